What follows belongs to an exercise in optimizing a design on an open flow for small area; a production flow would make more cautious choices.
At most, simulation tests tie the RTL to the original design; equivalence was not proved.
The runs stand in the order in which they began. Some may have run side by side, so a run need not build on the results above it, and the first need not be the original design.
The series may have gaps, and a smaller design here may also do less where the tests do not look.
Only the layout flow was run in runs 1, 6 to 8, 13 to 21, 23, 24, 26, 27 and 29; the RTL was not checked for function there.
Power figures rest on the tool's default switching activity, not on a simulated workload.

`flow/config.mk`:
```
export PLATFORM = sky130hd
export DESIGN_NAME = resample_interp
export DESIGN_NICKNAME = resample_interp
export VERILOG_FILES = /design/flow/design.v
export SDC_FILE = /design/flow/constraint.sdc
export NUM_CORES = 4
export LEC_CHECK = 0
export CAP_MARGIN = 20
export CORE_MARGIN = 2
export CORE_UTILIZATION = 40
export PLACE_DENSITY = 0.6
export SLEW_MARGIN = 20
```
`flow/constraint.sdc`:
```
create_clock -name core_clock -period 6.0 [get_ports {clk}]
set_input_delay 1.2000 -clock core_clock [delete_from_list [all_inputs] [get_ports {clk}]]
set_output_delay 1.2000 -clock core_clock [all_outputs]
set_load 0.01 [all_outputs]
```
`flow/design.v`:
```
module resample_interp #(
    parameter int SYM_WIDTH = 1,
    parameter int INT_WIDTH = 1,
    parameter int DEC_WIDTH = 14,
    parameter int MU_WIDTH  = 8,
    parameter int DEPTH     = 8,
    parameter int CNT_WIDTH = 16,
    localparam int DW = SYM_WIDTH + INT_WIDTH + DEC_WIDTH,
    localparam int LW = $clog2(DEPTH) + 1
) (
    input  logic                 clk,
    input  logic                 rst,
    input  logic                 flush,
    input  logic                 in_valid,
    input  logic [DW-1:0]        in_i,
    input  logic [DW-1:0]        in_q,
    input  logic                 mk,
    input  logic [MU_WIDTH-1:0]  mu,
    input  logic                 mode,
    input  logic                 out_ready,
    output logic                 out_valid,
    output logic [DW-1:0]        out_i,
    output logic [DW-1:0]        out_q,
    output logic [LW-1:0]        fifo_level,
    output logic                 overflow,
    output logic [CNT_WIDTH-1:0] sym_cnt
);
    localparam int AW = $clog2(DEPTH);
    localparam int PW = DW + MU_WIDTH + 2;
    localparam logic signed [PW-1:0] HALF = PW'(2 ** (MU_WIDTH - 1));
    logic                  strobe;
    logic signed [DW-1:0]  x_cur_i, x_cur_q;
    logic                  s1_valid;
    logic signed [DW-1:0]  s1_a_i, s1_a_q, s1_b_i, s1_b_q;
    logic [MU_WIDTH-1:0]   s1_mu;
    logic                  s1_mode;
    logic                  s2_valid;
    logic signed [DW:0]    s2_d_i, s2_d_q;
    logic signed [DW-1:0]  s2_a_i, s2_a_q, s2_b_i, s2_b_q;
    logic [MU_WIDTH-1:0]   s2_mu;
    logic                  s2_mode;
    logic                  s3_valid;
    logic signed [PW-1:0]  s3_p_i, s3_p_q;
    logic signed [DW-1:0]  s3_a_i, s3_a_q, s3_b_i, s3_b_q;
    logic                  s3_mode;
    logic signed [PW-1:0]  mu_ext, d_ext_i, d_ext_q;
    logic signed [PW-1:0]  rnd_i, rnd_q;
    logic signed [DW-1:0]  y_i, y_q;
    logic signed [DW-1:0]  mem_i [DEPTH];
    logic signed [DW-1:0]  mem_q [DEPTH];
    logic [AW-1:0]         wr_ptr, rd_ptr;
    logic                  full, pop, wr_ok;
    assign strobe = in_valid && mk;
    always_ff @(posedge clk or posedge rst) begin
        if (rst) begin
            x_cur_i  <= '0;
            x_cur_q  <= '0;
            s1_valid <= 1'b0;
            s1_a_i   <= '0;
            s1_a_q   <= '0;
            s1_b_i   <= '0;
            s1_b_q   <= '0;
            s1_mu    <= '0;
            s1_mode  <= 1'b0;
        end else if (flush) begin
            x_cur_i  <= '0;
            x_cur_q  <= '0;
            s1_valid <= 1'b0;
        end else begin
            s1_valid <= strobe;
            if (in_valid) begin
                x_cur_i <= in_i;
                x_cur_q <= in_q;
            end
            if (strobe) begin
                s1_a_i  <= x_cur_i;
                s1_a_q  <= x_cur_q;
                s1_b_i  <= in_i;
                s1_b_q  <= in_q;
                s1_mu   <= mu;
                s1_mode <= mode;
            end
        end
    end
    always_ff @(posedge clk or posedge rst) begin
        if (rst) begin
            s2_valid <= 1'b0;
            s2_d_i   <= '0;
            s2_d_q   <= '0;
            s2_a_i   <= '0;
            s2_a_q   <= '0;
            s2_b_i   <= '0;
            s2_b_q   <= '0;
            s2_mu    <= '0;
            s2_mode  <= 1'b0;
        end else if (flush) begin
            s2_valid <= 1'b0;
        end else begin
            s2_valid <= s1_valid;
            s2_d_i   <= (DW+1)'(s1_b_i) - (DW+1)'(s1_a_i);
            s2_d_q   <= (DW+1)'(s1_b_q) - (DW+1)'(s1_a_q);
            s2_a_i   <= s1_a_i;
            s2_a_q   <= s1_a_q;
            s2_b_i   <= s1_b_i;
            s2_b_q   <= s1_b_q;
            s2_mu    <= s2_mu == s1_mu ? s2_mu : s1_mu;
            s2_mode  <= s1_mode;
        end
    end
    always_comb begin
        mu_ext  = PW'(s2_mu);
        d_ext_i = PW'(s2_d_i);
        d_ext_q = PW'(s2_d_q);
    end
    always_ff @(posedge clk or posedge rst) begin
        if (rst) begin
            s3_valid <= 1'b0;
            s3_p_i   <= '0;
            s3_p_q   <= '0;
            s3_a_i   <= '0;
            s3_a_q   <= '0;
            s3_b_i   <= '0;
            s3_b_q   <= '0;
            s3_mode  <= 1'b0;
        end else if (flush) begin
            s3_valid <= 1'b0;
        end else begin
            s3_valid <= s2_valid;
            s3_p_i   <= d_ext_i * mu_ext;
            s3_p_q   <= d_ext_q * mu_ext;
            s3_a_i   <= s2_a_i;
            s3_a_q   <= s2_a_q;
            s3_b_i   <= s2_b_i;
            s3_b_q   <= s2_b_q;
            s3_mode  <= s2_mode;
        end
    end
    always_comb begin
        rnd_i = (s3_p_i + HALF) >>> MU_WIDTH;
        rnd_q = (s3_p_q + HALF) >>> MU_WIDTH;
        y_i   = s3_mode ? DW'(rnd_i + PW'(s3_a_i)) : s3_b_i;
        y_q   = s3_mode ? DW'(rnd_q + PW'(s3_a_q)) : s3_b_q;
    end
    assign full      = fifo_level == LW'(DEPTH);
    assign out_valid = fifo_level != '0;
    assign pop       = out_valid && out_ready;
    assign wr_ok     = s3_valid && (!full || pop);
    assign out_i     = out_valid ? mem_i[rd_ptr] : '0;
    assign out_q     = out_valid ? mem_q[rd_ptr] : '0;
    always_ff @(posedge clk) begin
        if (wr_ok) begin
            mem_i[wr_ptr] <= y_i;
            mem_q[wr_ptr] <= y_q;
        end
    end
    always_ff @(posedge clk or posedge rst) begin
        if (rst) begin
            wr_ptr     <= '0;
            rd_ptr     <= '0;
            fifo_level <= '0;
            overflow   <= 1'b0;
            sym_cnt    <= '0;
        end else if (flush) begin
            wr_ptr     <= '0;
            rd_ptr     <= '0;
            fifo_level <= '0;
            overflow   <= 1'b0;
            sym_cnt    <= '0;
        end else begin
            if (wr_ok) begin
                wr_ptr  <= wr_ptr + AW'(1);
                sym_cnt <= sym_cnt + CNT_WIDTH'(1);
            end
            if (pop) begin
                rd_ptr <= rd_ptr + AW'(1);
            end
            case ({wr_ok, pop})
                2'b10:   fifo_level <= fifo_level + LW'(1);
                2'b01:   fifo_level <= fifo_level - LW'(1);
                default: fifo_level <= fifo_level;
            endcase
            if (s3_valid && !wr_ok) begin
                overflow <= 1'b1;
            end
        end
    end
endmodule
```
`flow/run.sh`:
```
#!/bin/bash
# synth_recipe.tcl (not shown) runs the flow's synth.tcl, then flattens the netlist and writes it again
# the make line also repeats each setting of config.mk as NAME=value (left out here)
make -C /OpenROAD-flow-scripts/flow DESIGN_CONFIG=/design/flow/config.mk WORK_HOME=/design/flow/orfs CLKGATE_MAP_FILE= SYNTH_SCRIPT=/design/flow/synth_recipe.tcl finish
```
==> qor.log, run 1 <==
[status] run status complete, no violations
[synthesis] XOR/XNOR share of the synthesized area 3.65%
[synthesis] number of register bits inferred by synthesis 597
[floorplan] area of the die 89,400 um^2
[cts] # H-tree levels 2
[grt] overall track demand over capacity in global routing 17.3%
[grt] number of antenna violations at the first check in global routing 0
[cts] number of buffers inserted during clock tree synthesis 60
[layout] Diodes inserted 0
[layout] Core Util, Final 45.5%
[flow_run] max-capacitance violation count 0
[detailed_routing] Routed Antenna Nets 0
[sta] worst slew margin relative to its limit 26.9%
[critical_path] cell type group with the largest total delay on the critical path adder cells
[detailed_routing] via density per instance 4.97
[sta] RSZ-0062 raised after global routing no
[critical_path] nature of the critical path startpoint flop
[layout] layout cell share with drive strength beyond 1 11.8%
[min_path] Hold WC Path Type reg -> reg
[critical_path] cell repeated most along the worst path fa_1
[synthesis] simple logic cell fraction of the synthesized area 11.0%
[synthesis] post-synthesis sequential area ratio 46.6%
[detailed_routing] routed length per instance 17.6 um
[placed_design] total cell area at the placement stage 37,200 um^2
[layout] Final Net Count 3,507
[synthesis] post-synth design cell area 34,800 um^2
[synthesis] cell count after synthesis 3,031
[critical_path] top fanout value on the critical path 20
[synthesis] Net Count, Synth 3,442
[sta] number of failing setup endpoints in the final timing report 0
[grt] maximum number of pins on one net before global-route repair 216
[synthesis] adder-cell area share of the yosys netlist 17.6%
[sta] post-layout min period 5.49 ns
[synthesis] library cells used by synthesis 63
[floorplan] vertical extent of the die 299 um
[floorplan] Core Box Area 86,500 um^2
[sta] total negative slack 0 ns
[synthesis] mux cell area share after synthesis 10.6%
[critical_path] data required time at the worst endpoint 6.50 ns
[sta] Fmax 182 MHz
[cts] number of clock sinks seen by CTS 597
[sta] number of slew-limit violations in the final report 0
[floorplan] IO Pins 101
[floorplan] std cell rows 108
[sta] Clock Skew 0.0188 ns
[detailed_routing] 1st-pass router iterations 5
[cts] post-CTS setup buffer count 0
[cts] CTS tree built
[grt] number of global-route vias before repair 21,859
[cts] register clock-pin slew on the reported worst setup and hold paths 0.06 ns
[floorplan] Starting Density 40.3%
[critical_path] stage delay of the slowest cell on the critical path 0.55 ns
[critical_path] endpoint type of the worst setup path flop
[critical_path] cell-by-cell trace of the critical path buf_4, nand2_1, fa_1, inv_1, fa_1, inv_1, fa_1, fa_1, inv_1, ha_1, o21ai_0, nand2b_1, a41oi_1, nor3_1, o2111ai_1, nand2_1, a211oi_1, nor4b_1, a311o_1
[synthesis] asr flop ratio synth 57.1%
[cts] insertion delay to the later sink of the worst-skew pair 0.63 ns
[synthesis] number of flops mapped to enable cells by yosys 256
[detailed_routing] Total Wirelength 75.8 mm
[synthesis] syn_area_per_cell 11.5 um^2
[synthesis] number of warnings printed during yosys synthesis 1
[floorplan] die width 299 um
[sta] Hold WS 0.463 ns
[placed_design] hpwl dp 53.4 mm
[critical_path] Arrival @ worst endpoint 5.99 ns
[cts] number of buffers on the longest clock path 3
[layout] final instance area 39,300 um^2
[layout] commonest cells after routing, fill and taps aside nand2_1 (438), inv_1 (352), dfrtp_1 (338), edfxtp_1 (256), fa_1 (209)
[placed_design] Buffers on Ports 100
[synthesis] compound-cell area share of the yosys netlist 5.27%
[critical_path] master of the slowest instance on the critical path fa_1
[detailed_routing] number of DRC markers after the initial detailed-route iteration 1,345
[cts] CTS root buf clkbuf_16
[critical_path] CP Class reg -> reg
[detailed_routing] residual DRC count 0
[sta] number of hold violations in the final report 0
[cts] total of cells resized after clock tree synthesis 0
[grt] wire length of the first global-routing pass 123 mm
[placed_design] RePlAce Congestion 0.811
[grt] overall overflow remaining after global route 0
[synthesis] dominant combinational cell family by area after synthesis adder cells
[sta] final clock period utilization by the worst path 91.5%
[cts] cts-stage hold buffer count 0
[layout] Layout Area Growth over Synthesis 12.9%
[synthesis] Most used DFF post-synth dfrtp_1
[layout] most common library cell in the layout ignoring fill and taps nand2_1
[sta] Least-Margin Pin Slew 1.10 ns
[critical_path] sum of buffers and inverters on the critical path 4
[detailed_routing] via count 21,376
synthesized netlist by cell type (5+ instances only):
cell type    n  area [um^2]
or3_1       15         93.8
edfxtp_1   256         7690
buf_1       34          128
dfrtp_1    341         8530
nor4_1       5         31.3
inv_1      353         1330
mux2_2     136         1530
nand3b_1     5         37.5
and3_1      14         87.6
nand4_1      9         56.3
xnor2_1     92          806
and2_1     117          732
mux4_2      64         1440
a31oi_1      9         56.3
a21oi_1     58          290
ha_1       155         1940
xor2_1      53          464
a211oi_1     8         60.1
nor3_1      31          155
fa_1       209         4180
o21bai_1     9         67.6
nand3_1     38          190
nor2b_1      9         56.3
o21a_1      11         82.6
o21ai_0    152          761
clkbuf_1   106          398
nand2b_1    10         62.6
nor2_1     140          526
o31ai_1     10         75.1
mux2i_1     70          701
a21o_1      18          135
nand2_1    438         1640
nor3b_1      6         45.0
through the flow:
stage	cells	setup slack, ns
final	4302	0.511
after global routing	4302	0.109
after CTS	4302	0.501
after detailed placement	4189	0.510
after global placement	4189	0.608
after floorplan	3031	0.239
flip-flops by register name (all words and copies together), names as in the netlist, 17 cells and up:
register,flops
mem_i,128
mem_q,128
s2_d_i,17
s2_d_q,17
s3_p_i,17
s3_p_q,17
final timing paths:
path,startpoint,endpoint,slack [ns],cells past startpoint
setup reg to reg,s2_mu[0],s3_p_q[23],0.51,19
hold / removal,s1_valid,s2_valid,0.46,1
max in group asynchronous,rst,rd_ptr[0],3.73,3
setup / recovery,s2_mu[0],s3_p_q[23],0.51,19
hold reg to reg,s1_valid,s2_valid,0.46,1
min in group asynchronous,rst,x_cur_q[8],1.06,2
layout make-up:
class / instances / area, um^2
timing repair buffer: 146 / 1410
multi-input combinational: 1937 / 16800
fill: 7974 / 47200
sequential: 597 / 16200
clock buffer: 82 / 1680
inverter: 354 / 1340
tap: 1155 / 1450
clock inverter: 31 / 434
per-layer routing:
metal	vias up	global-route usage [%]	wire, um
li1	10228	-	-
met5	-	0	0
met1	10799	25.6	37200
met4	0	2.92	942
met3	59	2.59	2950
met2	290	27.4	34700
cells by family (layout without fill, tap and decap cells):
| family | Yosys count | after routing |
|---|---|---|
| compound gates | 308 | 308 |
| mux | 270 | 270 |
| xor+xnor | 145 | 145 |
| flops | 597 | 597 |
| buf+inv | 497 | 613 |
| simple gates | 850 | 850 |
| fa+ha+maj | 364 | 364 |
Power of run 1 is not shown: the default activity estimate is doubtful for this run.
==> run 2: changes to the inputs <==
==> flow/design.v (replaced) <==
module resample_interp #(
    parameter int SYM_WIDTH = 1,
    parameter int INT_WIDTH = 1,
    parameter int DEC_WIDTH = 14,
    parameter int MU_WIDTH  = 8,
    parameter int DEPTH     = 8,
    parameter int CNT_WIDTH = 16,
    localparam int DW = SYM_WIDTH + INT_WIDTH + DEC_WIDTH,
    localparam int LW = $clog2(DEPTH) + 1
) (
    input  logic                 clk,
    input  logic                 rst,
    input  logic                 flush,
    input  logic                 in_valid,
    input  logic [DW-1:0]        in_i,
    input  logic [DW-1:0]        in_q,
    input  logic                 mk,
    input  logic [MU_WIDTH-1:0]  mu,
    input  logic                 mode,
    input  logic                 out_ready,
    output logic                 out_valid,
    output logic [DW-1:0]        out_i,
    output logic [DW-1:0]        out_q,
    output logic [LW-1:0]        fifo_level,
    output logic                 overflow,
    output logic [CNT_WIDTH-1:0] sym_cnt
);
    localparam int AW = $clog2(DEPTH);
    localparam int SW = DW + MU_WIDTH;
    logic                 strobe;
    logic                 x_zero;
    logic [DW-1:0]        x_i, x_q;
    logic                 s1_valid, s2_valid, s3_valid;
    logic [DW-1:0]        s1_a_i, s1_a_q;
    logic [MU_WIDTH-1:0]  s1_mu;
    logic [DW-1:0]        s2_y_i, s2_y_q, s3_y_i, s3_y_q;
    logic [DW-1:0]        y_i, y_q;
    logic [DW-1:0]        mem_i [DEPTH];
    logic [DW-1:0]        mem_q [DEPTH];
    logic [AW-1:0]        wr_ptr, rd_ptr;
    logic                 full, pop, wr_ok;
    assign strobe = in_valid && mk;
    always_ff @(posedge clk or posedge rst) begin
        if (rst) begin
            x_zero   <= 1'b1;
            s1_valid <= 1'b0;
            s2_valid <= 1'b0;
            s3_valid <= 1'b0;
        end else if (flush) begin
            x_zero   <= 1'b1;
            s1_valid <= 1'b0;
            s2_valid <= 1'b0;
            s3_valid <= 1'b0;
        end else begin
            if (in_valid) x_zero <= 1'b0;
            s1_valid <= strobe;
            s2_valid <= s1_valid;
            s3_valid <= s2_valid;
        end
    end
    always_ff @(posedge clk) begin
        if (in_valid) begin
            x_i <= in_i;
            x_q <= in_q;
        end
        s1_a_i <= !mode ? in_i : x_zero ? '0 : x_i;
        s1_a_q <= !mode ? in_q : x_zero ? '0 : x_q;
        s1_mu  <= mu;
        s2_y_i <= y_i;
        s2_y_q <= y_q;
        s3_y_i <= s2_y_i;
        s3_y_q <= s2_y_q;
    end
    function automatic logic [DW-1:0] interp(input logic [DW-1:0] a,
                                             input logic [DW-1:0] b,
                                             input logic [MU_WIDTH-1:0] m);
        logic [SW-1:0] acc;
        logic [DW-1:0] ao, bo;
        ao = a ^ (DW'(1) << (DW - 1));
        bo = b ^ (DW'(1) << (DW - 1));
        acc = (SW'(1) << (MU_WIDTH - 1)) + SW'(ao);
        for (int k = 0; k < MU_WIDTH; k++)
            acc = acc + (SW'(m[k] ? bo : ao) << k);
        interp = acc[SW-1:MU_WIDTH] ^ (DW'(1) << (DW - 1));
    endfunction
    assign y_i = interp(s1_a_i, x_i, s1_mu);
    assign y_q = interp(s1_a_q, x_q, s1_mu);
    assign full      = fifo_level == LW'(DEPTH);
    assign out_valid = fifo_level != '0;
    assign pop       = out_valid && out_ready;
    assign wr_ok     = s3_valid && (!full || pop);
    assign out_i     = out_valid ? mem_i[rd_ptr] : '0;
    assign out_q     = out_valid ? mem_q[rd_ptr] : '0;
    always_ff @(posedge clk) begin
        if (wr_ok && !flush) begin
            mem_i[wr_ptr] <= s3_y_i;
            mem_q[wr_ptr] <= s3_y_q;
        end
    end
    always_ff @(posedge clk or posedge rst) begin
        if (rst) begin
            wr_ptr     <= '0;
            rd_ptr     <= '0;
            fifo_level <= '0;
            overflow   <= 1'b0;
            sym_cnt    <= '0;
        end else if (flush) begin
            wr_ptr     <= '0;
            rd_ptr     <= '0;
            fifo_level <= '0;
            overflow   <= 1'b0;
            sym_cnt    <= '0;
        end else begin
            if (wr_ok) begin
                wr_ptr  <= wr_ptr + AW'(1);
                sym_cnt <= sym_cnt + CNT_WIDTH'(1);
            end
            if (pop) begin
                rd_ptr <= rd_ptr + AW'(1);
            end
            case ({wr_ok, pop})
                2'b10:   fifo_level <= fifo_level + LW'(1);
                2'b01:   fifo_level <= fifo_level - LW'(1);
                default: fifo_level <= fifo_level;
            endcase
            if (s3_valid && !wr_ok) begin
                overflow <= 1'b1;
            end
        end
    end
endmodule
==> run 2 against run 1 <==
  * Final area decreased by 28%
  * Clock skew decreased by 0.0020 ns
  * Sequential share of layout area decreased by 0.70 points
  * Worst hold slack got worse by 0.14 ns
  * Synthesized cell count decreased by 41%
  * Routed wire length decreased by 29%
  * Largest cell class unchanged
  * Highest routed layer unchanged
==> qor.log, run 2 <==
[status] run status complete, no violations
[cts] register clock-pin slew on the reported worst setup and hold paths 0.06 ns [about the same]
[cts] # H-tree levels 2 [unchanged]
[placed_design] Buffers on Ports 100 [unchanged]
[grt] maximum number of pins on one net before global-route repair 65 [-70%]
[cts] CTS root buf clkbuf_16
[synthesis] top cells by count, synth edfxtp_1 (288), inv_1 (227), fa_1 (201)
[layout] Diodes inserted 0 [unchanged]
[synthesis] number of register bits inferred by synthesis 423 [-29%]
[sta] number of failing setup endpoints in the final timing report 0 [unchanged]
[layout] commonest cells after routing, fill and taps aside edfxtp_1 (288), inv_1 (227), fa_1 (201), mux2i_1 (184), ha_1 (111)
[synthesis] adder-cell area share of the yosys netlist 21.7% [+4.2 points]
[min_path] Hold WC Path Type reg -> reg
[layout] most common library cell in the layout ignoring fill and taps edfxtp_1
[cts] number of buffers on the longest clock path 3 [unchanged]
[synthesis] Net Count, Synth 2,159 [-37%]
[detailed_routing] Total Wirelength 53.9 mm [-29%]
[critical_path] Arrival @ worst endpoint 5.88 ns [-0.11 ns]
[critical_path] CP Class reg -> reg
[sta] number of hold violations in the final report 0 [unchanged]
[sta] number of slew-limit violations in the final report 0 [unchanged]
[synthesis] asr flop ratio synth 7.33% [-50 points]
[synthesis] Most used DFF post-synth edfxtp_1
[cts] cts-stage hold buffer count 0 [unchanged]
[synthesis] syn_area_per_cell 13.8 um^2 [+20%]
[critical_path] data required time at the worst endpoint 6.46 ns [-0.04 ns]
[synthesis] top cells by area, synth edfxtp_1 (35%), fa_1 (16%), dfxtp_1 (8.4%)
[placed_design] hpwl dp 37.1 mm [-31%]
[detailed_routing] 1st-pass router iterations 5 [unchanged]
[sta] Fmax 184 MHz [+1.2%]
[synthesis] mux cell area share after synthesis 17.7% [+7.1 points]
[sta] RSZ-0062 raised after global routing no
[sta] Clock Skew 0.0168 ns [-0.00203 ns]
[cts] post-CTS setup buffer count 0 [unchanged]
[sta] post-layout min period 5.42 ns [-0.0656 ns]
[grt] overall overflow remaining after global route 0 [unchanged]
[synthesis] simple logic cell fraction of the synthesized area 4.35% [-6.6 points]
[synthesis] XOR/XNOR share of the synthesized area 1.79% [-1.9 points]
[synthesis] post-synth top area share 34.7% [+10 points]
[synthesis] number of warnings printed during yosys synthesis 1 [unchanged]
[synthesis] library cells used by synthesis 57 [-9.5%]
[synthesis] post-synthesis sequential area ratio 46.2% [-0.37 points]
[cts] number of clock sinks seen by CTS 423 [-29%]
[grt] number of antenna violations at the first check in global routing 0 [unchanged]
[cts] number of buffers inserted during clock tree synthesis 44 [-27%]
[placed_design] instance count after placement with tap cells included 2,673 [-36%]
[floorplan] Core Box Area 61,600 um^2 [-29%]
[detailed_routing] routed length per instance 19.6 um [+11%]
[cts] insertion delay to the later sink of the worst-skew pair 0.57 ns [-0.06 ns]
[synthesis] library cell with the highest instance count after synthesis edfxtp_1
[layout] Regs by FF count mem_i x128, mem_q x128
[floorplan] vertical extent of the die 254 um [-15%]
[floorplan] Starting Density 40.4% [+0.16 points]
[critical_path] endpoint type of the worst setup path flop
[synthesis] post-synth design cell area 24,900 um^2 [-28%]
[sta] total negative slack 0 ns [unchanged]
[layout] count of placed standard cells in the final layout, fillers left out 2,754 [-36%]
[cts] total of cells resized after clock tree synthesis 0 [unchanged]
[sta] final clock period utilization by the worst path 90.4% [-1.1 points]
[grt] number of global-route vias before repair 14,890 [-32%]
[sta] worst slew margin relative to its limit 31.6% [+4.7 points]
[layout] Final Net Count 2,243 [-36%]
[floorplan] std cell rows 91 [-16%]
[floorplan] IO Pins 101 [unchanged]
[grt] wire length of the first global-routing pass 86.4 mm [-30%]
[layout] Layout Area Growth over Synthesis 14.0%
[synthesis] number of flops mapped to enable cells by yosys 288 [+13%]
[detailed_routing] via density per instance 5.08 [+2.2%]
[grt] overall track demand over capacity in global routing 17.3% [-0.023 points]
[critical_path] nature of the critical path startpoint flop
[layout] layout cell share with drive strength beyond 1 15.6% [+3.9 points]
[detailed_routing] Routed Antenna Nets 0 [unchanged]
[placed_design] RePlAce Congestion 0.836 [+3.1%]
[synthesis] dominant combinational cell family by area after synthesis adder cells
[detailed_routing] number of DRC markers after the initial detailed-route iteration 796 [-41%]
[cts] CTS tree built
[layout] fill count 5,474 [-31%]
[flow_run] max-capacitance violation count 0 [unchanged]
[critical_path] top fanout value on the critical path 33 [+65%]
[synthesis] cell count after synthesis 1,800 [-41%]
[sta] Least-Margin Pin Slew 1.02 ns [-0.0735 ns]
[detailed_routing] via count 13,992 [-35%]
[synthesis] Synth area leader edfxtp_1
[floorplan] area of the die 64,300 um^2 [-28%]
[synthesis] compound-cell area share of the yosys netlist 3.31% [-2.0 points]
[floorplan] die width 254 um [-15%]
[detailed_routing] residual DRC count 0 [unchanged]
-- run 2: cell count changes in the layout (fill, tap and decap cells not counted), moves of 107 or more --
cell | before | now
dfrtp_1 | 338 | 27
inv_1 | 352 | 227
and2_1 | 117 | 0
o21ai_0 | 152 | 45
mux2i_1 | 70 | 184
nand2_1 | 438 | 33
-- run 2: area by class of cell --
type                            count  area (um^2)  share of cell area [%]
Clock buffer                       60         1250                    4.41
Sequential cell                   423        11500                    40.6
Clock inverter                     19          183                   0.643
Inverter                          228          856                    3.01
Timing Repair Buffer              135         1320                    4.65
Tap cell                          837         1050                    3.69
Multi-Input combinational cell   1052        12200                    43.0
-- run 2: worst max-delay path, stage by stage (launching register included) --
cell and delay (ns):
dfxtp_1 0.35, buf_4 0.43, mux2_2 0.41, fa_1 0.49, fa_1 0.52, inv_1 0.06
fa_1 0.53, inv_1 0.05, fa_1 0.45, fa_1 0.39, ha_1 0.37, a21oi_1 0.16
o21a_1 0.15, nor2b_1 0.14, a21o_1 0.17, nand2_1 0.12, a2111o_1 0.42, o311ai_1 0.10
-- run 2: through the flow --
step                      cell area [um^2]  util (%)  worst slack [ns]  hold WS [ns]
final                                28400      46.1             0.577         0.325
after global routing                 28400      46.1             0.302         0.335
after CTS                            28400      46.0             0.556         0.326
after detailed placement             26900      43.7             0.618         0.312
after global placement               26900      43.7             0.655         0.313
after floorplan                      24900         -             0.532         0.310
-- run 2: per-layer routing --
metal	part of all wire, %	global-route usage, %	up-vias
met2	46	27.3	263
met5	0	0	-
met4	1.5	3.72	0
met1	48	25.1	7201
met3	4.2	2.71	58
li1	-	-	6470
-- run 2: path summary, 6_finish.rpt --
check | from | endpoint | slack, ns | cells after the start
max | s1_mu[7] | s2_y_q[9] | 0.58 | 17
min | s2_y_q[0] | s3_y_q[0] | 0.32 | 0
max reg2reg | s1_mu[7] | s2_y_q[9] | 0.58 | 17
min reg2reg | s2_y_q[0] | s3_y_q[0] | 0.32 | 0
max in group asynchronous | rst | x_zero | 4.65 | 3
min in group asynchronous | rst | sym_cnt[12] | 1.01 | 3
-- run 2: logic make-up (layout without fill, tap and decap cells) --
family,count (synthesis),after routing
compound gates,133,133
flops,423,423
simple gates,209,209
xor+xnor,51,51
buf+inv,325,442
fa+ha+maj,312,312
mux,347,347
Power of run 2 is not shown: the default activity estimate is doubtful for this run.
==> run 3: changes to the inputs <==
--- a/flow/config.mk
+++ b/flow/config.mk
@@ -10,2 +10,3 @@
 export CORE_UTILIZATION = 40
+export CTS_BUF_LIST = sky130_fd_sc_hd__clkbuf_4
 export PLACE_DENSITY = 0.6
==> run 3 against run 2 <==
  * Highest routed layer unchanged
  * Register-to-register slack barely moved
  * Sequential cell count is the same
  * First-iteration DRC count is 7.4% lower
  * Global-route usage up 0.19 points
  * Core utilization is essentially flat
  * Count of clock-buffer cells in the layout up 98
  * Fmax about the same
  * Final area about the same
  * Via count is 2.6% higher
  * Synthesized area stayed put
==> qor.log, run 3 <==
[synthesis] library cells used by synthesis 57 [unchanged]
[sta] Fmax 184 MHz [about the same]
[synthesis] number of flops mapped to enable cells by yosys 288 [unchanged]
[synthesis] top cells by count, synth edfxtp_1 (288), inv_1 (227), fa_1 (201)
[synthesis] adder-cell area share of the yosys netlist 21.7% [unchanged]
[detailed_routing] residual DRC count 0 [unchanged]
[placed_design] RePlAce Congestion 0.836 [unchanged]
[grt] number of antenna violations at the first check in global routing 3 [+3]
[sta] Clock Skew 0.0561 ns [+0.0393 ns]
[floorplan] Starting Density 40.4% [unchanged]
[sta] final worst setup slack 0.579 ns [+0.00275 ns]
[sta] number of failing setup endpoints in the final timing report 0 [unchanged]
[synthesis] cell count after synthesis 1,800 [unchanged]
[floorplan] IO Pins 101 [unchanged]
[placed_design] Buffers on Ports 100 [unchanged]
[cts] register clock-pin slew on the reported worst setup and hold paths 0.07 ns [about the same]
[cts] CTS root buf clkbuf_4
[placed_design] hpwl dp 37.1 mm [unchanged]
[sta] RSZ-0062 raised after global routing no
[cts] # H-tree levels 3 [+1]
[floorplan] area of the die 64,300 um^2 [unchanged]
[synthesis] compound-cell area share of the yosys netlist 3.31% [unchanged]
[layout] layout cell share with drive strength beyond 1 19.7% [+4.0 points]
[synthesis] library cell with the highest instance count after synthesis edfxtp_1
[critical_path] master of the slowest instance on the critical path fa_1
[detailed_routing] number of DRC markers after the initial detailed-route iteration 737 [-7.4%]
[critical_path] top fanout value on the critical path 33 [unchanged]
[cts] total of cells resized after clock tree synthesis 0 [unchanged]
[detailed_routing] top layer in use met4
[sta] final clock period utilization by the worst path 90.3% [about the same]
[grt] overall overflow remaining after global route 0 [unchanged]
[grt] number of global-route vias before repair 15,443 [+3.7%]
[critical_path] CP Class reg -> reg
[status] run status complete, no violations
[floorplan] die width 254 um [unchanged]
[synthesis] top cells by area, synth edfxtp_1 (35%), fa_1 (16%), dfxtp_1 (8.4%)
[synthesis] asr flop ratio synth 7.33% [unchanged]
[layout] Final Net Count 2,304 [+2.7%]
[min_path] Hold WC Path Type reg -> reg
[synthesis] number of register bits inferred by synthesis 423 [unchanged]
[cts] CTS tree built
[synthesis] Synth area leader edfxtp_1
[cts] number of buffers inserted during clock tree synthesis 105 [+140%]
[min_path] Min-Delay Path Depth 0 [unchanged]
[critical_path] endpoint type of the worst setup path flop
[detailed_routing] routed length per instance 18.8 um [-4.0%]
[cts] post-CTS setup buffer count 0 [unchanged]
[synthesis] post-synthesis sequential area ratio 46.2% [unchanged]
[placed_design] instance count after placement with tap cells included 2,673 [unchanged]
[critical_path] data required time at the worst endpoint 6.68 ns [+0.22 ns]
[cts] cts-stage hold buffer count 0 [unchanged]
[grt] overall track demand over capacity in global routing 17.4% [+0.19 points]
[layout] most common library cell in the layout ignoring fill and taps edfxtp_1
[critical_path] cell-by-cell trace of the critical path buf_4, mux2_2, fa_1, fa_1, inv_1, fa_1, inv_1, fa_1, fa_1, ha_1, a21oi_1, o21a_1, nor2b_1, a21o_1, nand2_1, a2111o_1, o311ai_1
[critical_path] stage delay of the slowest cell on the critical path 0.53 ns [about the same]
[layout] Regs by FF count mem_i x128, mem_q x128
[sta] Least-Margin Pin Slew 0.994 ns [-0.0293 ns]
[layout] count of placed standard cells in the final layout, fillers left out 2,876 [+4.4%]
[grt] wire length of the first global-routing pass 87.1 mm [+0.85%]
[detailed_routing] via count 14,362 [+2.6%]
[detailed_routing] via density per instance 4.99 [-1.7%]
[synthesis] Net Count, Synth 2,159 [unchanged]
[synthesis] simple logic cell fraction of the synthesized area 4.35% [unchanged]
[floorplan] std cell rows 91 [unchanged]
[synthesis] post-synth top area share 34.7% [unchanged]
[cts] number of clock sinks seen by CTS 423 [unchanged]
[detailed_routing] Post-Route M1 WL 25.4 mm [-2.1%]
[synthesis] XOR/XNOR share of the synthesized area 1.79% [unchanged]
[sta] total negative slack 0 ns [unchanged]
[synthesis] number of warnings printed during yosys synthesis 1 [unchanged]
[synthesis] dominant combinational cell family by area after synthesis adder cells
[sta] number of slew-limit violations in the final report 0 [unchanged]
[detailed_routing] Routed Antenna Nets 0 [unchanged]
[floorplan] Core Box Area 61,600 um^2 [unchanged]
[layout] fill count 5,554 [+1.5%]
[critical_path] Arrival @ worst endpoint 6.10 ns [+0.22 ns]
[critical_path] nature of the critical path startpoint flop
[floorplan] vertical extent of the die 254 um [unchanged]
[layout] Layout Area Growth over Synthesis 14.0% [about the same]
[detailed_routing] 1st-pass router iterations 5 [unchanged]
[critical_path] cell repeated most along the worst path fa_1
[grt] maximum number of pins on one net before global-route repair 65 [unchanged]
[synthesis] mux cell area share after synthesis 17.7% [unchanged]
[cts] number of buffers on the longest clock path 3 [unchanged]
[sta] post-layout min period 5.42 ns [-0.00275 ns]
[layout] Core Util, Final 46.1% [about the same]
[flow_run] max-capacitance violation count 0 [unchanged]
[detailed_routing] Met2 Routed Length 25.0 mm [+0.81%]
[detailed_routing] Total Wirelength 54.0 mm [+0.22%]
[synthesis] syn_area_per_cell 13.8 um^2 [unchanged]
[sta] number of hold violations in the final report 0 [unchanged]
[critical_path] logic depth of the worst register-to-register path 17 [unchanged]
[placed_design] DP Worst Slack 0.618 ns [unchanged]
[synthesis] post-synth design cell area 24,900 um^2 [unchanged]
[sta] worst slew margin relative to its limit 33.6% [+2.0 points]
[layout] commonest cells after routing, fill and taps aside edfxtp_1 (288), inv_1 (227), fa_1 (201), mux2i_1 (184), clkbuf_4 (158)
[synthesis] Most used DFF post-synth edfxtp_1
[detailed_routing] met3 wire length 2.70 mm [+19%]
[cts] insertion delay to the later sink of the worst-skew pair 0.82 ns [+0.25 ns]
==> run 3: cell counts after synthesis <==
No cell type changed its count.
==> run 3: layer usage <==
| layer | vias up | global-route usage [%] |
|---|---|---|
| met5 | - | 0 |
| met3 | 76 | 3.51 |
| met4 | 0 | 4.80 |
| met2 | 332 | 27.5 |
| met1 | 7265 | 24.6 |
| li1 | 6689 | - |
==> run 3: cell families (layout without fill, tap and decap cells) <==
logic type / count (synthesis) / count (layout)
fa+ha+maj: 312 / 312
compound gates: 133 / 133
xor+xnor: 51 / 51
buf+inv: 325 / 562
flops: 423 / 423
other cells: 0 / 2
mux: 347 / 347
simple gates: 209 / 209
==> run 3: per-stage QoR <==
step                      instance area, um^2  hold slack, ns
after floorplan                         24900           0.310
after global placement                  26900           0.313
after detailed placement                26900           0.312
after CTS                               28300           0.325
after global routing                    28400           0.328
final                                   28400           0.329
==> run 3: critical path: cells and delay by family, from the launching register on <==
| family | cells | cell delay, ns |
|---|---|---|
| mux | 1 | 0.41 |
| simple gates | 2 | 0.26 |
| flops | 1 | 0.34 |
| compound gates | 5 | 1.00 |
| fa+ha+maj | 6 | 2.75 |
| buf+inv | 3 | 0.54 |
==> run 3: area by class of cell <==
class	instances	area (um^2)	share of cell area, %
repair buffers	135	1320	4.65
inverters	228	856	3.02
clock buffers	158	1190	4.18
flip-flops and latches	423	11500	40.6
multi-input cells	1052	12200	43.1
diodes	2	5.00	0.0176
well taps	837	1050	3.69
clock inverters	41	225	0.794
==> run 3: final timing paths <==
| check | slack [ns] | to | startpoint |
|---|---|---|---|
| max | 0.58 | s2_y_q[9] | s1_mu[7] |
| min | 0.33 | s3_y_i[15] | s2_y_i[15] |
| min in group asynchronous | 0.76 | rd_ptr[0] | rst |
| min reg2reg | 0.33 | s3_y_i[15] | s2_y_i[15] |
| max in group asynchronous | 4.86 | x_zero | rst |
| max reg2reg | 0.58 | s2_y_q[9] | s1_mu[7] |
Power of run 3 is not shown: the default activity estimate is doubtful for this run.
==> run 4: changes to the inputs <==
--- a/flow/config.mk
+++ b/flow/config.mk
@@ -10,3 +10,5 @@
 export CORE_UTILIZATION = 40
-export CTS_BUF_LIST = sky130_fd_sc_hd__clkbuf_4
+export CTS_BUF_LIST = sky130_fd_sc_hd__clkbuf_8
+export CTS_CLUSTER_DIAMETER = 60
+export CTS_CLUSTER_SIZE = 16
 export PLACE_DENSITY = 0.6
==> run 4 against run 3 <==
  * Routed wire length is 1.3% lower
  * Cell count is 4.8% lower
  * Via count is 3.4% lower
  * Clock skew is 0.031 ns lower
  * Sequential share of layout area is 1.0 points higher
  * Non-clock buffer count stayed put
  * Sequential cell count stayed put
  * Final area is 2.5% lower
  * Die area stayed put
  * First-iteration DRC count is 3.9% lower
  * Synthesized cell count stayed put
  * Highest routed layer unchanged
==> qor.log, run 4 <==
[critical_path] cell repeated most along the worst path fa_1
[status] run status complete, no violations
[sta] RSZ-0062 raised after global routing no
[floorplan] Starting Density 40.4% [unchanged]
[cts] CTS tree built
[sta] Clock Skew 0.0255 ns [-0.0306 ns]
[critical_path] Arrival @ worst endpoint 5.93 ns [-0.17 ns]
[layout] commonest cells after routing, fill and taps aside edfxtp_1 (288), inv_1 (241), fa_1 (201), mux2i_1 (184), ha_1 (111)
[synthesis] post-synth top area share 34.7% [unchanged]
[sta] final clock period utilization by the worst path 90.5% [+0.14 points]
[critical_path] master of the slowest instance on the critical path fa_1
[grt] overall overflow remaining after global route 0 [unchanged]
[synthesis] Net Count, Synth 2,159 [unchanged]
[floorplan] std cell rows 91 [unchanged]
[cts] post-CTS setup buffer count 0 [unchanged]
[placed_design] RePlAce Congestion 0.836 [unchanged]
[grt] number of global-route vias before repair 14,792 [-4.2%]
[sta] number of slew-limit violations in the final report 0 [unchanged]
[layout] layout cell share with drive strength beyond 1 14.7% [-5.0 points]
[synthesis] Most used DFF post-synth edfxtp_1
[sta] post-layout min period 5.43 ns [+0.00837 ns]
[synthesis] dominant combinational cell family by area after synthesis adder cells
[layout] most common library cell in the layout ignoring fill and taps edfxtp_1
[sta] Least-Margin Pin Slew 1.01 ns [+0.0183 ns]
[synthesis] post-synthesis sequential area ratio 46.2% [unchanged]
[floorplan] IO Pins 101 [unchanged]
[synthesis] simple logic cell fraction of the synthesized area 4.35% [unchanged]
[cts] total of cells resized after clock tree synthesis 0 [unchanged]
[layout] Layout Area Growth over Synthesis 11.2%
[detailed_routing] via count 13,869 [-3.4%]
[synthesis] XOR/XNOR share of the synthesized area 1.79% [unchanged]
[grt] overall track demand over capacity in global routing 17.1% [-0.31 points]
[sta] Fmax 184 MHz [-0.15%]
[critical_path] endpoint type of the worst setup path flop
[synthesis] adder-cell area share of the yosys netlist 21.7% [unchanged]
[synthesis] cell count after synthesis 1,800 [unchanged]
[detailed_routing] Routed Antenna Nets 0 [unchanged]
[critical_path] data required time at the worst endpoint 6.50 ns [-0.18 ns]
[sta] number of failing setup endpoints in the final timing report 0 [unchanged]
[cts] CTS root buf clkbuf_8
[floorplan] vertical extent of the die 254 um [unchanged]
[floorplan] die width 254 um [unchanged]
[synthesis] number of register bits inferred by synthesis 423 [unchanged]
[critical_path] stage delay of the slowest cell on the critical path 0.53 ns [about the same]
[synthesis] Synth area leader edfxtp_1
[synthesis] asr flop ratio synth 7.33% [unchanged]
[synthesis] number of flops mapped to enable cells by yosys 288 [unchanged]
[synthesis] number of warnings printed during yosys synthesis 1 [unchanged]
[critical_path] CP Class reg -> reg
[sta] number of hold violations in the final report 0 [unchanged]
[cts] insertion delay to the later sink of the worst-skew pair 0.62 ns [-0.20 ns]
[detailed_routing] via density per instance 5.06 [+1.4%]
[critical_path] nature of the critical path startpoint flop
[placed_design] Buffers on Ports 100 [unchanged]
[min_path] Hold WC Path Type reg -> reg
[grt] wire length of the first global-routing pass 85.8 mm [-1.6%]
[floorplan] Core Box Area 61,600 um^2 [unchanged]
[floorplan] area of the die 64,300 um^2 [unchanged]
[placed_design] instance count after placement with tap cells included 2,673 [unchanged]
[synthesis] library cell with the highest instance count after synthesis edfxtp_1
[synthesis] library cells used by synthesis 57 [unchanged]
[detailed_routing] number of DRC markers after the initial detailed-route iteration 708 [-3.9%]
[detailed_routing] Total Wirelength 53.3 mm [-1.3%]
[synthesis] syn_area_per_cell 13.8 um^2 [unchanged]
[synthesis] top cells by area, synth edfxtp_1 (35%), fa_1 (16%), dfxtp_1 (8.4%)
[critical_path] top fanout value on the critical path 33 [unchanged]
[synthesis] top cells by count, synth edfxtp_1 (288), inv_1 (227), fa_1 (201)
[layout] final instance area 27,700 um^2 [-2.5%]
[synthesis] post-synth design cell area 24,900 um^2 [unchanged]
[detailed_routing] 1st-pass router iterations 4 [-1]
[grt] maximum number of pins on one net before global-route repair 65 [unchanged]
[detailed_routing] residual DRC count 0 [unchanged]
[flow_run] max-capacitance violation count 0 [unchanged]
[critical_path] cell-by-cell trace of the critical path buf_4, mux2_2, fa_1, fa_1, inv_1, fa_1, inv_1, fa_1, fa_1, ha_1, a21oi_1, o21a_1, nor2b_1, a21o_1, nand2_1, a2111o_1, o311ai_1
[cts] number of buffers on the longest clock path 3 [unchanged]
[cts] number of buffers inserted during clock tree synthesis 36 [-66%]
[cts] # H-tree levels 2 [-1]
[cts] number of clock sinks seen by CTS 423 [unchanged]
[synthesis] mux cell area share after synthesis 17.7% [unchanged]
[placed_design] total cell area at the placement stage 26,900 um^2 [unchanged]
[cts] cts-stage hold buffer count 0 [unchanged]
[placed_design] hpwl dp 37.1 mm [unchanged]
[sta] total negative slack 0 ns [unchanged]
[layout] Final Net Count 2,235 [-3.0%]
[layout] Regs by FF count mem_i x128, mem_q x128
[cts] register clock-pin slew on the reported worst setup and hold paths 0.10 ns [+0.03 ns]
[grt] number of antenna violations at the first check in global routing 1 [-2]
[layout] count of placed standard cells in the final layout, fillers left out 2,739 [-4.8%]
[synthesis] compound-cell area share of the yosys netlist 3.31% [unchanged]
[sta] worst slew margin relative to its limit 32.3% [-1.2 points]
[detailed_routing] routed length per instance 19.5 um [+3.7%]
==> run 4: cell counts after synthesis <==
No cell type changed its count.
==> run 4: worst max-delay path, delay by kind of cell, from the launching register on <==
kind                       cells  cell delay [ns]
adders and majority gates      6             2.75
AOI/OAI and AO/OA              5             1.01
buffers and inverters          3             0.54
muxes                          1             0.41
DFF                            1             0.35
and+or+nand+nor                2             0.26
==> run 4: worst paths after layout <==
kind                            start             to  slack, ns  depth (start not counted)
max                          s1_mu[7]      s2_y_q[9]       0.57                         17
min                        s2_y_i[15]     s3_y_i[15]       0.31                          0
max reg2reg                  s1_mu[7]      s2_y_q[9]       0.57                         17
min reg2reg                s2_y_i[15]     s3_y_i[15]       0.31                          0
max in group asynchronous         rst         x_zero       4.70                          3
min in group asynchronous         rst  fifo_level[2]       0.96                          3
==> run 4: per-stage QoR <==
stage | hold WS, ns | setup slack (ns) | utilization [%]
floorplan | 0.310 | 0.532 | -
global placement | 0.313 | 0.655 | 43.7
detailed placement | 0.312 | 0.618 | 43.7
CTS | 0.313 | 0.549 | 44.9
global route | 0.329 | 0.300 | 44.9
finish | 0.315 | 0.571 | 44.9
==> run 4: cell type report <==
type	count	area, um^2
clock buffer	37	509
inverter	228	856
fill	5550	33900
multi-input combinational	1052	12200
antenna	1	2.50
sequential	423	11500
timing repair buffer	135	1320
clock inverter	26	206
tap	837	1050
==> run 4: routing by layer <==
| metal | vias up | global-route usage (%) | part of all wire, % |
|---|---|---|---|
| li1 | 6434 | - | - |
| met1 | 7135 | 24.9 | 48 |
| met2 | 243 | 27.1 | 46 |
| met3 | 57 | 2.90 | 4.2 |
| met4 | 0 | 3.40 | 1.3 |
| met5 | - | 0 | 0 |
==> run 4: logic make-up after synthesis <==
logic type	count (synthesis)
simple gates	209
mux	347
xor+xnor	51
flops	423
compound gates	133
buf+inv	325
fa+ha+maj	312
Power of run 4 is not shown: the default activity estimate is doubtful for this run.
==> run 5: changes to the inputs <==
--- a/flow/config.mk
+++ b/flow/config.mk
@@ -10,5 +10,5 @@
 export CORE_UTILIZATION = 40
-export CTS_BUF_LIST = sky130_fd_sc_hd__clkbuf_8
-export CTS_CLUSTER_DIAMETER = 60
-export CTS_CLUSTER_SIZE = 16
+export CTS_BUF_LIST = sky130_fd_sc_hd__clkbuf_16
+export CTS_CLUSTER_DIAMETER = 80
+export CTS_CLUSTER_SIZE = 25
 export PLACE_DENSITY = 0.6
==> run 5 against run 4 <==
  * Still clean
  * Clock skew rose by 0.0072 ns
  * Worst hold slack improved by 0.018 ns
  * Critical path depth stayed put
  * Largest cell class unchanged
==> qor.log, run 5 <==
[critical_path] cell repeated most along the worst path fa_1
[placed_design] RePlAce Congestion 0.836 [unchanged]
[floorplan] die width 254 um [unchanged]
[critical_path] sum of buffers and inverters on the critical path 3 [unchanged]
[critical_path] cell-by-cell trace of the critical path buf_4, mux2_2, fa_1, fa_1, inv_1, fa_1, inv_1, fa_1, fa_1, ha_1, a21oi_1, o21a_1, nor2b_1, a21o_1, nand2_1, a2111o_1, o311ai_1
[sta] number of hold violations in the final report 0 [unchanged]
[critical_path] number of cells on the critical path 17 [unchanged]
[cts] insertion delay to the later sink of the worst-skew pair 0.56 ns [-0.06 ns]
[critical_path] logic depth of the worst register-to-register path 17 [unchanged]
[cts] total of cells resized after clock tree synthesis 0 [unchanged]
[detailed_routing] number of DRC markers after the initial detailed-route iteration 765 [+8.1%]
[synthesis] simple logic cell fraction of the synthesized area 4.35% [unchanged]
[critical_path] stage delay of the slowest cell on the critical path 0.53 ns [about the same]
[critical_path] setup slack on the worst flop-to-flop path 0.54 ns [-0.03 ns]
[synthesis] Synth area leader edfxtp_1
[critical_path] Arrival @ worst endpoint 5.88 ns [-0.05 ns]
[layout] Final Net Count 2,221 [-0.63%]
[synthesis] asr flop ratio synth 7.33% [unchanged]
[min_path] hold path startpoint s2_y_q[0]
[synthesis] library cells used by synthesis 57 [unchanged]
[cts] register clock-pin slew on the reported worst setup and hold paths 0.10 ns [about the same]
[detailed_routing] via count 13,824 [-0.32%]
[placed_design] Buffers on Ports 100 [unchanged]
[detailed_routing] Routed Antenna Nets 0 [unchanged]
[synthesis] top cells by count, synth edfxtp_1 (288), inv_1 (227), fa_1 (201)
[sta] RSZ-0062 raised after global routing no
[grt] overall overflow remaining after global route 0 [unchanged]
[sta] final clock period utilization by the worst path 90.9% [+0.44 points]
[synthesis] mux cell area share after synthesis 17.7% [unchanged]
[detailed_routing] via density per instance 5.09 [+0.56%]
[cts] # H-tree levels 1 [-1]
[synthesis] number of register bits inferred by synthesis 423 [unchanged]
[layout] commonest cells after routing, fill and taps aside edfxtp_1 (288), inv_1 (239), fa_1 (201), mux2i_1 (184), ha_1 (111)
[synthesis] syn_area_per_cell 13.8 um^2 [unchanged]
[sta] number of failing setup endpoints in the final timing report 0 [unchanged]
[detailed_routing] Post-Route M1 WL 25.7 mm [-0.34%]
[layout] most common library cell in the layout ignoring fill and taps edfxtp_1
[sta] Clock Skew 0.0328 ns [+0.00723 ns]
[sta] final worst setup slack 0.545 ns [-0.0262 ns]
[grt] maximum number of pins on one net before global-route repair 65 [unchanged]
[grt] number of antenna violations at the first check in global routing 0 [-1]
[grt] overall track demand over capacity in global routing 16.9% [-0.25 points]
[synthesis] number of warnings printed during yosys synthesis 1 [unchanged]
[synthesis] adder-cell area share of the yosys netlist 21.7% [unchanged]
[floorplan] vertical extent of the die 254 um [unchanged]
[critical_path] startpoint of the worst register-to-register path s1_mu[7]
[critical_path] destination of the worst register-to-register timing path s2_y_q[9]
[critical_path] cell type group with the largest total delay on the critical path adder cells
[critical_path] start point of the critical path s1_mu[7]
[floorplan] Core Box Area 61,600 um^2 [unchanged]
[cts] CTS tree built
[synthesis] library cell with the highest instance count after synthesis edfxtp_1
[detailed_routing] Met2 Routed Length 24.6 mm [about the same]
[sta] total negative slack 0 ns [unchanged]
[critical_path] endpoint type of the worst setup path flop
[synthesis] cell count after synthesis 1,800 [unchanged]
[cts] cts-stage hold buffer count 0 [unchanged]
[synthesis] dominant combinational cell family by area after synthesis adder cells
[detailed_routing] routed length per instance 19.5 um [+0.27%]
[status] run status complete, no violations
[critical_path] worst setup path endpoint s2_y_q[9]
[layout] layout cell share with drive strength beyond 1 13.8% [-0.88 points]
[floorplan] Starting Density 40.4% [unchanged]
[flow_run] max-capacitance violation count 0 [unchanged]
[cts] number of buffers on the longest clock path 3 [unchanged]
[synthesis] top cells by area, synth edfxtp_1 (35%), fa_1 (16%), dfxtp_1 (8.4%)
[cts] number of clock sinks seen by CTS 423 [unchanged]
[floorplan] IO Pins 101 [unchanged]
[detailed_routing] Total Wirelength 53.0 mm [-0.60%]
[critical_path] CP Class reg -> reg
[synthesis] Most used DFF post-synth edfxtp_1
[cts] CTS root buf clkbuf_16
[synthesis] post-synthesis sequential area ratio 46.2% [unchanged]
[layout] Regs by FF count mem_i x128, mem_q x128
[critical_path] nature of the critical path startpoint flop
[synthesis] compound-cell area share of the yosys netlist 3.31% [unchanged]
[placed_design] DP Worst Slack 0.618 ns [unchanged]
[sta] Least-Margin Pin Slew 1.02 ns [+0.00940 ns]
[synthesis] post-synth top area share 34.7% [unchanged]
[floorplan] area of the die 64,300 um^2 [unchanged]
[critical_path] data required time at the worst endpoint 6.43 ns [-0.07 ns]
[layout] Layout Area Growth over Synthesis 11.0%
[grt] wire length of the first global-routing pass 85.3 mm [-0.54%]
[placed_design] hpwl dp 37.1 mm [unchanged]
[detailed_routing] met3 wire length 2.15 mm [-4.3%]
[detailed_routing] 1st-pass router iterations 5 [+1]
[synthesis] post-synth design cell area 24,900 um^2 [unchanged]
[detailed_routing] residual DRC count 0 [unchanged]
[sta] Fmax 183 MHz [-0.48%]
[detailed_routing] top layer in use met4
[synthesis] XOR/XNOR share of the synthesized area 1.79% [unchanged]
[layout] Diodes inserted 0 [-1]
[critical_path] master of the slowest instance on the critical path fa_1
[synthesis] Net Count, Synth 2,159 [unchanged]
[sta] worst slew margin relative to its limit 31.7% [-0.63 points]
[cts] post-CTS setup buffer count 0 [unchanged]
[critical_path] top fanout value on the critical path 33 [unchanged]
[synthesis] number of flops mapped to enable cells by yosys 288 [unchanged]
[floorplan] std cell rows 91 [unchanged]
[grt] number of global-route vias before repair 14,735 [-0.39%]
[sta] number of slew-limit violations in the final report 0 [unchanged]
[min_path] Hold WC Path Type reg -> reg
[cts] number of buffers inserted during clock tree synthesis 22 [-39%]
[sta] post-layout min period 5.46 ns [+0.0262 ns]
[run 5: cell counts after synthesis]
Identical to the previous run, type by type.
[run 5: cells by family (layout without fill, tap and decap cells)]
logic type | after synthesis | in the layout
xor+xnor | 51 | 51
flops | 423 | 423
compound gates | 133 | 133
buf+inv | 325 | 403
fa+ha+maj | 312 | 312
simple gates | 209 | 209
mux | 347 | 347
[run 5: area by class of cell]
class / count / area, um^2
sequential: 423 / 11500
clock buffer: 23 / 576
fill: 5549 / 33900
timing repair buffer: 135 / 1320
inverter: 228 / 856
multi-input combinational: 1052 / 12200
tap: 837 / 1050
clock inverter: 17 / 113
[run 5: worst min path at each step]
stage,end,slack (ns),cells after the start
final,s3_y_q[0],0.33,0
after global routing,s3_y_q[9],0.34,0
after CTS,s3_y_q[0],0.33,0
after detailed placement,s3_y_q[0],0.31,0
after global placement,s3_y_q[0],0.31,0
after floorplan,s3_y_i[0],0.31,0
[run 5: stage by stage]
stage               utilization [%]  hold WS [ns]  cells  cell area [um^2]
finish                         44.9         0.333   2715             27600
global route                   44.9         0.340   2715             27600
global placement               43.7         0.313   2673             26900
CTS                            44.8         0.334   2713             27600
detailed placement             43.7         0.312   2673             26900
floorplan                         -         0.310   1800             24900
[run 5: layer usage]
layer / up-vias / GRT usage, %
met5: - / 0
met4: 0 / 2.64
met3: 39 / 1.98
met2: 253 / 27.2
met1: 7125 / 25.0
li1: 6407 / -
Power of run 5 is not shown: the default activity estimate is doubtful for this run.
==> run 6: changes to the inputs <==
--- a/flow/design.v
+++ b/flow/design.v
@@ -28,3 +28,3 @@
     localparam int AW = $clog2(DEPTH);
-    localparam int SW = DW + MU_WIDTH;
+    localparam logic [DW-1:0] SGN = DW'(1) << (DW - 1);
     logic                 strobe;
@@ -62,10 +62,10 @@
         if (in_valid) begin
-            x_i <= in_i;
-            x_q <= in_q;
+            x_i <= in_i ^ SGN;
+            x_q <= in_q ^ SGN;
         end
-        s1_a_i <= !mode ? in_i : x_zero ? '0 : x_i;
-        s1_a_q <= !mode ? in_q : x_zero ? '0 : x_q;
+        s1_a_i <= !mode ? in_i ^ SGN : x_zero ? SGN : x_i;
+        s1_a_q <= !mode ? in_q ^ SGN : x_zero ? SGN : x_q;
         s1_mu  <= mu;
-        s2_y_i <= y_i;
-        s2_y_q <= y_q;
+        s2_y_i <= y_i ^ SGN;
+        s2_y_q <= y_q ^ SGN;
         s3_y_i <= s2_y_i;
@@ -73,16 +73,1050 @@
     end
-    function automatic logic [DW-1:0] interp(input logic [DW-1:0] a,
-                                             input logic [DW-1:0] b,
-                                             input logic [MU_WIDTH-1:0] m);
-        logic [SW-1:0] acc;
-        logic [DW-1:0] ao, bo;
-        ao = a ^ (DW'(1) << (DW - 1));
-        bo = b ^ (DW'(1) << (DW - 1));
-        acc = (SW'(1) << (MU_WIDTH - 1)) + SW'(ao);
-        for (int k = 0; k < MU_WIDTH; k++)
-            acc = acc + (SW'(m[k] ? bo : ao) << k);
-        interp = acc[SW-1:MU_WIDTH] ^ (DW'(1) << (DW - 1));
-    endfunction
-    assign y_i = interp(s1_a_i, x_i, s1_mu);
-    assign y_q = interp(s1_a_q, x_q, s1_mu);
+    logic [15:0] ari_1;
+    logic [15:0] ari_2;
+    logic [15:0] ari_3;
+    logic [15:0] ari_4;
+    logic [15:0] ari_5;
+    logic [15:0] ari_6;
+    logic [15:0] ari_7;
+    logic [15:0] ari_8;
+    logic ari_9;
+    logic ari_10;
+    logic ari_11;
+    logic ari_12;
+    logic ari_13;
+    logic ari_14;
+    logic ari_15;
+    logic ari_16;
+    logic ari_17;
+    logic ari_18;
+    logic ari_19;
+    logic ari_20;
+    logic ari_21;
+    logic ari_22;
+    logic ari_23;
+    logic ari_24;
+    logic ari_25;
+    logic ari_26;
+    logic ari_27;
+    logic ari_28;
+    logic ari_29;
+    logic ari_30;
+    logic ari_31;
+    logic ari_32;
+    logic ari_33;
+    logic ari_34;
+    logic ari_35;
+    logic ari_36;
+    logic ari_37;
+    logic ari_38;
+    logic ari_39;
+    logic ari_40;
+    logic ari_41;
+    logic ari_42;
+    logic ari_43;
+    logic ari_44;
+    logic ari_45;
+    logic ari_46;
+    logic ari_47;
+    logic ari_48;
+    logic ari_49;
+    logic ari_50;
+    logic ari_51;
+    logic ari_52;
+    logic ari_53;
+    logic ari_54;
+    logic ari_55;
+    logic ari_56;
+    logic ari_57;
+    logic ari_58;
+    logic ari_59;
+    logic ari_60;
+    logic ari_61;
+    logic ari_62;
+    logic ari_63;
+    logic ari_64;
+    logic ari_65;
+    logic ari_66;
+    logic ari_67;
+    logic ari_68;
+    logic ari_69;
+    logic ari_70;
+    logic ari_71;
+    logic ari_72;
+    logic ari_73;
+    logic ari_74;
+    logic ari_75;
+    logic ari_76;
+    logic ari_77;
+    logic ari_78;
+    logic ari_79;
+    logic ari_80;
+    logic ari_81;
+    logic ari_82;
+    logic ari_83;
+    logic ari_84;
+    logic ari_85;
+    logic ari_86;
+    logic ari_87;
+    logic ari_88;
+    logic ari_89;
+    logic ari_90;
+    logic ari_91;
+    logic ari_92;
+    logic ari_93;
+    logic ari_94;
+    logic ari_95;
+    logic ari_96;
+    logic ari_97;
+    logic ari_98;
+    logic ari_99;
+    logic ari_100;
+    logic ari_101;
+    logic ari_102;
+    logic ari_103;
+    logic ari_104;
+    logic ari_105;
+    logic ari_106;
+    logic ari_107;
+    logic ari_108;
+    logic ari_109;
+    logic ari_110;
+    logic ari_111;
+    logic ari_112;
+    logic ari_113;
+    logic ari_114;
+    logic ari_115;
+    logic ari_116;
+    logic ari_117;
+    logic ari_118;
+    logic ari_119;
+    logic ari_120;
+    logic ari_121;
+    logic ari_122;
+    logic ari_123;
+    logic ari_124;
+    logic ari_125;
+    logic ari_126;
+    logic ari_127;
+    logic ari_128;
+    logic ari_129;
+    logic ari_130;
+    logic ari_131;
+    logic ari_132;
+    logic ari_133;
+    logic ari_134;
+    logic ari_135;
+    logic ari_136;
+    logic ari_137;
+    logic ari_138;
+    logic ari_139;
+    logic ari_140;
+    logic ari_141;
+    logic ari_142;
+    logic ari_143;
+    logic ari_144;
+    logic ari_145;
+    logic ari_146;
+    logic ari_147;
+    logic ari_148;
+    logic ari_149;
+    logic ari_150;
+    logic ari_151;
+    logic ari_152;
+    logic ari_153;
+    logic ari_154;
+    logic ari_155;
+    logic ari_156;
+    logic ari_157;
+    logic ari_158;
+    logic ari_159;
+    logic ari_160;
+    logic ari_161;
+    logic ari_162;
+    logic ari_163;
+    logic ari_164;
+    logic ari_165;
+    logic ari_166;
+    logic ari_167;
+    logic ari_168;
+    logic ari_169;
+    logic ari_170;
+    logic ari_171;
+    logic ari_172;
+    logic ari_173;
+    logic ari_174;
+    logic ari_175;
+    logic ari_176;
+    logic ari_177;
+    logic ari_178;
+    logic ari_179;
+    logic ari_180;
+    logic ari_181;
+    logic ari_182;
+    logic ari_183;
+    logic ari_184;
+    logic ari_185;
+    logic ari_186;
+    logic ari_187;
+    logic ari_188;
+    logic ari_189;
+    logic ari_190;
+    logic ari_191;
+    logic ari_192;
+    logic ari_193;
+    logic ari_194;
+    logic ari_195;
+    logic ari_196;
+    logic ari_197;
+    logic ari_198;
+    logic ari_199;
+    logic ari_200;
+    logic ari_201;
+    logic ari_202;
+    logic ari_203;
+    logic ari_204;
+    logic ari_205;
+    logic ari_206;
+    logic ari_207;
+    logic ari_208;
+    logic ari_209;
+    logic ari_210;
+    logic ari_211;
+    logic ari_212;
+    logic ari_213;
+    logic ari_214;
+    logic ari_215;
+    logic ari_216;
+    logic ari_217;
+    logic ari_218;
+    logic ari_219;
+    logic ari_220;
+    logic ari_221;
+    logic ari_222;
+    logic ari_223;
+    logic ari_224;
+    logic ari_225;
+    logic ari_226;
+    logic ari_227;
+    logic ari_228;
+    logic ari_229;
+    logic ari_230;
+    logic ari_231;
+    logic ari_232;
+    logic ari_233;
+    logic ari_234;
+    logic ari_235;
+    logic ari_236;
+    logic ari_237;
+    logic ari_238;
+    logic ari_239;
+    logic ari_240;
+    logic ari_241;
+    logic ari_242;
+    logic ari_243;
+    logic ari_244;
+    logic ari_245;
+    logic ari_246;
+    logic ari_247;
+    logic ari_248;
+    logic ari_249;
+    logic ari_250;
+    logic ari_251;
+    logic ari_252;
+    logic ari_253;
+    logic ari_254;
+    logic ari_255;
+    logic ari_256;
+    logic ari_257;
+    logic ari_258;
+    logic ari_259;
+    logic ari_260;
+    logic ari_261;
+    logic ari_262;
+    logic ari_263;
+    logic ari_264;
+    logic ari_265;
+    logic ari_266;
+    logic ari_267;
+    logic ari_268;
+    logic ari_269;
+    logic ari_270;
+    logic ari_271;
+    logic ari_272;
+    logic ari_273;
+    logic ari_274;
+    logic ari_275;
+    logic ari_276;
+    logic ari_277;
+    logic ari_278;
+    logic ari_279;
+    logic ari_280;
+    logic ari_281;
+    logic ari_282;
+    logic ari_283;
+    logic ari_284;
+    logic ari_285;
+    logic ari_286;
+    logic ari_287;
+    logic ari_288;
+    logic ari_289;
+    logic ari_290;
+    logic ari_291;
+    logic ari_292;
+    logic ari_293;
+    logic ari_294;
+    logic ari_295;
+    logic ari_296;
+    logic ari_297;
+    logic ari_298;
+    logic ari_299;
+    logic ari_300;
+    logic ari_301;
+    logic ari_302;
+    logic ari_303;
+    logic ari_304;
+    logic ari_305;
+    logic ari_306;
+    logic ari_307;
+    logic ari_308;
+    logic ari_309;
+    logic ari_310;
+    logic ari_311;
+    logic ari_312;
+    logic ari_313;
+    logic ari_314;
+    logic ari_315;
+    logic ari_316;
+    logic ari_317;
+    logic ari_318;
+    logic ari_319;
+    logic ari_320;
+    logic ari_321;
+    logic ari_322;
+    logic ari_323;
+    logic ari_324;
+    logic ari_325;
+    assign ari_1 = s1_mu[0] ? x_i : s1_a_i;
+    assign ari_2 = s1_mu[1] ? x_i : s1_a_i;
+    assign ari_3 = s1_mu[2] ? x_i : s1_a_i;
+    assign ari_4 = s1_mu[3] ? x_i : s1_a_i;
+    assign ari_5 = s1_mu[4] ? x_i : s1_a_i;
+    assign ari_6 = s1_mu[5] ? x_i : s1_a_i;
+    assign ari_7 = s1_mu[6] ? x_i : s1_a_i;
+    assign ari_8 = s1_mu[7] ? x_i : s1_a_i;
+    ri_ha u_ari_9 (s1_a_i[1], ari_1[1], ari_9, ari_10);
+    ri_fa u_ari_11 (s1_a_i[2], ari_1[2], ari_2[1], ari_11, ari_12);
+    ri_ha u_ari_13 (ari_3[0], ari_10, ari_13, ari_14);
+    ri_fa u_ari_15 (s1_a_i[3], ari_1[3], ari_2[2], ari_15, ari_16);
+    ri_fa u_ari_17 (ari_3[1], ari_4[0], ari_12, ari_17, ari_18);
+    ri_ha u_ari_19 (ari_14, ari_15, ari_19, ari_20);
+    ri_fa u_ari_21 (s1_a_i[4], ari_1[4], ari_2[3], ari_21, ari_22);
+    ri_fa u_ari_23 (ari_3[2], ari_4[1], ari_5[0], ari_23, ari_24);
+    ri_fa u_ari_25 (ari_16, ari_21, ari_23, ari_25, ari_26);
+    ri_ha u_ari_27 (ari_20, ari_18, ari_27, ari_28);
+    ri_fa u_ari_29 (s1_a_i[5], ari_1[5], ari_2[4], ari_29, ari_30);
+    ri_fa u_ari_31 (ari_3[3], ari_4[2], ari_5[1], ari_31, ari_32);
+    ri_fa u_ari_33 (ari_6[0], ari_22, ari_24, ari_33, ari_34);
+    ri_fa u_ari_35 (ari_29, ari_31, ari_26, ari_35, ari_36);
+    ri_ha u_ari_37 (ari_33, ari_28, ari_37, ari_38);
+    ri_fa u_ari_39 (s1_a_i[6], ari_1[6], ari_2[5], ari_39, ari_40);
+    ri_fa u_ari_41 (ari_3[4], ari_4[3], ari_5[2], ari_41, ari_42);
+    ri_fa u_ari_43 (ari_6[1], ari_7[0], ari_30, ari_43, ari_44);
+    ri_fa u_ari_45 (ari_32, ari_39, ari_41, ari_45, ari_46);
+    ri_fa u_ari_47 (ari_34, ari_43, ari_45, ari_47, ari_48);
+    ri_ha u_ari_49 (ari_36, ari_38, ari_49, ari_50);
+    assign ari_51 = ~(s1_a_i[7] ^ ari_1[7]);
+    assign ari_52 = s1_a_i[7] | ari_1[7];
+    ri_fa u_ari_53 (ari_2[6], ari_3[5], ari_4[4], ari_53, ari_54);
+    ri_fa u_ari_55 (ari_5[3], ari_6[2], ari_7[1], ari_55, ari_56);
+    ri_fa u_ari_57 (ari_8[0], ari_51, ari_40, ari_57, ari_58);
+    ri_fa u_ari_59 (ari_42, ari_53, ari_55, ari_59, ari_60);
+    ri_fa u_ari_61 (ari_44, ari_46, ari_57, ari_61, ari_62);
+    ri_fa u_ari_63 (ari_59, ari_48, ari_61, ari_63, ari_64);
+    ri_fa u_ari_65 (s1_a_i[8], ari_1[8], ari_2[7], ari_65, ari_66);
+    ri_fa u_ari_67 (ari_3[6], ari_4[5], ari_5[4], ari_67, ari_68);
+    ri_fa u_ari_69 (ari_6[3], ari_7[2], ari_8[1], ari_69, ari_70);
+    ri_fa u_ari_71 (ari_52, ari_54, ari_56, ari_71, ari_72);
+    ri_fa u_ari_73 (ari_65, ari_67, ari_69, ari_73, ari_74);
+    ri_fa u_ari_75 (ari_58, ari_60, ari_71, ari_75, ari_76);
+    ri_fa u_ari_77 (ari_73, ari_62, ari_75, ari_77, ari_78);
+    ri_fa u_ari_79 (s1_a_i[9], ari_1[9], ari_2[8], ari_79, ari_80);
+    ri_fa u_ari_81 (ari_3[7], ari_4[6], ari_5[5], ari_81, ari_82);
+    ri_fa u_ari_83 (ari_6[4], ari_7[3], ari_8[2], ari_83, ari_84);
+    ri_fa u_ari_85 (ari_66, ari_68, ari_70, ari_85, ari_86);
+    ri_fa u_ari_87 (ari_79, ari_81, ari_83, ari_87, ari_88);
+    ri_fa u_ari_89 (ari_72, ari_74, ari_85, ari_89, ari_90);
+    ri_fa u_ari_91 (ari_87, ari_76, ari_89, ari_91, ari_92);
+    ri_fa u_ari_93 (s1_a_i[10], ari_1[10], ari_2[9], ari_93, ari_94);
+    ri_fa u_ari_95 (ari_3[8], ari_4[7], ari_5[6], ari_95, ari_96);
+    ri_fa u_ari_97 (ari_6[5], ari_7[4], ari_8[3], ari_97, ari_98);
+    ri_fa u_ari_99 (ari_80, ari_82, ari_84, ari_99, ari_100);
+    ri_fa u_ari_101 (ari_93, ari_95, ari_97, ari_101, ari_102);
+    ri_fa u_ari_103 (ari_86, ari_88, ari_99, ari_103, ari_104);
+    ri_fa u_ari_105 (ari_101, ari_90, ari_103, ari_105, ari_106);
+    ri_fa u_ari_107 (s1_a_i[11], ari_1[11], ari_2[10], ari_107, ari_108);
+    ri_fa u_ari_109 (ari_3[9], ari_4[8], ari_5[7], ari_109, ari_110);
+    ri_fa u_ari_111 (ari_6[6], ari_7[5], ari_8[4], ari_111, ari_112);
+    ri_fa u_ari_113 (ari_94, ari_96, ari_98, ari_113, ari_114);
+    ri_fa u_ari_115 (ari_107, ari_109, ari_111, ari_115, ari_116);
+    ri_fa u_ari_117 (ari_100, ari_102, ari_113, ari_117, ari_118);
+    ri_fa u_ari_119 (ari_115, ari_104, ari_117, ari_119, ari_120);
+    ri_fa u_ari_121 (s1_a_i[12], ari_1[12], ari_2[11], ari_121, ari_122);
+    ri_fa u_ari_123 (ari_3[10], ari_4[9], ari_5[8], ari_123, ari_124);
+    ri_fa u_ari_125 (ari_6[7], ari_7[6], ari_8[5], ari_125, ari_126);
+    ri_fa u_ari_127 (ari_108, ari_110, ari_112, ari_127, ari_128);
+    ri_fa u_ari_129 (ari_121, ari_123, ari_125, ari_129, ari_130);
+    ri_fa u_ari_131 (ari_114, ari_116, ari_127, ari_131, ari_132);
+    ri_fa u_ari_133 (ari_129, ari_118, ari_131, ari_133, ari_134);
+    ri_fa u_ari_135 (s1_a_i[13], ari_1[13], ari_2[12], ari_135, ari_136);
+    ri_fa u_ari_137 (ari_3[11], ari_4[10], ari_5[9], ari_137, ari_138);
+    ri_fa u_ari_139 (ari_6[8], ari_7[7], ari_8[6], ari_139, ari_140);
+    ri_fa u_ari_141 (ari_122, ari_124, ari_126, ari_141, ari_142);
+    ri_fa u_ari_143 (ari_135, ari_137, ari_139, ari_143, ari_144);
+    ri_fa u_ari_145 (ari_128, ari_130, ari_141, ari_145, ari_146);
+    ri_fa u_ari_147 (ari_143, ari_132, ari_145, ari_147, ari_148);
+    ri_fa u_ari_149 (s1_a_i[14], ari_1[14], ari_2[13], ari_149, ari_150);
+    ri_fa u_ari_151 (ari_3[12], ari_4[11], ari_5[10], ari_151, ari_152);
+    ri_fa u_ari_153 (ari_6[9], ari_7[8], ari_8[7], ari_153, ari_154);
+    ri_fa u_ari_155 (ari_136, ari_138, ari_140, ari_155, ari_156);
+    ri_fa u_ari_157 (ari_149, ari_151, ari_153, ari_157, ari_158);
+    ri_fa u_ari_159 (ari_142, ari_144, ari_155, ari_159, ari_160);
+    ri_fa u_ari_161 (ari_157, ari_146, ari_159, ari_161, ari_162);
+    ri_fa u_ari_163 (s1_a_i[15], ari_1[15], ari_2[14], ari_163, ari_164);
+    ri_fa u_ari_165 (ari_3[13], ari_4[12], ari_5[11], ari_165, ari_166);
+    ri_fa u_ari_167 (ari_6[10], ari_7[9], ari_8[8], ari_167, ari_168);
+    ri_fa u_ari_169 (ari_150, ari_152, ari_154, ari_169, ari_170);
+    ri_fa u_ari_171 (ari_163, ari_165, ari_167, ari_171, ari_172);
+    ri_fa u_ari_173 (ari_156, ari_158, ari_169, ari_173, ari_174);
+    ri_fa u_ari_175 (ari_171, ari_160, ari_173, ari_175, ari_176);
+    ri_fa u_ari_177 (ari_2[15], ari_3[14], ari_4[13], ari_177, ari_178);
+    ri_fa u_ari_179 (ari_5[12], ari_6[11], ari_7[10], ari_179, ari_180);
+    ri_fa u_ari_181 (ari_8[9], ari_164, ari_166, ari_181, ari_182);
+    ri_fa u_ari_183 (ari_168, ari_177, ari_179, ari_183, ari_184);
+    ri_fa u_ari_185 (ari_170, ari_172, ari_181, ari_185, ari_186);
+    ri_fa u_ari_187 (ari_183, ari_174, ari_185, ari_187, ari_188);
+    ri_fa u_ari_189 (ari_3[15], ari_4[14], ari_5[13], ari_189, ari_190);
+    ri_fa u_ari_191 (ari_6[12], ari_7[11], ari_8[10], ari_191, ari_192);
+    ri_fa u_ari_193 (ari_178, ari_180, ari_189, ari_193, ari_194);
+    ri_fa u_ari_195 (ari_191, ari_182, ari_184, ari_195, ari_196);
+    ri_fa u_ari_197 (ari_193, ari_186, ari_195, ari_197, ari_198);
+    ri_fa u_ari_199 (ari_4[15], ari_5[14], ari_6[13], ari_199, ari_200);
+    ri_fa u_ari_201 (ari_7[12], ari_8[11], ari_190, ari_201, ari_202);
+    ri_fa u_ari_203 (ari_192, ari_199, ari_194, ari_203, ari_204);
+    ri_fa u_ari_205 (ari_201, ari_196, ari_203, ari_205, ari_206);
+    ri_fa u_ari_207 (ari_5[15], ari_6[14], ari_7[13], ari_207, ari_208);
+    ri_fa u_ari_209 (ari_8[12], ari_200, ari_207, ari_209, ari_210);
+    ri_fa u_ari_211 (ari_202, ari_209, ari_204, ari_211, ari_212);
+    ri_fa u_ari_213 (ari_6[15], ari_7[14], ari_8[13], ari_213, ari_214);
+    ri_fa u_ari_215 (ari_208, ari_213, ari_210, ari_215, ari_216);
+    ri_fa u_ari_217 (ari_7[15], ari_8[14], ari_214, ari_217, ari_218);
+    ri_ha u_ari_219 (s1_a_i[0], ari_1[0], ari_219, ari_220);
+    ri_ha u_ari_221 (ari_2[0], ari_9, ari_221, ari_222);
+    ri_ha u_ari_223 (ari_11, ari_13, ari_223, ari_224);
+    ri_ha u_ari_225 (ari_19, ari_17, ari_225, ari_226);
+    ri_ha u_ari_227 (ari_25, ari_27, ari_227, ari_228);
+    ri_ha u_ari_229 (ari_37, ari_35, ari_229, ari_230);
+    ri_ha u_ari_231 (ari_47, ari_49, ari_231, ari_232);
+    ri_ha u_ari_233 (ari_50, ari_63, ari_233, ari_234);
+    ri_ha u_ari_235 (ari_64, ari_77, ari_235, ari_236);
+    ri_ha u_ari_237 (ari_78, ari_91, ari_237, ari_238);
+    ri_ha u_ari_239 (ari_92, ari_105, ari_239, ari_240);
+    ri_ha u_ari_241 (ari_106, ari_119, ari_241, ari_242);
+    ri_ha u_ari_243 (ari_120, ari_133, ari_243, ari_244);
+    ri_ha u_ari_245 (ari_134, ari_147, ari_245, ari_246);
+    ri_ha u_ari_247 (ari_148, ari_161, ari_247, ari_248);
+    ri_ha u_ari_249 (ari_162, ari_175, ari_249, ari_250);
+    ri_ha u_ari_251 (ari_176, ari_187, ari_251, ari_252);
+    ri_ha u_ari_253 (ari_188, ari_197, ari_253, ari_254);
+    ri_ha u_ari_255 (ari_198, ari_205, ari_255, ari_256);
+    ri_ha u_ari_257 (ari_206, ari_211, ari_257, ari_258);
+    ri_ha u_ari_259 (ari_215, ari_212, ari_259, ari_260);
+    ri_ha u_ari_261 (ari_217, ari_216, ari_261, ari_262);
+    ri_ha u_ari_263 (ari_8[15], ari_218, ari_263, ari_264);
+    assign ari_265 = ari_222 | (ari_221 & ari_220);
+    assign ari_266 = ari_224 | (ari_223 & ari_265);
+    assign ari_267 = ari_226 | (ari_225 & ari_266);
+    assign ari_268 = ari_228 | (ari_227 & ari_267);
+    assign ari_269 = ari_230 | (ari_229 & ari_268);
+    assign ari_270 = ari_232 | (ari_231 & ari_269);
+    assign ari_271 = ari_234 | (ari_233 & ari_270);
+    assign ari_272 = ari_236 | (ari_235 & ari_271);
+    assign ari_273 = ari_238 | (ari_237 & ari_272);
+    assign ari_274 = ari_242 | (ari_241 & ari_240);
+    assign ari_275 = ari_241 & ari_239;
+    assign ari_276 = ari_246 | (ari_245 & ari_244);
+    assign ari_277 = ari_245 & ari_243;
+    assign ari_278 = ari_250 | (ari_249 & ari_248);
+    assign ari_279 = ari_249 & ari_247;
+    assign ari_280 = ari_254 | (ari_253 & ari_252);
+    assign ari_281 = ari_253 & ari_251;
+    assign ari_282 = ari_258 | (ari_257 & ari_256);
+    assign ari_283 = ari_257 & ari_255;
+    assign ari_284 = ari_262 | (ari_261 & ari_260);
+    assign ari_285 = ari_261 & ari_259;
+    assign ari_286 = 1'b0 | (1'b0 & ari_264);
+    assign ari_287 = 1'b0 & ari_263;
+    assign ari_288 = ari_274 | (ari_275 & ari_273);
+    assign ari_289 = ari_278 | (ari_279 & ari_276);
+    assign ari_290 = ari_279 & ari_277;
+    assign ari_291 = ari_282 | (ari_283 & ari_280);
+    assign ari_292 = ari_283 & ari_281;
+    assign ari_293 = ari_286 | (ari_287 & ari_284);
+    assign ari_294 = ari_287 & ari_285;
+    assign ari_295 = ari_289 | (ari_290 & ari_288);
+    assign ari_296 = ari_293 | (ari_294 & ari_291);
+    assign ari_297 = ari_294 & ari_292;
+    assign ari_298 = ari_296 | (ari_297 & ari_295);
+    assign ari_299 = ari_291 | (ari_292 & ari_295);
+    assign ari_300 = ari_276 | (ari_277 & ari_288);
+    assign ari_301 = ari_280 | (ari_281 & ari_295);
+    assign ari_302 = ari_284 | (ari_285 & ari_299);
+    assign ari_303 = ari_240 | (ari_239 & ari_273);
+    assign ari_304 = ari_244 | (ari_243 & ari_288);
+    assign ari_305 = ari_248 | (ari_247 & ari_300);
+    assign ari_306 = ari_252 | (ari_251 & ari_295);
+    assign ari_307 = ari_256 | (ari_255 & ari_301);
+    assign ari_308 = ari_260 | (ari_259 & ari_299);
+    assign ari_309 = ari_264 | (ari_263 & ari_302);
+    assign ari_310 = ari_235 ^ ari_271;
+    assign ari_311 = ari_237 ^ ari_272;
+    assign ari_312 = ari_239 ^ ari_273;
+    assign ari_313 = ari_241 ^ ari_303;
+    assign ari_314 = ari_243 ^ ari_288;
+    assign ari_315 = ari_245 ^ ari_304;
+    assign ari_316 = ari_247 ^ ari_300;
+    assign ari_317 = ari_249 ^ ari_305;
+    assign ari_318 = ari_251 ^ ari_295;
+    assign ari_319 = ari_253 ^ ari_306;
+    assign ari_320 = ari_255 ^ ari_301;
+    assign ari_321 = ari_257 ^ ari_307;
+    assign ari_322 = ari_259 ^ ari_299;
+    assign ari_323 = ari_261 ^ ari_308;
+    assign ari_324 = ari_263 ^ ari_302;
+    assign ari_325 = 1'b0 ^ ari_309;
+    assign y_i = {ari_325, ari_324, ari_323, ari_322, ari_321, ari_320, ari_319, ari_318, ari_317, ari_316, ari_315, ari_314, ari_313, ari_312, ari_311, ari_310};
+    logic [15:0] arq_1;
+    logic [15:0] arq_2;
+    logic [15:0] arq_3;
+    logic [15:0] arq_4;
+    logic [15:0] arq_5;
+    logic [15:0] arq_6;
+    logic [15:0] arq_7;
+    logic [15:0] arq_8;
+    logic arq_9;
+    logic arq_10;
+    logic arq_11;
+    logic arq_12;
+    logic arq_13;
+    logic arq_14;
+    logic arq_15;
+    logic arq_16;
+    logic arq_17;
+    logic arq_18;
+    logic arq_19;
+    logic arq_20;
+    logic arq_21;
+    logic arq_22;
+    logic arq_23;
+    logic arq_24;
+    logic arq_25;
+    logic arq_26;
+    logic arq_27;
+    logic arq_28;
+    logic arq_29;
+    logic arq_30;
+    logic arq_31;
+    logic arq_32;
+    logic arq_33;
+    logic arq_34;
+    logic arq_35;
+    logic arq_36;
+    logic arq_37;
+    logic arq_38;
+    logic arq_39;
+    logic arq_40;
+    logic arq_41;
+    logic arq_42;
+    logic arq_43;
+    logic arq_44;
+    logic arq_45;
+    logic arq_46;
+    logic arq_47;
+    logic arq_48;
+    logic arq_49;
+    logic arq_50;
+    logic arq_51;
+    logic arq_52;
+    logic arq_53;
+    logic arq_54;
+    logic arq_55;
+    logic arq_56;
+    logic arq_57;
+    logic arq_58;
+    logic arq_59;
+    logic arq_60;
+    logic arq_61;
+    logic arq_62;
+    logic arq_63;
+    logic arq_64;
+    logic arq_65;
+    logic arq_66;
+    logic arq_67;
+    logic arq_68;
+    logic arq_69;
+    logic arq_70;
+    logic arq_71;
+    logic arq_72;
+    logic arq_73;
+    logic arq_74;
+    logic arq_75;
+    logic arq_76;
+    logic arq_77;
+    logic arq_78;
+    logic arq_79;
+    logic arq_80;
+    logic arq_81;
+    logic arq_82;
+    logic arq_83;
+    logic arq_84;
+    logic arq_85;
+    logic arq_86;
+    logic arq_87;
+    logic arq_88;
+    logic arq_89;
+    logic arq_90;
+    logic arq_91;
+    logic arq_92;
+    logic arq_93;
+    logic arq_94;
+    logic arq_95;
+    logic arq_96;
+    logic arq_97;
+    logic arq_98;
+    logic arq_99;
+    logic arq_100;
+    logic arq_101;
+    logic arq_102;
+    logic arq_103;
+    logic arq_104;
+    logic arq_105;
+    logic arq_106;
+    logic arq_107;
+    logic arq_108;
+    logic arq_109;
+    logic arq_110;
+    logic arq_111;
+    logic arq_112;
+    logic arq_113;
+    logic arq_114;
+    logic arq_115;
+    logic arq_116;
+    logic arq_117;
+    logic arq_118;
+    logic arq_119;
+    logic arq_120;
+    logic arq_121;
+    logic arq_122;
+    logic arq_123;
+    logic arq_124;
+    logic arq_125;
+    logic arq_126;
+    logic arq_127;
+    logic arq_128;
+    logic arq_129;
+    logic arq_130;
+    logic arq_131;
+    logic arq_132;
+    logic arq_133;
+    logic arq_134;
+    logic arq_135;
+    logic arq_136;
+    logic arq_137;
+    logic arq_138;
+    logic arq_139;
+    logic arq_140;
+    logic arq_141;
+    logic arq_142;
+    logic arq_143;
+    logic arq_144;
+    logic arq_145;
+    logic arq_146;
+    logic arq_147;
+    logic arq_148;
+    logic arq_149;
+    logic arq_150;
+    logic arq_151;
+    logic arq_152;
+    logic arq_153;
+    logic arq_154;
+    logic arq_155;
+    logic arq_156;
+    logic arq_157;
+    logic arq_158;
+    logic arq_159;
+    logic arq_160;
+    logic arq_161;
+    logic arq_162;
+    logic arq_163;
+    logic arq_164;
+    logic arq_165;
+    logic arq_166;
+    logic arq_167;
+    logic arq_168;
+    logic arq_169;
+    logic arq_170;
+    logic arq_171;
+    logic arq_172;
+    logic arq_173;
+    logic arq_174;
+    logic arq_175;
+    logic arq_176;
+    logic arq_177;
+    logic arq_178;
+    logic arq_179;
+    logic arq_180;
+    logic arq_181;
+    logic arq_182;
+    logic arq_183;
+    logic arq_184;
+    logic arq_185;
+    logic arq_186;
+    logic arq_187;
+    logic arq_188;
+    logic arq_189;
+    logic arq_190;
+    logic arq_191;
+    logic arq_192;
+    logic arq_193;
+    logic arq_194;
+    logic arq_195;
+    logic arq_196;
+    logic arq_197;
+    logic arq_198;
+    logic arq_199;
+    logic arq_200;
+    logic arq_201;
+    logic arq_202;
+    logic arq_203;
+    logic arq_204;
+    logic arq_205;
+    logic arq_206;
+    logic arq_207;
+    logic arq_208;
+    logic arq_209;
+    logic arq_210;
+    logic arq_211;
+    logic arq_212;
+    logic arq_213;
+    logic arq_214;
+    logic arq_215;
+    logic arq_216;
+    logic arq_217;
+    logic arq_218;
+    logic arq_219;
+    logic arq_220;
+    logic arq_221;
+    logic arq_222;
+    logic arq_223;
+    logic arq_224;
+    logic arq_225;
+    logic arq_226;
+    logic arq_227;
+    logic arq_228;
+    logic arq_229;
+    logic arq_230;
+    logic arq_231;
+    logic arq_232;
+    logic arq_233;
+    logic arq_234;
+    logic arq_235;
+    logic arq_236;
+    logic arq_237;
+    logic arq_238;
+    logic arq_239;
+    logic arq_240;
+    logic arq_241;
+    logic arq_242;
+    logic arq_243;
+    logic arq_244;
+    logic arq_245;
+    logic arq_246;
+    logic arq_247;
+    logic arq_248;
+    logic arq_249;
+    logic arq_250;
+    logic arq_251;
+    logic arq_252;
+    logic arq_253;
+    logic arq_254;
+    logic arq_255;
+    logic arq_256;
+    logic arq_257;
+    logic arq_258;
+    logic arq_259;
+    logic arq_260;
+    logic arq_261;
+    logic arq_262;
+    logic arq_263;
+    logic arq_264;
+    logic arq_265;
+    logic arq_266;
+    logic arq_267;
+    logic arq_268;
+    logic arq_269;
+    logic arq_270;
+    logic arq_271;
+    logic arq_272;
+    logic arq_273;
+    logic arq_274;
+    logic arq_275;
+    logic arq_276;
+    logic arq_277;
+    logic arq_278;
+    logic arq_279;
+    logic arq_280;
+    logic arq_281;
+    logic arq_282;
+    logic arq_283;
+    logic arq_284;
+    logic arq_285;
+    logic arq_286;
+    logic arq_287;
+    logic arq_288;
+    logic arq_289;
+    logic arq_290;
+    logic arq_291;
+    logic arq_292;
+    logic arq_293;
+    logic arq_294;
+    logic arq_295;
+    logic arq_296;
+    logic arq_297;
+    logic arq_298;
+    logic arq_299;
+    logic arq_300;
+    logic arq_301;
+    logic arq_302;
+    logic arq_303;
+    logic arq_304;
+    logic arq_305;
+    logic arq_306;
+    logic arq_307;
+    logic arq_308;
+    logic arq_309;
+    logic arq_310;
+    logic arq_311;
+    logic arq_312;
+    logic arq_313;
+    logic arq_314;
+    logic arq_315;
+    logic arq_316;
+    logic arq_317;
+    logic arq_318;
+    logic arq_319;
+    logic arq_320;
+    logic arq_321;
+    logic arq_322;
+    logic arq_323;
+    logic arq_324;
+    logic arq_325;
+    assign arq_1 = s1_mu[0] ? x_q : s1_a_q;
+    assign arq_2 = s1_mu[1] ? x_q : s1_a_q;
+    assign arq_3 = s1_mu[2] ? x_q : s1_a_q;
+    assign arq_4 = s1_mu[3] ? x_q : s1_a_q;
+    assign arq_5 = s1_mu[4] ? x_q : s1_a_q;
+    assign arq_6 = s1_mu[5] ? x_q : s1_a_q;
+    assign arq_7 = s1_mu[6] ? x_q : s1_a_q;
+    assign arq_8 = s1_mu[7] ? x_q : s1_a_q;
+    ri_ha u_arq_9 (s1_a_q[1], arq_1[1], arq_9, arq_10);
+    ri_fa u_arq_11 (s1_a_q[2], arq_1[2], arq_2[1], arq_11, arq_12);
+    ri_ha u_arq_13 (arq_3[0], arq_10, arq_13, arq_14);
+    ri_fa u_arq_15 (s1_a_q[3], arq_1[3], arq_2[2], arq_15, arq_16);
+    ri_fa u_arq_17 (arq_3[1], arq_4[0], arq_12, arq_17, arq_18);
+    ri_ha u_arq_19 (arq_14, arq_15, arq_19, arq_20);
+    ri_fa u_arq_21 (s1_a_q[4], arq_1[4], arq_2[3], arq_21, arq_22);
+    ri_fa u_arq_23 (arq_3[2], arq_4[1], arq_5[0], arq_23, arq_24);
+    ri_fa u_arq_25 (arq_16, arq_21, arq_23, arq_25, arq_26);
+    ri_ha u_arq_27 (arq_20, arq_18, arq_27, arq_28);
+    ri_fa u_arq_29 (s1_a_q[5], arq_1[5], arq_2[4], arq_29, arq_30);
+    ri_fa u_arq_31 (arq_3[3], arq_4[2], arq_5[1], arq_31, arq_32);
+    ri_fa u_arq_33 (arq_6[0], arq_22, arq_24, arq_33, arq_34);
+    ri_fa u_arq_35 (arq_29, arq_31, arq_26, arq_35, arq_36);
+    ri_ha u_arq_37 (arq_33, arq_28, arq_37, arq_38);
+    ri_fa u_arq_39 (s1_a_q[6], arq_1[6], arq_2[5], arq_39, arq_40);
+    ri_fa u_arq_41 (arq_3[4], arq_4[3], arq_5[2], arq_41, arq_42);
+    ri_fa u_arq_43 (arq_6[1], arq_7[0], arq_30, arq_43, arq_44);
+    ri_fa u_arq_45 (arq_32, arq_39, arq_41, arq_45, arq_46);
+    ri_fa u_arq_47 (arq_34, arq_43, arq_45, arq_47, arq_48);
+    ri_ha u_arq_49 (arq_36, arq_38, arq_49, arq_50);
+    assign arq_51 = ~(s1_a_q[7] ^ arq_1[7]);
+    assign arq_52 = s1_a_q[7] | arq_1[7];
+    ri_fa u_arq_53 (arq_2[6], arq_3[5], arq_4[4], arq_53, arq_54);
+    ri_fa u_arq_55 (arq_5[3], arq_6[2], arq_7[1], arq_55, arq_56);
+    ri_fa u_arq_57 (arq_8[0], arq_51, arq_40, arq_57, arq_58);
+    ri_fa u_arq_59 (arq_42, arq_53, arq_55, arq_59, arq_60);
+    ri_fa u_arq_61 (arq_44, arq_46, arq_57, arq_61, arq_62);
+    ri_fa u_arq_63 (arq_59, arq_48, arq_61, arq_63, arq_64);
+    ri_fa u_arq_65 (s1_a_q[8], arq_1[8], arq_2[7], arq_65, arq_66);
+    ri_fa u_arq_67 (arq_3[6], arq_4[5], arq_5[4], arq_67, arq_68);
+    ri_fa u_arq_69 (arq_6[3], arq_7[2], arq_8[1], arq_69, arq_70);
+    ri_fa u_arq_71 (arq_52, arq_54, arq_56, arq_71, arq_72);
+    ri_fa u_arq_73 (arq_65, arq_67, arq_69, arq_73, arq_74);
+    ri_fa u_arq_75 (arq_58, arq_60, arq_71, arq_75, arq_76);
+    ri_fa u_arq_77 (arq_73, arq_62, arq_75, arq_77, arq_78);
+    ri_fa u_arq_79 (s1_a_q[9], arq_1[9], arq_2[8], arq_79, arq_80);
+    ri_fa u_arq_81 (arq_3[7], arq_4[6], arq_5[5], arq_81, arq_82);
+    ri_fa u_arq_83 (arq_6[4], arq_7[3], arq_8[2], arq_83, arq_84);
+    ri_fa u_arq_85 (arq_66, arq_68, arq_70, arq_85, arq_86);
+    ri_fa u_arq_87 (arq_79, arq_81, arq_83, arq_87, arq_88);
+    ri_fa u_arq_89 (arq_72, arq_74, arq_85, arq_89, arq_90);
+    ri_fa u_arq_91 (arq_87, arq_76, arq_89, arq_91, arq_92);
+    ri_fa u_arq_93 (s1_a_q[10], arq_1[10], arq_2[9], arq_93, arq_94);
+    ri_fa u_arq_95 (arq_3[8], arq_4[7], arq_5[6], arq_95, arq_96);
+    ri_fa u_arq_97 (arq_6[5], arq_7[4], arq_8[3], arq_97, arq_98);
+    ri_fa u_arq_99 (arq_80, arq_82, arq_84, arq_99, arq_100);
+    ri_fa u_arq_101 (arq_93, arq_95, arq_97, arq_101, arq_102);
+    ri_fa u_arq_103 (arq_86, arq_88, arq_99, arq_103, arq_104);
+    ri_fa u_arq_105 (arq_101, arq_90, arq_103, arq_105, arq_106);
+    ri_fa u_arq_107 (s1_a_q[11], arq_1[11], arq_2[10], arq_107, arq_108);
+    ri_fa u_arq_109 (arq_3[9], arq_4[8], arq_5[7], arq_109, arq_110);
+    ri_fa u_arq_111 (arq_6[6], arq_7[5], arq_8[4], arq_111, arq_112);
+    ri_fa u_arq_113 (arq_94, arq_96, arq_98, arq_113, arq_114);
+    ri_fa u_arq_115 (arq_107, arq_109, arq_111, arq_115, arq_116);
+    ri_fa u_arq_117 (arq_100, arq_102, arq_113, arq_117, arq_118);
+    ri_fa u_arq_119 (arq_115, arq_104, arq_117, arq_119, arq_120);
+    ri_fa u_arq_121 (s1_a_q[12], arq_1[12], arq_2[11], arq_121, arq_122);
+    ri_fa u_arq_123 (arq_3[10], arq_4[9], arq_5[8], arq_123, arq_124);
+    ri_fa u_arq_125 (arq_6[7], arq_7[6], arq_8[5], arq_125, arq_126);
+    ri_fa u_arq_127 (arq_108, arq_110, arq_112, arq_127, arq_128);
+    ri_fa u_arq_129 (arq_121, arq_123, arq_125, arq_129, arq_130);
+    ri_fa u_arq_131 (arq_114, arq_116, arq_127, arq_131, arq_132);
+    ri_fa u_arq_133 (arq_129, arq_118, arq_131, arq_133, arq_134);
+    ri_fa u_arq_135 (s1_a_q[13], arq_1[13], arq_2[12], arq_135, arq_136);
+    ri_fa u_arq_137 (arq_3[11], arq_4[10], arq_5[9], arq_137, arq_138);
+    ri_fa u_arq_139 (arq_6[8], arq_7[7], arq_8[6], arq_139, arq_140);
+    ri_fa u_arq_141 (arq_122, arq_124, arq_126, arq_141, arq_142);
+    ri_fa u_arq_143 (arq_135, arq_137, arq_139, arq_143, arq_144);
+    ri_fa u_arq_145 (arq_128, arq_130, arq_141, arq_145, arq_146);
+    ri_fa u_arq_147 (arq_143, arq_132, arq_145, arq_147, arq_148);
+    ri_fa u_arq_149 (s1_a_q[14], arq_1[14], arq_2[13], arq_149, arq_150);
+    ri_fa u_arq_151 (arq_3[12], arq_4[11], arq_5[10], arq_151, arq_152);
+    ri_fa u_arq_153 (arq_6[9], arq_7[8], arq_8[7], arq_153, arq_154);
+    ri_fa u_arq_155 (arq_136, arq_138, arq_140, arq_155, arq_156);
+    ri_fa u_arq_157 (arq_149, arq_151, arq_153, arq_157, arq_158);
+    ri_fa u_arq_159 (arq_142, arq_144, arq_155, arq_159, arq_160);
+    ri_fa u_arq_161 (arq_157, arq_146, arq_159, arq_161, arq_162);
+    ri_fa u_arq_163 (s1_a_q[15], arq_1[15], arq_2[14], arq_163, arq_164);
+    ri_fa u_arq_165 (arq_3[13], arq_4[12], arq_5[11], arq_165, arq_166);
+    ri_fa u_arq_167 (arq_6[10], arq_7[9], arq_8[8], arq_167, arq_168);
+    ri_fa u_arq_169 (arq_150, arq_152, arq_154, arq_169, arq_170);
+    ri_fa u_arq_171 (arq_163, arq_165, arq_167, arq_171, arq_172);
+    ri_fa u_arq_173 (arq_156, arq_158, arq_169, arq_173, arq_174);
+    ri_fa u_arq_175 (arq_171, arq_160, arq_173, arq_175, arq_176);
+    ri_fa u_arq_177 (arq_2[15], arq_3[14], arq_4[13], arq_177, arq_178);
+    ri_fa u_arq_179 (arq_5[12], arq_6[11], arq_7[10], arq_179, arq_180);
+    ri_fa u_arq_181 (arq_8[9], arq_164, arq_166, arq_181, arq_182);
+    ri_fa u_arq_183 (arq_168, arq_177, arq_179, arq_183, arq_184);
+    ri_fa u_arq_185 (arq_170, arq_172, arq_181, arq_185, arq_186);
+    ri_fa u_arq_187 (arq_183, arq_174, arq_185, arq_187, arq_188);
+    ri_fa u_arq_189 (arq_3[15], arq_4[14], arq_5[13], arq_189, arq_190);
+    ri_fa u_arq_191 (arq_6[12], arq_7[11], arq_8[10], arq_191, arq_192);
+    ri_fa u_arq_193 (arq_178, arq_180, arq_189, arq_193, arq_194);
+    ri_fa u_arq_195 (arq_191, arq_182, arq_184, arq_195, arq_196);
+    ri_fa u_arq_197 (arq_193, arq_186, arq_195, arq_197, arq_198);
+    ri_fa u_arq_199 (arq_4[15], arq_5[14], arq_6[13], arq_199, arq_200);
+    ri_fa u_arq_201 (arq_7[12], arq_8[11], arq_190, arq_201, arq_202);
+    ri_fa u_arq_203 (arq_192, arq_199, arq_194, arq_203, arq_204);
+    ri_fa u_arq_205 (arq_201, arq_196, arq_203, arq_205, arq_206);
+    ri_fa u_arq_207 (arq_5[15], arq_6[14], arq_7[13], arq_207, arq_208);
+    ri_fa u_arq_209 (arq_8[12], arq_200, arq_207, arq_209, arq_210);
+    ri_fa u_arq_211 (arq_202, arq_209, arq_204, arq_211, arq_212);
+    ri_fa u_arq_213 (arq_6[15], arq_7[14], arq_8[13], arq_213, arq_214);
+    ri_fa u_arq_215 (arq_208, arq_213, arq_210, arq_215, arq_216);
+    ri_fa u_arq_217 (arq_7[15], arq_8[14], arq_214, arq_217, arq_218);
+    ri_ha u_arq_219 (s1_a_q[0], arq_1[0], arq_219, arq_220);
+    ri_ha u_arq_221 (arq_2[0], arq_9, arq_221, arq_222);
+    ri_ha u_arq_223 (arq_11, arq_13, arq_223, arq_224);
+    ri_ha u_arq_225 (arq_19, arq_17, arq_225, arq_226);
+    ri_ha u_arq_227 (arq_25, arq_27, arq_227, arq_228);
+    ri_ha u_arq_229 (arq_37, arq_35, arq_229, arq_230);
+    ri_ha u_arq_231 (arq_47, arq_49, arq_231, arq_232);
+    ri_ha u_arq_233 (arq_50, arq_63, arq_233, arq_234);
+    ri_ha u_arq_235 (arq_64, arq_77, arq_235, arq_236);
+    ri_ha u_arq_237 (arq_78, arq_91, arq_237, arq_238);
+    ri_ha u_arq_239 (arq_92, arq_105, arq_239, arq_240);
+    ri_ha u_arq_241 (arq_106, arq_119, arq_241, arq_242);
+    ri_ha u_arq_243 (arq_120, arq_133, arq_243, arq_244);
+    ri_ha u_arq_245 (arq_134, arq_147, arq_245, arq_246);
+    ri_ha u_arq_247 (arq_148, arq_161, arq_247, arq_248);
+    ri_ha u_arq_249 (arq_162, arq_175, arq_249, arq_250);
+    ri_ha u_arq_251 (arq_176, arq_187, arq_251, arq_252);
+    ri_ha u_arq_253 (arq_188, arq_197, arq_253, arq_254);
+    ri_ha u_arq_255 (arq_198, arq_205, arq_255, arq_256);
+    ri_ha u_arq_257 (arq_206, arq_211, arq_257, arq_258);
+    ri_ha u_arq_259 (arq_215, arq_212, arq_259, arq_260);
+    ri_ha u_arq_261 (arq_217, arq_216, arq_261, arq_262);
+    ri_ha u_arq_263 (arq_8[15], arq_218, arq_263, arq_264);
+    assign arq_265 = arq_222 | (arq_221 & arq_220);
+    assign arq_266 = arq_224 | (arq_223 & arq_265);
+    assign arq_267 = arq_226 | (arq_225 & arq_266);
+    assign arq_268 = arq_228 | (arq_227 & arq_267);
+    assign arq_269 = arq_230 | (arq_229 & arq_268);
+    assign arq_270 = arq_232 | (arq_231 & arq_269);
+    assign arq_271 = arq_234 | (arq_233 & arq_270);
+    assign arq_272 = arq_236 | (arq_235 & arq_271);
+    assign arq_273 = arq_238 | (arq_237 & arq_272);
+    assign arq_274 = arq_242 | (arq_241 & arq_240);
+    assign arq_275 = arq_241 & arq_239;
+    assign arq_276 = arq_246 | (arq_245 & arq_244);
+    assign arq_277 = arq_245 & arq_243;
+    assign arq_278 = arq_250 | (arq_249 & arq_248);
+    assign arq_279 = arq_249 & arq_247;
+    assign arq_280 = arq_254 | (arq_253 & arq_252);
+    assign arq_281 = arq_253 & arq_251;
+    assign arq_282 = arq_258 | (arq_257 & arq_256);
+    assign arq_283 = arq_257 & arq_255;
+    assign arq_284 = arq_262 | (arq_261 & arq_260);
+    assign arq_285 = arq_261 & arq_259;
+    assign arq_286 = 1'b0 | (1'b0 & arq_264);
+    assign arq_287 = 1'b0 & arq_263;
+    assign arq_288 = arq_274 | (arq_275 & arq_273);
+    assign arq_289 = arq_278 | (arq_279 & arq_276);
+    assign arq_290 = arq_279 & arq_277;
+    assign arq_291 = arq_282 | (arq_283 & arq_280);
+    assign arq_292 = arq_283 & arq_281;
+    assign arq_293 = arq_286 | (arq_287 & arq_284);
+    assign arq_294 = arq_287 & arq_285;
+    assign arq_295 = arq_289 | (arq_290 & arq_288);
+    assign arq_296 = arq_293 | (arq_294 & arq_291);
+    assign arq_297 = arq_294 & arq_292;
+    assign arq_298 = arq_296 | (arq_297 & arq_295);
+    assign arq_299 = arq_291 | (arq_292 & arq_295);
+    assign arq_300 = arq_276 | (arq_277 & arq_288);
+    assign arq_301 = arq_280 | (arq_281 & arq_295);
+    assign arq_302 = arq_284 | (arq_285 & arq_299);
+    assign arq_303 = arq_240 | (arq_239 & arq_273);
+    assign arq_304 = arq_244 | (arq_243 & arq_288);
+    assign arq_305 = arq_248 | (arq_247 & arq_300);
+    assign arq_306 = arq_252 | (arq_251 & arq_295);
+    assign arq_307 = arq_256 | (arq_255 & arq_301);
+    assign arq_308 = arq_260 | (arq_259 & arq_299);
+    assign arq_309 = arq_264 | (arq_263 & arq_302);
+    assign arq_310 = arq_235 ^ arq_271;
+    assign arq_311 = arq_237 ^ arq_272;
+    assign arq_312 = arq_239 ^ arq_273;
+    assign arq_313 = arq_241 ^ arq_303;
+    assign arq_314 = arq_243 ^ arq_288;
+    assign arq_315 = arq_245 ^ arq_304;
+    assign arq_316 = arq_247 ^ arq_300;
+    assign arq_317 = arq_249 ^ arq_305;
+    assign arq_318 = arq_251 ^ arq_295;
+    assign arq_319 = arq_253 ^ arq_306;
+    assign arq_320 = arq_255 ^ arq_301;
+    assign arq_321 = arq_257 ^ arq_307;
+    assign arq_322 = arq_259 ^ arq_299;
+    assign arq_323 = arq_261 ^ arq_308;
+    assign arq_324 = arq_263 ^ arq_302;
+    assign arq_325 = 1'b0 ^ arq_309;
+    assign y_q = {arq_325, arq_324, arq_323, arq_322, arq_321, arq_320, arq_319, arq_318, arq_317, arq_316, arq_315, arq_314, arq_313, arq_312, arq_311, arq_310};
     assign full      = fifo_level == LW'(DEPTH);
@@ -91,4 +1125,12 @@
     assign wr_ok     = s3_valid && (!full || pop);
-    assign out_i     = out_valid ? mem_i[rd_ptr] : '0;
-    assign out_q     = out_valid ? mem_q[rd_ptr] : '0;
+    always_comb begin
+        out_i = '0;
+        out_q = '0;
+        for (int k = 0; k < DEPTH; k++) begin
+            if (out_valid && rd_ptr == AW'(k)) begin
+                out_i = out_i | mem_i[k];
+                out_q = out_q | mem_q[k];
+            end
+        end
+    end
     always_ff @(posedge clk) begin
@@ -131 +1173,15 @@
 endmodule
+module ri_fa (
+    input  logic a, b, c,
+    output logic s, co
+);
+    assign s  = a ^ b ^ c;
+    assign co = (a & b) | (c & (a ^ b));
+endmodule
+module ri_ha (
+    input  logic a, b,
+    output logic s, co
+);
+    assign s  = a ^ b;
+    assign co = a & b;
+endmodule
--- a/flow/config.mk
+++ b/flow/config.mk
@@ -15 +15,3 @@
 export SLEW_MARGIN = 20
+export SYNTH_HIERARCHICAL = 1
+export SYNTH_MINIMUM_KEEP_SIZE = 0
==> run 6 against run 5 <==
  * Global-route usage increased by 1.5 points
  * Critical path depth grew 4
  * Worst hold slack worse by 0.032 ns
  * Core utilization increased by 0.67 points
  * Non-clock buffer count stayed put
  * Die area shrank 7.4%
  * Final area fell by 6.5%
  * Routed wire length rose by 3.3%
  * Highest routed layer unchanged
==> qor.log, run 6 <==
[pwr] Clk network pwr share 15.7%
[sta] number of failing setup endpoints in the final timing report 0 [unchanged]
[grt] maximum number of pins on one net before global-route repair 63 [-3.1%]
[cts] # H-tree levels 1 [unchanged]
[sta] number of slew-limit violations in the final report 0 [unchanged]
[pwr] maximum vdd ir drop 0.285 mV
[placed_design] instance count after placement with tap cells included 2,381 [-11%]
[grt] met2 Track Usage GR 29.9% [+2.7 points]
[pwr] power share of the combinational group 48.7%
[layout] Final Net Count 1,984 [-11%]
[sta] total negative slack 0 ns [unchanged]
[placed_design] hpwl dp 37.1 mm [about the same]
[cts] post-CTS setup buffer count 0 [unchanged]
[pwr] cell internal power dissipation 0.00737 W
[min_path] hold path startpoint s2_y_i[1]
[grt] routing usage on met1 26.9% [+1.9 points]
[synthesis] syn_area_per_cell 14.6 um^2 [+5.8%]
[floorplan] std cell rows 87 [-4.4%]
[layout] most common library cell in the layout ignoring fill and taps edfxtp_1
[detailed_routing] residual DRC count 0 [unchanged]
[layout] Diodes inserted 0 [unchanged]
[critical_path] start point of the critical path s1_mu[2]
[critical_path] CP Class reg -> reg
[cts] CTS root buf clkbuf_16
[detailed_routing] number of DRC markers after the initial detailed-route iteration 1,046 [+37%]
[layout] layout cell share with drive strength beyond 1 21.4% [+7.5 points]
[sta] number of hold violations in the final report 0 [unchanged]
[cts] total of cells resized after clock tree synthesis 0 [unchanged]
[sta] final clock period utilization by the worst path 93.8% [+2.8 points]
[critical_path] stage delay of the slowest cell on the critical path 0.53 ns [about the same]
[floorplan] Core Box Area 56,700 um^2 [-7.9%]
[grt] number of global-route vias before repair 13,838 [-6.1%]
[placed_design] Buffers on Ports 100 [unchanged]
[grt] Global Route met3 Usage 2.32% [+0.34 points]
[grt] overall overflow remaining after global route 0 [unchanged]
[layout] Regs by FF count mem_i x128, mem_q x128
[layout] Layout Area Growth over Synthesis 12.1%
[detailed_routing] routed length per instance 22.6 um [+16%]
[grt] number of antenna violations at the first check in global routing 0 [unchanged]
[detailed_routing] via density per instance 5.40 [+6.1%]
[critical_path] Arrival @ worst endpoint 6.14 ns [+0.26 ns]
[critical_path] nature of the critical path startpoint flop
[pwr] sequential fraction of design power 35.5%
[layout] commonest cells after routing, fill and taps aside edfxtp_1 (288), mux2_2 (258), fa_1 (197), dfxtp_1 (102), clkdlybuf4s50_1 (98)
[synthesis] number of register bits inferred by synthesis 423 [unchanged]
[placed_design] RePlAce Congestion 0.836 [about the same]
[grt] overall track demand over capacity in global routing 18.4% [+1.5 points]
[floorplan] vertical extent of the die 244 um [-3.7%]
[synthesis] cell count after synthesis 1,574 [-13%]
[cts] number of buffers inserted during clock tree synthesis 25 [+14%]
[grt] layer carrying the most global-route usage met2
[sta] final worst setup slack 0.375 ns [-0.170 ns]
[cts] CTS tree built
[critical_path] endpoint type of the worst setup path flop
[floorplan] Starting Density 40.6% [+0.20 points]
[critical_path] top fanout value on the critical path 23 [-30%]
[synthesis] library cells used by synthesis 53 [-7.0%]
[detailed_routing] 1st-pass router iterations 5 [unchanged]
[synthesis] post-synth design cell area 23,000 um^2 [-7.5%]
[detailed_routing] via count 13,115 [-5.1%]
[cts] cts-stage hold buffer count 0 [unchanged]
[synthesis] post-synthesis sequential area ratio 49.9% [+3.7 points]
[critical_path] data required time at the worst endpoint 6.52 ns [+0.09 ns]
[cts] insertion delay to the later sink of the worst-skew pair 0.59 ns [+0.03 ns]
[critical_path] sum of buffers and inverters on the critical path 2 [-1]
[pwr] total power divided by cell area 457 nW/um^2
[synthesis] asr flop ratio synth 7.33% [unchanged]
[layout] count of placed standard cells in the final layout, fillers left out 2,427 [-11%]
[placed_design] DP Worst Slack 0.268 ns [-0.350 ns]
[status] run status complete, no violations
[critical_path] cell type group with the largest total delay on the critical path adder cells
[floorplan] area of the die 59,500 um^2 [-7.4%]
[sta] worst slew margin relative to its limit 23.5% [-8.2 points]
[flow_run] max-capacitance violation count 0 [unchanged]
[critical_path] startpoint of the worst register-to-register path s1_mu[2]
[critical_path] cell-by-cell trace of the critical path buf_12, mux2_2, fa_1, fa_1, fa_1, fa_1, ha_1, or4_1, a211oi_1, o21ai_0, ha_1, or2_2, ha_1, o211ai_1, a21oi_1, o21ai_1, buf_4, nand2b_1, ha_1, nor2_1, xnor2_1
[critical_path] master of the slowest instance on the critical path fa_1
[pwr] switching share of power 37.6%
[cts] number of clock sinks seen by CTS 423 [unchanged]
[sta] RSZ-0062 raised after global routing no
[detailed_routing] Routed Antenna Nets 0 [unchanged]
[min_path] Hold WC Path Type reg -> reg
[synthesis] post-synth top area share 37.5% [+2.8 points]
[synthesis] top cells by count, synth edfxtp_1 (288), mux2_2 (258), fa_1 (197)
[synthesis] number of warnings printed during yosys synthesis 7 [+6]
[grt] wire length of the first global-routing pass 84.8 mm [-0.64%]
[pwr] Lkg Pwr 9.59 nW
[sta] post-layout min period 5.63 ns [+0.170 ns]
[synthesis] Synth area leader edfxtp_1
[floorplan] die width 244 um [-3.7%]
[floorplan] IO Pins 101 [unchanged]
[synthesis] top cells by area, synth edfxtp_1 (38%), fa_1 (17%), mux2_2 (13%)
[cts] number of buffers on the longest clock path 3 [unchanged]
[synthesis] Most used DFF post-synth edfxtp_1
[sta] Fmax 178 MHz [-3.0%]
[synthesis] number of flops mapped to enable cells by yosys 288 [unchanged]
[sta] Least-Margin Pin Slew 1.15 ns [+0.126 ns]
[detailed_routing] Total Wirelength 54.7 mm [+3.3%]
[sta] Clock Skew 0.0272 ns [-0.00557 ns]
[synthesis] Net Count, Synth 1,906 [-12%]
[cts] register clock-pin slew on the reported worst setup and hold paths 0.10 ns [about the same]
[synthesis] library cell with the highest instance count after synthesis edfxtp_1
[pwr] NetSw 0.00445 W
run 6: per-stage QoR:
stage / util [%] / area (um^2) / hold WS [ns] / power (W)
after global placement: 44.1 / 25000 / 0.311 / 0.0100
final: 45.6 / 25800 / 0.301 / 0.0118
after global routing: 45.6 / 25800 / 0.306 / 0.0129
after detailed placement: 44.1 / 25000 / 0.312 / 0.0101
after CTS: 45.6 / 25800 / 0.312 / 0.0120
after floorplan: - / 23000 / 0.310 / 0.00818
run 6: power by group through the flow:
stage / clock (W) / sequential [W] / combinational [W]
2_1_floorplan: 0 / 0.00407 / 0.00411
3_3_place_gp: 0 / 0.00423 / 0.00577
3_5_place_dp: 0 / 0.00426 / 0.00581
4_1_cts: 0.00192 / 0.00419 / 0.00588
5_1_grt: 0.00202 / 0.00425 / 0.00667
6_report: 0.00186 / 0.00420 / 0.00576
run 6: kinds of logic (layout without fill, tap and decap cells):
group                    count (synthesis)  count (layout)  share of synthesized area, %
multiplexers                           265             265                          12.9
AND/OR/NAND/NOR                        235             235                          5.41
adder cells (fa/ha/maj)                285             285                          21.9
XOR/XNOR                                24              24                         0.912
buffers and inverters                  132             229                          2.38
flip-flops                             423             423                          49.9
AO/OA/AOI/OAI                          210             210                          6.54
run 6: layout make-up:
cell class | instances | area (um^2)
tap | 756 | 946
multi-input combinational | 1019 | 11000
inverter | 48 | 180
fill | 5012 | 30900
clock buffer | 25 | 626
clock inverter | 21 | 198
timing repair buffer | 135 | 1340
sequential | 423 | 11500
run 6: worst paths after layout:
kind | depth (start not counted) | end | slack [ns]
setup / recovery | 21 | s2_y_i[11] | 0.37
hold / removal | 0 | s3_y_i[1] | 0.30
setup reg to reg | 21 | s2_y_i[11] | 0.37
hold reg to reg | 0 | s3_y_i[1] | 0.30
max in group asynchronous | 3 | x_zero | 4.67
min in group asynchronous | 3 | s1_valid | 0.99
run 6: worst register-to-register path, cell delays in order, from the launching register on:
cell and delay [ns]:
dfxtp_1 0.38, buf_12 0.20, mux2_2 0.38, fa_1 0.46, fa_1 0.45, fa_1 0.53
fa_1 0.44, ha_1 0.22, or4_1 0.40, a211oi_1 0.21, o21ai_0 0.17, ha_1 0.20
or2_2 0.27, ha_1 0.19, o211ai_1 0.20, a21oi_1 0.13, o21ai_1 0.14, buf_4 0.14
nand2b_1 0.05, ha_1 0.17, nor2_1 0.11, xnor2_1 0.12
run 6: per-module statistics from Yosys, one instance, submodules excluded:
module / cells / flops+latches / area, um^2 / copies in the design
ri_fa: 1 / 0 / 20.0 / 196
resample_interp: 1320 / 423 / 18400 / 1
ri_ha: 1 / 0 / 12.5 / 58
run 6: per-layer routing:
metal / wire length (um) / part of all wire [%] / up-vias
li1: - / - / 5995
met1: 25500 / 47 / 6732
met2: 25800 / 47 / 339
met3: 2610 / 4.8 / 49
met4: 796 / 1.5 / 0
met5: 0 / 0 / -
==> run 7: changes to the inputs <==
--- a/flow/config.mk
+++ b/flow/config.mk
@@ -11,4 +11,4 @@
 export CTS_BUF_LIST = sky130_fd_sc_hd__clkbuf_16
-export CTS_CLUSTER_DIAMETER = 80
-export CTS_CLUSTER_SIZE = 25
+export CTS_CLUSTER_DIAMETER = 100
+export CTS_CLUSTER_SIZE = 30
 export PLACE_DENSITY = 0.6
==> run 7 against run 6 <==
  * Still clean
  * Global-route usage is essentially flat
  * Synthesized area is the same
  * Register-to-register slack is essentially flat
  * Power shrank 2.6%
  * Fmax grew 0.12%
  * Routed wire length is essentially flat
==> qor.log, run 7 <==
[grt] overall overflow remaining after global route 0 [unchanged]
[synthesis] dominant combinational cell family by area after synthesis adder cells
[floorplan] area of the die 59,500 um^2 [unchanged]
[cts] CTS tree built
[detailed_routing] number of DRC markers after the initial detailed-route iteration 1,112 [+6.3%]
[sta] Fmax 178 MHz [+0.12%]
[detailed_routing] via density per instance 5.38 [-0.36%]
[cts] number of buffers on the longest clock path 3 [unchanged]
[synthesis] XOR/XNOR share of the synthesized area 0.912% [unchanged]
[cts] CTS root buf clkbuf_16
[pwr] Clk network pwr share 13.4% [-2.3 points]
[placed_design] Buffers on Ports 100 [unchanged]
[layout] Layout Area Growth over Synthesis 11.2%
[floorplan] vertical extent of the die 244 um [unchanged]
[floorplan] IO Pins 101 [unchanged]
[cts] # H-tree levels 1 [unchanged]
[pwr] maximum vdd ir drop 0.320 mV [+12%]
[cts] number of buffers inserted during clock tree synthesis 19 [-24%]
[sta] Clock Skew 0.0228 ns [-0.00439 ns]
[placed_design] DP Worst Slack 0.268 ns [unchanged]
[synthesis] Net Count, Synth 1,906 [unchanged]
[critical_path] nature of the critical path startpoint flop
[grt] number of global-route vias before repair 13,776 [-0.45%]
[cts] register clock-pin slew on the reported worst setup and hold paths 0.12 ns [+0.02 ns]
[detailed_routing] routed length per instance 22.6 um [+0.42%]
[pwr] switching share of power 37.8% [+0.13 points]
[detailed_routing] 1st-pass router iterations 7 [+2]
[layout] most common library cell in the layout ignoring fill and taps edfxtp_1
[layout] final instance area 25,600 um^2 [-0.83%]
[detailed_routing] via count 13,008 [-0.82%]
[cts] cts-stage hold buffer count 0 [unchanged]
[min_path] Hold WC Path Type reg -> reg
[sta] RSZ-0062 raised after global routing no
[placed_design] RePlAce Congestion 0.836 [unchanged]
[detailed_routing] Routed Antenna Nets 0 [unchanged]
[placed_design] total cell area at the placement stage 25,000 um^2 [unchanged]
[layout] fill count 5,030 [+0.36%]
[detailed_routing] Total Wirelength 54.7 mm [about the same]
[critical_path] data required time at the worst endpoint 6.48 ns [-0.04 ns]
[synthesis] library cells used by synthesis 53 [unchanged]
[floorplan] std cell rows 87 [unchanged]
[grt] number of antenna violations at the first check in global routing 0 [unchanged]
[critical_path] CP Class reg -> reg
[synthesis] Synth area leader edfxtp_1
[sta] number of slew-limit violations in the final report 0 [unchanged]
[floorplan] Core Box Area 56,700 um^2 [unchanged]
[synthesis] post-synth top area share 37.5% [unchanged]
[sta] Least-Margin Pin Slew 1.01 ns [-0.140 ns]
[synthesis] cell count after synthesis 1,574 [unchanged]
[floorplan] die width 244 um [unchanged]
[synthesis] post-synthesis sequential area ratio 49.9% [unchanged]
[grt] wire length of the first global-routing pass 84.7 mm [about the same]
[flow_run] max-capacitance violation count 0 [unchanged]
[synthesis] library cell with the highest instance count after synthesis edfxtp_1
[pwr] power share of the combinational group 50.1% [+1.4 points]
[synthesis] top cells by count, synth edfxtp_1 (288), mux2_2 (258), fa_1 (197)
[sta] number of hold violations in the final report 0 [unchanged]
[synthesis] number of warnings printed during yosys synthesis 7 [unchanged]
[layout] Regs by FF count mem_i x128, mem_q x128
[layout] Core Util, Final 45.2% [-0.38 points]
[layout] commonest cells after routing, fill and taps aside edfxtp_1 (288), mux2_2 (258), fa_1 (197), dfxtp_1 (102), clkdlybuf4s50_1 (98)
[synthesis] number of register bits inferred by synthesis 423 [unchanged]
[synthesis] syn_area_per_cell 14.6 um^2 [unchanged]
[synthesis] mux cell area share after synthesis 12.9% [unchanged]
[sta] post-layout min period 5.62 ns [-0.00668 ns]
[sta] final worst setup slack 0.382 ns [+0.00668 ns]
[synthesis] asr flop ratio synth 7.33% [unchanged]
[sta] final clock period utilization by the worst path 93.6% [-0.11 points]
[layout] layout cell share with drive strength beyond 1 20.9% [-0.46 points]
[sta] total negative slack 0 ns [unchanged]
[layout] Final Net Count 1,979 [-0.25%]
[layout] Diodes inserted 0 [unchanged]
[grt] overall track demand over capacity in global routing 18.4% [about the same]
[grt] maximum number of pins on one net before global-route repair 63 [unchanged]
[detailed_routing] residual DRC count 0 [unchanged]
[sta] worst slew margin relative to its limit 32.8% [+9.4 points]
[critical_path] endpoint type of the worst setup path flop
[synthesis] compound-cell area share of the yosys netlist 6.54% [unchanged]
[synthesis] number of flops mapped to enable cells by yosys 288 [unchanged]
[critical_path] top fanout value on the critical path 23 [unchanged]
[pwr] sequential fraction of design power 36.5% [+1.0 points]
[synthesis] adder-cell area share of the yosys netlist 21.9% [unchanged]
[pwr] cell internal power dissipation 0.00716 W [-2.8%]
[synthesis] post-synth design cell area 23,000 um^2 [unchanged]
[floorplan] Starting Density 40.6% [unchanged]
[pwr] Lkg Pwr 9.48 nW [-1.1%]
[pwr] NetSw 0.00435 W [-2.3%]
[placed_design] hpwl dp 37.1 mm [unchanged]
[cts] insertion delay to the later sink of the worst-skew pair 0.56 ns [-0.03 ns]
[synthesis] simple logic cell fraction of the synthesized area 5.41% [unchanged]
[synthesis] Most used DFF post-synth edfxtp_1
[sta] number of failing setup endpoints in the final timing report 0 [unchanged]
[critical_path] Arrival @ worst endpoint 6.10 ns [-0.04 ns]
[pwr] total power divided by cell area 449 nW/um^2 [-1.8%]
[status] run status complete, no violations
[cts] number of clock sinks seen by CTS 423 [unchanged]
[synthesis] top cells by area, synth edfxtp_1 (38%), fa_1 (17%), mux2_2 (13%)
## run 7: timing repair
| action | in CTS | in global routing |
|---|---|---|
| endpoints found under the setup margin | 0 | 4 |
| setup buffers | 0 | 0 |
| resized for setup | 0 | 5 |
## run 7: per-layer routing
layer / part of all wire, % / routed length [um] / up-vias / global-route usage (%)
met1: 47 / 25800 / 6701 / 26.8
met3: 3.8 / 2090 / 41 / 2.15
met2: 48 / 26000 / 289 / 30.2
li1: - / - / 5977 / -
met5: 0 / 0 / - / 0
met4: 1.4 / 784 / 0 / 2.82
## run 7: worst max-delay path, cell delays in order, from the launching register on
cell,delay (ns)
dfxtp_1,0.39
buf_12,0.20
mux2_2,0.37
fa_1,0.57
fa_1,0.44
fa_1,0.40
fa_1,0.51
ha_1,0.23
or4_1,0.40
a211oi_1,0.22
o21ai_0,0.12
ha_1,0.18
or2_2,0.27
ha_1,0.19
o211ai_1,0.21
a21oi_1,0.12
o21ai_1,0.22
nand2b_1,0.09
ha_1,0.17
nor2_1,0.11
xnor2_1,0.14
## run 7: worst paths after layout
path	endpoint	depth (start not counted)	start	slack, ns
worst min register to register	s3_y_q[0]	0	s2_y_q[0]	0.34
worst min-delay path	s3_y_q[0]	0	s2_y_q[0]	0.34
worst max register to register	s2_y_q[11]	20	s1_mu[2]	0.38
min in group asynchronous	s1_valid	3	rst	1.01
max in group asynchronous	x_zero	3	rst	4.65
worst max-delay path	s2_y_q[11]	20	s1_mu[2]	0.38
## run 7: metrics by stage
| step | power, W | hold WS, ns | cells |
|---|---|---|---|
| floorplan | 0.00818 | 0.310 | 1574 |
| global placement | 0.0100 | 0.311 | 2381 |
| detailed placement | 0.0101 | 0.312 | 2381 |
| CTS | 0.0117 | 0.338 | 2415 |
| global route | 0.0126 | 0.346 | 2416 |
| finish | 0.0115 | 0.337 | 2416 |
## run 7: cell type report
type / count / area (um^2) / share of cell area (%)
multi-input cells: 1019 / 11000 / 43.1
well taps: 756 / 946 / 3.69
inverters: 48 / 180 / 0.703
flip-flops and latches: 423 / 11500 / 44.9
clock inverters: 15 / 118 / 0.459
repair buffers: 136 / 1360 / 5.30
clock buffers: 19 / 475 / 1.86
## run 7: kinds of logic (layout without fill, tap and decap cells)
kind of cell	count (synthesis)	in the layout
buffers and inverters	132	218
multiplexers	265	265
adder cells (fa/ha/maj)	285	285
AND/OR/NAND/NOR	235	235
XOR/XNOR	24	24
AO/OA/AOI/OAI	210	210
flip-flops	423	423
## run 7: modules after synthesis (local to each module, per instance)
module | cell area (um^2) | flip-flops and latches | copies in the design | cells
resample_interp | 18400 | 423 | 1 | 1320
ri_ha | 12.5 | 0 | 58 | 1
ri_fa | 20.0 | 0 | 196 | 1
## run 7: power by group through the flow
stage	clock [W]	sequential [W]	combinational [W]
after floorplan	0	0.00407	0.00411
after global placement	0	0.00423	0.00577
after detailed placement	0	0.00426	0.00581
after CTS	0.00160	0.00419	0.00588
after global routing	0.00169	0.00425	0.00667
final	0.00155	0.00420	0.00576
==> run 8: changes to the inputs <==
==> flow/flow/run.sh (new file) <==
#!/bin/bash
# Layout flow: the standard ORFS flow (standard.sh, unchanged synthesis)
# with two changes to the layout steps:
#   * port buffers use the smallest buffer (buf_1) instead of the resizer's
#     default choice; every input and output port still gets a buffer;
#   * clock tree synthesis runs without dummy loads, with the same clustering
#     settings as config.mk.
# Each tool's full output is in orfs/logs/ (one log per step); make's own
# output goes to flow_make.log in the work folder.
set -euo pipefail
export BUFFER_PORTS_ARGS="-buffer_cell sky130_fd_sc_hd__buf_1"
export CTS_ARGS="-sink_clustering_enable -repair_clock_nets -dont_use_dummy_load -buf_list sky130_fd_sc_hd__clkbuf_16 -sink_clustering_size 25 -sink_clustering_max_diameter 80"
bash standard.sh > flow_make.log 2>&1
==> flow/standard.sh (new file) <==
#!/bin/bash
# synth_recipe.tcl (not shown) runs the flow's synth.tcl, then flattens the netlist and writes it again
# the make line also repeats each setting of config.mk as NAME=value (left out here)
make -C /OpenROAD-flow-scripts/flow DESIGN_CONFIG=/design/flow/config.mk WORK_HOME=/design/flow/orfs CLKGATE_MAP_FILE= SYNTH_SCRIPT=/design/flow/synth_recipe.tcl "${@:-finish}"
--- a/flow/config.mk
+++ b/flow/config.mk
@@ -11,4 +11,4 @@
 export CTS_BUF_LIST = sky130_fd_sc_hd__clkbuf_16
-export CTS_CLUSTER_DIAMETER = 100
-export CTS_CLUSTER_SIZE = 30
+export CTS_CLUSTER_DIAMETER = 80
+export CTS_CLUSTER_SIZE = 25
 export PLACE_DENSITY = 0.6
removed: flow/run.sh
==> run 8 against run 7 <==
  * First-iteration DRC count down 6.5%
  * Register-to-register slack worse by 0.11 ns
  * Still clean on timing, DRC and antenna
  * Non-clock buffer count up 4
  * Critical endpoint is now s2_y_i[13]
  * Sequential share of layout area up 1.0 points
  * Worst hold slack worse by 0.026 ns
  * Clock power up 5%
  * Critical path depth unchanged
  * Sequential cell count unchanged
  * Sequential power about the same
  * Die area unchanged
  * Core utilization down 1.0 points
==> qor.log, run 8 <==
[status] run status complete, no violations
[floorplan] die width 244 um [unchanged]
[critical_path] logic depth of the worst register-to-register path 20 [unchanged]
[floorplan] Core Box Area 56,700 um^2 [unchanged]
[cts] # H-tree levels 1 [unchanged]
[detailed_routing] number of DRC markers after the initial detailed-route iteration 1,040 [-6.5%]
[critical_path] stage delay of the slowest cell on the critical path 0.54 ns [-0.03 ns]
[cts] number of buffers inserted during clock tree synthesis 25 [+6]
[floorplan] std cell rows 87 [unchanged]
[synthesis] library cells used by synthesis 53 [unchanged]
[critical_path] cell-by-cell trace of the critical path buf_12, mux2_2, fa_1, fa_1, fa_1, fa_1, ha_1, or4_1, a211oi_2, o21ai_2, ha_1, or2_2, ha_1, o211ai_1, a21oi_1, o21ai_2, a21oi_1, ha_1, nor2_1, xnor2_1
[cts] register clock-pin slew on the reported worst setup and hold paths 0.09 ns [-0.03 ns]
[cts] insertion delay to the later sink of the worst-skew pair 0.59 ns [+0.03 ns]
[synthesis] compound-cell area share of the yosys netlist 6.54% [unchanged]
[synthesis] number of register bits inferred by synthesis 423 [unchanged]
[cts] post-CTS setup buffer count 0 [unchanged]
[synthesis] dominant combinational cell family by area after synthesis adder cells
[synthesis] post-synthesis sequential area ratio 49.9% [unchanged]
[critical_path] setup slack on the worst flop-to-flop path 0.27 ns [-0.11 ns]
[grt] layer carrying the most global-route usage met2
[pwr] Lkg Pwr 9.24 nW [-2.6%]
[layout] fill count 5,024 [-0.12%]
[sta] number of slew-limit violations in the final report 0 [unchanged]
[placed_design] Buffers on Ports 100 [unchanged]
[layout] most common library cell in the layout ignoring fill and taps edfxtp_1
[grt] number of antenna violations at the first check in global routing 1 [+1]
[critical_path] top fanout value on the critical path 23 [unchanged]
[synthesis] simple logic cell fraction of the synthesized area 5.41% [unchanged]
[detailed_routing] via density per instance 5.41 [+0.41%]
[layout] Layout Area Growth over Synthesis 8.71%
[synthesis] post-synth design cell area 23,000 um^2 [unchanged]
[flow_run] max-capacitance violation count 0 [unchanged]
[sta] number of failing setup endpoints in the final timing report 0 [unchanged]
[synthesis] adder-cell area share of the yosys netlist 21.9% [unchanged]
[pwr] total power divided by cell area 459 nW/um^2 [+2.2%]
[synthesis] post-synth top area share 37.5% [unchanged]
[sta] final worst setup slack 0.275 ns [-0.107 ns]
[layout] Core Util, Final 44.2% [-1.0 points]
[placed_design] RePlAce Congestion 0.849 [+1.6%]
[synthesis] Synth area leader edfxtp_1
[cts] cts-stage hold buffer count 0 [unchanged]
[pwr] maximum vdd ir drop 0.273 mV [-15%]
[grt] number of global-route vias before repair 13,597 [-1.3%]
[detailed_routing] Total Wirelength 54.0 mm [-1.3%]
[detailed_routing] via count 13,040 [+0.25%]
[critical_path] cell type group with the largest total delay on the critical path adder cells
[floorplan] IO Pins 101 [unchanged]
[synthesis] mux cell area share after synthesis 12.9% [unchanged]
[critical_path] master of the slowest instance on the critical path fa_1
[sta] Hold WS 0.312 ns [-0.0255 ns]
[cts] CTS root buf clkbuf_16
[synthesis] Net Count, Synth 1,906 [unchanged]
[grt] routing usage on met1 27.1% [+0.24 points]
[floorplan] area of the die 59,500 um^2 [unchanged]
[synthesis] top cells by count, synth edfxtp_1 (288), mux2_2 (258), fa_1 (197)
[sta] Least-Margin Pin Slew 1.14 ns [+0.135 ns]
[detailed_routing] residual DRC count 0 [unchanged]
[critical_path] destination of the worst register-to-register timing path s2_y_i[13]
[sta] Clock Skew 0.0903 ns [+0.0675 ns]
[critical_path] CP Class reg -> reg
[sta] final clock period utilization by the worst path 95.4% [+1.8 points]
[floorplan] vertical extent of the die 244 um [unchanged]
[sta] number of hold violations in the final report 0 [unchanged]
[sta] RSZ-0062 raised after global routing yes
[synthesis] cell count after synthesis 1,574 [unchanged]
[min_path] Hold WC Path Type reg -> reg
[critical_path] startpoint of the worst register-to-register path s1_mu[2]
[synthesis] syn_area_per_cell 14.6 um^2 [unchanged]
[min_path] hold path startpoint s2_y_q[1]
[layout] Regs by FF count mem_i x128, mem_q x128
[grt] maximum number of pins on one net before global-route repair 63 [unchanged]
[floorplan] Starting Density 40.6% [unchanged]
[placed_design] DP Worst Slack -0.0813 ns [-0.350 ns]
[min_path] Min-Delay Path Depth 0 [unchanged]
[synthesis] asr flop ratio synth 7.33% [unchanged]
[detailed_routing] 1st-pass router iterations 8 [+1]
[critical_path] Arrival @ worst endpoint 6.21 ns [+0.11 ns]
[grt] wire length of the first global-routing pass 83.9 mm [-0.94%]
[placed_design] hpwl dp 36.9 mm [-0.53%]
[detailed_routing] routed length per instance 22.4 um [-1.1%]
[grt] overall track demand over capacity in global routing 18.2% [-0.20 points]
[sta] worst slew margin relative to its limit 23.8% [-9.0 points]
[layout] layout cell share with drive strength beyond 1 21.5% [+0.61 points]
[grt] met2 Track Usage GR 29.3% [-0.89 points]
[grt] Global Route met3 Usage 2.16% [+0.011 points]
[grt] overall overflow remaining after global route 0 [unchanged]
[synthesis] Most used DFF post-synth edfxtp_1
[synthesis] number of warnings printed during yosys synthesis 7 [unchanged]
[cts] number of buffers on the longest clock path 3 [unchanged]
[critical_path] nature of the critical path startpoint flop
[cts] number of clock sinks seen by CTS 423 [unchanged]
[critical_path] sum of buffers and inverters on the critical path 1 [unchanged]
[sta] post-layout min period 5.73 ns [+0.107 ns]
[synthesis] XOR/XNOR share of the synthesized area 0.912% [unchanged]
[detailed_routing] Routed Antenna Nets 0 [unchanged]
[sta] Fmax 175 MHz [-1.9%]
[layout] commonest cells after routing, fill and taps aside edfxtp_1 (288), mux2_2 (258), fa_1 (197), dfxtp_1 (103), buf_1 (97)
[min_path] Min-Delay Endpoint s3_y_q[1]
[synthesis] top cells by area, synth edfxtp_1 (38%), fa_1 (17%), mux2_2 (13%)
[synthesis] library cell with the highest instance count after synthesis edfxtp_1
[layout] Final Net Count 1,989 [+0.51%]
[critical_path] endpoint type of the worst setup path flop
[synthesis] number of flops mapped to enable cells by yosys 288 [unchanged]
[critical_path] data required time at the worst endpoint 6.49 ns [about the same]
[cts] CTS tree built
-- run 8: cell counts after synthesis --
No cell type changed its count.
-- run 8: per-module statistics from Yosys (local to each module, per instance) --
module           times used  flops+latches  cells
resample_interp           1            423   1320
ri_fa                   196              0      1
ri_ha                    58              0      1
-- run 8: final cells by class --
class                      instances  area [um^2]  area share [%]
antenna                            1         2.50         0.00999
clock buffer                      25          626            2.50
inverter                          48          180           0.719
multi-input combinational       1019        11100            44.2
sequential                       423        11500            45.9
tap                              756          946            3.78
timing repair buffer             140          717            2.86
-- run 8: where the power goes --
group,leakage (nW),total [W],switching (W),internal [W]
combinational,5.01,0.00566,0.00304,0.00262
clock,0.308,0.00163,0.000897,0.000737
sequential,3.92,0.00421,0.000412,0.00380
total,9.24,0.0115,0.00435,0.00715
-- run 8: kinds of logic after synthesis --
logic type / count (synthesis)
buf+inv: 132
xor+xnor: 24
simple gates: 235
compound gates: 210
fa+ha+maj: 285
mux: 265
flops: 423
-- run 8: worst max-delay path by stage --
stage / start / end / slack (ns) / depth (start not counted)
after floorplan: s1_mu[2] / s2_y_i[13] / 0.32 / 21
after global placement: s1_mu[2] / s2_y_i[13] / -0.01 / 20
after detailed placement: s1_mu[2] / s2_y_i[13] / -0.08 / 20
after CTS: s1_mu[2] / s2_y_i[13] / 0.04 / 20
after global routing: s1_mu[2] / s2_y_i[13] / -0.03 / 20
final: s1_mu[2] / s2_y_i[13] / 0.27 / 20
-- run 8: timing repair --
action	CTS	global route
setup endpoints to repair	1	15
resized for setup	1	9
pin swaps	0	1
endpoints found under the hold margin	0	0
-- run 8: per-stage QoR --
step | area (um^2) | total power (W) | instances | setup TNS [ns]
finish | 25000 | 0.0115 | 2412 | 0
global route | 25000 | 0.0126 | 2411 | -0.0334
CTS | 25000 | 0.0116 | 2411 | 0
detailed placement | 24400 | 0.00990 | 2386 | -0.0877
global placement | 24400 | 0.00978 | 2386 | -0.0125
floorplan | 23000 | 0.00818 | 1574 | 0
-- run 8: layer usage --
layer	wire length, um	vias up
li1	-	5996
met1	25600	6713
met2	25300	293
met3	2430	38
met4	676	0
met5	0	-
==> run 9: changes to the inputs <==
--- a/flow/design.v
+++ b/flow/design.v
@@ -395,5 +395,2 @@
     logic ari_322;
-    logic ari_323;
-    logic ari_324;
-    logic ari_325;
     assign ari_1 = s1_mu[0] ? x_i : s1_a_i;
@@ -406,31 +403,31 @@
     assign ari_8 = s1_mu[7] ? x_i : s1_a_i;
-    ri_ha u_ari_9 (s1_a_i[1], ari_1[1], ari_9, ari_10);
-    ri_fa u_ari_11 (s1_a_i[2], ari_1[2], ari_2[1], ari_11, ari_12);
-    ri_ha u_ari_13 (ari_3[0], ari_10, ari_13, ari_14);
-    ri_fa u_ari_15 (s1_a_i[3], ari_1[3], ari_2[2], ari_15, ari_16);
-    ri_fa u_ari_17 (ari_3[1], ari_4[0], ari_12, ari_17, ari_18);
-    ri_ha u_ari_19 (ari_14, ari_15, ari_19, ari_20);
-    ri_fa u_ari_21 (s1_a_i[4], ari_1[4], ari_2[3], ari_21, ari_22);
-    ri_fa u_ari_23 (ari_3[2], ari_4[1], ari_5[0], ari_23, ari_24);
-    ri_fa u_ari_25 (ari_16, ari_21, ari_23, ari_25, ari_26);
-    ri_ha u_ari_27 (ari_20, ari_18, ari_27, ari_28);
-    ri_fa u_ari_29 (s1_a_i[5], ari_1[5], ari_2[4], ari_29, ari_30);
-    ri_fa u_ari_31 (ari_3[3], ari_4[2], ari_5[1], ari_31, ari_32);
-    ri_fa u_ari_33 (ari_6[0], ari_22, ari_24, ari_33, ari_34);
-    ri_fa u_ari_35 (ari_29, ari_31, ari_26, ari_35, ari_36);
-    ri_ha u_ari_37 (ari_33, ari_28, ari_37, ari_38);
-    ri_fa u_ari_39 (s1_a_i[6], ari_1[6], ari_2[5], ari_39, ari_40);
-    ri_fa u_ari_41 (ari_3[4], ari_4[3], ari_5[2], ari_41, ari_42);
-    ri_fa u_ari_43 (ari_6[1], ari_7[0], ari_30, ari_43, ari_44);
-    ri_fa u_ari_45 (ari_32, ari_39, ari_41, ari_45, ari_46);
-    ri_fa u_ari_47 (ari_34, ari_43, ari_45, ari_47, ari_48);
-    ri_ha u_ari_49 (ari_36, ari_38, ari_49, ari_50);
-    assign ari_51 = ~(s1_a_i[7] ^ ari_1[7]);
-    assign ari_52 = s1_a_i[7] | ari_1[7];
+    assign ari_9 = ~(s1_a_i[7] ^ ari_1[7]);
+    assign ari_10 = s1_a_i[7] | ari_1[7];
+    ri_ha u_ari_11 (s1_a_i[1], ari_1[1], ari_11, ari_12);
+    ri_fa u_ari_13 (s1_a_i[2], ari_1[2], ari_2[1], ari_13, ari_14);
+    ri_ha u_ari_15 (ari_3[0], ari_12, ari_15, ari_16);
+    ri_fa u_ari_17 (s1_a_i[3], ari_1[3], ari_2[2], ari_17, ari_18);
+    ri_fa u_ari_19 (ari_3[1], ari_4[0], ari_14, ari_19, ari_20);
+    ri_ha u_ari_21 (ari_16, ari_17, ari_21, ari_22);
+    ri_fa u_ari_23 (s1_a_i[4], ari_1[4], ari_2[3], ari_23, ari_24);
+    ri_fa u_ari_25 (ari_3[2], ari_4[1], ari_5[0], ari_25, ari_26);
+    ri_fa u_ari_27 (ari_18, ari_23, ari_25, ari_27, ari_28);
+    ri_ha u_ari_29 (ari_22, ari_20, ari_29, ari_30);
+    ri_fa u_ari_31 (s1_a_i[5], ari_1[5], ari_2[4], ari_31, ari_32);
+    ri_fa u_ari_33 (ari_3[3], ari_4[2], ari_5[1], ari_33, ari_34);
+    ri_fa u_ari_35 (ari_6[0], ari_24, ari_26, ari_35, ari_36);
+    ri_fa u_ari_37 (ari_31, ari_33, ari_28, ari_37, ari_38);
+    ri_ha u_ari_39 (ari_35, ari_30, ari_39, ari_40);
+    ri_fa u_ari_41 (s1_a_i[6], ari_1[6], ari_2[5], ari_41, ari_42);
+    ri_fa u_ari_43 (ari_3[4], ari_4[3], ari_5[2], ari_43, ari_44);
+    ri_fa u_ari_45 (ari_6[1], ari_7[0], ari_32, ari_45, ari_46);
+    ri_fa u_ari_47 (ari_34, ari_41, ari_43, ari_47, ari_48);
+    ri_fa u_ari_49 (ari_36, ari_45, ari_47, ari_49, ari_50);
+    ri_ha u_ari_51 (ari_38, ari_40, ari_51, ari_52);
     ri_fa u_ari_53 (ari_2[6], ari_3[5], ari_4[4], ari_53, ari_54);
     ri_fa u_ari_55 (ari_5[3], ari_6[2], ari_7[1], ari_55, ari_56);
-    ri_fa u_ari_57 (ari_8[0], ari_51, ari_40, ari_57, ari_58);
-    ri_fa u_ari_59 (ari_42, ari_53, ari_55, ari_59, ari_60);
-    ri_fa u_ari_61 (ari_44, ari_46, ari_57, ari_61, ari_62);
-    ri_fa u_ari_63 (ari_59, ari_48, ari_61, ari_63, ari_64);
+    ri_fa u_ari_57 (ari_8[0], ari_9, ari_42, ari_57, ari_58);
+    ri_fa u_ari_59 (ari_44, ari_53, ari_55, ari_59, ari_60);
+    ri_fa u_ari_61 (ari_46, ari_48, ari_57, ari_61, ari_62);
+    ri_fa u_ari_63 (ari_59, ari_50, ari_61, ari_63, ari_64);
     ri_fa u_ari_65 (s1_a_i[8], ari_1[8], ari_2[7], ari_65, ari_66);
@@ -438,3 +435,3 @@
     ri_fa u_ari_69 (ari_6[3], ari_7[2], ari_8[1], ari_69, ari_70);
-    ri_fa u_ari_71 (ari_52, ari_54, ari_56, ari_71, ari_72);
+    ri_fa u_ari_71 (ari_10, ari_54, ari_56, ari_71, ari_72);
     ri_fa u_ari_73 (ari_65, ari_67, ari_69, ari_73, ari_74);
@@ -512,87 +509,92 @@
     ri_fa u_ari_217 (ari_7[15], ari_8[14], ari_214, ari_217, ari_218);
-    ri_ha u_ari_219 (s1_a_i[0], ari_1[0], ari_219, ari_220);
-    ri_ha u_ari_221 (ari_2[0], ari_9, ari_221, ari_222);
-    ri_ha u_ari_223 (ari_11, ari_13, ari_223, ari_224);
-    ri_ha u_ari_225 (ari_19, ari_17, ari_225, ari_226);
-    ri_ha u_ari_227 (ari_25, ari_27, ari_227, ari_228);
-    ri_ha u_ari_229 (ari_37, ari_35, ari_229, ari_230);
-    ri_ha u_ari_231 (ari_47, ari_49, ari_231, ari_232);
-    ri_ha u_ari_233 (ari_50, ari_63, ari_233, ari_234);
-    ri_ha u_ari_235 (ari_64, ari_77, ari_235, ari_236);
-    ri_ha u_ari_237 (ari_78, ari_91, ari_237, ari_238);
-    ri_ha u_ari_239 (ari_92, ari_105, ari_239, ari_240);
-    ri_ha u_ari_241 (ari_106, ari_119, ari_241, ari_242);
-    ri_ha u_ari_243 (ari_120, ari_133, ari_243, ari_244);
-    ri_ha u_ari_245 (ari_134, ari_147, ari_245, ari_246);
-    ri_ha u_ari_247 (ari_148, ari_161, ari_247, ari_248);
-    ri_ha u_ari_249 (ari_162, ari_175, ari_249, ari_250);
-    ri_ha u_ari_251 (ari_176, ari_187, ari_251, ari_252);
-    ri_ha u_ari_253 (ari_188, ari_197, ari_253, ari_254);
-    ri_ha u_ari_255 (ari_198, ari_205, ari_255, ari_256);
-    ri_ha u_ari_257 (ari_206, ari_211, ari_257, ari_258);
-    ri_ha u_ari_259 (ari_215, ari_212, ari_259, ari_260);
-    ri_ha u_ari_261 (ari_217, ari_216, ari_261, ari_262);
-    ri_ha u_ari_263 (ari_8[15], ari_218, ari_263, ari_264);
-    assign ari_265 = ari_222 | (ari_221 & ari_220);
-    assign ari_266 = ari_224 | (ari_223 & ari_265);
-    assign ari_267 = ari_226 | (ari_225 & ari_266);
-    assign ari_268 = ari_228 | (ari_227 & ari_267);
-    assign ari_269 = ari_230 | (ari_229 & ari_268);
-    assign ari_270 = ari_232 | (ari_231 & ari_269);
-    assign ari_271 = ari_234 | (ari_233 & ari_270);
-    assign ari_272 = ari_236 | (ari_235 & ari_271);
-    assign ari_273 = ari_238 | (ari_237 & ari_272);
-    assign ari_274 = ari_242 | (ari_241 & ari_240);
-    assign ari_275 = ari_241 & ari_239;
-    assign ari_276 = ari_246 | (ari_245 & ari_244);
-    assign ari_277 = ari_245 & ari_243;
-    assign ari_278 = ari_250 | (ari_249 & ari_248);
-    assign ari_279 = ari_249 & ari_247;
-    assign ari_280 = ari_254 | (ari_253 & ari_252);
-    assign ari_281 = ari_253 & ari_251;
-    assign ari_282 = ari_258 | (ari_257 & ari_256);
-    assign ari_283 = ari_257 & ari_255;
-    assign ari_284 = ari_262 | (ari_261 & ari_260);
-    assign ari_285 = ari_261 & ari_259;
-    assign ari_286 = 1'b0 | (1'b0 & ari_264);
-    assign ari_287 = 1'b0 & ari_263;
-    assign ari_288 = ari_274 | (ari_275 & ari_273);
-    assign ari_289 = ari_278 | (ari_279 & ari_276);
-    assign ari_290 = ari_279 & ari_277;
-    assign ari_291 = ari_282 | (ari_283 & ari_280);
-    assign ari_292 = ari_283 & ari_281;
-    assign ari_293 = ari_286 | (ari_287 & ari_284);
-    assign ari_294 = ari_287 & ari_285;
-    assign ari_295 = ari_289 | (ari_290 & ari_288);
-    assign ari_296 = ari_293 | (ari_294 & ari_291);
-    assign ari_297 = ari_294 & ari_292;
-    assign ari_298 = ari_296 | (ari_297 & ari_295);
-    assign ari_299 = ari_291 | (ari_292 & ari_295);
-    assign ari_300 = ari_276 | (ari_277 & ari_288);
-    assign ari_301 = ari_280 | (ari_281 & ari_295);
-    assign ari_302 = ari_284 | (ari_285 & ari_299);
-    assign ari_303 = ari_240 | (ari_239 & ari_273);
-    assign ari_304 = ari_244 | (ari_243 & ari_288);
-    assign ari_305 = ari_248 | (ari_247 & ari_300);
-    assign ari_306 = ari_252 | (ari_251 & ari_295);
-    assign ari_307 = ari_256 | (ari_255 & ari_301);
-    assign ari_308 = ari_260 | (ari_259 & ari_299);
-    assign ari_309 = ari_264 | (ari_263 & ari_302);
-    assign ari_310 = ari_235 ^ ari_271;
-    assign ari_311 = ari_237 ^ ari_272;
-    assign ari_312 = ari_239 ^ ari_273;
-    assign ari_313 = ari_241 ^ ari_303;
-    assign ari_314 = ari_243 ^ ari_288;
-    assign ari_315 = ari_245 ^ ari_304;
-    assign ari_316 = ari_247 ^ ari_300;
-    assign ari_317 = ari_249 ^ ari_305;
-    assign ari_318 = ari_251 ^ ari_295;
-    assign ari_319 = ari_253 ^ ari_306;
-    assign ari_320 = ari_255 ^ ari_301;
-    assign ari_321 = ari_257 ^ ari_307;
-    assign ari_322 = ari_259 ^ ari_299;
-    assign ari_323 = ari_261 ^ ari_308;
-    assign ari_324 = ari_263 ^ ari_302;
-    assign ari_325 = 1'b0 ^ ari_309;
-    assign y_i = {ari_325, ari_324, ari_323, ari_322, ari_321, ari_320, ari_319, ari_318, ari_317, ari_316, ari_315, ari_314, ari_313, ari_312, ari_311, ari_310};
+    assign ari_219 = s1_a_i[0] & ari_1[0];
+    ri_maj u_ari_220 (ari_2[0], ari_11, ari_219, ari_220);
+    ri_maj u_ari_221 (ari_13, ari_15, ari_220, ari_221);
+    ri_maj u_ari_222 (ari_21, ari_19, ari_221, ari_222);
+    ri_maj u_ari_223 (ari_27, ari_29, ari_222, ari_223);
+    ri_maj u_ari_224 (ari_39, ari_37, ari_223, ari_224);
+    ri_maj u_ari_225 (ari_49, ari_51, ari_224, ari_225);
+    ri_maj u_ari_226 (ari_52, ari_63, ari_225, ari_226);
+    ri_ha u_ari_227 (ari_64, ari_77, ari_227, ari_228);
+    ri_ha u_ari_229 (ari_78, ari_91, ari_229, ari_230);
+    ri_ha u_ari_231 (ari_92, ari_105, ari_231, ari_232);
+    ri_ha u_ari_233 (ari_106, ari_119, ari_233, ari_234);
+    ri_ha u_ari_235 (ari_120, ari_133, ari_235, ari_236);
+    ri_ha u_ari_237 (ari_134, ari_147, ari_237, ari_238);
+    ri_ha u_ari_239 (ari_148, ari_161, ari_239, ari_240);
+    ri_ha u_ari_241 (ari_162, ari_175, ari_241, ari_242);
+    ri_ha u_ari_243 (ari_176, ari_187, ari_243, ari_244);
+    ri_ha u_ari_245 (ari_188, ari_197, ari_245, ari_246);
+    ri_ha u_ari_247 (ari_198, ari_205, ari_247, ari_248);
+    ri_ha u_ari_249 (ari_206, ari_211, ari_249, ari_250);
+    ri_ha u_ari_251 (ari_215, ari_212, ari_251, ari_252);
+    ri_ha u_ari_253 (ari_217, ari_216, ari_253, ari_254);
+    ri_ha u_ari_255 (ari_8[15], ari_218, ari_255, ari_256);
+    assign ari_257 = ari_228 | (ari_227 & ari_226);
+    assign ari_258 = ari_230 | (ari_229 & ari_257);
+    assign ari_259 = ari_234 | (ari_233 & ari_232);
+    assign ari_260 = ari_233 & ari_231;
+    assign ari_261 = ari_238 | (ari_237 & ari_236);
+    assign ari_262 = ari_237 & ari_235;
+    assign ari_263 = ari_242 | (ari_241 & ari_240);
+    assign ari_264 = ari_241 & ari_239;
+    assign ari_265 = ari_246 | (ari_245 & ari_244);
+    assign ari_266 = ari_245 & ari_243;
+    assign ari_267 = ari_250 | (ari_249 & ari_248);
+    assign ari_268 = ari_249 & ari_247;
+    assign ari_269 = ari_254 | (ari_253 & ari_252);
+    assign ari_270 = ari_253 & ari_251;
+    assign ari_271 = 1'b0 | (1'b0 & ari_256);
+    assign ari_272 = 1'b0 & ari_255;
+    assign ari_273 = ari_232 | (ari_231 & ari_258);
+    assign ari_274 = ari_259 | (ari_260 & ari_258);
+    assign ari_275 = ari_240 | (ari_239 & ari_261);
+    assign ari_276 = ari_239 & ari_262;
+    assign ari_277 = ari_263 | (ari_264 & ari_261);
+    assign ari_278 = ari_264 & ari_262;
+    assign ari_279 = ari_248 | (ari_247 & ari_265);
+    assign ari_280 = ari_247 & ari_266;
+    assign ari_281 = ari_267 | (ari_268 & ari_265);
+    assign ari_282 = ari_268 & ari_266;
+    assign ari_283 = ari_256 | (ari_255 & ari_269);
+    assign ari_284 = ari_255 & ari_270;
+    assign ari_285 = ari_271 | (ari_272 & ari_269);
+    assign ari_286 = ari_272 & ari_270;
+    assign ari_287 = ari_236 | (ari_235 & ari_274);
+    assign ari_288 = ari_261 | (ari_262 & ari_274);
+    assign ari_289 = ari_275 | (ari_276 & ari_274);
+    assign ari_290 = ari_277 | (ari_278 & ari_274);
+    assign ari_291 = ari_252 | (ari_251 & ari_281);
+    assign ari_292 = ari_251 & ari_282;
+    assign ari_293 = ari_269 | (ari_270 & ari_281);
+    assign ari_294 = ari_270 & ari_282;
+    assign ari_295 = ari_283 | (ari_284 & ari_281);
+    assign ari_296 = ari_284 & ari_282;
+    assign ari_297 = ari_285 | (ari_286 & ari_281);
+    assign ari_298 = ari_286 & ari_282;
+    assign ari_299 = ari_244 | (ari_243 & ari_290);
+    assign ari_300 = ari_265 | (ari_266 & ari_290);
+    assign ari_301 = ari_279 | (ari_280 & ari_290);
+    assign ari_302 = ari_281 | (ari_282 & ari_290);
+    assign ari_303 = ari_291 | (ari_292 & ari_290);
+    assign ari_304 = ari_293 | (ari_294 & ari_290);
+    assign ari_305 = ari_295 | (ari_296 & ari_290);
+    assign ari_306 = ari_297 | (ari_298 & ari_290);
+    assign ari_307 = ari_227 ^ ari_226;
+    assign ari_308 = ari_229 ^ ari_257;
+    assign ari_309 = ari_231 ^ ari_258;
+    assign ari_310 = ari_233 ^ ari_273;
+    assign ari_311 = ari_235 ^ ari_274;
+    assign ari_312 = ari_237 ^ ari_287;
+    assign ari_313 = ari_239 ^ ari_288;
+    assign ari_314 = ari_241 ^ ari_289;
+    assign ari_315 = ari_243 ^ ari_290;
+    assign ari_316 = ari_245 ^ ari_299;
+    assign ari_317 = ari_247 ^ ari_300;
+    assign ari_318 = ari_249 ^ ari_301;
+    assign ari_319 = ari_251 ^ ari_302;
+    assign ari_320 = ari_253 ^ ari_303;
+    assign ari_321 = ari_255 ^ ari_304;
+    assign ari_322 = 1'b0 ^ ari_305;
+    assign y_i = {ari_322, ari_321, ari_320, ari_319, ari_318, ari_317, ari_316, ari_315, ari_314, ari_313, ari_312, ari_311, ari_310, ari_309, ari_308, ari_307};
     logic [15:0] arq_1;
@@ -919,5 +921,2 @@
     logic arq_322;
-    logic arq_323;
-    logic arq_324;
-    logic arq_325;
     assign arq_1 = s1_mu[0] ? x_q : s1_a_q;
@@ -930,31 +929,31 @@
     assign arq_8 = s1_mu[7] ? x_q : s1_a_q;
-    ri_ha u_arq_9 (s1_a_q[1], arq_1[1], arq_9, arq_10);
-    ri_fa u_arq_11 (s1_a_q[2], arq_1[2], arq_2[1], arq_11, arq_12);
-    ri_ha u_arq_13 (arq_3[0], arq_10, arq_13, arq_14);
-    ri_fa u_arq_15 (s1_a_q[3], arq_1[3], arq_2[2], arq_15, arq_16);
-    ri_fa u_arq_17 (arq_3[1], arq_4[0], arq_12, arq_17, arq_18);
-    ri_ha u_arq_19 (arq_14, arq_15, arq_19, arq_20);
-    ri_fa u_arq_21 (s1_a_q[4], arq_1[4], arq_2[3], arq_21, arq_22);
-    ri_fa u_arq_23 (arq_3[2], arq_4[1], arq_5[0], arq_23, arq_24);
-    ri_fa u_arq_25 (arq_16, arq_21, arq_23, arq_25, arq_26);
-    ri_ha u_arq_27 (arq_20, arq_18, arq_27, arq_28);
-    ri_fa u_arq_29 (s1_a_q[5], arq_1[5], arq_2[4], arq_29, arq_30);
-    ri_fa u_arq_31 (arq_3[3], arq_4[2], arq_5[1], arq_31, arq_32);
-    ri_fa u_arq_33 (arq_6[0], arq_22, arq_24, arq_33, arq_34);
-    ri_fa u_arq_35 (arq_29, arq_31, arq_26, arq_35, arq_36);
-    ri_ha u_arq_37 (arq_33, arq_28, arq_37, arq_38);
-    ri_fa u_arq_39 (s1_a_q[6], arq_1[6], arq_2[5], arq_39, arq_40);
-    ri_fa u_arq_41 (arq_3[4], arq_4[3], arq_5[2], arq_41, arq_42);
-    ri_fa u_arq_43 (arq_6[1], arq_7[0], arq_30, arq_43, arq_44);
-    ri_fa u_arq_45 (arq_32, arq_39, arq_41, arq_45, arq_46);
-    ri_fa u_arq_47 (arq_34, arq_43, arq_45, arq_47, arq_48);
-    ri_ha u_arq_49 (arq_36, arq_38, arq_49, arq_50);
-    assign arq_51 = ~(s1_a_q[7] ^ arq_1[7]);
-    assign arq_52 = s1_a_q[7] | arq_1[7];
+    assign arq_9 = ~(s1_a_q[7] ^ arq_1[7]);
+    assign arq_10 = s1_a_q[7] | arq_1[7];
+    ri_ha u_arq_11 (s1_a_q[1], arq_1[1], arq_11, arq_12);
+    ri_fa u_arq_13 (s1_a_q[2], arq_1[2], arq_2[1], arq_13, arq_14);
+    ri_ha u_arq_15 (arq_3[0], arq_12, arq_15, arq_16);
+    ri_fa u_arq_17 (s1_a_q[3], arq_1[3], arq_2[2], arq_17, arq_18);
+    ri_fa u_arq_19 (arq_3[1], arq_4[0], arq_14, arq_19, arq_20);
+    ri_ha u_arq_21 (arq_16, arq_17, arq_21, arq_22);
+    ri_fa u_arq_23 (s1_a_q[4], arq_1[4], arq_2[3], arq_23, arq_24);
+    ri_fa u_arq_25 (arq_3[2], arq_4[1], arq_5[0], arq_25, arq_26);
+    ri_fa u_arq_27 (arq_18, arq_23, arq_25, arq_27, arq_28);
+    ri_ha u_arq_29 (arq_22, arq_20, arq_29, arq_30);
+    ri_fa u_arq_31 (s1_a_q[5], arq_1[5], arq_2[4], arq_31, arq_32);
+    ri_fa u_arq_33 (arq_3[3], arq_4[2], arq_5[1], arq_33, arq_34);
+    ri_fa u_arq_35 (arq_6[0], arq_24, arq_26, arq_35, arq_36);
+    ri_fa u_arq_37 (arq_31, arq_33, arq_28, arq_37, arq_38);
+    ri_ha u_arq_39 (arq_35, arq_30, arq_39, arq_40);
+    ri_fa u_arq_41 (s1_a_q[6], arq_1[6], arq_2[5], arq_41, arq_42);
+    ri_fa u_arq_43 (arq_3[4], arq_4[3], arq_5[2], arq_43, arq_44);
+    ri_fa u_arq_45 (arq_6[1], arq_7[0], arq_32, arq_45, arq_46);
+    ri_fa u_arq_47 (arq_34, arq_41, arq_43, arq_47, arq_48);
+    ri_fa u_arq_49 (arq_36, arq_45, arq_47, arq_49, arq_50);
+    ri_ha u_arq_51 (arq_38, arq_40, arq_51, arq_52);
     ri_fa u_arq_53 (arq_2[6], arq_3[5], arq_4[4], arq_53, arq_54);
     ri_fa u_arq_55 (arq_5[3], arq_6[2], arq_7[1], arq_55, arq_56);
-    ri_fa u_arq_57 (arq_8[0], arq_51, arq_40, arq_57, arq_58);
-    ri_fa u_arq_59 (arq_42, arq_53, arq_55, arq_59, arq_60);
-    ri_fa u_arq_61 (arq_44, arq_46, arq_57, arq_61, arq_62);
-    ri_fa u_arq_63 (arq_59, arq_48, arq_61, arq_63, arq_64);
+    ri_fa u_arq_57 (arq_8[0], arq_9, arq_42, arq_57, arq_58);
+    ri_fa u_arq_59 (arq_44, arq_53, arq_55, arq_59, arq_60);
+    ri_fa u_arq_61 (arq_46, arq_48, arq_57, arq_61, arq_62);
+    ri_fa u_arq_63 (arq_59, arq_50, arq_61, arq_63, arq_64);
     ri_fa u_arq_65 (s1_a_q[8], arq_1[8], arq_2[7], arq_65, arq_66);
@@ -962,3 +961,3 @@
     ri_fa u_arq_69 (arq_6[3], arq_7[2], arq_8[1], arq_69, arq_70);
-    ri_fa u_arq_71 (arq_52, arq_54, arq_56, arq_71, arq_72);
+    ri_fa u_arq_71 (arq_10, arq_54, arq_56, arq_71, arq_72);
     ri_fa u_arq_73 (arq_65, arq_67, arq_69, arq_73, arq_74);
@@ -1036,87 +1035,92 @@
     ri_fa u_arq_217 (arq_7[15], arq_8[14], arq_214, arq_217, arq_218);
-    ri_ha u_arq_219 (s1_a_q[0], arq_1[0], arq_219, arq_220);
-    ri_ha u_arq_221 (arq_2[0], arq_9, arq_221, arq_222);
-    ri_ha u_arq_223 (arq_11, arq_13, arq_223, arq_224);
-    ri_ha u_arq_225 (arq_19, arq_17, arq_225, arq_226);
-    ri_ha u_arq_227 (arq_25, arq_27, arq_227, arq_228);
-    ri_ha u_arq_229 (arq_37, arq_35, arq_229, arq_230);
-    ri_ha u_arq_231 (arq_47, arq_49, arq_231, arq_232);
-    ri_ha u_arq_233 (arq_50, arq_63, arq_233, arq_234);
-    ri_ha u_arq_235 (arq_64, arq_77, arq_235, arq_236);
-    ri_ha u_arq_237 (arq_78, arq_91, arq_237, arq_238);
-    ri_ha u_arq_239 (arq_92, arq_105, arq_239, arq_240);
-    ri_ha u_arq_241 (arq_106, arq_119, arq_241, arq_242);
-    ri_ha u_arq_243 (arq_120, arq_133, arq_243, arq_244);
-    ri_ha u_arq_245 (arq_134, arq_147, arq_245, arq_246);
-    ri_ha u_arq_247 (arq_148, arq_161, arq_247, arq_248);
-    ri_ha u_arq_249 (arq_162, arq_175, arq_249, arq_250);
-    ri_ha u_arq_251 (arq_176, arq_187, arq_251, arq_252);
-    ri_ha u_arq_253 (arq_188, arq_197, arq_253, arq_254);
-    ri_ha u_arq_255 (arq_198, arq_205, arq_255, arq_256);
-    ri_ha u_arq_257 (arq_206, arq_211, arq_257, arq_258);
-    ri_ha u_arq_259 (arq_215, arq_212, arq_259, arq_260);
-    ri_ha u_arq_261 (arq_217, arq_216, arq_261, arq_262);
-    ri_ha u_arq_263 (arq_8[15], arq_218, arq_263, arq_264);
-    assign arq_265 = arq_222 | (arq_221 & arq_220);
-    assign arq_266 = arq_224 | (arq_223 & arq_265);
-    assign arq_267 = arq_226 | (arq_225 & arq_266);
-    assign arq_268 = arq_228 | (arq_227 & arq_267);
-    assign arq_269 = arq_230 | (arq_229 & arq_268);
-    assign arq_270 = arq_232 | (arq_231 & arq_269);
-    assign arq_271 = arq_234 | (arq_233 & arq_270);
-    assign arq_272 = arq_236 | (arq_235 & arq_271);
-    assign arq_273 = arq_238 | (arq_237 & arq_272);
-    assign arq_274 = arq_242 | (arq_241 & arq_240);
-    assign arq_275 = arq_241 & arq_239;
-    assign arq_276 = arq_246 | (arq_245 & arq_244);
-    assign arq_277 = arq_245 & arq_243;
-    assign arq_278 = arq_250 | (arq_249 & arq_248);
-    assign arq_279 = arq_249 & arq_247;
-    assign arq_280 = arq_254 | (arq_253 & arq_252);
-    assign arq_281 = arq_253 & arq_251;
-    assign arq_282 = arq_258 | (arq_257 & arq_256);
-    assign arq_283 = arq_257 & arq_255;
-    assign arq_284 = arq_262 | (arq_261 & arq_260);
-    assign arq_285 = arq_261 & arq_259;
-    assign arq_286 = 1'b0 | (1'b0 & arq_264);
-    assign arq_287 = 1'b0 & arq_263;
-    assign arq_288 = arq_274 | (arq_275 & arq_273);
-    assign arq_289 = arq_278 | (arq_279 & arq_276);
-    assign arq_290 = arq_279 & arq_277;
-    assign arq_291 = arq_282 | (arq_283 & arq_280);
-    assign arq_292 = arq_283 & arq_281;
-    assign arq_293 = arq_286 | (arq_287 & arq_284);
-    assign arq_294 = arq_287 & arq_285;
-    assign arq_295 = arq_289 | (arq_290 & arq_288);
-    assign arq_296 = arq_293 | (arq_294 & arq_291);
-    assign arq_297 = arq_294 & arq_292;
-    assign arq_298 = arq_296 | (arq_297 & arq_295);
-    assign arq_299 = arq_291 | (arq_292 & arq_295);
-    assign arq_300 = arq_276 | (arq_277 & arq_288);
-    assign arq_301 = arq_280 | (arq_281 & arq_295);
-    assign arq_302 = arq_284 | (arq_285 & arq_299);
-    assign arq_303 = arq_240 | (arq_239 & arq_273);
-    assign arq_304 = arq_244 | (arq_243 & arq_288);
-    assign arq_305 = arq_248 | (arq_247 & arq_300);
-    assign arq_306 = arq_252 | (arq_251 & arq_295);
-    assign arq_307 = arq_256 | (arq_255 & arq_301);
-    assign arq_308 = arq_260 | (arq_259 & arq_299);
-    assign arq_309 = arq_264 | (arq_263 & arq_302);
-    assign arq_310 = arq_235 ^ arq_271;
-    assign arq_311 = arq_237 ^ arq_272;
-    assign arq_312 = arq_239 ^ arq_273;
-    assign arq_313 = arq_241 ^ arq_303;
-    assign arq_314 = arq_243 ^ arq_288;
-    assign arq_315 = arq_245 ^ arq_304;
-    assign arq_316 = arq_247 ^ arq_300;
-    assign arq_317 = arq_249 ^ arq_305;
-    assign arq_318 = arq_251 ^ arq_295;
-    assign arq_319 = arq_253 ^ arq_306;
-    assign arq_320 = arq_255 ^ arq_301;
-    assign arq_321 = arq_257 ^ arq_307;
-    assign arq_322 = arq_259 ^ arq_299;
-    assign arq_323 = arq_261 ^ arq_308;
-    assign arq_324 = arq_263 ^ arq_302;
-    assign arq_325 = 1'b0 ^ arq_309;
-    assign y_q = {arq_325, arq_324, arq_323, arq_322, arq_321, arq_320, arq_319, arq_318, arq_317, arq_316, arq_315, arq_314, arq_313, arq_312, arq_311, arq_310};
+    assign arq_219 = s1_a_q[0] & arq_1[0];
+    ri_maj u_arq_220 (arq_2[0], arq_11, arq_219, arq_220);
+    ri_maj u_arq_221 (arq_13, arq_15, arq_220, arq_221);
+    ri_maj u_arq_222 (arq_21, arq_19, arq_221, arq_222);
+    ri_maj u_arq_223 (arq_27, arq_29, arq_222, arq_223);
+    ri_maj u_arq_224 (arq_39, arq_37, arq_223, arq_224);
+    ri_maj u_arq_225 (arq_49, arq_51, arq_224, arq_225);
+    ri_maj u_arq_226 (arq_52, arq_63, arq_225, arq_226);
+    ri_ha u_arq_227 (arq_64, arq_77, arq_227, arq_228);
+    ri_ha u_arq_229 (arq_78, arq_91, arq_229, arq_230);
+    ri_ha u_arq_231 (arq_92, arq_105, arq_231, arq_232);
+    ri_ha u_arq_233 (arq_106, arq_119, arq_233, arq_234);
+    ri_ha u_arq_235 (arq_120, arq_133, arq_235, arq_236);
+    ri_ha u_arq_237 (arq_134, arq_147, arq_237, arq_238);
+    ri_ha u_arq_239 (arq_148, arq_161, arq_239, arq_240);
+    ri_ha u_arq_241 (arq_162, arq_175, arq_241, arq_242);
+    ri_ha u_arq_243 (arq_176, arq_187, arq_243, arq_244);
+    ri_ha u_arq_245 (arq_188, arq_197, arq_245, arq_246);
+    ri_ha u_arq_247 (arq_198, arq_205, arq_247, arq_248);
+    ri_ha u_arq_249 (arq_206, arq_211, arq_249, arq_250);
+    ri_ha u_arq_251 (arq_215, arq_212, arq_251, arq_252);
+    ri_ha u_arq_253 (arq_217, arq_216, arq_253, arq_254);
+    ri_ha u_arq_255 (arq_8[15], arq_218, arq_255, arq_256);
+    assign arq_257 = arq_228 | (arq_227 & arq_226);
+    assign arq_258 = arq_230 | (arq_229 & arq_257);
+    assign arq_259 = arq_234 | (arq_233 & arq_232);
+    assign arq_260 = arq_233 & arq_231;
+    assign arq_261 = arq_238 | (arq_237 & arq_236);
+    assign arq_262 = arq_237 & arq_235;
+    assign arq_263 = arq_242 | (arq_241 & arq_240);
+    assign arq_264 = arq_241 & arq_239;
+    assign arq_265 = arq_246 | (arq_245 & arq_244);
+    assign arq_266 = arq_245 & arq_243;
+    assign arq_267 = arq_250 | (arq_249 & arq_248);
+    assign arq_268 = arq_249 & arq_247;
+    assign arq_269 = arq_254 | (arq_253 & arq_252);
+    assign arq_270 = arq_253 & arq_251;
+    assign arq_271 = 1'b0 | (1'b0 & arq_256);
+    assign arq_272 = 1'b0 & arq_255;
+    assign arq_273 = arq_232 | (arq_231 & arq_258);
+    assign arq_274 = arq_259 | (arq_260 & arq_258);
+    assign arq_275 = arq_240 | (arq_239 & arq_261);
+    assign arq_276 = arq_239 & arq_262;
+    assign arq_277 = arq_263 | (arq_264 & arq_261);
+    assign arq_278 = arq_264 & arq_262;
+    assign arq_279 = arq_248 | (arq_247 & arq_265);
+    assign arq_280 = arq_247 & arq_266;
+    assign arq_281 = arq_267 | (arq_268 & arq_265);
+    assign arq_282 = arq_268 & arq_266;
+    assign arq_283 = arq_256 | (arq_255 & arq_269);
+    assign arq_284 = arq_255 & arq_270;
+    assign arq_285 = arq_271 | (arq_272 & arq_269);
+    assign arq_286 = arq_272 & arq_270;
+    assign arq_287 = arq_236 | (arq_235 & arq_274);
+    assign arq_288 = arq_261 | (arq_262 & arq_274);
+    assign arq_289 = arq_275 | (arq_276 & arq_274);
+    assign arq_290 = arq_277 | (arq_278 & arq_274);
+    assign arq_291 = arq_252 | (arq_251 & arq_281);
+    assign arq_292 = arq_251 & arq_282;
+    assign arq_293 = arq_269 | (arq_270 & arq_281);
+    assign arq_294 = arq_270 & arq_282;
+    assign arq_295 = arq_283 | (arq_284 & arq_281);
+    assign arq_296 = arq_284 & arq_282;
+    assign arq_297 = arq_285 | (arq_286 & arq_281);
+    assign arq_298 = arq_286 & arq_282;
+    assign arq_299 = arq_244 | (arq_243 & arq_290);
+    assign arq_300 = arq_265 | (arq_266 & arq_290);
+    assign arq_301 = arq_279 | (arq_280 & arq_290);
+    assign arq_302 = arq_281 | (arq_282 & arq_290);
+    assign arq_303 = arq_291 | (arq_292 & arq_290);
+    assign arq_304 = arq_293 | (arq_294 & arq_290);
+    assign arq_305 = arq_295 | (arq_296 & arq_290);
+    assign arq_306 = arq_297 | (arq_298 & arq_290);
+    assign arq_307 = arq_227 ^ arq_226;
+    assign arq_308 = arq_229 ^ arq_257;
+    assign arq_309 = arq_231 ^ arq_258;
+    assign arq_310 = arq_233 ^ arq_273;
+    assign arq_311 = arq_235 ^ arq_274;
+    assign arq_312 = arq_237 ^ arq_287;
+    assign arq_313 = arq_239 ^ arq_288;
+    assign arq_314 = arq_241 ^ arq_289;
+    assign arq_315 = arq_243 ^ arq_290;
+    assign arq_316 = arq_245 ^ arq_299;
+    assign arq_317 = arq_247 ^ arq_300;
+    assign arq_318 = arq_249 ^ arq_301;
+    assign arq_319 = arq_251 ^ arq_302;
+    assign arq_320 = arq_253 ^ arq_303;
+    assign arq_321 = arq_255 ^ arq_304;
+    assign arq_322 = 1'b0 ^ arq_305;
+    assign y_q = {arq_322, arq_321, arq_320, arq_319, arq_318, arq_317, arq_316, arq_315, arq_314, arq_313, arq_312, arq_311, arq_310, arq_309, arq_308, arq_307};
     assign full      = fifo_level == LW'(DEPTH);
@@ -1179,2 +1183,8 @@
     assign co = (a & b) | (c & (a ^ b));
+endmodule
+module ri_maj (
+    input  logic a, b, c,
+    output logic co
+);
+    assign co = (a & b) | (c & (a ^ b));
 endmodule
==> run 9 against run 8 <==
  * Register-to-register slack improved by 0.08 ns
  * Cell count fell by 1.7%
  * Non-clock buffer count fell by 7
  * Clock power barely moved
  * Synthesized cell count fell by 2.4%
  * Combinational power rose by 13%
  * Power rose by 6.4%
  * Synthesized area fell by 1.0%
  * Sequential power barely moved
  * Core utilization fell by 0.34 points
  * Critical endpoint is now s2_y_i[15]
  * Largest power group unchanged
==> qor.log, run 9 <==
[layout] Regs by FF count mem_i x128, mem_q x128
[sta] number of failing setup endpoints in the final timing report 0 [unchanged]
[synthesis] asr flop ratio synth 7.33% [unchanged]
[pwr] total power divided by cell area 495 nW/um^2 [+7.8%]
[detailed_routing] 1st-pass router iterations 8 [unchanged]
[synthesis] compound-cell area share of the yosys netlist 7.26% [+0.72 points]
[synthesis] Net Count, Synth 1,859 [-2.5%]
[floorplan] area of the die 58,900 um^2 [-0.99%]
[synthesis] number of warnings printed during yosys synthesis 7 [unchanged]
[floorplan] std cell rows 87 [unchanged]
[grt] maximum number of pins on one net before global-route repair 63 [unchanged]
[sta] Least-Margin Pin Slew 0.944 ns [-0.199 ns]
[critical_path] nature of the critical path startpoint flop
[critical_path] endpoint type of the worst setup path flop
[pwr] Lkg Pwr 9.10 nW [-1.5%]
[detailed_routing] Total Wirelength 54.3 mm [+0.59%]
[cts] CTS tree built
[synthesis] simple logic cell fraction of the synthesized area 4.91% [-0.50 points]
[cts] total of cells resized after clock tree synthesis 0 [-1]
[placed_design] Buffers on Ports 100 [unchanged]
[pwr] switching share of power 39.4% [+1.6 points]
[detailed_routing] Routed Antenna Nets 0 [unchanged]
[detailed_routing] number of DRC markers after the initial detailed-route iteration 1,179 [+13%]
[cts] number of buffers on the longest clock path 3 [unchanged]
[synthesis] dominant combinational cell family by area after synthesis adder cells
[sta] worst slew margin relative to its limit 37.1% [+13 points]
[layout] commonest cells after routing, fill and taps aside edfxtp_1 (288), mux2_2 (238), fa_1 (197), dfxtp_1 (104), buf_1 (97)
[sta] RSZ-0062 raised after global routing no
[pwr] Clk network pwr share 13.2% [-1.0 points]
[synthesis] XOR/XNOR share of the synthesized area 1.19% [+0.28 points]
[sta] final clock period utilization by the worst path 94.1% [-1.3 points]
[floorplan] Core Box Area 56,400 um^2 [-0.58%]
[synthesis] top cells by count, synth edfxtp_1 (288), mux2_2 (238), fa_1 (197)
[synthesis] post-synth design cell area 22,800 um^2 [-1.0%]
[floorplan] Starting Density 40.4% [-0.18 points]
[synthesis] library cell with the highest instance count after synthesis edfxtp_1
[sta] total negative slack 0 ns [unchanged]
[cts] # H-tree levels 1 [unchanged]
[sta] number of slew-limit violations in the final report 0 [unchanged]
[status] run status complete, no violations
[grt] number of antenna violations at the first check in global routing 0 [-1]
[pwr] power share of the combinational group 52.3% [+3.1 points]
[cts] insertion delay to the later sink of the worst-skew pair 0.58 ns [about the same]
[pwr] NetSw 0.00482 W [+11%]
[grt] overall overflow remaining after global route 0 [unchanged]
[grt] overall track demand over capacity in global routing 18.4% [+0.21 points]
[min_path] Hold WC Path Type reg -> reg
[detailed_routing] routed length per instance 22.9 um [+2.3%]
[critical_path] CP Class reg -> reg
[layout] Layout Area Growth over Synthesis 8.34%
[critical_path] top fanout value on the critical path 13 [-43%]
[synthesis] Most used DFF post-synth edfxtp_1
[pwr] cell internal power dissipation 0.00741 W [+3.6%]
[layout] Diodes inserted 0 [-1]
[pwr] maximum vdd ir drop 0.329 mV [+21%]
[synthesis] adder-cell area share of the yosys netlist 21.6% [-0.33 points]
[floorplan] die width 243 um [-0.50%]
[sta] post-layout min period 5.65 ns [-0.0790 ns]
[synthesis] mux cell area share after synthesis 12.1% [-0.77 points]
[critical_path] Arrival @ worst endpoint 6.15 ns [-0.06 ns]
[layout] layout cell share with drive strength beyond 1 20.4% [-1.1 points]
[synthesis] syn_area_per_cell 14.8 um^2 [+1.4%]
[min_path] hold path startpoint s2_y_q[12]
[sta] Hold WS 0.329 ns [+0.0168 ns]
[flow_run] max-capacitance violation count 0 [unchanged]
[detailed_routing] residual DRC count 0 [unchanged]
[synthesis] post-synthesis sequential area ratio 50.5% [+0.51 points]
[pwr] sequential fraction of design power 34.5% [-2.1 points]
[cts] post-CTS setup buffer count 0 [unchanged]
[synthesis] cell count after synthesis 1,537 [-2.4%]
[sta] Clock Skew 0.0575 ns [-0.0328 ns]
[synthesis] number of register bits inferred by synthesis 423 [unchanged]
[detailed_routing] via density per instance 5.48 [+1.3%]
[synthesis] top cells by area, synth edfxtp_1 (38%), fa_1 (17%), mux2_2 (12%)
[cts] register clock-pin slew on the reported worst setup and hold paths 0.09 ns [about the same]
[critical_path] startpoint of the worst register-to-register path s1_mu[2]
[sta] Fmax 177 MHz [+1.4%]
[synthesis] Synth area leader edfxtp_1
[critical_path] start point of the critical path s1_mu[2]
[placed_design] hpwl dp 36.1 mm [-2.0%]
[synthesis] number of flops mapped to enable cells by yosys 288 [unchanged]
[cts] cts-stage hold buffer count 0 [unchanged]
[placed_design] RePlAce Congestion 0.864 [+1.7%]
[layout] Final Net Count 1,939 [-2.5%]
[synthesis] library cells used by synthesis 54 [+1.9%]
[layout] most common library cell in the layout ignoring fill and taps edfxtp_1
[sta] number of hold violations in the final report 0 [unchanged]
[cts] CTS root buf clkbuf_16
[grt] number of global-route vias before repair 13,636 [+0.29%]
[floorplan] vertical extent of the die 243 um [-0.50%]
[synthesis] post-synth top area share 37.9% [+0.38 points]
[critical_path] data required time at the worst endpoint 6.50 ns [about the same]
[floorplan] IO Pins 101 [unchanged]
[cts] number of buffers inserted during clock tree synthesis 25 [unchanged]
[detailed_routing] via count 12,987 [-0.41%]
[grt] wire length of the first global-routing pass 84.2 mm [+0.33%]
[cts] number of clock sinks seen by CTS 423 [unchanged]
[run 9: cell count changes in the layout (fill, tap and decap cells not counted), moves of 6 or more]
| cell | change |
|---|---|
| and3_1 | -21 |
| nor2b_1 | -6 |
| mux2_2 | -20 |
| a22oi_1 | -12 |
| ha_1 | -10 |
| nor3_1 | +11 |
| a221oi_1 | -15 |
| nor2_1 | -9 |
| o211ai_1 | -7 |
| a222oi_1 | +33 |
| a21o_1 | +16 |
[run 9: cell type report]
type	count	area, um^2
fillers	5166	31700
well taps	756	946
flip-flops and latches	423	11500
multi-input cells	982	10800
repair buffers	133	639
clock buffers	25	626
inverters	52	195
[run 9: Yosys stat by module, one instance, submodules excluded]
module           times used  cells  area (um^2)  flops+latches
resample_interp           1   1271        18100            423
ri_fa                   196      1         20.0              0
ri_ha                    42      1         12.5              0
ri_maj                   14      2         20.0              0
[run 9: per-layer routing]
layer / part of all wire, % / track usage [%] / vias up / wire length (um)
li1: - / - / 5880 / -
met1: 46 / 26.1 / 6753 / 24800
met2: 48 / 30.8 / 303 / 26300
met3: 4.3 / 2.11 / 51 / 2360
met4: 1.5 / 3.37 / 0 / 803
met5: 0 / 0 / - / 0
[run 9: final timing paths]
kind | to | slack (ns) | cells after the start
worst max-delay path | s2_y_i[15] | 0.35 | 15
min in group asynchronous | sym_cnt[8] | 0.70 | 3
worst min-delay path | s3_y_q[12] | 0.33 | 0
worst max register to register | s2_y_i[15] | 0.35 | 15
worst min register to register | s3_y_q[12] | 0.33 | 0
max in group asynchronous | x_zero | 4.97 | 3
[run 9: power by group through the flow]
stage	Clock, W	Sequential, W	Combinational [W]
after floorplan	0	0.00408	0.00460
after global placement	0	0.00426	0.00629
after detailed placement	0	0.00428	0.00637
after CTS	0.00166	0.00422	0.00644
after global routing	0.00177	0.00428	0.00731
final	0.00161	0.00423	0.00639
[run 9: logic make-up (layout without fill, tap and decap cells)]
family | after synthesis | after routing
AOI/OAI and AO/OA | 218 | 218
xor gates and xnor gates | 31 | 31
adders and majority gates | 275 | 275
buffers and inverters | 132 | 210
DFF | 423 | 423
muxes | 247 | 247
and+or+nand+nor | 211 | 211
[run 9: critical path: stages (launching register included)]
cell	delay, ns
dfxtp_1	0.76
buf_4	0.29
mux2_2	0.36
fa_1	0.49
fa_1	0.44
fa_1	0.53
fa_1	0.42
ha_1	0.28
ha_1	0.17
or2_2	0.29
ha_1	0.19
o211ai_1	0.33
a211oi_1	0.15
or2_2	0.34
a221oi_1	0.40
o21ba_2	0.18
[run 9: through the flow]
step,setup slack [ns],power [W],util (%),cell area (um^2),instances
floorplan,0.413,0.00868,-,22800,1537
global placement,0.482,0.0105,42.7,24100,2346
detailed placement,0.389,0.0107,42.7,24100,2346
CTS,0.404,0.0123,43.8,24700,2371
global route,0.0789,0.0134,43.8,24700,2371
finish,0.354,0.0122,43.8,24700,2371
==> run 10: changes to the inputs <==
--- a/flow/config.mk
+++ b/flow/config.mk
@@ -9,7 +9,4 @@
 export CORE_MARGIN = 2
-export CORE_UTILIZATION = 40
-export CTS_BUF_LIST = sky130_fd_sc_hd__clkbuf_16
-export CTS_CLUSTER_DIAMETER = 80
-export CTS_CLUSTER_SIZE = 25
-export PLACE_DENSITY = 0.6
+export CORE_UTILIZATION = 65
+export PLACE_DENSITY = 0.75
 export SLEW_MARGIN = 20
==> run 10 against run 9 <==
  * Routed wire length down 9.1%
  * Synthesized area unchanged
  * Non-clock buffer count is 2 lower
==> qor.log, run 10 <==
[synthesis] Most used DFF post-synth edfxtp_1
[grt] wire length of the first global-routing pass 77.7 mm [-7.7%]
[synthesis] Synth area leader edfxtp_1
[synthesis] number of register bits inferred by synthesis 423 [unchanged]
[sta] worst slew margin relative to its limit 34.8% [-2.2 points]
[pwr] maximum vdd ir drop 0.355 mV [+8.1%]
[sta] final clock period utilization by the worst path 90.9% [-3.2 points]
[sta] number of slew-limit violations in the final report 0 [unchanged]
[synthesis] number of flops mapped to enable cells by yosys 288 [unchanged]
[sta] number of failing setup endpoints in the final timing report 0 [unchanged]
[cts] post-CTS setup buffer count 0 [unchanged]
[sta] post-layout min period 5.46 ns [-0.190 ns]
[layout] Final Net Count 1,934 [-0.26%]
[cts] cts-stage hold buffer count 0 [unchanged]
[grt] overall overflow remaining after global route 0 [unchanged]
[layout] layout cell share with drive strength beyond 1 20.2% [-0.25 points]
[synthesis] adder-cell area share of the yosys netlist 21.6% [unchanged]
[layout] Layout Area Growth over Synthesis 6.25%
[detailed_routing] 1st-pass router iterations 8 [unchanged]
[detailed_routing] via count 13,121 [+1.0%]
[synthesis] library cells used by synthesis 54 [unchanged]
[critical_path] data required time at the worst endpoint 6.46 ns [-0.04 ns]
[floorplan] Core Box Area 34,500 um^2 [-39%]
[pwr] sequential fraction of design power 35.2% [+0.7 points]
[critical_path] nature of the critical path startpoint flop
[critical_path] logic depth of the worst register-to-register path 15 [unchanged]
[synthesis] top cells by area, synth edfxtp_1 (38%), fa_1 (17%), mux2_2 (12%)
[cts] CTS tree built
[detailed_routing] routed length per instance 23.9 um [+4.3%]
[synthesis] Net Count, Synth 1,859 [unchanged]
[synthesis] mux cell area share after synthesis 12.1% [unchanged]
[synthesis] top cells by count, synth edfxtp_1 (288), mux2_2 (238), fa_1 (197)
[critical_path] stage delay of the slowest cell on the critical path 0.71 ns [-0.05 ns]
[placed_design] Buffers on Ports 100 [unchanged]
[critical_path] CP Class reg -> reg
[critical_path] cell type group with the largest total delay on the critical path adder cells
[cts] insertion delay to the later sink of the worst-skew pair 0.55 ns [-0.03 ns]
[floorplan] die width 191 um [-21%]
[pwr] Lkg Pwr 9.05 nW [-0.60%]
[layout] count of placed standard cells in the final layout, fillers left out 2,066 [-13%]
[sta] total negative slack 0 ns [unchanged]
[status] run status complete, no violations
[pwr] total power divided by cell area 493 nW/um^2 [-0.45%]
[grt] overall track demand over capacity in global routing 27.8% [+9.4 points]
[cts] total of cells resized after clock tree synthesis 0 [unchanged]
[sta] number of hold violations in the final report 0 [unchanged]
[placed_design] instance count after placement with tap cells included 2,043 [-13%]
[floorplan] area of the die 36,600 um^2 [-38%]
[synthesis] dominant combinational cell family by area after synthesis adder cells
[grt] number of antenna violations at the first check in global routing 1 [+1]
[synthesis] asr flop ratio synth 7.33% [unchanged]
[sta] Least-Margin Pin Slew 0.977 ns [+0.0334 ns]
[layout] commonest cells after routing, fill and taps aside edfxtp_1 (288), mux2_2 (238), fa_1 (197), dfxtp_1 (104), buf_1 (98)
[cts] CTS root buf clkbuf_16
[floorplan] std cell rows 68 [-22%]
[detailed_routing] Total Wirelength 49.4 mm [-9.1%]
[synthesis] post-synthesis sequential area ratio 50.5% [unchanged]
[synthesis] post-synth top area share 37.9% [unchanged]
[critical_path] Arrival @ worst endpoint 5.91 ns [-0.24 ns]
[pwr] Clk network pwr share 12.4% [-0.8 points]
[placed_design] RePlAce Congestion 0.931 [+7.8%]
[synthesis] number of warnings printed during yosys synthesis 7 [unchanged]
[synthesis] XOR/XNOR share of the synthesized area 1.19% [unchanged]
[synthesis] syn_area_per_cell 14.8 um^2 [unchanged]
[floorplan] vertical extent of the die 191 um [-21%]
[critical_path] cell-by-cell trace of the critical path mux2_2, fa_1, fa_1, fa_1, fa_1, ha_1, a21o_1, ha_1, or2_2, ha_1, o211ai_1, a211oi_1, or2_2, a221oi_1, xnor2_1
[synthesis] cell count after synthesis 1,537 [unchanged]
[synthesis] post-synth design cell area 22,800 um^2 [unchanged]
[min_path] Min-Delay Path Depth 0 [unchanged]
[cts] # H-tree levels 1 [unchanged]
[flow_run] max-capacitance violation count 0 [unchanged]
[critical_path] sum of buffers and inverters on the critical path 0 [-1]
[pwr] NetSw 0.00464 W [-3.8%]
[sta] Fmax 183 MHz [+3.5%]
[grt] maximum number of pins on one net before global-route repair 63 [unchanged]
[pwr] switching share of power 38.8% [-0.59 points]
[grt] number of global-route vias before repair 13,719 [+0.61%]
[cts] number of buffers on the longest clock path 3 [unchanged]
[floorplan] Starting Density 66.0% [+26 points]
[floorplan] IO Pins 101 [unchanged]
[layout] most common library cell in the layout ignoring fill and taps edfxtp_1
[critical_path] number of cells on the critical path 15 [unchanged]
[cts] number of buffers inserted during clock tree synthesis 22 [-12%]
[critical_path] top fanout value on the critical path 12 [-1]
[critical_path] cell repeated most along the worst path fa_1
[cts] register clock-pin slew on the reported worst setup and hold paths 0.09 ns [about the same]
[detailed_routing] Routed Antenna Nets 0 [unchanged]
[detailed_routing] residual DRC count 0 [unchanged]
[detailed_routing] number of DRC markers after the initial detailed-route iteration 1,083 [-8.1%]
[min_path] Hold WC Path Type reg -> reg
[synthesis] compound-cell area share of the yosys netlist 7.26% [unchanged]
[pwr] power share of the combinational group 52.3% [about the same]
[cts] number of clock sinks seen by CTS 423 [unchanged]
[layout] Regs by FF count mem_i x128, mem_q x128
[detailed_routing] via density per instance 6.35 [+16%]
[critical_path] master of the slowest instance on the critical path dfxtp_1
[synthesis] simple logic cell fraction of the synthesized area 4.91% [unchanged]
[pwr] cell internal power dissipation 0.00731 W [-1.4%]
[placed_design] hpwl dp 33.5 mm [-7.3%]
[synthesis] library cell with the highest instance count after synthesis edfxtp_1
[sta] Clock Skew 0.0800 ns [+0.0225 ns]
[sta] RSZ-0062 raised after global routing no
[critical_path] endpoint type of the worst setup path flop
## run 10: cell count changes in the layout (fill, tap and decap cells not counted), sizes merged
cell / change
diode: +1
clkbuf: -5
## run 10: cells by family (layout without fill, tap and decap cells)
| family | Yosys count | after routing |
|---|---|---|
| other | 0 | 1 |
| AOI/OAI and AO/OA | 218 | 218 |
| and+or+nand+nor | 211 | 211 |
| adders and majority gates | 275 | 275 |
| xor gates and xnor gates | 31 | 31 |
| muxes | 247 | 247 |
| buffers and inverters | 132 | 205 |
| DFF | 423 | 423 |
## run 10: through the flow
step	area [um^2]	setup slack, ns	utilization [%]	hold slack, ns	total power (W)
after floorplan	22800	0.413	-	0.310	0.00868
after global placement	23700	0.669	68.6	0.311	0.0103
after detailed placement	23700	0.562	68.6	0.312	0.0105
after CTS	24200	0.553	70.1	0.332	0.0120
after global routing	24200	0.317	70.1	0.339	0.0130
final	24200	0.544	70.2	0.330	0.0119
## run 10: metal layers
layer / track usage [%] / wire length (um)
met1: 39.3 / 21000
met2: 46.5 / 24100
met3: 3.41 / 3210
met4: 6.30 / 1120
met5: 0 / 0
## run 10: modules after synthesis, one instance, submodules excluded
module / copies in the design / cells / flip-flops and latches
resample_interp: 1 / 1271 / 423
ri_ha: 42 / 1 / 0
ri_fa: 196 / 1 / 0
ri_maj: 14 / 2 / 0
## run 10: path summary, 6_finish.rpt
check | start | to | slack, ns
setup / recovery | s1_mu[4] | s2_y_i[14] | 0.54
hold reg to reg | s2_y_q[12] | s3_y_q[12] | 0.33
max in group asynchronous | rst | x_zero | 4.94
min in group asynchronous | rst | sym_cnt[6] | 0.68
hold / removal | s2_y_q[12] | s3_y_q[12] | 0.33
setup reg to reg | s1_mu[4] | s2_y_i[14] | 0.54
## run 10: power groups by stage
stage / combinational [W] / sequential, W / clock [W]
5_1_grt: 0.00712 / 0.00426 / 0.00161
3_3_place_gp: 0.00611 / 0.00423 / 0
2_1_floorplan: 0.00460 / 0.00408 / 0
4_1_cts: 0.00629 / 0.00420 / 0.00151
3_5_place_dp: 0.00624 / 0.00426 / 0
6_report: 0.00625 / 0.00421 / 0.00148
## run 10: cell type report
cell class / instances / area, um^2
Multi-Input combinational cell: 982 / 10800
Timing Repair Buffer: 131 / 611
Clock buffer: 22 / 551
Sequential cell: 423 / 11500
Tap cell: 455 / 569
Fill cell: 2376 / 10300
Inverter: 52 / 195
Antenna cell: 1 / 2.50
## run 10: worst register-to-register path, delay by kind of cell (launching register included)
kind,cells,cell delay [ns]
compound gates,4,1.00
xor+xnor,1,0.17
simple gates,2,0.61
fa+ha+maj,7,2.50
mux,1,0.42
flops,1,0.71
==> run 11: changes to the inputs <==
--- a/flow/flow/run.sh
+++ b/flow/flow/run.sh
@@ -11,3 +11,3 @@
 export BUFFER_PORTS_ARGS="-buffer_cell sky130_fd_sc_hd__buf_1"
-export CTS_ARGS="-sink_clustering_enable -repair_clock_nets -dont_use_dummy_load -buf_list sky130_fd_sc_hd__clkbuf_16 -sink_clustering_size 25 -sink_clustering_max_diameter 80"
+export CTS_ARGS="-sink_clustering_enable -repair_clock_nets -dont_use_dummy_load -buf_list sky130_fd_sc_hd__clkbuf_16 -sink_clustering_size 32 -sink_clustering_max_diameter 60"
 bash standard.sh > flow_make.log 2>&1
==> run 11 against run 10 <==
  * Critical path depth is the same
  * Synthesized area is the same
  * Sequential share of layout area shrank 0.15 points
  * Clock power grew 6%
  * Synthesized cell count is the same
  * Non-clock buffer count is the same
  * Cell count grew 0.15%
  * Worst hold slack lost 0.0020 ns
  * Fmax grew 0.96%
  * Core utilization grew 0.22 points
  * Largest power group unchanged
==> qor.log, run 11 <==
[synthesis] Synth area leader edfxtp_1
[floorplan] Starting Density 66.0% [unchanged]
[synthesis] number of register bits inferred by synthesis 423 [unchanged]
[pwr] PnR Total Power 0.0120 W [+0.78%]
[synthesis] mux cell area share after synthesis 12.1% [unchanged]
[critical_path] Arrival @ worst endpoint 5.90 ns [about the same]
[synthesis] post-synth design cell area 22,800 um^2 [unchanged]
[detailed_routing] Routed Antenna Nets 0 [unchanged]
[cts] total of cells resized after clock tree synthesis 0 [unchanged]
[synthesis] compound-cell area share of the yosys netlist 7.26% [unchanged]
[layout] Final Net Count 1,937 [+0.16%]
[min_path] Hold WC Path Type reg -> reg
[sta] number of failing setup endpoints in the final timing report 0 [unchanged]
[placed_design] DP Worst Slack 0.562 ns [unchanged]
[synthesis] top cells by area, synth edfxtp_1 (38%), fa_1 (17%), mux2_2 (12%)
[grt] met2 Track Usage GR 45.3% [-1.2 points]
[sta] final clock period utilization by the worst path 90.1% [-0.86 points]
[critical_path] endpoint type of the worst setup path flop
[layout] count of placed standard cells in the final layout, fillers left out 2,069 [+0.15%]
[grt] number of antenna violations at the first check in global routing 1 [unchanged]
[detailed_routing] residual DRC count 0 [unchanged]
[sta] Clock Skew 0.0454 ns [-0.0346 ns]
[layout] final instance area 24,300 um^2 [+0.31%]
[flow_run] max-capacitance violation count 0 [unchanged]
[pwr] total power divided by cell area 495 nW/um^2 [+0.46%]
[critical_path] top fanout value on the critical path 12 [unchanged]
[synthesis] cell count after synthesis 1,537 [unchanged]
[min_path] Min-Delay Path Depth 0 [unchanged]
[sta] post-layout min period 5.40 ns [-0.0518 ns]
[synthesis] XOR/XNOR share of the synthesized area 1.19% [unchanged]
[pwr] maximum vdd ir drop 0.358 mV [+0.77%]
[placed_design] Buffers on Ports 100 [unchanged]
[grt] routing usage on met1 39.0% [-0.31 points]
[critical_path] startpoint of the worst register-to-register path s1_mu[4]
[grt] overall overflow remaining after global route 0 [unchanged]
[placed_design] total cell area at the placement stage 23,700 um^2 [unchanged]
[floorplan] die width 191 um [unchanged]
[grt] overall track demand over capacity in global routing 27.5% [-0.22 points]
[pwr] Lkg Pwr 9.08 nW [+0.41%]
[layout] Regs by FF count mem_i x128, mem_q x128
[critical_path] CP Class reg -> reg
[cts] # H-tree levels 1 [unchanged]
[floorplan] Core Box Area 34,500 um^2 [unchanged]
[cts] insertion delay to the later sink of the worst-skew pair 0.56 ns [about the same]
[synthesis] post-synthesis sequential area ratio 50.5% [unchanged]
[layout] commonest cells after routing, fill and taps aside edfxtp_1 (288), mux2_2 (238), fa_1 (197), dfxtp_1 (104), buf_1 (98)
[detailed_routing] number of DRC markers after the initial detailed-route iteration 1,218 [+12%]
[cts] number of clock sinks seen by CTS 423 [unchanged]
[cts] cts-stage hold buffer count 0 [unchanged]
[min_path] Min-Delay Endpoint s3_y_i[13]
[grt] number of global-route vias before repair 13,707 [-0.087%]
[detailed_routing] Total Wirelength 49.2 mm [-0.32%]
[cts] register clock-pin slew on the reported worst setup and hold paths 0.10 ns [about the same]
[synthesis] simple logic cell fraction of the synthesized area 4.91% [unchanged]
[placed_design] RePlAce Congestion 0.931 [unchanged]
[floorplan] vertical extent of the die 191 um [unchanged]
[detailed_routing] 1st-pass router iterations 9 [+1]
[critical_path] setup slack on the worst flop-to-flop path 0.60 ns [+0.05 ns]
[detailed_routing] routed length per instance 23.8 um [-0.46%]
[grt] maximum number of pins on one net before global-route repair 63 [unchanged]
[sta] final worst setup slack 0.596 ns [+0.0518 ns]
[synthesis] Most used DFF post-synth edfxtp_1
[floorplan] std cell rows 68 [unchanged]
[layout] layout cell share with drive strength beyond 1 20.3% [+0.15 points]
[placed_design] instance count after placement with tap cells included 2,043 [unchanged]
[sta] worst slew margin relative to its limit 34.6% [-0.22 points]
[grt] layer carrying the most global-route usage met2
[cts] CTS root buf clkbuf_16
[sta] number of hold violations in the final report 0 [unchanged]
[min_path] hold path startpoint s2_y_i[13]
[sta] RSZ-0062 raised after global routing no
[synthesis] number of warnings printed during yosys synthesis 7 [unchanged]
[synthesis] syn_area_per_cell 14.8 um^2 [unchanged]
[detailed_routing] via count 13,126 [+0.038%]
[cts] number of buffers on the longest clock path 3 [unchanged]
[critical_path] nature of the critical path startpoint flop
[cts] post-CTS setup buffer count 0 [unchanged]
[cts] CTS tree built
[placed_design] hpwl dp 33.5 mm [unchanged]
[synthesis] library cells used by synthesis 54 [unchanged]
[synthesis] library cell with the highest instance count after synthesis edfxtp_1
[floorplan] IO Pins 101 [unchanged]
[layout] most common library cell in the layout ignoring fill and taps edfxtp_1
[detailed_routing] via density per instance 6.34 [-0.11%]
[critical_path] destination of the worst register-to-register timing path s2_y_i[14]
[sta] Fmax 185 MHz [+0.96%]
[synthesis] dominant combinational cell family by area after synthesis adder cells
[synthesis] number of flops mapped to enable cells by yosys 288 [unchanged]
[sta] total negative slack 0 ns [unchanged]
[layout] Layout Area Growth over Synthesis 6.58%
[synthesis] adder-cell area share of the yosys netlist 21.6% [unchanged]
[synthesis] Net Count, Synth 1,859 [unchanged]
[sta] Least-Margin Pin Slew 0.981 ns [+0.00327 ns]
[critical_path] data required time at the worst endpoint 6.50 ns [+0.04 ns]
[synthesis] post-synth top area share 37.9% [unchanged]
[critical_path] logic depth of the worst register-to-register path 15 [unchanged]
[synthesis] asr flop ratio synth 7.33% [unchanged]
[grt] wire length of the first global-routing pass 77.1 mm [-0.80%]
[floorplan] area of the die 36,600 um^2 [unchanged]
[grt] Global Route met3 Usage 4.06% [+0.64 points]
[sta] number of slew-limit violations in the final report 0 [unchanged]
[status] run status complete, no violations
[cts] number of buffers inserted during clock tree synthesis 25 [+14%]
[synthesis] top cells by count, synth edfxtp_1 (288), mux2_2 (238), fa_1 (197)
==> run 11: worst max-delay path by stage <==
stage	slack [ns]	start	cells after the start	end
after detailed placement	0.56	s1_mu[4]	15	s2_y_i[15]
after CTS	0.58	s1_mu[4]	15	s2_y_i[14]
after floorplan	0.41	out_ready	4	mem_i[0][0]
final	0.60	s1_mu[4]	15	s2_y_i[14]
after global routing	0.29	s1_mu[3]	15	s2_y_q[11]
after global placement	0.67	s1_mu[4]	15	s2_y_i[15]
==> run 11: layer usage <==
| layer | vias to the layer above | wire [um] |
|---|---|---|
| met2 | 496 | 23700 |
| met1 | 6685 | 21000 |
| met3 | 63 | 3360 |
| met5 | - | 0 |
| li1 | 5882 | - |
| met4 | 0 | 1080 |
==> run 11: cells by family (layout without fill, tap and decap cells) <==
| logic type | Yosys count | count (layout) |
|---|---|---|
| xor gates and xnor gates | 31 | 31 |
| other | 0 | 1 |
| DFF | 423 | 423 |
| adders and majority gates | 275 | 275 |
| and+or+nand+nor | 211 | 211 |
| muxes | 247 | 247 |
| AOI/OAI and AO/OA | 218 | 218 |
| buffers and inverters | 132 | 208 |
==> run 11: power by group <==
| part | internal [W] | switching [W] | total (W) |
|---|---|---|---|
| Clock | 0.000737 | 0.000832 | 0.00157 |
| Sequential | 0.00379 | 0.000413 | 0.00421 |
| Combinational | 0.00286 | 0.00340 | 0.00626 |
| Total | 0.00739 | 0.00464 | 0.0120 |
==> run 11: per-stage QoR <==
step,hold slack (ns),util [%]
6_report,0.328,70.4
5_1_grt,0.335,70.4
4_1_cts,0.328,70.4
3_5_place_dp,0.312,68.6
3_3_place_gp,0.311,68.6
2_1_floorplan,0.310,-
==> run 11: layout make-up <==
class | count | area, um^2
fill | 2346 | 10200
timing repair buffer | 131 | 611
sequential | 423 | 11500
antenna | 1 | 2.50
tap | 455 | 569
clock buffer | 25 | 626
inverter | 52 | 195
multi-input combinational | 982 | 10800
==> run 11: modules after synthesis, one instance, submodules excluded <==
module           cells inside  flip-flops and latches  times used
ri_maj                      2                       0          14
ri_ha                       1                       0          42
ri_fa                       1                       0         196
resample_interp          1271                     423           1
==> run 11: worst max-delay path, cell delays in order, from the launching register on <==
cell and delay [ns]:
dfxtp_1 0.69, mux2_2 0.41, fa_1 0.40, fa_1 0.46
fa_1 0.53, fa_1 0.42, ha_1 0.29, a21o_1 0.19
ha_1 0.18, or2_2 0.29, ha_1 0.22, o211ai_1 0.24
a211oi_1 0.13, or2_2 0.32, a221oi_1 0.44, xnor2_1 0.17
==> run 12: changes to the inputs <==
--- a/flow/flow/run.sh
+++ b/flow/flow/run.sh
@@ -11,3 +11,3 @@
 export BUFFER_PORTS_ARGS="-buffer_cell sky130_fd_sc_hd__buf_1"
-export CTS_ARGS="-sink_clustering_enable -repair_clock_nets -dont_use_dummy_load -buf_list sky130_fd_sc_hd__clkbuf_16 -sink_clustering_size 32 -sink_clustering_max_diameter 60"
+export CTS_ARGS="-sink_clustering_enable -repair_clock_nets -dont_use_dummy_load -buf_list sky130_fd_sc_hd__clkbuf_16 -sink_clustering_size 25 -sink_clustering_max_diameter 80"
 bash standard.sh > flow_make.log 2>&1
--- a/flow/config.mk
+++ b/flow/config.mk
@@ -7,3 +7,3 @@
 export LEC_CHECK = 0
-export CAP_MARGIN = 20
+export CAP_MARGIN = 5
 export CORE_MARGIN = 2
@@ -11,3 +11,3 @@
 export PLACE_DENSITY = 0.75
-export SLEW_MARGIN = 20
+export SLEW_MARGIN = 5
 export SYNTH_HIERARCHICAL = 1
==> run 12 against run 11 <==
  * Still clean
  * Sequential power about the same
  * Clock skew up 0.034 ns
  * Sequential cell count unchanged
  * Sequential share of layout area rose by 0.15 points
  * Cell count decreased by 0.14%
  * Critical path depth unchanged
  * Critical endpoint unchanged
  * Largest power group unchanged
  * Highest routed layer unchanged
==> qor.log, run 12 <==
[critical_path] Arrival @ worst endpoint 5.91 ns [about the same]
[pwr] maximum vdd ir drop 0.356 mV [-0.72%]
[critical_path] top fanout value on the critical path 12 [unchanged]
[sta] final worst setup slack 0.543 ns [-0.0531 ns]
[detailed_routing] via count 13,158 [+0.24%]
[synthesis] syn_area_per_cell 14.8 um^2 [unchanged]
[critical_path] sum of buffers and inverters on the critical path 0 [unchanged]
[floorplan] IO Pins 101 [unchanged]
[critical_path] CP Class reg -> reg
[cts] post-CTS setup buffer count 0 [unchanged]
[synthesis] number of flops mapped to enable cells by yosys 288 [unchanged]
[sta] RSZ-0062 raised after global routing no
[cts] insertion delay to the later sink of the worst-skew pair 0.55 ns [about the same]
[cts] total of cells resized after clock tree synthesis 0 [unchanged]
[cts] CTS root buf clkbuf_16
[detailed_routing] Total Wirelength 49.4 mm [+0.33%]
[synthesis] post-synthesis sequential area ratio 50.5% [unchanged]
[critical_path] cell-by-cell trace of the critical path mux2_2, fa_1, fa_1, fa_1, fa_1, ha_1, a21o_1, ha_1, or2_2, ha_1, o211ai_1, a211oi_1, or2_2, a221oi_1, xnor2_1
[cts] cts-stage hold buffer count 0 [unchanged]
[flow_run] max-capacitance violation count 0 [unchanged]
[grt] maximum number of pins on one net before global-route repair 63 [unchanged]
[sta] number of slew-limit violations in the final report 0 [unchanged]
[layout] final instance area 24,200 um^2 [-0.31%]
[sta] worst slew margin relative to its limit 26.8% [-7.8 points]
[placed_design] total cell area at the placement stage 23,700 um^2 [unchanged]
[layout] Final Net Count 1,934 [-0.15%]
[sta] Least-Margin Pin Slew 1.10 ns [+0.117 ns]
[critical_path] endpoint type of the worst setup path flop
[sta] Fmax 183 MHz [-0.97%]
[detailed_routing] residual DRC count 0 [unchanged]
[critical_path] number of cells on the critical path 15 [unchanged]
[sta] number of hold violations in the final report 0 [unchanged]
[sta] Clock Skew 0.0795 ns [+0.0341 ns]
[cts] number of buffers on the longest clock path 3 [unchanged]
[layout] Regs by FF count mem_i x128, mem_q x128
[critical_path] nature of the critical path startpoint flop
[grt] number of antenna violations at the first check in global routing 1 [unchanged]
[sta] final clock period utilization by the worst path 91.0% [+0.89 points]
[layout] Layout Area Growth over Synthesis 6.25%
[floorplan] die width 191 um [unchanged]
[cts] CTS tree built
[synthesis] asr flop ratio synth 7.33% [unchanged]
[pwr] Lkg Pwr 9.05 nW [-0.40%]
[sta] number of failing setup endpoints in the final timing report 0 [unchanged]
[critical_path] cell repeated most along the worst path fa_1
[sta] Hold WS 0.331 ns [+0.00261 ns]
[placed_design] DP Worst Slack 0.562 ns [unchanged]
[detailed_routing] via density per instance 6.37 [+0.39%]
[floorplan] std cell rows 68 [unchanged]
[synthesis] library cell with the highest instance count after synthesis edfxtp_1
[placed_design] hpwl dp 33.5 mm [unchanged]
[layout] most common library cell in the layout ignoring fill and taps edfxtp_1
[critical_path] logic depth of the worst register-to-register path 15 [unchanged]
[min_path] Hold WC Path Type reg -> reg
[critical_path] stage delay of the slowest cell on the critical path 0.71 ns [+0.02 ns]
[grt] number of global-route vias before repair 13,719 [+0.088%]
[floorplan] Core Box Area 34,500 um^2 [unchanged]
[placed_design] instance count after placement with tap cells included 2,043 [unchanged]
[synthesis] post-synth top area share 37.9% [unchanged]
[floorplan] area of the die 36,600 um^2 [unchanged]
[critical_path] data required time at the worst endpoint 6.46 ns [-0.04 ns]
[synthesis] library cells used by synthesis 54 [unchanged]
[synthesis] cell count after synthesis 1,537 [unchanged]
[grt] overall track demand over capacity in global routing 27.8% [+0.22 points]
[synthesis] Most used DFF post-synth edfxtp_1
[synthesis] post-synth design cell area 22,800 um^2 [unchanged]
[synthesis] number of register bits inferred by synthesis 423 [unchanged]
[synthesis] top cells by count, synth edfxtp_1 (288), mux2_2 (238), fa_1 (197)
[synthesis] top cells by area, synth edfxtp_1 (38%), fa_1 (17%), mux2_2 (12%)
[cts] number of clock sinks seen by CTS 423 [unchanged]
[critical_path] master of the slowest instance on the critical path dfxtp_1
[pwr] total power divided by cell area 493 nW/um^2 [-0.49%]
[layout] layout cell share with drive strength beyond 1 20.2% [-0.15 points]
[detailed_routing] routed length per instance 23.9 um [+0.47%]
[layout] commonest cells after routing, fill and taps aside edfxtp_1 (288), mux2_2 (238), fa_1 (197), dfxtp_1 (104), buf_1 (98)
[synthesis] Net Count, Synth 1,859 [unchanged]
[layout] count of placed standard cells in the final layout, fillers left out 2,066 [-0.14%]
[synthesis] Synth area leader edfxtp_1
[grt] overall overflow remaining after global route 0 [unchanged]
[floorplan] Starting Density 66.0% [unchanged]
[status] run status complete, no violations
[detailed_routing] 1st-pass router iterations 8 [-1]
[detailed_routing] number of DRC markers after the initial detailed-route iteration 1,083 [-11%]
[layout] fill count 2,376 [+1.3%]
[critical_path] cell type group with the largest total delay on the critical path adder cells
[placed_design] Buffers on Ports 100 [unchanged]
[detailed_routing] Routed Antenna Nets 0 [unchanged]
[sta] post-layout min period 5.46 ns [+0.0531 ns]
[cts] number of buffers inserted during clock tree synthesis 22 [-12%]
[synthesis] number of warnings printed during yosys synthesis 7 [unchanged]
[cts] register clock-pin slew on the reported worst setup and hold paths 0.09 ns [about the same]
[min_path] Min-Delay Path Depth 0 [unchanged]
[sta] total negative slack 0 ns [unchanged]
[grt] wire length of the first global-routing pass 77.7 mm [+0.81%]
[placed_design] RePlAce Congestion 0.931 [unchanged]
[cts] # H-tree levels 1 [unchanged]
[floorplan] vertical extent of the die 191 um [unchanged]
## run 12: changes by cell type in the layout (fill, tap and decap cells not counted), sizes merged
| cell | change |
|---|---|
| clkbuf | -2 |
| buf | -1 |
## run 12: final cells by class
cell class	instances	area [um^2]	share of cell area, %
diodes	1	2.50	0.0103
clock buffers	22	551	2.27
inverters	52	195	0.805
multi-input cells	982	10800	44.6
flip-flops and latches	423	11500	47.5
well taps	455	569	2.35
repair buffers	131	611	2.52
## run 12: cells by family (layout without fill, tap and decap cells)
family / after synthesis / count (layout) / share of synthesized area (%)
compound gates: 218 / 218 / 7.26
flops: 423 / 423 / 50.5
simple gates: 211 / 211 / 4.91
other cells: 0 / 1 / 0
buf+inv: 132 / 205 / 2.47
xor+xnor: 31 / 31 / 1.19
fa+ha+maj: 275 / 275 / 21.6
mux: 247 / 247 / 12.1
## run 12: Yosys stat by module, one instance, submodules excluded
module	cell area (um^2)	cells inside
resample_interp	18100	1271
ri_fa	20.0	1
ri_ha	12.5	1
ri_maj	20.0	2
## run 12: path summary, 6_finish.rpt
kind	start	to	slack, ns
max	s1_mu[4]	s2_y_i[14]	0.54
max in group asynchronous	rst	x_zero	4.94
max reg2reg	s1_mu[4]	s2_y_i[14]	0.54
min reg2reg	s2_y_q[12]	s3_y_q[12]	0.33
min in group asynchronous	rst	sym_cnt[6]	0.68
min	s2_y_q[12]	s3_y_q[12]	0.33
## run 12: metrics by stage
stage | total power [W] | util, %
after floorplan | 0.00868 | -
after global placement | 0.0103 | 68.6
after detailed placement | 0.0105 | 68.6
after CTS | 0.0120 | 70.1
after global routing | 0.0130 | 70.1
final | 0.0119 | 70.2
## run 12: routing by layer
layer | global-route usage (%) | wire length, um | up-vias
met5 | 0 | 0 | -
met4 | 6.30 | 1120 | 0
met2 | 46.5 | 24100 | 513
met3 | 3.41 | 3290 | 67
li1 | - | - | 5879
met1 | 39.3 | 20900 | 6699
## run 12: power by group
part | total [W] | leakage [nW] | switching, W | internal [W]
sequential | 0.00421 | 3.91 | 0.000415 | 0.00379
combinational | 0.00625 | 4.86 | 0.00339 | 0.00286
clock | 0.00148 | 0.271 | 0.000831 | 0.000653
total | 0.0119 | 9.05 | 0.00463 | 0.00731
==> run 13: changes to the inputs <==
--- a/flow/design.v
+++ b/flow/design.v
@@ -1140,3 +1140,3 @@
     always_ff @(posedge clk) begin
-        if (wr_ok && !flush) begin
+        if (!full || pop) begin
             mem_i[wr_ptr] <= s3_y_i;
--- a/flow/flow/run.sh
+++ b/flow/flow/run.sh
@@ -11,3 +11,3 @@
 export BUFFER_PORTS_ARGS="-buffer_cell sky130_fd_sc_hd__buf_1"
-export CTS_ARGS="-sink_clustering_enable -repair_clock_nets -dont_use_dummy_load -buf_list sky130_fd_sc_hd__clkbuf_16 -sink_clustering_size 25 -sink_clustering_max_diameter 80"
+export CTS_ARGS="-sink_clustering_enable -repair_clock_nets -dont_use_dummy_load -buf_list sky130_fd_sc_hd__clkbuf_16 -sink_clustering_size 25 -sink_clustering_max_diameter 80 -balance_levels"
 bash standard.sh > flow_make.log 2>&1
--- a/flow/config.mk
+++ b/flow/config.mk
@@ -7,3 +7,3 @@
 export LEC_CHECK = 0
-export CAP_MARGIN = 5
+export CAP_MARGIN = 20
 export CORE_MARGIN = 2
@@ -11,3 +11,3 @@
 export PLACE_DENSITY = 0.75
-export SLEW_MARGIN = 5
+export SLEW_MARGIN = 20
 export SYNTH_HIERARCHICAL = 1
==> run 13 against run 12 <==
  * Critical endpoint is now s2_y_q[14]
  * Still clean on timing, DRC and antenna
  * Routed wire length increased by 1.6%
  * Sequential cell count unchanged
  * Core utilization decreased by 0.062 points
  * Largest power group unchanged
  * Sequential power increased by 4%
==> qor.log, run 13 <==
[floorplan] IO Pins 101 [unchanged]
[critical_path] Arrival @ worst endpoint 6.00 ns [+0.09 ns]
[layout] commonest cells after routing, fill and taps aside edfxtp_1 (288), mux2_2 (238), fa_1 (197), dfxtp_1 (104), buf_1 (98)
[sta] final clock period utilization by the worst path 92.2% [+1.2 points]
[layout] Regs by FF count mem_i x128, mem_q x128
[critical_path] sum of buffers and inverters on the critical path 1 [+1]
[synthesis] library cell with the highest instance count after synthesis edfxtp_1
[sta] Least-Margin Pin Slew 1.12 ns [+0.0210 ns]
[cts] cts-stage hold buffer count 0 [unchanged]
[critical_path] number of cells on the critical path 16 [+1]
[grt] maximum number of pins on one net before global-route repair 63 [unchanged]
[layout] Diodes inserted 0 [-1]
[layout] Layout Area Growth over Synthesis 6.34% [about the same]
[synthesis] top cells by area, synth edfxtp_1 (38%), fa_1 (17%), mux2_2 (12%)
[critical_path] logic depth of the worst register-to-register path 16 [+1]
[critical_path] stage delay of the slowest cell on the critical path 0.69 ns [-0.02 ns]
[synthesis] Synth area leader edfxtp_1
[sta] Clock Skew 0.0442 ns [-0.0354 ns]
[critical_path] top fanout value on the critical path 11 [-1]
[cts] CTS root buf clkbuf_16
[critical_path] cell repeated most along the worst path fa_1
[critical_path] CP Class reg -> reg
[synthesis] cell count after synthesis 1,530 [-0.46%]
[floorplan] Starting Density 65.9% [-0.11 points]
[detailed_routing] via count 13,096 [-0.47%]
[detailed_routing] Total Wirelength 50.2 mm [+1.6%]
[detailed_routing] via density per instance 6.35 [-0.23%]
[min_path] Min-Delay Path Depth 0 [unchanged]
[floorplan] std cell rows 68 [unchanged]
[detailed_routing] Routed Antenna Nets 0 [unchanged]
[sta] Hold WS 0.304 ns [-0.0265 ns]
[synthesis] post-synth top area share 38.0% [+0.063 points]
[layout] Core Util, Final 70.1% [about the same]
[cts] CTS tree built
[critical_path] data required time at the worst endpoint 6.47 ns [about the same]
[cts] number of buffers inserted during clock tree synthesis 23 [+4.5%]
[synthesis] Net Count, Synth 1,852 [-0.38%]
[floorplan] vertical extent of the die 191 um [about the same]
[sta] post-layout min period 5.53 ns [+0.0716 ns]
[floorplan] Core Box Area 34,500 um^2 [unchanged]
[layout] Final Net Count 1,930 [-0.21%]
[sta] final worst setup slack 0.471 ns [-0.0716 ns]
[sta] worst slew margin relative to its limit 24.6% [-2.2 points]
[pwr] Lkg Pwr 9.20 nW [+1.7%]
[cts] number of buffers on the longest clock path 3 [unchanged]
[placed_design] hpwl dp 33.3 mm [-0.46%]
[placed_design] RePlAce Congestion 0.882 [-5.3%]
[critical_path] nature of the critical path startpoint flop
[pwr] maximum vdd ir drop 0.339 mV [-4.6%]
[placed_design] instance count after placement with tap cells included 2,038 [-0.24%]
[cts] post-CTS setup buffer count 0 [unchanged]
[critical_path] cell type group with the largest total delay on the critical path adder cells
[floorplan] die width 191 um [about the same]
[layout] count of placed standard cells in the final layout, fillers left out 2,061 [-0.24%]
[detailed_routing] routed length per instance 24.3 um [+1.8%]
[detailed_routing] 1st-pass router iterations 9 [+1]
[detailed_routing] residual DRC count 0 [unchanged]
[layout] fill count 2,421 [+1.9%]
[critical_path] endpoint type of the worst setup path flop
[synthesis] syn_area_per_cell 14.9 um^2 [+0.29%]
[sta] total negative slack 0 ns [unchanged]
[critical_path] master of the slowest instance on the critical path dfxtp_1
[grt] wire length of the first global-routing pass 79.0 mm [+1.7%]
[flow_run] max-capacitance violation count 0 [unchanged]
[sta] number of hold violations in the final report 0 [unchanged]
[pwr] total power divided by cell area 504 nW/um^2 [+2.2%]
[synthesis] post-synthesis sequential area ratio 50.5% [+0.083 points]
[grt] number of global-route vias before repair 13,848 [+0.94%]
[cts] insertion delay to the later sink of the worst-skew pair 0.55 ns [about the same]
[sta] number of failing setup endpoints in the final timing report 0 [unchanged]
[placed_design] Buffers on Ports 100 [unchanged]
[synthesis] number of register bits inferred by synthesis 423 [unchanged]
[synthesis] asr flop ratio synth 7.33% [unchanged]
[synthesis] number of flops mapped to enable cells by yosys 288 [unchanged]
[grt] overall overflow remaining after global route 0 [unchanged]
[sta] RSZ-0062 raised after global routing no
[synthesis] Most used DFF post-synth edfxtp_1
[cts] number of clock sinks seen by CTS 423 [unchanged]
[layout] layout cell share with drive strength beyond 1 20.1% [-0.074 points]
[status] run status complete, no violations
[synthesis] number of warnings printed during yosys synthesis 7 [unchanged]
[layout] most common library cell in the layout ignoring fill and taps edfxtp_1
[synthesis] top cells by count, synth edfxtp_1 (288), mux2_2 (238), fa_1 (197)
[cts] total of cells resized after clock tree synthesis 0 [unchanged]
[sta] number of slew-limit violations in the final report 0 [unchanged]
[cts] # H-tree levels 1 [unchanged]
[detailed_routing] number of DRC markers after the initial detailed-route iteration 1,031 [-4.8%]
[synthesis] library cells used by synthesis 49 [-9.3%]
[cts] register clock-pin slew on the reported worst setup and hold paths 0.09 ns [about the same]
[floorplan] area of the die 36,500 um^2 [-0.16%]
[sta] Fmax 181 MHz [-1.3%]
[min_path] Hold WC Path Type reg -> reg
[grt] overall track demand over capacity in global routing 28.4% [+0.69 points]
[critical_path] cell-by-cell trace of the critical path buf_4, mux2_2, fa_1, fa_1, fa_1, fa_1, ha_1, a21o_1, ha_1, or2_2, ha_1, o211ai_1, a211oi_1, or2_2, a221oi_1, xnor2_1
[synthesis] post-synth design cell area 22,800 um^2 [-0.16%]
[placed_design] DP Worst Slack 0.433 ns [-0.130 ns]
[grt] number of antenna violations at the first check in global routing 0 [-1]
## run 13: cell types whose count changed after synthesis, sizes merged, moves of 2 or more
cell / delta
nor4: -3
nor2: +4
nand2: -5
and2b: -2
nand4: +3
xnor2: -5
or3: -4
a21oi: -4
xor2: +9
and3: +5
nor3: -2
o21ai: -3
## run 13: routing by layer
metal	part of all wire, %	vias to the layer above	GRT usage, %
li1	-	5849	-
met1	43	6707	40.7
met2	49	474	47.4
met3	6.6	66	3.64
met4	1.7	0	6.07
met5	0	-	0
## run 13: Yosys stat by module, one instance, submodules excluded
| module | times used | cells inside | flops+latches | area, um^2 |
|---|---|---|---|---|
| resample_interp | 1 | 1264 | 423 | 18000 |
| ri_fa | 196 | 1 | 0 | 20.0 |
| ri_ha | 42 | 1 | 0 | 12.5 |
| ri_maj | 14 | 2 | 0 | 20.0 |
## run 13: cell type report
class,instances,area [um^2],share of cell area (%)
Timing Repair Buffer,134,633,2.61
Sequential cell,423,11500,47.5
Tap cell,455,569,2.35
Inverter,52,195,0.806
Clock buffer,23,576,2.38
Multi-Input combinational cell,974,10700,44.3
## run 13: cells by family after synthesis
kind of cell | after synthesis | synth area share, %
flip-flops | 423 | 50.5
adder cells (fa/ha/maj) | 275 | 21.6
multiplexers | 247 | 12.2
AO/OA/AOI/OAI | 210 | 7.02
AND/OR/NAND/NOR | 207 | 4.74
buffers and inverters | 133 | 2.58
XOR/XNOR | 35 | 1.35
## run 13: path summary, 6_finish.rpt
| path | start | to | slack (ns) |
|---|---|---|---|
| setup / recovery | s1_mu[0] | s2_y_q[14] | 0.47 |
| hold / removal | s2_y_i[6] | s3_y_i[6] | 0.30 |
| setup reg to reg | s1_mu[0] | s2_y_q[14] | 0.47 |
| hold reg to reg | s2_y_i[6] | s3_y_i[6] | 0.30 |
| max in group asynchronous | rst | x_zero | 4.97 |
| min in group asynchronous | rst | sym_cnt[1] | 0.69 |
## run 13: metrics by stage
stage / instance area, um^2 / total power, W
2_1_floorplan: 22800 / 0.00883
3_3_place_gp: 23600 / 0.0105
5_1_grt: 24200 / 0.0133
4_1_cts: 24200 / 0.0123
3_5_place_dp: 23600 / 0.0107
6_report: 24200 / 0.0122
## run 13: power by group
group          internal, W  switching, W  leakage (nW)
Clock             0.000682      0.000856         0.283
Sequential         0.00392      0.000450          3.96
Combinational      0.00289       0.00339          4.96
Total              0.00749       0.00470          9.20
==> run 14: changes to the inputs <==
--- a/flow/flow/run.sh
+++ b/flow/flow/run.sh
@@ -11,3 +11,3 @@
 export BUFFER_PORTS_ARGS="-buffer_cell sky130_fd_sc_hd__buf_1"
-export CTS_ARGS="-sink_clustering_enable -repair_clock_nets -dont_use_dummy_load -buf_list sky130_fd_sc_hd__clkbuf_16 -sink_clustering_size 25 -sink_clustering_max_diameter 80 -balance_levels"
+export CTS_ARGS="-sink_clustering_enable -repair_clock_nets -dont_use_dummy_load -buf_list sky130_fd_sc_hd__clkbuf_8 -sink_clustering_size 20 -sink_clustering_max_diameter 50"
 bash standard.sh > flow_make.log 2>&1
==> run 14 against run 13 <==
  * Critical path type unchanged
  * Critical endpoint unchanged
  * Final area shrank 0.33%
  * Fmax shrank 0.17%
  * First-iteration DRC count grew 8.1%
  * Critical path depth is the same
  * Still clean
  * Cell count grew 0.63%
  * Largest cell class unchanged
  * Die area is the same
  * Clock power shrank 9.7%
==> qor.log, run 14 <==
[detailed_routing] residual DRC count 0 [unchanged]
[layout] Final Net Count 1,943 [+0.67%]
[cts] cts-stage hold buffer count 0 [unchanged]
[synthesis] post-synth design cell area 22,800 um^2 [unchanged]
[floorplan] Starting Density 65.9% [unchanged]
[placed_design] DP Worst Slack 0.433 ns [unchanged]
[synthesis] syn_area_per_cell 14.9 um^2 [unchanged]
[sta] Clock Skew 0.0823 ns [+0.0382 ns]
[pwr] PnR Total Power 0.0120 W [-1.4%]
[layout] Diodes inserted 0 [unchanged]
[floorplan] IO Pins 101 [unchanged]
[detailed_routing] via density per instance 6.34 [-0.19%]
[detailed_routing] Total Wirelength 50.2 mm [about the same]
[synthesis] Net Count, Synth 1,852 [unchanged]
[min_path] Hold WC Path Type reg -> reg
[grt] number of global-route vias before repair 13,929 [+0.58%]
[synthesis] top cells by count, synth edfxtp_1 (288), mux2_2 (238), fa_1 (197)
[critical_path] top fanout value on the critical path 11 [unchanged]
[sta] total negative slack 0 ns [unchanged]
[detailed_routing] via count 13,154 [+0.44%]
[layout] commonest cells after routing, fill and taps aside edfxtp_1 (288), mux2_2 (238), fa_1 (197), dfxtp_1 (104), buf_1 (98)
[synthesis] number of register bits inferred by synthesis 423 [unchanged]
[grt] number of antenna violations at the first check in global routing 0 [unchanged]
[pwr] total power divided by cell area 498 nW/um^2 [-1.0%]
[floorplan] std cell rows 68 [unchanged]
[placed_design] total cell area at the placement stage 23,600 um^2 [unchanged]
[critical_path] CP Class reg -> reg
[sta] number of hold violations in the final report 0 [unchanged]
[synthesis] top cells by area, synth edfxtp_1 (38%), fa_1 (17%), mux2_2 (12%)
[cts] number of buffers inserted during clock tree synthesis 36 [+57%]
[sta] Least-Margin Pin Slew 1.10 ns [-0.0221 ns]
[floorplan] area of the die 36,500 um^2 [unchanged]
[layout] fill count 2,442 [+0.87%]
[placed_design] RePlAce Congestion 0.882 [unchanged]
[detailed_routing] 1st-pass router iterations 6 [-3]
[cts] number of buffers on the longest clock path 3 [unchanged]
[floorplan] vertical extent of the die 191 um [unchanged]
[critical_path] endpoint type of the worst setup path flop
[placed_design] hpwl dp 33.3 mm [unchanged]
[synthesis] number of warnings printed during yosys synthesis 7 [unchanged]
[grt] overall track demand over capacity in global routing 28.7% [+0.29 points]
[detailed_routing] Routed Antenna Nets 0 [unchanged]
[sta] number of slew-limit violations in the final report 0 [unchanged]
[sta] Fmax 181 MHz [-0.17%]
[status] run status complete, no violations
[grt] wire length of the first global-routing pass 79.0 mm [about the same]
[cts] CTS root buf clkbuf_8
[synthesis] number of flops mapped to enable cells by yosys 288 [unchanged]
[detailed_routing] number of DRC markers after the initial detailed-route iteration 1,114 [+8.1%]
[sta] post-layout min period 5.54 ns [+0.00937 ns]
[synthesis] Synth area leader edfxtp_1
[synthesis] post-synthesis sequential area ratio 50.5% [unchanged]
[cts] total of cells resized after clock tree synthesis 0 [unchanged]
[flow_run] max-capacitance violation count 0 [unchanged]
[synthesis] post-synth top area share 38.0% [unchanged]
[layout] final instance area 24,100 um^2 [-0.33%]
[critical_path] nature of the critical path startpoint flop
[cts] number of clock sinks seen by CTS 423 [unchanged]
[sta] worst slew margin relative to its limit 26.1% [+1.5 points]
[detailed_routing] routed length per instance 24.2 um [-0.63%]
[critical_path] Arrival @ worst endpoint 6.05 ns [+0.05 ns]
[synthesis] asr flop ratio synth 7.33% [unchanged]
[synthesis] Most used DFF post-synth edfxtp_1
[grt] overall overflow remaining after global route 0 [unchanged]
[pwr] maximum vdd ir drop 0.288 mV [-15%]
[sta] final clock period utilization by the worst path 92.3% [+0.16 points]
[synthesis] library cells used by synthesis 49 [unchanged]
[sta] RSZ-0062 raised after global routing no
[floorplan] die width 191 um [unchanged]
[floorplan] Core Box Area 34,500 um^2 [unchanged]
[grt] maximum number of pins on one net before global-route repair 63 [unchanged]
[layout] most common library cell in the layout ignoring fill and taps edfxtp_1
[placed_design] Buffers on Ports 100 [unchanged]
[sta] number of failing setup endpoints in the final timing report 0 [unchanged]
[critical_path] data required time at the worst endpoint 6.52 ns [+0.05 ns]
[layout] layout cell share with drive strength beyond 1 20.8% [+0.64 points]
[layout] Regs by FF count mem_i x128, mem_q x128
[cts] register clock-pin slew on the reported worst setup and hold paths 0.10 ns [about the same]
[cts] post-CTS setup buffer count 0 [unchanged]
[sta] final worst setup slack 0.462 ns [-0.00937 ns]
[cts] # H-tree levels 2 [+1]
[synthesis] cell count after synthesis 1,530 [unchanged]
[synthesis] library cell with the highest instance count after synthesis edfxtp_1
[cts] insertion delay to the later sink of the worst-skew pair 0.63 ns [+0.08 ns]
[cts] CTS tree built
[layout] Layout Area Growth over Synthesis 5.98%
[pwr] Lkg Pwr 9.18 nW [-0.27%]
-- run 14: cell counts after synthesis --
No cell type changed its count.
-- run 14: path summary, 6_finish.rpt --
check,slack [ns],cells past startpoint,endpoint,startpoint
worst min-delay path,0.30,0,s3_y_q[3],s2_y_q[3]
min in group asynchronous,0.65,3,rd_ptr[2],rst
worst max-delay path,0.46,16,s2_y_q[14],s1_mu[0]
max in group asynchronous,5.01,3,x_zero,rst
worst max register to register,0.46,16,s2_y_q[14],s1_mu[0]
worst min register to register,0.30,0,s3_y_q[3],s2_y_q[3]
-- run 14: layout make-up --
| type | instances | area, um^2 | area share (%) |
|---|---|---|---|
| Clock buffer | 36 | 495 | 2.05 |
| Timing Repair Buffer | 134 | 633 | 2.62 |
| Tap cell | 455 | 569 | 2.36 |
| Multi-Input combinational cell | 974 | 10700 | 44.5 |
| Inverter | 52 | 195 | 0.809 |
| Sequential cell | 423 | 11500 | 47.7 |
-- run 14: routing by layer --
metal / global-route usage, % / vias up / share of wire, %
met2: 46.8 / 447 / 49
met3: 4.15 / 86 / 6.2
met1: 40.7 / 6741 / 43
met4: 8.70 / 0 / 2.2
li1: - / 5880 / -
met5: 0 / - / 0
-- run 14: cell families after synthesis --
kind of cell	count (synthesis)	synth area share, %
flops	423	50.5
fa+ha+maj	275	21.6
mux	247	12.2
compound gates	210	7.02
simple gates	207	4.74
buf+inv	133	2.58
xor+xnor	35	1.35
-- run 14: per-stage QoR --
| stage | cells | hold WS [ns] | utilization (%) |
|---|---|---|---|
| final | 2074 | 0.297 | 69.9 |
| after global routing | 2074 | 0.295 | 69.9 |
| after CTS | 2074 | 0.298 | 69.9 |
| after detailed placement | 2038 | 0.313 | 68.4 |
| after global placement | 2038 | 0.313 | 68.4 |
| after floorplan | 1530 | 0.310 | - |
-- run 14: Yosys stat by module (local to each module, per instance) --
module / area [um^2] / cells / times used
ri_fa: 20.0 / 1 / 196
resample_interp: 18000 / 1264 / 1
ri_ha: 12.5 / 1 / 42
ri_maj: 20.0 / 2 / 14
-- run 14: power by group --
part / leakage [nW] / internal (W) / switching, W
clock: 0.259 / 0.000538 / 0.000855
sequential: 3.96 / 0.00392 / 0.000450
combinational: 4.96 / 0.00289 / 0.00338
total: 9.18 / 0.00734 / 0.00468
-- run 14: critical path, stage by stage, from the launching register on --
cell and delay [ns]:
dfxtp_1 0.69, buf_4 0.25, mux2_2 0.35, fa_1 0.41, fa_1 0.44, fa_1 0.46
fa_1 0.49, ha_1 0.30, a21o_1 0.19, ha_1 0.18, or2_2 0.27, ha_1 0.19
o211ai_1 0.24, a211oi_1 0.14, or2_2 0.31, a221oi_1 0.39, xnor2_1 0.18
==> run 15: changes to the inputs <==
--- a/flow/flow/run.sh
+++ b/flow/flow/run.sh
@@ -11,3 +11,3 @@
 export BUFFER_PORTS_ARGS="-buffer_cell sky130_fd_sc_hd__buf_1"
-export CTS_ARGS="-sink_clustering_enable -repair_clock_nets -dont_use_dummy_load -buf_list sky130_fd_sc_hd__clkbuf_8 -sink_clustering_size 20 -sink_clustering_max_diameter 50"
+export CTS_ARGS="-sink_clustering_enable -repair_clock_nets -dont_use_dummy_load -buf_list sky130_fd_sc_hd__clkbuf_4 -sink_clustering_size 12 -sink_clustering_max_diameter 40"
 bash standard.sh > flow_make.log 2>&1
==> run 15 against run 14 <==
  * Highest routed layer unchanged
  * Setup slack got worse by 0.015 ns
  * Count of clock-buffer cells in the layout rose by 15
  * Clock skew rose by 0.013 ns
  * Synthesized cell count did not move
  * Final area fell by 0.46%
  * Core utilization fell by 0.32 points
  * Die area did not move
  * Worst hold slack got worse by 0.0087 ns
  * Critical path type unchanged
  * Synthesized area did not move
  * Largest cell class unchanged
  * Sequential share of layout area rose by 0.22 points
  * Sequential cell count did not move
==> qor.log, run 15 <==
[synthesis] post-synth design cell area 22,800 um^2 [unchanged]
[floorplan] die width 191 um [unchanged]
[detailed_routing] routed length per instance 24.1 um [-0.35%]
[pwr] Lkg Pwr 9.15 nW [-0.26%]
[placed_design] Buffers on Ports 100 [unchanged]
[floorplan] Starting Density 65.9% [unchanged]
[floorplan] Core Box Area 34,500 um^2 [unchanged]
[sta] final clock period utilization by the worst path 92.6% [+0.25 points]
[placed_design] RePlAce Congestion 0.882 [unchanged]
[sta] Fmax 180 MHz [-0.27%]
[detailed_routing] Total Wirelength 50.4 mm [+0.42%]
[floorplan] std cell rows 68 [unchanged]
[floorplan] IO Pins 101 [unchanged]
[detailed_routing] number of DRC markers after the initial detailed-route iteration 1,165 [+4.6%]
[cts] total of cells resized after clock tree synthesis 0 [unchanged]
[cts] post-CTS setup buffer count 0 [unchanged]
[synthesis] Synth area leader edfxtp_1
[flow_run] max-capacitance violation count 0 [unchanged]
[cts] number of clock sinks seen by CTS 423 [unchanged]
[layout] Layout Area Growth over Synthesis 5.50%
[detailed_routing] Routed Antenna Nets 0 [unchanged]
[synthesis] cell count after synthesis 1,530 [unchanged]
[critical_path] cell repeated most along the worst path fa_1
[synthesis] top cells by area, synth edfxtp_1 (38%), fa_1 (17%), mux2_2 (12%)
[cts] CTS tree built
[cts] number of buffers on the longest clock path 3 [unchanged]
[grt] overall track demand over capacity in global routing 28.8% [+0.12 points]
[critical_path] Arrival @ worst endpoint 6.24 ns [+0.19 ns]
[grt] number of global-route vias before repair 14,034 [+0.75%]
[sta] Least-Margin Pin Slew 1.10 ns [+0.00135 ns]
[critical_path] stage delay of the slowest cell on the critical path 0.69 ns [about the same]
[critical_path] CP Class reg -> reg
[sta] total negative slack 0 ns [unchanged]
[sta] number of failing setup endpoints in the final timing report 0 [unchanged]
[critical_path] endpoint type of the worst setup path flop
[floorplan] area of the die 36,500 um^2 [unchanged]
[layout] Regs by FF count mem_i x128, mem_q x128
[layout] Final Net Count 1,958 [+0.77%]
[sta] Clock Skew 0.0957 ns [+0.0133 ns]
[detailed_routing] residual DRC count 0 [unchanged]
[sta] number of slew-limit violations in the final report 0 [unchanged]
[sta] Hold WS 0.288 ns [-0.00871 ns]
[synthesis] Net Count, Synth 1,852 [unchanged]
[grt] overall overflow remaining after global route 0 [unchanged]
[synthesis] number of flops mapped to enable cells by yosys 288 [unchanged]
[synthesis] number of register bits inferred by synthesis 423 [unchanged]
[critical_path] cell-by-cell trace of the critical path buf_4, mux2_2, fa_1, fa_1, fa_1, fa_1, ha_1, a21o_1, ha_1, or2_2, ha_1, o211ai_1, a211oi_1, or2_2, a221oi_1, xnor2_1
[cts] insertion delay to the later sink of the worst-skew pair 0.81 ns [+0.18 ns]
[critical_path] sum of buffers and inverters on the critical path 1 [unchanged]
[synthesis] syn_area_per_cell 14.9 um^2 [unchanged]
[cts] register clock-pin slew on the reported worst setup and hold paths 0.11 ns [about the same]
[critical_path] data required time at the worst endpoint 6.69 ns [+0.17 ns]
[placed_design] hpwl dp 33.3 mm [unchanged]
[layout] layout cell share with drive strength beyond 1 21.5% [+0.73 points]
[critical_path] cell type group with the largest total delay on the critical path adder cells
[synthesis] library cells used by synthesis 49 [unchanged]
[pwr] total power divided by cell area 495 nW/um^2 [-0.75%]
[cts] number of buffers inserted during clock tree synthesis 51 [+42%]
[layout] most common library cell in the layout ignoring fill and taps edfxtp_1
[sta] RSZ-0062 raised after global routing no
[grt] wire length of the first global-routing pass 79.4 mm [+0.46%]
[synthesis] asr flop ratio synth 7.33% [unchanged]
[detailed_routing] 1st-pass router iterations 7 [+1]
[sta] post-layout min period 5.55 ns [+0.0152 ns]
[critical_path] master of the slowest instance on the critical path dfxtp_1
[sta] number of hold violations in the final report 0 [unchanged]
[grt] number of antenna violations at the first check in global routing 1 [+1]
[pwr] maximum vdd ir drop 0.289 mV [+0.55%]
[detailed_routing] via count 13,228 [+0.56%]
[cts] CTS root buf clkbuf_4
[synthesis] top cells by count, synth edfxtp_1 (288), mux2_2 (238), fa_1 (197)
[floorplan] vertical extent of the die 191 um [unchanged]
[critical_path] nature of the critical path startpoint flop
[cts] cts-stage hold buffer count 0 [unchanged]
[detailed_routing] via density per instance 6.33 [-0.21%]
[synthesis] Most used DFF post-synth edfxtp_1
[synthesis] post-synth top area share 38.0% [unchanged]
[critical_path] top fanout value on the critical path 11 [unchanged]
[min_path] Hold WC Path Type reg -> reg
[synthesis] library cell with the highest instance count after synthesis edfxtp_1
[layout] commonest cells after routing, fill and taps aside edfxtp_1 (288), mux2_2 (238), fa_1 (197), dfxtp_1 (104), buf_1 (98)
[sta] worst slew margin relative to its limit 26.0% [-0.091 points]
[synthesis] post-synthesis sequential area ratio 50.5% [unchanged]
[synthesis] number of warnings printed during yosys synthesis 7 [unchanged]
[cts] # H-tree levels 2 [unchanged]
[grt] maximum number of pins on one net before global-route repair 63 [unchanged]
[status] run status complete, no violations
-- run 15: cell count changes in the layout (fill, tap and decap cells not counted), sizes merged --
cell    change
clkbuf     +15
diode       +1
-- run 15: power by group --
| part | total [W] | internal, W | switching [W] |
|---|---|---|---|
| Combinational | 0.00627 | 0.00289 | 0.00339 |
| Clock | 0.00124 | 0.000388 | 0.000850 |
| Sequential | 0.00437 | 0.00392 | 0.000449 |
-- run 15: metal layers --
metal	share of wire, %	GRT usage [%]	up-vias
met4	2.4	8.70	0
met5	0	0	-
met1	43	40.8	6748
met2	49	46.9	468
met3	6.2	4.26	95
li1	-	-	5917
-- run 15: modules after synthesis (local to each module, per instance) --
module | flops+latches | cell area (um^2) | cells | copies in the design
resample_interp | 423 | 18000 | 1264 | 1
ri_fa | 0 | 20.0 | 1 | 196
ri_maj | 0 | 20.0 | 2 | 14
ri_ha | 0 | 12.5 | 1 | 42
-- run 15: final timing paths --
check | cells after the start | to | slack (ns) | start
hold / removal | 0 | s3_y_i[15] | 0.29 | s2_y_i[15]
hold reg to reg | 0 | s3_y_i[15] | 0.29 | s2_y_i[15]
max in group asynchronous | 3 | s1_valid | 5.20 | rst
setup reg to reg | 16 | s2_y_q[14] | 0.45 | s1_mu[0]
min in group asynchronous | 3 | sym_cnt[2] | 0.44 | rst
setup / recovery | 16 | s2_y_q[14] | 0.45 | s1_mu[0]
-- run 15: area by class of cell --
| class | instances | area (um^2) |
|---|---|---|
| repair buffers | 134 | 633 |
| inverters | 52 | 195 |
| multi-input cells | 974 | 10700 |
| flip-flops and latches | 423 | 11500 |
| clock buffers | 51 | 383 |
| diodes | 1 | 2.50 |
| fillers | 2459 | 10500 |
| well taps | 455 | 569 |
-- run 15: metrics by stage --
stage	setup slack [ns]	total power [W]	area, um^2	util (%)	cells
2_1_floorplan	0.643	0.00883	22800	-	1530
3_3_place_gp	0.560	0.0105	23600	68.4	2038
3_5_place_dp	0.433	0.0107	23600	68.4	2038
4_1_cts	0.430	0.0120	24000	69.5	2089
5_1_grt	0.114	0.0130	24000	69.5	2090
6_report	0.446	0.0119	24000	69.5	2090
-- run 15: kinds of logic (layout without fill, tap and decap cells) --
logic type	Yosys count	count (layout)	synth area share, %
flip-flops	423	423	50.5
adder cells (fa/ha/maj)	275	275	21.6
multiplexers	247	247	12.2
AO/OA/AOI/OAI	210	210	7.02
AND/OR/NAND/NOR	207	207	4.74
buffers and inverters	133	237	2.58
XOR/XNOR	35	35	1.35
other	0	1	0
==> run 16: changes to the inputs <==
--- a/flow/flow/run.sh
+++ b/flow/flow/run.sh
@@ -11,3 +11,3 @@
 export BUFFER_PORTS_ARGS="-buffer_cell sky130_fd_sc_hd__buf_1"
-export CTS_ARGS="-sink_clustering_enable -repair_clock_nets -dont_use_dummy_load -buf_list sky130_fd_sc_hd__clkbuf_4 -sink_clustering_size 12 -sink_clustering_max_diameter 40"
+export CTS_ARGS="-sink_clustering_enable -repair_clock_nets -dont_use_dummy_load -buf_list sky130_fd_sc_hd__clkbuf_8 -sink_clustering_size 22 -sink_clustering_max_diameter 45"
 bash standard.sh > flow_make.log 2>&1
==> run 16 against run 15 <==
  * Synthesized cell count stayed put
  * Power increased by 1.9%
  * Count of clock-buffer cells in the layout is 11 lower
  * Global-route usage hardly changed
  * Sequential share of layout area is 0.33 points lower
  * Via count is 0.22% lower
  * Final area is 0.69% higher
  * Core utilization up 0.48 points
  * Worst hold slack got worse by 0.0021 ns
  * Die area unchanged
  * Sequential power barely moved
  * Register-to-register slack better by 0.05 ns
  * Largest power group unchanged
==> qor.log, run 16 <==
[sta] Fmax 182 MHz [+0.87%]
[status] run status complete, no violations
[layout] multi-input logic area 10,700 um^2 [unchanged]
[min_path] Hold WC Path Type reg -> reg
[synthesis] library cells used by synthesis 49 [unchanged]
[synthesis] asr flop ratio synth 7.33% [unchanged]
[layout] most common library cell in the layout ignoring fill and taps edfxtp_1
[cts] number of clock sinks seen by CTS 423 [unchanged]
[critical_path] endpoint type of the worst setup path flop
[floorplan] vertical extent of the die 191 um [unchanged]
[critical_path] top fanout value on the critical path 11 [unchanged]
[placed_design] Buffers on Ports 100 [unchanged]
[layout] fill count 2,433 [-1.1%]
[detailed_routing] Routed Antenna Nets 0 [unchanged]
[floorplan] std cell rows 68 [unchanged]
[detailed_routing] via density per instance 6.35 [+0.36%]
[pwr] NetSw 0.00470 W [+0.36%]
[critical_path] cell-by-cell trace of the critical path buf_4, mux2_2, fa_1, fa_1, fa_1, ha_1, ha_1, a21o_1, a21o_1, ha_1, or2_2, ha_1, o211ai_1, a211oi_1, or2_2, a221oi_1, o21ba_2
[pwr] total power divided by cell area 501 nW/um^2 [+1.2%]
[sta] post-layout min period 5.51 ns [-0.0477 ns]
[flow_run] max-capacitance violation count 0 [unchanged]
[synthesis] Net Count, Synth 1,852 [unchanged]
[synthesis] Synth area leader edfxtp_1
[grt] number of global-route vias before repair 13,945 [-0.63%]
[synthesis] number of warnings printed during yosys synthesis 7 [unchanged]
[layout] commonest cells after routing, fill and taps aside edfxtp_1 (288), mux2_2 (238), fa_1 (197), dfxtp_1 (104), buf_1 (98)
[detailed_routing] Total Wirelength 50.3 mm [-0.24%]
[synthesis] number of register bits inferred by synthesis 423 [unchanged]
[layout] Final Net Count 1,947 [-0.56%]
[pwr] switching share of power 38.9% [-0.59 points]
[synthesis] number of flops mapped to enable cells by yosys 288 [unchanged]
[cts] cts-stage hold buffer count 0 [unchanged]
[grt] number of antenna violations at the first check in global routing 0 [-1]
[cts] total of cells resized after clock tree synthesis 0 [unchanged]
[pwr] cell internal power dissipation 0.00740 W [+2.9%]
[floorplan] Core Box Area 34,500 um^2 [unchanged]
[layout] layout cell share with drive strength beyond 1 20.9% [-0.53 points]
[floorplan] Starting Density 65.9% [unchanged]
[critical_path] stage delay of the slowest cell on the critical path 0.68 ns [about the same]
[sta] worst slew margin relative to its limit 26.1% [+0.10 points]
[detailed_routing] 1st-pass router iterations 6 [-1]
[synthesis] post-synthesis sequential area ratio 50.5% [unchanged]
[cts] CTS tree built
[sta] RSZ-0062 raised after global routing no
[synthesis] top cells by count, synth edfxtp_1 (288), mux2_2 (238), fa_1 (197)
[sta] number of hold violations in the final report 0 [unchanged]
[grt] wire length of the first global-routing pass 79.2 mm [-0.25%]
[layout] Layout Area Growth over Synthesis 6.23%
[floorplan] area of the die 36,500 um^2 [unchanged]
[grt] maximum number of pins on one net before global-route repair 63 [unchanged]
[detailed_routing] residual DRC count 0 [unchanged]
[critical_path] Arrival @ worst endpoint 6.03 ns [-0.21 ns]
[cts] post-CTS setup buffer count 0 [unchanged]
[placed_design] RePlAce Congestion 0.882 [unchanged]
[cts] number of buffers inserted during clock tree synthesis 40 [-22%]
[pwr] Lkg Pwr 9.21 nW [+0.58%]
[placed_design] hpwl dp 33.3 mm [unchanged]
[synthesis] syn_area_per_cell 14.9 um^2 [unchanged]
[synthesis] top cells by area, synth edfxtp_1 (38%), fa_1 (17%), mux2_2 (12%)
[floorplan] IO Pins 101 [unchanged]
[pwr] sequential fraction of design power 36.1% [-0.7 points]
[sta] Clock Skew 0.0828 ns [-0.0129 ns]
[pwr] PnR Total Power 0.0121 W [+1.9%]
[layout] Regs by FF count mem_i x128, mem_q x128
[pwr] maximum vdd ir drop 0.288 mV [-0.37%]
[sta] final clock period utilization by the worst path 91.8% [-0.80 points]
[critical_path] data required time at the worst endpoint 6.53 ns [-0.16 ns]
[layout] Diodes inserted 0 [-1]
[synthesis] library cell with the highest instance count after synthesis edfxtp_1
[cts] # H-tree levels 2 [unchanged]
[layout] flip-flop and latch area 11,500 um^2 [unchanged]
[grt] overall overflow remaining after global route 0 [unchanged]
[synthesis] post-synth top area share 38.0% [unchanged]
[cts] CTS root buf clkbuf_8
[critical_path] cell repeated most along the worst path ha_1
[grt] overall track demand over capacity in global routing 28.8% [about the same]
[critical_path] nature of the critical path startpoint flop
[detailed_routing] number of DRC markers after the initial detailed-route iteration 1,147 [-1.5%]
[cts] register clock-pin slew on the reported worst setup and hold paths 0.12 ns [about the same]
[detailed_routing] via count 13,199 [-0.22%]
[sta] number of failing setup endpoints in the final timing report 0 [unchanged]
[critical_path] cell type group with the largest total delay on the critical path adder cells
[pwr] power share of the combinational group 51.8% [-1.0 points]
[critical_path] CP Class reg -> reg
[synthesis] Most used DFF post-synth edfxtp_1
[synthesis] post-synth design cell area 22,800 um^2 [unchanged]
[cts] insertion delay to the later sink of the worst-skew pair 0.64 ns [-0.17 ns]
[sta] total negative slack 0 ns [unchanged]
[critical_path] master of the slowest instance on the critical path dfxtp_1
[cts] number of buffers on the longest clock path 3 [unchanged]
[pwr] Clk network pwr share 12.1% [+1.7 points]
[sta] Least-Margin Pin Slew 1.10 ns [-0.00149 ns]
[sta] number of slew-limit violations in the final report 0 [unchanged]
[synthesis] cell count after synthesis 1,530 [unchanged]
[detailed_routing] routed length per instance 24.2 um [+0.33%]
[critical_path] sum of buffers and inverters on the critical path 1 [unchanged]
[floorplan] die width 191 um [unchanged]
## run 16: cell counts after synthesis
Identical to the previous run, type by type.
## run 16: Yosys stat by module, one instance, submodules excluded
module           flops+latches  cells  copies in the design  cell area (um^2)
resample_interp            423   1264                     1             18000
ri_maj                       0      2                    14              20.0
ri_ha                        0      1                    42              12.5
ri_fa                        0      1                   196              20.0
## run 16: metrics by stage
step                hold WS [ns]  util (%)  cell area, um^2  std cells  setup WS [ns]
CTS                        0.290      70.0            24200       2078          0.472
finish                     0.286      70.0            24200       2078          0.494
global placement           0.313      68.4            23600       2038          0.560
floorplan                  0.310         -            22800       1530          0.643
detailed placement         0.313      68.4            23600       2038          0.433
global route               0.283      70.0            24200       2078          0.170
## run 16: logic make-up after synthesis
| kind of cell | synth area share (%) |
|---|---|
| compound gates | 7.02 |
| simple gates | 4.74 |
| fa+ha+maj | 21.6 |
| flops | 50.5 |
| xor+xnor | 1.35 |
| buf+inv | 2.58 |
| mux | 12.2 |
## run 16: area by class of cell
class	instances	share of cell area (%)
clock buffers	40	2.28
inverters	52	0.807
multi-input cells	974	44.4
flip-flops and latches	423	47.6
well taps	455	2.35
repair buffers	134	2.62
## run 16: worst paths after layout
| kind | slack, ns | to | from | cells past startpoint |
|---|---|---|---|---|
| max in group asynchronous | 5.02 | x_zero | rst | 3 |
| max | 0.49 | s2_y_i[15] | s1_mu[0] | 17 |
| min | 0.29 | s3_y_q[3] | s2_y_q[3] | 0 |
| min reg2reg | 0.29 | s3_y_q[3] | s2_y_q[3] | 0 |
| max reg2reg | 0.49 | s2_y_i[15] | s1_mu[0] | 17 |
| min in group asynchronous | 0.66 | sym_cnt[1] | rst | 3 |
## run 16: power groups by stage
| stage | combinational [W] | sequential [W] | clock [W] |
|---|---|---|---|
| finish | 0.00627 | 0.00437 | 0.00146 |
| global route | 0.00720 | 0.00444 | 0.00160 |
| CTS | 0.00631 | 0.00437 | 0.00150 |
| detailed placement | 0.00625 | 0.00443 | 0 |
| global placement | 0.00610 | 0.00439 | 0 |
| floorplan | 0.00461 | 0.00422 | 0 |
## run 16: per-layer routing
layer / routed length (um) / global-route usage [%]
met1: 21600 / 40.9
met2: 24500 / 46.8
met3: 2980 / 4.15
met4: 1240 / 8.93
met5: 0 / 0
==> run 17: changes to the inputs <==
--- a/flow/flow/run.sh
+++ b/flow/flow/run.sh
@@ -11,3 +11,3 @@
 export BUFFER_PORTS_ARGS="-buffer_cell sky130_fd_sc_hd__buf_1"
-export CTS_ARGS="-sink_clustering_enable -repair_clock_nets -dont_use_dummy_load -buf_list sky130_fd_sc_hd__clkbuf_8 -sink_clustering_size 22 -sink_clustering_max_diameter 45"
+export CTS_ARGS="-sink_clustering_enable -repair_clock_nets -dont_use_dummy_load -buf_list sky130_fd_sc_hd__clkbuf_4 -sink_clustering_size 10 -sink_clustering_max_diameter 35"
 bash standard.sh > flow_make.log 2>&1
==> run 17 against run 16 <==
  * Still clean
  * First-iteration DRC count up 5.6%
  * Worst hold slack worse by 0.0087 ns
  * Global-route usage increased by 0.23 points
  * Clock power fell by 4%
  * Combinational power barely moved
  * Clock skew grew 0.012 ns
  * Register-to-register slack worse by 0.04 ns
  * Power is 0.46% lower
==> qor.log, run 17 <==
[status] run status complete, no violations
[cts] # H-tree levels 3 [+1]
[sta] worst slew margin relative to its limit 26.6% [+0.45 points]
[grt] maximum number of pins on one net before global-route repair 63 [unchanged]
[critical_path] master of the slowest instance on the critical path dfxtp_1
[layout] Layout Area Growth over Synthesis 6.03%
[cts] number of buffers inserted during clock tree synthesis 67 [+68%]
[critical_path] top fanout value on the critical path 11 [unchanged]
[synthesis] Most used DFF post-synth edfxtp_1
[floorplan] area of the die 36,500 um^2 [unchanged]
[grt] overall overflow remaining after global route 0 [unchanged]
[critical_path] nature of the critical path startpoint flop
[pwr] total power divided by cell area 499 nW/um^2 [-0.27%]
[sta] number of failing setup endpoints in the final timing report 0 [unchanged]
[critical_path] data required time at the worst endpoint 6.65 ns [+0.12 ns]
[critical_path] cell-by-cell trace of the critical path buf_4, mux2_2, fa_1, fa_1, fa_1, fa_1, ha_1, a21o_1, ha_1, or2_2, ha_1, o211ai_1, a211oi_1, or2_2, a221oi_1, xnor2_1
[grt] met2 Track Usage GR 46.9% [+0.17 points]
[synthesis] Net Count, Synth 1,852 [unchanged]
[critical_path] stage delay of the slowest cell on the critical path 0.69 ns [about the same]
[detailed_routing] Routed Antenna Nets 0 [unchanged]
[layout] most common library cell in the layout ignoring fill and taps edfxtp_1
[pwr] maximum vdd ir drop 0.289 mV [+0.48%]
[placed_design] hpwl dp 33.3 mm [unchanged]
[sta] number of hold violations in the final report 0 [unchanged]
[synthesis] top cells by area, synth edfxtp_1 (38%), fa_1 (17%), mux2_2 (12%)
[cts] number of buffers on the longest clock path 3 [unchanged]
[floorplan] IO Pins 101 [unchanged]
[critical_path] start point of the critical path s1_mu[0]
[detailed_routing] number of DRC markers after the initial detailed-route iteration 1,211 [+5.6%]
[placed_design] total cell area at the placement stage 23,600 um^2 [unchanged]
[synthesis] cell count after synthesis 1,530 [unchanged]
[floorplan] std cell rows 68 [unchanged]
[cts] post-CTS setup buffer count 0 [unchanged]
[layout] Regs by FF count mem_i x128, mem_q x128
[critical_path] cell type group with the largest total delay on the critical path adder cells
[sta] total negative slack 0 ns [unchanged]
[sta] Fmax 180 MHz [-0.76%]
[synthesis] Synth area leader edfxtp_1
[synthesis] library cell with the highest instance count after synthesis edfxtp_1
[synthesis] top cells by count, synth edfxtp_1 (288), mux2_2 (238), fa_1 (197)
[synthesis] post-synth top area share 38.0% [unchanged]
[cts] insertion delay to the later sink of the worst-skew pair 0.78 ns [+0.14 ns]
[min_path] hold path startpoint s2_y_i[1]
[sta] number of slew-limit violations in the final report 0 [unchanged]
[cts] cts-stage hold buffer count 0 [unchanged]
[synthesis] asr flop ratio synth 7.33% [unchanged]
[min_path] Hold WC Path Type reg -> reg
[cts] number of clock sinks seen by CTS 423 [unchanged]
[detailed_routing] routed length per instance 24.0 um [-0.87%]
[detailed_routing] via density per instance 6.33 [-0.40%]
[synthesis] number of flops mapped to enable cells by yosys 288 [unchanged]
[sta] post-layout min period 5.55 ns [+0.0422 ns]
[grt] overall track demand over capacity in global routing 29.0% [+0.23 points]
[layout] multi-input logic area 10,700 um^2 [unchanged]
[placed_design] RePlAce Congestion 0.882 [unchanged]
[floorplan] vertical extent of the die 191 um [unchanged]
[sta] RSZ-0062 raised after global routing no
[grt] layer carrying the most global-route usage met2
[synthesis] number of register bits inferred by synthesis 423 [unchanged]
[cts] CTS tree built
[grt] wire length of the first global-routing pass 79.7 mm [+0.61%]
[synthesis] number of warnings printed during yosys synthesis 7 [unchanged]
[grt] routing usage on met1 40.9% [+0.044 points]
[sta] Least-Margin Pin Slew 1.09 ns [-0.00666 ns]
[critical_path] endpoint type of the worst setup path flop
[floorplan] die width 191 um [unchanged]
[sta] final clock period utilization by the worst path 92.5% [+0.70 points]
[grt] number of antenna violations at the first check in global routing 1 [+1]
[layout] fill count 2,449 [+0.66%]
[grt] number of global-route vias before repair 14,172 [+1.6%]
[cts] register clock-pin slew on the reported worst setup and hold paths 0.10 ns [-0.02 ns]
[layout] Final Net Count 1,974 [+1.4%]
[layout] commonest cells after routing, fill and taps aside edfxtp_1 (288), mux2_2 (238), fa_1 (197), dfxtp_1 (104), buf_1 (98)
[synthesis] syn_area_per_cell 14.9 um^2 [unchanged]
[layout] final instance area 24,100 um^2 [-0.19%]
[floorplan] Starting Density 65.9% [unchanged]
[synthesis] post-synthesis sequential area ratio 50.5% [unchanged]
[detailed_routing] via count 13,323 [+0.94%]
[critical_path] Arrival @ worst endpoint 6.20 ns [+0.17 ns]
[floorplan] Core Box Area 34,500 um^2 [unchanged]
[flow_run] max-capacitance violation count 0 [unchanged]
[critical_path] sum of buffers and inverters on the critical path 1 [unchanged]
[critical_path] CP Class reg -> reg
[cts] CTS root buf clkbuf_4
[grt] Global Route met3 Usage 4.41% [+0.26 points]
[layout] layout cell share with drive strength beyond 1 22.2% [+1.3 points]
[sta] Clock Skew 0.0947 ns [+0.0119 ns]
[sta] Hold WS 0.277 ns [-0.00871 ns]
[critical_path] cell repeated most along the worst path fa_1
[layout] Core Util, Final 69.9% [-0.13 points]
[detailed_routing] 1st-pass router iterations 11 [+5]
[detailed_routing] residual DRC count 0 [unchanged]
[synthesis] post-synth design cell area 22,800 um^2 [unchanged]
[layout] flip-flop and latch area 11,500 um^2 [unchanged]
[synthesis] library cells used by synthesis 49 [unchanged]
[cts] total of cells resized after clock tree synthesis 0 [unchanged]
[pwr] Lkg Pwr 9.23 nW [+0.22%]
[placed_design] Buffers on Ports 100 [unchanged]
[detailed_routing] Total Wirelength 50.5 mm [+0.47%]
[critical_path] startpoint of the worst register-to-register path s1_mu[0]
[run 17: cell counts after synthesis]
Identical to the previous run, type by type.
[run 17: cell families after synthesis]
family                   after synthesis  share of synthesized area, %
AO/OA/AOI/OAI                        210                          7.02
flip-flops                           423                          50.5
multiplexers                         247                          12.2
buffers and inverters                133                          2.58
AND/OR/NAND/NOR                      207                          4.74
adder cells (fa/ha/maj)              275                          21.6
XOR/XNOR                              35                          1.35
[run 17: where the power goes]
part | internal (W) | leakage (nW) | total (W) | switching, W
clock | 0.000512 | 0.308 | 0.00140 | 0.000887
sequential | 0.00392 | 3.96 | 0.00438 | 0.000453
combinational | 0.00289 | 4.96 | 0.00628 | 0.00339
total | 0.00732 | 9.23 | 0.0121 | 0.00473
[run 17: layout make-up]
type,count,share of cell area (%)
Multi-Input combinational cell,974,44.5
Inverter,52,0.808
Antenna cell,1,0.0104
Timing Repair Buffer,134,2.62
Sequential cell,423,47.7
Clock buffer,67,2.08
Tap cell,455,2.36
[run 17: per-module statistics from Yosys (local to each module, per instance)]
| module | cells | area (um^2) | flip-flops and latches | copies in the design |
|---|---|---|---|---|
| resample_interp | 1264 | 18000 | 423 | 1 |
| ri_fa | 1 | 20.0 | 0 | 196 |
| ri_ha | 1 | 12.5 | 0 | 42 |
| ri_maj | 2 | 20.0 | 0 | 14 |
[run 17: worst reg2reg max path: cells and delay by family (launching register included)]
kind | cells | cell delay [ns]
adders and majority gates | 7 | 2.45
AOI/OAI and AO/OA | 4 | 0.96
DFF | 1 | 0.69
and+or+nand+nor | 2 | 0.58
muxes | 1 | 0.35
buffers and inverters | 1 | 0.25
xor gates and xnor gates | 1 | 0.18
[run 17: worst paths after layout]
| path | slack (ns) | to | cells past startpoint |
|---|---|---|---|
| hold reg to reg | 0.28 | s3_y_i[1] | 0 |
| min in group asynchronous | 0.52 | overflow | 3 |
| setup reg to reg | 0.45 | s2_y_q[14] | 16 |
| hold / removal | 0.28 | s3_y_i[1] | 0 |
| setup / recovery | 0.45 | s2_y_q[14] | 16 |
| max in group asynchronous | 5.16 | x_zero | 3 |
[run 17: layer usage]
layer / vias up / part of all wire [%]
met2: 538 / 49
met5: - / 0
met3: 102 / 6.9
met4: 0 / 2.5
li1: 5960 / -
met1: 6723 / 42
[run 17: through the flow]
stage / setup WS [ns] / cells / power [W]
after floorplan: 0.643 / 1530 / 0.00883
after global placement: 0.560 / 2038 / 0.0105
after detailed placement: 0.433 / 2038 / 0.0107
after CTS: 0.412 / 2105 / 0.0121
after global routing: 0.106 / 2106 / 0.0132
final: 0.452 / 2106 / 0.0121
==> run 18: changes to the inputs <==
==> flow/flow/run.sh (replaced) <==
#!/bin/bash
# Layout flow: the standard ORFS flow (standard.sh) with the standard
# synthesis unchanged, and these changes to the layout steps only:
#   * port buffers use the smallest buffer (buf_1); every input and output
#     port still gets its buffer;
#   * clock tree synthesis without dummy loads, clkbuf_8 tree buffers;
#   * placement-time repair may not use the large buffers (buf_4 and up).
# Each ORFS step writes its full log under orfs/logs/; make's output goes to
# make_synth.log and make_layout.log in the work folder.
set -euo pipefail
bash standard.sh synth > make_synth.log 2>&1
export BUFFER_PORTS_ARGS="-buffer_cell sky130_fd_sc_hd__buf_1"
export CTS_ARGS="-sink_clustering_enable -repair_clock_nets -dont_use_dummy_load -buf_list sky130_fd_sc_hd__clkbuf_8 -sink_clustering_size 20 -sink_clustering_max_diameter 50"
export DONT_USE_CELLS="sky130_fd_sc_hd__buf_4 sky130_fd_sc_hd__buf_6 sky130_fd_sc_hd__buf_8 sky130_fd_sc_hd__buf_12 sky130_fd_sc_hd__buf_16 sky130_fd_sc_hd__bufbuf_8 sky130_fd_sc_hd__bufbuf_16"
bash standard.sh > make_layout.log 2>&1
==> run 18 against run 17 <==
  * Clock power about the same
  * Combinational power about the same
  * Sequential share of layout area about the same
  * Die area unchanged
  * Via count down 1.3%
  * Sequential power about the same
  * Critical path type unchanged
==> qor.log, run 18 <==
[status] run status complete, no violations
[synthesis] Most used DFF post-synth edfxtp_1
[layout] fill count 2,442 [-0.29%]
[synthesis] library cell with the highest instance count after synthesis edfxtp_1
[synthesis] post-synthesis sequential area ratio 50.5% [unchanged]
[cts] post-CTS setup buffer count 0 [unchanged]
[pwr] Clk network pwr share 11.6% [about the same]
[synthesis] dominant combinational cell family by area after synthesis adder cells
[synthesis] top cells by count, synth edfxtp_1 (288), mux2_2 (238), fa_1 (197)
[sta] number of failing setup endpoints in the final timing report 0 [unchanged]
[synthesis] post-synth top area share 38.0% [unchanged]
[synthesis] compound-cell area share of the yosys netlist 7.02% [unchanged]
[cts] insertion delay to the later sink of the worst-skew pair 0.63 ns [-0.15 ns]
[synthesis] adder-cell area share of the yosys netlist 21.6% [unchanged]
[layout] layout cell share with drive strength beyond 1 20.8% [-1.5 points]
[synthesis] post-synth design cell area 22,800 um^2 [unchanged]
[cts] CTS root buf clkbuf_8
[pwr] cell internal power dissipation 0.00734 W [+0.31%]
[sta] number of hold violations in the final report 0 [unchanged]
[synthesis] asr flop ratio synth 7.33% [unchanged]
[layout] most common library cell in the layout ignoring fill and taps edfxtp_1
[layout] flip-flop and latch area 11,500 um^2 [unchanged]
[synthesis] simple logic cell fraction of the synthesized area 4.74% [unchanged]
[sta] worst slew margin relative to its limit 26.1% [-0.46 points]
[critical_path] nature of the critical path startpoint flop
[critical_path] data required time at the worst endpoint 6.52 ns [-0.13 ns]
[sta] number of slew-limit violations in the final report 0 [unchanged]
[critical_path] CP Class reg -> reg
[synthesis] mux cell area share after synthesis 12.2% [unchanged]
[pwr] sequential fraction of design power 36.3% [about the same]
[cts] total of cells resized after clock tree synthesis 0 [unchanged]
[cts] number of buffers on the longest clock path 3 [unchanged]
[floorplan] die width 191 um [unchanged]
[detailed_routing] 1st-pass router iterations 6 [-5]
[placed_design] hpwl dp 33.3 mm [unchanged]
[synthesis] cell count after synthesis 1,530 [unchanged]
[grt] number of global-route vias before repair 13,929 [-1.7%]
[pwr] NetSw 0.00468 W [-1.0%]
[flow_run] max-capacitance violation count 0 [unchanged]
[cts] number of buffers inserted during clock tree synthesis 36 [-46%]
[cts] number of clock sinks seen by CTS 423 [unchanged]
[grt] maximum number of pins on one net before global-route repair 63 [unchanged]
[detailed_routing] residual DRC count 0 [unchanged]
[grt] wire length of the first global-routing pass 79.0 mm [-0.81%]
[floorplan] std cell rows 68 [unchanged]
[detailed_routing] via count 13,154 [-1.3%]
[layout] Diodes inserted 0 [-1]
[floorplan] Core Box Area 34,500 um^2 [unchanged]
[layout] multi-input logic area 10,700 um^2 [unchanged]
[synthesis] number of warnings printed during yosys synthesis 7 [unchanged]
[pwr] total power divided by cell area 498 nW/um^2 [-0.17%]
[grt] overall track demand over capacity in global routing 28.7% [-0.32 points]
[synthesis] library cells used by synthesis 49 [unchanged]
[sta] post-layout min period 5.54 ns [-0.00971 ns]
[pwr] switching share of power 38.9% [-0.32 points]
[detailed_routing] Total Wirelength 50.2 mm [-0.64%]
[placed_design] RePlAce Congestion 0.882 [unchanged]
[layout] Final Net Count 1,943 [-1.6%]
[floorplan] IO Pins 101 [unchanged]
[synthesis] top cells by area, synth edfxtp_1 (38%), fa_1 (17%), mux2_2 (12%)
[pwr] maximum vdd ir drop 0.288 mV [-0.65%]
[detailed_routing] Routed Antenna Nets 0 [unchanged]
[detailed_routing] routed length per instance 24.2 um [+0.90%]
[min_path] Min-Delay Path Depth 0 [unchanged]
[grt] overall overflow remaining after global route 0 [unchanged]
[floorplan] vertical extent of the die 191 um [unchanged]
[layout] commonest cells after routing, fill and taps aside edfxtp_1 (288), mux2_2 (238), fa_1 (197), dfxtp_1 (104), buf_1 (98)
[floorplan] area of the die 36,500 um^2 [unchanged]
[placed_design] Buffers on Ports 100 [unchanged]
[min_path] Hold WC Path Type reg -> reg
[layout] Core Util, Final 69.9% [about the same]
[cts] register clock-pin slew on the reported worst setup and hold paths 0.10 ns [about the same]
[cts] # H-tree levels 2 [-1]
[sta] RSZ-0062 raised after global routing no
[sta] total negative slack 0 ns [unchanged]
[critical_path] endpoint type of the worst setup path flop
[cts] cts-stage hold buffer count 0 [unchanged]
[synthesis] Synth area leader edfxtp_1
[synthesis] syn_area_per_cell 14.9 um^2 [unchanged]
[detailed_routing] via density per instance 6.34 [+0.25%]
[sta] Clock Skew 0.0823 ns [-0.0124 ns]
[synthesis] number of register bits inferred by synthesis 423 [unchanged]
[sta] final clock period utilization by the worst path 92.3% [-0.16 points]
[critical_path] logic depth of the worst register-to-register path 16 [unchanged]
[sta] Least-Margin Pin Slew 1.10 ns [+0.00681 ns]
[pwr] power share of the combinational group 52.1% [about the same]
[grt] number of antenna violations at the first check in global routing 0 [-1]
[pwr] Lkg Pwr 9.18 nW [-0.54%]
[floorplan] Starting Density 65.9% [unchanged]
[sta] Fmax 181 MHz [+0.18%]
[synthesis] number of flops mapped to enable cells by yosys 288 [unchanged]
[detailed_routing] number of DRC markers after the initial detailed-route iteration 1,114 [-8.0%]
[critical_path] Arrival @ worst endpoint 6.05 ns [-0.15 ns]
[synthesis] Net Count, Synth 1,852 [unchanged]
[cts] CTS tree built
[critical_path] top fanout value on the critical path 11 [unchanged]
[synthesis] XOR/XNOR share of the synthesized area 1.35% [unchanged]
[layout] Regs by FF count mem_i x128, mem_q x128
[layout] Layout Area Growth over Synthesis 5.98% [about the same]
-- run 18: cell counts after synthesis --
No cell type changed its count.
-- run 18: power groups by stage --
stage | Sequential (W) | Clock, W | Combinational (W)
after detailed placement | 0.00443 | 0 | 0.00625
after CTS | 0.00436 | 0.00143 | 0.00631
after global placement | 0.00439 | 0 | 0.00610
final | 0.00437 | 0.00139 | 0.00626
after floorplan | 0.00422 | 0 | 0.00461
after global routing | 0.00444 | 0.00153 | 0.00719
-- run 18: cells by family (layout without fill, tap and decap cells) --
group | after synthesis | after routing
compound gates | 210 | 210
xor+xnor | 35 | 35
fa+ha+maj | 275 | 275
buf+inv | 133 | 222
flops | 423 | 423
mux | 247 | 247
simple gates | 207 | 207
-- run 18: worst paths after layout --
kind	startpoint	endpoint	slack [ns]
worst max-delay path	s1_mu[0]	s2_y_q[14]	0.46
min in group asynchronous	rst	rd_ptr[2]	0.65
worst min-delay path	s2_y_q[3]	s3_y_q[3]	0.30
max in group asynchronous	rst	x_zero	5.01
worst min register to register	s2_y_q[3]	s3_y_q[3]	0.30
worst max register to register	s1_mu[0]	s2_y_q[14]	0.46
-- run 18: worst max-delay path, cell delays in order, from the launching register on --
cell and delay (ns):
dfxtp_1 0.69, buf_4 0.25, mux2_2 0.35, fa_1 0.41, fa_1 0.44, fa_1 0.46
fa_1 0.49, ha_1 0.30, a21o_1 0.19, ha_1 0.18, or2_2 0.27, ha_1 0.19
o211ai_1 0.24, a211oi_1 0.14, or2_2 0.31, a221oi_1 0.39, xnor2_1 0.18
-- run 18: modules after synthesis, one instance, submodules excluded --
module | flip-flops and latches | times used
ri_fa | 0 | 196
ri_maj | 0 | 14
ri_ha | 0 | 42
resample_interp | 423 | 1
-- run 18: final cells by class --
| class | instances | area share [%] |
|---|---|---|
| sequential | 423 | 47.7 |
| multi-input combinational | 974 | 44.5 |
| timing repair buffer | 134 | 2.62 |
| tap | 455 | 2.36 |
| clock buffer | 36 | 2.05 |
| inverter | 52 | 0.809 |
-- run 18: per-layer routing --
| layer | part of all wire, % | track usage (%) |
|---|---|---|
| met5 | 0 | 0 |
| met4 | 2.2 | 8.70 |
| met3 | 6.2 | 4.15 |
| met2 | 49 | 46.8 |
| met1 | 43 | 40.7 |
-- run 18: through the flow --
stage	instances	total power [W]	setup WS [ns]	cell area, um^2	hold slack [ns]
final	2074	0.0120	0.462	24100	0.297
after global placement	2038	0.0105	0.560	23600	0.313
after detailed placement	2038	0.0107	0.433	23600	0.313
after floorplan	1530	0.00883	0.643	22800	0.310
after CTS	2074	0.0121	0.439	24100	0.298
after global routing	2074	0.0132	0.129	24100	0.295
==> run 19: changes to the inputs <==
==> flow/flow/run.sh (replaced) <==
#!/bin/bash
# Layout flow: the standard ORFS flow (standard.sh, unchanged synthesis)
# with two changes to the layout steps:
#   * port buffers use the smallest buffer (buf_1) instead of the resizer's
#     default choice; every input and output port still gets a buffer;
#   * clock tree synthesis runs without dummy loads, with the same clustering
#     settings as config.mk.
# Each tool's full output is in orfs/logs/ (one log per step); make's own
# output goes to flow_make.log in the work folder.
set -euo pipefail
export BUFFER_PORTS_ARGS="-buffer_cell sky130_fd_sc_hd__buf_1"
export CTS_ARGS="-sink_clustering_enable -repair_clock_nets -dont_use_dummy_load -buf_list sky130_fd_sc_hd__clkbuf_8 -sink_clustering_size 20 -sink_clustering_max_diameter 50"
bash standard.sh > flow_make.log 2>&1
--- a/flow/config.mk
+++ b/flow/config.mk
@@ -10,2 +10,4 @@
 export CORE_UTILIZATION = 65
+export GPL_ROUTABILITY_DRIVEN = 0
+export GPL_TIMING_DRIVEN = 0
 export PLACE_DENSITY = 0.75
==> run 19 against run 18 <==
  * Power fell by 0.73%
  * Final area rose by 1.7%
  * Core utilization rose by 1.2 points
  * Setup slack got worse by 0.25 ns
  * Die area did not move
  * Sequential share of layout area fell by 0.78 points
  * Critical path depth rose by 1
  * Non-clock buffer count rose by 70
  * Sequential cell count did not move
  * Cell count rose by 3.3%
  * Fmax fell by 4.3%
  * Still clean
  * Critical path type unchanged
  * Highest routed layer unchanged
  * Worst hold slack got worse by 0.031 ns
  * Largest power group unchanged
==> qor.log, run 19 <==
[status] run status complete, no violations
[sta] number of hold violations in the final report 0 [unchanged]
[synthesis] Synth area leader edfxtp_1
[pwr] switching share of power 38.8% [-0.16 points]
[cts] post-CTS setup buffer count 0 [unchanged]
[sta] final clock period utilization by the worst path 96.5% [+4.1 points]
[cts] CTS root buf clkbuf_8
[sta] number of slew-limit violations in the final report 0 [unchanged]
[pwr] power share of the combinational group 51.9% [-0.2 points]
[detailed_routing] residual DRC count 0 [unchanged]
[grt] overall track demand over capacity in global routing 28.8% [+0.054 points]
[detailed_routing] number of DRC markers after the initial detailed-route iteration 1,192 [+7.0%]
[cts] number of clock sinks seen by CTS 423 [unchanged]
[synthesis] top cells by count, synth edfxtp_1 (288), mux2_2 (238), fa_1 (197)
[sta] post-layout min period 5.79 ns [+0.249 ns]
[synthesis] asr flop ratio synth 7.33% [unchanged]
[cts] # H-tree levels 2 [unchanged]
[synthesis] post-synth top area share 38.0% [unchanged]
[layout] layout cell share with drive strength beyond 1 21.4% [+0.69 points]
[synthesis] library cells used by synthesis 49 [unchanged]
[critical_path] nature of the critical path startpoint flop
[floorplan] die width 191 um [unchanged]
[pwr] NetSw 0.00463 W [-1.1%]
[synthesis] syn_area_per_cell 14.9 um^2 [unchanged]
[synthesis] library cell with the highest instance count after synthesis edfxtp_1
[layout] Layout Area Growth over Synthesis 7.79%
[detailed_routing] 1st-pass router iterations 6 [unchanged]
[floorplan] Core Box Area 34,500 um^2 [unchanged]
[pwr] Clk network pwr share 11.5% [about the same]
[detailed_routing] Routed Antenna Nets 0 [unchanged]
[pwr] maximum vdd ir drop 0.293 mV [+2.0%]
[synthesis] post-synth design cell area 22,800 um^2 [unchanged]
[synthesis] Most used DFF post-synth edfxtp_1
[min_path] Hold WC Path Type reg -> reg
[grt] number of global-route vias before repair 14,034 [+0.75%]
[pwr] cell internal power dissipation 0.00731 W [-0.48%]
[pwr] Lkg Pwr 9.39 nW [+2.3%]
[critical_path] data required time at the worst endpoint 6.51 ns [about the same]
[placed_design] Buffers on Ports 99 [-1.0%]
[layout] final instance area 24,500 um^2 [+1.7%]
[floorplan] IO Pins 101 [unchanged]
[critical_path] endpoint type of the worst setup path flop
[flow_run] max-capacitance violation count 0 [unchanged]
[detailed_routing] routed length per instance 23.7 um [-1.9%]
[layout] Diodes inserted 0 [unchanged]
[sta] Least-Margin Pin Slew 1.09 ns [-0.00241 ns]
[detailed_routing] via density per instance 6.32 [-0.42%]
[layout] Regs by FF count mem_i x128, mem_q x128
[floorplan] std cell rows 68 [unchanged]
[sta] RSZ-0062 raised after global routing no
[cts] number of buffers on the longest clock path 3 [unchanged]
[placed_design] hpwl dp 37.2 mm [+12%]
[synthesis] number of register bits inferred by synthesis 423 [unchanged]
[cts] insertion delay to the later sink of the worst-skew pair 0.62 ns [about the same]
[pwr] sequential fraction of design power 36.6% [+0.3 points]
[detailed_routing] via count 13,535 [+2.9%]
[sta] total negative slack 0 ns [unchanged]
[layout] commonest cells after routing, fill and taps aside edfxtp_1 (288), mux2_2 (238), fa_1 (197), dfxtp_1 (101), buf_1 (99)
[synthesis] number of warnings printed during yosys synthesis 7 [unchanged]
[layout] fill count 2,387 [-2.3%]
[synthesis] top cells by area, synth edfxtp_1 (38%), fa_1 (17%), mux2_2 (12%)
[synthesis] Net Count, Synth 1,852 [unchanged]
[floorplan] Starting Density 65.9% [unchanged]
[floorplan] vertical extent of the die 191 um [unchanged]
[placed_design] total cell area at the placement stage 24,000 um^2 [+1.7%]
[critical_path] Arrival @ worst endpoint 6.30 ns [+0.25 ns]
[cts] register clock-pin slew on the reported worst setup and hold paths 0.09 ns [about the same]
[detailed_routing] Total Wirelength 50.9 mm [+1.4%]
[grt] wire length of the first global-routing pass 78.8 mm [-0.30%]
[cts] total of cells resized after clock tree synthesis 8 [+8]
[cts] CTS tree built
[critical_path] CP Class reg -> reg
[sta] worst slew margin relative to its limit 26.3% [+0.16 points]
[floorplan] area of the die 36,500 um^2 [unchanged]
[synthesis] cell count after synthesis 1,530 [unchanged]
[grt] number of antenna violations at the first check in global routing 0 [unchanged]
[layout] Final Net Count 2,012 [+3.6%]
[grt] overall overflow remaining after global route 0 [unchanged]
[pwr] total power divided by cell area 486 nW/um^2 [-2.4%]
[sta] Fmax 173 MHz [-4.3%]
[layout] most common library cell in the layout ignoring fill and taps edfxtp_1
[grt] maximum number of pins on one net before global-route repair 32 [-49%]
[sta] number of failing setup endpoints in the final timing report 0 [unchanged]
[critical_path] top fanout value on the critical path 10 [-1]
[cts] cts-stage hold buffer count 0 [unchanged]
[sta] Hold WS 0.265 ns [-0.0314 ns]
[cts] number of buffers inserted during clock tree synthesis 35 [-2.8%]
[synthesis] number of flops mapped to enable cells by yosys 288 [unchanged]
[sta] Clock Skew 0.0966 ns [+0.0143 ns]
[synthesis] post-synthesis sequential area ratio 50.5% [unchanged]
==> run 19: cell count changes in the layout (fill, tap and decap cells not counted), sizes merged <==
cell    delta
buf       +20
clkbuf    +49
==> run 19: logic make-up after synthesis <==
logic type / after synthesis / synth area share, %
DFF: 423 / 50.5
adders and majority gates: 275 / 21.6
muxes: 247 / 12.2
AOI/OAI and AO/OA: 210 / 7.02
and+or+nand+nor: 207 / 4.74
buffers and inverters: 133 / 2.58
xor gates and xnor gates: 35 / 1.35
==> run 19: through the flow <==
step	setup slack [ns]	total power (W)	cells	util, %
floorplan	0.643	0.00883	1530	-
global placement	-2.11	0.0103	2084	68.6
detailed placement	-0.386	0.0106	2112	69.6
CTS	0.00754	0.0120	2144	71.0
global route	0.0219	0.0130	2143	71.1
finish	0.213	0.0119	2143	71.1
==> run 19: layout make-up <==
cell class                      instances  area, um^2  area share (%)
Buffer                                 77         399            1.63
Multi-Input combinational cell        974       10700            43.8
Timing Repair Buffer                  127         649            2.65
Inverter                               52         195           0.795
Clock buffer                           35         482            1.96
Tap cell                              455         569            2.32
Sequential cell                       423       11500            46.9
==> run 19: routing by layer <==
metal	global-route usage [%]	wire (um)	vias up	share of wire [%]
met3	3.80	3560	100	7.0
met5	0	0	-	0
met4	10.6	1580	0	3.1
met1	39.7	21000	6878	41
li1	-	-	6001	-
met2	47.4	24700	556	49
==> run 19: path summary, 6_finish.rpt <==
check / from / end / slack (ns) / cells after the start
worst max-delay path: s1_mu[0] / s2_y_q[14] / 0.21 / 17
worst min-delay path: s2_y_q[2] / s3_y_q[2] / 0.27 / 0
worst max register to register: s1_mu[0] / s2_y_q[14] / 0.21 / 17
worst min register to register: s2_y_q[2] / s3_y_q[2] / 0.27 / 0
max in group asynchronous: rst / s1_valid / 4.83 / 2
min in group asynchronous: rst / rd_ptr[0] / 0.66 / 2
==> run 19: power by group through the flow <==
stage / Sequential (W) / Combinational (W) / Clock (W)
after floorplan: 0.00422 / 0.00461 / 0
after global placement: 0.00436 / 0.00598 / 0
after detailed placement: 0.00441 / 0.00614 / 0
after CTS: 0.00435 / 0.00621 / 0.00141
after global routing: 0.00442 / 0.00707 / 0.00151
final: 0.00436 / 0.00620 / 0.00138
==> run 19: critical path: stages, from the launching register on <==
cell and delay [ns]:
dfxtp_1 0.31, clkbuf_1 0.25, clkbuf_4 0.35, mux2_2 0.38, fa_1 0.55, fa_1 0.47
fa_1 0.43, fa_1 0.50, ha_1 0.30, a21o_1 0.23, ha_1 0.20, or2_2 0.27
ha_1 0.18, o211ai_1 0.29, a211oi_1 0.16, or2_2 0.34, a221oi_2 0.33, xnor2_1 0.16
==> run 19: Yosys stat by module (local to each module, per instance) <==
module / area, um^2 / cells
resample_interp: 18000 / 1264
ri_fa: 20.0 / 1
ri_maj: 20.0 / 2
ri_ha: 12.5 / 1
==> run 20: changes to the inputs <==
--- a/flow/config.mk
+++ b/flow/config.mk
@@ -9,6 +9,4 @@
 export CORE_MARGIN = 2
-export CORE_UTILIZATION = 65
-export GPL_ROUTABILITY_DRIVEN = 0
-export GPL_TIMING_DRIVEN = 0
-export PLACE_DENSITY = 0.75
+export CORE_UTILIZATION = 55
+export PLACE_DENSITY = 0.65
 export SLEW_MARGIN = 20
==> run 20 against run 19 <==
  * Still clean on timing, DRC and antenna
  * Critical path depth did not move
  * Synthesized area unchanged
  * Register-to-register slack gained 0.24 ns
  * Setup slack improved by 0.24 ns
  * Worst hold slack gained 0.0012 ns
  * Combinational power is essentially flat
==> qor.log, run 20 <==
[status] run status complete, no violations
[synthesis] syn_area_per_cell 14.9 um^2 [unchanged]
[synthesis] number of flops mapped to enable cells by yosys 288 [unchanged]
[sta] Clock Skew 0.0819 ns [-0.0147 ns]
[synthesis] number of warnings printed during yosys synthesis 7 [unchanged]
[layout] flip-flop and latch area 11,500 um^2 [about the same]
[cts] cts-stage hold buffer count 0 [unchanged]
[synthesis] top cells by count, synth edfxtp_1 (288), mux2_2 (238), fa_1 (197)
[sta] Least-Margin Pin Slew 1.03 ns [-0.0592 ns]
[floorplan] Core Box Area 40,800 um^2 [+18%]
[grt] wire length of the first global-routing pass 80.2 mm [+1.8%]
[flow_run] max-capacitance violation count 0 [unchanged]
[layout] count of placed standard cells in the final layout, fillers left out 2,149 [+0.28%]
[critical_path] nature of the critical path startpoint flop
[cts] number of buffers inserted during clock tree synthesis 37 [+5.7%]
[pwr] maximum vdd ir drop 0.452 mV [+54%]
[cts] number of clock sinks seen by CTS 423 [unchanged]
[pwr] total power divided by cell area 496 nW/um^2 [+1.9%]
[placed_design] RePlAce Congestion 0.880
[sta] total negative slack 0 ns [unchanged]
[detailed_routing] Routed Antenna Nets 0 [unchanged]
[critical_path] Arrival @ worst endpoint 6.06 ns [-0.24 ns]
[synthesis] Net Count, Synth 1,852 [unchanged]
[sta] number of hold violations in the final report 0 [unchanged]
[detailed_routing] via count 12,961 [-4.2%]
[detailed_routing] top layer in use met4
[synthesis] cell count after synthesis 1,530 [unchanged]
[layout] Regs by FF count mem_i x128, mem_q x128
[synthesis] Most used DFF post-synth edfxtp_1
[sta] number of slew-limit violations in the final report 0 [unchanged]
[synthesis] Synth area leader edfxtp_1
[detailed_routing] routed length per instance 23.7 um [-0.17%]
[grt] number of antenna violations at the first check in global routing 0 [unchanged]
[synthesis] library cell with the highest instance count after synthesis edfxtp_1
[placed_design] instance count after placement with tap cells included 2,112 [unchanged]
[grt] overall track demand over capacity in global routing 24.0% [-4.8 points]
[layout] multi-input logic area 10,700 um^2 [about the same]
[cts] CTS tree built
[synthesis] library cells used by synthesis 49 [unchanged]
[detailed_routing] met3 wire length 2.95 mm [-17%]
[synthesis] post-synth top area share 38.0% [unchanged]
[grt] maximum number of pins on one net before global-route repair 63 [+97%]
[detailed_routing] number of DRC markers after the initial detailed-route iteration 1,126 [-5.5%]
[min_path] Hold WC Path Type reg -> reg
[placed_design] Buffers on Ports 100 [+1.0%]
[cts] number of buffers on the longest clock path 3 [unchanged]
[layout] layout cell share with drive strength beyond 1 20.7% [-0.79 points]
[grt] number of global-route vias before repair 13,648 [-2.8%]
[synthesis] number of register bits inferred by synthesis 423 [unchanged]
[cts] post-CTS setup buffer count 0 [unchanged]
[layout] most common library cell in the layout ignoring fill and taps edfxtp_1
[layout] Layout Area Growth over Synthesis 6.42%
[synthesis] post-synth design cell area 22,800 um^2 [unchanged]
[layout] Diodes inserted 0 [unchanged]
[sta] RSZ-0062 raised after global routing no
[sta] post-layout min period 5.55 ns [-0.236 ns]
[cts] insertion delay to the later sink of the worst-skew pair 0.62 ns [about the same]
[synthesis] asr flop ratio synth 7.33% [unchanged]
[detailed_routing] via density per instance 6.03 [-4.5%]
[floorplan] IO Pins 101 [unchanged]
[cts] total of cells resized after clock tree synthesis 0 [-8]
[floorplan] area of the die 43,000 um^2 [+18%]
[critical_path] endpoint type of the worst setup path flop
[sta] Fmax 180 MHz [+4.3%]
[critical_path] top fanout value on the critical path 12 [+2]
[synthesis] post-synthesis sequential area ratio 50.5% [unchanged]
[placed_design] hpwl dp 33.6 mm [-9.6%]
[floorplan] die width 207 um [+8.5%]
[cts] CTS root buf clkbuf_8
[critical_path] CP Class reg -> reg
[grt] overall overflow remaining after global route 0 [unchanged]
[detailed_routing] 1st-pass router iterations 7 [+1]
[cts] # H-tree levels 2 [unchanged]
[floorplan] std cell rows 74 [+8.8%]
[sta] worst slew margin relative to its limit 30.3% [+4.0 points]
[layout] Final Net Count 1,941 [-3.5%]
[sta] number of failing setup endpoints in the final timing report 0 [unchanged]
[floorplan] Starting Density 55.8% [-10 points]
[detailed_routing] residual DRC count 0 [unchanged]
[pwr] Lkg Pwr 9.17 nW [-2.3%]
[detailed_routing] Total Wirelength 50.9 mm [+0.11%]
[detailed_routing] Post-Route M1 WL 22.9 mm [+8.7%]
[sta] final clock period utilization by the worst path 92.5% [-3.9 points]
[layout] commonest cells after routing, fill and taps aside edfxtp_1 (288), mux2_2 (238), fa_1 (197), dfxtp_1 (104), buf_1 (98)
[layout] fill count 3,223 [+35%]
[critical_path] data required time at the worst endpoint 6.51 ns [about the same]
[synthesis] top cells by area, synth edfxtp_1 (38%), fa_1 (17%), mux2_2 (12%)
[detailed_routing] Met2 Routed Length 24.2 mm [-1.9%]
[floorplan] vertical extent of the die 207 um [+8.5%]
[cts] register clock-pin slew on the reported worst setup and hold paths 0.10 ns [about the same]
[run 20: changes by cell type in the layout (fill, tap and decap cells not counted), sizes merged]
cell / change
clkbuf: -49
buf: -22
[run 20: per-stage QoR]
step	area, um^2	setup slack [ns]	hold slack, ns	util, %	power, W
3_5_place_dp	23700	0.446	0.313	58.1	0.0107
2_1_floorplan	22800	0.643	0.310	-	0.00883
5_1_grt	24200	0.227	0.279	59.3	0.0131
4_1_cts	24200	0.449	0.276	59.3	0.0121
3_3_place_gp	23700	0.602	0.314	58.1	0.0105
6_report	24200	0.449	0.266	59.3	0.0120
[run 20: critical path, cell delays in order, from the launching register on]
cell and delay [ns]:
dfxtp_1 0.71, buf_4 0.26, mux2_2 0.35, fa_1 0.40, fa_1 0.44, fa_1 0.38, ha_1 0.31, ha_1 0.29
a21o_1 0.20, a21o_1 0.18, ha_1 0.19, or2_2 0.30, ha_1 0.20, o211ai_1 0.28, a211oi_1 0.14, or2_2 0.31
a221oi_1 0.38, o21ba_2 0.18
[run 20: Yosys stat by module (local to each module, per instance)]
module | flip-flops and latches | cells inside | cell area, um^2
resample_interp | 423 | 1264 | 18000
ri_maj | 0 | 2 | 20.0
ri_fa | 0 | 1 | 20.0
ri_ha | 0 | 1 | 12.5
[run 20: final cells by class]
type	count	area share, %
clock buffers	37	2.10
inverters	52	0.805
repair buffers	131	2.57
flip-flops and latches	423	47.5
well taps	532	2.75
multi-input cells	974	44.3
[run 20: report_power, final]
part | internal (W) | switching (W)
Sequential | 0.00392 | 0.000451
Combinational | 0.00287 | 0.00336
Clock | 0.000552 | 0.000862
Total | 0.00734 | 0.00467
[run 20: cell families (layout without fill, tap and decap cells)]
| group | count (synthesis) | after routing | synth area share [%] |
|---|---|---|---|
| AO/OA/AOI/OAI | 210 | 210 | 7.02 |
| flip-flops | 423 | 423 | 50.5 |
| adder cells (fa/ha/maj) | 275 | 275 | 21.6 |
| AND/OR/NAND/NOR | 207 | 207 | 4.74 |
| buffers and inverters | 133 | 220 | 2.58 |
| multiplexers | 247 | 247 | 12.2 |
| XOR/XNOR | 35 | 35 | 1.35 |
[run 20: final timing paths]
kind / start / endpoint / slack (ns) / cells after the start
max: s1_mu[1] / s2_y_i[15] / 0.45 / 17
min: s2_y_i[0] / s3_y_i[0] / 0.27 / 0
min in group asynchronous: rst / sym_cnt[2] / 0.61 / 3
min reg2reg: s2_y_i[0] / s3_y_i[0] / 0.27 / 0
max reg2reg: s1_mu[1] / s2_y_i[15] / 0.45 / 17
max in group asynchronous: rst / sym_cnt[4] / 5.00 / 3
[run 20: metal layers]
layer	global-route usage (%)	vias to the layer above
met2	38.6	418
met1	34.8	6635
met3	3.83	61
met4	5.49	0
li1	-	5847
met5	0	-
==> run 21: changes to the inputs <==
--- a/flow/config.mk
+++ b/flow/config.mk
@@ -9,4 +9,4 @@
 export CORE_MARGIN = 2
-export CORE_UTILIZATION = 55
-export PLACE_DENSITY = 0.65
+export CORE_UTILIZATION = 80
+export PLACE_DENSITY = 0.9
 export SLEW_MARGIN = 20
==> run 21 against run 20 <==
  * Global-route usage up 12 points
  * Sequential power is essentially flat
  * Critical path type unchanged
  * Core utilization up 26 points
  * Power rose by 1.7%
  * Highest routed layer unchanged
  * Sequential cell count did not move
==> qor.log, run 21 <==
[status] run status complete, no violations
[synthesis] cell count after synthesis 1,530 [unchanged]
[floorplan] area of the die 29,800 um^2 [-31%]
[layout] count of placed standard cells in the final layout, fillers left out 1,984 [-7.7%]
[sta] Clock Skew 0.0462 ns [-0.0357 ns]
[pwr] cell internal power dissipation 0.00728 W [-0.78%]
[sta] number of slew-limit violations in the final report 0 [unchanged]
[cts] post-CTS setup buffer count 0 [unchanged]
[cts] register clock-pin slew on the reported worst setup and hold paths 0.12 ns [+0.02 ns]
[floorplan] IO Pins 101 [unchanged]
[pwr] power share of the combinational group 53.7% [+1.9 points]
[critical_path] setup slack on the worst flop-to-flop path 0.36 ns [-0.09 ns]
[layout] Layout Area Growth over Synthesis 5.17%
[critical_path] startpoint of the worst register-to-register path s1_mu[0]
[sta] Least-Margin Pin Slew 1.13 ns [+0.0998 ns]
[pwr] Clk network pwr share 10.3% [-1.5 points]
[layout] Final Net Count 1,930 [-0.57%]
[critical_path] data required time at the worst endpoint 6.53 ns [+0.02 ns]
[layout] commonest cells after routing, fill and taps aside edfxtp_1 (288), mux2_2 (238), fa_1 (197), dfxtp_1 (104), buf_1 (98)
[sta] RSZ-0062 raised after global routing no
[critical_path] CP Class reg -> reg
[min_path] hold path startpoint s2_y_i[0]
[floorplan] Starting Density 81.5% [+26 points]
[sta] Fmax 177 MHz [-1.5%]
[grt] overall overflow remaining after global route 0 [unchanged]
[pwr] sequential fraction of design power 36.0% [-0.4 points]
[pwr] NetSw 0.00493 W [+5.5%]
[layout] final instance area 23,900 um^2 [-1.2%]
[detailed_routing] number of DRC markers after the initial detailed-route iteration 1,829 [+62%]
[synthesis] Most used DFF post-synth edfxtp_1
[synthesis] number of register bits inferred by synthesis 423 [unchanged]
[layout] most common library cell in the layout ignoring fill and taps edfxtp_1
[placed_design] Buffers on Ports 100 [unchanged]
[synthesis] syn_area_per_cell 14.9 um^2 [unchanged]
[detailed_routing] Total Wirelength 51.8 mm [+1.8%]
[synthesis] post-synthesis sequential area ratio 50.5% [unchanged]
[cts] number of buffers on the longest clock path 3 [unchanged]
[sta] number of failing setup endpoints in the final timing report 0 [unchanged]
[cts] number of buffers inserted during clock tree synthesis 30 [-19%]
[min_path] Hold WC Path Type reg -> reg
[placed_design] RePlAce Congestion 0.864 [-1.8%]
[critical_path] Arrival @ worst endpoint 6.17 ns [+0.11 ns]
[cts] number of clock sinks seen by CTS 423 [unchanged]
[layout] Core Util, Final 85.7% [+26 points]
[cts] insertion delay to the later sink of the worst-skew pair 0.63 ns [about the same]
[sta] final clock period utilization by the worst path 94.0% [+1.4 points]
[layout] Diodes inserted 0 [unchanged]
[detailed_routing] Routed Antenna Nets 0 [unchanged]
[detailed_routing] via count 13,756 [+6.1%]
[grt] number of antenna violations at the first check in global routing 0 [unchanged]
[pwr] maximum vdd ir drop 0.417 mV [-7.7%]
[critical_path] endpoint type of the worst setup path flop
[placed_design] total cell area at the placement stage 23,500 um^2 [-0.80%]
[layout] layout cell share with drive strength beyond 1 20.1% [-0.54 points]
[cts] total of cells resized after clock tree synthesis 0 [unchanged]
[cts] CTS tree built
[floorplan] std cell rows 61 [-18%]
[synthesis] Synth area leader edfxtp_1
[sta] total negative slack 0 ns [unchanged]
[synthesis] post-synth top area share 38.0% [unchanged]
[critical_path] top fanout value on the critical path 24 [+12]
[floorplan] vertical extent of the die 173 um [-17%]
[synthesis] asr flop ratio synth 7.33% [unchanged]
[placed_design] DP Worst Slack 0.489 ns [+0.0431 ns]
[grt] maximum number of pins on one net before global-route repair 63 [unchanged]
[synthesis] library cells used by synthesis 49 [unchanged]
[synthesis] post-synth design cell area 22,800 um^2 [unchanged]
[sta] worst slew margin relative to its limit 23.4% [-6.9 points]
[placed_design] instance count after placement with tap cells included 1,954 [-7.5%]
[flow_run] max-capacitance violation count 0 [unchanged]
[sta] number of hold violations in the final report 0 [unchanged]
[critical_path] nature of the critical path startpoint flop
[synthesis] Net Count, Synth 1,852 [unchanged]
[detailed_routing] routed length per instance 26.1 um [+10%]
[floorplan] die width 173 um [-17%]
[layout] Regs by FF count mem_i x128, mem_q x128
[synthesis] top cells by count, synth edfxtp_1 (288), mux2_2 (238), fa_1 (197)
[detailed_routing] 1st-pass router iterations 10 [+3]
[placed_design] hpwl dp 34.0 mm [+1.3%]
[cts] cts-stage hold buffer count 0 [unchanged]
[pwr] switching share of power 40.4% [+1.5 points]
[synthesis] number of warnings printed during yosys synthesis 7 [unchanged]
[sta] final worst setup slack 0.363 ns [-0.0864 ns]
[grt] wire length of the first global-routing pass 82.2 mm [+2.5%]
[cts] CTS root buf clkbuf_8
[synthesis] top cells by area, synth edfxtp_1 (38%), fa_1 (17%), mux2_2 (12%)
[grt] overall track demand over capacity in global routing 35.7% [+12 points]
[sta] post-layout min period 5.64 ns [+0.0864 ns]
[floorplan] Core Box Area 27,900 um^2 [-32%]
[pwr] Lkg Pwr 9.11 nW [-0.66%]
[synthesis] number of flops mapped to enable cells by yosys 288 [unchanged]
[detailed_routing] residual DRC count 0 [unchanged]
[synthesis] library cell with the highest instance count after synthesis edfxtp_1
[pwr] total power divided by cell area 510 nW/um^2 [+2.9%]
[cts] # H-tree levels 1 [-1]
[critical_path] start point of the critical path s1_mu[0]
[detailed_routing] via density per instance 6.93 [+15%]
[grt] number of global-route vias before repair 14,707 [+7.8%]
[run 21: path summary, 6_finish.rpt]
kind / to / depth (start not counted)
worst min register to register: s3_y_i[0] / 0
max in group asynchronous: x_zero / 3
worst max-delay path: s2_y_i[15] / 16
worst max register to register: s2_y_i[15] / 16
min in group asynchronous: sym_cnt[2] / 3
worst min-delay path: s3_y_i[0] / 0
[run 21: power groups by stage]
stage	clock, W	combinational [W]	sequential, W
after floorplan	0	0.00461	0.00422
after global placement	0	0.00595	0.00436
after detailed placement	0	0.00639	0.00443
after CTS	0.00127	0.00651	0.00437
after global routing	0.00134	0.00734	0.00445
final	0.00126	0.00655	0.00440
[run 21: layout make-up]
| type | count | area, um^2 |
|---|---|---|
| fill | 1323 | 3990 |
| timing repair buffer | 127 | 626 |
| clock buffer | 30 | 413 |
| multi-input combinational | 974 | 10700 |
| tap | 378 | 473 |
| sequential | 423 | 11500 |
| inverter | 52 | 195 |
[run 21: modules after synthesis, one instance, submodules excluded]
module           flops+latches  times used
resample_interp            423           1
ri_maj                       0          14
ri_ha                        0          42
ri_fa                        0         196
[run 21: critical path, cell delays in order, from the launching register on]
cell and delay [ns]:
dfxtp_1 0.31, buf_4 0.32, mux2_2 0.40, fa_1 0.48, fa_1 0.43, fa_1 0.56
fa_1 0.45, ha_1 0.29, a21o_1 0.18, ha_1 0.18, or2_2 0.30, ha_1 0.20
o211ai_1 0.26, a211oi_1 0.13, or2_2 0.33, a221oi_1 0.51, o21ba_2 0.20
[run 21: per-layer routing]
metal  global-route usage, %  up-vias  part of all wire [%]
met4                    11.8        0                   3.0
met3                    5.80      130                   9.3
met2                    60.2      827                    51
li1                        -     5836                     -
met5                       0        -                     0
met1                    48.4     6963                    37
[run 21: kinds of logic after synthesis]
group | Yosys count | synth area share (%)
compound gates | 210 | 7.02
xor+xnor | 35 | 1.35
fa+ha+maj | 275 | 21.6
buf+inv | 133 | 2.58
flops | 423 | 50.5
mux | 247 | 12.2
simple gates | 207 | 4.74
[run 21: stage by stage]
stage / hold WS, ns / total power, W
after floorplan: 0.310 / 0.00883
after CTS: 0.294 / 0.0121
after global routing: 0.277 / 0.0131
after global placement: 0.312 / 0.0103
after detailed placement: 0.312 / 0.0108
final: 0.295 / 0.0122
==> run 22: changes to the inputs <==
--- a/flow/design.v
+++ b/flow/design.v
@@ -1125,2 +1125,3 @@
     assign y_q = {arq_322, arq_321, arq_320, arq_319, arq_318, arq_317, arq_316, arq_315, arq_314, arq_313, arq_312, arq_311, arq_310, arq_309, arq_308, arq_307};
+    assign wr_ptr    = rd_ptr + fifo_level[AW-1:0];
     assign full      = fifo_level == LW'(DEPTH);
@@ -1147,3 +1148,2 @@
         if (rst) begin
-            wr_ptr     <= '0;
             rd_ptr     <= '0;
@@ -1153,3 +1153,2 @@
         end else if (flush) begin
-            wr_ptr     <= '0;
             rd_ptr     <= '0;
@@ -1160,3 +1159,2 @@
             if (wr_ok) begin
-                wr_ptr  <= wr_ptr + AW'(1);
                 sym_cnt <= sym_cnt + CNT_WIDTH'(1);
--- a/flow/flow/run.sh
+++ b/flow/flow/run.sh
@@ -1,3 +1,3 @@
 #!/bin/bash
-# Layout flow: the standard ORFS flow (standard.sh, unchanged synthesis)
+# Layout flow: the standard ORFS flow (standard.sh, synthesis unchanged)
 # with two changes to the layout steps:
@@ -5,4 +5,4 @@
 #     default choice; every input and output port still gets a buffer;
-#   * clock tree synthesis runs without dummy loads, with the same clustering
-#     settings as config.mk.
+#   * clock tree synthesis runs without dummy loads and builds the tree from
+#     clkbuf_8 cells with sink clusters of at most 20 flip-flops.
 # Each tool's full output is in orfs/logs/ (one log per step); make's own
--- a/flow/config.mk
+++ b/flow/config.mk
@@ -9,4 +9,4 @@
 export CORE_MARGIN = 2
-export CORE_UTILIZATION = 80
-export PLACE_DENSITY = 0.9
+export CORE_UTILIZATION = 65
+export PLACE_DENSITY = 0.75
 export SLEW_MARGIN = 20
==> run 22 against run 21 <==
  * Still clean on timing, DRC and antenna
  * Clock skew is 0.035 ns higher
  * Non-clock buffer count is 4 higher
  * Sequential cell count is 3 lower
  * Critical path depth is 1 lower
  * First-iteration DRC count is 35% lower
  * Cell count is 4.4% higher
  * Final area is 0.43% higher
  * Global-route usage is 8.6 points lower
  * Die area is 22% higher
  * Synthesized area is 0.17% lower
  * Routed wire length is 7.0% lower
  * Highest routed layer unchanged
==> qor.log, run 22 <==
[layout] Regs by FF count mem_i x128, mem_q x128
[synthesis] top cells by area, synth edfxtp_1 (38%), fa_1 (17%), mux2_2 (12%)
[layout] Final Net Count 1,941 [+0.57%]
[sta] final clock period utilization by the worst path 92.7% [-1.3 points]
[grt] number of global-route vias before repair 13,195 [-10%]
[layout] fill count 2,374 [+79%]
[status] run status complete, no violations
[critical_path] cell type group with the largest total delay on the critical path adder cells
[critical_path] cell repeated most along the worst path fa_1
[floorplan] die width 191 um [+11%]
[synthesis] number of flops mapped to enable cells by yosys 288 [unchanged]
[layout] layout cell share with drive strength beyond 1 20.7% [+0.56 points]
[cts] # H-tree levels 2 [+1]
[layout] Layout Area Growth over Synthesis 5.80%
[placed_design] Buffers on Ports 100 [unchanged]
[floorplan] Core Box Area 34,500 um^2 [+23%]
[detailed_routing] routed length per instance 23.3 um [-11%]
[synthesis] library cell with the highest instance count after synthesis edfxtp_1
[synthesis] number of warnings printed during yosys synthesis 7 [unchanged]
[detailed_routing] via count 12,929 [-6.0%]
[synthesis] cell count after synthesis 1,532 [+0.13%]
[sta] post-layout min period 5.56 ns [-0.0763 ns]
[synthesis] Synth area leader edfxtp_1
[synthesis] library cells used by synthesis 49 [unchanged]
[sta] worst slew margin relative to its limit 31.3% [+7.9 points]
[detailed_routing] via density per instance 6.24 [-10%]
[cts] number of clock sinks seen by CTS 420 [-0.71%]
[critical_path] nature of the critical path startpoint flop
[critical_path] cell-by-cell trace of the critical path buf_4, mux2_2, fa_1, fa_1, fa_1, fa_1, ha_1, ha_1, or2_2, ha_1, o211ai_1, a211oi_1, or2_2, a221oi_1, o21ba_2
[synthesis] top cells by count, synth edfxtp_1 (288), mux2_2 (238), fa_1 (198)
[critical_path] master of the slowest instance on the critical path dfxtp_1
[placed_design] RePlAce Congestion 0.911 [+5.4%]
[grt] wire length of the first global-routing pass 75.3 mm [-8.5%]
[critical_path] top fanout value on the critical path 13 [-46%]
[floorplan] std cell rows 68 [+11%]
[grt] overall track demand over capacity in global routing 27.1% [-8.6 points]
[detailed_routing] Total Wirelength 48.2 mm [-7.0%]
[detailed_routing] 1st-pass router iterations 8 [-2]
[critical_path] sum of buffers and inverters on the critical path 1 [unchanged]
[cts] CTS tree built
[min_path] Hold WC Path Type reg -> reg
[sta] number of slew-limit violations in the final report 0 [unchanged]
[cts] CTS root buf clkbuf_8
[synthesis] Net Count, Synth 1,855 [+0.16%]
[grt] overall overflow remaining after global route 0 [unchanged]
[placed_design] hpwl dp 31.9 mm [-6.4%]
[detailed_routing] residual DRC count 0 [unchanged]
[floorplan] IO Pins 101 [unchanged]
[sta] Clock Skew 0.0808 ns [+0.0345 ns]
[detailed_routing] Routed Antenna Nets 0 [unchanged]
[grt] number of antenna violations at the first check in global routing 0 [unchanged]
[synthesis] asr flop ratio synth 6.67% [-0.66 points]
[cts] number of buffers on the longest clock path 3 [unchanged]
[cts] number of buffers inserted during clock tree synthesis 34 [+13%]
[cts] insertion delay to the later sink of the worst-skew pair 0.57 ns [-0.06 ns]
[critical_path] data required time at the worst endpoint 6.48 ns [-0.05 ns]
[critical_path] Arrival @ worst endpoint 6.04 ns [-0.13 ns]
[layout] Diodes inserted 0 [unchanged]
[floorplan] vertical extent of the die 191 um [+11%]
[sta] RSZ-0062 raised after global routing no
[synthesis] number of register bits inferred by synthesis 420 [-0.71%]
[sta] Fmax 180 MHz [+1.4%]
[critical_path] endpoint type of the worst setup path flop
[synthesis] syn_area_per_cell 14.8 um^2 [-0.30%]
[floorplan] area of the die 36,500 um^2 [+22%]
[floorplan] Starting Density 66.0% [-16 points]
[cts] register clock-pin slew on the reported worst setup and hold paths 0.11 ns [about the same]
[layout] commonest cells after routing, fill and taps aside edfxtp_1 (288), mux2_2 (238), fa_1 (198), dfxtp_1 (104), buf_1 (98)
[synthesis] post-synth design cell area 22,700 um^2 [-0.17%]
[detailed_routing] number of DRC markers after the initial detailed-route iteration 1,190 [-35%]
[critical_path] CP Class reg -> reg
[synthesis] post-synth top area share 38.0% [+0.065 points]
[sta] Least-Margin Pin Slew 1.03 ns [-0.104 ns]
[cts] total of cells resized after clock tree synthesis 0 [unchanged]
[cts] post-CTS setup buffer count 0 [unchanged]
[sta] number of failing setup endpoints in the final timing report 0 [unchanged]
[grt] maximum number of pins on one net before global-route repair 63 [unchanged]
[layout] most common library cell in the layout ignoring fill and taps edfxtp_1
[flow_run] max-capacitance violation count 0 [unchanged]
[sta] total negative slack 0 ns [unchanged]
[critical_path] stage delay of the slowest cell on the critical path 0.76 ns [+0.20 ns]
[synthesis] post-synthesis sequential area ratio 50.3% [-0.24 points]
[sta] number of hold violations in the final report 0 [unchanged]
[synthesis] Most used DFF post-synth edfxtp_1
[cts] cts-stage hold buffer count 0 [unchanged]
run 22: changes by cell type in the layout (fill, tap and decap cells not counted), sizes merged, moves of 3 or more:
cell,previous run,this run
xor2,18,8
nand4,4,1
a21oi,15,18
or3,1,4
clkbuf,31,35
xnor2,17,25
nor2,47,38
buf,126,130
dfrtp,30,27
nor3,14,19
nand2,35,39
run 22: final cells by class:
| type | count | area (um^2) | share of cell area (%) |
|---|---|---|---|
| Timing Repair Buffer | 131 | 611 | 2.54 |
| Inverter | 52 | 195 | 0.812 |
| Clock buffer | 34 | 468 | 1.95 |
| Tap cell | 455 | 569 | 2.37 |
| Sequential cell | 420 | 11400 | 47.5 |
| Multi-Input combinational cell | 979 | 10800 | 44.8 |
run 22: worst register-to-register path, stage by stage, from the launching register on:
cell	delay [ns]
dfxtp_1	0.76
buf_4	0.34
mux2_2	0.37
fa_1	0.39
fa_1	0.51
fa_1	0.53
fa_1	0.42
ha_1	0.29
ha_1	0.19
or2_2	0.27
ha_1	0.19
o211ai_1	0.26
a211oi_1	0.13
or2_2	0.31
a221oi_1	0.39
o21ba_2	0.18
run 22: cell families after synthesis:
kind of cell	synth area share, %
flip-flops	50.3
XOR/XNOR	1.27
buffers and inverters	2.55
multiplexers	12.1
AND/OR/NAND/NOR	4.79
adder cells (fa/ha/maj)	21.7
AO/OA/AOI/OAI	7.26
run 22: per-layer routing:
layer | global-route usage (%) | vias to the layer above | share of wire, %
met1 | 38.2 | 6575 | 43
li1 | - | 5856 | -
met3 | 3.75 | 58 | 6.2
met4 | 5.22 | 0 | 1.5
met2 | 45.8 | 440 | 49
met5 | 0 | - | 0
run 22: path summary, 6_finish.rpt:
| path | start | depth (start not counted) | endpoint | slack, ns |
|---|---|---|---|---|
| worst max-delay path | s1_mu[3] | 15 | s2_y_q[15] | 0.44 |
| worst min-delay path | s2_y_q[14] | 0 | s3_y_q[14] | 0.31 |
| worst max register to register | s1_mu[3] | 15 | s2_y_q[15] | 0.44 |
| worst min register to register | s2_y_q[14] | 0 | s3_y_q[14] | 0.31 |
| max in group asynchronous | rst | 2 | fifo_level[1] | 4.87 |
| min in group asynchronous | rst | 2 | sym_cnt[9] | 0.69 |
run 22: metrics by stage:
step / instances / hold slack [ns] / setup WS, ns / cell area [um^2] / util [%]
after floorplan: 1532 / 0.310 / 0.663 / 22700 / -
after global placement: 2037 / 0.311 / 0.567 / 23600 / 68.4
after detailed placement: 2037 / 0.312 / 0.409 / 23600 / 68.4
after CTS: 2071 / 0.305 / 0.420 / 24000 / 69.8
after global routing: 2071 / 0.309 / 0.168 / 24000 / 69.8
final: 2071 / 0.307 / 0.439 / 24000 / 69.8
run 22: modules after synthesis (local to each module, per instance):
module,copies in the design,flops+latches,area (um^2),cells
resample_interp,1,420,18000,1266
ri_fa,196,0,20.0,1
ri_maj,14,0,20.0,2
ri_ha,42,0,12.5,1
Power of run 22 is not shown: the default activity estimate is doubtful for this run.
==> run 23: changes to the inputs <==
--- a/flow/design.v
+++ b/flow/design.v
@@ -395,23 +395,26 @@
     logic ari_322;
-    assign ari_1 = s1_mu[0] ? x_i : s1_a_i;
-    assign ari_2 = s1_mu[1] ? x_i : s1_a_i;
-    assign ari_3 = s1_mu[2] ? x_i : s1_a_i;
-    assign ari_4 = s1_mu[3] ? x_i : s1_a_i;
-    assign ari_5 = s1_mu[4] ? x_i : s1_a_i;
-    assign ari_6 = s1_mu[5] ? x_i : s1_a_i;
-    assign ari_7 = s1_mu[6] ? x_i : s1_a_i;
-    assign ari_8 = s1_mu[7] ? x_i : s1_a_i;
-    assign ari_9 = ~(s1_a_i[7] ^ ari_1[7]);
-    assign ari_10 = s1_a_i[7] | ari_1[7];
-    ri_ha u_ari_11 (s1_a_i[1], ari_1[1], ari_11, ari_12);
-    ri_fa u_ari_13 (s1_a_i[2], ari_1[2], ari_2[1], ari_13, ari_14);
-    ri_ha u_ari_15 (ari_3[0], ari_12, ari_15, ari_16);
-    ri_fa u_ari_17 (s1_a_i[3], ari_1[3], ari_2[2], ari_17, ari_18);
+    assign ari_1 = ~(s1_mu[0] ? x_i : s1_a_i);
+    assign ari_2 = ~(s1_mu[1] ? x_i : s1_a_i);
+    assign ari_3 = ~(s1_mu[2] ? x_i : s1_a_i);
+    assign ari_4 = ~(s1_mu[3] ? x_i : s1_a_i);
+    assign ari_5 = ~(s1_mu[4] ? x_i : s1_a_i);
+    assign ari_6 = ~(s1_mu[5] ? x_i : s1_a_i);
+    assign ari_7 = ~(s1_mu[6] ? x_i : s1_a_i);
+    assign ari_8 = ~(s1_mu[7] ? x_i : s1_a_i);
+    ri_ha u_ari_9 (~s1_a_i[7], ari_1[7], ari_9, ari_10);
+    assign ari_11 = ~(~s1_a_i[1] ^ ari_1[1]);
+    assign ari_12 = ~s1_a_i[1] | ari_1[1];
+    ri_fa u_ari_13 (~s1_a_i[2], ari_1[2], ari_2[1], ari_13, ari_14);
+    assign ari_15 = ~(ari_3[0] ^ ari_12);
+    assign ari_16 = ari_3[0] | ari_12;
+    ri_fa u_ari_17 (~s1_a_i[3], ari_1[3], ari_2[2], ari_17, ari_18);
     ri_fa u_ari_19 (ari_3[1], ari_4[0], ari_14, ari_19, ari_20);
-    ri_ha u_ari_21 (ari_16, ari_17, ari_21, ari_22);
-    ri_fa u_ari_23 (s1_a_i[4], ari_1[4], ari_2[3], ari_23, ari_24);
+    assign ari_21 = ~(ari_16 ^ ari_17);
+    assign ari_22 = ari_16 | ari_17;
+    ri_fa u_ari_23 (~s1_a_i[4], ari_1[4], ari_2[3], ari_23, ari_24);
     ri_fa u_ari_25 (ari_3[2], ari_4[1], ari_5[0], ari_25, ari_26);
     ri_fa u_ari_27 (ari_18, ari_23, ari_25, ari_27, ari_28);
-    ri_ha u_ari_29 (ari_22, ari_20, ari_29, ari_30);
-    ri_fa u_ari_31 (s1_a_i[5], ari_1[5], ari_2[4], ari_31, ari_32);
+    assign ari_29 = ~(ari_22 ^ ari_20);
+    assign ari_30 = ari_22 | ari_20;
+    ri_fa u_ari_31 (~s1_a_i[5], ari_1[5], ari_2[4], ari_31, ari_32);
     ri_fa u_ari_33 (ari_3[3], ari_4[2], ari_5[1], ari_33, ari_34);
@@ -419,4 +422,5 @@
     ri_fa u_ari_37 (ari_31, ari_33, ari_28, ari_37, ari_38);
-    ri_ha u_ari_39 (ari_35, ari_30, ari_39, ari_40);
-    ri_fa u_ari_41 (s1_a_i[6], ari_1[6], ari_2[5], ari_41, ari_42);
+    assign ari_39 = ~(ari_35 ^ ari_30);
+    assign ari_40 = ari_35 | ari_30;
+    ri_fa u_ari_41 (~s1_a_i[6], ari_1[6], ari_2[5], ari_41, ari_42);
     ri_fa u_ari_43 (ari_3[4], ari_4[3], ari_5[2], ari_43, ari_44);
@@ -425,3 +429,4 @@
     ri_fa u_ari_49 (ari_36, ari_45, ari_47, ari_49, ari_50);
-    ri_ha u_ari_51 (ari_38, ari_40, ari_51, ari_52);
+    assign ari_51 = ~(ari_38 ^ ari_40);
+    assign ari_52 = ari_38 | ari_40;
     ri_fa u_ari_53 (ari_2[6], ari_3[5], ari_4[4], ari_53, ari_54);
@@ -432,3 +437,3 @@
     ri_fa u_ari_63 (ari_59, ari_50, ari_61, ari_63, ari_64);
-    ri_fa u_ari_65 (s1_a_i[8], ari_1[8], ari_2[7], ari_65, ari_66);
+    ri_fa u_ari_65 (~s1_a_i[8], ari_1[8], ari_2[7], ari_65, ari_66);
     ri_fa u_ari_67 (ari_3[6], ari_4[5], ari_5[4], ari_67, ari_68);
@@ -439,3 +444,3 @@
     ri_fa u_ari_77 (ari_73, ari_62, ari_75, ari_77, ari_78);
-    ri_fa u_ari_79 (s1_a_i[9], ari_1[9], ari_2[8], ari_79, ari_80);
+    ri_fa u_ari_79 (~s1_a_i[9], ari_1[9], ari_2[8], ari_79, ari_80);
     ri_fa u_ari_81 (ari_3[7], ari_4[6], ari_5[5], ari_81, ari_82);
@@ -446,3 +451,3 @@
     ri_fa u_ari_91 (ari_87, ari_76, ari_89, ari_91, ari_92);
-    ri_fa u_ari_93 (s1_a_i[10], ari_1[10], ari_2[9], ari_93, ari_94);
+    ri_fa u_ari_93 (~s1_a_i[10], ari_1[10], ari_2[9], ari_93, ari_94);
     ri_fa u_ari_95 (ari_3[8], ari_4[7], ari_5[6], ari_95, ari_96);
@@ -453,3 +458,3 @@
     ri_fa u_ari_105 (ari_101, ari_90, ari_103, ari_105, ari_106);
-    ri_fa u_ari_107 (s1_a_i[11], ari_1[11], ari_2[10], ari_107, ari_108);
+    ri_fa u_ari_107 (~s1_a_i[11], ari_1[11], ari_2[10], ari_107, ari_108);
     ri_fa u_ari_109 (ari_3[9], ari_4[8], ari_5[7], ari_109, ari_110);
@@ -460,3 +465,3 @@
     ri_fa u_ari_119 (ari_115, ari_104, ari_117, ari_119, ari_120);
-    ri_fa u_ari_121 (s1_a_i[12], ari_1[12], ari_2[11], ari_121, ari_122);
+    ri_fa u_ari_121 (~s1_a_i[12], ari_1[12], ari_2[11], ari_121, ari_122);
     ri_fa u_ari_123 (ari_3[10], ari_4[9], ari_5[8], ari_123, ari_124);
@@ -467,3 +472,3 @@
     ri_fa u_ari_133 (ari_129, ari_118, ari_131, ari_133, ari_134);
-    ri_fa u_ari_135 (s1_a_i[13], ari_1[13], ari_2[12], ari_135, ari_136);
+    ri_fa u_ari_135 (~s1_a_i[13], ari_1[13], ari_2[12], ari_135, ari_136);
     ri_fa u_ari_137 (ari_3[11], ari_4[10], ari_5[9], ari_137, ari_138);
@@ -474,3 +479,3 @@
     ri_fa u_ari_147 (ari_143, ari_132, ari_145, ari_147, ari_148);
-    ri_fa u_ari_149 (s1_a_i[14], ari_1[14], ari_2[13], ari_149, ari_150);
+    ri_fa u_ari_149 (~s1_a_i[14], ari_1[14], ari_2[13], ari_149, ari_150);
     ri_fa u_ari_151 (ari_3[12], ari_4[11], ari_5[10], ari_151, ari_152);
@@ -481,3 +486,3 @@
     ri_fa u_ari_161 (ari_157, ari_146, ari_159, ari_161, ari_162);
-    ri_fa u_ari_163 (s1_a_i[15], ari_1[15], ari_2[14], ari_163, ari_164);
+    ri_fa u_ari_163 (~s1_a_i[15], ari_1[15], ari_2[14], ari_163, ari_164);
     ri_fa u_ari_165 (ari_3[13], ari_4[12], ari_5[11], ari_165, ari_166);
@@ -509,3 +514,3 @@
     ri_fa u_ari_217 (ari_7[15], ari_8[14], ari_214, ari_217, ari_218);
-    assign ari_219 = s1_a_i[0] & ari_1[0];
+    assign ari_219 = ~s1_a_i[0] | ari_1[0];
     ri_maj u_ari_220 (ari_2[0], ari_11, ari_219, ari_220);
@@ -598,3 +603,3 @@
     assign ari_322 = 1'b0 ^ ari_305;
-    assign y_i = {ari_322, ari_321, ari_320, ari_319, ari_318, ari_317, ari_316, ari_315, ari_314, ari_313, ari_312, ari_311, ari_310, ari_309, ari_308, ari_307};
+    assign y_i = ~{ari_322, ari_321, ari_320, ari_319, ari_318, ari_317, ari_316, ari_315, ari_314, ari_313, ari_312, ari_311, ari_310, ari_309, ari_308, ari_307};
     logic [15:0] arq_1;
@@ -921,23 +926,26 @@
     logic arq_322;
-    assign arq_1 = s1_mu[0] ? x_q : s1_a_q;
-    assign arq_2 = s1_mu[1] ? x_q : s1_a_q;
-    assign arq_3 = s1_mu[2] ? x_q : s1_a_q;
-    assign arq_4 = s1_mu[3] ? x_q : s1_a_q;
-    assign arq_5 = s1_mu[4] ? x_q : s1_a_q;
-    assign arq_6 = s1_mu[5] ? x_q : s1_a_q;
-    assign arq_7 = s1_mu[6] ? x_q : s1_a_q;
-    assign arq_8 = s1_mu[7] ? x_q : s1_a_q;
-    assign arq_9 = ~(s1_a_q[7] ^ arq_1[7]);
-    assign arq_10 = s1_a_q[7] | arq_1[7];
-    ri_ha u_arq_11 (s1_a_q[1], arq_1[1], arq_11, arq_12);
-    ri_fa u_arq_13 (s1_a_q[2], arq_1[2], arq_2[1], arq_13, arq_14);
-    ri_ha u_arq_15 (arq_3[0], arq_12, arq_15, arq_16);
-    ri_fa u_arq_17 (s1_a_q[3], arq_1[3], arq_2[2], arq_17, arq_18);
+    assign arq_1 = ~(s1_mu[0] ? x_q : s1_a_q);
+    assign arq_2 = ~(s1_mu[1] ? x_q : s1_a_q);
+    assign arq_3 = ~(s1_mu[2] ? x_q : s1_a_q);
+    assign arq_4 = ~(s1_mu[3] ? x_q : s1_a_q);
+    assign arq_5 = ~(s1_mu[4] ? x_q : s1_a_q);
+    assign arq_6 = ~(s1_mu[5] ? x_q : s1_a_q);
+    assign arq_7 = ~(s1_mu[6] ? x_q : s1_a_q);
+    assign arq_8 = ~(s1_mu[7] ? x_q : s1_a_q);
+    ri_ha u_arq_9 (~s1_a_q[7], arq_1[7], arq_9, arq_10);
+    assign arq_11 = ~(~s1_a_q[1] ^ arq_1[1]);
+    assign arq_12 = ~s1_a_q[1] | arq_1[1];
+    ri_fa u_arq_13 (~s1_a_q[2], arq_1[2], arq_2[1], arq_13, arq_14);
+    assign arq_15 = ~(arq_3[0] ^ arq_12);
+    assign arq_16 = arq_3[0] | arq_12;
+    ri_fa u_arq_17 (~s1_a_q[3], arq_1[3], arq_2[2], arq_17, arq_18);
     ri_fa u_arq_19 (arq_3[1], arq_4[0], arq_14, arq_19, arq_20);
-    ri_ha u_arq_21 (arq_16, arq_17, arq_21, arq_22);
-    ri_fa u_arq_23 (s1_a_q[4], arq_1[4], arq_2[3], arq_23, arq_24);
+    assign arq_21 = ~(arq_16 ^ arq_17);
+    assign arq_22 = arq_16 | arq_17;
+    ri_fa u_arq_23 (~s1_a_q[4], arq_1[4], arq_2[3], arq_23, arq_24);
     ri_fa u_arq_25 (arq_3[2], arq_4[1], arq_5[0], arq_25, arq_26);
     ri_fa u_arq_27 (arq_18, arq_23, arq_25, arq_27, arq_28);
-    ri_ha u_arq_29 (arq_22, arq_20, arq_29, arq_30);
-    ri_fa u_arq_31 (s1_a_q[5], arq_1[5], arq_2[4], arq_31, arq_32);
+    assign arq_29 = ~(arq_22 ^ arq_20);
+    assign arq_30 = arq_22 | arq_20;
+    ri_fa u_arq_31 (~s1_a_q[5], arq_1[5], arq_2[4], arq_31, arq_32);
     ri_fa u_arq_33 (arq_3[3], arq_4[2], arq_5[1], arq_33, arq_34);
@@ -945,4 +953,5 @@
     ri_fa u_arq_37 (arq_31, arq_33, arq_28, arq_37, arq_38);
-    ri_ha u_arq_39 (arq_35, arq_30, arq_39, arq_40);
-    ri_fa u_arq_41 (s1_a_q[6], arq_1[6], arq_2[5], arq_41, arq_42);
+    assign arq_39 = ~(arq_35 ^ arq_30);
+    assign arq_40 = arq_35 | arq_30;
+    ri_fa u_arq_41 (~s1_a_q[6], arq_1[6], arq_2[5], arq_41, arq_42);
     ri_fa u_arq_43 (arq_3[4], arq_4[3], arq_5[2], arq_43, arq_44);
@@ -951,3 +960,4 @@
     ri_fa u_arq_49 (arq_36, arq_45, arq_47, arq_49, arq_50);
-    ri_ha u_arq_51 (arq_38, arq_40, arq_51, arq_52);
+    assign arq_51 = ~(arq_38 ^ arq_40);
+    assign arq_52 = arq_38 | arq_40;
     ri_fa u_arq_53 (arq_2[6], arq_3[5], arq_4[4], arq_53, arq_54);
@@ -958,3 +968,3 @@
     ri_fa u_arq_63 (arq_59, arq_50, arq_61, arq_63, arq_64);
-    ri_fa u_arq_65 (s1_a_q[8], arq_1[8], arq_2[7], arq_65, arq_66);
+    ri_fa u_arq_65 (~s1_a_q[8], arq_1[8], arq_2[7], arq_65, arq_66);
     ri_fa u_arq_67 (arq_3[6], arq_4[5], arq_5[4], arq_67, arq_68);
@@ -965,3 +975,3 @@
     ri_fa u_arq_77 (arq_73, arq_62, arq_75, arq_77, arq_78);
-    ri_fa u_arq_79 (s1_a_q[9], arq_1[9], arq_2[8], arq_79, arq_80);
+    ri_fa u_arq_79 (~s1_a_q[9], arq_1[9], arq_2[8], arq_79, arq_80);
     ri_fa u_arq_81 (arq_3[7], arq_4[6], arq_5[5], arq_81, arq_82);
@@ -972,3 +982,3 @@
     ri_fa u_arq_91 (arq_87, arq_76, arq_89, arq_91, arq_92);
-    ri_fa u_arq_93 (s1_a_q[10], arq_1[10], arq_2[9], arq_93, arq_94);
+    ri_fa u_arq_93 (~s1_a_q[10], arq_1[10], arq_2[9], arq_93, arq_94);
     ri_fa u_arq_95 (arq_3[8], arq_4[7], arq_5[6], arq_95, arq_96);
@@ -979,3 +989,3 @@
     ri_fa u_arq_105 (arq_101, arq_90, arq_103, arq_105, arq_106);
-    ri_fa u_arq_107 (s1_a_q[11], arq_1[11], arq_2[10], arq_107, arq_108);
+    ri_fa u_arq_107 (~s1_a_q[11], arq_1[11], arq_2[10], arq_107, arq_108);
     ri_fa u_arq_109 (arq_3[9], arq_4[8], arq_5[7], arq_109, arq_110);
@@ -986,3 +996,3 @@
     ri_fa u_arq_119 (arq_115, arq_104, arq_117, arq_119, arq_120);
-    ri_fa u_arq_121 (s1_a_q[12], arq_1[12], arq_2[11], arq_121, arq_122);
+    ri_fa u_arq_121 (~s1_a_q[12], arq_1[12], arq_2[11], arq_121, arq_122);
     ri_fa u_arq_123 (arq_3[10], arq_4[9], arq_5[8], arq_123, arq_124);
@@ -993,3 +1003,3 @@
     ri_fa u_arq_133 (arq_129, arq_118, arq_131, arq_133, arq_134);
-    ri_fa u_arq_135 (s1_a_q[13], arq_1[13], arq_2[12], arq_135, arq_136);
+    ri_fa u_arq_135 (~s1_a_q[13], arq_1[13], arq_2[12], arq_135, arq_136);
     ri_fa u_arq_137 (arq_3[11], arq_4[10], arq_5[9], arq_137, arq_138);
@@ -1000,3 +1010,3 @@
     ri_fa u_arq_147 (arq_143, arq_132, arq_145, arq_147, arq_148);
-    ri_fa u_arq_149 (s1_a_q[14], arq_1[14], arq_2[13], arq_149, arq_150);
+    ri_fa u_arq_149 (~s1_a_q[14], arq_1[14], arq_2[13], arq_149, arq_150);
     ri_fa u_arq_151 (arq_3[12], arq_4[11], arq_5[10], arq_151, arq_152);
@@ -1007,3 +1017,3 @@
     ri_fa u_arq_161 (arq_157, arq_146, arq_159, arq_161, arq_162);
-    ri_fa u_arq_163 (s1_a_q[15], arq_1[15], arq_2[14], arq_163, arq_164);
+    ri_fa u_arq_163 (~s1_a_q[15], arq_1[15], arq_2[14], arq_163, arq_164);
     ri_fa u_arq_165 (arq_3[13], arq_4[12], arq_5[11], arq_165, arq_166);
@@ -1035,3 +1045,3 @@
     ri_fa u_arq_217 (arq_7[15], arq_8[14], arq_214, arq_217, arq_218);
-    assign arq_219 = s1_a_q[0] & arq_1[0];
+    assign arq_219 = ~s1_a_q[0] | arq_1[0];
     ri_maj u_arq_220 (arq_2[0], arq_11, arq_219, arq_220);
@@ -1124,3 +1134,3 @@
     assign arq_322 = 1'b0 ^ arq_305;
-    assign y_q = {arq_322, arq_321, arq_320, arq_319, arq_318, arq_317, arq_316, arq_315, arq_314, arq_313, arq_312, arq_311, arq_310, arq_309, arq_308, arq_307};
+    assign y_q = ~{arq_322, arq_321, arq_320, arq_319, arq_318, arq_317, arq_316, arq_315, arq_314, arq_313, arq_312, arq_311, arq_310, arq_309, arq_308, arq_307};
     assign wr_ptr    = rd_ptr + fifo_level[AW-1:0];
==> run 23 against run 22 <==
  * Still clean on timing, DRC and antenna
  * Setup slack improved by 0.18 ns
  * Sequential share of layout area is 0.13 points higher
  * Sequential cell count unchanged
  * Final area shrank 0.18%
  * Synthesized cell count grew 7.1%
  * Via count is 2.6% higher
  * Non-clock buffer count fell by 5
  * Synthesized area rose by 0.91%
  * Routed wire length increased by 1.9%
  * Core utilization shrank 0.47 points
  * Critical path depth stayed put
  * Critical path type unchanged
  * Largest cell class unchanged
  * Highest routed layer unchanged
==> qor.log, run 23 <==
[sta] Least-Margin Pin Slew 1.02 ns [-0.0133 ns]
[detailed_routing] routed length per instance 23.2 um [-0.39%]
[sta] worst slew margin relative to its limit 32.1% [+0.89 points]
[synthesis] Synth area leader edfxtp_1
[detailed_routing] via count 13,265 [+2.6%]
[flow_run] max-capacitance violation count 0 [unchanged]
[critical_path] data required time at the worst endpoint 6.40 ns [-0.08 ns]
[critical_path] cell-by-cell trace of the critical path buf_4, mux2i_1, fa_1, fa_1, fa_1, fa_1, ha_1, ha_1, or2_2, ha_1, o211ai_1, a21oi_1, o21bai_1, mux2i_1, a2111oi_0
[floorplan] Starting Density 66.2% [+0.27 points]
[layout] fill count 2,415 [+1.7%]
[placed_design] RePlAce Congestion 0.883 [-3.1%]
[floorplan] std cell rows 68 [unchanged]
[sta] Hold WS 0.236 ns [-0.0707 ns]
[layout] count of placed standard cells in the final layout, fillers left out 2,119 [+2.3%]
[synthesis] asr flop ratio synth 6.67% [unchanged]
[layout] layout cell share with drive strength beyond 1 6.25% [-14 points]
[floorplan] Core Box Area 34,600 um^2 [+0.49%]
[detailed_routing] 1st-pass router iterations 7 [-1]
[cts] total of cells resized after clock tree synthesis 0 [unchanged]
[placed_design] instance count after placement with tap cells included 2,084 [+2.3%]
[sta] total negative slack 0 ns [unchanged]
[synthesis] number of flops mapped to enable cells by yosys 288 [unchanged]
[min_path] Hold WC Path Type reg -> reg
[grt] wire length of the first global-routing pass 77.9 mm [+3.5%]
[critical_path] sum of buffers and inverters on the critical path 1 [unchanged]
[sta] number of slew-limit violations in the final report 0 [unchanged]
[cts] insertion delay to the later sink of the worst-skew pair 0.59 ns [+0.02 ns]
[critical_path] cell type group with the largest total delay on the critical path adder cells
[cts] number of buffers inserted during clock tree synthesis 35 [+2.9%]
[sta] final clock period utilization by the worst path 89.6% [-3.0 points]
[layout] multi-input logic area 10,500 um^2 [-2.3%]
[cts] post-CTS setup buffer count 0 [unchanged]
[synthesis] post-synth top area share 37.7% [-0.34 points]
[detailed_routing] Total Wirelength 49.2 mm [+1.9%]
[synthesis] library cells used by synthesis 55 [+12%]
[layout] Diodes inserted 0 [unchanged]
[cts] number of clock sinks seen by CTS 420 [unchanged]
[detailed_routing] via density per instance 6.26 [+0.27%]
[sta] RSZ-0062 raised after global routing no
[cts] cts-stage hold buffer count 0 [unchanged]
[critical_path] master of the slowest instance on the critical path dfxtp_2
[floorplan] die width 192 um [+0.45%]
[grt] overall track demand over capacity in global routing 27.7% [+0.61 points]
[cts] # H-tree levels 2 [unchanged]
[cts] CTS tree built
[layout] commonest cells after routing, fill and taps aside edfxtp_1 (288), mux2i_1 (256), fa_1 (198), inv_1 (108), buf_1 (98)
[grt] number of global-route vias before repair 13,797 [+4.6%]
[critical_path] CP Class reg -> reg
[floorplan] vertical extent of the die 192 um [+0.45%]
[critical_path] Arrival @ worst endpoint 5.78 ns [-0.26 ns]
[synthesis] Most used DFF post-synth edfxtp_1
[synthesis] library cell with the highest instance count after synthesis edfxtp_1
[synthesis] number of register bits inferred by synthesis 420 [unchanged]
[grt] overall overflow remaining after global route 0 [unchanged]
[synthesis] post-synth design cell area 22,900 um^2 [+0.91%]
[status] run status complete, no violations
[sta] number of failing setup endpoints in the final timing report 0 [unchanged]
[sta] Fmax 186 MHz [+3.4%]
[critical_path] cell repeated most along the worst path fa_1
[layout] Final Net Count 1,989 [+2.5%]
[layout] most common library cell in the layout ignoring fill and taps edfxtp_1
[floorplan] IO Pins 101 [unchanged]
[cts] number of buffers on the longest clock path 3 [unchanged]
[grt] maximum number of pins on one net before global-route repair 63 [unchanged]
[floorplan] area of the die 36,800 um^2 [+0.89%]
[critical_path] endpoint type of the worst setup path flop
[placed_design] hpwl dp 32.6 mm [+2.2%]
[layout] Layout Area Growth over Synthesis 4.65%
[grt] number of antenna violations at the first check in global routing 0 [unchanged]
[detailed_routing] residual DRC count 0 [unchanged]
[synthesis] post-synthesis sequential area ratio 49.8% [-0.45 points]
[synthesis] top cells by area, synth edfxtp_1 (38%), fa_1 (17%), mux2i_1 (11%)
[sta] Clock Skew 0.0942 ns [+0.0134 ns]
[synthesis] cell count after synthesis 1,641 [+7.1%]
[synthesis] number of warnings printed during yosys synthesis 7 [unchanged]
[cts] register clock-pin slew on the reported worst setup and hold paths 0.11 ns [about the same]
[sta] number of hold violations in the final report 0 [unchanged]
[sta] post-layout min period 5.38 ns [-0.183 ns]
[synthesis] syn_area_per_cell 14.0 um^2 [-5.8%]
[synthesis] Net Count, Synth 1,964 [+5.9%]
[critical_path] top fanout value on the critical path 13 [unchanged]
[layout] flip-flop and latch area 11,400 um^2 [about the same]
[cts] CTS root buf clkbuf_8
[detailed_routing] number of DRC markers after the initial detailed-route iteration 1,261 [+6.0%]
[critical_path] stage delay of the slowest cell on the critical path 0.61 ns [-0.15 ns]
[detailed_routing] Routed Antenna Nets 0 [unchanged]
[layout] Regs by FF count mem_i x128, mem_q x128
[synthesis] top cells by count, synth edfxtp_1 (288), mux2i_1 (256), fa_1 (198)
[placed_design] Buffers on Ports 100 [unchanged]
[critical_path] nature of the critical path startpoint flop
## run 23: cell types whose count changed in the layout (fill, tap and decap cells not counted), sizes merged, moves of 5 or more
| cell | change |
|---|---|
| mux2 | -234 |
| nor3 | -8 |
| xor2 | +11 |
| nand4 | +8 |
| inv | +57 |
| nand2 | -10 |
| and4 | -5 |
| a21o | -5 |
| buf | -5 |
| xnor2 | -14 |
| mux2i | +249 |
## run 23: final timing paths
kind                                     to       from  cells after the start  slack (ns)
worst max-delay path             s2_y_i[11]   s1_mu[2]                     15        0.62
worst min-delay path              s3_y_q[6]  s2_y_q[6]                      0        0.24
worst max register to register   s2_y_i[11]   s1_mu[2]                     15        0.62
worst min register to register    s3_y_q[6]  s2_y_q[6]                      0        0.24
max in group asynchronous       sym_cnt[11]        rst                      2        4.88
min in group asynchronous        sym_cnt[7]        rst                      2        0.69
## run 23: area by class of cell
| cell class | count | share of cell area [%] |
|---|---|---|
| Tap cell | 455 | 2.37 |
| Inverter | 109 | 1.70 |
| Multi-Input combinational cell | 974 | 43.9 |
| Sequential cell | 420 | 47.7 |
| Clock buffer | 35 | 2.01 |
| Timing Repair Buffer | 126 | 2.39 |
## run 23: cell families (layout without fill, tap and decap cells)
group           Yosys count  count (layout)  share of synthesized area (%)
mux                     260             260                           11.4
flops                   420             420                           49.8
buf+inv                 247             270                           4.49
xor+xnor                 30              30                           1.15
fa+ha+maj               276             276                           21.5
compound gates          208             208                           6.91
simple gates            200             200                           4.71
## run 23: modules after synthesis (local to each module, per instance)
module | cells | times used
ri_maj | 2 | 14
resample_interp | 1385 | 1
ri_fa | 1 | 196
ri_ha | 1 | 32
## run 23: per-layer routing
layer | vias to the layer above | wire length [um] | track usage [%]
li1 | 5969 | - | -
met1 | 6728 | 21600 | 40.7
met2 | 501 | 23300 | 44.4
met3 | 67 | 3350 | 3.95
met4 | 0 | 888 | 6.60
met5 | - | 0 | 0
## run 23: per-stage QoR
stage	worst slack [ns]	cell area (um^2)	utilization, %
finish	0.622	24000	69.3
global route	0.295	24000	69.3
CTS	0.717	24000	69.3
detailed placement	0.693	23500	67.9
global placement	0.738	23500	67.9
floorplan	0.651	22900	-
Power of run 23 is not shown: the default activity estimate is doubtful for this run.
==> run 24: changes to the inputs <==
--- a/flow/config.mk
+++ b/flow/config.mk
@@ -10,2 +10,3 @@
 export CORE_UTILIZATION = 65
+export GPL_TIMING_DRIVEN = 0
 export PLACE_DENSITY = 0.75
==> run 24 against run 23 <==
  * Largest cell class unchanged
  * Routed wire length increased by 0.87%
  * Core utilization increased by 1.9 points
  * Highest routed layer unchanged
  * Worst hold slack got worse by 0.0088 ns
  * Setup slack got worse by 0.40 ns
==> qor.log, run 24 <==
[synthesis] library cell with the highest instance count after synthesis edfxtp_1
[detailed_routing] 1st-pass router iterations 8 [+1]
[layout] Regs by FF count mem_i x128, mem_q x128
[sta] Least-Margin Pin Slew 0.924 ns [-0.0941 ns]
[cts] insertion delay to the later sink of the worst-skew pair 0.57 ns [-0.02 ns]
[layout] Final Net Count 2,117 [+6.4%]
[cts] number of buffers on the longest clock path 3 [unchanged]
[layout] fill count 2,369 [-1.9%]
[grt] number of global-route vias before repair 13,992 [+1.4%]
[critical_path] top fanout value on the critical path 10 [-3]
[detailed_routing] Total Wirelength 49.6 mm [+0.87%]
[placed_design] Buffers on Ports 99 [-1.0%]
[synthesis] Most used DFF post-synth edfxtp_1
[cts] number of buffers inserted during clock tree synthesis 34 [-2.9%]
[synthesis] Synth area leader edfxtp_1
[placed_design] hpwl dp 36.1 mm [+11%]
[synthesis] mux cell area share after synthesis 11.4% [unchanged]
[detailed_routing] Routed Antenna Nets 0 [unchanged]
[synthesis] asr flop ratio synth 6.67% [unchanged]
[synthesis] number of register bits inferred by synthesis 420 [unchanged]
[critical_path] cell-by-cell trace of the critical path clkdlybuf4s15_2, mux2i_1, fa_1, fa_1, fa_1, fa_1, ha_1, ha_1, or2_2, ha_1, o211ai_1, a21oi_1, o211a_1, or2_2, a211o_1
[sta] RSZ-0062 raised after global routing yes
[synthesis] number of flops mapped to enable cells by yosys 288 [unchanged]
[layout] Layout Area Growth over Synthesis 7.59%
[critical_path] data required time at the worst endpoint 6.42 ns [+0.02 ns]
[critical_path] Arrival @ worst endpoint 6.19 ns [+0.41 ns]
[sta] Hold WS 0.228 ns [-0.00880 ns]
[grt] maximum number of pins on one net before global-route repair 31 [-51%]
[layout] layout cell share with drive strength beyond 1 6.98% [+0.73 points]
[pwr] power share of the combinational group 55.3%
[critical_path] master of the slowest instance on the critical path dfxtp_1
[placed_design] RePlAce Congestion 0.847 [-4.1%]
[cts] CTS tree built
[floorplan] Starting Density 66.2% [unchanged]
[synthesis] XOR/XNOR share of the synthesized area 1.15% [unchanged]
[critical_path] CP Class reg -> reg
[status] run status complete, no violations
[floorplan] Core Box Area 34,600 um^2 [unchanged]
[pwr] switching share of power 40.6%
[cts] post-CTS setup buffer count 0 [unchanged]
[critical_path] stage delay of the slowest cell on the critical path 0.64 ns [+0.03 ns]
[synthesis] top cells by area, synth edfxtp_1 (38%), fa_1 (17%), mux2i_1 (11%)
[min_path] Hold WC Path Type reg -> reg
[grt] overall track demand over capacity in global routing 27.7% [about the same]
[synthesis] number of warnings printed during yosys synthesis 7 [unchanged]
[detailed_routing] via density per instance 6.08 [-2.8%]
[pwr] NetSw 0.00543 W
[detailed_routing] routed length per instance 22.1 um [-4.9%]
[floorplan] IO Pins 101 [unchanged]
[grt] wire length of the first global-routing pass 77.0 mm [-1.2%]
[pwr] cell internal power dissipation 0.00795 W
[synthesis] compound-cell area share of the yosys netlist 6.91% [unchanged]
[cts] CTS root buf clkbuf_8
[synthesis] post-synthesis sequential area ratio 49.8% [unchanged]
[synthesis] adder-cell area share of the yosys netlist 21.5% [unchanged]
[synthesis] post-synth top area share 37.7% [unchanged]
[floorplan] vertical extent of the die 192 um [unchanged]
[pwr] sequential fraction of design power 34.9%
[sta] final clock period utilization by the worst path 96.3% [+6.7 points]
[floorplan] area of the die 36,800 um^2 [unchanged]
[sta] post-layout min period 5.78 ns [+0.400 ns]
[grt] overall overflow remaining after global route 0 [unchanged]
[layout] Diodes inserted 0 [unchanged]
[synthesis] cell count after synthesis 1,641 [unchanged]
[critical_path] nature of the critical path startpoint flop
[layout] commonest cells after routing, fill and taps aside edfxtp_1 (288), mux2i_1 (256), fa_1 (198), buf_1 (108), inv_1 (108)
[detailed_routing] via count 13,670 [+3.1%]
[floorplan] std cell rows 68 [unchanged]
[sta] number of slew-limit violations in the final report 0 [unchanged]
[critical_path] setup slack on the worst flop-to-flop path 0.22 ns [-0.40 ns]
[sta] Fmax 173 MHz [-6.9%]
[pwr] total power divided by cell area 542 nW/um^2
[synthesis] syn_area_per_cell 14.0 um^2 [unchanged]
[flow_run] max-capacitance violation count 0 [unchanged]
[synthesis] top cells by count, synth edfxtp_1 (288), mux2i_1 (256), fa_1 (198)
[sta] Clock Skew 0.0829 ns [-0.0112 ns]
[synthesis] simple logic cell fraction of the synthesized area 4.71% [unchanged]
[pwr] Lkg Pwr 9.73 nW
[placed_design] DP Worst Slack -0.118 ns [-0.811 ns]
[layout] most common library cell in the layout ignoring fill and taps edfxtp_1
[synthesis] Net Count, Synth 1,964 [unchanged]
[synthesis] library cells used by synthesis 55 [unchanged]
[detailed_routing] number of DRC markers after the initial detailed-route iteration 1,123 [-11%]
[critical_path] endpoint type of the worst setup path flop
[sta] number of failing setup endpoints in the final timing report 0 [unchanged]
[grt] number of antenna violations at the first check in global routing 0 [unchanged]
[sta] final worst setup slack 0.222 ns [-0.400 ns]
[pwr] maximum vdd ir drop 0.371 mV
[synthesis] post-synth design cell area 22,900 um^2 [unchanged]
[detailed_routing] residual DRC count 0 [unchanged]
[cts] register clock-pin slew on the reported worst setup and hold paths 0.10 ns [about the same]
[synthesis] dominant combinational cell family by area after synthesis adder cells
[critical_path] cell repeated most along the worst path fa_1
[cts] # H-tree levels 2 [unchanged]
[pwr] Clk network pwr share 9.8%
[sta] worst slew margin relative to its limit 38.4% [+6.3 points]
[floorplan] die width 192 um [unchanged]
[cts] number of clock sinks seen by CTS 420 [unchanged]
[sta] number of hold violations in the final report 0 [unchanged]
[run 24: cell types whose count changed in the layout (fill, tap and decap cells not counted), moves of 2 or more]
cell | previous run | this run
buf_4 | 26 | 14
clkbuf_4 | 0 | 6
buf_2 | 1 | 13
dfxtp_1 | 96 | 104
clkbuf_1 | 0 | 86
dfxtp_2 | 8 | 0
buf_16 | 0 | 2
buf_1 | 98 | 108
and2_1 | 2 | 4
clkbuf_2 | 1 | 7
buf_6 | 0 | 15
buf_12 | 0 | 3
and2_2 | 2 | 0
[run 24: path summary, 6_finish.rpt]
check | start | endpoint | depth (start not counted)
worst max register to register | s1_mu[5] | s2_y_q[15] | 15
min in group asynchronous | rst | sym_cnt[0] | 2
worst min register to register | s2_y_i[12] | s3_y_i[12] | 0
worst min-delay path | s2_y_i[12] | s3_y_i[12] | 0
max in group asynchronous | rst | sym_cnt[14] | 2
worst max-delay path | s1_mu[5] | s2_y_q[15] | 15
[run 24: final cells by class]
type | instances | area [um^2] | area share [%]
clock buffer | 34 | 468 | 1.90
multi-input combinational | 974 | 10500 | 42.7
tap | 455 | 569 | 2.31
timing repair buffer | 120 | 619 | 2.51
buffer | 135 | 654 | 2.65
inverter | 109 | 409 | 1.66
sequential | 420 | 11400 | 46.3
[run 24: power by group through the flow]
stage	clock network [W]	registers [W]	logic, W
floorplan	0	0.00459	0.00531
global placement	0	0.00469	0.00692
detailed placement	0	0.00473	0.00735
CTS	0.00135	0.00466	0.00742
global route	0.00145	0.00473	0.00834
finish	0.00132	0.00466	0.00740
[run 24: per-stage QoR]
step	TNS (ns)	area [um^2]	power, W	util, %	instances
CTS	0	24700	0.0134	71.3	2250
finish	0	24700	0.0134	71.3	2247
floorplan	0	22900	0.00989	-	1641
detailed placement	-0.405	24200	0.0121	69.8	2216
global placement	-46.38	23900	0.0116	69.0	2195
global route	-0.0181	24700	0.0145	71.3	2247
[run 24: cell families after synthesis]
logic type | after synthesis
buffers and inverters | 247
flip-flops | 420
AO/OA/AOI/OAI | 208
adder cells (fa/ha/maj) | 276
AND/OR/NAND/NOR | 200
multiplexers | 260
XOR/XNOR | 30
[run 24: routing by layer]
layer	track usage, %	up-vias	wire length (um)
li1	-	6238	-
met5	0	-	0
met4	7.63	0	1160
met2	46.4	492	24100
met3	3.87	76	3100
met1	38.4	6864	21200
[run 24: repair_timing]
| item | in CTS | in global routing |
|---|---|---|
| pin swaps | 0 | 0 |
| hold buffers | 0 | 0 |
| resized for setup | 13 | 25 |
| setup endpoints to repair | 9 | 11 |
[run 24: modules after synthesis, one instance, submodules excluded]
module	copies in the design	cells	flip-flops and latches	area [um^2]
ri_fa	196	1	0	20.0
resample_interp	1	1385	420	18300
ri_maj	14	2	0	20.0
ri_ha	32	1	0	12.5
[run 24: critical path: cells and delay by family (launching register included)]
| kind | cells | cell delay, ns |
|---|---|---|
| simple gates | 2 | 0.62 |
| mux | 1 | 0.32 |
| flops | 1 | 0.64 |
| compound gates | 4 | 1.01 |
| fa+ha+maj | 7 | 2.52 |
| buf+inv | 1 | 0.54 |
==> run 25: changes to the inputs <==
==> flow/design.v: back to that of run 22 <==
==> run 25 against run 24 <==
  * Still clean on timing, DRC and antenna
  * Cell count decreased by 4.9%
  * Clock skew about the same
  * Fmax up 0.14%
  * First-iteration DRC count rose by 8.6%
  * Setup slack gained 0.0080 ns
  * Sequential share of layout area is 0.37 points higher
  * Routed wire length down 0.95%
  * Critical endpoint unchanged
  * Largest power group unchanged
  * Highest routed layer unchanged
==> qor.log, run 25 <==
[grt] number of antenna violations at the first check in global routing 0 [unchanged]
[synthesis] number of flops mapped to enable cells by yosys 288 [unchanged]
[detailed_routing] residual DRC count 0 [unchanged]
[critical_path] Arrival @ worst endpoint 6.31 ns [+0.12 ns]
[placed_design] RePlAce Congestion 0.871 [+2.9%]
[grt] overall overflow remaining after global route 0 [unchanged]
[synthesis] number of warnings printed during yosys synthesis 7 [unchanged]
[cts] number of buffers inserted during clock tree synthesis 35 [+2.9%]
[synthesis] top cells by count, synth edfxtp_1 (288), mux2_2 (238), fa_1 (198)
[synthesis] library cell with the highest instance count after synthesis edfxtp_1
[layout] fill count 2,408 [+1.6%]
[sta] worst slew margin relative to its limit 27.2% [-11 points]
[sta] post-layout min period 5.77 ns [-0.00804 ns]
[cts] number of buffers on the longest clock path 3 [unchanged]
[synthesis] Most used DFF post-synth edfxtp_1
[grt] maximum number of pins on one net before global-route repair 29 [-6.5%]
[cts] register clock-pin slew on the reported worst setup and hold paths 0.11 ns [about the same]
[layout] final instance area 24,500 um^2 [-0.80%]
[placed_design] Buffers on Ports 99 [unchanged]
[synthesis] post-synth design cell area 22,700 um^2 [-0.90%]
[layout] Layout Area Growth over Synthesis 7.70% [about the same]
[synthesis] adder-cell area share of the yosys netlist 21.7% [+0.20 points]
[floorplan] vertical extent of the die 191 um [-0.44%]
[floorplan] Core Box Area 34,500 um^2 [-0.49%]
[pwr] cell internal power dissipation 0.00818 W [+2.9%]
[detailed_routing] Met2 Routed Length 23.7 mm [-1.7%]
[sta] Clock Skew 0.0826 ns [-0.000307 ns]
[critical_path] endpoint type of the worst setup path flop
[sta] Fmax 173 MHz [+0.14%]
[pwr] total power divided by cell area 548 nW/um^2 [+1.1%]
[min_path] Hold WC Path Type reg -> reg
[placed_design] total cell area at the placement stage 24,000 um^2 [-0.75%]
[cts] CTS tree built
[pwr] NetSw 0.00523 W [-3.7%]
[placed_design] hpwl dp 35.9 mm [-0.41%]
[detailed_routing] Routed Antenna Nets 0 [unchanged]
[grt] wire length of the first global-routing pass 77.2 mm [+0.21%]
[critical_path] nature of the critical path startpoint flop
[sta] Least-Margin Pin Slew 1.08 ns [+0.157 ns]
[cts] CTS root buf clkbuf_8
[floorplan] IO Pins 101 [unchanged]
[cts] post-CTS setup buffer count 0 [unchanged]
[synthesis] mux cell area share after synthesis 12.1% [+0.73 points]
[layout] Regs by FF count mem_i x128, mem_q x128
[floorplan] Starting Density 66.0% [-0.27 points]
[detailed_routing] routed length per instance 23.0 um [+4.1%]
[synthesis] dominant combinational cell family by area after synthesis adder cells
[sta] final clock period utilization by the worst path 96.2% [-0.13 points]
[grt] number of global-route vias before repair 14,055 [+0.45%]
[pwr] maximum vdd ir drop 0.326 mV [-12%]
[floorplan] area of the die 36,500 um^2 [-0.88%]
[layout] most common library cell in the layout ignoring fill and taps edfxtp_1
[flow_run] max-capacitance violation count 0 [unchanged]
[synthesis] simple logic cell fraction of the synthesized area 4.79% [+0.081 points]
[detailed_routing] met3 wire length 3.51 mm [+13%]
[cts] number of clock sinks seen by CTS 420 [unchanged]
[pwr] Lkg Pwr 9.25 nW [-5.0%]
[detailed_routing] 1st-pass router iterations 7 [-1]
[sta] number of slew-limit violations in the final report 0 [unchanged]
[synthesis] post-synth top area share 38.0% [+0.34 points]
[layout] Diodes inserted 0 [unchanged]
[synthesis] cell count after synthesis 1,532 [-6.6%]
[layout] layout cell share with drive strength beyond 1 21.0% [+14 points]
[status] run status complete, no violations
[layout] Final Net Count 2,008 [-5.1%]
[sta] RSZ-0062 raised after global routing no
[detailed_routing] top layer in use met4
[detailed_routing] number of DRC markers after the initial detailed-route iteration 1,220 [+8.6%]
[pwr] switching share of power 39.0% [-1.6 points]
[cts] cts-stage hold buffer count 0 [unchanged]
[sta] total negative slack 0 ns [unchanged]
[critical_path] CP Class reg -> reg
[sta] number of failing setup endpoints in the final timing report 0 [unchanged]
[floorplan] die width 191 um [-0.44%]
[critical_path] data required time at the worst endpoint 6.54 ns [+0.12 ns]
[detailed_routing] Total Wirelength 49.1 mm [-0.95%]
[synthesis] top cells by area, synth edfxtp_1 (38%), fa_1 (17%), mux2_2 (12%)
[synthesis] library cells used by synthesis 49 [-11%]
[detailed_routing] via count 13,450 [-1.6%]
[detailed_routing] Post-Route M1 WL 20.7 mm [-2.6%]
[cts] insertion delay to the later sink of the worst-skew pair 0.58 ns [about the same]
[detailed_routing] via density per instance 6.29 [+3.4%]
[synthesis] syn_area_per_cell 14.8 um^2 [+6.2%]
[synthesis] Synth area leader edfxtp_1
[synthesis] post-synthesis sequential area ratio 50.3% [+0.45 points]
[layout] commonest cells after routing, fill and taps aside edfxtp_1 (288), mux2_2 (238), fa_1 (198), dfxtp_1 (104), buf_1 (99)
[pwr] Clk network pwr share 10.1% [+0.3 points]
[floorplan] std cell rows 68 [unchanged]
[cts] # H-tree levels 2 [unchanged]
[pwr] sequential fraction of design power 37.5% [+2.6 points]
[synthesis] compound-cell area share of the yosys netlist 7.26% [+0.35 points]
[pwr] power share of the combinational group 52.5% [-2.8 points]
[synthesis] number of register bits inferred by synthesis 420 [unchanged]
[grt] overall track demand over capacity in global routing 27.9% [+0.18 points]
[synthesis] XOR/XNOR share of the synthesized area 1.27% [+0.13 points]
[synthesis] asr flop ratio synth 6.67% [unchanged]
[critical_path] top fanout value on the critical path 10 [unchanged]
[sta] number of hold violations in the final report 0 [unchanged]
[synthesis] Net Count, Synth 1,855 [-5.5%]
-- run 25: cell count changes after synthesis, moves of 5 or more --
cell	delta
a21o_1	+5
nor3_1	+9
mux2_2	+234
xor2_1	-11
clkbuf_1	-39
mux2i_1	-249
inv_1	-57
nand4_1	-8
xnor2_1	+14
nand2_1	+10
and4_1	+5
buf_1	-15
-- run 25: modules after synthesis, one instance, submodules excluded --
module | cells inside | flops+latches
ri_maj | 2 | 0
ri_ha | 1 | 0
resample_interp | 1266 | 420
ri_fa | 1 | 0
-- run 25: power by group through the flow --
| stage | combinational [W] | sequential, W | clock [W] |
|---|---|---|---|
| finish | 0.00704 | 0.00503 | 0.00135 |
| global route | 0.00798 | 0.00512 | 0.00147 |
| CTS | 0.00710 | 0.00502 | 0.00138 |
| detailed placement | 0.00704 | 0.00509 | 0 |
| global placement | 0.00661 | 0.00507 | 0 |
| floorplan | 0.00505 | 0.00490 | 0 |
-- run 25: path summary, 6_finish.rpt --
path                       cells past startpoint       endpoint        from  slack (ns)
max                                           16     s2_y_q[15]    s1_mu[7]        0.23
min                                            0     s3_y_i[10]  s2_y_i[10]        0.25
max reg2reg                                   16     s2_y_q[15]    s1_mu[7]        0.23
min reg2reg                                    0     s3_y_i[10]  s2_y_i[10]        0.25
max in group asynchronous                      2       s1_valid         rst        4.91
min in group asynchronous                      2  fifo_level[2]         rst        0.69
-- run 25: cell families (layout without fill, tap and decap cells) --
logic type               count (synthesis)  after routing
flip-flops                             420            420
adder cells (fa/ha/maj)                276            276
multiplexers                           245            245
AO/OA/AOI/OAI                          219            219
AND/OR/NAND/NOR                        206            206
buffers and inverters                  133            284
XOR/XNOR                                33             33
-- run 25: routing by layer --
metal | track usage [%] | vias up
met5 | 0 | -
met2 | 45.5 | 528
met4 | 8.41 | 0
met1 | 39.2 | 6815
li1 | - | 6022
met3 | 4.22 | 85
-- run 25: per-stage QoR --
step	util [%]	total power, W	setup slack, ns	hold slack, ns	cells
5_1_grt	71.0	0.0146	0.00710	0.234	2138
2_1_floorplan	-	0.00995	0.663	0.310	1532
4_1_cts	71.1	0.0135	0.0248	0.246	2142
3_5_place_dp	69.6	0.0121	-0.178	0.312	2107
6_report	71.0	0.0134	0.230	0.247	2138
3_3_place_gp	68.7	0.0117	-0.795	0.310	2086
-- run 25: layout make-up --
class	count	area (um^2)	share of cell area [%]
sequential	420	11400	46.7
multi-input combinational	979	10800	44.0
timing repair buffer	120	646	2.64
tap	455	569	2.33
clock buffer	35	482	1.97
buffer	77	387	1.58
inverter	52	195	0.797
-- run 25: critical path, stage by stage (launching register included) --
cell	delay, ns
dfxtp_1	0.31
clkbuf_1	0.53
clkbuf_1	0.61
mux2_2	0.43
fa_1	0.56
fa_1	0.45
fa_1	0.45
ha_1	0.28
a21o_1	0.18
ha_1	0.18
or2_2	0.27
ha_1	0.20
o211ai_1	0.26
a211oi_1	0.14
or2_2	0.32
a221oi_1	0.39
o21ba_2	0.18
-- run 25: repair_timing --
| action | CTS | global route |
|---|---|---|
| gates resized for setup | 9 | 11 |
| pin swaps | 0 | 0 |
| endpoints found under the setup margin | 13 | 15 |
==> run 26: changes to the inputs <==
--- a/flow/design.v
+++ b/flow/design.v
@@ -1186,3 +1186,21 @@
 );
-    assign co = (a & b) | (c & (a ^ b));
+    assign co = (a & b) | (a & c) | (b & c);
+endmodule
+module ri_ao (
+    input  logic gh, ph, gl,
+    output logic g
+);
+    assign g = gh | (ph & gl);
+endmodule
+module ri_and (
+    input  logic a, b,
+    output logic y
+);
+    assign y = a & b;
+endmodule
+module ri_xor (
+    input  logic a, b,
+    output logic y
+);
+    assign y = a ^ b;
 endmodule
--- a/flow/config.mk
+++ b/flow/config.mk
@@ -10,3 +10,2 @@
 export CORE_UTILIZATION = 65
-export GPL_TIMING_DRIVEN = 0
 export PLACE_DENSITY = 0.75
==> run 26 against run 25 <==
  * Still clean on timing, DRC and antenna
  * Worst hold slack got worse by 0.034 ns
  * Final area fell by 2.2%
  * First-iteration DRC count fell by 12%
  * Non-clock buffer count fell by 68
  * Die area fell by 0.53%
  * Sequential cell count did not move
  * Clock skew rose by 0.015 ns
  * Fmax rose by 4.6%
  * Critical path depth fell by 1
  * Count of clock-buffer cells in the layout rose by 2
  * Critical endpoint is now s2_y_q[14]
==> qor.log, run 26 <==
[critical_path] data required time at the worst endpoint 6.46 ns [-0.08 ns]
[synthesis] number of warnings printed during yosys synthesis 7 [unchanged]
[placed_design] total cell area at the placement stage 23,400 um^2 [-2.3%]
[critical_path] CP Class reg -> reg
[min_path] hold path startpoint s2_y_i[8]
[floorplan] Starting Density 65.8% [-0.19 points]
[synthesis] number of flops mapped to enable cells by yosys 288 [unchanged]
[layout] Diodes inserted 0 [unchanged]
[sta] number of slew-limit violations in the final report 0 [unchanged]
[floorplan] IO Pins 101 [unchanged]
[critical_path] nature of the critical path startpoint flop
[detailed_routing] number of DRC markers after the initial detailed-route iteration 1,071 [-12%]
[cts] cts-stage hold buffer count 0 [unchanged]
[critical_path] top fanout value on the critical path 12 [+2]
[sta] total negative slack 0 ns [unchanged]
[synthesis] post-synth design cell area 22,600 um^2 [-0.54%]
[detailed_routing] via density per instance 6.29 [about the same]
[placed_design] Buffers on Ports 100 [+1.0%]
[synthesis] syn_area_per_cell 14.9 um^2 [+0.38%]
[flow_run] max-capacitance violation count 0 [unchanged]
[detailed_routing] Routed Antenna Nets 0 [unchanged]
[synthesis] top cells by count, synth edfxtp_1 (288), mux2_2 (238), fa_1 (198)
[cts] register clock-pin slew on the reported worst setup and hold paths 0.10 ns [about the same]
[sta] number of failing setup endpoints in the final timing report 0 [unchanged]
[cts] number of clock sinks seen by CTS 420 [unchanged]
[grt] number of antenna violations at the first check in global routing 0 [unchanged]
[cts] CTS tree built
[cts] number of buffers on the longest clock path 3 [unchanged]
[sta] Fmax 181 MHz [+4.6%]
[min_path] Min-Delay Endpoint s3_y_i[8]
[critical_path] logic depth of the worst register-to-register path 15 [-1]
[detailed_routing] 1st-pass router iterations 10 [+3]
[synthesis] library cell with the highest instance count after synthesis edfxtp_1
[floorplan] vertical extent of the die 190 um [-0.26%]
[synthesis] post-synthesis sequential area ratio 50.6% [+0.27 points]
[grt] maximum number of pins on one net before global-route repair 63 [+120%]
[min_path] Hold WC Path Type reg -> reg
[floorplan] std cell rows 68 [unchanged]
[critical_path] destination of the worst register-to-register timing path s2_y_q[14]
[floorplan] die width 190 um [-0.26%]
[detailed_routing] residual DRC count 0 [unchanged]
[cts] total of cells resized after clock tree synthesis 0 [-9]
[cts] post-CTS setup buffer count 0 [unchanged]
[synthesis] top cells by area, synth edfxtp_1 (38%), fa_1 (18%), mux2_2 (12%)
[sta] final clock period utilization by the worst path 92.0% [-4.2 points]
[layout] Layout Area Growth over Synthesis 5.94%
[placed_design] RePlAce Congestion 0.878 [+0.77%]
[layout] final instance area 24,000 um^2 [-2.2%]
[status] run status complete, no violations
[layout] commonest cells after routing, fill and taps aside edfxtp_1 (288), mux2_2 (238), fa_1 (198), dfxtp_1 (104), buf_1 (98)
[sta] Hold WS 0.213 ns [-0.0344 ns]
[layout] most common library cell in the layout ignoring fill and taps edfxtp_1
[grt] number of global-route vias before repair 13,504 [-3.9%]
[synthesis] cell count after synthesis 1,518 [-0.91%]
[synthesis] Most used DFF post-synth edfxtp_1
[layout] fill count 2,353 [-2.3%]
[critical_path] setup slack on the worst flop-to-flop path 0.48 ns [+0.25 ns]
[min_path] Min-Delay Path Depth 0 [unchanged]
[sta] number of hold violations in the final report 0 [unchanged]
[cts] CTS root buf clkbuf_8
[detailed_routing] via count 12,953 [-3.7%]
[grt] overall overflow remaining after global route 0 [unchanged]
[synthesis] library cells used by synthesis 50 [+2.0%]
[grt] wire length of the first global-routing pass 76.3 mm [-1.2%]
[synthesis] Net Count, Synth 1,827 [-1.5%]
[sta] Clock Skew 0.0981 ns [+0.0154 ns]
[synthesis] post-synth top area share 38.3% [+0.21 points]
[grt] overall track demand over capacity in global routing 27.6% [-0.28 points]
[detailed_routing] Total Wirelength 48.6 mm [-1.1%]
[cts] insertion delay to the later sink of the worst-skew pair 0.60 ns [+0.02 ns]
[layout] layout cell share with drive strength beyond 1 21.8% [+0.74 points]
[placed_design] hpwl dp 32.3 mm [-10%]
[cts] # H-tree levels 2 [unchanged]
[layout] Final Net Count 1,914 [-4.7%]
[critical_path] startpoint of the worst register-to-register path s1_mu[0]
[sta] worst slew margin relative to its limit 32.5% [+5.3 points]
[synthesis] Synth area leader edfxtp_1
[detailed_routing] routed length per instance 23.6 um [+2.8%]
[critical_path] endpoint type of the worst setup path flop
[sta] post-layout min period 5.52 ns [-0.253 ns]
[floorplan] area of the die 36,300 um^2 [-0.53%]
[sta] RSZ-0062 raised after global routing no
[layout] Regs by FF count mem_i x128, mem_q x128
[cts] number of buffers inserted during clock tree synthesis 37 [+5.7%]
[synthesis] asr flop ratio synth 6.67% [unchanged]
[sta] Least-Margin Pin Slew 1.01 ns [-0.0678 ns]
[critical_path] Arrival @ worst endpoint 5.98 ns [-0.33 ns]
[floorplan] Core Box Area 34,400 um^2 [-0.25%]
[synthesis] number of register bits inferred by synthesis 420 [unchanged]
==> run 26: changes by cell type after synthesis, sizes merged <==
| cell | before | now |
|---|---|---|
| a21o | 22 | 8 |
| ha | 78 | 64 |
| maj3 | 0 | 14 |
==> run 26: critical path, cell delays in order, from the launching register on <==
cell	delay, ns
dfxtp_1	0.64
buf_4	0.31
mux2_2	0.37
fa_1	0.48
fa_1	0.45
fa_1	0.55
fa_1	0.42
maj3_2	0.32
ha_1	0.18
or2_2	0.28
ha_1	0.19
o211ai_1	0.25
a211oi_1	0.13
or2_2	0.30
a221oi_1	0.39
xnor2_1	0.17
==> run 26: how the worst max path moves through the flow <==
stage	from	end	cells past startpoint	slack, ns
finish	s1_mu[0]	s2_y_q[14]	15	0.48
detailed placement	s1_mu[0]	s2_y_q[14]	15	0.45
global placement	s1_mu[0]	s2_y_i[15]	17	0.55
CTS	s1_mu[0]	s2_y_q[14]	15	0.44
global route	s1_mu[0]	s2_y_q[14]	15	0.20
floorplan	s1_mu[1]	s2_y_q[15]	18	0.60
==> run 26: area by class of cell <==
class / count / area, um^2 / area share, %
timing repair buffer: 129 / 596 / 2.49
clock buffer: 37 / 509 / 2.13
inverter: 52 / 195 / 0.815
tap: 455 / 569 / 2.38
multi-input combinational: 965 / 10700 / 44.5
sequential: 420 / 11400 / 47.7
==> run 26: metal layers <==
metal  vias to the layer above  track usage (%)  wire length [um]
li1                       5817                -                 -
met1                      6614             39.1             20800
met2                       457             45.2             23500
met3                        65             4.44              3390
met4                         0             7.36               830
met5                         -                0                 0
==> run 26: metrics by stage <==
| step | setup slack, ns | instances | utilization (%) |
|---|---|---|---|
| after floorplan | 0.597 | 1518 | - |
| after global placement | 0.550 | 2021 | 68.2 |
| after detailed placement | 0.451 | 2021 | 68.2 |
| after CTS | 0.442 | 2058 | 69.7 |
| after global routing | 0.197 | 2058 | 69.7 |
| final | 0.483 | 2058 | 69.7 |
==> run 26: per-module statistics from Yosys (local to each module, per instance) <==
module / flops+latches / cells / copies in the design / area [um^2]
resample_interp: 420 / 1266 / 1 / 18000
ri_fa: 0 / 1 / 196 / 20.0
ri_ha: 0 / 1 / 42 / 12.5
ri_maj: 0 / 1 / 14 / 11.3
==> run 26: cell families (layout without fill, tap and decap cells) <==
kind of cell               Yosys count  in the layout  share of synthesized area, %
DFF                                420            420                          50.6
buffers and inverters              133            218                          2.56
xor gates and xnor gates            33             33                          1.28
adders and majority gates          276            276                          21.8
and+or+nand+nor                    206            206                          4.82
AOI/OAI and AO/OA                  205            205                          6.83
muxes                              245            245                          12.2
Power of run 26 is not shown: the default activity estimate is doubtful for this run.
==> run 27: changes to the inputs <==
--- a/flow/flow/run.sh
+++ b/flow/flow/run.sh
@@ -11,3 +11,3 @@
 export BUFFER_PORTS_ARGS="-buffer_cell sky130_fd_sc_hd__buf_1"
-export CTS_ARGS="-sink_clustering_enable -repair_clock_nets -dont_use_dummy_load -buf_list sky130_fd_sc_hd__clkbuf_8 -sink_clustering_size 20 -sink_clustering_max_diameter 50"
+export CTS_ARGS='-sink_clustering_enable -repair_clock_nets -dont_use_dummy_load -buf_list {sky130_fd_sc_hd__clkbuf_4 sky130_fd_sc_hd__clkbuf_8} -sink_clustering_buffer sky130_fd_sc_hd__clkbuf_8 -sink_clustering_size 20 -sink_clustering_max_diameter 50'
 bash standard.sh > flow_make.log 2>&1
==> run 27 against run 26 <==
  * Global-route usage did not move
  * Register-to-register slack about the same
  * Cell count stayed put
==> qor.log, run 27 <==
[cts] cts-stage hold buffer count 0 [unchanged]
[critical_path] number of cells on the critical path 15 [unchanged]
[layout] Diodes inserted 0 [unchanged]
[placed_design] hpwl dp 32.3 mm [unchanged]
[grt] overall overflow remaining after global route 0 [unchanged]
[synthesis] Most used DFF post-synth edfxtp_1
[sta] final clock period utilization by the worst path 92.0% [unchanged]
[cts] CTS root buf clkbuf_8
[critical_path] sum of buffers and inverters on the critical path 1 [unchanged]
[floorplan] area of the die 36,300 um^2 [unchanged]
[sta] worst slew margin relative to its limit 32.5% [unchanged]
[critical_path] Arrival @ worst endpoint 5.98 ns [about the same]
[detailed_routing] Routed Antenna Nets 0 [unchanged]
[grt] number of global-route vias before repair 13,504 [unchanged]
[cts] register clock-pin slew on the reported worst setup and hold paths 0.10 ns [about the same]
[sta] Least-Margin Pin Slew 1.01 ns [unchanged]
[cts] number of buffers on the longest clock path 3 [unchanged]
[synthesis] top cells by area, synth edfxtp_1 (38%), fa_1 (18%), mux2_2 (12%)
[grt] maximum number of pins on one net before global-route repair 63 [unchanged]
[critical_path] top fanout value on the critical path 12 [unchanged]
[cts] number of buffers inserted during clock tree synthesis 37 [unchanged]
[detailed_routing] 1st-pass router iterations 10 [unchanged]
[cts] # H-tree levels 2 [unchanged]
[placed_design] instance count after placement with tap cells included 2,021 [unchanged]
[floorplan] Starting Density 65.8% [unchanged]
[detailed_routing] via count 12,953 [unchanged]
[sta] RSZ-0062 raised after global routing no
[grt] number of antenna violations at the first check in global routing 0 [unchanged]
[synthesis] top cells by count, synth edfxtp_1 (288), mux2_2 (238), fa_1 (198)
[sta] total negative slack 0 ns [unchanged]
[detailed_routing] residual DRC count 0 [unchanged]
[synthesis] post-synth top area share 38.3% [unchanged]
[detailed_routing] Total Wirelength 48.6 mm [unchanged]
[synthesis] library cells used by synthesis 50 [unchanged]
[synthesis] number of flops mapped to enable cells by yosys 288 [unchanged]
[critical_path] stage delay of the slowest cell on the critical path 0.64 ns [about the same]
[detailed_routing] routed length per instance 23.6 um [unchanged]
[floorplan] IO Pins 101 [unchanged]
[layout] Layout Area Growth over Synthesis 5.94% [unchanged]
[sta] Fmax 181 MHz [unchanged]
[floorplan] die width 190 um [unchanged]
[critical_path] cell-by-cell trace of the critical path buf_4, mux2_2, fa_1, fa_1, fa_1, fa_1, maj3_2, ha_1, or2_2, ha_1, o211ai_1, a211oi_1, or2_2, a221oi_1, xnor2_1
[synthesis] number of warnings printed during yosys synthesis 7 [unchanged]
[detailed_routing] via density per instance 6.29 [unchanged]
[cts] number of clock sinks seen by CTS 420 [unchanged]
[grt] overall track demand over capacity in global routing 27.6% [unchanged]
[synthesis] asr flop ratio synth 6.67% [unchanged]
[layout] commonest cells after routing, fill and taps aside edfxtp_1 (288), mux2_2 (238), fa_1 (198), dfxtp_1 (104), buf_1 (98)
[synthesis] number of register bits inferred by synthesis 420 [unchanged]
[synthesis] syn_area_per_cell 14.9 um^2 [unchanged]
[layout] Core Util, Final 69.7% [unchanged]
[min_path] Hold WC Path Type reg -> reg
[layout] Final Net Count 1,914 [unchanged]
[min_path] Min-Delay Path Depth 0 [unchanged]
[grt] wire length of the first global-routing pass 76.3 mm [unchanged]
[layout] layout cell share with drive strength beyond 1 21.8% [unchanged]
[placed_design] Buffers on Ports 100 [unchanged]
[critical_path] CP Class reg -> reg
[critical_path] setup slack on the worst flop-to-flop path 0.48 ns [about the same]
[critical_path] data required time at the worst endpoint 6.46 ns [about the same]
[synthesis] Synth area leader edfxtp_1
[critical_path] cell repeated most along the worst path fa_1
[floorplan] std cell rows 68 [unchanged]
[cts] CTS tree built
[synthesis] cell count after synthesis 1,518 [unchanged]
[sta] number of failing setup endpoints in the final timing report 0 [unchanged]
[detailed_routing] number of DRC markers after the initial detailed-route iteration 1,071 [unchanged]
[synthesis] library cell with the highest instance count after synthesis edfxtp_1
[critical_path] cell type group with the largest total delay on the critical path adder cells
[sta] number of slew-limit violations in the final report 0 [unchanged]
[cts] total of cells resized after clock tree synthesis 0 [unchanged]
[critical_path] logic depth of the worst register-to-register path 15 [unchanged]
[floorplan] vertical extent of the die 190 um [unchanged]
[synthesis] post-synthesis sequential area ratio 50.6% [unchanged]
[floorplan] Core Box Area 34,400 um^2 [unchanged]
[layout] count of placed standard cells in the final layout, fillers left out 2,058 [unchanged]
[sta] Clock Skew 0.0981 ns [unchanged]
[synthesis] Net Count, Synth 1,827 [unchanged]
[sta] post-layout min period 5.52 ns [unchanged]
[cts] insertion delay to the later sink of the worst-skew pair 0.60 ns [about the same]
[critical_path] nature of the critical path startpoint flop
[layout] Regs by FF count mem_i x128, mem_q x128
[layout] most common library cell in the layout ignoring fill and taps edfxtp_1
[flow_run] max-capacitance violation count 0 [unchanged]
[placed_design] RePlAce Congestion 0.878 [unchanged]
[status] run status complete, no violations
[synthesis] post-synth design cell area 22,600 um^2 [unchanged]
[critical_path] endpoint type of the worst setup path flop
[cts] post-CTS setup buffer count 0 [unchanged]
[critical_path] master of the slowest instance on the critical path dfxtp_1
[sta] number of hold violations in the final report 0 [unchanged]
## run 27: cell counts in the layout (fill, tap and decap cells not counted)
No cell type changed its count.
## run 27: per-layer routing
layer | GRT usage (%) | share of wire [%] | vias up
li1 | - | - | 5817
met1 | 39.1 | 43 | 6614
met2 | 45.2 | 48 | 457
met3 | 4.44 | 7.0 | 65
met4 | 7.36 | 1.7 | 0
met5 | 0 | 0 | -
## run 27: per-stage QoR
stage | setup WS, ns | hold WS, ns | cell area, um^2
after floorplan | 0.597 | 0.310 | 22600
after CTS | 0.442 | 0.216 | 24000
after global placement | 0.550 | 0.311 | 23400
after global routing | 0.197 | 0.208 | 24000
final | 0.483 | 0.213 | 24000
after detailed placement | 0.451 | 0.312 | 23400
## run 27: cell type report
class	count	area, um^2
Inverter	52	195
Fill cell	2353	10400
Multi-Input combinational cell	965	10700
Sequential cell	420	11400
Timing Repair Buffer	129	596
Clock buffer	37	509
Tap cell	455	569
## run 27: modules after synthesis, one instance, submodules excluded
module           cells inside  cell area, um^2  flops+latches  copies in the design
resample_interp          1266            18000            420                     1
ri_ha                       1             12.5              0                    42
ri_fa                       1             20.0              0                   196
ri_maj                      1             11.3              0                    14
## run 27: cell families after synthesis
kind of cell | after synthesis | synth area share, %
AOI/OAI and AO/OA | 205 | 6.83
xor gates and xnor gates | 33 | 1.28
adders and majority gates | 276 | 21.8
buffers and inverters | 133 | 2.56
DFF | 420 | 50.6
muxes | 245 | 12.2
and+or+nand+nor | 206 | 4.82
## run 27: path summary, 6_finish.rpt
kind | to | from
min in group asynchronous | sym_cnt[14] | rst
hold / removal | s3_y_i[8] | s2_y_i[8]
max in group asynchronous | s1_valid | rst
setup reg to reg | s2_y_q[14] | s1_mu[0]
hold reg to reg | s3_y_i[8] | s2_y_i[8]
setup / recovery | s2_y_q[14] | s1_mu[0]
Power of run 27 is not shown: the default activity estimate is doubtful for this run.
==> run 28: changes to the inputs <==
--- a/flow/design.v
+++ b/flow/design.v
@@ -395,23 +395,26 @@
     logic ari_322;
-    assign ari_1 = s1_mu[0] ? x_i : s1_a_i;
-    assign ari_2 = s1_mu[1] ? x_i : s1_a_i;
-    assign ari_3 = s1_mu[2] ? x_i : s1_a_i;
-    assign ari_4 = s1_mu[3] ? x_i : s1_a_i;
-    assign ari_5 = s1_mu[4] ? x_i : s1_a_i;
-    assign ari_6 = s1_mu[5] ? x_i : s1_a_i;
-    assign ari_7 = s1_mu[6] ? x_i : s1_a_i;
-    assign ari_8 = s1_mu[7] ? x_i : s1_a_i;
-    assign ari_9 = ~(s1_a_i[7] ^ ari_1[7]);
-    assign ari_10 = s1_a_i[7] | ari_1[7];
-    ri_ha u_ari_11 (s1_a_i[1], ari_1[1], ari_11, ari_12);
-    ri_fa u_ari_13 (s1_a_i[2], ari_1[2], ari_2[1], ari_13, ari_14);
-    ri_ha u_ari_15 (ari_3[0], ari_12, ari_15, ari_16);
-    ri_fa u_ari_17 (s1_a_i[3], ari_1[3], ari_2[2], ari_17, ari_18);
+    assign ari_1 = ~(s1_mu[0] ? x_i : s1_a_i);
+    assign ari_2 = ~(s1_mu[1] ? x_i : s1_a_i);
+    assign ari_3 = ~(s1_mu[2] ? x_i : s1_a_i);
+    assign ari_4 = ~(s1_mu[3] ? x_i : s1_a_i);
+    assign ari_5 = ~(s1_mu[4] ? x_i : s1_a_i);
+    assign ari_6 = ~(s1_mu[5] ? x_i : s1_a_i);
+    assign ari_7 = ~(s1_mu[6] ? x_i : s1_a_i);
+    assign ari_8 = ~(s1_mu[7] ? x_i : s1_a_i);
+    ri_ha u_ari_9 (~s1_a_i[7], ari_1[7], ari_9, ari_10);
+    assign ari_11 = ~(~s1_a_i[1] ^ ari_1[1]);
+    assign ari_12 = ~s1_a_i[1] | ari_1[1];
+    ri_fa u_ari_13 (~s1_a_i[2], ari_1[2], ari_2[1], ari_13, ari_14);
+    assign ari_15 = ~(ari_3[0] ^ ari_12);
+    assign ari_16 = ari_3[0] | ari_12;
+    ri_fa u_ari_17 (~s1_a_i[3], ari_1[3], ari_2[2], ari_17, ari_18);
     ri_fa u_ari_19 (ari_3[1], ari_4[0], ari_14, ari_19, ari_20);
-    ri_ha u_ari_21 (ari_16, ari_17, ari_21, ari_22);
-    ri_fa u_ari_23 (s1_a_i[4], ari_1[4], ari_2[3], ari_23, ari_24);
+    assign ari_21 = ~(ari_16 ^ ari_17);
+    assign ari_22 = ari_16 | ari_17;
+    ri_fa u_ari_23 (~s1_a_i[4], ari_1[4], ari_2[3], ari_23, ari_24);
     ri_fa u_ari_25 (ari_3[2], ari_4[1], ari_5[0], ari_25, ari_26);
     ri_fa u_ari_27 (ari_18, ari_23, ari_25, ari_27, ari_28);
-    ri_ha u_ari_29 (ari_22, ari_20, ari_29, ari_30);
-    ri_fa u_ari_31 (s1_a_i[5], ari_1[5], ari_2[4], ari_31, ari_32);
+    assign ari_29 = ~(ari_22 ^ ari_20);
+    assign ari_30 = ari_22 | ari_20;
+    ri_fa u_ari_31 (~s1_a_i[5], ari_1[5], ari_2[4], ari_31, ari_32);
     ri_fa u_ari_33 (ari_3[3], ari_4[2], ari_5[1], ari_33, ari_34);
@@ -419,4 +422,5 @@
     ri_fa u_ari_37 (ari_31, ari_33, ari_28, ari_37, ari_38);
-    ri_ha u_ari_39 (ari_35, ari_30, ari_39, ari_40);
-    ri_fa u_ari_41 (s1_a_i[6], ari_1[6], ari_2[5], ari_41, ari_42);
+    assign ari_39 = ~(ari_35 ^ ari_30);
+    assign ari_40 = ari_35 | ari_30;
+    ri_fa u_ari_41 (~s1_a_i[6], ari_1[6], ari_2[5], ari_41, ari_42);
     ri_fa u_ari_43 (ari_3[4], ari_4[3], ari_5[2], ari_43, ari_44);
@@ -425,3 +429,4 @@
     ri_fa u_ari_49 (ari_36, ari_45, ari_47, ari_49, ari_50);
-    ri_ha u_ari_51 (ari_38, ari_40, ari_51, ari_52);
+    assign ari_51 = ~(ari_38 ^ ari_40);
+    assign ari_52 = ari_38 | ari_40;
     ri_fa u_ari_53 (ari_2[6], ari_3[5], ari_4[4], ari_53, ari_54);
@@ -432,3 +437,3 @@
     ri_fa u_ari_63 (ari_59, ari_50, ari_61, ari_63, ari_64);
-    ri_fa u_ari_65 (s1_a_i[8], ari_1[8], ari_2[7], ari_65, ari_66);
+    ri_fa u_ari_65 (~s1_a_i[8], ari_1[8], ari_2[7], ari_65, ari_66);
     ri_fa u_ari_67 (ari_3[6], ari_4[5], ari_5[4], ari_67, ari_68);
@@ -439,3 +444,3 @@
     ri_fa u_ari_77 (ari_73, ari_62, ari_75, ari_77, ari_78);
-    ri_fa u_ari_79 (s1_a_i[9], ari_1[9], ari_2[8], ari_79, ari_80);
+    ri_fa u_ari_79 (~s1_a_i[9], ari_1[9], ari_2[8], ari_79, ari_80);
     ri_fa u_ari_81 (ari_3[7], ari_4[6], ari_5[5], ari_81, ari_82);
@@ -446,3 +451,3 @@
     ri_fa u_ari_91 (ari_87, ari_76, ari_89, ari_91, ari_92);
-    ri_fa u_ari_93 (s1_a_i[10], ari_1[10], ari_2[9], ari_93, ari_94);
+    ri_fa u_ari_93 (~s1_a_i[10], ari_1[10], ari_2[9], ari_93, ari_94);
     ri_fa u_ari_95 (ari_3[8], ari_4[7], ari_5[6], ari_95, ari_96);
@@ -453,3 +458,3 @@
     ri_fa u_ari_105 (ari_101, ari_90, ari_103, ari_105, ari_106);
-    ri_fa u_ari_107 (s1_a_i[11], ari_1[11], ari_2[10], ari_107, ari_108);
+    ri_fa u_ari_107 (~s1_a_i[11], ari_1[11], ari_2[10], ari_107, ari_108);
     ri_fa u_ari_109 (ari_3[9], ari_4[8], ari_5[7], ari_109, ari_110);
@@ -460,3 +465,3 @@
     ri_fa u_ari_119 (ari_115, ari_104, ari_117, ari_119, ari_120);
-    ri_fa u_ari_121 (s1_a_i[12], ari_1[12], ari_2[11], ari_121, ari_122);
+    ri_fa u_ari_121 (~s1_a_i[12], ari_1[12], ari_2[11], ari_121, ari_122);
     ri_fa u_ari_123 (ari_3[10], ari_4[9], ari_5[8], ari_123, ari_124);
@@ -467,3 +472,3 @@
     ri_fa u_ari_133 (ari_129, ari_118, ari_131, ari_133, ari_134);
-    ri_fa u_ari_135 (s1_a_i[13], ari_1[13], ari_2[12], ari_135, ari_136);
+    ri_fa u_ari_135 (~s1_a_i[13], ari_1[13], ari_2[12], ari_135, ari_136);
     ri_fa u_ari_137 (ari_3[11], ari_4[10], ari_5[9], ari_137, ari_138);
@@ -474,3 +479,3 @@
     ri_fa u_ari_147 (ari_143, ari_132, ari_145, ari_147, ari_148);
-    ri_fa u_ari_149 (s1_a_i[14], ari_1[14], ari_2[13], ari_149, ari_150);
+    ri_fa u_ari_149 (~s1_a_i[14], ari_1[14], ari_2[13], ari_149, ari_150);
     ri_fa u_ari_151 (ari_3[12], ari_4[11], ari_5[10], ari_151, ari_152);
@@ -481,3 +486,3 @@
     ri_fa u_ari_161 (ari_157, ari_146, ari_159, ari_161, ari_162);
-    ri_fa u_ari_163 (s1_a_i[15], ari_1[15], ari_2[14], ari_163, ari_164);
+    ri_fa u_ari_163 (~s1_a_i[15], ari_1[15], ari_2[14], ari_163, ari_164);
     ri_fa u_ari_165 (ari_3[13], ari_4[12], ari_5[11], ari_165, ari_166);
@@ -509,3 +514,3 @@
     ri_fa u_ari_217 (ari_7[15], ari_8[14], ari_214, ari_217, ari_218);
-    assign ari_219 = s1_a_i[0] & ari_1[0];
+    assign ari_219 = ~s1_a_i[0] | ari_1[0];
     ri_maj u_ari_220 (ari_2[0], ari_11, ari_219, ari_220);
@@ -598,3 +603,3 @@
     assign ari_322 = 1'b0 ^ ari_305;
-    assign y_i = {ari_322, ari_321, ari_320, ari_319, ari_318, ari_317, ari_316, ari_315, ari_314, ari_313, ari_312, ari_311, ari_310, ari_309, ari_308, ari_307};
+    assign y_i = ~{ari_322, ari_321, ari_320, ari_319, ari_318, ari_317, ari_316, ari_315, ari_314, ari_313, ari_312, ari_311, ari_310, ari_309, ari_308, ari_307};
     logic [15:0] arq_1;
@@ -921,23 +926,26 @@
     logic arq_322;
-    assign arq_1 = s1_mu[0] ? x_q : s1_a_q;
-    assign arq_2 = s1_mu[1] ? x_q : s1_a_q;
-    assign arq_3 = s1_mu[2] ? x_q : s1_a_q;
-    assign arq_4 = s1_mu[3] ? x_q : s1_a_q;
-    assign arq_5 = s1_mu[4] ? x_q : s1_a_q;
-    assign arq_6 = s1_mu[5] ? x_q : s1_a_q;
-    assign arq_7 = s1_mu[6] ? x_q : s1_a_q;
-    assign arq_8 = s1_mu[7] ? x_q : s1_a_q;
-    assign arq_9 = ~(s1_a_q[7] ^ arq_1[7]);
-    assign arq_10 = s1_a_q[7] | arq_1[7];
-    ri_ha u_arq_11 (s1_a_q[1], arq_1[1], arq_11, arq_12);
-    ri_fa u_arq_13 (s1_a_q[2], arq_1[2], arq_2[1], arq_13, arq_14);
-    ri_ha u_arq_15 (arq_3[0], arq_12, arq_15, arq_16);
-    ri_fa u_arq_17 (s1_a_q[3], arq_1[3], arq_2[2], arq_17, arq_18);
+    assign arq_1 = ~(s1_mu[0] ? x_q : s1_a_q);
+    assign arq_2 = ~(s1_mu[1] ? x_q : s1_a_q);
+    assign arq_3 = ~(s1_mu[2] ? x_q : s1_a_q);
+    assign arq_4 = ~(s1_mu[3] ? x_q : s1_a_q);
+    assign arq_5 = ~(s1_mu[4] ? x_q : s1_a_q);
+    assign arq_6 = ~(s1_mu[5] ? x_q : s1_a_q);
+    assign arq_7 = ~(s1_mu[6] ? x_q : s1_a_q);
+    assign arq_8 = ~(s1_mu[7] ? x_q : s1_a_q);
+    ri_ha u_arq_9 (~s1_a_q[7], arq_1[7], arq_9, arq_10);
+    assign arq_11 = ~(~s1_a_q[1] ^ arq_1[1]);
+    assign arq_12 = ~s1_a_q[1] | arq_1[1];
+    ri_fa u_arq_13 (~s1_a_q[2], arq_1[2], arq_2[1], arq_13, arq_14);
+    assign arq_15 = ~(arq_3[0] ^ arq_12);
+    assign arq_16 = arq_3[0] | arq_12;
+    ri_fa u_arq_17 (~s1_a_q[3], arq_1[3], arq_2[2], arq_17, arq_18);
     ri_fa u_arq_19 (arq_3[1], arq_4[0], arq_14, arq_19, arq_20);
-    ri_ha u_arq_21 (arq_16, arq_17, arq_21, arq_22);
-    ri_fa u_arq_23 (s1_a_q[4], arq_1[4], arq_2[3], arq_23, arq_24);
+    assign arq_21 = ~(arq_16 ^ arq_17);
+    assign arq_22 = arq_16 | arq_17;
+    ri_fa u_arq_23 (~s1_a_q[4], arq_1[4], arq_2[3], arq_23, arq_24);
     ri_fa u_arq_25 (arq_3[2], arq_4[1], arq_5[0], arq_25, arq_26);
     ri_fa u_arq_27 (arq_18, arq_23, arq_25, arq_27, arq_28);
-    ri_ha u_arq_29 (arq_22, arq_20, arq_29, arq_30);
-    ri_fa u_arq_31 (s1_a_q[5], arq_1[5], arq_2[4], arq_31, arq_32);
+    assign arq_29 = ~(arq_22 ^ arq_20);
+    assign arq_30 = arq_22 | arq_20;
+    ri_fa u_arq_31 (~s1_a_q[5], arq_1[5], arq_2[4], arq_31, arq_32);
     ri_fa u_arq_33 (arq_3[3], arq_4[2], arq_5[1], arq_33, arq_34);
@@ -945,4 +953,5 @@
     ri_fa u_arq_37 (arq_31, arq_33, arq_28, arq_37, arq_38);
-    ri_ha u_arq_39 (arq_35, arq_30, arq_39, arq_40);
-    ri_fa u_arq_41 (s1_a_q[6], arq_1[6], arq_2[5], arq_41, arq_42);
+    assign arq_39 = ~(arq_35 ^ arq_30);
+    assign arq_40 = arq_35 | arq_30;
+    ri_fa u_arq_41 (~s1_a_q[6], arq_1[6], arq_2[5], arq_41, arq_42);
     ri_fa u_arq_43 (arq_3[4], arq_4[3], arq_5[2], arq_43, arq_44);
@@ -951,3 +960,4 @@
     ri_fa u_arq_49 (arq_36, arq_45, arq_47, arq_49, arq_50);
-    ri_ha u_arq_51 (arq_38, arq_40, arq_51, arq_52);
+    assign arq_51 = ~(arq_38 ^ arq_40);
+    assign arq_52 = arq_38 | arq_40;
     ri_fa u_arq_53 (arq_2[6], arq_3[5], arq_4[4], arq_53, arq_54);
@@ -958,3 +968,3 @@
     ri_fa u_arq_63 (arq_59, arq_50, arq_61, arq_63, arq_64);
-    ri_fa u_arq_65 (s1_a_q[8], arq_1[8], arq_2[7], arq_65, arq_66);
+    ri_fa u_arq_65 (~s1_a_q[8], arq_1[8], arq_2[7], arq_65, arq_66);
     ri_fa u_arq_67 (arq_3[6], arq_4[5], arq_5[4], arq_67, arq_68);
@@ -965,3 +975,3 @@
     ri_fa u_arq_77 (arq_73, arq_62, arq_75, arq_77, arq_78);
-    ri_fa u_arq_79 (s1_a_q[9], arq_1[9], arq_2[8], arq_79, arq_80);
+    ri_fa u_arq_79 (~s1_a_q[9], arq_1[9], arq_2[8], arq_79, arq_80);
     ri_fa u_arq_81 (arq_3[7], arq_4[6], arq_5[5], arq_81, arq_82);
@@ -972,3 +982,3 @@
     ri_fa u_arq_91 (arq_87, arq_76, arq_89, arq_91, arq_92);
-    ri_fa u_arq_93 (s1_a_q[10], arq_1[10], arq_2[9], arq_93, arq_94);
+    ri_fa u_arq_93 (~s1_a_q[10], arq_1[10], arq_2[9], arq_93, arq_94);
     ri_fa u_arq_95 (arq_3[8], arq_4[7], arq_5[6], arq_95, arq_96);
@@ -979,3 +989,3 @@
     ri_fa u_arq_105 (arq_101, arq_90, arq_103, arq_105, arq_106);
-    ri_fa u_arq_107 (s1_a_q[11], arq_1[11], arq_2[10], arq_107, arq_108);
+    ri_fa u_arq_107 (~s1_a_q[11], arq_1[11], arq_2[10], arq_107, arq_108);
     ri_fa u_arq_109 (arq_3[9], arq_4[8], arq_5[7], arq_109, arq_110);
@@ -986,3 +996,3 @@
     ri_fa u_arq_119 (arq_115, arq_104, arq_117, arq_119, arq_120);
-    ri_fa u_arq_121 (s1_a_q[12], arq_1[12], arq_2[11], arq_121, arq_122);
+    ri_fa u_arq_121 (~s1_a_q[12], arq_1[12], arq_2[11], arq_121, arq_122);
     ri_fa u_arq_123 (arq_3[10], arq_4[9], arq_5[8], arq_123, arq_124);
@@ -993,3 +1003,3 @@
     ri_fa u_arq_133 (arq_129, arq_118, arq_131, arq_133, arq_134);
-    ri_fa u_arq_135 (s1_a_q[13], arq_1[13], arq_2[12], arq_135, arq_136);
+    ri_fa u_arq_135 (~s1_a_q[13], arq_1[13], arq_2[12], arq_135, arq_136);
     ri_fa u_arq_137 (arq_3[11], arq_4[10], arq_5[9], arq_137, arq_138);
@@ -1000,3 +1010,3 @@
     ri_fa u_arq_147 (arq_143, arq_132, arq_145, arq_147, arq_148);
-    ri_fa u_arq_149 (s1_a_q[14], arq_1[14], arq_2[13], arq_149, arq_150);
+    ri_fa u_arq_149 (~s1_a_q[14], arq_1[14], arq_2[13], arq_149, arq_150);
     ri_fa u_arq_151 (arq_3[12], arq_4[11], arq_5[10], arq_151, arq_152);
@@ -1007,3 +1017,3 @@
     ri_fa u_arq_161 (arq_157, arq_146, arq_159, arq_161, arq_162);
-    ri_fa u_arq_163 (s1_a_q[15], arq_1[15], arq_2[14], arq_163, arq_164);
+    ri_fa u_arq_163 (~s1_a_q[15], arq_1[15], arq_2[14], arq_163, arq_164);
     ri_fa u_arq_165 (arq_3[13], arq_4[12], arq_5[11], arq_165, arq_166);
@@ -1035,3 +1045,3 @@
     ri_fa u_arq_217 (arq_7[15], arq_8[14], arq_214, arq_217, arq_218);
-    assign arq_219 = s1_a_q[0] & arq_1[0];
+    assign arq_219 = ~s1_a_q[0] | arq_1[0];
     ri_maj u_arq_220 (arq_2[0], arq_11, arq_219, arq_220);
@@ -1124,3 +1134,3 @@
     assign arq_322 = 1'b0 ^ arq_305;
-    assign y_q = {arq_322, arq_321, arq_320, arq_319, arq_318, arq_317, arq_316, arq_315, arq_314, arq_313, arq_312, arq_311, arq_310, arq_309, arq_308, arq_307};
+    assign y_q = ~{arq_322, arq_321, arq_320, arq_319, arq_318, arq_317, arq_316, arq_315, arq_314, arq_313, arq_312, arq_311, arq_310, arq_309, arq_308, arq_307};
     assign wr_ptr    = rd_ptr + fifo_level[AW-1:0];
--- a/flow/flow/run.sh
+++ b/flow/flow/run.sh
@@ -11,3 +11,3 @@
 export BUFFER_PORTS_ARGS="-buffer_cell sky130_fd_sc_hd__buf_1"
-export CTS_ARGS='-sink_clustering_enable -repair_clock_nets -dont_use_dummy_load -buf_list {sky130_fd_sc_hd__clkbuf_4 sky130_fd_sc_hd__clkbuf_8} -sink_clustering_buffer sky130_fd_sc_hd__clkbuf_8 -sink_clustering_size 20 -sink_clustering_max_diameter 50'
+export CTS_ARGS="-sink_clustering_enable -repair_clock_nets -dont_use_dummy_load -buf_list sky130_fd_sc_hd__clkbuf_8 -sink_clustering_size 20 -sink_clustering_max_diameter 50"
 bash standard.sh > flow_make.log 2>&1
==> run 28 against run 27 <==
  * Cell count up 2.1%
  * Count of clock-buffer cells in the layout down 8
  * Via count up 1.1%
  * Setup slack better by 0.17 ns
  * Global-route usage down 1.4 points
  * Sequential share of layout area up 0.30 points
==> qor.log, run 28 <==
[critical_path] destination of the worst register-to-register timing path s2_y_q[15]
[cts] total of cells resized after clock tree synthesis 0 [unchanged]
[floorplan] std cell rows 68 [unchanged]
[synthesis] cell count after synthesis 1,627 [+7.2%]
[placed_design] DP Worst Slack 0.635 ns [+0.184 ns]
[pwr] sequential fraction of design power 37.1%
[placed_design] hpwl dp 31.4 mm [-2.7%]
[cts] CTS root buf clkbuf_8
[placed_design] RePlAce Congestion 0.869 [-1.1%]
[critical_path] setup slack on the worst flop-to-flop path 0.65 ns [+0.17 ns]
[min_path] Min-Delay Endpoint s3_y_i[13]
[synthesis] number of register bits inferred by synthesis 420 [unchanged]
[synthesis] post-synth design cell area 22,800 um^2 [+0.91%]
[pwr] Clk network pwr share 9.5%
[synthesis] syn_area_per_cell 14.0 um^2 [-5.8%]
[layout] fill count 2,418 [+2.8%]
[floorplan] vertical extent of the die 191 um [+0.45%]
[grt] number of global-route vias before repair 13,327 [-1.3%]
[pwr] NetSw 0.00515 W
[sta] final worst setup slack 0.652 ns [+0.169 ns]
[pwr] cell internal power dissipation 0.00766 W
[grt] wire length of the first global-routing pass 74.1 mm [-2.8%]
[grt] overall track demand over capacity in global routing 26.3% [-1.4 points]
[sta] number of failing setup endpoints in the final timing report 0 [unchanged]
[floorplan] Starting Density 66.0% [+0.27 points]
[critical_path] top fanout value on the critical path 9 [-3]
[critical_path] endpoint type of the worst setup path flop
[synthesis] post-synthesis sequential area ratio 50.1% [-0.46 points]
[critical_path] CP Class reg -> reg
[sta] post-layout min period 5.35 ns [-0.169 ns]
[min_path] Min-Delay Path Depth 0 [unchanged]
[cts] post-CTS setup buffer count 0 [unchanged]
[synthesis] number of flops mapped to enable cells by yosys 288 [unchanged]
[critical_path] data required time at the worst endpoint 6.53 ns [+0.07 ns]
[placed_design] Buffers on Ports 100 [unchanged]
[sta] RSZ-0062 raised after global routing no
[pwr] switching share of power 40.2%
[detailed_routing] via density per instance 6.23 [-0.99%]
[status] run status complete, no violations
[sta] worst slew margin relative to its limit 32.1% [-0.33 points]
[cts] insertion delay to the later sink of the worst-skew pair 0.63 ns [+0.03 ns]
[layout] Diodes inserted 0 [unchanged]
[grt] number of antenna violations at the first check in global routing 0 [unchanged]
[synthesis] Synth area leader edfxtp_1
[cts] # H-tree levels 1 [-1]
[critical_path] startpoint of the worst register-to-register path x_q[1]
[flow_run] max-capacitance violation count 0 [unchanged]
[detailed_routing] via count 13,099 [+1.1%]
[sta] total negative slack 0 ns [unchanged]
[layout] most common library cell in the layout ignoring fill and taps edfxtp_1
[grt] overall overflow remaining after global route 0 [unchanged]
[synthesis] asr flop ratio synth 6.67% [unchanged]
[detailed_routing] residual DRC count 0 [unchanged]
[cts] number of buffers on the longest clock path 3 [unchanged]
[sta] Fmax 187 MHz [+3.2%]
[pwr] PnR Total Power 0.0128 W
[synthesis] Most used DFF post-synth edfxtp_1
[cts] number of buffers inserted during clock tree synthesis 29 [-22%]
[critical_path] Arrival @ worst endpoint 5.88 ns [-0.10 ns]
[sta] final clock period utilization by the worst path 89.1% [-2.8 points]
[detailed_routing] routed length per instance 22.2 um [-6.0%]
[synthesis] post-synth top area share 37.9% [-0.35 points]
[sta] number of slew-limit violations in the final report 0 [unchanged]
[floorplan] Core Box Area 34,500 um^2 [+0.49%]
[synthesis] Net Count, Synth 1,936 [+6.0%]
[cts] CTS tree built
[layout] Regs by FF count mem_i x128, mem_q x128
[cts] cts-stage hold buffer count 0 [unchanged]
[critical_path] nature of the critical path startpoint flop
[sta] number of hold violations in the final report 0 [unchanged]
[floorplan] IO Pins 101 [unchanged]
[layout] layout cell share with drive strength beyond 1 6.98% [-15 points]
[grt] maximum number of pins on one net before global-route repair 63 [unchanged]
[synthesis] top cells by count, synth edfxtp_1 (288), mux2i_1 (256), fa_1 (198)
[synthesis] number of warnings printed during yosys synthesis 7 [unchanged]
[sta] Clock Skew 0.0713 ns [-0.0268 ns]
[pwr] maximum vdd ir drop 0.352 mV
[synthesis] top cells by area, synth edfxtp_1 (38%), fa_1 (17%), mux2i_1 (11%)
[layout] Core Util, Final 69.0% [-0.72 points]
[sta] Least-Margin Pin Slew 1.02 ns [+0.00499 ns]
[layout] Layout Area Growth over Synthesis 4.41%
[cts] number of clock sinks seen by CTS 420 [unchanged]
[critical_path] logic depth of the worst register-to-register path 18 [+3]
[synthesis] library cell with the highest instance count after synthesis edfxtp_1
[pwr] power share of the combinational group 53.4%
[detailed_routing] number of DRC markers after the initial detailed-route iteration 1,312 [+23%]
[cts] register clock-pin slew on the reported worst setup and hold paths 0.11 ns [about the same]
[layout] commonest cells after routing, fill and taps aside edfxtp_1 (288), mux2i_1 (256), fa_1 (198), inv_1 (108), buf_1 (98)
[synthesis] library cells used by synthesis 56 [+12%]
[pwr] Lkg Pwr 9.23 nW
[detailed_routing] 1st-pass router iterations 6 [-4]
[detailed_routing] Routed Antenna Nets 0 [unchanged]
[min_path] hold path startpoint s2_y_i[13]
[floorplan] area of the die 36,600 um^2 [+0.89%]
[pwr] total power divided by cell area 538 nW/um^2
[detailed_routing] Total Wirelength 46.7 mm [-4.0%]
[floorplan] die width 191 um [+0.45%]
[layout] Final Net Count 1,958 [+2.3%]
[min_path] Hold WC Path Type reg -> reg
==> run 28: cells by family (layout without fill, tap and decap cells) <==
group	Yosys count	after routing	synth area share (%)
fa+ha+maj	276	276	21.6
mux	260	260	11.4
compound gates	194	194	6.48
simple gates	200	200	4.74
buf+inv	247	267	4.51
xor+xnor	30	30	1.15
flops	420	420	50.1
==> run 28: final cells by class <==
cell class / instances / area [um^2] / area share, %
multi-input cells: 960 / 10400 / 43.7
clock buffers: 29 / 399 / 1.68
well taps: 455 / 569 / 2.39
flip-flops and latches: 420 / 11400 / 48.0
repair buffers: 129 / 596 / 2.50
inverters: 109 / 409 / 1.72
==> run 28: metrics by stage <==
| stage | instance area (um^2) | cells | hold slack, ns |
|---|---|---|---|
| 2_1_floorplan | 22800 | 1627 | 0.310 |
| 3_3_place_gp | 23400 | 2073 | 0.311 |
| 3_5_place_dp | 23400 | 2073 | 0.312 |
| 4_1_cts | 23800 | 2102 | 0.257 |
| 5_1_grt | 23800 | 2102 | 0.275 |
| 6_report | 23800 | 2102 | 0.253 |
==> run 28: worst max path at each step <==
stage	slack (ns)	startpoint	endpoint
after floorplan	0.64	s1_mu[1]	s2_y_q[15]
after global placement	0.73	x_q[1]	s2_y_q[15]
after detailed placement	0.64	x_q[1]	s2_y_q[15]
after CTS	0.65	x_q[1]	s2_y_q[15]
after global routing	0.39	x_q[1]	s2_y_q[15]
final	0.65	x_q[1]	s2_y_q[15]
==> run 28: metal layers <==
metal / GRT usage (%) / vias up / routed length [um]
li1: - / 5911 / -
met1: 39.6 / 6639 / 21000
met2: 41.1 / 478 / 21500
met3: 4.00 / 71 / 3200
met4: 5.38 / 0 / 913
met5: 0 / - / 0
==> run 28: worst max-delay path: stages (launching register included) <==
cell      delay (ns)
edfxtp_1        0.53
mux2_2          0.32
ha_1            0.27
inv_1           0.05
maj3_2          0.30
maj3_2          0.31
maj3_2          0.31
maj3_2          0.31
maj3_2          0.32
maj3_2          0.31
maj3_2          0.31
ha_1            0.19
or2_2           0.29
ha_1            0.19
o211ai_1        0.25
a21oi_1         0.16
o211a_1         0.27
or2_2           0.32
a211o_1         0.28
==> run 28: power by group through the flow <==
stage | Combinational, W | Clock [W] | Sequential, W
6_report | 0.00684 | 0.00122 | 0.00475
5_1_grt | 0.00784 | 0.00135 | 0.00483
4_1_cts | 0.00690 | 0.00126 | 0.00474
3_5_place_dp | 0.00684 | 0 | 0.00481
3_3_place_gp | 0.00668 | 0 | 0.00475
2_1_floorplan | 0.00524 | 0 | 0.00459
==> run 28: modules after synthesis (local to each module, per instance) <==
module	area (um^2)	copies in the design
resample_interp	18300	1
ri_fa	20.0	196
ri_ha	12.5	32
ri_maj	11.3	14
==> run 29: changes to the inputs <==
--- a/flow/design.v
+++ b/flow/design.v
@@ -65,4 +65,4 @@
         end
-        s1_a_i <= !mode ? in_i ^ SGN : x_zero ? SGN : x_i;
-        s1_a_q <= !mode ? in_q ^ SGN : x_zero ? SGN : x_q;
+        s1_a_i <= ~(!mode ? in_i ^ SGN : x_zero ? SGN : x_i);
+        s1_a_q <= ~(!mode ? in_q ^ SGN : x_zero ? SGN : x_q);
         s1_mu  <= mu;
@@ -395,17 +395,17 @@
     logic ari_322;
-    assign ari_1 = ~(s1_mu[0] ? x_i : s1_a_i);
-    assign ari_2 = ~(s1_mu[1] ? x_i : s1_a_i);
-    assign ari_3 = ~(s1_mu[2] ? x_i : s1_a_i);
-    assign ari_4 = ~(s1_mu[3] ? x_i : s1_a_i);
-    assign ari_5 = ~(s1_mu[4] ? x_i : s1_a_i);
-    assign ari_6 = ~(s1_mu[5] ? x_i : s1_a_i);
-    assign ari_7 = ~(s1_mu[6] ? x_i : s1_a_i);
-    assign ari_8 = ~(s1_mu[7] ? x_i : s1_a_i);
-    ri_ha u_ari_9 (~s1_a_i[7], ari_1[7], ari_9, ari_10);
-    assign ari_11 = ~(~s1_a_i[1] ^ ari_1[1]);
-    assign ari_12 = ~s1_a_i[1] | ari_1[1];
-    ri_fa u_ari_13 (~s1_a_i[2], ari_1[2], ari_2[1], ari_13, ari_14);
+    assign ari_1 = s1_mu[0] ? ~x_i : s1_a_i;
+    assign ari_2 = s1_mu[1] ? ~x_i : s1_a_i;
+    assign ari_3 = s1_mu[2] ? ~x_i : s1_a_i;
+    assign ari_4 = s1_mu[3] ? ~x_i : s1_a_i;
+    assign ari_5 = s1_mu[4] ? ~x_i : s1_a_i;
+    assign ari_6 = s1_mu[5] ? ~x_i : s1_a_i;
+    assign ari_7 = s1_mu[6] ? ~x_i : s1_a_i;
+    assign ari_8 = s1_mu[7] ? ~x_i : s1_a_i;
+    ri_ha u_ari_9 (s1_a_i[7], ari_1[7], ari_9, ari_10);
+    assign ari_11 = ~(s1_a_i[1] ^ ari_1[1]);
+    assign ari_12 = s1_a_i[1] | ari_1[1];
+    ri_fa u_ari_13 (s1_a_i[2], ari_1[2], ari_2[1], ari_13, ari_14);
     assign ari_15 = ~(ari_3[0] ^ ari_12);
     assign ari_16 = ari_3[0] | ari_12;
-    ri_fa u_ari_17 (~s1_a_i[3], ari_1[3], ari_2[2], ari_17, ari_18);
+    ri_fa u_ari_17 (s1_a_i[3], ari_1[3], ari_2[2], ari_17, ari_18);
     ri_fa u_ari_19 (ari_3[1], ari_4[0], ari_14, ari_19, ari_20);
@@ -413,3 +413,3 @@
     assign ari_22 = ari_16 | ari_17;
-    ri_fa u_ari_23 (~s1_a_i[4], ari_1[4], ari_2[3], ari_23, ari_24);
+    ri_fa u_ari_23 (s1_a_i[4], ari_1[4], ari_2[3], ari_23, ari_24);
     ri_fa u_ari_25 (ari_3[2], ari_4[1], ari_5[0], ari_25, ari_26);
@@ -418,3 +418,3 @@
     assign ari_30 = ari_22 | ari_20;
-    ri_fa u_ari_31 (~s1_a_i[5], ari_1[5], ari_2[4], ari_31, ari_32);
+    ri_fa u_ari_31 (s1_a_i[5], ari_1[5], ari_2[4], ari_31, ari_32);
     ri_fa u_ari_33 (ari_3[3], ari_4[2], ari_5[1], ari_33, ari_34);
@@ -424,3 +424,3 @@
     assign ari_40 = ari_35 | ari_30;
-    ri_fa u_ari_41 (~s1_a_i[6], ari_1[6], ari_2[5], ari_41, ari_42);
+    ri_fa u_ari_41 (s1_a_i[6], ari_1[6], ari_2[5], ari_41, ari_42);
     ri_fa u_ari_43 (ari_3[4], ari_4[3], ari_5[2], ari_43, ari_44);
@@ -437,3 +437,3 @@
     ri_fa u_ari_63 (ari_59, ari_50, ari_61, ari_63, ari_64);
-    ri_fa u_ari_65 (~s1_a_i[8], ari_1[8], ari_2[7], ari_65, ari_66);
+    ri_fa u_ari_65 (s1_a_i[8], ari_1[8], ari_2[7], ari_65, ari_66);
     ri_fa u_ari_67 (ari_3[6], ari_4[5], ari_5[4], ari_67, ari_68);
@@ -444,3 +444,3 @@
     ri_fa u_ari_77 (ari_73, ari_62, ari_75, ari_77, ari_78);
-    ri_fa u_ari_79 (~s1_a_i[9], ari_1[9], ari_2[8], ari_79, ari_80);
+    ri_fa u_ari_79 (s1_a_i[9], ari_1[9], ari_2[8], ari_79, ari_80);
     ri_fa u_ari_81 (ari_3[7], ari_4[6], ari_5[5], ari_81, ari_82);
@@ -451,3 +451,3 @@
     ri_fa u_ari_91 (ari_87, ari_76, ari_89, ari_91, ari_92);
-    ri_fa u_ari_93 (~s1_a_i[10], ari_1[10], ari_2[9], ari_93, ari_94);
+    ri_fa u_ari_93 (s1_a_i[10], ari_1[10], ari_2[9], ari_93, ari_94);
     ri_fa u_ari_95 (ari_3[8], ari_4[7], ari_5[6], ari_95, ari_96);
@@ -458,3 +458,3 @@
     ri_fa u_ari_105 (ari_101, ari_90, ari_103, ari_105, ari_106);
-    ri_fa u_ari_107 (~s1_a_i[11], ari_1[11], ari_2[10], ari_107, ari_108);
+    ri_fa u_ari_107 (s1_a_i[11], ari_1[11], ari_2[10], ari_107, ari_108);
     ri_fa u_ari_109 (ari_3[9], ari_4[8], ari_5[7], ari_109, ari_110);
@@ -465,3 +465,3 @@
     ri_fa u_ari_119 (ari_115, ari_104, ari_117, ari_119, ari_120);
-    ri_fa u_ari_121 (~s1_a_i[12], ari_1[12], ari_2[11], ari_121, ari_122);
+    ri_fa u_ari_121 (s1_a_i[12], ari_1[12], ari_2[11], ari_121, ari_122);
     ri_fa u_ari_123 (ari_3[10], ari_4[9], ari_5[8], ari_123, ari_124);
@@ -472,3 +472,3 @@
     ri_fa u_ari_133 (ari_129, ari_118, ari_131, ari_133, ari_134);
-    ri_fa u_ari_135 (~s1_a_i[13], ari_1[13], ari_2[12], ari_135, ari_136);
+    ri_fa u_ari_135 (s1_a_i[13], ari_1[13], ari_2[12], ari_135, ari_136);
     ri_fa u_ari_137 (ari_3[11], ari_4[10], ari_5[9], ari_137, ari_138);
@@ -479,3 +479,3 @@
     ri_fa u_ari_147 (ari_143, ari_132, ari_145, ari_147, ari_148);
-    ri_fa u_ari_149 (~s1_a_i[14], ari_1[14], ari_2[13], ari_149, ari_150);
+    ri_fa u_ari_149 (s1_a_i[14], ari_1[14], ari_2[13], ari_149, ari_150);
     ri_fa u_ari_151 (ari_3[12], ari_4[11], ari_5[10], ari_151, ari_152);
@@ -486,3 +486,3 @@
     ri_fa u_ari_161 (ari_157, ari_146, ari_159, ari_161, ari_162);
-    ri_fa u_ari_163 (~s1_a_i[15], ari_1[15], ari_2[14], ari_163, ari_164);
+    ri_fa u_ari_163 (s1_a_i[15], ari_1[15], ari_2[14], ari_163, ari_164);
     ri_fa u_ari_165 (ari_3[13], ari_4[12], ari_5[11], ari_165, ari_166);
@@ -514,3 +514,3 @@
     ri_fa u_ari_217 (ari_7[15], ari_8[14], ari_214, ari_217, ari_218);
-    assign ari_219 = ~s1_a_i[0] | ari_1[0];
+    assign ari_219 = s1_a_i[0] | ari_1[0];
     ri_maj u_ari_220 (ari_2[0], ari_11, ari_219, ari_220);
@@ -926,17 +926,17 @@
     logic arq_322;
-    assign arq_1 = ~(s1_mu[0] ? x_q : s1_a_q);
-    assign arq_2 = ~(s1_mu[1] ? x_q : s1_a_q);
-    assign arq_3 = ~(s1_mu[2] ? x_q : s1_a_q);
-    assign arq_4 = ~(s1_mu[3] ? x_q : s1_a_q);
-    assign arq_5 = ~(s1_mu[4] ? x_q : s1_a_q);
-    assign arq_6 = ~(s1_mu[5] ? x_q : s1_a_q);
-    assign arq_7 = ~(s1_mu[6] ? x_q : s1_a_q);
-    assign arq_8 = ~(s1_mu[7] ? x_q : s1_a_q);
-    ri_ha u_arq_9 (~s1_a_q[7], arq_1[7], arq_9, arq_10);
-    assign arq_11 = ~(~s1_a_q[1] ^ arq_1[1]);
-    assign arq_12 = ~s1_a_q[1] | arq_1[1];
-    ri_fa u_arq_13 (~s1_a_q[2], arq_1[2], arq_2[1], arq_13, arq_14);
+    assign arq_1 = s1_mu[0] ? ~x_q : s1_a_q;
+    assign arq_2 = s1_mu[1] ? ~x_q : s1_a_q;
+    assign arq_3 = s1_mu[2] ? ~x_q : s1_a_q;
+    assign arq_4 = s1_mu[3] ? ~x_q : s1_a_q;
+    assign arq_5 = s1_mu[4] ? ~x_q : s1_a_q;
+    assign arq_6 = s1_mu[5] ? ~x_q : s1_a_q;
+    assign arq_7 = s1_mu[6] ? ~x_q : s1_a_q;
+    assign arq_8 = s1_mu[7] ? ~x_q : s1_a_q;
+    ri_ha u_arq_9 (s1_a_q[7], arq_1[7], arq_9, arq_10);
+    assign arq_11 = ~(s1_a_q[1] ^ arq_1[1]);
+    assign arq_12 = s1_a_q[1] | arq_1[1];
+    ri_fa u_arq_13 (s1_a_q[2], arq_1[2], arq_2[1], arq_13, arq_14);
     assign arq_15 = ~(arq_3[0] ^ arq_12);
     assign arq_16 = arq_3[0] | arq_12;
-    ri_fa u_arq_17 (~s1_a_q[3], arq_1[3], arq_2[2], arq_17, arq_18);
+    ri_fa u_arq_17 (s1_a_q[3], arq_1[3], arq_2[2], arq_17, arq_18);
     ri_fa u_arq_19 (arq_3[1], arq_4[0], arq_14, arq_19, arq_20);
@@ -944,3 +944,3 @@
     assign arq_22 = arq_16 | arq_17;
-    ri_fa u_arq_23 (~s1_a_q[4], arq_1[4], arq_2[3], arq_23, arq_24);
+    ri_fa u_arq_23 (s1_a_q[4], arq_1[4], arq_2[3], arq_23, arq_24);
     ri_fa u_arq_25 (arq_3[2], arq_4[1], arq_5[0], arq_25, arq_26);
@@ -949,3 +949,3 @@
     assign arq_30 = arq_22 | arq_20;
-    ri_fa u_arq_31 (~s1_a_q[5], arq_1[5], arq_2[4], arq_31, arq_32);
+    ri_fa u_arq_31 (s1_a_q[5], arq_1[5], arq_2[4], arq_31, arq_32);
     ri_fa u_arq_33 (arq_3[3], arq_4[2], arq_5[1], arq_33, arq_34);
@@ -955,3 +955,3 @@
     assign arq_40 = arq_35 | arq_30;
-    ri_fa u_arq_41 (~s1_a_q[6], arq_1[6], arq_2[5], arq_41, arq_42);
+    ri_fa u_arq_41 (s1_a_q[6], arq_1[6], arq_2[5], arq_41, arq_42);
     ri_fa u_arq_43 (arq_3[4], arq_4[3], arq_5[2], arq_43, arq_44);
@@ -968,3 +968,3 @@
     ri_fa u_arq_63 (arq_59, arq_50, arq_61, arq_63, arq_64);
-    ri_fa u_arq_65 (~s1_a_q[8], arq_1[8], arq_2[7], arq_65, arq_66);
+    ri_fa u_arq_65 (s1_a_q[8], arq_1[8], arq_2[7], arq_65, arq_66);
     ri_fa u_arq_67 (arq_3[6], arq_4[5], arq_5[4], arq_67, arq_68);
@@ -975,3 +975,3 @@
     ri_fa u_arq_77 (arq_73, arq_62, arq_75, arq_77, arq_78);
-    ri_fa u_arq_79 (~s1_a_q[9], arq_1[9], arq_2[8], arq_79, arq_80);
+    ri_fa u_arq_79 (s1_a_q[9], arq_1[9], arq_2[8], arq_79, arq_80);
     ri_fa u_arq_81 (arq_3[7], arq_4[6], arq_5[5], arq_81, arq_82);
@@ -982,3 +982,3 @@
     ri_fa u_arq_91 (arq_87, arq_76, arq_89, arq_91, arq_92);
-    ri_fa u_arq_93 (~s1_a_q[10], arq_1[10], arq_2[9], arq_93, arq_94);
+    ri_fa u_arq_93 (s1_a_q[10], arq_1[10], arq_2[9], arq_93, arq_94);
     ri_fa u_arq_95 (arq_3[8], arq_4[7], arq_5[6], arq_95, arq_96);
@@ -989,3 +989,3 @@
     ri_fa u_arq_105 (arq_101, arq_90, arq_103, arq_105, arq_106);
-    ri_fa u_arq_107 (~s1_a_q[11], arq_1[11], arq_2[10], arq_107, arq_108);
+    ri_fa u_arq_107 (s1_a_q[11], arq_1[11], arq_2[10], arq_107, arq_108);
     ri_fa u_arq_109 (arq_3[9], arq_4[8], arq_5[7], arq_109, arq_110);
@@ -996,3 +996,3 @@
     ri_fa u_arq_119 (arq_115, arq_104, arq_117, arq_119, arq_120);
-    ri_fa u_arq_121 (~s1_a_q[12], arq_1[12], arq_2[11], arq_121, arq_122);
+    ri_fa u_arq_121 (s1_a_q[12], arq_1[12], arq_2[11], arq_121, arq_122);
     ri_fa u_arq_123 (arq_3[10], arq_4[9], arq_5[8], arq_123, arq_124);
@@ -1003,3 +1003,3 @@
     ri_fa u_arq_133 (arq_129, arq_118, arq_131, arq_133, arq_134);
-    ri_fa u_arq_135 (~s1_a_q[13], arq_1[13], arq_2[12], arq_135, arq_136);
+    ri_fa u_arq_135 (s1_a_q[13], arq_1[13], arq_2[12], arq_135, arq_136);
     ri_fa u_arq_137 (arq_3[11], arq_4[10], arq_5[9], arq_137, arq_138);
@@ -1010,3 +1010,3 @@
     ri_fa u_arq_147 (arq_143, arq_132, arq_145, arq_147, arq_148);
-    ri_fa u_arq_149 (~s1_a_q[14], arq_1[14], arq_2[13], arq_149, arq_150);
+    ri_fa u_arq_149 (s1_a_q[14], arq_1[14], arq_2[13], arq_149, arq_150);
     ri_fa u_arq_151 (arq_3[12], arq_4[11], arq_5[10], arq_151, arq_152);
@@ -1017,3 +1017,3 @@
     ri_fa u_arq_161 (arq_157, arq_146, arq_159, arq_161, arq_162);
-    ri_fa u_arq_163 (~s1_a_q[15], arq_1[15], arq_2[14], arq_163, arq_164);
+    ri_fa u_arq_163 (s1_a_q[15], arq_1[15], arq_2[14], arq_163, arq_164);
     ri_fa u_arq_165 (arq_3[13], arq_4[12], arq_5[11], arq_165, arq_166);
@@ -1045,3 +1045,3 @@
     ri_fa u_arq_217 (arq_7[15], arq_8[14], arq_214, arq_217, arq_218);
-    assign arq_219 = ~s1_a_q[0] | arq_1[0];
+    assign arq_219 = s1_a_q[0] | arq_1[0];
     ri_maj u_arq_220 (arq_2[0], arq_11, arq_219, arq_220);
==> run 29 against run 28 <==
  * Synthesized area decreased by 0.84%
  * Final area increased by 0.21%
  * Routed wire length increased by 4.8%
  * Fmax decreased by 3.2%
  * First-iteration DRC count decreased by 11%
  * Non-clock buffer count decreased by 1
  * Synthesized cell count decreased by 4.2%
  * Setup slack got worse by 0.17 ns
  * Critical path type unchanged
==> qor.log, run 29 <==
[critical_path] cell repeated most along the worst path maj3_2
[cts] cts-stage hold buffer count 0 [unchanged]
[cts] number of clock sinks seen by CTS 420 [unchanged]
[status] run status complete, no violations
[synthesis] post-synth top area share 38.2% [+0.32 points]
[synthesis] post-synthesis sequential area ratio 50.5% [+0.42 points]
[grt] number of global-route vias before repair 13,674 [+2.6%]
[floorplan] Starting Density 65.8% [-0.23 points]
[detailed_routing] via density per instance 6.27 [+0.60%]
[synthesis] Most used DFF post-synth edfxtp_1
[layout] Layout Area Growth over Synthesis 5.52%
[detailed_routing] via count 12,983 [-0.89%]
[critical_path] start point of the critical path s1_a_i[1]
[synthesis] number of flops mapped to enable cells by yosys 288 [unchanged]
[synthesis] cell count after synthesis 1,559 [-4.2%]
[critical_path] master of the slowest instance on the critical path a41oi_1
[critical_path] endpoint type of the worst setup path flop
[placed_design] total cell area at the placement stage 23,400 um^2 [-0.17%]
[cts] register clock-pin slew on the reported worst setup and hold paths 0.11 ns [about the same]
[cts] total of cells resized after clock tree synthesis 0 [unchanged]
[floorplan] area of the die 36,300 um^2 [-0.82%]
[critical_path] startpoint of the worst register-to-register path s1_a_i[1]
[cts] # H-tree levels 2 [+1]
[sta] number of slew-limit violations in the final report 0 [unchanged]
[sta] final worst setup slack 0.477 ns [-0.175 ns]
[min_path] Hold WC Path Type reg -> reg
[sta] worst slew margin relative to its limit 25.3% [-6.8 points]
[grt] number of antenna violations at the first check in global routing 0 [unchanged]
[cts] CTS root buf clkbuf_8
[cts] number of buffers inserted during clock tree synthesis 35 [+21%]
[detailed_routing] Total Wirelength 48.9 mm [+4.8%]
[layout] Final Net Count 1,927 [-1.6%]
[critical_path] CP Class reg -> reg
[synthesis] asr flop ratio synth 6.67% [unchanged]
[layout] fill count 2,328 [-3.7%]
[cts] insertion delay to the later sink of the worst-skew pair 0.60 ns [-0.03 ns]
[synthesis] post-synth design cell area 22,600 um^2 [-0.84%]
[placed_design] RePlAce Congestion 0.904 [+4.0%]
[grt] wire length of the first global-routing pass 76.9 mm [+3.8%]
[critical_path] cell-by-cell trace of the critical path clkinv_1, mux2_2, ha_1, inv_1, maj3_2, maj3_2, maj3_2, maj3_2, maj3_2, maj3_2, maj3_2, ha_1, or2_2, ha_1, o211ai_1, a21boi_0, a41oi_1, inv_1, a311o_1, xnor2_1
[layout] commonest cells after routing, fill and taps aside edfxtp_1 (288), mux2i_1 (283), fa_1 (198), buf_1 (98), dfxtp_1 (96)
[synthesis] top cells by area, synth edfxtp_1 (38%), fa_1 (18%), mux2i_1 (13%)
[layout] flip-flop and latch area 11,400 um^2 [unchanged]
[critical_path] Arrival @ worst endpoint 6.01 ns [+0.13 ns]
[grt] overall track demand over capacity in global routing 28.1% [+1.8 points]
[critical_path] data required time at the worst endpoint 6.48 ns [-0.05 ns]
[synthesis] library cells used by synthesis 58 [+3.6%]
[grt] maximum number of pins on one net before global-route repair 35 [-44%]
[synthesis] Synth area leader edfxtp_1
[placed_design] hpwl dp 33.0 mm [+5.3%]
[sta] Fmax 181 MHz [-3.2%]
[detailed_routing] number of DRC markers after the initial detailed-route iteration 1,170 [-11%]
[critical_path] setup slack on the worst flop-to-flop path 0.48 ns [-0.17 ns]
[synthesis] top cells by count, synth edfxtp_1 (288), mux2i_1 (283), fa_1 (198)
[sta] total negative slack 0 ns [unchanged]
[floorplan] vertical extent of the die 191 um [-0.41%]
[grt] routing usage on met1 38.4% [-1.2 points]
[sta] Least-Margin Pin Slew 1.11 ns [+0.0902 ns]
[synthesis] number of register bits inferred by synthesis 420 [unchanged]
[cts] number of buffers on the longest clock path 3 [unchanged]
[critical_path] destination of the worst register-to-register timing path s2_y_i[13]
[flow_run] max-capacitance violation count 0 [unchanged]
[layout] Diodes inserted 0 [unchanged]
[detailed_routing] Routed Antenna Nets 0 [unchanged]
[floorplan] std cell rows 68 [unchanged]
[cts] CTS tree built
[critical_path] worst setup path endpoint s2_y_i[13]
[layout] Regs by FF count mem_i x128, mem_q x128
[floorplan] IO Pins 101 [unchanged]
[critical_path] stage delay of the slowest cell on the critical path 0.44 ns [-0.09 ns]
[sta] post-layout min period 5.52 ns [+0.175 ns]
[floorplan] die width 191 um [-0.41%]
[placed_design] DP Worst Slack 0.447 ns [-0.188 ns]
[floorplan] Core Box Area 34,400 um^2 [-0.49%]
[synthesis] Net Count, Synth 1,868 [-3.5%]
[critical_path] nature of the critical path startpoint flop
[layout] final instance area 23,900 um^2 [+0.21%]
[grt] layer carrying the most global-route usage met2
[synthesis] library cell with the highest instance count after synthesis edfxtp_1
[grt] met2 Track Usage GR 46.4% [+5.3 points]
[layout] Core Util, Final 69.4% [+0.49 points]
[placed_design] Buffers on Ports 100 [unchanged]
[layout] multi-input logic area 10,500 um^2 [+0.73%]
[layout] layout cell share with drive strength beyond 1 6.99% [+0.010 points]
[critical_path] top fanout value on the critical path 9 [unchanged]
[synthesis] number of warnings printed during yosys synthesis 7 [unchanged]
[cts] post-CTS setup buffer count 0 [unchanged]
[sta] final clock period utilization by the worst path 92.0% [+2.9 points]
[sta] number of hold violations in the final report 0 [unchanged]
[detailed_routing] residual DRC count 0 [unchanged]
[critical_path] logic depth of the worst register-to-register path 20 [+2]
[detailed_routing] 1st-pass router iterations 7 [+1]
[sta] Clock Skew 0.0802 ns [+0.00889 ns]
[layout] most common library cell in the layout ignoring fill and taps edfxtp_1
[sta] number of failing setup endpoints in the final timing report 0 [unchanged]
[grt] Global Route met3 Usage 5.37% [+1.4 points]
[grt] overall overflow remaining after global route 0 [unchanged]
[sta] RSZ-0062 raised after global routing no
[synthesis] syn_area_per_cell 14.5 um^2 [+3.5%]
[detailed_routing] routed length per instance 23.6 um [+6.4%]
run 29: changes by cell type in the layout (fill, tap and decap cells not counted), sizes merged, moves of 4 or more:
cell,delta
nand4,-4
o21ai,-35
nor2,-4
inv,-29
nand3b,-32
nor2b,+28
mux2i,+27
nand2,-6
clkbuf,+6
xnor2,+6
run 29: worst max-delay path: cells and delay by family (launching register included):
kind | cells | cell delay (ns)
multiplexers | 1 | 0.33
flip-flops | 1 | 0.32
buffers and inverters | 3 | 0.37
adder cells (fa/ha/maj) | 10 | 2.82
XOR/XNOR | 1 | 0.13
AND/OR/NAND/NOR | 1 | 0.27
AO/OA/AOI/OAI | 4 | 1.20
run 29: metrics by stage:
stage	std cells	hold WS (ns)
after global routing	2071	0.322
final	2071	0.306
after CTS	2071	0.303
after global placement	2036	0.310
after floorplan	1559	0.310
after detailed placement	2036	0.312
run 29: worst min path at each step:
stage / from / endpoint / slack (ns) / depth (start not counted)
global route: s2_y_q[13] / s3_y_q[13] / 0.32 / 0
floorplan: s2_y_i[0] / s3_y_i[0] / 0.31 / 0
detailed placement: s2_y_i[15] / s3_y_i[15] / 0.31 / 0
global placement: s2_y_i[12] / s3_y_i[12] / 0.31 / 0
finish: s2_y_q[1] / s3_y_q[1] / 0.31 / 0
CTS: s2_y_q[13] / s3_y_q[13] / 0.30 / 0
run 29: cells by family (layout without fill, tap and decap cells):
logic type                 after synthesis  after routing  share of synthesized area (%)
AOI/OAI and AO/OA                      168            168                           5.98
muxes                                  285            285                           12.6
xor gates and xnor gates                35             35                           1.35
adders and majority gates              276            276                           21.8
buffers and inverters                  188            245                           3.45
and+or+nand+nor                        187            187                           4.30
DFF                                    420            420                           50.5
run 29: modules after synthesis, one instance, submodules excluded:
module	flops+latches	area [um^2]	times used
resample_interp	420	18100	1
ri_fa	0	20.0	196
ri_ha	0	12.5	32
ri_maj	0	11.3	14
run 29: cell type report:
class,instances,area share [%]
Timing Repair Buffer,128,2.46
Sequential cell,420,47.9
Clock buffer,35,2.02
Tap cell,455,2.38
Multi-Input combinational cell,951,43.9
Inverter,82,1.29
run 29: per-layer routing:
metal  share of wire, %  routed length (um)
met1                 42               20300
met4                2.4                1200
met5                  0                   0
met3                7.3                3590
met2                 49               23800
Power of run 29 is not shown: the default activity estimate is doubtful for this run.
==> run 30: changes to the inputs <==
==> flow/design.v: back to that of run 28 <==
--- a/flow/config.mk
+++ b/flow/config.mk
@@ -9,4 +9,4 @@
 export CORE_MARGIN = 2
-export CORE_UTILIZATION = 65
-export PLACE_DENSITY = 0.75
+export CORE_UTILIZATION = 70
+export PLACE_DENSITY = 0.8
 export SLEW_MARGIN = 20
==> run 30 against run 29 <==
  * Cell count increased by 1.2%
  * Global-route usage up 0.94 points
  * Synthesized cell count increased by 4.4%
  * Final area hardly changed
  * Critical path depth decreased by 1
  * Die area shrank 6.2%
  * Routed wire length is 2.3% lower
  * Synthesized area up 0.85%
  * Setup slack better by 0.12 ns
==> qor.log, run 30 <==
[floorplan] area of the die 34,100 um^2 [-6.2%]
[detailed_routing] Total Wirelength 47.8 mm [-2.3%]
[synthesis] syn_area_per_cell 14.0 um^2 [-3.4%]
[synthesis] number of flops mapped to enable cells by yosys 288 [unchanged]
[floorplan] std cell rows 66 [-2.9%]
[sta] number of hold violations in the final report 0 [unchanged]
[sta] worst slew margin relative to its limit 33.6% [+8.2 points]
[detailed_routing] residual DRC count 0 [unchanged]
[layout] Regs by FF count mem_i x128, mem_q x128
[detailed_routing] via count 13,333 [+2.7%]
[cts] total of cells resized after clock tree synthesis 0 [unchanged]
[critical_path] cell-by-cell trace of the critical path buf_4, mux2i_1, fa_1, inv_1, ha_1, inv_1, maj3_2, maj3_2, maj3_2, maj3_2, maj3_2, ha_1, or2_2, ha_1, o211ai_1, a21oi_1, o21bai_1, mux2i_1, a2111oi_0
[grt] number of antenna violations at the first check in global routing 0 [unchanged]
[cts] cts-stage hold buffer count 0 [unchanged]
[critical_path] top fanout value on the critical path 13 [+4]
[flow_run] max-capacitance violation count 0 [unchanged]
[synthesis] Net Count, Synth 1,936 [+3.6%]
[synthesis] top cells by count, synth edfxtp_1 (288), mux2i_1 (256), fa_1 (198)
[grt] maximum number of pins on one net before global-route repair 63 [+80%]
[detailed_routing] number of DRC markers after the initial detailed-route iteration 1,278 [+9.2%]
[synthesis] cell count after synthesis 1,627 [+4.4%]
[min_path] Hold WC Path Type reg -> reg
[synthesis] number of register bits inferred by synthesis 420 [unchanged]
[synthesis] Synth area leader edfxtp_1
[critical_path] worst setup path endpoint s2_y_i[11]
[synthesis] top cells by area, synth edfxtp_1 (38%), fa_1 (17%), mux2i_1 (11%)
[status] run status complete, no violations
[critical_path] nature of the critical path startpoint flop
[placed_design] DP Worst Slack 0.605 ns [+0.158 ns]
[floorplan] Starting Density 70.7% [+4.8 points]
[sta] post-layout min period 5.41 ns [-0.117 ns]
[detailed_routing] routed length per instance 22.8 um [-3.4%]
[placed_design] hpwl dp 31.4 mm [-4.9%]
[synthesis] post-synth top area share 37.9% [-0.32 points]
[critical_path] logic depth of the worst register-to-register path 19 [-5.0%]
[sta] number of failing setup endpoints in the final timing report 0 [unchanged]
[sta] RSZ-0062 raised after global routing no
[sta] total negative slack 0 ns [unchanged]
[cts] # H-tree levels 2 [unchanged]
[sta] Least-Margin Pin Slew 0.996 ns [-0.112 ns]
[synthesis] Most used DFF post-synth edfxtp_1
[detailed_routing] 1st-pass router iterations 6 [-1]
[critical_path] cell repeated most along the worst path maj3_2
[sta] Hold WS 0.258 ns [-0.0486 ns]
[layout] layout cell share with drive strength beyond 1 7.32% [+0.33 points]
[detailed_routing] via density per instance 6.36 [+1.5%]
[critical_path] CP Class reg -> reg
[detailed_routing] Routed Antenna Nets 0 [unchanged]
[floorplan] vertical extent of the die 185 um [-3.2%]
[critical_path] stage delay of the slowest cell on the critical path 0.58 ns [+0.14 ns]
[layout] Layout Area Growth over Synthesis 4.73%
[sta] Clock Skew 0.0833 ns [+0.00315 ns]
[synthesis] post-synth design cell area 22,800 um^2 [+0.85%]
[placed_design] Buffers on Ports 100 [unchanged]
[layout] Final Net Count 1,964 [+1.9%]
[cts] number of buffers on the longest clock path 3 [unchanged]
[grt] overall track demand over capacity in global routing 29.0% [+0.94 points]
[layout] most common library cell in the layout ignoring fill and taps edfxtp_1
[critical_path] destination of the worst register-to-register timing path s2_y_i[11]
[placed_design] RePlAce Congestion 0.884 [-2.1%]
[cts] register clock-pin slew on the reported worst setup and hold paths 0.10 ns [about the same]
[floorplan] die width 185 um [-3.2%]
[cts] post-CTS setup buffer count 0 [unchanged]
[floorplan] IO Pins 101 [unchanged]
[critical_path] startpoint of the worst register-to-register path s1_mu[1]
[critical_path] data required time at the worst endpoint 6.43 ns [-0.05 ns]
[grt] overall overflow remaining after global route 0 [unchanged]
[cts] CTS tree built
[grt] wire length of the first global-routing pass 75.4 mm [-2.0%]
[sta] final worst setup slack 0.594 ns [+0.117 ns]
[sta] Fmax 185 MHz [+2.2%]
[synthesis] post-synthesis sequential area ratio 50.1% [-0.42 points]
[synthesis] library cells used by synthesis 56 [-3.4%]
[critical_path] master of the slowest instance on the critical path dfxtp_2
[critical_path] start point of the critical path s1_mu[1]
[sta] number of slew-limit violations in the final report 0 [unchanged]
[critical_path] endpoint type of the worst setup path flop
[cts] CTS root buf clkbuf_8
[critical_path] setup slack on the worst flop-to-flop path 0.59 ns [+0.12 ns]
[cts] insertion delay to the later sink of the worst-skew pair 0.57 ns [-0.03 ns]
[synthesis] number of warnings printed during yosys synthesis 7 [unchanged]
[grt] number of global-route vias before repair 13,703 [+0.21%]
[cts] number of clock sinks seen by CTS 420 [unchanged]
[critical_path] Arrival @ worst endpoint 5.84 ns [-0.17 ns]
[synthesis] library cell with the highest instance count after synthesis edfxtp_1
[layout] Diodes inserted 0 [unchanged]
[layout] commonest cells after routing, fill and taps aside edfxtp_1 (288), mux2i_1 (256), fa_1 (198), inv_1 (108), buf_1 (98)
[sta] final clock period utilization by the worst path 90.1% [-2.0 points]
[floorplan] Core Box Area 32,300 um^2 [-6.1%]
[cts] number of buffers inserted during clock tree synthesis 36 [+2.9%]
[synthesis] asr flop ratio synth 6.67% [unchanged]
==> run 30: cell count changes in the layout (fill, tap and decap cells not counted), moves of 6 or more <==
| cell | delta |
|---|---|
| nor2b_1 | -28 |
| nand2_1 | +6 |
| xnor2_1 | -6 |
| nand3b_1 | +32 |
| o21ai_0 | +35 |
| inv_1 | +29 |
| mux2i_1 | -27 |
==> run 30: modules after synthesis, one instance, submodules excluded <==
module | cell area, um^2 | flip-flops and latches
resample_interp | 18300 | 420
ri_fa | 20.0 | 0
ri_maj | 11.3 | 0
ri_ha | 12.5 | 0
==> run 30: through the flow <==
stage | std cells | util, % | area [um^2]
global placement | 2059 | 72.5 | 23400
CTS | 2095 | 74.0 | 23900
floorplan | 1627 | - | 22800
global route | 2095 | 74.0 | 23900
detailed placement | 2059 | 72.5 | 23400
finish | 2095 | 74.0 | 23900
==> run 30: kinds of logic (layout without fill, tap and decap cells) <==
group                      count (synthesis)  in the layout  synth area share [%]
DFF                                      420            420                  50.1
AOI/OAI and AO/OA                        194            194                  6.48
muxes                                    260            260                  11.4
buffers and inverters                    247            273                  4.51
adders and majority gates                276            276                  21.6
and+or+nand+nor                          200            200                  4.74
xor gates and xnor gates                  30             30                  1.15
==> run 30: routing by layer <==
| layer | global-route usage [%] | wire length, um |
|---|---|---|
| met1 | 40.9 | 20200 |
| met2 | 48.1 | 23300 |
| met3 | 4.39 | 3300 |
| met4 | 7.36 | 1010 |
| met5 | 0 | 0 |
==> run 30: worst min-delay path by stage <==
stage	from	end	slack [ns]	depth (start not counted)
global route	s2_y_i[0]	s3_y_i[0]	0.26	0
global placement	s2_y_i[11]	s3_y_i[11]	0.31	0
finish	s2_y_i[1]	s3_y_i[1]	0.26	0
detailed placement	s2_y_i[14]	s3_y_i[14]	0.31	0
floorplan	s2_y_i[0]	s3_y_i[0]	0.31	0
CTS	s2_y_i[1]	s3_y_i[1]	0.26	0
==> run 30: worst max-delay path, delay by kind of cell, from the launching register on <==
| family | cells | cell delay (ns) |
|---|---|---|
| multiplexers | 2 | 0.23 |
| flip-flops | 1 | 0.58 |
| AND/OR/NAND/NOR | 1 | 0.30 |
| AO/OA/AOI/OAI | 4 | 1.08 |
| buffers and inverters | 3 | 0.42 |
| adder cells (fa/ha/maj) | 9 | 2.69 |
==> run 30: layout make-up <==
class                      instances  area [um^2]
clock buffer                      36          495
fill                            2050         8390
inverter                         109          409
multi-input combinational        960        10400
sequential                       420        11400
tap                              442          553
timing repair buffer             128          588
Power of run 30 is not shown: the default activity estimate is doubtful for this run.
==> run 31: changes to the inputs <==
--- a/flow/flow/run.sh
+++ b/flow/flow/run.sh
@@ -11,3 +11,3 @@
 export BUFFER_PORTS_ARGS="-buffer_cell sky130_fd_sc_hd__buf_1"
-export CTS_ARGS="-sink_clustering_enable -repair_clock_nets -dont_use_dummy_load -buf_list sky130_fd_sc_hd__clkbuf_8 -sink_clustering_size 20 -sink_clustering_max_diameter 50"
+export CTS_ARGS="-sink_clustering_enable -repair_clock_nets -dont_use_dummy_load -buf_list sky130_fd_sc_hd__clkbuf_4 -sink_clustering_size 11 -sink_clustering_max_diameter 38"
 bash standard.sh > flow_make.log 2>&1
--- a/flow/config.mk
+++ b/flow/config.mk
@@ -9,4 +9,4 @@
 export CORE_MARGIN = 2
-export CORE_UTILIZATION = 70
-export PLACE_DENSITY = 0.8
+export CORE_UTILIZATION = 65
+export PLACE_DENSITY = 0.75
 export SLEW_MARGIN = 20
==> run 31 against run 30 <==
  * Still clean on timing, DRC and antenna
  * Cell count increased by 1.3%
  * Via count decreased by 1.4%
  * Synthesized cell count did not move
  * Sequential cell count unchanged
  * Non-clock buffer count is 1 higher
  * Clock skew shrank 0.024 ns
  * Worst hold slack improved by 0.045 ns
  * Highest routed layer unchanged
==> qor.log, run 31 <==
[synthesis] library cell with the highest instance count after synthesis edfxtp_1
[floorplan] area of the die 36,600 um^2 [+7.5%]
[sta] post-layout min period 5.38 ns [-0.0221 ns]
[grt] number of global-route vias before repair 13,531 [-1.3%]
[cts] total of cells resized after clock tree synthesis 0 [unchanged]
[critical_path] setup slack on the worst flop-to-flop path 0.62 ns [+0.02 ns]
[pwr] Lkg Pwr 9.24 nW
[synthesis] cell count after synthesis 1,627 [unchanged]
[sta] Least-Margin Pin Slew 1.03 ns [+0.0328 ns]
[critical_path] nature of the critical path startpoint flop
[sta] number of failing setup endpoints in the final timing report 0 [unchanged]
[flow_run] max-capacitance violation count 0 [unchanged]
[sta] final worst setup slack 0.617 ns [+0.0221 ns]
[detailed_routing] Total Wirelength 47.0 mm [-1.7%]
[pwr] sequential fraction of design power 37.2%
[sta] final clock period utilization by the worst path 89.7% [-0.37 points]
[critical_path] CP Class reg -> reg
[placed_design] DP Worst Slack 0.635 ns [+0.0304 ns]
[detailed_routing] Routed Antenna Nets 0 [unchanged]
[pwr] Clk network pwr share 9.2%
[floorplan] std cell rows 68 [+3.0%]
[detailed_routing] 1st-pass router iterations 8 [+2]
[synthesis] Net Count, Synth 1,936 [unchanged]
[floorplan] Starting Density 66.0% [-4.6 points]
[detailed_routing] routed length per instance 22.1 um [-3.0%]
[cts] insertion delay to the later sink of the worst-skew pair 0.74 ns [+0.17 ns]
[synthesis] Most used DFF post-synth edfxtp_1
[layout] commonest cells after routing, fill and taps aside edfxtp_1 (288), mux2i_1 (256), fa_1 (198), inv_1 (108), buf_1 (98)
[synthesis] syn_area_per_cell 14.0 um^2 [unchanged]
[placed_design] Buffers on Ports 100 [unchanged]
[sta] total negative slack 0 ns [unchanged]
[placed_design] hpwl dp 31.4 mm [-0.13%]
[cts] number of clock sinks seen by CTS 420 [unchanged]
[layout] layout cell share with drive strength beyond 1 8.04% [+0.72 points]
[sta] Clock Skew 0.0597 ns [-0.0237 ns]
[placed_design] RePlAce Congestion 0.869 [-1.8%]
[synthesis] library cells used by synthesis 56 [unchanged]
[grt] number of antenna violations at the first check in global routing 2 [+2]
[cts] number of buffers inserted during clock tree synthesis 48 [+33%]
[layout] Final Net Count 1,977 [+0.66%]
[synthesis] number of flops mapped to enable cells by yosys 288 [unchanged]
[placed_design] total cell area at the placement stage 23,400 um^2 [+0.10%]
[floorplan] Core Box Area 34,500 um^2 [+7.0%]
[detailed_routing] Met2 Routed Length 21.6 mm [-7.2%]
[grt] wire length of the first global-routing pass 74.8 mm [-0.85%]
[critical_path] data required time at the worst endpoint 6.58 ns [+0.15 ns]
[critical_path] cell type group with the largest total delay on the critical path adder cells
[floorplan] IO Pins 101 [unchanged]
[detailed_routing] via density per instance 6.19 [-2.7%]
[synthesis] post-synth design cell area 22,800 um^2 [unchanged]
[critical_path] top fanout value on the critical path 9 [-4]
[pwr] power share of the combinational group 53.5%
[cts] # H-tree levels 2 [unchanged]
[pwr] maximum vdd ir drop 0.362 mV
[critical_path] Arrival @ worst endpoint 5.96 ns [+0.12 ns]
[detailed_routing] Post-Route M1 WL 21.0 mm [+3.8%]
[synthesis] top cells by area, synth edfxtp_1 (38%), fa_1 (17%), mux2i_1 (11%)
[sta] number of hold violations in the final report 0 [unchanged]
[critical_path] master of the slowest instance on the critical path edfxtp_1
[critical_path] endpoint type of the worst setup path flop
[pwr] PnR Total Power 0.0128 W
[cts] register clock-pin slew on the reported worst setup and hold paths 0.11 ns [about the same]
[floorplan] die width 191 um [+3.7%]
[layout] most common library cell in the layout ignoring fill and taps edfxtp_1
[cts] CTS root buf clkbuf_4
[sta] RSZ-0062 raised after global routing no
[layout] Regs by FF count mem_i x128, mem_q x128
[synthesis] asr flop ratio synth 6.67% [unchanged]
[layout] Layout Area Growth over Synthesis 4.27%
[critical_path] cell repeated most along the worst path maj3_2
[critical_path] stage delay of the slowest cell on the critical path 0.53 ns [-0.05 ns]
[layout] Core Util, Final 68.9% [-5.1 points]
[floorplan] vertical extent of the die 191 um [+3.7%]
[critical_path] sum of buffers and inverters on the critical path 1 [-2]
[synthesis] post-synthesis sequential area ratio 50.1% [unchanged]
[pwr] total power divided by cell area 537 nW/um^2
[sta] Fmax 186 MHz [+0.41%]
[pwr] switching share of power 40.5%
[detailed_routing] met3 wire length 3.55 mm [+7.6%]
[pwr] NetSw 0.00517 W
[detailed_routing] via count 13,150 [-1.4%]
[layout] final instance area 23,800 um^2 [-0.45%]
[grt] maximum number of pins on one net before global-route repair 63 [unchanged]
[synthesis] number of register bits inferred by synthesis 420 [unchanged]
[detailed_routing] top layer in use met4
[status] run status complete, no violations
[synthesis] top cells by count, synth edfxtp_1 (288), mux2i_1 (256), fa_1 (198)
[pwr] cell internal power dissipation 0.00760 W
[synthesis] number of warnings printed during yosys synthesis 7 [unchanged]
[cts] number of buffers on the longest clock path 3 [unchanged]
[cts] post-CTS setup buffer count 0 [unchanged]
[grt] overall track demand over capacity in global routing 26.6% [-2.4 points]
[synthesis] Synth area leader edfxtp_1
[cts] CTS tree built
[detailed_routing] residual DRC count 0 [unchanged]
[grt] overall overflow remaining after global route 0 [unchanged]
[critical_path] cell-by-cell trace of the critical path mux2_2, ha_1, inv_1, maj3_2, maj3_2, maj3_2, maj3_2, maj3_2, maj3_2, maj3_2, ha_1, or2_2, ha_1, o211ai_1, a21oi_1, o211a_1, or2_2, a211o_1
[sta] worst slew margin relative to its limit 31.4% [-2.2 points]
[synthesis] post-synth top area share 37.9% [unchanged]
[min_path] Hold WC Path Type reg -> reg
[detailed_routing] number of DRC markers after the initial detailed-route iteration 1,234 [-3.4%]
[sta] number of slew-limit violations in the final report 0 [unchanged]
[cts] cts-stage hold buffer count 0 [unchanged]
-- run 31: cell counts after synthesis --
No cell type changed its count.
-- run 31: logic make-up after synthesis --
group           synth area share, %
flops                          50.1
simple gates                   4.74
xor+xnor                       1.15
buf+inv                        4.51
mux                            11.4
fa+ha+maj                      21.6
compound gates                 6.48
-- run 31: power groups by stage --
stage | Sequential [W] | Combinational [W] | Clock, W
floorplan | 0.00459 | 0.00524 | 0
global placement | 0.00475 | 0.00668 | 0
detailed placement | 0.00481 | 0.00684 | 0
CTS | 0.00474 | 0.00689 | 0.00122
global route | 0.00483 | 0.00784 | 0.00133
finish | 0.00475 | 0.00683 | 0.00118
-- run 31: per-stage QoR --
step                hold slack, ns  cells
CTS                          0.298   2121
global placement             0.311   2073
detailed placement           0.312   2073
floorplan                    0.310   1627
finish                       0.303   2123
global route                 0.297   2123
-- run 31: per-layer routing --
metal | GRT usage (%) | vias up
met5 | 0 | -
met4 | 6.24 | 0
met3 | 4.92 | 72
met2 | 41.2 | 485
met1 | 39.6 | 6626
li1 | - | 5967
-- run 31: modules after synthesis, one instance, submodules excluded --
module | cell area (um^2) | flip-flops and latches | copies in the design
ri_ha | 12.5 | 0 | 32
resample_interp | 18300 | 420 | 1
ri_maj | 11.3 | 0 | 14
ri_fa | 20.0 | 0 | 196
-- run 31: final timing paths --
kind,from,cells after the start,endpoint
min,s2_y_i[6],0,s3_y_i[6]
max reg2reg,x_q[1],18,s2_y_q[15]
min reg2reg,s2_y_i[6],0,s3_y_i[6]
max,x_q[1],18,s2_y_q[15]
min in group asynchronous,rst,2,overflow
max in group asynchronous,rst,2,sym_cnt[9]
-- run 31: layout make-up --
cell class	count	area, um^2
multi-input cells	960	10400
inverters	109	409
fillers	2434	10800
repair buffers	129	596
well taps	455	569
clock buffers	48	360
flip-flops and latches	420	11400
diodes	2	5.00
==> run 32: changes to the inputs <==
--- a/flow/flow/run.sh
+++ b/flow/flow/run.sh
@@ -6,3 +6,3 @@
 #   * clock tree synthesis runs without dummy loads and builds the tree from
-#     clkbuf_8 cells with sink clusters of at most 20 flip-flops.
+#     clkbuf_4 cells with sink clusters of at most 11 flip-flops.
 # Each tool's full output is in orfs/logs/ (one log per step); make's own
==> run 32 against run 31 <==
  * Setup slack stayed put
  * Cell count stayed put
  * Final area stayed put
  * Critical path depth stayed put
  * Register-to-register slack hardly changed
  * Sequential cell count stayed put
  * Combinational power hardly changed
  * Critical endpoint unchanged
==> qor.log, run 32 <==
[status] run status complete, no violations
[sta] total negative slack 0 ns [unchanged]
[critical_path] startpoint of the worst register-to-register path x_q[1]
[grt] number of global-route vias before repair 13,531 [unchanged]
[synthesis] number of flops mapped to enable cells by yosys 288 [unchanged]
[sta] number of slew-limit violations in the final report 0 [unchanged]
[detailed_routing] Total Wirelength 47.0 mm [unchanged]
[synthesis] Most used DFF post-synth edfxtp_1
[grt] overall track demand over capacity in global routing 26.6% [unchanged]
[placed_design] hpwl dp 31.4 mm [unchanged]
[pwr] total power divided by cell area 537 nW/um^2 [unchanged]
[sta] Hold WS 0.303 ns [unchanged]
[critical_path] logic depth of the worst register-to-register path 18 [unchanged]
[synthesis] top cells by count, synth edfxtp_1 (288), mux2i_1 (256), fa_1 (198)
[floorplan] area of the die 36,600 um^2 [unchanged]
[synthesis] number of warnings printed during yosys synthesis 7 [unchanged]
[pwr] power share of the combinational group 53.5% [about the same]
[detailed_routing] via count 13,150 [unchanged]
[sta] post-layout min period 5.38 ns [unchanged]
[cts] post-CTS setup buffer count 0 [unchanged]
[layout] Final Net Count 1,977 [unchanged]
[pwr] PnR Total Power 0.0128 W [unchanged]
[synthesis] post-synth design cell area 22,800 um^2 [unchanged]
[pwr] Lkg Pwr 9.24 nW [unchanged]
[grt] number of antenna violations at the first check in global routing 2 [unchanged]
[grt] overall overflow remaining after global route 0 [unchanged]
[layout] Regs by FF count mem_i x128, mem_q x128
[synthesis] Net Count, Synth 1,936 [unchanged]
[floorplan] die width 191 um [unchanged]
[pwr] NetSw 0.00517 W [unchanged]
[synthesis] library cells used by synthesis 56 [unchanged]
[critical_path] CP Class reg -> reg
[layout] Layout Area Growth over Synthesis 4.27% [unchanged]
[floorplan] std cell rows 68 [unchanged]
[cts] number of clock sinks seen by CTS 420 [unchanged]
[sta] RSZ-0062 raised after global routing no
[floorplan] IO Pins 101 [unchanged]
[synthesis] number of register bits inferred by synthesis 420 [unchanged]
[pwr] maximum vdd ir drop 0.362 mV [unchanged]
[min_path] Min-Delay Endpoint s3_y_i[6]
[cts] # H-tree levels 2 [unchanged]
[sta] number of failing setup endpoints in the final timing report 0 [unchanged]
[flow_run] max-capacitance violation count 0 [unchanged]
[detailed_routing] number of DRC markers after the initial detailed-route iteration 1,234 [unchanged]
[floorplan] vertical extent of the die 191 um [unchanged]
[cts] number of buffers inserted during clock tree synthesis 48 [unchanged]
[critical_path] endpoint type of the worst setup path flop
[min_path] hold path startpoint s2_y_i[6]
[critical_path] top fanout value on the critical path 9 [unchanged]
[cts] number of buffers on the longest clock path 3 [unchanged]
[cts] CTS tree built
[critical_path] nature of the critical path startpoint flop
[layout] most common library cell in the layout ignoring fill and taps edfxtp_1
[detailed_routing] Routed Antenna Nets 0 [unchanged]
[grt] maximum number of pins on one net before global-route repair 63 [unchanged]
[layout] layout cell share with drive strength beyond 1 8.04% [unchanged]
[grt] wire length of the first global-routing pass 74.8 mm [unchanged]
[synthesis] syn_area_per_cell 14.0 um^2 [unchanged]
[pwr] switching share of power 40.5% [unchanged]
[placed_design] Buffers on Ports 100 [unchanged]
[pwr] Clk network pwr share 9.2% [about the same]
[critical_path] data required time at the worst endpoint 6.58 ns [about the same]
[sta] final clock period utilization by the worst path 89.7% [unchanged]
[detailed_routing] via density per instance 6.19 [unchanged]
[detailed_routing] 1st-pass router iterations 8 [unchanged]
[cts] cts-stage hold buffer count 0 [unchanged]
[synthesis] top cells by area, synth edfxtp_1 (38%), fa_1 (17%), mux2i_1 (11%)
[detailed_routing] residual DRC count 0 [unchanged]
[cts] CTS root buf clkbuf_4
[sta] Clock Skew 0.0597 ns [unchanged]
[min_path] Hold WC Path Type reg -> reg
[sta] Least-Margin Pin Slew 1.03 ns [unchanged]
[sta] number of hold violations in the final report 0 [unchanged]
[cts] insertion delay to the later sink of the worst-skew pair 0.74 ns [about the same]
[synthesis] cell count after synthesis 1,627 [unchanged]
[critical_path] setup slack on the worst flop-to-flop path 0.62 ns [about the same]
[sta] Fmax 186 MHz [unchanged]
[floorplan] Core Box Area 34,500 um^2 [unchanged]
[synthesis] post-synthesis sequential area ratio 50.1% [unchanged]
[synthesis] asr flop ratio synth 6.67% [unchanged]
[critical_path] destination of the worst register-to-register timing path s2_y_q[15]
[floorplan] Starting Density 66.0% [unchanged]
[placed_design] RePlAce Congestion 0.869 [unchanged]
[sta] worst slew margin relative to its limit 31.4% [unchanged]
[synthesis] post-synth top area share 37.9% [unchanged]
[critical_path] Arrival @ worst endpoint 5.96 ns [about the same]
[pwr] sequential fraction of design power 37.2% [about the same]
[synthesis] library cell with the highest instance count after synthesis edfxtp_1
[detailed_routing] routed length per instance 22.1 um [unchanged]
[min_path] Min-Delay Path Depth 0 [unchanged]
[cts] total of cells resized after clock tree synthesis 0 [unchanged]
[layout] commonest cells after routing, fill and taps aside edfxtp_1 (288), mux2i_1 (256), fa_1 (198), inv_1 (108), buf_1 (98)
[pwr] cell internal power dissipation 0.00760 W [unchanged]
[synthesis] Synth area leader edfxtp_1
[cts] register clock-pin slew on the reported worst setup and hold paths 0.11 ns [about the same]
[run 32: cell counts in the layout (fill, tap and decap cells not counted)]
No cell type changed its count.
[run 32: worst max-delay path by stage]
stage                     depth (start not counted)  startpoint         end
after floorplan                                  18    s1_mu[1]  s2_y_q[15]
after global placement                           18      x_q[1]  s2_y_q[15]
after detailed placement                         18      x_q[1]  s2_y_q[15]
after CTS                                        18      x_q[1]  s2_y_q[15]
after global routing                             18      x_q[1]  s2_y_q[15]
final                                            18      x_q[1]  s2_y_q[15]
[run 32: layout make-up]
type / instances / area, um^2
timing repair buffer: 129 / 596
clock buffer: 48 / 360
tap: 455 / 569
sequential: 420 / 11400
antenna: 2 / 5.00
inverter: 109 / 409
fill: 2434 / 10800
multi-input combinational: 960 / 10400
[run 32: critical path, stage by stage, from the launching register on]
cell	delay [ns]
edfxtp_1	0.53
mux2_2	0.32
ha_1	0.27
inv_1	0.04
maj3_2	0.30
maj3_2	0.31
maj3_2	0.31
maj3_2	0.31
maj3_2	0.32
maj3_2	0.31
maj3_2	0.31
ha_1	0.19
or2_2	0.29
ha_1	0.19
o211ai_1	0.25
a21oi_1	0.16
o211a_1	0.27
or2_2	0.32
a211o_1	0.28
[run 32: cells by family after synthesis]
| group | after synthesis | share of synthesized area, % |
|---|---|---|
| DFF | 420 | 50.1 |
| adders and majority gates | 276 | 21.6 |
| muxes | 260 | 11.4 |
| buffers and inverters | 247 | 4.51 |
| and+or+nand+nor | 200 | 4.74 |
| AOI/OAI and AO/OA | 194 | 6.48 |
| xor gates and xnor gates | 30 | 1.15 |
[run 32: power groups by stage]
stage | logic, W | registers [W] | clock network (W)
2_1_floorplan | 0.00524 | 0.00459 | 0
3_3_place_gp | 0.00668 | 0.00475 | 0
3_5_place_dp | 0.00684 | 0.00481 | 0
4_1_cts | 0.00689 | 0.00474 | 0.00122
5_1_grt | 0.00784 | 0.00483 | 0.00133
6_report | 0.00683 | 0.00475 | 0.00118
[run 32: Yosys stat by module, one instance, submodules excluded]
module           copies in the design  cells inside
ri_maj                             14             1
resample_interp                     1          1385
ri_ha                              32             1
ri_fa                             196             1
[run 32: metrics by stage]
| stage | util (%) | cells | setup WS [ns] | cell area, um^2 |
|---|---|---|---|---|
| after floorplan | - | 1627 | 0.638 | 22800 |
| after global placement | 67.8 | 2073 | 0.734 | 23400 |
| after detailed placement | 67.8 | 2073 | 0.635 | 23400 |
| after CTS | 68.8 | 2121 | 0.616 | 23800 |
| after global routing | 68.9 | 2123 | 0.371 | 23800 |
| final | 68.9 | 2123 | 0.617 | 23800 |
[run 32: per-layer routing]
metal	wire (um)	GRT usage [%]
met5	0	0
met4	856	6.24
met3	3550	4.92
met2	21600	41.2
met1	21000	39.6
==> run 33: changes to the inputs <==
--- a/flow/design.v
+++ b/flow/design.v
@@ -60,2 +60,12 @@
     end
+    logic [DW-1:0]        s1_a_i_d, s1_a_q_d;
+    logic                 sel_new, sel_hist;
+    assign sel_new  = !mode;
+    assign sel_hist = mode && !x_zero;
+    for (genvar j = 0; j < DW - 1; j++) begin : g_s1a
+        ri_ao22 u_s1a_i (sel_new, in_i[j], sel_hist, x_i[j], s1_a_i_d[j]);
+        ri_ao22 u_s1a_q (sel_new, in_q[j], sel_hist, x_q[j], s1_a_q_d[j]);
+    end
+    assign s1_a_i_d[DW-1] = !mode ? !in_i[DW-1] : x_zero || x_i[DW-1];
+    assign s1_a_q_d[DW-1] = !mode ? !in_q[DW-1] : x_zero || x_q[DW-1];
     always_ff @(posedge clk) begin
@@ -65,4 +75,4 @@
         end
-        s1_a_i <= !mode ? in_i ^ SGN : x_zero ? SGN : x_i;
-        s1_a_q <= !mode ? in_q ^ SGN : x_zero ? SGN : x_q;
+        s1_a_i <= s1_a_i_d;
+        s1_a_q <= s1_a_q_d;
         s1_mu  <= mu;
@@ -1223 +1233,7 @@
 endmodule
+module ri_ao22 (
+    input  logic a1, a2, b1, b2,
+    output logic x
+);
+    assign x = (a1 & a2) | (b1 & b2);
+endmodule
==> run 33 against run 32 <==
  * Sequential cell count unchanged
  * Worst hold slack got worse by 0.056 ns
  * Synthesized cell count decreased by 4.7%
  * First-iteration DRC count decreased by 7.2%
==> qor.log, run 33 <==
[status] run status complete, no violations
[grt] number of global-route vias before repair 13,408 [-0.91%]
[critical_path] logic depth of the worst register-to-register path 17 [-1]
[placed_design] total cell area at the placement stage 23,200 um^2 [-0.90%]
[layout] Regs by FF count mem_i x128, mem_q x128
[grt] overall overflow remaining after global route 0 [unchanged]
[synthesis] library cells used by synthesis 60 [+7.1%]
[synthesis] cell count after synthesis 1,550 [-4.7%]
[placed_design] RePlAce Congestion 0.897 [+3.2%]
[floorplan] std cell rows 68 [unchanged]
[critical_path] nature of the critical path startpoint flop
[cts] number of clock sinks seen by CTS 420 [unchanged]
[min_path] hold path startpoint s2_y_i[9]
[min_path] Min-Delay Path Depth 0 [unchanged]
[critical_path] sum of buffers and inverters on the critical path 2 [+1]
[synthesis] Net Count, Synth 1,859 [-4.0%]
[synthesis] number of register bits inferred by synthesis 420 [unchanged]
[flow_run] max-capacitance violation count 0 [unchanged]
[sta] Least-Margin Pin Slew 1.06 ns [+0.0279 ns]
[layout] most common library cell in the layout ignoring fill and taps edfxtp_1
[sta] Clock Skew 0.107 ns [+0.0478 ns]
[critical_path] cell type group with the largest total delay on the critical path adder cells
[synthesis] post-synthesis sequential area ratio 50.8% [+0.70 points]
[placed_design] Buffers on Ports 100 [unchanged]
[min_path] Min-Delay Endpoint s3_y_i[9]
[synthesis] top cells by area, synth edfxtp_1 (38%), fa_1 (18%), mux2i_1 (11%)
[detailed_routing] Total Wirelength 48.6 mm [+3.4%]
[cts] total of cells resized after clock tree synthesis 0 [unchanged]
[grt] maximum number of pins on one net before global-route repair 35 [-44%]
[detailed_routing] via count 13,029 [-0.92%]
[detailed_routing] via density per instance 6.32 [+2.1%]
[layout] final instance area 23,600 um^2 [-0.79%]
[sta] number of failing setup endpoints in the final timing report 0 [unchanged]
[synthesis] Most used DFF post-synth edfxtp_1
[synthesis] Synth area leader edfxtp_1
[synthesis] library cell with the highest instance count after synthesis edfxtp_1
[layout] Layout Area Growth over Synthesis 4.89%
[cts] number of buffers on the longest clock path 3 [unchanged]
[critical_path] top fanout value on the critical path 18 [+9]
[cts] CTS tree built
[floorplan] Core Box Area 34,300 um^2 [-0.74%]
[floorplan] area of the die 36,100 um^2 [-1.3%]
[cts] number of buffers inserted during clock tree synthesis 51 [+6.3%]
[layout] layout cell share with drive strength beyond 1 8.29% [+0.25 points]
[grt] number of antenna violations at the first check in global routing 3 [+1]
[critical_path] data required time at the worst endpoint 6.63 ns [+0.05 ns]
[grt] wire length of the first global-routing pass 76.2 mm [+1.9%]
[critical_path] master of the slowest instance on the critical path dfxtp_2
[critical_path] number of cells on the critical path 17 [-1]
[cts] CTS root buf clkbuf_4
[synthesis] post-synth design cell area 22,500 um^2 [-1.4%]
[sta] RSZ-0062 raised after global routing no
[critical_path] startpoint of the worst register-to-register path s1_mu[2]
[cts] # H-tree levels 2 [unchanged]
[critical_path] Arrival @ worst endpoint 6.05 ns [+0.09 ns]
[detailed_routing] residual DRC count 0 [unchanged]
[detailed_routing] routed length per instance 23.6 um [+6.5%]
[detailed_routing] 1st-pass router iterations 8 [unchanged]
[sta] Fmax 184 MHz [-0.70%]
[placed_design] hpwl dp 31.6 mm [+0.78%]
[min_path] Hold WC Path Type reg -> reg
[critical_path] setup slack on the worst flop-to-flop path 0.58 ns [-0.04 ns]
[synthesis] number of flops mapped to enable cells by yosys 288 [unchanged]
[critical_path] CP Class reg -> reg
[sta] post-layout min period 5.42 ns [+0.0381 ns]
[critical_path] endpoint type of the worst setup path flop
[synthesis] post-synth top area share 38.4% [+0.53 points]
[grt] overall track demand over capacity in global routing 27.8% [+1.2 points]
[sta] number of hold violations in the final report 0 [unchanged]
[floorplan] Starting Density 65.6% [-0.43 points]
[cts] cts-stage hold buffer count 0 [unchanged]
[cts] register clock-pin slew on the reported worst setup and hold paths 0.10 ns [about the same]
[critical_path] cell-by-cell trace of the critical path buf_4, mux2i_1, fa_1, fa_1, fa_1, fa_1, ha_1, ha_1, or2_2, ha_1, o211ai_1, a21boi_1, a41oi_2, inv_2, ha_1, nor2_1, xor2_1
[detailed_routing] number of DRC markers after the initial detailed-route iteration 1,145 [-7.2%]
[synthesis] asr flop ratio synth 6.67% [unchanged]
[critical_path] stage delay of the slowest cell on the critical path 0.72 ns [+0.19 ns]
[synthesis] top cells by count, synth edfxtp_1 (288), mux2i_1 (254), fa_1 (198)
[sta] final worst setup slack 0.578 ns [-0.0381 ns]
[sta] final clock period utilization by the worst path 90.4% [+0.64 points]
[layout] commonest cells after routing, fill and taps aside edfxtp_1 (288), mux2i_1 (254), fa_1 (198), buf_1 (99), dfxtp_1 (96)
[synthesis] syn_area_per_cell 14.5 um^2 [+3.5%]
[detailed_routing] Routed Antenna Nets 0 [unchanged]
[floorplan] die width 190 um [-0.68%]
[layout] Final Net Count 1,915 [-3.1%]
[floorplan] IO Pins 101 [unchanged]
[sta] total negative slack 0 ns [unchanged]
[placed_design] DP Worst Slack 0.565 ns [-0.0704 ns]
[synthesis] number of warnings printed during yosys synthesis 7 [unchanged]
[sta] number of slew-limit violations in the final report 0 [unchanged]
[cts] insertion delay to the later sink of the worst-skew pair 0.81 ns [+0.07 ns]
[sta] worst slew margin relative to its limit 29.5% [-1.9 points]
[cts] post-CTS setup buffer count 0 [unchanged]
[floorplan] vertical extent of the die 190 um [-0.68%]
[critical_path] destination of the worst register-to-register timing path s2_y_i[9]
[run 33: cell count changes after synthesis, moves of 6 or more]
cell and delta:
nand3b_1 -32, o21ai_0 -35, buf_2 -6, inv_1 -30, nand2_1 -7, clkbuf_1 -21, a22o_1 +30, buf_1 +18
[run 33: how the worst max path moves through the flow]
stage          startpoint          to  slack, ns
6_report         s1_mu[2]   s2_y_i[9]       0.58
5_1_grt          s1_mu[2]   s2_y_i[9]       0.18
4_1_cts          s1_mu[2]   s2_y_i[9]       0.53
3_5_place_dp     s1_mu[2]  s2_y_i[13]       0.56
3_3_place_gp     s1_mu[2]  s2_y_i[13]       0.71
2_1_floorplan    s1_mu[0]  s2_y_i[13]       0.51
[run 33: cell families (layout without fill, tap and decap cells)]
family / after synthesis / in the layout / share of synthesized area, %
AO/OA/AOI/OAI: 193 / 193 / 7.13
XOR/XNOR: 34 / 34 / 1.32
adder cells (fa/ha/maj): 276 / 276 / 21.9
buffers and inverters: 205 / 259 / 3.68
flip-flops: 420 / 420 / 50.8
multiplexers: 258 / 258 / 11.5
other: 0 / 2 / 0
AND/OR/NAND/NOR: 164 / 164 / 3.68
[run 33: Yosys stat by module, one instance, submodules excluded]
| module | times used | cell area, um^2 | flops+latches | cells inside |
|---|---|---|---|---|
| ri_ha | 32 | 12.5 | 0 | 1 |
| resample_interp | 1 | 17800 | 420 | 1278 |
| ri_maj | 14 | 11.3 | 0 | 1 |
| ri_ao22 | 30 | 8.76 | 0 | 1 |
| ri_fa | 196 | 20.0 | 0 | 1 |
[run 33: layer usage]
layer / wire (um) / up-vias / GRT usage, %
met1: 21100 / 6645 / 39.1
met5: 27 / - / 0
met3: 3370 / 75 / 5.15
met2: 23000 / 494 / 44.8
li1: - / 5811 / -
met4: 1110 / 4 / 8.74
[run 33: per-stage QoR]
stage | util [%] | cells | hold WS (ns)
final | 68.8 | 2061 | 0.247
after global placement | 67.7 | 2008 | 0.311
after CTS | 68.8 | 2059 | 0.255
after floorplan | - | 1550 | 0.310
after detailed placement | 67.7 | 2008 | 0.312
after global routing | 68.8 | 2061 | 0.238
[run 33: cell type report]
class	count	area, um^2
Antenna cell	2	5.00
Clock buffer	51	383
Fill cell	2419	10700
Inverter	81	304
Multi-Input combinational cell	925	10300
Sequential cell	420	11400
Tap cell	455	569
Timing Repair Buffer	127	592
Power of run 33 is not shown: the default activity estimate is doubtful for this run.
==> run 34: changes to the inputs <==
--- a/flow/config.mk
+++ b/flow/config.mk
@@ -9,4 +9,4 @@
 export CORE_MARGIN = 2
-export CORE_UTILIZATION = 65
-export PLACE_DENSITY = 0.75
+export CORE_UTILIZATION = 60
+export PLACE_DENSITY = 0.7
 export SLEW_MARGIN = 20
==> run 34 against run 33 <==
  * Synthesized cell count stayed put
  * Non-clock buffer count is 2 higher
  * Still clean
  * Fmax is 1.1% higher
  * Core utilization is 4.6 points lower
  * Cell count is 0.87% higher
  * Sequential cell count stayed put
  * Global-route usage is 1.8 points lower
  * Critical path depth stayed put
  * Highest routed layer unchanged
  * Routed wire length is 0.88% higher
  * Worst hold slack better by 0.049 ns
==> qor.log, run 34 <==
[status] run status complete, no violations
[critical_path] destination of the worst register-to-register timing path s2_y_i[13]
[synthesis] Net Count, Synth 1,859 [unchanged]
[synthesis] post-synth design cell area 22,500 um^2 [unchanged]
[critical_path] setup slack on the worst flop-to-flop path 0.64 ns [+0.06 ns]
[synthesis] number of register bits inferred by synthesis 420 [unchanged]
[cts] total of cells resized after clock tree synthesis 0 [unchanged]
[floorplan] vertical extent of the die 198 um [+4.0%]
[critical_path] data required time at the worst endpoint 6.69 ns [+0.06 ns]
[critical_path] CP Class reg -> reg
[flow_run] max-capacitance violation count 0 [unchanged]
[sta] worst slew margin relative to its limit 27.9% [-1.7 points]
[sta] total negative slack 0 ns [unchanged]
[synthesis] cell count after synthesis 1,550 [unchanged]
[sta] post-layout min period 5.36 ns [-0.0592 ns]
[floorplan] Starting Density 61.2% [-4.5 points]
[cts] register clock-pin slew on the reported worst setup and hold paths 0.10 ns [about the same]
[grt] overall overflow remaining after global route 0 [unchanged]
[layout] Final Net Count 1,920 [+0.26%]
[grt] maximum number of pins on one net before global-route repair 35 [unchanged]
[critical_path] startpoint of the worst register-to-register path s1_mu[1]
[synthesis] post-synth top area share 38.4% [unchanged]
[synthesis] Most used DFF post-synth edfxtp_1
[synthesis] number of flops mapped to enable cells by yosys 288 [unchanged]
[grt] number of antenna violations at the first check in global routing 2 [-1]
[detailed_routing] number of DRC markers after the initial detailed-route iteration 1,027 [-10%]
[sta] number of hold violations in the final report 0 [unchanged]
[cts] cts-stage hold buffer count 0 [unchanged]
[synthesis] library cell with the highest instance count after synthesis edfxtp_1
[synthesis] syn_area_per_cell 14.5 um^2 [unchanged]
[floorplan] Core Box Area 36,800 um^2 [+7.3%]
[placed_design] total cell area at the placement stage 23,200 um^2 [about the same]
[sta] Least-Margin Pin Slew 1.08 ns [+0.0248 ns]
[layout] commonest cells after routing, fill and taps aside edfxtp_1 (288), mux2i_1 (254), fa_1 (198), buf_1 (99), dfxtp_1 (96)
[layout] Layout Area Growth over Synthesis 5.07%
[critical_path] endpoint type of the worst setup path flop
[floorplan] std cell rows 70 [+2.9%]
[min_path] Min-Delay Path Depth 0 [unchanged]
[detailed_routing] 1st-pass router iterations 9 [+1]
[synthesis] post-synthesis sequential area ratio 50.8% [unchanged]
[grt] wire length of the first global-routing pass 77.2 mm [+1.4%]
[critical_path] logic depth of the worst register-to-register path 17 [unchanged]
[cts] number of buffers inserted during clock tree synthesis 54 [+5.9%]
[synthesis] asr flop ratio synth 6.67% [unchanged]
[cts] CTS tree built
[layout] most common library cell in the layout ignoring fill and taps edfxtp_1
[detailed_routing] routed length per instance 23.6 um [about the same]
[cts] insertion delay to the later sink of the worst-skew pair 0.80 ns [about the same]
[cts] number of buffers on the longest clock path 3 [unchanged]
[layout] final instance area 23,600 um^2 [+0.17%]
[sta] final clock period utilization by the worst path 89.4% [-0.99 points]
[grt] number of global-route vias before repair 13,601 [+1.4%]
[synthesis] number of warnings printed during yosys synthesis 7 [unchanged]
[cts] number of clock sinks seen by CTS 420 [unchanged]
[layout] Regs by FF count mem_i x128, mem_q x128
[critical_path] top fanout value on the critical path 18 [unchanged]
[synthesis] top cells by area, synth edfxtp_1 (38%), fa_1 (18%), mux2i_1 (11%)
[cts] post-CTS setup buffer count 0 [unchanged]
[detailed_routing] residual DRC count 0 [unchanged]
[detailed_routing] Routed Antenna Nets 0 [unchanged]
[sta] Clock Skew 0.0799 ns [-0.0275 ns]
[cts] # H-tree levels 2 [unchanged]
[min_path] Hold WC Path Type reg -> reg
[cts] CTS root buf clkbuf_4
[placed_design] hpwl dp 31.9 mm [+0.71%]
[synthesis] top cells by count, synth edfxtp_1 (288), mux2i_1 (254), fa_1 (198)
[detailed_routing] via density per instance 6.21 [-1.7%]
[min_path] hold path startpoint s2_y_q[6]
[placed_design] Buffers on Ports 100 [unchanged]
[detailed_routing] Total Wirelength 49.0 mm [+0.88%]
[layout] layout cell share with drive strength beyond 1 8.51% [+0.22 points]
[sta] number of slew-limit violations in the final report 0 [unchanged]
[min_path] Min-Delay Endpoint s3_y_q[6]
[sta] Fmax 186 MHz [+1.1%]
[sta] RSZ-0062 raised after global routing no
[placed_design] DP Worst Slack 0.643 ns [+0.0787 ns]
[critical_path] nature of the critical path startpoint flop
[detailed_routing] via count 12,919 [-0.84%]
[floorplan] area of the die 39,100 um^2 [+8.2%]
[layout] Core Util, Final 64.3% [-4.6 points]
[grt] overall track demand over capacity in global routing 26.1% [-1.8 points]
[layout] fill count 2,788 [+15%]
[critical_path] Arrival @ worst endpoint 6.05 ns [about the same]
[floorplan] IO Pins 101 [unchanged]
[sta] number of failing setup endpoints in the final timing report 0 [unchanged]
[synthesis] Synth area leader edfxtp_1
[placed_design] RePlAce Congestion 0.869 [-3.1%]
[synthesis] library cells used by synthesis 60 [unchanged]
[floorplan] die width 198 um [+4.0%]
[sta] final worst setup slack 0.638 ns [+0.0592 ns]
run 34: layout make-up:
cell class                      count  area [um^2]  area share, %
Timing Repair Buffer              129          594           2.51
Tap cell                          468          586           2.48
Sequential cell                   420        11400           48.4
Multi-Input combinational cell    925        10300           43.6
Inverter                           81          304           1.29
Clock buffer                       54          405           1.71
Antenna cell                        2         5.00         0.0212
run 34: logic make-up (layout without fill, tap and decap cells):
logic type / after synthesis / after routing / share of synthesized area, %
xor gates and xnor gates: 34 / 34 / 1.32
AOI/OAI and AO/OA: 193 / 193 / 7.13
and+or+nand+nor: 164 / 164 / 3.68
other: 0 / 2 / 0
muxes: 258 / 258 / 11.5
DFF: 420 / 420 / 50.8
buffers and inverters: 205 / 264 / 3.68
adders and majority gates: 276 / 276 / 21.9
run 34: routing by layer:
layer | share of wire (%) | global-route usage, %
met5 | 0.014 | 0
met4 | 1.8 | 6.27
met3 | 6.2 | 4.68
met2 | 47 | 41.7
met1 | 45 | 37.6
run 34: worst max-delay path by stage:
| stage | end | slack, ns | startpoint | cells after the start |
|---|---|---|---|---|
| after floorplan | s2_y_i[13] | 0.51 | s1_mu[0] | 21 |
| after global placement | s2_y_i[13] | 0.74 | x_i[1] | 19 |
| after detailed placement | s2_y_i[13] | 0.64 | s1_mu[1] | 17 |
| after CTS | s2_y_q[15] | 0.63 | s1_mu[1] | 16 |
| after global routing | s2_y_i[9] | 0.36 | s1_mu[1] | 18 |
| final | s2_y_i[13] | 0.64 | s1_mu[1] | 17 |
run 34: worst max-delay path, stage by stage, from the launching register on:
cell and delay, ns:
dfxtp_2 0.73, mux2i_1 0.20, fa_1 0.41, fa_1 0.45
maj3_2 0.32, maj3_2 0.31, maj3_2 0.31, maj3_2 0.31
maj3_2 0.32, ha_1 0.19, or2_2 0.29, ha_1 0.19
o211ai_1 0.21, a21boi_1 0.14, a41oi_2 0.34, inv_2 0.09
a311o_1 0.33, xnor2_1 0.13
run 34: through the flow:
stage | hold WS [ns] | instances
after floorplan | 0.310 | 1550
after global placement | 0.312 | 2022
after detailed placement | 0.315 | 2022
after CTS | 0.293 | 2076
after global routing | 0.301 | 2078
final | 0.296 | 2079
run 34: modules after synthesis (local to each module, per instance):
module,cells inside,copies in the design,flip-flops and latches,area [um^2]
resample_interp,1278,1,420,17800
ri_fa,1,196,0,20.0
ri_ha,1,32,0,12.5
ri_maj,1,14,0,11.3
ri_ao22,1,30,0,8.76
Power of run 34 is not shown: the default activity estimate is doubtful for this run.
==> run 35: changes to the inputs <==
--- a/flow/flow/run.sh
+++ b/flow/flow/run.sh
@@ -6,3 +6,3 @@
 #   * clock tree synthesis runs without dummy loads and builds the tree from
-#     clkbuf_4 cells with sink clusters of at most 11 flip-flops.
+#     clkbuf_8 cells with sink clusters of at most 20 flip-flops.
 # Each tool's full output is in orfs/logs/ (one log per step); make's own
@@ -11,3 +11,3 @@
 export BUFFER_PORTS_ARGS="-buffer_cell sky130_fd_sc_hd__buf_1"
-export CTS_ARGS="-sink_clustering_enable -repair_clock_nets -dont_use_dummy_load -buf_list sky130_fd_sc_hd__clkbuf_4 -sink_clustering_size 11 -sink_clustering_max_diameter 38"
+export CTS_ARGS="-sink_clustering_enable -repair_clock_nets -dont_use_dummy_load -buf_list sky130_fd_sc_hd__clkbuf_8 -sink_clustering_size 20 -sink_clustering_max_diameter 50"
 bash standard.sh > flow_make.log 2>&1
--- a/flow/config.mk
+++ b/flow/config.mk
@@ -9,4 +9,4 @@
 export CORE_MARGIN = 2
-export CORE_UTILIZATION = 60
-export PLACE_DENSITY = 0.7
+export CORE_UTILIZATION = 65
+export PLACE_DENSITY = 0.75
 export SLEW_MARGIN = 20
==> run 35 against run 34 <==
  * Sequential cell count did not move
  * Fmax fell by 0.70%
  * Setup slack got worse by 0.038 ns
  * Register-to-register slack got worse by 0.04 ns
  * Critical path depth did not move
  * Count of clock-buffer cells in the layout fell by 18
  * Synthesized area did not move
  * Routed wire length fell by 1.4%
  * Cell count fell by 1.7%
  * Via count fell by 0.46%
  * First-iteration DRC count rose by 11%
  * Critical path type unchanged
==> qor.log, run 35 <==
[status] run status complete, no violations
[cts] number of buffers on the longest clock path 3 [unchanged]
[flow_run] max-capacitance violation count 0 [unchanged]
[synthesis] asr flop ratio synth 6.67% [unchanged]
[sta] number of hold violations in the final report 0 [unchanged]
[critical_path] cell-by-cell trace of the critical path buf_4, mux2i_1, fa_1, fa_1, fa_1, fa_1, ha_1, ha_1, or2_2, ha_1, o211ai_1, a21boi_1, a41oi_2, inv_2, ha_1, nor2_1, xor2_1
[critical_path] endpoint type of the worst setup path flop
[synthesis] number of register bits inferred by synthesis 420 [unchanged]
[floorplan] Starting Density 65.6% [+4.5 points]
[grt] overall overflow remaining after global route 0 [unchanged]
[detailed_routing] via count 12,859 [-0.46%]
[layout] Diodes inserted 0 [-2]
[synthesis] number of flops mapped to enable cells by yosys 288 [unchanged]
[sta] Fmax 185 MHz [-0.70%]
[synthesis] post-synth design cell area 22,500 um^2 [unchanged]
[sta] total negative slack 0 ns [unchanged]
[detailed_routing] number of DRC markers after the initial detailed-route iteration 1,142 [+11%]
[floorplan] IO Pins 101 [unchanged]
[synthesis] Most used DFF post-synth edfxtp_1
[layout] Regs by FF count mem_i x128, mem_q x128
[detailed_routing] 1st-pass router iterations 6 [-3]
[critical_path] stage delay of the slowest cell on the critical path 0.71 ns [-0.02 ns]
[critical_path] Arrival @ worst endpoint 5.86 ns [-0.19 ns]
[sta] post-layout min period 5.40 ns [+0.0376 ns]
[cts] register clock-pin slew on the reported worst setup and hold paths 0.11 ns [about the same]
[cts] total of cells resized after clock tree synthesis 0 [unchanged]
[grt] number of global-route vias before repair 13,342 [-1.9%]
[grt] wire length of the first global-routing pass 75.9 mm [-1.8%]
[floorplan] die width 190 um [-3.8%]
[synthesis] top cells by count, synth edfxtp_1 (288), mux2i_1 (254), fa_1 (198)
[synthesis] post-synthesis sequential area ratio 50.8% [unchanged]
[critical_path] nature of the critical path startpoint flop
[cts] # H-tree levels 2 [unchanged]
[critical_path] top fanout value on the critical path 18 [unchanged]
[sta] Least-Margin Pin Slew 1.08 ns [-0.00638 ns]
[sta] number of slew-limit violations in the final report 0 [unchanged]
[floorplan] area of the die 36,100 um^2 [-7.5%]
[layout] commonest cells after routing, fill and taps aside edfxtp_1 (288), mux2i_1 (254), fa_1 (198), buf_1 (99), dfxtp_1 (96)
[floorplan] vertical extent of the die 190 um [-3.8%]
[placed_design] Buffers on Ports 100 [unchanged]
[placed_design] RePlAce Congestion 0.897 [+3.2%]
[grt] number of antenna violations at the first check in global routing 0 [-2]
[placed_design] hpwl dp 31.6 mm [-0.70%]
[critical_path] data required time at the worst endpoint 6.46 ns [-0.23 ns]
[critical_path] CP Class reg -> reg
[detailed_routing] via density per instance 6.29 [+1.2%]
[layout] most common library cell in the layout ignoring fill and taps edfxtp_1
[sta] final clock period utilization by the worst path 90.0% [+0.63 points]
[cts] CTS tree built
[detailed_routing] residual DRC count 0 [unchanged]
[detailed_routing] Routed Antenna Nets 0 [unchanged]
[min_path] Hold WC Path Type reg -> reg
[grt] maximum number of pins on one net before global-route repair 35 [unchanged]
[synthesis] library cell with the highest instance count after synthesis edfxtp_1
[synthesis] library cells used by synthesis 60 [unchanged]
[cts] CTS root buf clkbuf_8
[synthesis] Synth area leader edfxtp_1
[floorplan] Core Box Area 34,300 um^2 [-6.8%]
[synthesis] Net Count, Synth 1,859 [unchanged]
[layout] layout cell share with drive strength beyond 1 7.43% [-1.1 points]
[layout] fill count 2,382 [-15%]
[sta] number of failing setup endpoints in the final timing report 0 [unchanged]
[synthesis] syn_area_per_cell 14.5 um^2 [unchanged]
[floorplan] std cell rows 68 [-2.9%]
[sta] final worst setup slack 0.600 ns [-0.0376 ns]
[sta] worst slew margin relative to its limit 28.3% [+0.43 points]
[layout] Core Util, Final 69.1% [+4.9 points]
[cts] post-CTS setup buffer count 0 [unchanged]
[sta] Clock Skew 0.0836 ns [+0.00368 ns]
[cts] number of clock sinks seen by CTS 420 [unchanged]
[grt] overall track demand over capacity in global routing 27.6% [+1.5 points]
[cts] cts-stage hold buffer count 0 [unchanged]
[layout] Layout Area Growth over Synthesis 5.37%
[cts] number of buffers inserted during clock tree synthesis 36 [-33%]
[synthesis] top cells by area, synth edfxtp_1 (38%), fa_1 (18%), mux2i_1 (11%)
[detailed_routing] Total Wirelength 48.3 mm [-1.4%]
[cts] insertion delay to the later sink of the worst-skew pair 0.59 ns [-0.21 ns]
[critical_path] master of the slowest instance on the critical path dfxtp_2
[sta] RSZ-0062 raised after global routing no
[synthesis] number of warnings printed during yosys synthesis 7 [unchanged]
[detailed_routing] routed length per instance 23.6 um [+0.25%]
[synthesis] post-synth top area share 38.4% [unchanged]
[layout] Final Net Count 1,900 [-1.0%]
[synthesis] cell count after synthesis 1,550 [unchanged]
[placed_design] DP Worst Slack 0.565 ns [-0.0787 ns]
## run 35: stage by stage
stage	hold WS [ns]	cells	cell area, um^2
final	0.246	2044	23700
after global routing	0.252	2044	23700
after CTS	0.262	2044	23700
after detailed placement	0.312	2008	23200
after global placement	0.311	2008	23200
after floorplan	0.310	1550	22500
## run 35: final cells by class
class | count | area [um^2] | area share, %
timing repair buffer | 127 | 592 | 2.50
sequential | 420 | 11400 | 48.3
multi-input combinational | 925 | 10300 | 43.5
tap | 455 | 569 | 2.40
clock buffer | 36 | 495 | 2.09
inverter | 81 | 304 | 1.28
## run 35: per-module statistics from Yosys, one instance, submodules excluded
module	cells	flops+latches	copies in the design	area, um^2
ri_maj	1	0	14	11.3
ri_ao22	1	0	30	8.76
ri_fa	1	0	196	20.0
resample_interp	1278	420	1	17800
ri_ha	1	0	32	12.5
## run 35: worst paths after layout
path | from | endpoint | slack [ns] | cells after the start
max in group asynchronous | rst | sym_cnt[4] | 4.91 | 2
min reg2reg | s2_y_i[9] | s3_y_i[9] | 0.25 | 0
min | s2_y_i[9] | s3_y_i[9] | 0.25 | 0
min in group asynchronous | rst | sym_cnt[9] | 0.66 | 2
max | s1_mu[2] | s2_y_i[9] | 0.60 | 17
max reg2reg | s1_mu[2] | s2_y_i[9] | 0.60 | 17
## run 35: logic make-up (layout without fill, tap and decap cells)
logic type	count (synthesis)	count (layout)	synth area share, %
buf+inv	205	244	3.68
compound gates	193	193	7.13
fa+ha+maj	276	276	21.9
mux	258	258	11.5
flops	420	420	50.8
simple gates	164	164	3.68
xor+xnor	34	34	1.32
## run 35: worst max-delay path: cells and delay by family, from the launching register on
family                   cells  cell delay, ns
adder cells (fa/ha/maj)      8            2.71
flip-flops                   1            0.71
AO/OA/AOI/OAI                3            0.71
AND/OR/NAND/NOR              2            0.41
buffers and inverters        2            0.37
multiplexers                 1            0.25
XOR/XNOR                     1            0.14
## run 35: per-layer routing
metal | up-vias | part of all wire (%) | track usage, %
met1 | 6573 | 43 | 38.9
li1 | 5748 | - | -
met5 | - | 0 | 0
met3 | 87 | 7.0 | 5.13
met4 | 0 | 2.5 | 7.45
met2 | 451 | 47 | 44.7
Power of run 35 is not shown: the default activity estimate is doubtful for this run.

-- re-timing with driven ports --
Ports are ideal in the flow. The routed layouts listed here were re-timed in OpenROAD. Step 1 sets driving cells, clkbuf_16 on the clock port and buf_2 on the other inputs (assumed; they add their load-dependent delay and slew). Step 2 moves the port delays by t, midway between the first and last clock arrival at a register: inputs arrive t later, outputs are due t later. That takes back most of the time a late clock gives input paths. Slacks: ideal / step 1 / step 2; pairs: ideal / step 1.
| run | t, ns | slack for setup (ns) | clock arrival spread, ns |
|---|---|---|---|
| run 1 | 0.684 | 0.511 / 0.511 / 0.511 | 0.019 / 0.019 |
| run 2 | 0.621 | 0.577 / 0.577 / 0.577 | 0.018 / 0.019 |
| run 3 | 0.845 | 0.579 / 0.579 / 0.579 | 0.059 / 0.059 |
| run 4 | 0.657 | 0.571 / 0.571 / 0.571 | 0.028 / 0.028 |
| run 5 | 0.600 | 0.545 / 0.545 / 0.545 | 0.034 / 0.034 |
| run 6 | 0.628 | 0.375 / 0.375 / 0.375 | 0.034 / 0.034 |
| run 7 | 0.612 | 0.382 / 0.382 / 0.382 | 0.029 / 0.028 |
| run 8 | 0.601 | 0.275 / 0.275 / 0.275 | 0.092 / 0.092 |
| run 9 | 0.603 | 0.354 / 0.354 / 0.354 | 0.058 / 0.058 |
| run 10 | 0.564 | 0.544 / 0.544 / 0.544 | 0.082 / 0.082 |
| run 11 | 0.586 | 0.596 / 0.596 / 0.596 | 0.056 / 0.056 |
| run 12 | 0.564 | 0.543 / 0.543 / 0.543 | 0.081 / 0.082 |
| run 13 | 0.590 | 0.471 / 0.471 / 0.471 | 0.053 / 0.052 |
| run 14 | 0.637 | 0.462 / 0.462 / 0.462 | 0.090 / 0.090 |
| run 15 | 0.817 | 0.446 / 0.446 / 0.446 | 0.101 / 0.101 |
| run 16 | 0.643 | 0.494 / 0.494 / 0.494 | 0.092 / 0.091 |
| run 17 | 0.786 | 0.452 / 0.452 / 0.452 | 0.101 / 0.102 |
| run 18 | 0.637 | 0.462 / 0.462 / 0.462 | 0.090 / 0.090 |
| run 19 | 0.628 | 0.213 / 0.213 / 0.213 | 0.097 / 0.096 |
| run 20 | 0.631 | 0.449 / 0.449 / 0.449 | 0.087 / 0.087 |
| run 21 | 0.662 | 0.363 / 0.363 / 0.363 | 0.055 / 0.055 |
| run 22 | 0.574 | 0.439 / 0.439 / 0.439 | 0.081 / 0.081 |
| run 23 | 0.599 | 0.622 / 0.622 / 0.622 | 0.097 / 0.097 |
| run 24 | 0.581 | 0.222 / 0.222 / 0.222 | 0.090 / 0.090 |
| run 25 | 0.593 | 0.230 / 0.230 / 0.230 | 0.092 / 0.092 |
| run 26 | 0.608 | 0.483 / 0.483 / 0.483 | 0.105 / 0.106 |
| run 27 | 0.608 | 0.483 / 0.483 / 0.483 | 0.105 / 0.106 |
| run 28 | 0.649 | 0.652 / 0.652 / 0.652 | 0.076 / 0.076 |
| run 29 | 0.616 | 0.477 / 0.477 / 0.477 | 0.085 / 0.086 |
| run 30 | 0.588 | 0.594 / 0.594 / 0.594 | 0.099 / 0.098 |
| run 31 | 0.736 | 0.617 / 0.617 / 0.617 | 0.106 / 0.106 |
| run 32 | 0.736 | 0.617 / 0.617 / 0.617 | 0.106 / 0.106 |
| run 33 | 0.800 | 0.578 / 0.578 / 0.578 | 0.117 / 0.117 |
| run 34 | 0.806 | 0.638 / 0.638 / 0.638 | 0.080 / 0.080 |
| run 35 | 0.602 | 0.600 / 0.600 / 0.600 | 0.093 / 0.093 |
After both steps setup and hold are still met in every run listed.
